From an optimization exercise on the open Yosys and OpenROAD flow, aimed at small area; shortcuts taken in it are not production practice. RTL that was checked went through simulation tests only; none was proved equivalent to the original. Order is by start time. A run may have started before the one above it ended, and the first run may already hold edits. Not every run is shown, and edits may drop behaviour that the tests do not exercise. For runs 2, 15 to 17, 22 and 23, only the layout was checked, not whether the RTL still works. Power and IR drop assume default switching activity.

`design.v`:
```
package anc_pkg;
    typedef logic signed [14-1:0] sample_t;
    typedef logic signed [16-1:0] weight_t;
    typedef logic signed [14+16+3:0] acc_t;
    typedef logic [3-1:0] tap_idx_t;
    typedef enum logic [4:0] {
        ST_NONE   = 5'b00000,
        ST_IDLE   = 5'b00001,
        ST_FILTER = 5'b00010,
        ST_ERROR  = 5'b00100,
        ST_UPDATE = 5'b01000,
        ST_DONE   = 5'b10000
    } seq_state_t;
    typedef struct packed {
        logic     start;       
        logic     filter_en;   
        logic     error_en;    
        logic     update_en;   
        tap_idx_t tap;
    } frame_ctl_t;
endpackage
module frame_sequencer
(
    input  logic       clk,
    input  logic       rstn,
    input  logic       head_flag,
    output logic       start,
    output logic       filter_en,
    output logic       update_en,
    output logic       out_load,
    output logic       last_upd
);
    logic [4:0] s;
    assign start     = (s == 5'd0) && head_flag;
    assign filter_en = (s >= 5'd1) && (s <= 5'd8);
    assign update_en = (s >= 5'd10) && (s <= 5'd17);
    assign out_load  = (s == 5'd10);
    assign last_upd  = (s == 5'd17);
    always_ff @(posedge clk or negedge rstn)
    begin
        if (!rstn)
            s <= 5'd0;
        else if (s == 5'd0)
        begin
            if (head_flag)
                s <= 5'd1;
        end
        else if (s == 5'd18)
        begin
            if (!head_flag)
                s <= 5'd0;
        end
        else
            s <= s + 5'd1;
    end
endmodule
module step_counter
(
    input  logic       clk,
    output logic [2:0] ptr
);
    always_ff @(posedge clk)
        ptr <= ptr + 3'd1;
endmodule
module ref_delay_line
(
    input  logic               clk,
    input  logic               rstn,
    input  logic               start,
    input  logic signed [13:0] reff,
    input  logic [2:0]         ptr,
    output logic signed [13:0] x
);
    logic signed [13:0] taps [8];
    logic [3:0]         nf;
    always_ff @(posedge clk)
    begin
        if (start)
        begin
            taps[0] <= reff;
            for (int i = 1; i < 8; i++)
                taps[i] <= taps[i-1];
        end
    end
    always_ff @(posedge clk or negedge rstn)
    begin
        if (!rstn)
            nf <= 4'd0;
        else if (start && !nf[3])
            nf <= nf + 4'd1;
    end
    assign x = (nf[3] || (ptr < nf[2:0])) ? taps[ptr] : 14'sd0;
endmodule
module lms_channel
(
    input  logic               clk,
    input  logic               start,
    input  logic               filter_en,
    input  logic               update_en,
    input  logic               wv,
    input  logic signed [13:0] primary,
    input  logic signed [13:0] x,
    output logic signed [13:0] err
);
    logic signed [15:0] w [8];
    logic signed [32:0] acc;
    logic signed [15:0] w_rd;
    logic signed [15:0] m;
    logic signed [32:0] addend;
    logic signed [32:0] t;
    logic signed [20:0] y;
    assign w_rd = wv ? w[7] : 16'sd0;
    assign y = ~acc[32:12];
    always_comb
    begin
        if (y[20:13] != {8{y[13]}})
            err = y[20] ? -14'sd8192 : 14'sd8191;
        else
            err = y[13:0];
    end
    assign m      = filter_en ? w_rd : (update_en ? 16'(err) : 16'sd0);
    assign addend = update_en ? {2'b00, w_rd, 15'd0} : acc;
    assign t      = addend + m * x;
    always_ff @(posedge clk)
    begin
        if (start)
            acc <= {{7{~primary[13]}}, ~primary, 12'd0};
        else if (filter_en)
            acc <= t;
    end
    always_ff @(posedge clk)
    begin
        w[0] <= update_en ? t[30:15] : w[7];
        for (int i = 1; i < 8; i++)
            w[i] <= w[i-1];
    end
endmodule
module anc_top
(
    input  logic        clk,
    input  logic        rstn,
    input  logic        head_flag,
    input  anc_pkg::sample_t reff,
    input  anc_pkg::sample_t primary_a,
    input  anc_pkg::sample_t primary_b,
    output anc_pkg::sample_t dout,
    output logic        frame_done
);
    logic start, filter_en, update_en, out_load, last_upd;
    logic [2:0] ptr;
    logic signed [13:0] x;
    logic signed [13:0] err_a;
    logic signed [13:0] err_b;
    logic wv;
    frame_sequencer seq_i (
        .clk       (clk),
        .rstn      (rstn),
        .head_flag (head_flag),
        .start     (start),
        .filter_en (filter_en),
        .update_en (update_en),
        .out_load  (out_load),
        .last_upd  (last_upd)
    );
    step_counter step_i (
        .clk (clk),
        .ptr (ptr)
    );
    ref_delay_line ref_i (
        .clk   (clk),
        .rstn  (rstn),
        .start (start),
        .reff  (reff),
        .ptr   (ptr),
        .x     (x)
    );
    always_ff @(posedge clk or negedge rstn)
    begin
        if (!rstn)
            wv <= 1'b0;
        else if (last_upd)
            wv <= 1'b1;
    end
    lms_channel chan_a (
        .clk       (clk),
        .start     (start),
        .filter_en (filter_en),
        .update_en (update_en),
        .wv        (wv),
        .primary   (primary_a),
        .x         (x),
        .err       (err_a)
    );
    lms_channel chan_b (
        .clk       (clk),
        .start     (start),
        .filter_en (filter_en),
        .update_en (update_en),
        .wv        (wv),
        .primary   (primary_b),
        .x         (x),
        .err       (err_b)
    );
    always_ff @(posedge clk or negedge rstn)
    begin
        if (!rstn)
        begin
            dout       <= '0;
            frame_done <= 1'b0;
        end
        else
        begin
            frame_done <= out_load;
            if (out_load)
                dout <= err_a + err_b;
        end
    end
endmodule
```
`run.sh`:
```
#!/bin/bash
# synth_recipe.tcl (not shown) runs the flow's synth.tcl, then flattens the netlist and writes it again
# the make line also repeats each setting of config.mk as NAME=value (left out here)
make -C /OpenROAD-flow-scripts/flow DESIGN_CONFIG=/design/flow/config.mk WORK_HOME=/design/flow/orfs CLKGATE_MAP_FILE= SYNTH_SCRIPT=/design/flow/synth_recipe.tcl finish
```
`config.mk`:
```
export PLATFORM = sky130hd
export DESIGN_NAME = anc_top
export DESIGN_NICKNAME = anc_top
export VERILOG_FILES = /design/flow/design.v
export SDC_FILE = /design/flow/constraint.sdc
export NUM_CORES = 4
export LEC_CHECK = 0
export CAP_MARGIN = 20
export CORE_MARGIN = 2
export CORE_UTILIZATION = 40
export SLEW_MARGIN = 20
```
`constraint.sdc`:
```
create_clock -name core_clock -period 12.0 [get_ports {clk}]
set_input_delay 2.4000 -clock core_clock [delete_from_list [all_inputs] [get_ports {clk}]]
set_output_delay 2.4000 -clock core_clock [all_outputs]
set_load 0.01 [all_outputs]
```
==> metrics.md, run 1 <==
| Metric | Value |
|---|---|
| Worst skew pair latency | 0.60 ns |
| Cts hold-fix bufs | 0 |
| Core box area | 0.0854 mm^2 |
| Gate count after technology mapping | 3,504 |
| Hold depth | 0 |
| Worst hold-check path type | flop to flop |
| Max cap viols | 0 |
| Area growth from synthesis to layout | 10.9% |
| Share of layout cells above drive strength 1 | 5.65% |
| Top_reg_cell synth | dfxtp_1 |
| Measured slew at the worst slew-check pin | 1.11 ns |
| Synthesized area | 0.0346 mm^2 |
| Setup tns final | 0 ns |
| R2r worst-path depth | 36 |
| Fmax | 90.4 MHz |
| Crit path largest cell delay | 0.82 ns |
| Number of fill cells | 8,322 |
| FF/Latch Area | 0.0109 mm^2 |
| Largest net degree at the start of global routing | 74 |
| Post-synth EDFFs | 154 |
| Ports | 60 |
| Worst hold path endpoint | chan_a.w[3][2] |
| Vias per cell | 5.16 |
| Highest-delay cell along the critical path | nor2b_1 |
| Critical path's most frequent cell | fa_1 |
| Syn_area_per_cell | 9.86 um^2 |
| Synth async-reset ratio | 5.41% |
| FF-to-FF End | chan_a.acc[31] |
| Tmin final | 11.06 ns |
| Nets@finish | 4,271 |
| Most frequent cells in the layout | inv_1, fa_1, nand2_1 |
| Hold Startpoint | chan_a.w[2][2] |
| Initial core utilization | 40.5% |
| DRT Wirelength | 87,000 um |
| Tot GR Track Use | 19.9% |
| Reg2Reg Launch Point | step_i.ptr[0] |
| CP Capture Type | flop |
| Max Root-Sink Buffers | 3 |
| Syn nets | 4,218 |
| First-pass GRT wire length | 139,000 um |
| WL/cell | 18.4 um |
| Area taken by multi-input logic gates | 0.0212 mm^2 |
| Seq cells post-synth | 462 |
| Req. time, crit path | 12.32 ns |
| Sink Count | 462 |
| Post-synthesis sequential area ratio | 31.6% |
| Post-cts sizing count | 0 |
| Critical path class | flop to flop |
| Final Setup Violations | 0 |
| Postcts setup bufs | 0 |
| Period utilization | 92.2% |
| CP arrival | 11.38 ns |
| Worst-path fanout max | 19 |
| Routed Antenna Nets | 0 |
| Initial antenna violation count | 0 |
| Htree depth | 2 |
| Synth warn | 7 |
| Post-synth top area cell | fa_1 |
| Most common cell after layout, fill and taps aside | inv_1 |
| Reg clk slew, reported paths | 0.07 ns |
| Max-slew headroom | 25.6% |
| RSZ-0062 raised after global routing | no |
| Fin cells | 4,739 |
| DRT iter0 DRCs | 1,952 |
| Vias in the first global route | 24.5k |
| CTS root buf | clkbuf_16 |
| DRC viols | 0 |
| Largest cells by area after synthesis | fa_1, dfxtp_1, edfxtp_1 |
| CP startpoint kind | flop |
| Top-area cell type share of the netlist area | 25.5% |
| Status | finished clean |
| Die area | 0.0888 mm^2 |
| CTS buffer count | 47 |
| Clock Skew | 0.0249 ns |
| Dpl cells | 4,650 |
| Total gr overflow | 0 |
| # diodes | 0 |
| Row cnt | 107 |
| Die height | 298 um |
| Gp weighted congestion | 0.909 |
| Flop-to-flop setup slack | 0.94 ns |
| Die Wd | 298 um |
| DR pass1 iterations | 6 |
| Routed via count | 24.5k |
| CTS tree | built |
| Cell variety after synth | 88 |
| Final Hold Viols | 0 |
| Final HPWL DP | 67,700 um |
| # port buffers | 59 |
| Fin. max-slew vios | 0 |
## how the worst max path moves through the flow
stage	from	to	slack (ns)	cells after the start
5_1_grt	step_i.ptr[1]	chan_a.acc[32]	0.20	34
3_5_place_dp	step_i.ptr[1]	chan_a.acc[31]	1.02	35
6_report	step_i.ptr[0]	chan_a.acc[31]	0.94	36
3_3_place_gp	step_i.ptr[1]	chan_a.acc[31]	1.27	35
4_1_cts	step_i.ptr[0]	chan_a.acc[32]	0.99	35
2_1_floorplan	seq_i.s[0]	chan_a.acc[30]	2.70	41
## cell type report
| type | count | share of cell area [%] |
|---|---|---|
| clock buffers | 60 | 3.38 |
| clock inverters | 27 | 0.832 |
| inverters | 550 | 5.40 |
| multi-input cells | 2368 | 55.3 |
| flip-flops and latches | 462 | 28.5 |
| well taps | 1144 | 3.73 |
| repair buffers | 128 | 2.89 |
## state kept, by name, summed over array words and instances (netlist names)
register,cells
ref_i.taps,112
chan_a.w,128
chan_a.acc,33
step_i.ptr,3
dout,14
ref_i.nf,4
chan_b.w,128
chan_b.acc,33
wv,1
frame_done,1
seq_i.s,5
## cells in the mapped netlist (12+ instances only)
cell,n
a22oi_1,34
nor3_1,25
nand2_1,372
a22o_1,23
o21ai_1,19
dfxtp_1,283
o21a_1,23
a21o_1,51
nand3_1,59
nor2_1,323
o211ai_1,14
a211oi_1,20
inv_1,549
nand2b_1,47
dfrtp_1,25
xor2_1,32
o22ai_1,32
fa_1,441
and2_1,45
nor2b_1,20
o21bai_1,12
ha_1,228
a21oi_1,154
a222oi_1,17
xnor2_1,103
edfxtp_1,154
o21ai_0,111
and3_1,17
clkbuf_1,114
a31oi_1,16
## cell families after synthesis
family,count (synthesis),synth area share [%]
fa+ha+maj,669,33.8
flops,462,31.6
mux,3,0.0869
xor+xnor,136,3.50
simple gates,950,11.9
buf+inv,674,7.37
compound gates,610,11.7
## routing by layer
metal	vias to the layer above	wire length, um	track usage (%)	part of all wire [%]
met5	-	0	0	0
li1	11500	-	-	-
met3	108	5450	3.45	6.3
met1	12207	39800	28.3	46
met2	643	39300	31.1	45
met4	0	2480	5.89	2.8
## through the flow
stage	util (%)	hold slack [ns]	setup WS (ns)	area (um^2)
6_report	44.9	0.309	0.940	38300
5_1_grt	44.9	0.309	0.200	38300
4_1_cts	44.9	0.306	0.991	38300
3_5_place_dp	43.0	0.312	1.02	36700
3_3_place_gp	43.0	0.310	1.27	36700
2_1_floorplan	-	0.310	2.70	34600
## worst max-delay path: cells and delay by family (launching register included)
kind	cells	cell delay, ns
buf+inv	4	0.25
simple gates	7	2.10
fa+ha+maj	9	4.26
flops	1	0.33
compound gates	15	3.67
xor+xnor	1	0.13
Power of run 1 is not shown: default switching activity piles up to over one toggle a cycle in this logic, so the estimate is an artifact.
==> run 2: changes to the inputs <==
--- a/design.v
+++ b/design.v
@@ -100,5 +100,7 @@
     input  logic               wv,
     input  logic signed [13:0] primary,
-    input  logic signed [13:0] x,
+    input  logic [6:0]         neg,
+    input  logic [6:0]         one,
+    input  logic [6:0]         two,
     output logic signed [13:0] err
 );
@@ -121,5 +123,12 @@
     assign m      = filter_en ? w_rd : (update_en ? 16'(err) : 16'sd0);
     assign addend = update_en ? {2'b00, w_rd, 15'd0} : acc;
-    assign t      = addend + m * x;
+    anc_mac mac_i (
+        .m   (m),
+        .neg (neg),
+        .one (one),
+        .two (two),
+        .add (addend),
+        .t   (t)
+    );
     always_ff @(posedge clk)
     begin
@@ -136,4 +145,927 @@
     end
 endmodule
+module anc_mac
+(
+    input  logic [15:0] m,
+    input  logic [6:0] neg,
+    input  logic [6:0] one,
+    input  logic [6:0] two,
+    input  logic [32:0] add,
+    output logic [32:0] t
+);
+    logic p1;
+    logic p2;
+    logic p3;
+    logic p4;
+    logic p5;
+    logic p6;
+    logic p7;
+    logic p8;
+    logic p9;
+    logic p10;
+    logic p11;
+    logic p12;
+    logic p13;
+    logic p14;
+    logic p15;
+    logic p16;
+    logic p17;
+    logic p18;
+    logic p19;
+    logic p20;
+    logic p21;
+    logic p22;
+    logic p23;
+    logic p24;
+    logic p25;
+    logic p26;
+    logic p27;
+    logic p28;
+    logic p29;
+    logic p30;
+    logic p31;
+    logic p32;
+    logic p33;
+    logic p34;
+    logic p35;
+    logic p36;
+    logic p37;
+    logic p38;
+    logic p39;
+    logic p40;
+    logic p41;
+    logic p42;
+    logic p43;
+    logic p44;
+    logic p45;
+    logic p46;
+    logic p47;
+    logic p48;
+    logic p49;
+    logic p50;
+    logic p51;
+    logic p52;
+    logic p53;
+    logic p54;
+    logic p55;
+    logic p56;
+    logic p57;
+    logic p58;
+    logic p59;
+    logic p60;
+    logic p61;
+    logic p62;
+    logic p63;
+    logic p64;
+    logic p65;
+    logic p66;
+    logic p67;
+    logic p68;
+    logic p69;
+    logic p70;
+    logic p71;
+    logic p72;
+    logic p73;
+    logic p74;
+    logic p75;
+    logic p76;
+    logic p77;
+    logic p78;
+    logic p79;
+    logic p80;
+    logic p81;
+    logic p82;
+    logic p83;
+    logic p84;
+    logic p85;
+    logic p86;
+    logic p87;
+    logic p88;
+    logic p89;
+    logic p90;
+    logic p91;
+    logic p92;
+    logic p93;
+    logic p94;
+    logic p95;
+    logic p96;
+    logic p97;
+    logic p98;
+    logic p99;
+    logic p100;
+    logic p101;
+    logic p102;
+    logic p103;
+    logic p104;
+    logic p105;
+    logic p106;
+    logic p107;
+    logic p108;
+    logic p109;
+    logic p110;
+    logic p111;
+    logic p112;
+    logic p113;
+    logic p114;
+    logic p115;
+    logic p116;
+    logic p117;
+    logic p118;
+    logic p119;
+    logic p120;
+    logic p121;
+    logic p122;
+    logic p123;
+    logic p124;
+    logic p125;
+    logic p126;
+    logic k127;
+    logic k128;
+    logic k129;
+    logic k130;
+    logic k131;
+    logic k132;
+    logic k133;
+    logic k134;
+    logic k135;
+    logic k136;
+    logic k137;
+    logic s138;
+    logic c139;
+    logic s140;
+    logic c141;
+    logic s142;
+    logic c143;
+    logic s144;
+    logic c145;
+    logic s146;
+    logic c147;
+    logic s148;
+    logic c149;
+    logic s150;
+    logic c151;
+    logic s152;
+    logic c153;
+    logic s154;
+    logic c155;
+    logic s156;
+    logic c157;
+    logic s158;
+    logic c159;
+    logic s160;
+    logic c161;
+    logic s162;
+    logic c163;
+    logic s164;
+    logic c165;
+    logic s166;
+    logic c167;
+    logic s168;
+    logic c169;
+    logic s170;
+    logic c171;
+    logic s172;
+    logic c173;
+    logic s174;
+    logic c175;
+    logic s176;
+    logic c177;
+    logic s178;
+    logic c179;
+    logic s180;
+    logic c181;
+    logic s182;
+    logic c183;
+    logic s184;
+    logic c185;
+    logic s186;
+    logic c187;
+    logic s188;
+    logic c189;
+    logic s190;
+    logic c191;
+    logic s192;
+    logic c193;
+    logic s194;
+    logic c195;
+    logic s196;
+    logic c197;
+    logic s198;
+    logic c199;
+    logic s200;
+    logic c201;
+    logic s202;
+    logic c203;
+    logic s204;
+    logic c205;
+    logic s206;
+    logic c207;
+    logic s208;
+    logic c209;
+    logic s210;
+    logic c211;
+    logic s212;
+    logic c213;
+    logic s214;
+    logic c215;
+    logic s216;
+    logic c217;
+    logic s218;
+    logic c219;
+    logic s220;
+    logic c221;
+    logic s222;
+    logic c223;
+    logic s224;
+    logic c225;
+    logic s226;
+    logic c227;
+    logic s228;
+    logic c229;
+    logic s230;
+    logic c231;
+    logic s232;
+    logic c233;
+    logic s234;
+    logic c235;
+    logic s236;
+    logic c237;
+    logic s238;
+    logic c239;
+    logic s240;
+    logic c241;
+    logic s242;
+    logic c243;
+    logic s244;
+    logic c245;
+    logic s246;
+    logic c247;
+    logic s248;
+    logic c249;
+    logic s250;
+    logic c251;
+    logic s252;
+    logic c253;
+    logic s254;
+    logic c255;
+    logic s256;
+    logic c257;
+    logic s258;
+    logic c259;
+    logic s260;
+    logic c261;
+    logic s262;
+    logic c263;
+    logic s264;
+    logic c265;
+    logic s266;
+    logic c267;
+    logic s268;
+    logic c269;
+    logic s270;
+    logic c271;
+    logic s272;
+    logic c273;
+    logic s274;
+    logic c275;
+    logic s276;
+    logic c277;
+    logic s278;
+    logic c279;
+    logic s280;
+    logic c281;
+    logic s282;
+    logic c283;
+    logic s284;
+    logic c285;
+    logic s286;
+    logic c287;
+    logic s288;
+    logic c289;
+    logic s290;
+    logic c291;
+    logic s292;
+    logic c293;
+    logic s294;
+    logic c295;
+    logic s296;
+    logic c297;
+    logic s298;
+    logic c299;
+    logic s300;
+    logic c301;
+    logic s302;
+    logic c303;
+    logic s304;
+    logic c305;
+    logic s306;
+    logic c307;
+    logic s308;
+    logic c309;
+    logic s310;
+    logic c311;
+    logic s312;
+    logic c313;
+    logic s314;
+    logic c315;
+    logic s316;
+    logic c317;
+    logic s318;
+    logic c319;
+    logic s320;
+    logic c321;
+    logic s322;
+    logic c323;
+    logic s324;
+    logic c325;
+    logic s326;
+    logic c327;
+    logic s328;
+    logic c329;
+    logic s330;
+    logic c331;
+    logic s332;
+    logic c333;
+    logic s334;
+    logic c335;
+    logic s336;
+    logic c337;
+    logic s338;
+    logic c339;
+    logic s340;
+    logic c341;
+    logic s342;
+    logic c343;
+    logic s344;
+    logic c345;
+    logic s346;
+    logic c347;
+    logic s348;
+    logic c349;
+    logic s350;
+    logic c351;
+    logic s352;
+    logic c353;
+    logic s354;
+    logic c355;
+    logic s356;
+    logic c357;
+    logic s358;
+    logic c359;
+    logic s360;
+    logic c361;
+    logic s362;
+    logic c363;
+    logic s364;
+    logic c365;
+    logic s366;
+    logic c367;
+    logic s368;
+    logic c369;
+    logic s370;
+    logic c371;
+    logic s372;
+    logic c373;
+    logic s374;
+    logic c375;
+    logic s376;
+    logic c377;
+    logic s378;
+    logic c379;
+    logic s380;
+    logic c381;
+    logic s382;
+    logic c383;
+    logic s384;
+    logic c385;
+    logic s386;
+    logic c387;
+    logic s388;
+    logic c389;
+    logic s390;
+    logic c391;
+    logic s392;
+    logic c393;
+    logic s394;
+    logic c395;
+    logic s396;
+    logic c397;
+    logic s398;
+    logic c399;
+    logic s400;
+    logic c401;
+    logic s402;
+    logic c403;
+    logic s404;
+    logic c405;
+    logic s406;
+    logic c407;
+    logic r408;
+    logic r409;
+    logic r410;
+    logic r411;
+    logic r412;
+    logic r413;
+    logic r414;
+    logic r415;
+    logic r416;
+    logic r417;
+    logic r418;
+    logic r419;
+    logic r420;
+    logic r421;
+    logic r422;
+    logic r423;
+    logic r424;
+    logic r425;
+    logic r426;
+    logic r427;
+    logic r428;
+    logic r429;
+    logic r430;
+    logic r431;
+    logic r432;
+    logic r433;
+    logic r434;
+    logic r435;
+    logic r436;
+    logic r437;
+    logic r438;
+    logic r439;
+    logic r440;
+    assign p1 = (one[0] & m[0]) ^ neg[0];
+    assign p2 = ((one[0] & m[1]) | (two[0] & m[0])) ^ neg[0];
+    assign p3 = ((one[0] & m[2]) | (two[0] & m[1])) ^ neg[0];
+    assign p4 = ((one[0] & m[3]) | (two[0] & m[2])) ^ neg[0];
+    assign p5 = ((one[0] & m[4]) | (two[0] & m[3])) ^ neg[0];
+    assign p6 = ((one[0] & m[5]) | (two[0] & m[4])) ^ neg[0];
+    assign p7 = ((one[0] & m[6]) | (two[0] & m[5])) ^ neg[0];
+    assign p8 = ((one[0] & m[7]) | (two[0] & m[6])) ^ neg[0];
+    assign p9 = ((one[0] & m[8]) | (two[0] & m[7])) ^ neg[0];
+    assign p10 = ((one[0] & m[9]) | (two[0] & m[8])) ^ neg[0];
+    assign p11 = ((one[0] & m[10]) | (two[0] & m[9])) ^ neg[0];
+    assign p12 = ((one[0] & m[11]) | (two[0] & m[10])) ^ neg[0];
+    assign p13 = ((one[0] & m[12]) | (two[0] & m[11])) ^ neg[0];
+    assign p14 = ((one[0] & m[13]) | (two[0] & m[12])) ^ neg[0];
+    assign p15 = ((one[0] & m[14]) | (two[0] & m[13])) ^ neg[0];
+    assign p16 = ((one[0] & m[15]) | (two[0] & m[14])) ^ neg[0];
+    assign p17 = ((one[0] & m[15]) | (two[0] & m[15])) ^ neg[0];
+    assign p18 = ~p17;
+    assign p19 = (one[1] & m[0]) ^ neg[1];
+    assign p20 = ((one[1] & m[1]) | (two[1] & m[0])) ^ neg[1];
+    assign p21 = ((one[1] & m[2]) | (two[1] & m[1])) ^ neg[1];
+    assign p22 = ((one[1] & m[3]) | (two[1] & m[2])) ^ neg[1];
+    assign p23 = ((one[1] & m[4]) | (two[1] & m[3])) ^ neg[1];
+    assign p24 = ((one[1] & m[5]) | (two[1] & m[4])) ^ neg[1];
+    assign p25 = ((one[1] & m[6]) | (two[1] & m[5])) ^ neg[1];
+    assign p26 = ((one[1] & m[7]) | (two[1] & m[6])) ^ neg[1];
+    assign p27 = ((one[1] & m[8]) | (two[1] & m[7])) ^ neg[1];
+    assign p28 = ((one[1] & m[9]) | (two[1] & m[8])) ^ neg[1];
+    assign p29 = ((one[1] & m[10]) | (two[1] & m[9])) ^ neg[1];
+    assign p30 = ((one[1] & m[11]) | (two[1] & m[10])) ^ neg[1];
+    assign p31 = ((one[1] & m[12]) | (two[1] & m[11])) ^ neg[1];
+    assign p32 = ((one[1] & m[13]) | (two[1] & m[12])) ^ neg[1];
+    assign p33 = ((one[1] & m[14]) | (two[1] & m[13])) ^ neg[1];
+    assign p34 = ((one[1] & m[15]) | (two[1] & m[14])) ^ neg[1];
+    assign p35 = ((one[1] & m[15]) | (two[1] & m[15])) ^ neg[1];
+    assign p36 = ~p35;
+    assign p37 = (one[2] & m[0]) ^ neg[2];
+    assign p38 = ((one[2] & m[1]) | (two[2] & m[0])) ^ neg[2];
+    assign p39 = ((one[2] & m[2]) | (two[2] & m[1])) ^ neg[2];
+    assign p40 = ((one[2] & m[3]) | (two[2] & m[2])) ^ neg[2];
+    assign p41 = ((one[2] & m[4]) | (two[2] & m[3])) ^ neg[2];
+    assign p42 = ((one[2] & m[5]) | (two[2] & m[4])) ^ neg[2];
+    assign p43 = ((one[2] & m[6]) | (two[2] & m[5])) ^ neg[2];
+    assign p44 = ((one[2] & m[7]) | (two[2] & m[6])) ^ neg[2];
+    assign p45 = ((one[2] & m[8]) | (two[2] & m[7])) ^ neg[2];
+    assign p46 = ((one[2] & m[9]) | (two[2] & m[8])) ^ neg[2];
+    assign p47 = ((one[2] & m[10]) | (two[2] & m[9])) ^ neg[2];
+    assign p48 = ((one[2] & m[11]) | (two[2] & m[10])) ^ neg[2];
+    assign p49 = ((one[2] & m[12]) | (two[2] & m[11])) ^ neg[2];
+    assign p50 = ((one[2] & m[13]) | (two[2] & m[12])) ^ neg[2];
+    assign p51 = ((one[2] & m[14]) | (two[2] & m[13])) ^ neg[2];
+    assign p52 = ((one[2] & m[15]) | (two[2] & m[14])) ^ neg[2];
+    assign p53 = ((one[2] & m[15]) | (two[2] & m[15])) ^ neg[2];
+    assign p54 = ~p53;
+    assign p55 = (one[3] & m[0]) ^ neg[3];
+    assign p56 = ((one[3] & m[1]) | (two[3] & m[0])) ^ neg[3];
+    assign p57 = ((one[3] & m[2]) | (two[3] & m[1])) ^ neg[3];
+    assign p58 = ((one[3] & m[3]) | (two[3] & m[2])) ^ neg[3];
+    assign p59 = ((one[3] & m[4]) | (two[3] & m[3])) ^ neg[3];
+    assign p60 = ((one[3] & m[5]) | (two[3] & m[4])) ^ neg[3];
+    assign p61 = ((one[3] & m[6]) | (two[3] & m[5])) ^ neg[3];
+    assign p62 = ((one[3] & m[7]) | (two[3] & m[6])) ^ neg[3];
+    assign p63 = ((one[3] & m[8]) | (two[3] & m[7])) ^ neg[3];
+    assign p64 = ((one[3] & m[9]) | (two[3] & m[8])) ^ neg[3];
+    assign p65 = ((one[3] & m[10]) | (two[3] & m[9])) ^ neg[3];
+    assign p66 = ((one[3] & m[11]) | (two[3] & m[10])) ^ neg[3];
+    assign p67 = ((one[3] & m[12]) | (two[3] & m[11])) ^ neg[3];
+    assign p68 = ((one[3] & m[13]) | (two[3] & m[12])) ^ neg[3];
+    assign p69 = ((one[3] & m[14]) | (two[3] & m[13])) ^ neg[3];
+    assign p70 = ((one[3] & m[15]) | (two[3] & m[14])) ^ neg[3];
+    assign p71 = ((one[3] & m[15]) | (two[3] & m[15])) ^ neg[3];
+    assign p72 = ~p71;
+    assign p73 = (one[4] & m[0]) ^ neg[4];
+    assign p74 = ((one[4] & m[1]) | (two[4] & m[0])) ^ neg[4];
+    assign p75 = ((one[4] & m[2]) | (two[4] & m[1])) ^ neg[4];
+    assign p76 = ((one[4] & m[3]) | (two[4] & m[2])) ^ neg[4];
+    assign p77 = ((one[4] & m[4]) | (two[4] & m[3])) ^ neg[4];
+    assign p78 = ((one[4] & m[5]) | (two[4] & m[4])) ^ neg[4];
+    assign p79 = ((one[4] & m[6]) | (two[4] & m[5])) ^ neg[4];
+    assign p80 = ((one[4] & m[7]) | (two[4] & m[6])) ^ neg[4];
+    assign p81 = ((one[4] & m[8]) | (two[4] & m[7])) ^ neg[4];
+    assign p82 = ((one[4] & m[9]) | (two[4] & m[8])) ^ neg[4];
+    assign p83 = ((one[4] & m[10]) | (two[4] & m[9])) ^ neg[4];
+    assign p84 = ((one[4] & m[11]) | (two[4] & m[10])) ^ neg[4];
+    assign p85 = ((one[4] & m[12]) | (two[4] & m[11])) ^ neg[4];
+    assign p86 = ((one[4] & m[13]) | (two[4] & m[12])) ^ neg[4];
+    assign p87 = ((one[4] & m[14]) | (two[4] & m[13])) ^ neg[4];
+    assign p88 = ((one[4] & m[15]) | (two[4] & m[14])) ^ neg[4];
+    assign p89 = ((one[4] & m[15]) | (two[4] & m[15])) ^ neg[4];
+    assign p90 = ~p89;
+    assign p91 = (one[5] & m[0]) ^ neg[5];
+    assign p92 = ((one[5] & m[1]) | (two[5] & m[0])) ^ neg[5];
+    assign p93 = ((one[5] & m[2]) | (two[5] & m[1])) ^ neg[5];
+    assign p94 = ((one[5] & m[3]) | (two[5] & m[2])) ^ neg[5];
+    assign p95 = ((one[5] & m[4]) | (two[5] & m[3])) ^ neg[5];
+    assign p96 = ((one[5] & m[5]) | (two[5] & m[4])) ^ neg[5];
+    assign p97 = ((one[5] & m[6]) | (two[5] & m[5])) ^ neg[5];
+    assign p98 = ((one[5] & m[7]) | (two[5] & m[6])) ^ neg[5];
+    assign p99 = ((one[5] & m[8]) | (two[5] & m[7])) ^ neg[5];
+    assign p100 = ((one[5] & m[9]) | (two[5] & m[8])) ^ neg[5];
+    assign p101 = ((one[5] & m[10]) | (two[5] & m[9])) ^ neg[5];
+    assign p102 = ((one[5] & m[11]) | (two[5] & m[10])) ^ neg[5];
+    assign p103 = ((one[5] & m[12]) | (two[5] & m[11])) ^ neg[5];
+    assign p104 = ((one[5] & m[13]) | (two[5] & m[12])) ^ neg[5];
+    assign p105 = ((one[5] & m[14]) | (two[5] & m[13])) ^ neg[5];
+    assign p106 = ((one[5] & m[15]) | (two[5] & m[14])) ^ neg[5];
+    assign p107 = ((one[5] & m[15]) | (two[5] & m[15])) ^ neg[5];
+    assign p108 = ~p107;
+    assign p109 = (one[6] & m[0]) ^ neg[6];
+    assign p110 = ((one[6] & m[1]) | (two[6] & m[0])) ^ neg[6];
+    assign p111 = ((one[6] & m[2]) | (two[6] & m[1])) ^ neg[6];
+    assign p112 = ((one[6] & m[3]) | (two[6] & m[2])) ^ neg[6];
+    assign p113 = ((one[6] & m[4]) | (two[6] & m[3])) ^ neg[6];
+    assign p114 = ((one[6] & m[5]) | (two[6] & m[4])) ^ neg[6];
+    assign p115 = ((one[6] & m[6]) | (two[6] & m[5])) ^ neg[6];
+    assign p116 = ((one[6] & m[7]) | (two[6] & m[6])) ^ neg[6];
+    assign p117 = ((one[6] & m[8]) | (two[6] & m[7])) ^ neg[6];
+    assign p118 = ((one[6] & m[9]) | (two[6] & m[8])) ^ neg[6];
+    assign p119 = ((one[6] & m[10]) | (two[6] & m[9])) ^ neg[6];
+    assign p120 = ((one[6] & m[11]) | (two[6] & m[10])) ^ neg[6];
+    assign p121 = ((one[6] & m[12]) | (two[6] & m[11])) ^ neg[6];
+    assign p122 = ((one[6] & m[13]) | (two[6] & m[12])) ^ neg[6];
+    assign p123 = ((one[6] & m[14]) | (two[6] & m[13])) ^ neg[6];
+    assign p124 = ((one[6] & m[15]) | (two[6] & m[14])) ^ neg[6];
+    assign p125 = ((one[6] & m[15]) | (two[6] & m[15])) ^ neg[6];
+    assign p126 = ~p125;
+    assign k127 = ~p18;
+    assign k128 = ~p34;
+    assign k129 = ~p52;
+    assign k130 = ~p70;
+    assign k131 = ~p88;
+    assign k132 = ~p106;
+    assign k133 = ~p124;
+    assign k134 = ~add[29];
+    assign k135 = ~add[30];
+    assign k136 = ~add[31];
+    assign k137 = ~add[32];
+    assign s138 = p9 ^ p25;
+    assign c139 = p9 & p25;
+    assign s140 = p10 ^ p26;
+    assign c141 = p10 & p26;
+    assign s142 = p11 ^ p27 ^ p43;
+    assign c143 = (p11 & p27) | (p11 & p43) | (p27 & p43);
+    assign s144 = p59 ^ p75;
+    assign c145 = p59 & p75;
+    assign s146 = p12 ^ p28 ^ p44;
+    assign c147 = (p12 & p28) | (p12 & p44) | (p28 & p44);
+    assign s148 = p60 ^ p76;
+    assign c149 = p60 & p76;
+    assign s150 = p13 ^ p29 ^ p45;
+    assign c151 = (p13 & p29) | (p13 & p45) | (p29 & p45);
+    assign s152 = p61 ^ p77 ^ p93;
+    assign c153 = (p61 & p77) | (p61 & p93) | (p77 & p93);
+    assign s154 = p109 ^ neg[6];
+    assign c155 = p109 & neg[6];
+    assign s156 = p14 ^ p30 ^ p46;
+    assign c157 = (p14 & p30) | (p14 & p46) | (p30 & p46);
+    assign s158 = p62 ^ p78 ^ p94;
+    assign c159 = (p62 & p78) | (p62 & p94) | (p78 & p94);
+    assign s160 = p110 ^ add[13];
+    assign c161 = p110 & add[13];
+    assign s162 = p15 ^ p31 ^ p47;
+    assign c163 = (p15 & p31) | (p15 & p47) | (p31 & p47);
+    assign s164 = p63 ^ p79 ^ p95;
+    assign c165 = (p63 & p79) | (p63 & p95) | (p79 & p95);
+    assign s166 = p111 ^ add[14];
+    assign c167 = p111 & add[14];
+    assign s168 = p16 ^ p32 ^ p48;
+    assign c169 = (p16 & p32) | (p16 & p48) | (p32 & p48);
+    assign s170 = p64 ^ p80 ^ p96;
+    assign c171 = (p64 & p80) | (p64 & p96) | (p80 & p96);
+    assign s172 = p112 ^ add[15];
+    assign c173 = p112 & add[15];
+    assign s174 = p33 ^ p49 ^ p65;
+    assign c175 = (p33 & p49) | (p33 & p65) | (p49 & p65);
+    assign s176 = p81 ^ p97 ^ p113;
+    assign c177 = (p81 & p97) | (p81 & p113) | (p97 & p113);
+    assign s178 = add[16] ^ k127;
+    assign c179 = add[16] & k127;
+    assign s180 = p50 ^ p66 ^ p82;
+    assign c181 = (p50 & p66) | (p50 & p82) | (p66 & p82);
+    assign s182 = p98 ^ p114 ^ add[17];
+    assign c183 = (p98 & p114) | (p98 & add[17]) | (p114 & add[17]);
+    assign s184 = p18 ^ k128;
+    assign c185 = p18 & k128;
+    assign s186 = p36 ^ p51 ^ p67;
+    assign c187 = (p36 & p51) | (p36 & p67) | (p51 & p67);
+    assign s188 = p83 ^ p99 ^ p115;
+    assign c189 = (p83 & p99) | (p83 & p115) | (p99 & p115);
+    assign s190 = add[18] ^ p34;
+    assign c191 = add[18] & p34;
+    assign s192 = p68 ^ p84 ^ p100;
+    assign c193 = (p68 & p84) | (p68 & p100) | (p84 & p100);
+    assign s194 = p116 ^ add[19];
+    assign c195 = p116 & add[19];
+    assign s196 = p54 ^ p69 ^ p85;
+    assign c197 = (p54 & p69) | (p54 & p85) | (p69 & p85);
+    assign s198 = p101 ^ p117;
+    assign c199 = p101 & p117;
+    assign s200 = p86 ^ p102;
+    assign c201 = p86 & p102;
+    assign s202 = p72 ^ p87;
+    assign c203 = p72 & p87;
+    assign s204 = p5 ^ p21;
+    assign c205 = p5 & p21;
+    assign s206 = p6 ^ p22;
+    assign c207 = p6 & p22;
+    assign s208 = p7 ^ p23 ^ p39;
+    assign c209 = (p7 & p23) | (p7 & p39) | (p23 & p39);
+    assign s210 = p55 ^ neg[3];
+    assign c211 = p55 & neg[3];
+    assign s212 = p8 ^ p24 ^ p40;
+    assign c213 = (p8 & p24) | (p8 & p40) | (p24 & p40);
+    assign s214 = p56 ^ add[7];
+    assign c215 = p56 & add[7];
+    assign s216 = s138 ^ p41 ^ p57;
+    assign c217 = (s138 & p41) | (s138 & p57) | (p41 & p57);
+    assign s218 = p73 ^ neg[4] ^ add[8];
+    assign c219 = (p73 & neg[4]) | (p73 & add[8]) | (neg[4] & add[8]);
+    assign s220 = c139 ^ s140 ^ p42;
+    assign c221 = (c139 & s140) | (c139 & p42) | (s140 & p42);
+    assign s222 = p58 ^ p74 ^ add[9];
+    assign c223 = (p58 & p74) | (p58 & add[9]) | (p74 & add[9]);
+    assign s224 = c141 ^ s142 ^ s144;
+    assign c225 = (c141 & s142) | (c141 & s144) | (s142 & s144);
+    assign s226 = p91 ^ neg[5] ^ add[10];
+    assign c227 = (p91 & neg[5]) | (p91 & add[10]) | (neg[5] & add[10]);
+    assign s228 = c143 ^ c145 ^ s146;
+    assign c229 = (c143 & c145) | (c143 & s146) | (c145 & s146);
+    assign s230 = s148 ^ p92 ^ add[11];
+    assign c231 = (s148 & p92) | (s148 & add[11]) | (p92 & add[11]);
+    assign s232 = c147 ^ c149 ^ s150;
+    assign c233 = (c147 & c149) | (c147 & s150) | (c149 & s150);
+    assign s234 = s152 ^ s154 ^ add[12];
+    assign c235 = (s152 & s154) | (s152 & add[12]) | (s154 & add[12]);
+    assign s236 = c151 ^ c153 ^ c155;
+    assign c237 = (c151 & c153) | (c151 & c155) | (c153 & c155);
+    assign s238 = s156 ^ s158 ^ s160;
+    assign c239 = (s156 & s158) | (s156 & s160) | (s158 & s160);
+    assign s240 = c157 ^ c159 ^ c161;
+    assign c241 = (c157 & c159) | (c157 & c161) | (c159 & c161);
+    assign s242 = s162 ^ s164 ^ s166;
+    assign c243 = (s162 & s164) | (s162 & s166) | (s164 & s166);
+    assign s244 = c163 ^ c165 ^ c167;
+    assign c245 = (c163 & c165) | (c163 & c167) | (c165 & c167);
+    assign s246 = s168 ^ s170 ^ s172;
+    assign c247 = (s168 & s170) | (s168 & s172) | (s170 & s172);
+    assign s248 = c169 ^ c171 ^ c173;
+    assign c249 = (c169 & c171) | (c169 & c173) | (c171 & c173);
+    assign s250 = s174 ^ s176 ^ s178;
+    assign c251 = (s174 & s176) | (s174 & s178) | (s176 & s178);
+    assign s252 = c175 ^ c177 ^ c179;
+    assign c253 = (c175 & c177) | (c175 & c179) | (c177 & c179);
+    assign s254 = s180 ^ s182 ^ s184;
+    assign c255 = (s180 & s182) | (s180 & s184) | (s182 & s184);
+    assign s256 = c181 ^ c183 ^ c185;
+    assign c257 = (c181 & c183) | (c181 & c185) | (c183 & c185);
+    assign s258 = s186 ^ s188 ^ s190;
+    assign c259 = (s186 & s188) | (s186 & s190) | (s188 & s190);
+    assign s260 = c187 ^ c189 ^ c191;
+    assign c261 = (c187 & c189) | (c187 & c191) | (c189 & c191);
+    assign s262 = s192 ^ s194 ^ k129;
+    assign c263 = (s192 & s194) | (s192 & k129) | (s194 & k129);
+    assign s264 = c193 ^ c195 ^ s196;
+    assign c265 = (c193 & c195) | (c193 & s196) | (c195 & s196);
+    assign s266 = s198 ^ add[20] ^ p52;
+    assign c267 = (s198 & add[20]) | (s198 & p52) | (add[20] & p52);
+    assign s268 = c197 ^ c199 ^ s200;
+    assign c269 = (c197 & c199) | (c197 & s200) | (c199 & s200);
+    assign s270 = p118 ^ add[21] ^ k130;
+    assign c271 = (p118 & add[21]) | (p118 & k130) | (add[21] & k130);
+    assign s272 = c201 ^ s202 ^ p103;
+    assign c273 = (c201 & s202) | (c201 & p103) | (s202 & p103);
+    assign s274 = p119 ^ add[22] ^ p70;
+    assign c275 = (p119 & add[22]) | (p119 & p70) | (add[22] & p70);
+    assign s276 = c203 ^ p104 ^ p120;
+    assign c277 = (c203 & p104) | (c203 & p120) | (p104 & p120);
+    assign s278 = add[23] ^ k131;
+    assign c279 = add[23] & k131;
+    assign s280 = p90 ^ p105 ^ p121;
+    assign c281 = (p90 & p105) | (p90 & p121) | (p105 & p121);
+    assign s282 = add[24] ^ p88;
+    assign c283 = add[24] & p88;
+    assign s284 = p122 ^ add[25];
+    assign c285 = p122 & add[25];
+    assign s286 = p108 ^ p123;
+    assign c287 = p108 & p123;
+    assign s288 = p3 ^ p19;
+    assign c289 = p3 & p19;
+    assign s290 = p4 ^ p20;
+    assign c291 = p4 & p20;
+    assign s292 = s204 ^ p37 ^ neg[2];
+    assign c293 = (s204 & p37) | (s204 & neg[2]) | (p37 & neg[2]);
+    assign s294 = c205 ^ s206 ^ p38;
+    assign c295 = (c205 & s206) | (c205 & p38) | (s206 & p38);
+    assign s296 = c207 ^ s208 ^ s210;
+    assign c297 = (c207 & s208) | (c207 & s210) | (s208 & s210);
+    assign s298 = c209 ^ c211 ^ s212;
+    assign c299 = (c209 & c211) | (c209 & s212) | (c211 & s212);
+    assign s300 = c213 ^ c215 ^ s216;
+    assign c301 = (c213 & c215) | (c213 & s216) | (c215 & s216);
+    assign s302 = c217 ^ c219 ^ s220;
+    assign c303 = (c217 & c219) | (c217 & s220) | (c219 & s220);
+    assign s304 = c221 ^ c223 ^ s224;
+    assign c305 = (c221 & c223) | (c221 & s224) | (c223 & s224);
+    assign s306 = c225 ^ c227 ^ s228;
+    assign c307 = (c225 & c227) | (c225 & s228) | (c227 & s228);
+    assign s308 = c229 ^ c231 ^ s232;
+    assign c309 = (c229 & c231) | (c229 & s232) | (c231 & s232);
+    assign s310 = c233 ^ c235 ^ s236;
+    assign c311 = (c233 & c235) | (c233 & s236) | (c235 & s236);
+    assign s312 = c237 ^ c239 ^ s240;
+    assign c313 = (c237 & c239) | (c237 & s240) | (c239 & s240);
+    assign s314 = c241 ^ c243 ^ s244;
+    assign c315 = (c241 & c243) | (c241 & s244) | (c243 & s244);
+    assign s316 = c245 ^ c247 ^ s248;
+    assign c317 = (c245 & c247) | (c245 & s248) | (c247 & s248);
+    assign s318 = c249 ^ c251 ^ s252;
+    assign c319 = (c249 & c251) | (c249 & s252) | (c251 & s252);
+    assign s320 = c253 ^ c255 ^ s256;
+    assign c321 = (c253 & c255) | (c253 & s256) | (c255 & s256);
+    assign s322 = c257 ^ c259 ^ s260;
+    assign c323 = (c257 & c259) | (c257 & s260) | (c259 & s260);
+    assign s324 = c261 ^ c263 ^ s264;
+    assign c325 = (c261 & c263) | (c261 & s264) | (c263 & s264);
+    assign s326 = c265 ^ c267 ^ s268;
+    assign c327 = (c265 & c267) | (c265 & s268) | (c267 & s268);
+    assign s328 = c269 ^ c271 ^ s272;
+    assign c329 = (c269 & c271) | (c269 & s272) | (c271 & s272);
+    assign s330 = c273 ^ c275 ^ s276;
+    assign c331 = (c273 & c275) | (c273 & s276) | (c275 & s276);
+    assign s332 = c277 ^ c279 ^ s280;
+    assign c333 = (c277 & c279) | (c277 & s280) | (c279 & s280);
+    assign s334 = c281 ^ c283 ^ s284;
+    assign c335 = (c281 & c283) | (c281 & s284) | (c283 & s284);
+    assign s336 = c285 ^ s286 ^ add[26];
+    assign c337 = (c285 & s286) | (c285 & add[26]) | (s286 & add[26]);
+    assign s338 = c287 ^ add[27];
+    assign c339 = c287 & add[27];
+    assign s340 = p126 ^ add[28];
+    assign c341 = p126 & add[28];
+    assign s342 = p1 ^ neg[0];
+    assign c343 = p1 & neg[0];
+    assign s344 = p2 ^ add[1];
+    assign c345 = p2 & add[1];
+    assign s346 = s288 ^ neg[1] ^ add[2];
+    assign c347 = (s288 & neg[1]) | (s288 & add[2]) | (neg[1] & add[2]);
+    assign s348 = c289 ^ s290 ^ add[3];
+    assign c349 = (c289 & s290) | (c289 & add[3]) | (s290 & add[3]);
+    assign s350 = c291 ^ s292 ^ add[4];
+    assign c351 = (c291 & s292) | (c291 & add[4]) | (s292 & add[4]);
+    assign s352 = c293 ^ s294 ^ add[5];
+    assign c353 = (c293 & s294) | (c293 & add[5]) | (s294 & add[5]);
+    assign s354 = c295 ^ s296 ^ add[6];
+    assign c355 = (c295 & s296) | (c295 & add[6]) | (s296 & add[6]);
+    assign s356 = c297 ^ s298 ^ s214;
+    assign c357 = (c297 & s298) | (c297 & s214) | (s298 & s214);
+    assign s358 = c299 ^ s300 ^ s218;
+    assign c359 = (c299 & s300) | (c299 & s218) | (s300 & s218);
+    assign s360 = c301 ^ s302 ^ s222;
+    assign c361 = (c301 & s302) | (c301 & s222) | (s302 & s222);
+    assign s362 = c303 ^ s304 ^ s226;
+    assign c363 = (c303 & s304) | (c303 & s226) | (s304 & s226);
+    assign s364 = c305 ^ s306 ^ s230;
+    assign c365 = (c305 & s306) | (c305 & s230) | (s306 & s230);
+    assign s366 = c307 ^ s308 ^ s234;
+    assign c367 = (c307 & s308) | (c307 & s234) | (s308 & s234);
+    assign s368 = c309 ^ s310 ^ s238;
+    assign c369 = (c309 & s310) | (c309 & s238) | (s310 & s238);
+    assign s370 = c311 ^ s312 ^ s242;
+    assign c371 = (c311 & s312) | (c311 & s242) | (s312 & s242);
+    assign s372 = c313 ^ s314 ^ s246;
+    assign c373 = (c313 & s314) | (c313 & s246) | (s314 & s246);
+    assign s374 = c315 ^ s316 ^ s250;
+    assign c375 = (c315 & s316) | (c315 & s250) | (s316 & s250);
+    assign s376 = c317 ^ s318 ^ s254;
+    assign c377 = (c317 & s318) | (c317 & s254) | (s318 & s254);
+    assign s378 = c319 ^ s320 ^ s258;
+    assign c379 = (c319 & s320) | (c319 & s258) | (s320 & s258);
+    assign s380 = c321 ^ s322 ^ s262;
+    assign c381 = (c321 & s322) | (c321 & s262) | (s322 & s262);
+    assign s382 = c323 ^ s324 ^ s266;
+    assign c383 = (c323 & s324) | (c323 & s266) | (s324 & s266);
+    assign s384 = c325 ^ s326 ^ s270;
+    assign c385 = (c325 & s326) | (c325 & s270) | (s326 & s270);
+    assign s386 = c327 ^ s328 ^ s274;
+    assign c387 = (c327 & s328) | (c327 & s274) | (s328 & s274);
+    assign s388 = c329 ^ s330 ^ s278;
+    assign c389 = (c329 & s330) | (c329 & s278) | (s330 & s278);
+    assign s390 = c331 ^ s332 ^ s282;
+    assign c391 = (c331 & s332) | (c331 & s282) | (s332 & s282);
+    assign s392 = c333 ^ s334 ^ k132;
+    assign c393 = (c333 & s334) | (c333 & k132) | (s334 & k132);
+    assign s394 = c335 ^ s336 ^ p106;
+    assign c395 = (c335 & s336) | (c335 & p106) | (s336 & p106);
+    assign s396 = c337 ^ s338 ^ k133;
+    assign c397 = (c337 & s338) | (c337 & k133) | (s338 & k133);
+    assign s398 = c339 ^ s340 ^ p124;
+    assign c399 = (c339 & s340) | (c339 & p124) | (s340 & p124);
+    assign s400 = c341 ^ k134;
+    assign c401 = c341 & k134;
+    assign s402 = add[29] ^ k135;
+    assign c403 = add[29] & k135;
+    assign s404 = add[30] ^ k136;
+    assign c405 = add[30] & k136;
+    assign s406 = add[31] ^ k137;
+    assign c407 = add[31] & k137;
+    assign t[0] = s342 ^ add[0];
+    assign r408 = s342 & add[0];
+    assign t[1] = c343 ^ s344 ^ r408;
+    assign r409 = (c343 & s344) | (c343 & r408) | (s344 & r408);
+    assign t[2] = c345 ^ s346 ^ r409;
+    assign r410 = (c345 & s346) | (c345 & r409) | (s346 & r409);
+    assign t[3] = c347 ^ s348 ^ r410;
+    assign r411 = (c347 & s348) | (c347 & r410) | (s348 & r410);
+    assign t[4] = c349 ^ s350 ^ r411;
+    assign r412 = (c349 & s350) | (c349 & r411) | (s350 & r411);
+    assign t[5] = c351 ^ s352 ^ r412;
+    assign r413 = (c351 & s352) | (c351 & r412) | (s352 & r412);
+    assign t[6] = c353 ^ s354 ^ r413;
+    assign r414 = (c353 & s354) | (c353 & r413) | (s354 & r413);
+    assign t[7] = c355 ^ s356 ^ r414;
+    assign r415 = (c355 & s356) | (c355 & r414) | (s356 & r414);
+    assign t[8] = c357 ^ s358 ^ r415;
+    assign r416 = (c357 & s358) | (c357 & r415) | (s358 & r415);
+    assign t[9] = c359 ^ s360 ^ r416;
+    assign r417 = (c359 & s360) | (c359 & r416) | (s360 & r416);
+    assign t[10] = c361 ^ s362 ^ r417;
+    assign r418 = (c361 & s362) | (c361 & r417) | (s362 & r417);
+    assign t[11] = c363 ^ s364 ^ r418;
+    assign r419 = (c363 & s364) | (c363 & r418) | (s364 & r418);
+    assign t[12] = c365 ^ s366 ^ r419;
+    assign r420 = (c365 & s366) | (c365 & r419) | (s366 & r419);
+    assign t[13] = c367 ^ s368 ^ r420;
+    assign r421 = (c367 & s368) | (c367 & r420) | (s368 & r420);
+    assign t[14] = c369 ^ s370 ^ r421;
+    assign r422 = (c369 & s370) | (c369 & r421) | (s370 & r421);
+    assign t[15] = c371 ^ s372 ^ r422;
+    assign r423 = (c371 & s372) | (c371 & r422) | (s372 & r422);
+    assign t[16] = c373 ^ s374 ^ r423;
+    assign r424 = (c373 & s374) | (c373 & r423) | (s374 & r423);
+    assign t[17] = c375 ^ s376 ^ r424;
+    assign r425 = (c375 & s376) | (c375 & r424) | (s376 & r424);
+    assign t[18] = c377 ^ s378 ^ r425;
+    assign r426 = (c377 & s378) | (c377 & r425) | (s378 & r425);
+    assign t[19] = c379 ^ s380 ^ r426;
+    assign r427 = (c379 & s380) | (c379 & r426) | (s380 & r426);
+    assign t[20] = c381 ^ s382 ^ r427;
+    assign r428 = (c381 & s382) | (c381 & r427) | (s382 & r427);
+    assign t[21] = c383 ^ s384 ^ r428;
+    assign r429 = (c383 & s384) | (c383 & r428) | (s384 & r428);
+    assign t[22] = c385 ^ s386 ^ r429;
+    assign r430 = (c385 & s386) | (c385 & r429) | (s386 & r429);
+    assign t[23] = c387 ^ s388 ^ r430;
+    assign r431 = (c387 & s388) | (c387 & r430) | (s388 & r430);
+    assign t[24] = c389 ^ s390 ^ r431;
+    assign r432 = (c389 & s390) | (c389 & r431) | (s390 & r431);
+    assign t[25] = c391 ^ s392 ^ r432;
+    assign r433 = (c391 & s392) | (c391 & r432) | (s392 & r432);
+    assign t[26] = c393 ^ s394 ^ r433;
+    assign r434 = (c393 & s394) | (c393 & r433) | (s394 & r433);
+    assign t[27] = c395 ^ s396 ^ r434;
+    assign r435 = (c395 & s396) | (c395 & r434) | (s396 & r434);
+    assign t[28] = c397 ^ s398 ^ r435;
+    assign r436 = (c397 & s398) | (c397 & r435) | (s398 & r435);
+    assign t[29] = c399 ^ s400 ^ r436;
+    assign r437 = (c399 & s400) | (c399 & r436) | (s400 & r436);
+    assign t[30] = c401 ^ s402 ^ r437;
+    assign r438 = (c401 & s402) | (c401 & r437) | (s402 & r437);
+    assign t[31] = c403 ^ s404 ^ r438;
+    assign r439 = (c403 & s404) | (c403 & r438) | (s404 & r438);
+    assign t[32] = c405 ^ s406 ^ r439;
+    assign r440 = (c405 & s406) | (c405 & r439) | (s406 & r439);
+endmodule
 module anc_top
 (
@@ -153,4 +1085,15 @@
     logic signed [13:0] err_b;
     logic wv;
+    logic [6:0] neg, one, two;
+    for (genvar j = 0; j < 7; j++)
+    begin : booth
+        logic b2, b1, b0;
+        assign b2     = x[2*j+1];
+        assign b1     = x[2*j];
+        assign b0     = (j == 0) ? 1'b0 : x[2*j-1];
+        assign neg[j] = b2;
+        assign one[j] = b1 ^ b0;
+        assign two[j] = (b2 & ~b1 & ~b0) | (~b2 & b1 & b0);
+    end
     frame_sequencer seq_i (
         .clk       (clk),
@@ -189,5 +1132,7 @@
         .wv        (wv),
         .primary   (primary_a),
-        .x         (x),
+        .neg       (neg),
+        .one       (one),
+        .two       (two),
         .err       (err_a)
     );
@@ -199,5 +1144,7 @@
         .wv        (wv),
         .primary   (primary_b),
-        .x         (x),
+        .neg       (neg),
+        .one       (one),
+        .two       (two),
         .err       (err_b)
     );
==> run 2 against run 1 <==
- the layout now fails its checks (negative setup slack)
- setup slack got worse by 3.1 ns
- cell count decreased by 15%
- synthesized cell count decreased by 21%
- via count decreased by 9.7%
- clock-buffer cell count increased by 4
- critical path type unchanged
==> metrics.md, run 2 <==
| Metric | Value |
|---|---|
| Vias in the first global route | 22.6k |
| Critical path buffer and inverter count | 7 |
| DRC viols | 0 |
| DRT Wirelength | 89,800 um |
| Post-synth top cells | nand2_1, inv_1, dfxtp_1 |
| Cell variety after synth | 78 |
| Worst path top cell family by delay | adder cells |
| Worst skew pair latency | 0.60 ns |
| Htree depth | 2 |
| RSZ-0062 raised after global routing | yes |
| Largest net degree at the start of global routing | 63 |
| Clock Skew | 0.0236 ns |
| Period utilization | 118% |
| Syn nets | 3,166 |
| Top-area cell type share of the netlist area | 20.1% |
| Highest-delay cell along the critical path | or4_4 |
| Die area | 0.0725 mm^2 |
| Dpl cells | 3,914 |
| Setup tns final | -29.52 ns |
| Measured slew at the worst slew-check pin | 1.02 ns |
| Vias per cell | 5.51 |
| Final HPWL DP | 68,900 um |
| Synth async-reset ratio | 5.41% |
| Die height | 269 um |
| Number of fill cells | 6,426 |
| Regs by FF count | chan_a.w (128), chan_b.w (128), ref_i.taps (112) |
| Share of layout cells above drive strength 1 | 18.7% |
| CTS tree | built |
| FF-to-FF End | chan_a.acc[32] |
| Most frequent cell after synthesis | nand2_1 |
| Synth warn | 7 |
| Max cap viols | 0 |
| Fin worst setup slack | -2.12 ns |
| CP Capture Type | flop |
| Tot GR Track Use | 24.7% |
| Critical path's most frequent cell | fa_2 |
| Gate count after technology mapping | 2,768 |
| Final Setup Violations | 28 |
| Worst-path fanout max | 5 |
| Area taken by multi-input logic gates | 0.0157 mm^2 |
| Initial core utilization | 40.3% |
| Die Wd | 269 um |
| CP arrival | 14.45 ns |
| Initial antenna violation count | 0 |
| First-pass GRT wire length | 137,000 um |
| Nets@finish | 3,430 |
| Post-synth EDFFs | 154 |
| DR pass1 iterations | 6 |
| DRT iter0 DRCs | 1,937 |
| Routed via count | 22.1k |
| Fin. max-slew vios | 0 |
| Fin cells | 4,010 |
| Most common cell after layout, fill and taps aside | buf_4 |
| # diodes | 0 |
| Worst Setup SP | step_i.ptr[0] |
| CTS buffer count | 48 |
| FF/Latch Area | 0.0109 mm^2 |
| Cts hold-fix bufs | 0 |
| WL/cell | 22.4 um |
| Largest cells by area after synthesis | dfxtp_1, fa_1, edfxtp_1 |
| Routed Antenna Nets | 0 |
| Crit path largest cell delay | 0.55 ns |
| Most frequent cells in the layout | buf_4, nand2_1, inv_1 |
| Reg2Reg Launch Point | step_i.ptr[0] |
| Status | finished with violations |
| Critical path depth | 50 |
| Final Hold Viols | 0 |
| Area growth from synthesis to layout | 20.5% |
| Row cnt | 97 |
| Max-slew headroom | 31.8% |
| Gp weighted congestion | 0.960 |
| Critical path class | flop to flop |
| Flop-to-flop setup slack | -2.12 ns |
| Post-synth top area cell | dfxtp_1 |
| Place WS | -2.30 ns |
| Reg clk slew, reported paths | 0.07 ns |
| Sink Count | 462 |
| Total gr overflow | 0 |
| R2r worst-path depth | 50 |
| Syn_area_per_cell | 10.2 um^2 |
| Synthesized area | 0.0281 mm^2 |
| Seq cells post-synth | 462 |
| CP Capture Point | chan_a.acc[32] |
| Req. time, crit path | 12.33 ns |
| Tmin final | 14.12 ns |
| Fmax | 70.8 MHz |
| Worst hold-check path type | flop to flop |
| Core box area | 0.0698 mm^2 |
| # port buffers | 59 |
| CP startpoint kind | flop |
| SO Viols | negative setup slack |
| Top_reg_cell synth | dfxtp_1 |
| Ports | 60 |
| Max Root-Sink Buffers | 3 |
| CTS root buf | clkbuf_16 |
| Post-synthesis sequential area ratio | 38.8% |
==> run 2: cell types whose count changed in the layout (fill, tap and decap cells not counted), moves of 41 or more <==
| cell | delta |
|---|---|
| ha_1 | -138 |
| buf_4 | +281 |
| o22ai_1 | +129 |
| fa_1 | -237 |
| xnor2_1 | +52 |
| nand2b_1 | -41 |
| nor2_1 | -263 |
| inv_1 | -257 |
| fa_2 | +57 |
| nand2_1 | -67 |
==> run 2: worst min-delay path by stage <==
stage                     from               to  slack, ns  depth (start not counted)
6_report        chan_b.w[6][2]   chan_b.w[7][2]       0.32                          0
5_1_grt        chan_b.w[1][14]  chan_b.w[2][14]       0.32                          0
4_1_cts        chan_b.w[2][12]  chan_b.w[3][12]       0.32                          0
3_5_place_dp   chan_a.w[1][11]  chan_a.w[2][11]       0.31                          0
3_3_place_gp    chan_a.w[3][6]   chan_a.w[4][6]       0.31                          0
2_1_floorplan   chan_a.w[0][0]   chan_a.w[1][0]       0.31                          0
==> run 2: routing by layer <==
| metal | vias up | part of all wire [%] | global-route usage (%) |
|---|---|---|---|
| met5 | - | 0 | 0 |
| met2 | 792 | 48 | 41.5 |
| met1 | 11136 | 42 | 32.4 |
| li1 | 10008 | - | - |
| met3 | 160 | 5.8 | 3.07 |
| met4 | 0 | 4.1 | 9.59 |
==> run 2: worst reg2reg max path, delay by kind of cell (launching register included) <==
| kind | cells | cell delay [ns] |
|---|---|---|
| AO/OA/AOI/OAI | 4 | 0.53 |
| XOR/XNOR | 3 | 0.41 |
| adder cells (fa/ha/maj) | 33 | 10.57 |
| buffers and inverters | 7 | 0.59 |
| flip-flops | 1 | 0.36 |
| AND/OR/NAND/NOR | 3 | 1.37 |
==> run 2: timing repair <==
item / in CTS / in global routing
pin swaps: 3 / 10
setup buffers: 1 / 7
gates resized for setup: 14 / 13
endpoints found under the setup margin: 28 / 32
hold endpoints to repair: 0 / 0
cloned: 0 / 0
==> run 2: cell type report <==
cell class | instances | share of cell area, %
Multi-Input combinational cell | 1804 | 46.3
Inverter | 302 | 3.37
Timing Repair Buffer | 414 | 9.79
Clock buffer | 64 | 3.99
Clock inverter | 24 | 0.904
Tap cell | 940 | 3.47
Sequential cell | 462 | 32.2
==> run 2: cell families (layout without fill, tap and decap cells) <==
family / after synthesis / in the layout / share of synthesized area [%]
adders and majority gates: 357 / 357 / 22.8
muxes: 21 / 21 / 0.769
xor gates and xnor gates: 195 / 195 / 6.10
DFF: 462 / 462 / 38.8
and+or+nand+nor: 538 / 538 / 8.41
AOI/OAI and AO/OA: 693 / 693 / 16.2
buffers and inverters: 502 / 804 / 6.98
==> run 2: through the flow <==
| stage | util (%) | cell area [um^2] | hold WS (ns) |
|---|---|---|---|
| 3_5_place_dp | 45.9 | 32100 | 0.312 |
| 3_3_place_gp | 45.9 | 32100 | 0.310 |
| 4_1_cts | 48.4 | 33800 | 0.318 |
| 6_report | 48.6 | 33900 | 0.319 |
| 2_1_floorplan | - | 28400 | 0.310 |
| 5_1_grt | 48.6 | 33900 | 0.323 |
Power of run 2 is left out for the same reason.
==> run 3: changes to the inputs <==
==> design.v (replaced) <==
package anc_pkg;
    typedef logic signed [14-1:0] sample_t;
    typedef logic signed [16-1:0] weight_t;
    typedef logic signed [14+16+3:0] acc_t;
    typedef logic [3-1:0] tap_idx_t;
    typedef enum logic [4:0] {
        ST_NONE   = 5'b00000,
        ST_IDLE   = 5'b00001,
        ST_FILTER = 5'b00010,
        ST_ERROR  = 5'b00100,
        ST_UPDATE = 5'b01000,
        ST_DONE   = 5'b10000
    } seq_state_t;
    typedef struct packed {
        logic     start;       
        logic     filter_en;   
        logic     error_en;    
        logic     update_en;   
        tap_idx_t tap;
    } frame_ctl_t;
endpackage
module frame_sequencer
(
    input  logic       clk,
    input  logic       rstn,
    input  logic       head_flag,
    output logic       start,
    output logic       filter_en,
    output logic       update_en,
    output logic       out_load,
    output logic       last_upd
);
    logic [4:0] s;
    assign start     = (s == 5'd0) && head_flag;
    assign filter_en = (s >= 5'd2) && (s <= 5'd9);
    assign update_en = (s >= 5'd10) && (s <= 5'd17);
    assign out_load  = (s == 5'd10);
    assign last_upd  = (s == 5'd17);
    always_ff @(posedge clk or negedge rstn)
    begin
        if (!rstn)
            s <= 5'd0;
        else if (s == 5'd0)
        begin
            if (head_flag)
                s <= 5'd1;
        end
        else if (s == 5'd18)
        begin
            if (!head_flag)
                s <= 5'd0;
        end
        else
            s <= s + 5'd1;
    end
endmodule
module step_counter
(
    input  logic       clk,
    output logic [2:0] ptr
);
    always_ff @(posedge clk)
        ptr <= ptr + 3'd1;
endmodule
module ref_delay_line
(
    input  logic               clk,
    input  logic               rstn,
    input  logic               start,
    input  logic signed [13:0] reff,
    input  logic [2:0]         ptr,
    output logic signed [13:0] x
);
    logic signed [13:0] taps [8];
    logic [3:0]         nf;
    always_ff @(posedge clk)
    begin
        if (start)
        begin
            taps[0] <= reff;
            for (int i = 1; i < 8; i++)
                taps[i] <= taps[i-1];
        end
    end
    always_ff @(posedge clk or negedge rstn)
    begin
        if (!rstn)
            nf <= 4'd0;
        else if (start && !nf[3])
            nf <= nf + 4'd1;
    end
    always_ff @(posedge clk)
        x <= (nf[3] || (ptr < nf[2:0])) ? taps[ptr] : 14'sd0;
endmodule
module lms_channel
(
    input  logic               clk,
    input  logic               start,
    input  logic               filter_en,
    input  logic               update_en,
    input  logic               wv,
    input  logic signed [13:0] primary,
    input  logic [6:0]         neg,
    input  logic [6:0]         one,
    input  logic [6:0]         two,
    output logic signed [13:0] err
);
    logic signed [15:0] w [8];
    logic signed [32:0] acc;
    logic signed [15:0] w_rd;
    logic signed [15:0] m;
    logic signed [32:0] addend;
    logic signed [32:0] t;
    logic signed [20:0] y;
    assign w_rd = wv ? w[0] : 16'sd0;
    assign y = ~acc[32:12];
    always_comb
    begin
        if (y[20:13] != {8{y[13]}})
            err = y[20] ? -14'sd8192 : 14'sd8191;
        else
            err = y[13:0];
    end
    assign m      = filter_en ? w_rd : (update_en ? 16'(err) : 16'sd0);
    assign addend = update_en ? {2'b00, w_rd, 15'd0} : acc;
    anc_mac mac_i (
        .m   (m),
        .neg (neg),
        .one (one),
        .two (two),
        .add (addend),
        .t   (t)
    );
    always_ff @(posedge clk)
    begin
        if (start)
            acc <= {{7{~primary[13]}}, ~primary, 12'd0};
        else if (filter_en)
            acc <= t;
    end
    always_ff @(posedge clk)
    begin
        w[0] <= w[7];
        w[1] <= update_en ? t[30:15] : w[0];
        for (int i = 2; i < 8; i++)
            w[i] <= w[i-1];
    end
endmodule
module anc_mac
(
    input  logic [15:0] m,
    input  logic [6:0] neg,
    input  logic [6:0] one,
    input  logic [6:0] two,
    input  logic [32:0] add,
    output logic [32:0] t
);
    logic p1;
    logic y0_0;
    logic p2;
    logic y0_1;
    logic p3;
    logic y0_2;
    logic p4;
    logic y0_3;
    logic p5;
    logic y0_4;
    logic p6;
    logic y0_5;
    logic p7;
    logic y0_6;
    logic p8;
    logic y0_7;
    logic p9;
    logic y0_8;
    logic p10;
    logic y0_9;
    logic p11;
    logic y0_10;
    logic p12;
    logic y0_11;
    logic p13;
    logic y0_12;
    logic p14;
    logic y0_13;
    logic p15;
    logic y0_14;
    logic p16;
    logic y0_15;
    logic p17;
    logic p18;
    logic p19;
    logic y1_0;
    logic p20;
    logic y1_1;
    logic p21;
    logic y1_2;
    logic p22;
    logic y1_3;
    logic p23;
    logic y1_4;
    logic p24;
    logic y1_5;
    logic p25;
    logic y1_6;
    logic p26;
    logic y1_7;
    logic p27;
    logic y1_8;
    logic p28;
    logic y1_9;
    logic p29;
    logic y1_10;
    logic p30;
    logic y1_11;
    logic p31;
    logic y1_12;
    logic p32;
    logic y1_13;
    logic p33;
    logic y1_14;
    logic p34;
    logic y1_15;
    logic p35;
    logic p36;
    logic p37;
    logic y2_0;
    logic p38;
    logic y2_1;
    logic p39;
    logic y2_2;
    logic p40;
    logic y2_3;
    logic p41;
    logic y2_4;
    logic p42;
    logic y2_5;
    logic p43;
    logic y2_6;
    logic p44;
    logic y2_7;
    logic p45;
    logic y2_8;
    logic p46;
    logic y2_9;
    logic p47;
    logic y2_10;
    logic p48;
    logic y2_11;
    logic p49;
    logic y2_12;
    logic p50;
    logic y2_13;
    logic p51;
    logic y2_14;
    logic p52;
    logic y2_15;
    logic p53;
    logic p54;
    logic p55;
    logic y3_0;
    logic p56;
    logic y3_1;
    logic p57;
    logic y3_2;
    logic p58;
    logic y3_3;
    logic p59;
    logic y3_4;
    logic p60;
    logic y3_5;
    logic p61;
    logic y3_6;
    logic p62;
    logic y3_7;
    logic p63;
    logic y3_8;
    logic p64;
    logic y3_9;
    logic p65;
    logic y3_10;
    logic p66;
    logic y3_11;
    logic p67;
    logic y3_12;
    logic p68;
    logic y3_13;
    logic p69;
    logic y3_14;
    logic p70;
    logic y3_15;
    logic p71;
    logic p72;
    logic p73;
    logic y4_0;
    logic p74;
    logic y4_1;
    logic p75;
    logic y4_2;
    logic p76;
    logic y4_3;
    logic p77;
    logic y4_4;
    logic p78;
    logic y4_5;
    logic p79;
    logic y4_6;
    logic p80;
    logic y4_7;
    logic p81;
    logic y4_8;
    logic p82;
    logic y4_9;
    logic p83;
    logic y4_10;
    logic p84;
    logic y4_11;
    logic p85;
    logic y4_12;
    logic p86;
    logic y4_13;
    logic p87;
    logic y4_14;
    logic p88;
    logic y4_15;
    logic p89;
    logic p90;
    logic p91;
    logic y5_0;
    logic p92;
    logic y5_1;
    logic p93;
    logic y5_2;
    logic p94;
    logic y5_3;
    logic p95;
    logic y5_4;
    logic p96;
    logic y5_5;
    logic p97;
    logic y5_6;
    logic p98;
    logic y5_7;
    logic p99;
    logic y5_8;
    logic p100;
    logic y5_9;
    logic p101;
    logic y5_10;
    logic p102;
    logic y5_11;
    logic p103;
    logic y5_12;
    logic p104;
    logic y5_13;
    logic p105;
    logic y5_14;
    logic p106;
    logic y5_15;
    logic p107;
    logic p108;
    logic p109;
    logic y6_0;
    logic p110;
    logic y6_1;
    logic p111;
    logic y6_2;
    logic p112;
    logic y6_3;
    logic p113;
    logic y6_4;
    logic p114;
    logic y6_5;
    logic p115;
    logic y6_6;
    logic p116;
    logic y6_7;
    logic p117;
    logic y6_8;
    logic p118;
    logic y6_9;
    logic p119;
    logic y6_10;
    logic p120;
    logic y6_11;
    logic p121;
    logic y6_12;
    logic p122;
    logic y6_13;
    logic p123;
    logic y6_14;
    logic p124;
    logic y6_15;
    logic p125;
    logic p126;
    logic s127;
    logic c128;
    logic s129;
    logic c130;
    logic s131;
    logic c132;
    logic s133;
    logic c134;
    logic s135;
    logic c136;
    logic s137;
    logic c138;
    logic s139;
    logic c140;
    logic s141;
    logic c142;
    logic s143;
    logic c144;
    logic s145;
    logic c146;
    logic s147;
    logic c148;
    logic s149;
    logic c150;
    logic s151;
    logic c152;
    logic s153;
    logic c154;
    logic s155;
    logic c156;
    logic s157;
    logic c158;
    logic s159;
    logic c160;
    logic s161;
    logic c162;
    logic s163;
    logic c164;
    logic s165;
    logic c166;
    logic s167;
    logic c168;
    logic s169;
    logic c170;
    logic s171;
    logic c172;
    logic s173;
    logic c174;
    logic s175;
    logic c176;
    logic s177;
    logic c178;
    logic s179;
    logic c180;
    logic s181;
    logic c182;
    logic s183;
    logic c184;
    logic s185;
    logic c186;
    logic s187;
    logic c188;
    logic s189;
    logic c190;
    logic s191;
    logic c192;
    logic s193;
    logic c194;
    logic s195;
    logic c196;
    logic s197;
    logic c198;
    logic s199;
    logic c200;
    logic s201;
    logic c202;
    logic s203;
    logic c204;
    logic s205;
    logic c206;
    logic s207;
    logic c208;
    logic s209;
    logic c210;
    logic s211;
    logic c212;
    logic s213;
    logic c214;
    logic s215;
    logic c216;
    logic s217;
    logic c218;
    logic s219;
    logic c220;
    logic s221;
    logic c222;
    logic s223;
    logic c224;
    logic s225;
    logic c226;
    logic s227;
    logic c228;
    logic s229;
    logic c230;
    logic s231;
    logic c232;
    logic s233;
    logic c234;
    logic s235;
    logic c236;
    logic s237;
    logic c238;
    logic s239;
    logic c240;
    logic s241;
    logic c242;
    logic s243;
    logic c244;
    logic s245;
    logic c246;
    logic s247;
    logic c248;
    logic s249;
    logic c250;
    logic s251;
    logic c252;
    logic s253;
    logic c254;
    logic s255;
    logic c256;
    logic s257;
    logic c258;
    logic s259;
    logic c260;
    logic s261;
    logic c262;
    logic s263;
    logic c264;
    logic s265;
    logic c266;
    logic s267;
    logic c268;
    logic s269;
    logic c270;
    logic s271;
    logic c272;
    logic s273;
    logic c274;
    logic s275;
    logic c276;
    logic s277;
    logic c278;
    logic s279;
    logic c280;
    logic s281;
    logic c282;
    logic s283;
    logic c284;
    logic s285;
    logic c286;
    logic s287;
    logic c288;
    logic s289;
    logic c290;
    logic s291;
    logic c292;
    logic s293;
    logic c294;
    logic s295;
    logic c296;
    logic s297;
    logic c298;
    logic s299;
    logic c300;
    logic s301;
    logic c302;
    logic s303;
    logic c304;
    logic s305;
    logic c306;
    logic s307;
    logic c308;
    logic s309;
    logic c310;
    logic s311;
    logic c312;
    logic s313;
    logic c314;
    logic s315;
    logic c316;
    logic s317;
    logic c318;
    logic s319;
    logic c320;
    logic s321;
    logic c322;
    logic s323;
    logic c324;
    logic s325;
    logic c326;
    logic s327;
    logic c328;
    logic s329;
    logic c330;
    logic s331;
    logic c332;
    logic s333;
    logic c334;
    logic s335;
    logic c336;
    logic s337;
    logic c338;
    logic s339;
    logic c340;
    logic s341;
    logic c342;
    logic s343;
    logic c344;
    logic s345;
    logic c346;
    logic s347;
    logic c348;
    logic s349;
    logic c350;
    logic s351;
    logic c352;
    logic s353;
    logic c354;
    logic s355;
    logic c356;
    logic s357;
    logic c358;
    logic s359;
    logic c360;
    logic s361;
    logic c362;
    logic s363;
    logic c364;
    logic s365;
    logic c366;
    logic s367;
    logic c368;
    logic s369;
    logic c370;
    logic s371;
    logic c372;
    logic s373;
    logic c374;
    logic s375;
    logic c376;
    logic s377;
    logic c378;
    logic s379;
    logic c380;
    logic s381;
    logic c382;
    logic s383;
    logic c384;
    logic r385;
    logic r386;
    logic r387;
    logic r388;
    logic r389;
    logic r390;
    logic r391;
    logic r392;
    logic r393;
    logic r394;
    logic r395;
    logic r396;
    logic r397;
    logic r398;
    logic r399;
    logic r400;
    logic r401;
    logic r402;
    logic r403;
    logic r404;
    logic q405;
    logic r406;
    logic q407;
    logic r408;
    logic q409;
    logic r410;
    logic q411;
    logic r412;
    logic q413;
    logic r414;
    logic q415;
    logic r416;
    logic q417;
    logic r418;
    logic q419;
    logic r420;
    logic q421;
    logic r422;
    logic q423;
    logic r424;
    logic q425;
    logic r426;
    logic q427;
    logic r428;
    logic q429;
    logic r430;
    logic q431;
    logic r432;
    logic q433;
    logic r434;
    logic q435;
    logic r436;
    logic q437;
    logic r438;
    logic q439;
    logic r440;
    logic q441;
    logic r442;
    logic q443;
    logic r444;
    logic q445;
    logic r446;
    logic q447;
    logic r448;
    logic q449;
    logic r450;
    logic q451;
    logic r452;
    logic q453;
    logic r454;
    logic q455;
    logic r456;
    logic r457;
    assign y0_0 = m[0] ^ neg[0];
    assign p1 = (one[0] & y0_0) | (two[0] & neg[0]);
    assign y0_1 = m[1] ^ neg[0];
    assign p2 = (one[0] & y0_1) | (two[0] & y0_0);
    assign y0_2 = m[2] ^ neg[0];
    assign p3 = (one[0] & y0_2) | (two[0] & y0_1);
    assign y0_3 = m[3] ^ neg[0];
    assign p4 = (one[0] & y0_3) | (two[0] & y0_2);
    assign y0_4 = m[4] ^ neg[0];
    assign p5 = (one[0] & y0_4) | (two[0] & y0_3);
    assign y0_5 = m[5] ^ neg[0];
    assign p6 = (one[0] & y0_5) | (two[0] & y0_4);
    assign y0_6 = m[6] ^ neg[0];
    assign p7 = (one[0] & y0_6) | (two[0] & y0_5);
    assign y0_7 = m[7] ^ neg[0];
    assign p8 = (one[0] & y0_7) | (two[0] & y0_6);
    assign y0_8 = m[8] ^ neg[0];
    assign p9 = (one[0] & y0_8) | (two[0] & y0_7);
    assign y0_9 = m[9] ^ neg[0];
    assign p10 = (one[0] & y0_9) | (two[0] & y0_8);
    assign y0_10 = m[10] ^ neg[0];
    assign p11 = (one[0] & y0_10) | (two[0] & y0_9);
    assign y0_11 = m[11] ^ neg[0];
    assign p12 = (one[0] & y0_11) | (two[0] & y0_10);
    assign y0_12 = m[12] ^ neg[0];
    assign p13 = (one[0] & y0_12) | (two[0] & y0_11);
    assign y0_13 = m[13] ^ neg[0];
    assign p14 = (one[0] & y0_13) | (two[0] & y0_12);
    assign y0_14 = m[14] ^ neg[0];
    assign p15 = (one[0] & y0_14) | (two[0] & y0_13);
    assign y0_15 = m[15] ^ neg[0];
    assign p16 = (one[0] & y0_15) | (two[0] & y0_14);
    assign p17 = (one[0] & y0_15) | (two[0] & y0_15);
    assign p18 = ~p17;
    assign y1_0 = m[0] ^ neg[1];
    assign p19 = (one[1] & y1_0) | (two[1] & neg[1]);
    assign y1_1 = m[1] ^ neg[1];
    assign p20 = (one[1] & y1_1) | (two[1] & y1_0);
    assign y1_2 = m[2] ^ neg[1];
    assign p21 = (one[1] & y1_2) | (two[1] & y1_1);
    assign y1_3 = m[3] ^ neg[1];
    assign p22 = (one[1] & y1_3) | (two[1] & y1_2);
    assign y1_4 = m[4] ^ neg[1];
    assign p23 = (one[1] & y1_4) | (two[1] & y1_3);
    assign y1_5 = m[5] ^ neg[1];
    assign p24 = (one[1] & y1_5) | (two[1] & y1_4);
    assign y1_6 = m[6] ^ neg[1];
    assign p25 = (one[1] & y1_6) | (two[1] & y1_5);
    assign y1_7 = m[7] ^ neg[1];
    assign p26 = (one[1] & y1_7) | (two[1] & y1_6);
    assign y1_8 = m[8] ^ neg[1];
    assign p27 = (one[1] & y1_8) | (two[1] & y1_7);
    assign y1_9 = m[9] ^ neg[1];
    assign p28 = (one[1] & y1_9) | (two[1] & y1_8);
    assign y1_10 = m[10] ^ neg[1];
    assign p29 = (one[1] & y1_10) | (two[1] & y1_9);
    assign y1_11 = m[11] ^ neg[1];
    assign p30 = (one[1] & y1_11) | (two[1] & y1_10);
    assign y1_12 = m[12] ^ neg[1];
    assign p31 = (one[1] & y1_12) | (two[1] & y1_11);
    assign y1_13 = m[13] ^ neg[1];
    assign p32 = (one[1] & y1_13) | (two[1] & y1_12);
    assign y1_14 = m[14] ^ neg[1];
    assign p33 = (one[1] & y1_14) | (two[1] & y1_13);
    assign y1_15 = m[15] ^ neg[1];
    assign p34 = (one[1] & y1_15) | (two[1] & y1_14);
    assign p35 = (one[1] & y1_15) | (two[1] & y1_15);
    assign p36 = ~p35;
    assign y2_0 = m[0] ^ neg[2];
    assign p37 = (one[2] & y2_0) | (two[2] & neg[2]);
    assign y2_1 = m[1] ^ neg[2];
    assign p38 = (one[2] & y2_1) | (two[2] & y2_0);
    assign y2_2 = m[2] ^ neg[2];
    assign p39 = (one[2] & y2_2) | (two[2] & y2_1);
    assign y2_3 = m[3] ^ neg[2];
    assign p40 = (one[2] & y2_3) | (two[2] & y2_2);
    assign y2_4 = m[4] ^ neg[2];
    assign p41 = (one[2] & y2_4) | (two[2] & y2_3);
    assign y2_5 = m[5] ^ neg[2];
    assign p42 = (one[2] & y2_5) | (two[2] & y2_4);
    assign y2_6 = m[6] ^ neg[2];
    assign p43 = (one[2] & y2_6) | (two[2] & y2_5);
    assign y2_7 = m[7] ^ neg[2];
    assign p44 = (one[2] & y2_7) | (two[2] & y2_6);
    assign y2_8 = m[8] ^ neg[2];
    assign p45 = (one[2] & y2_8) | (two[2] & y2_7);
    assign y2_9 = m[9] ^ neg[2];
    assign p46 = (one[2] & y2_9) | (two[2] & y2_8);
    assign y2_10 = m[10] ^ neg[2];
    assign p47 = (one[2] & y2_10) | (two[2] & y2_9);
    assign y2_11 = m[11] ^ neg[2];
    assign p48 = (one[2] & y2_11) | (two[2] & y2_10);
    assign y2_12 = m[12] ^ neg[2];
    assign p49 = (one[2] & y2_12) | (two[2] & y2_11);
    assign y2_13 = m[13] ^ neg[2];
    assign p50 = (one[2] & y2_13) | (two[2] & y2_12);
    assign y2_14 = m[14] ^ neg[2];
    assign p51 = (one[2] & y2_14) | (two[2] & y2_13);
    assign y2_15 = m[15] ^ neg[2];
    assign p52 = (one[2] & y2_15) | (two[2] & y2_14);
    assign p53 = (one[2] & y2_15) | (two[2] & y2_15);
    assign p54 = ~p53;
    assign y3_0 = m[0] ^ neg[3];
    assign p55 = (one[3] & y3_0) | (two[3] & neg[3]);
    assign y3_1 = m[1] ^ neg[3];
    assign p56 = (one[3] & y3_1) | (two[3] & y3_0);
    assign y3_2 = m[2] ^ neg[3];
    assign p57 = (one[3] & y3_2) | (two[3] & y3_1);
    assign y3_3 = m[3] ^ neg[3];
    assign p58 = (one[3] & y3_3) | (two[3] & y3_2);
    assign y3_4 = m[4] ^ neg[3];
    assign p59 = (one[3] & y3_4) | (two[3] & y3_3);
    assign y3_5 = m[5] ^ neg[3];
    assign p60 = (one[3] & y3_5) | (two[3] & y3_4);
    assign y3_6 = m[6] ^ neg[3];
    assign p61 = (one[3] & y3_6) | (two[3] & y3_5);
    assign y3_7 = m[7] ^ neg[3];
    assign p62 = (one[3] & y3_7) | (two[3] & y3_6);
    assign y3_8 = m[8] ^ neg[3];
    assign p63 = (one[3] & y3_8) | (two[3] & y3_7);
    assign y3_9 = m[9] ^ neg[3];
    assign p64 = (one[3] & y3_9) | (two[3] & y3_8);
    assign y3_10 = m[10] ^ neg[3];
    assign p65 = (one[3] & y3_10) | (two[3] & y3_9);
    assign y3_11 = m[11] ^ neg[3];
    assign p66 = (one[3] & y3_11) | (two[3] & y3_10);
    assign y3_12 = m[12] ^ neg[3];
    assign p67 = (one[3] & y3_12) | (two[3] & y3_11);
    assign y3_13 = m[13] ^ neg[3];
    assign p68 = (one[3] & y3_13) | (two[3] & y3_12);
    assign y3_14 = m[14] ^ neg[3];
    assign p69 = (one[3] & y3_14) | (two[3] & y3_13);
    assign y3_15 = m[15] ^ neg[3];
    assign p70 = (one[3] & y3_15) | (two[3] & y3_14);
    assign p71 = (one[3] & y3_15) | (two[3] & y3_15);
    assign p72 = ~p71;
    assign y4_0 = m[0] ^ neg[4];
    assign p73 = (one[4] & y4_0) | (two[4] & neg[4]);
    assign y4_1 = m[1] ^ neg[4];
    assign p74 = (one[4] & y4_1) | (two[4] & y4_0);
    assign y4_2 = m[2] ^ neg[4];
    assign p75 = (one[4] & y4_2) | (two[4] & y4_1);
    assign y4_3 = m[3] ^ neg[4];
    assign p76 = (one[4] & y4_3) | (two[4] & y4_2);
    assign y4_4 = m[4] ^ neg[4];
    assign p77 = (one[4] & y4_4) | (two[4] & y4_3);
    assign y4_5 = m[5] ^ neg[4];
    assign p78 = (one[4] & y4_5) | (two[4] & y4_4);
    assign y4_6 = m[6] ^ neg[4];
    assign p79 = (one[4] & y4_6) | (two[4] & y4_5);
    assign y4_7 = m[7] ^ neg[4];
    assign p80 = (one[4] & y4_7) | (two[4] & y4_6);
    assign y4_8 = m[8] ^ neg[4];
    assign p81 = (one[4] & y4_8) | (two[4] & y4_7);
    assign y4_9 = m[9] ^ neg[4];
    assign p82 = (one[4] & y4_9) | (two[4] & y4_8);
    assign y4_10 = m[10] ^ neg[4];
    assign p83 = (one[4] & y4_10) | (two[4] & y4_9);
    assign y4_11 = m[11] ^ neg[4];
    assign p84 = (one[4] & y4_11) | (two[4] & y4_10);
    assign y4_12 = m[12] ^ neg[4];
    assign p85 = (one[4] & y4_12) | (two[4] & y4_11);
    assign y4_13 = m[13] ^ neg[4];
    assign p86 = (one[4] & y4_13) | (two[4] & y4_12);
    assign y4_14 = m[14] ^ neg[4];
    assign p87 = (one[4] & y4_14) | (two[4] & y4_13);
    assign y4_15 = m[15] ^ neg[4];
    assign p88 = (one[4] & y4_15) | (two[4] & y4_14);
    assign p89 = (one[4] & y4_15) | (two[4] & y4_15);
    assign p90 = ~p89;
    assign y5_0 = m[0] ^ neg[5];
    assign p91 = (one[5] & y5_0) | (two[5] & neg[5]);
    assign y5_1 = m[1] ^ neg[5];
    assign p92 = (one[5] & y5_1) | (two[5] & y5_0);
    assign y5_2 = m[2] ^ neg[5];
    assign p93 = (one[5] & y5_2) | (two[5] & y5_1);
    assign y5_3 = m[3] ^ neg[5];
    assign p94 = (one[5] & y5_3) | (two[5] & y5_2);
    assign y5_4 = m[4] ^ neg[5];
    assign p95 = (one[5] & y5_4) | (two[5] & y5_3);
    assign y5_5 = m[5] ^ neg[5];
    assign p96 = (one[5] & y5_5) | (two[5] & y5_4);
    assign y5_6 = m[6] ^ neg[5];
    assign p97 = (one[5] & y5_6) | (two[5] & y5_5);
    assign y5_7 = m[7] ^ neg[5];
    assign p98 = (one[5] & y5_7) | (two[5] & y5_6);
    assign y5_8 = m[8] ^ neg[5];
    assign p99 = (one[5] & y5_8) | (two[5] & y5_7);
    assign y5_9 = m[9] ^ neg[5];
    assign p100 = (one[5] & y5_9) | (two[5] & y5_8);
    assign y5_10 = m[10] ^ neg[5];
    assign p101 = (one[5] & y5_10) | (two[5] & y5_9);
    assign y5_11 = m[11] ^ neg[5];
    assign p102 = (one[5] & y5_11) | (two[5] & y5_10);
    assign y5_12 = m[12] ^ neg[5];
    assign p103 = (one[5] & y5_12) | (two[5] & y5_11);
    assign y5_13 = m[13] ^ neg[5];
    assign p104 = (one[5] & y5_13) | (two[5] & y5_12);
    assign y5_14 = m[14] ^ neg[5];
    assign p105 = (one[5] & y5_14) | (two[5] & y5_13);
    assign y5_15 = m[15] ^ neg[5];
    assign p106 = (one[5] & y5_15) | (two[5] & y5_14);
    assign p107 = (one[5] & y5_15) | (two[5] & y5_15);
    assign p108 = ~p107;
    assign y6_0 = m[0] ^ neg[6];
    assign p109 = (one[6] & y6_0) | (two[6] & neg[6]);
    assign y6_1 = m[1] ^ neg[6];
    assign p110 = (one[6] & y6_1) | (two[6] & y6_0);
    assign y6_2 = m[2] ^ neg[6];
    assign p111 = (one[6] & y6_2) | (two[6] & y6_1);
    assign y6_3 = m[3] ^ neg[6];
    assign p112 = (one[6] & y6_3) | (two[6] & y6_2);
    assign y6_4 = m[4] ^ neg[6];
    assign p113 = (one[6] & y6_4) | (two[6] & y6_3);
    assign y6_5 = m[5] ^ neg[6];
    assign p114 = (one[6] & y6_5) | (two[6] & y6_4);
    assign y6_6 = m[6] ^ neg[6];
    assign p115 = (one[6] & y6_6) | (two[6] & y6_5);
    assign y6_7 = m[7] ^ neg[6];
    assign p116 = (one[6] & y6_7) | (two[6] & y6_6);
    assign y6_8 = m[8] ^ neg[6];
    assign p117 = (one[6] & y6_8) | (two[6] & y6_7);
    assign y6_9 = m[9] ^ neg[6];
    assign p118 = (one[6] & y6_9) | (two[6] & y6_8);
    assign y6_10 = m[10] ^ neg[6];
    assign p119 = (one[6] & y6_10) | (two[6] & y6_9);
    assign y6_11 = m[11] ^ neg[6];
    assign p120 = (one[6] & y6_11) | (two[6] & y6_10);
    assign y6_12 = m[12] ^ neg[6];
    assign p121 = (one[6] & y6_12) | (two[6] & y6_11);
    assign y6_13 = m[13] ^ neg[6];
    assign p122 = (one[6] & y6_13) | (two[6] & y6_12);
    assign y6_14 = m[14] ^ neg[6];
    assign p123 = (one[6] & y6_14) | (two[6] & y6_13);
    assign y6_15 = m[15] ^ neg[6];
    assign p124 = (one[6] & y6_15) | (two[6] & y6_14);
    assign p125 = (one[6] & y6_15) | (two[6] & y6_15);
    assign p126 = ~p125;
    assign s127 = p9 ^ p25;
    assign c128 = p9 & p25;
    assign s129 = p10 ^ p26;
    assign c130 = p10 & p26;
    assign s131 = p11 ^ p27 ^ p43;
    assign c132 = (p11 & p27) | (p11 & p43) | (p27 & p43);
    assign s133 = p59 ^ p75;
    assign c134 = p59 & p75;
    assign s135 = p12 ^ p28 ^ p44;
    assign c136 = (p12 & p28) | (p12 & p44) | (p28 & p44);
    assign s137 = p60 ^ p76;
    assign c138 = p60 & p76;
    assign s139 = p13 ^ p29 ^ p45;
    assign c140 = (p13 & p29) | (p13 & p45) | (p29 & p45);
    assign s141 = p61 ^ p77 ^ p93;
    assign c142 = (p61 & p77) | (p61 & p93) | (p77 & p93);
    assign s143 = p109 ^ neg[6];
    assign c144 = p109 & neg[6];
    assign s145 = p14 ^ p30 ^ p46;
    assign c146 = (p14 & p30) | (p14 & p46) | (p30 & p46);
    assign s147 = p62 ^ p78 ^ p94;
    assign c148 = (p62 & p78) | (p62 & p94) | (p78 & p94);
    assign s149 = p110 ^ add[13];
    assign c150 = p110 & add[13];
    assign s151 = p15 ^ p31 ^ p47;
    assign c152 = (p15 & p31) | (p15 & p47) | (p31 & p47);
    assign s153 = p63 ^ p79 ^ p95;
    assign c154 = (p63 & p79) | (p63 & p95) | (p79 & p95);
    assign s155 = p111 ^ add[14];
    assign c156 = p111 & add[14];
    assign s157 = p16 ^ p32 ^ p48;
    assign c158 = (p16 & p32) | (p16 & p48) | (p32 & p48);
    assign s159 = p64 ^ p80 ^ p96;
    assign c160 = (p64 & p80) | (p64 & p96) | (p80 & p96);
    assign s161 = p112 ^ add[15];
    assign c162 = p112 & add[15];
    assign s163 = p18 ^ p33 ^ p49;
    assign c164 = (p18 & p33) | (p18 & p49) | (p33 & p49);
    assign s165 = p65 ^ p81 ^ p97;
    assign c166 = (p65 & p81) | (p65 & p97) | (p81 & p97);
    assign s167 = ~(p113 ^ add[16]);
    assign c168 = p113 | add[16];
    assign s169 = p34 ^ p50 ^ p66;
    assign c170 = (p34 & p50) | (p34 & p66) | (p50 & p66);
    assign s171 = p82 ^ p98 ^ p114;
    assign c172 = (p82 & p98) | (p82 & p114) | (p98 & p114);
    assign s173 = ~add[17];
    assign c174 = add[17];
    assign s175 = p36 ^ p51 ^ p67;
    assign c176 = (p36 & p51) | (p36 & p67) | (p51 & p67);
    assign s177 = p83 ^ p99 ^ p115;
    assign c178 = (p83 & p99) | (p83 & p115) | (p99 & p115);
    assign s179 = p52 ^ p68 ^ p84;
    assign c180 = (p52 & p68) | (p52 & p84) | (p68 & p84);
    assign s181 = p100 ^ p116;
    assign c182 = p100 & p116;
    assign s183 = p54 ^ p69 ^ p85;
    assign c184 = (p54 & p69) | (p54 & p85) | (p69 & p85);
    assign s185 = p70 ^ p86;
    assign c186 = p70 & p86;
    assign s187 = p5 ^ p21;
    assign c188 = p5 & p21;
    assign s189 = p6 ^ p22;
    assign c190 = p6 & p22;
    assign s191 = p7 ^ p23 ^ p39;
    assign c192 = (p7 & p23) | (p7 & p39) | (p23 & p39);
    assign s193 = p55 ^ neg[3];
    assign c194 = p55 & neg[3];
    assign s195 = p8 ^ p24 ^ p40;
    assign c196 = (p8 & p24) | (p8 & p40) | (p24 & p40);
    assign s197 = p56 ^ add[7];
    assign c198 = p56 & add[7];
    assign s199 = s127 ^ p41 ^ p57;
    assign c200 = (s127 & p41) | (s127 & p57) | (p41 & p57);
    assign s201 = p73 ^ neg[4] ^ add[8];
    assign c202 = (p73 & neg[4]) | (p73 & add[8]) | (neg[4] & add[8]);
    assign s203 = c128 ^ s129 ^ p42;
    assign c204 = (c128 & s129) | (c128 & p42) | (s129 & p42);
    assign s205 = p58 ^ p74 ^ add[9];
    assign c206 = (p58 & p74) | (p58 & add[9]) | (p74 & add[9]);
    assign s207 = c130 ^ s131 ^ s133;
    assign c208 = (c130 & s131) | (c130 & s133) | (s131 & s133);
    assign s209 = p91 ^ neg[5] ^ add[10];
    assign c210 = (p91 & neg[5]) | (p91 & add[10]) | (neg[5] & add[10]);
    assign s211 = c132 ^ c134 ^ s135;
    assign c212 = (c132 & c134) | (c132 & s135) | (c134 & s135);
    assign s213 = s137 ^ p92 ^ add[11];
    assign c214 = (s137 & p92) | (s137 & add[11]) | (p92 & add[11]);
    assign s215 = c136 ^ c138 ^ s139;
    assign c216 = (c136 & c138) | (c136 & s139) | (c138 & s139);
    assign s217 = s141 ^ s143 ^ add[12];
    assign c218 = (s141 & s143) | (s141 & add[12]) | (s143 & add[12]);
    assign s219 = c140 ^ c142 ^ c144;
    assign c220 = (c140 & c142) | (c140 & c144) | (c142 & c144);
    assign s221 = s145 ^ s147 ^ s149;
    assign c222 = (s145 & s147) | (s145 & s149) | (s147 & s149);
    assign s223 = c146 ^ c148 ^ c150;
    assign c224 = (c146 & c148) | (c146 & c150) | (c148 & c150);
    assign s225 = s151 ^ s153 ^ s155;
    assign c226 = (s151 & s153) | (s151 & s155) | (s153 & s155);
    assign s227 = c152 ^ c154 ^ c156;
    assign c228 = (c152 & c154) | (c152 & c156) | (c154 & c156);
    assign s229 = s157 ^ s159 ^ s161;
    assign c230 = (s157 & s159) | (s157 & s161) | (s159 & s161);
    assign s231 = c158 ^ c160 ^ c162;
    assign c232 = (c158 & c160) | (c158 & c162) | (c160 & c162);
    assign s233 = s163 ^ s165 ^ s167;
    assign c234 = (s163 & s165) | (s163 & s167) | (s165 & s167);
    assign s235 = c164 ^ c166 ^ c168;
    assign c236 = (c164 & c166) | (c164 & c168) | (c166 & c168);
    assign s237 = s169 ^ s171 ^ s173;
    assign c238 = (s169 & s171) | (s169 & s173) | (s171 & s173);
    assign s239 = c170 ^ c172 ^ c174;
    assign c240 = (c170 & c172) | (c170 & c174) | (c172 & c174);
    assign s241 = s175 ^ s177 ^ add[18];
    assign c242 = (s175 & s177) | (s175 & add[18]) | (s177 & add[18]);
    assign s243 = c176 ^ c178 ^ s179;
    assign c244 = (c176 & c178) | (c176 & s179) | (c178 & s179);
    assign s245 = ~(s181 ^ add[19]);
    assign c246 = s181 | add[19];
    assign s247 = c180 ^ c182 ^ s183;
    assign c248 = (c180 & c182) | (c180 & s183) | (c182 & s183);
    assign s249 = p101 ^ p117 ^ add[20];
    assign c250 = (p101 & p117) | (p101 & add[20]) | (p117 & add[20]);
    assign s251 = c184 ^ s185 ^ p102;
    assign c252 = (c184 & s185) | (c184 & p102) | (s185 & p102);
    assign s253 = ~(p118 ^ add[21]);
    assign c254 = p118 | add[21];
    assign s255 = c186 ^ p72 ^ p87;
    assign c256 = (c186 & p72) | (c186 & p87) | (p72 & p87);
    assign s257 = p103 ^ p119 ^ add[22];
    assign c258 = (p103 & p119) | (p103 & add[22]) | (p119 & add[22]);
    assign s259 = p88 ^ p104 ^ p120;
    assign c260 = (p88 & p104) | (p88 & p120) | (p104 & p120);
    assign s261 = ~add[23];
    assign c262 = add[23];
    assign s263 = p90 ^ p105 ^ p121;
    assign c264 = (p90 & p105) | (p90 & p121) | (p105 & p121);
    assign s265 = p106 ^ p122;
    assign c266 = p106 & p122;
    assign s267 = p3 ^ p19;
    assign c268 = p3 & p19;
    assign s269 = p4 ^ p20;
    assign c270 = p4 & p20;
    assign s271 = s187 ^ p37 ^ neg[2];
    assign c272 = (s187 & p37) | (s187 & neg[2]) | (p37 & neg[2]);
    assign s273 = c188 ^ s189 ^ p38;
    assign c274 = (c188 & s189) | (c188 & p38) | (s189 & p38);
    assign s275 = c190 ^ s191 ^ s193;
    assign c276 = (c190 & s191) | (c190 & s193) | (s191 & s193);
    assign s277 = c192 ^ c194 ^ s195;
    assign c278 = (c192 & c194) | (c192 & s195) | (c194 & s195);
    assign s279 = c196 ^ c198 ^ s199;
    assign c280 = (c196 & c198) | (c196 & s199) | (c198 & s199);
    assign s281 = c200 ^ c202 ^ s203;
    assign c282 = (c200 & c202) | (c200 & s203) | (c202 & s203);
    assign s283 = c204 ^ c206 ^ s207;
    assign c284 = (c204 & c206) | (c204 & s207) | (c206 & s207);
    assign s285 = c208 ^ c210 ^ s211;
    assign c286 = (c208 & c210) | (c208 & s211) | (c210 & s211);
    assign s287 = c212 ^ c214 ^ s215;
    assign c288 = (c212 & c214) | (c212 & s215) | (c214 & s215);
    assign s289 = c216 ^ c218 ^ s219;
    assign c290 = (c216 & c218) | (c216 & s219) | (c218 & s219);
    assign s291 = c220 ^ c222 ^ s223;
    assign c292 = (c220 & c222) | (c220 & s223) | (c222 & s223);
    assign s293 = c224 ^ c226 ^ s227;
    assign c294 = (c224 & c226) | (c224 & s227) | (c226 & s227);
    assign s295 = c228 ^ c230 ^ s231;
    assign c296 = (c228 & c230) | (c228 & s231) | (c230 & s231);
    assign s297 = c232 ^ c234 ^ s235;
    assign c298 = (c232 & c234) | (c232 & s235) | (c234 & s235);
    assign s299 = c236 ^ c238 ^ s239;
    assign c300 = (c236 & c238) | (c236 & s239) | (c238 & s239);
    assign s301 = c240 ^ c242 ^ s243;
    assign c302 = (c240 & c242) | (c240 & s243) | (c242 & s243);
    assign s303 = c244 ^ c246 ^ s247;
    assign c304 = (c244 & c246) | (c244 & s247) | (c246 & s247);
    assign s305 = c248 ^ c250 ^ s251;
    assign c306 = (c248 & c250) | (c248 & s251) | (c250 & s251);
    assign s307 = c252 ^ c254 ^ s255;
    assign c308 = (c252 & c254) | (c252 & s255) | (c254 & s255);
    assign s309 = c256 ^ c258 ^ s259;
    assign c310 = (c256 & c258) | (c256 & s259) | (c258 & s259);
    assign s311 = c260 ^ c262 ^ s263;
    assign c312 = (c260 & c262) | (c260 & s263) | (c262 & s263);
    assign s313 = c264 ^ s265 ^ add[25];
    assign c314 = (c264 & s265) | (c264 & add[25]) | (s265 & add[25]);
    assign s315 = c266 ^ p108 ^ p123;
    assign c316 = (c266 & p108) | (c266 & p123) | (p108 & p123);
    assign s317 = p124 ^ add[27];
    assign c318 = p124 & add[27];
    assign s319 = p1 ^ neg[0];
    assign c320 = p1 & neg[0];
    assign s321 = p2 ^ add[1];
    assign c322 = p2 & add[1];
    assign s323 = s267 ^ neg[1] ^ add[2];
    assign c324 = (s267 & neg[1]) | (s267 & add[2]) | (neg[1] & add[2]);
    assign s325 = c268 ^ s269 ^ add[3];
    assign c326 = (c268 & s269) | (c268 & add[3]) | (s269 & add[3]);
    assign s327 = c270 ^ s271 ^ add[4];
    assign c328 = (c270 & s271) | (c270 & add[4]) | (s271 & add[4]);
    assign s329 = c272 ^ s273 ^ add[5];
    assign c330 = (c272 & s273) | (c272 & add[5]) | (s273 & add[5]);
    assign s331 = c274 ^ s275 ^ add[6];
    assign c332 = (c274 & s275) | (c274 & add[6]) | (s275 & add[6]);
    assign s333 = c276 ^ s277 ^ s197;
    assign c334 = (c276 & s277) | (c276 & s197) | (s277 & s197);
    assign s335 = c278 ^ s279 ^ s201;
    assign c336 = (c278 & s279) | (c278 & s201) | (s279 & s201);
    assign s337 = c280 ^ s281 ^ s205;
    assign c338 = (c280 & s281) | (c280 & s205) | (s281 & s205);
    assign s339 = c282 ^ s283 ^ s209;
    assign c340 = (c282 & s283) | (c282 & s209) | (s283 & s209);
    assign s341 = c284 ^ s285 ^ s213;
    assign c342 = (c284 & s285) | (c284 & s213) | (s285 & s213);
    assign s343 = c286 ^ s287 ^ s217;
    assign c344 = (c286 & s287) | (c286 & s217) | (s287 & s217);
    assign s345 = c288 ^ s289 ^ s221;
    assign c346 = (c288 & s289) | (c288 & s221) | (s289 & s221);
    assign s347 = c290 ^ s291 ^ s225;
    assign c348 = (c290 & s291) | (c290 & s225) | (s291 & s225);
    assign s349 = c292 ^ s293 ^ s229;
    assign c350 = (c292 & s293) | (c292 & s229) | (s293 & s229);
    assign s351 = c294 ^ s295 ^ s233;
    assign c352 = (c294 & s295) | (c294 & s233) | (s295 & s233);
    assign s353 = c296 ^ s297 ^ s237;
    assign c354 = (c296 & s297) | (c296 & s237) | (s297 & s237);
    assign s355 = c298 ^ s299 ^ s241;
    assign c356 = (c298 & s299) | (c298 & s241) | (s299 & s241);
    assign s357 = c300 ^ s301 ^ s245;
    assign c358 = (c300 & s301) | (c300 & s245) | (s301 & s245);
    assign s359 = c302 ^ s303 ^ s249;
    assign c360 = (c302 & s303) | (c302 & s249) | (s303 & s249);
    assign s361 = c304 ^ s305 ^ s253;
    assign c362 = (c304 & s305) | (c304 & s253) | (s305 & s253);
    assign s363 = c306 ^ s307 ^ s257;
    assign c364 = (c306 & s307) | (c306 & s257) | (s307 & s257);
    assign s365 = c308 ^ s309 ^ s261;
    assign c366 = (c308 & s309) | (c308 & s261) | (s309 & s261);
    assign s367 = c310 ^ s311 ^ add[24];
    assign c368 = (c310 & s311) | (c310 & add[24]) | (s311 & add[24]);
    assign s369 = ~(c312 ^ s313);
    assign c370 = c312 | s313;
    assign s371 = c314 ^ s315 ^ add[26];
    assign c372 = (c314 & s315) | (c314 & add[26]) | (s315 & add[26]);
    assign s373 = ~(c316 ^ s317);
    assign c374 = c316 | s317;
    assign s375 = c318 ^ p126 ^ add[28];
    assign c376 = (c318 & p126) | (c318 & add[28]) | (p126 & add[28]);
    assign s377 = ~add[29];
    assign c378 = add[29];
    assign s379 = ~add[30];
    assign c380 = add[30];
    assign s381 = ~add[31];
    assign c382 = add[31];
    assign s383 = ~add[32];
    assign c384 = add[32];
    assign t[0] = s319 ^ add[0];
    assign r385 = s319 & add[0];
    assign t[1] = c320 ^ s321 ^ r385;
    assign r386 = (c320 & s321) | (c320 & r385) | (s321 & r385);
    assign t[2] = c322 ^ s323 ^ r386;
    assign r387 = (c322 & s323) | (c322 & r386) | (s323 & r386);
    assign t[3] = c324 ^ s325 ^ r387;
    assign r388 = (c324 & s325) | (c324 & r387) | (s325 & r387);
    assign t[4] = c326 ^ s327 ^ r388;
    assign r389 = (c326 & s327) | (c326 & r388) | (s327 & r388);
    assign t[5] = c328 ^ s329 ^ r389;
    assign r390 = (c328 & s329) | (c328 & r389) | (s329 & r389);
    assign t[6] = c330 ^ s331 ^ r390;
    assign r391 = (c330 & s331) | (c330 & r390) | (s331 & r390);
    assign t[7] = c332 ^ s333 ^ r391;
    assign r392 = (c332 & s333) | (c332 & r391) | (s333 & r391);
    assign t[8] = c334 ^ s335 ^ r392;
    assign r393 = (c334 & s335) | (c334 & r392) | (s335 & r392);
    assign t[9] = c336 ^ s337 ^ r393;
    assign r394 = (c336 & s337) | (c336 & r393) | (s337 & r393);
    assign t[10] = c338 ^ s339 ^ r394;
    assign r395 = (c338 & s339) | (c338 & r394) | (s339 & r394);
    assign t[11] = c340 ^ s341 ^ r395;
    assign r396 = (c340 & s341) | (c340 & r395) | (s341 & r395);
    assign t[12] = c342 ^ s343 ^ r396;
    assign r397 = (c342 & s343) | (c342 & r396) | (s343 & r396);
    assign t[13] = c344 ^ s345 ^ r397;
    assign r398 = (c344 & s345) | (c344 & r397) | (s345 & r397);
    assign t[14] = c346 ^ s347 ^ r398;
    assign r399 = (c346 & s347) | (c346 & r398) | (s347 & r398);
    assign t[15] = c348 ^ s349 ^ r399;
    assign r400 = (c348 & s349) | (c348 & r399) | (s349 & r399);
    assign t[16] = c350 ^ s351 ^ r400;
    assign r401 = (c350 & s351) | (c350 & r400) | (s351 & r400);
    assign t[17] = c352 ^ s353 ^ r401;
    assign r402 = (c352 & s353) | (c352 & r401) | (s353 & r401);
    assign t[18] = c354 ^ s355 ^ r402;
    assign r403 = (c354 & s355) | (c354 & r402) | (s355 & r402);
    assign t[19] = c356 ^ s357 ^ r403;
    assign r404 = (c356 & s357) | (c356 & r403) | (s357 & r403);
    assign q405 = c358 ^ s359;
    assign r406 = c358 & s359;
    assign q407 = c360 ^ s361 ^ r406;
    assign r408 = (c360 & s361) | (c360 & r406) | (s361 & r406);
    assign q409 = c362 ^ s363 ^ r408;
    assign r410 = (c362 & s363) | (c362 & r408) | (s363 & r408);
    assign q411 = c364 ^ s365 ^ r410;
    assign r412 = (c364 & s365) | (c364 & r410) | (s365 & r410);
    assign q413 = c366 ^ s367 ^ r412;
    assign r414 = (c366 & s367) | (c366 & r412) | (s367 & r412);
    assign q415 = c368 ^ s369 ^ r414;
    assign r416 = (c368 & s369) | (c368 & r414) | (s369 & r414);
    assign q417 = c370 ^ s371 ^ r416;
    assign r418 = (c370 & s371) | (c370 & r416) | (s371 & r416);
    assign q419 = c372 ^ s373 ^ r418;
    assign r420 = (c372 & s373) | (c372 & r418) | (s373 & r418);
    assign q421 = c374 ^ s375 ^ r420;
    assign r422 = (c374 & s375) | (c374 & r420) | (s375 & r420);
    assign q423 = c376 ^ s377 ^ r422;
    assign r424 = (c376 & s377) | (c376 & r422) | (s377 & r422);
    assign q425 = c378 ^ s379 ^ r424;
    assign r426 = (c378 & s379) | (c378 & r424) | (s379 & r424);
    assign q427 = c380 ^ s381 ^ r426;
    assign r428 = (c380 & s381) | (c380 & r426) | (s381 & r426);
    assign q429 = c382 ^ s383 ^ r428;
    assign r430 = (c382 & s383) | (c382 & r428) | (s383 & r428);
    assign q431 = ~(c358 ^ s359);
    assign r432 = c358 | s359;
    assign q433 = c360 ^ s361 ^ r432;
    assign r434 = (c360 & s361) | (c360 & r432) | (s361 & r432);
    assign q435 = c362 ^ s363 ^ r434;
    assign r436 = (c362 & s363) | (c362 & r434) | (s363 & r434);
    assign q437 = c364 ^ s365 ^ r436;
    assign r438 = (c364 & s365) | (c364 & r436) | (s365 & r436);
    assign q439 = c366 ^ s367 ^ r438;
    assign r440 = (c366 & s367) | (c366 & r438) | (s367 & r438);
    assign q441 = c368 ^ s369 ^ r440;
    assign r442 = (c368 & s369) | (c368 & r440) | (s369 & r440);
    assign q443 = c370 ^ s371 ^ r442;
    assign r444 = (c370 & s371) | (c370 & r442) | (s371 & r442);
    assign q445 = c372 ^ s373 ^ r444;
    assign r446 = (c372 & s373) | (c372 & r444) | (s373 & r444);
    assign q447 = c374 ^ s375 ^ r446;
    assign r448 = (c374 & s375) | (c374 & r446) | (s375 & r446);
    assign q449 = c376 ^ s377 ^ r448;
    assign r450 = (c376 & s377) | (c376 & r448) | (s377 & r448);
    assign q451 = c378 ^ s379 ^ r450;
    assign r452 = (c378 & s379) | (c378 & r450) | (s379 & r450);
    assign q453 = c380 ^ s381 ^ r452;
    assign r454 = (c380 & s381) | (c380 & r452) | (s381 & r452);
    assign q455 = c382 ^ s383 ^ r454;
    assign r456 = (c382 & s383) | (c382 & r454) | (s383 & r454);
    assign t[20] = r404 ? q431 : q405;
    assign t[21] = r404 ? q433 : q407;
    assign t[22] = r404 ? q435 : q409;
    assign t[23] = r404 ? q437 : q411;
    assign t[24] = r404 ? q439 : q413;
    assign t[25] = r404 ? q441 : q415;
    assign t[26] = r404 ? q443 : q417;
    assign t[27] = r404 ? q445 : q419;
    assign t[28] = r404 ? q447 : q421;
    assign t[29] = r404 ? q449 : q423;
    assign t[30] = r404 ? q451 : q425;
    assign t[31] = r404 ? q453 : q427;
    assign t[32] = r404 ? q455 : q429;
    assign r457 = r430 | (r404 & r456);
endmodule
module anc_top
(
    input  logic        clk,
    input  logic        rstn,
    input  logic        head_flag,
    input  anc_pkg::sample_t reff,
    input  anc_pkg::sample_t primary_a,
    input  anc_pkg::sample_t primary_b,
    output anc_pkg::sample_t dout,
    output logic        frame_done
);
    logic start, filter_en, update_en, out_load, last_upd;
    logic [2:0] ptr;
    logic signed [13:0] x;
    logic signed [13:0] err_a;
    logic signed [13:0] err_b;
    logic wv;
    logic [6:0] neg, one, two;
    for (genvar j = 0; j < 7; j++)
    begin : booth
        logic b2, b1, b0;
        assign b2     = x[2*j+1];
        assign b1     = x[2*j];
        assign b0     = (j == 0) ? 1'b0 : x[2*j-1];
        assign neg[j] = b2 & ~(b1 & b0);
        assign one[j] = b1 ^ b0;
        assign two[j] = (b2 & ~b1 & ~b0) | (~b2 & b1 & b0);
    end
    frame_sequencer seq_i (
        .clk       (clk),
        .rstn      (rstn),
        .head_flag (head_flag),
        .start     (start),
        .filter_en (filter_en),
        .update_en (update_en),
        .out_load  (out_load),
        .last_upd  (last_upd)
    );
    step_counter step_i (
        .clk (clk),
        .ptr (ptr)
    );
    ref_delay_line ref_i (
        .clk   (clk),
        .rstn  (rstn),
        .start (start),
        .reff  (reff),
        .ptr   (ptr),
        .x     (x)
    );
    always_ff @(posedge clk or negedge rstn)
    begin
        if (!rstn)
            wv <= 1'b0;
        else if (last_upd)
            wv <= 1'b1;
    end
    lms_channel chan_a (
        .clk       (clk),
        .start     (start),
        .filter_en (filter_en),
        .update_en (update_en),
        .wv        (wv),
        .primary   (primary_a),
        .neg       (neg),
        .one       (one),
        .two       (two),
        .err       (err_a)
    );
    lms_channel chan_b (
        .clk       (clk),
        .start     (start),
        .filter_en (filter_en),
        .update_en (update_en),
        .wv        (wv),
        .primary   (primary_b),
        .neg       (neg),
        .one       (one),
        .two       (two),
        .err       (err_b)
    );
    always_ff @(posedge clk or negedge rstn)
    begin
        if (!rstn)
        begin
            dout       <= '0;
            frame_done <= 1'b0;
        end
        else
        begin
            frame_done <= out_load;
            if (out_load)
                dout <= err_a + err_b;
        end
    end
endmodule
==> run 3 against run 2 <==
- the run now finishes clean
- register-to-register slack better by 2.6 ns
- largest cell class unchanged
- clock skew up 0.013 ns
- worst hold slack got worse by 0.0017 ns
- area after synthesis down 1.8%
==> metrics.md, run 3 <==
| Metric | Value |
|---|---|
| Reg clk slew, reported paths | 0.07 ns |
| Worst hold-check path type | flop to flop |
| # port buffers | 59 |
| Top-area cell type share of the netlist area | 21.5% |
| Post-synth top area cell | dfxtp_1 |
| DRC viols | 0 |
| Regs by FF count | chan_a.w (128), chan_b.w (128), ref_i.taps (112) |
| Initial core utilization | 40.4% |
| Cell variety after synth | 72 |
| CTS tree | built |
| Most common cell after layout, fill and taps aside | dfxtp_1 |
| Most frequent cells in the layout | dfxtp_1, inv_1, fa_1 |
| Critical path's most frequent cell | fa_1 |
| First-pass GRT wire length | 112,000 um |
| DR pass1 iterations | 6 |
| Synth warn | 7 |
| Row cnt | 96 |
| Synthesized area | 0.0276 mm^2 |
| Cts hold-fix bufs | 0 |
| Nets@finish | 2,969 |
| # diodes | 0 |
| Routed via count | 18.9k |
| Max cap viols | 0 |
| Reg2Reg Launch Point | seq_i.s[1] |
| Total gr overflow | 0 |
| CP Capture Type | flop |
| Htree depth | 2 |
| Final Setup Violations | 0 |
| CP arrival | 11.99 ns |
| Fmax | 86.6 MHz |
| R2r worst-path depth | 39 |
| Worst hold path endpoint | chan_b.w[7][5] |
| Largest net degree at the start of global routing | 112 |
| FF-to-FF End | chan_a.acc[32] |
| CTS buffer count | 48 |
| DRT iter0 DRCs | 1,793 |
| Vias per cell | 5.41 |
| Hold Startpoint | chan_b.w[6][5] |
| Max-slew headroom | 25.7% |
| Die area | 0.0712 mm^2 |
| Final HPWL DP | 52,100 um |
| Req. time, crit path | 12.45 ns |
| Seq cells post-synth | 476 |
| Routed Antenna Nets | 0 |
| Critical path class | flop to flop |
| Worst hold slack | 0.317 ns |
| Core box area | 0.0685 mm^2 |
| DRT Wirelength | 70,900 um |
| Initial antenna violation count | 1 |
| Hold depth | 0 |
| Worst skew pair latency | 0.61 ns |
| Tmin final | 11.54 ns |
| Post-synth EDFFs | 154 |
| Post-synthesis sequential area ratio | 40.5% |
| Share of layout cells above drive strength 1 | 9.85% |
| Fin. max-slew vios | 0 |
| Area growth from synthesis to layout | 13.1% |
| CTS root buf | clkbuf_16 |
| Final Hold Viols | 0 |
| Largest cells by area after synthesis | dfxtp_1, fa_1, edfxtp_1 |
| Most frequent cell after synthesis | dfxtp_1 |
| Measured slew at the worst slew-check pin | 1.12 ns |
| Ports | 60 |
| Syn_area_per_cell | 10.9 um^2 |
| Status | finished clean |
| WL/cell | 20.3 um |
| Top_reg_cell synth | dfxtp_1 |
| Crit path largest cell delay | 0.51 ns |
| Worst-path fanout max | 7 |
| Utilization after layout | 45.6% |
| Gp weighted congestion | 0.922 |
| Clock Skew | 0.0364 ns |
| Die height | 267 um |
| CP startpoint kind | flop |
| Flop-to-flop setup slack | 0.46 ns |
| Sink Count | 476 |
| Syn nets | 2,920 |
| Tot GR Track Use | 20.2% |
| Synth async-reset ratio | 5.25% |
| Vias in the first global route | 19.1k |
| Die Wd | 267 um |
| Max Root-Sink Buffers | 3 |
| Highest-delay cell along the critical path | fa_1 |
| Gate count after technology mapping | 2,530 |
| RSZ-0062 raised after global routing | no |
| Setup tns final | 0 ns |
| Post-synth top cells | dfxtp_1, inv_1, fa_1 |
| Period utilization | 96.2% |
==> run 3: cell count changes after synthesis, sizes merged, moves of 26 or more <==
cell	delta
o22ai	-159
a22oi	+32
a21oi	-35
clkbuf	-55
a32oi	-30
fa	-26
o21ai	-37
xnor2	+39
nand2	-103
a22o	+100
==> run 3: layout make-up <==
cell class / instances / area, um^2
Tap cell: 882 / 1100
Inverter: 292 / 1100
Multi-Input combinational cell: 1600 / 14800
Sequential cell: 476 / 11200
Timing Repair Buffer: 161 / 1370
Clock buffer: 67 / 1410
Fill cell: 6315 / 37200
Clock inverter: 22 / 282
==> run 3: worst max-delay path: cells and delay by family, from the launching register on <==
kind / cells / cell delay [ns]
compound gates: 7 / 1.78
flops: 1 / 0.38
simple gates: 6 / 1.44
fa+ha+maj: 20 / 7.23
buf+inv: 6 / 0.55
==> run 3: worst max-delay path by stage <==
| stage | startpoint | to | slack, ns |
|---|---|---|---|
| global route | seq_i.s[1] | chan_b.acc[26] | 0.01 |
| global placement | chan_b.acc[28] | chan_b.acc[26] | 0.08 |
| floorplan | seq_i.s[1] | chan_a.acc[32] | 0.34 |
| CTS | chan_b.acc[28] | chan_b.acc[26] | 0.003 |
| detailed placement | seq_i.s[0] | chan_a.acc[32] | 0.009 |
| finish | seq_i.s[1] | chan_a.acc[32] | 0.46 |
==> run 3: per-layer routing <==
metal	GRT usage (%)	vias to the layer above	share of wire, %
li1	-	8699	-
met1	28.7	9444	45
met2	31.7	641	45
met3	2.63	138	6.1
met4	7.33	0	3.7
met5	0	-	0
==> run 3: cells by family after synthesis <==
kind of cell | Yosys count | synth area share, %
adder cells (fa/ha/maj) | 345 | 22.0
XOR/XNOR | 238 | 7.54
multiplexers | 21 | 0.815
flip-flops | 476 | 40.5
AND/OR/NAND/NOR | 436 | 7.34
buffers and inverters | 454 | 6.52
AO/OA/AOI/OAI | 560 | 15.3
==> run 3: what timing repair did <==
action / CTS / global route
endpoints found under the setup margin: 0 / 22
setup buffers: 0 / 7
gates resized for setup: 0 / 27
==> run 3: stage by stage <==
step,cell area (um^2),setup WS (ns),instances
after floorplan,27600,0.341,2530
after global placement,29400,0.0829,3404
after detailed placement,29400,0.00923,3404
after CTS,31100,0.00285,3493
after global routing,31200,0.0119,3500
final,31200,0.459,3500
Power of run 3 is not shown: the default activity estimate is doubtful for this run.
==> run 4: changes to the inputs <==
--- a/config.mk
+++ b/config.mk
@@ -8,4 +8,5 @@
 export CAP_MARGIN = 20
 export CORE_MARGIN = 2
-export CORE_UTILIZATION = 40
+export CORE_UTILIZATION = 65
+export CTS_BUF_LIST = sky130_fd_sc_hd__clkbuf_8
 export SLEW_MARGIN = 20
==> run 4 against run 3 <==
- area after synthesis did not move
- cell count fell by 8.5%
- still clean on timing, DRC and antenna
- clock-buffer cell count rose by 24
- critical path depth did not move
- non-clock buffer count fell by 7
- core utilization rose by 27 points
- sequential share of layout area rose by 0.72 points
==> metrics.md, run 4 <==
| Metric | Value |
|---|---|
| Top_reg_cell synth | dfxtp_1 |
| Core box area | 0.0419 mm^2 |
| Post-synth top cells | dfxtp_1, inv_1, fa_1 |
| First-pass GRT wire length | 112,000 um |
| Area share of fa/ha/maj cells after synthesis | 22.0% |
| Dpl cells | 3,053 |
| Routed Antenna Nets | 0 |
| Syn_area_per_cell | 10.9 um^2 |
| Cell variety after synth | 72 |
| Cts hold-fix bufs | 0 |
| Synth warn | 7 |
| Sink Count | 476 |
| Synthesized area | 0.0276 mm^2 |
| Worst hold path endpoint | chan_b.w[6][1] |
| Critical path's most frequent cell | fa_1 |
| # port buffers | 59 |
| Vias per cell | 6.10 |
| Reg2Reg Launch Point | seq_i.s[1] |
| Total gr overflow | 0 |
| Seq cells post-synth | 476 |
| Post-synthesis mux area share | 0.815% |
| Fin cells | 3,201 |
| Fin. max-slew vios | 0 |
| Largest family of logic cells by synthesized area | adder cells |
| Max-slew headroom | 43.6% |
| CP arrival | 12.23 ns |
| DRT iter0 DRCs | 1,868 |
| Post-synth top area cell | dfxtp_1 |
| DR pass1 iterations | 10 |
| Utilization after layout | 73.0% |
| Ports | 60 |
| Critical path class | flop to flop |
| Top-area cell type share of the netlist area | 21.5% |
| Post-synth EDFFs | 154 |
| RSZ-0062 raised after global routing | yes |
| CTS root buf | clkbuf_8 |
| Worst skew pair latency | 0.70 ns |
| Die Wd | 210 um |
| Max cap viols | 0 |
| Final HPWL DP | 50,600 um |
| Routed via count | 19.5k |
| Worst-path fanout max | 7 |
| CTS buffer count | 76 |
| XOR/XNOR Fraction of Synth Area | 7.54% |
| CTS tree | built |
| Gate count after technology mapping | 2,530 |
| Status | finished clean |
| Number of fill cells | 3,024 |
| DRC viols | 0 |
| Hold depth | 0 |
| Worst hold slack | 0.309 ns |
| Gp weighted congestion | 0.986 |
| Crit path largest cell delay | 0.51 ns |
| FF/Latch Area | 0.0112 mm^2 |
| Hold Startpoint | chan_b.w[5][1] |
| Synth async-reset ratio | 5.25% |
| Fmax | 85.6 MHz |
| Htree depth | 3 |
| Nets@finish | 2,990 |
| Area taken by multi-input logic gates | 0.0148 mm^2 |
| CP Capture Type | flop |
| Die area | 0.0442 mm^2 |
| Req. time, crit path | 12.54 ns |
| Most frequent cell after synthesis | dfxtp_1 |
| Reg clk slew, reported paths | 0.07 ns |
| Die height | 210 um |
| # diodes | 0 |
| Compound-Gate Fraction of Synth Area | 15.3% |
| Max Root-Sink Buffers | 3 |
| Share of layout cells above drive strength 1 | 10.7% |
| R2r worst-path depth | 39 |
| Initial antenna violation count | 0 |
| Row cnt | 75 |
| Post-synthesis sequential area ratio | 40.5% |
| WL/cell | 22.0 um |
| Tmin final | 11.69 ns |
| Largest net degree at the start of global routing | 95 |
| Final Setup Violations | 0 |
| Flop-to-flop setup slack | 0.31 ns |
| Clock Skew | 0.0428 ns |
| CP startpoint kind | flop |
| Initial core utilization | 65.9% |
| Most frequent cells in the layout | inv_1, dfxtp_1, fa_1 |
| Area growth from synthesis to layout | 10.8% |
| Simple-Gate Fraction of Synth Area | 7.34% |
| DRT Wirelength | 70,500 um |
| Largest cells by area after synthesis | dfxtp_1, fa_1, edfxtp_1 |
| Period utilization | 97.4% |
| Highest-delay cell along the critical path | fa_1 |
| Syn nets | 2,920 |
| FF-to-FF End | chan_a.acc[32] |
| Regs by FF count | chan_a.w (128), chan_b.w (128), ref_i.taps (112) |
| Tot GR Track Use | 33.0% |
| Vias in the first global route | 20.4k |
| Measured slew at the worst slew-check pin | 0.847 ns |
| Most common cell after layout, fill and taps aside | inv_1 |
| Worst hold-check path type | flop to flop |
| Final Hold Viols | 0 |
-- run 4: cell count changes in the layout (fill, tap and decap cells not counted), moves of 2 or more --
cell	change
clkinvlp_4	-2
fa_2	-3
bufinv_16	-3
clkbuf_1	-11
fa_1	+3
inv_1	+29
clkbuf_8	+88
clkinv_4	-3
clkinv_2	+7
clkbuf_16	-53
buf_4	-6
inv_12	+2
-- run 4: area by class of cell --
cell class | instances | area share, %
Clock inverter | 49 | 0.989
Tap cell | 539 | 2.20
Clock buffer | 91 | 4.09
Timing Repair Buffer | 154 | 4.27
Multi-Input combinational cell | 1600 | 48.3
Inverter | 292 | 3.60
Sequential cell | 476 | 36.6
-- run 4: worst max path at each step --
stage	cells past startpoint	startpoint	slack (ns)	to
floorplan	44	seq_i.s[1]	0.34	chan_a.acc[32]
global placement	40	chan_b.acc[28]	-0.02	chan_b.acc[26]
detailed placement	40	chan_b.acc[27]	-0.17	chan_b.acc[26]
CTS	39	seq_i.s[0]	0.03	chan_a.acc[32]
global route	40	chan_a.acc[29]	-0.04	chan_a.acc[32]
finish	39	seq_i.s[1]	0.31	chan_a.acc[32]
-- run 4: worst max-delay path, delay by kind of cell, from the launching register on --
family	cells	cell delay [ns]
adders and majority gates	20	7.31
AOI/OAI and AO/OA	7	1.76
DFF	1	0.38
buffers and inverters	6	0.63
and+or+nand+nor	6	1.45
-- run 4: logic make-up after synthesis --
logic type / count (synthesis)
DFF: 476
buffers and inverters: 454
muxes: 21
AOI/OAI and AO/OA: 560
adders and majority gates: 345
xor gates and xnor gates: 238
and+or+nand+nor: 436
-- run 4: per-stage QoR --
step	cell area, um^2	setup TNS (ns)	worst slack (ns)
after floorplan	27600	0	0.341
after detailed placement	28900	-0.509	-0.175
after CTS	30500	0	0.0255
after global routing	30600	-0.0405	-0.0405
final	30600	0	0.312
after global placement	28900	-0.0159	-0.0159
-- run 4: what timing repair did --
item | CTS | global route
pin swaps | 0 | 8
setup buffers | 0 | 8
gates resized for setup | 3 | 24
endpoints found under the setup margin | 6 | 25
-- run 4: routing by layer --
| layer | share of wire, % | track usage, % | vias up |
|---|---|---|---|
| met2 | 47 | 53.0 | 939 |
| met5 | 0 | 0 | - |
| li1 | - | - | 8760 |
| met1 | 41 | 44.0 | 9613 |
| met4 | 4.2 | 14.4 | 0 |
| met3 | 8.4 | 6.62 | 204 |
Power of run 4 is not shown: the default activity estimate is doubtful for this run.
==> run 5: changes to the inputs <==
--- a/config.mk
+++ b/config.mk
@@ -10,3 +10,4 @@
 export CORE_UTILIZATION = 65
 export CTS_BUF_LIST = sky130_fd_sc_hd__clkbuf_8
+export GPL_TIMING_DRIVEN = 0
 export SLEW_MARGIN = 20
==> run 5 against run 4 <==
- non-clock buffer count up 95
- clock-buffer cell count fell by 3
- fmax decreased by 0.50%
- worst hold slack better by 0.0050 ns
- critical path type unchanged
- critical endpoint unchanged
- highest routed layer is now met5
==> metrics.md, run 5 <==
| Metric | Value |
|---|---|
| Gp weighted congestion | 0.972 |
| Die area | 0.0442 mm^2 |
| Req. time, crit path | 12.57 ns |
| Utilization after layout | 74.1% |
| Gate count after technology mapping | 2,530 |
| # port buffers | 59 |
| Worst skew pair latency | 0.72 ns |
| Initial antenna violation count | 1 |
| Max cap viols | 0 |
| Regs by FF count | chan_a.w (128), chan_b.w (128), ref_i.taps (112) |
| Ports | 60 |
| Clock Skew | 0.0368 ns |
| Routed Antenna Nets | 0 |
| Synthesized area | 0.0276 mm^2 |
| Final Hold Viols | 0 |
| Crit path largest cell delay | 0.49 ns |
| Reg clk slew, reported paths | 0.07 ns |
| Reg2Reg Launch Point | seq_i.s[0] |
| Synth async-reset ratio | 5.25% |
| Final HPWL DP | 60,500 um |
| Die Wd | 210 um |
| Syn_area_per_cell | 10.9 um^2 |
| Worst hold-check path type | flop to flop |
| CTS tree | built |
| R2r worst-path depth | 43 |
| Tot GR Track Use | 37.7% |
| CP startpoint kind | flop |
| DRT iter0 DRCs | 2,666 |
| DRC viols | 0 |
| Fmax | 85.1 MHz |
| Worst-path fanout max | 10 |
| Status | finished clean |
| Synth warn | 7 |
| Measured slew at the worst slew-check pin | 1.10 ns |
| Post-synthesis sequential area ratio | 40.5% |
| Syn nets | 2,920 |
| Most frequent cell after synthesis | dfxtp_1 |
| Most frequent cells in the layout | inv_1, dfxtp_1, fa_1 |
| Period utilization | 97.9% |
| Fin cells | 3,291 |
| Dpl cells | 3,133 |
| Worst hold path endpoint | chan_a.w[0][9] |
| Htree depth | 3 |
| Area growth from synthesis to layout | 12.5% |
| Most common cell after layout, fill and taps aside | inv_1 |
| Sink Count | 476 |
| WL/cell | 24.8 um |
| Top-area cell type share of the netlist area | 21.5% |
| Seq cells post-synth | 476 |
| Post-synth top cells | dfxtp_1, inv_1, fa_1 |
| Row cnt | 75 |
| Share of layout cells above drive strength 1 | 9.92% |
| Post-synth EDFFs | 154 |
| Initial core utilization | 65.9% |
| Top_reg_cell synth | dfxtp_1 |
| First-pass GRT wire length | 124,000 um |
| Die height | 210 um |
| Setup tns final | 0 ns |
| Vias in the first global route | 21.3k |
| Critical path's most frequent cell | fa_2 |
| Fin. max-slew vios | 0 |
| Largest net degree at the start of global routing | 36 |
| Highest-delay cell along the critical path | fa_1 |
| Hold depth | 0 |
| Cell variety after synth | 72 |
| CP arrival | 12.32 ns |
| Post-synth top area cell | dfxtp_1 |
| Max Root-Sink Buffers | 3 |
| Total gr overflow | 0 |
| Worst hold slack | 0.314 ns |
| Vias per cell | 6.32 |
| Final Setup Violations | 0 |
| Nets@finish | 3,083 |
| Largest cells by area after synthesis | dfxtp_1, fa_1, edfxtp_1 |
| Routed via count | 20.8k |
| CTS buffer count | 74 |
| CP Capture Type | flop |
| DR pass1 iterations | 6 |
| Hold Startpoint | chan_a.w[7][9] |
| Core box area | 0.0419 mm^2 |
| DRT Wirelength | 81,800 um |
| Tmin final | 11.75 ns |
| CTS root buf | clkbuf_8 |
| # diodes | 0 |
| Max-slew headroom | 26.6% |
| Critical path class | flop to flop |
| FF-to-FF End | chan_a.acc[32] |
| Flop-to-flop setup slack | 0.25 ns |
run 5: cell counts after synthesis:
Identical to the previous run, type by type.
run 5: metal layers:
layer	wire length, um	track usage, %
met4	3720	16.9
met3	8980	8.51
met5	17	0
met2	37100	59.3
met1	32000	50.4
run 5: cell type report:
class | instances | area (um^2)
repair buffers | 87 | 873
fillers | 2835 | 10900
clock buffers | 88 | 1210
flip-flops and latches | 476 | 11200
inverters | 292 | 1100
multi-input cells | 1600 | 14900
clock inverters | 47 | 382
plain buffers | 162 | 762
well taps | 539 | 674
run 5: critical path: cells and delay by family, from the launching register on:
kind | cells | cell delay (ns)
AOI/OAI and AO/OA | 8 | 1.96
and+or+nand+nor | 6 | 1.21
adders and majority gates | 21 | 7.27
buffers and inverters | 8 | 0.71
DFF | 1 | 0.44
run 5: through the flow:
stage	setup slack [ns]	area [um^2]
finish	0.253	31100
floorplan	0.341	27600
detailed placement	-0.955	29000
CTS	0.0191	31000
global route	-0.0824	31100
global placement	-0.775	28900
run 5: kinds of logic after synthesis:
family | after synthesis | share of synthesized area [%]
compound gates | 560 | 15.3
xor+xnor | 238 | 7.54
fa+ha+maj | 345 | 22.0
buf+inv | 454 | 6.52
flops | 476 | 40.5
mux | 21 | 0.815
simple gates | 436 | 7.34
run 5: worst max-delay path by stage:
stage | from | end | slack [ns] | cells past startpoint
after detailed placement | seq_i.s[0] | chan_a.acc[32] | -0.96 | 39
after global placement | seq_i.s[0] | chan_a.acc[32] | -0.77 | 39
after CTS | seq_i.s[0] | chan_b.w[1][11] | 0.02 | 42
final | seq_i.s[0] | chan_a.acc[32] | 0.25 | 43
after floorplan | seq_i.s[1] | chan_a.acc[32] | 0.34 | 44
after global routing | seq_i.s[0] | chan_a.acc[26] | -0.08 | 44
run 5: timing repair:
action                                  in CTS  in global routing
pin swaps                                   12                 10
endpoints found under the setup margin      42                 29
gates cloned                                 0                  0
gates resized for setup                     48                 31
setup buffers                               22                  1
hold buffers                                 0                  0
Power of run 5 is not shown: the default activity estimate is doubtful for this run.
==> run 6: changes to the inputs <==
--- a/config.mk
+++ b/config.mk
@@ -9,5 +9,5 @@
 export CORE_MARGIN = 2
 export CORE_UTILIZATION = 65
-export CTS_BUF_LIST = sky130_fd_sc_hd__clkbuf_8
-export GPL_TIMING_DRIVEN = 0
+export CTS_BUF_LIST = sky130_fd_sc_hd__clkbuf_4
+export CTS_CLUSTER_SIZE = 20
 export SLEW_MARGIN = 20
==> run 6 against run 5 <==
- clock-buffer cell count up 84
- critical endpoint unchanged
- worst hold slack worse by 0.082 ns
- sequential share of layout area up 0.60 points
- still clean
==> metrics.md, run 6 <==
| Metric | Value |
|---|---|
| Reg2Reg Launch Point | seq_i.s[1] |
| First-pass GRT wire length | 112,000 um |
| Regs by FF count | chan_a.w (128), chan_b.w (128), ref_i.taps (112) |
| Most frequent cells in the layout | dfxtp_1, inv_1, fa_1 |
| Largest family of logic cells by synthesized area | adder cells |
| Post-synth top area cell | dfxtp_1 |
| Sink Count | 476 |
| Core box area | 0.0419 mm^2 |
| Critical path's most frequent cell | fa_1 |
| Fin. max-slew vios | 0 |
| Cts hold-fix bufs | 0 |
| Largest cells by area after synthesis | dfxtp_1, fa_1, edfxtp_1 |
| Seq cells post-synth | 476 |
| XOR/XNOR Fraction of Synth Area | 7.54% |
| Synthesized area | 0.0276 mm^2 |
| Worst skew pair latency | 0.95 ns |
| CTS tree | built |
| Synth async-reset ratio | 5.25% |
| Syn nets | 2,920 |
| Top_reg_cell synth | dfxtp_1 |
| Utilization after layout | 72.9% |
| Post-synthesis mux area share | 0.815% |
| CP startpoint kind | flop |
| Tmin final | 11.68 ns |
| Worst-path fanout max | 7 |
| DRT Wirelength | 70,400 um |
| Nets@finish | 3,029 |
| Vias per cell | 6.04 |
| Die height | 210 um |
| DRC viols | 0 |
| Fmax | 85.6 MHz |
| Status | finished clean |
| Vias in the first global route | 20.6k |
| Htree depth | 3 |
| CTS root buf | clkbuf_4 |
| Dpl cells | 3,053 |
| RSZ-0062 raised after global routing | yes |
| Critical path buffer and inverter count | 6 |
| Share of layout cells above drive strength 1 | 13.2% |
| Row cnt | 75 |
| Cell variety after synth | 72 |
| Area share of fa/ha/maj cells after synthesis | 22.0% |
| Largest net degree at the start of global routing | 95 |
| Tot GR Track Use | 33.0% |
| Initial antenna violation count | 1 |
| Max cap viols | 0 |
| CTS buffer count | 115 |
| Routed Antenna Nets | 0 |
| Area growth from synthesis to layout | 10.6% |
| Die Wd | 210 um |
| Compound-Gate Fraction of Synth Area | 15.3% |
| Worst path top cell family by delay | adder cells |
| Flop-to-flop setup slack | 0.32 ns |
| Final Cell Area | 0.0306 mm^2 |
| Initial core utilization | 65.9% |
| Ports | 60 |
| Measured slew at the worst slew-check pin | 0.840 ns |
| Crit path largest cell delay | 0.51 ns |
| Most common cell after layout, fill and taps aside | dfxtp_1 |
| DP Area | 0.0289 mm^2 |
| Gate count after technology mapping | 2,530 |
| WL/cell | 21.5 um |
| Final Setup Violations | 0 |
| Synth warn | 7 |
| Post-synthesis sequential area ratio | 40.5% |
| Period utilization | 97.3% |
| Final Hold Viols | 0 |
| Gp weighted congestion | 0.986 |
| Number of fill cells | 3,042 |
| Worst hold slack | 0.232 ns |
| Syn_area_per_cell | 10.9 um^2 |
| Post-synth top cells | dfxtp_1, inv_1, fa_1 |
| Max Root-Sink Buffers | 3 |
| Hold Startpoint | chan_a.w[7][2] |
| Routed via count | 19.8k |
| # port buffers | 59 |
| CP Capture Type | flop |
| Simple-Gate Fraction of Synth Area | 7.34% |
| Final HPWL DP | 50,600 um |
| Most frequent cell after synthesis | dfxtp_1 |
| Reg clk slew, reported paths | 0.09 ns |
| Clock Skew | 0.117 ns |
| Fin cells | 3,269 |
| DRT iter0 DRCs | 1,903 |
| Post-synth EDFFs | 154 |
| Total gr overflow | 0 |
| Critical path class | flop to flop |
| Worst Setup SP | seq_i.s[1] |
| CP arrival | 12.42 ns |
| Die area | 0.0442 mm^2 |
| Top-area cell type share of the netlist area | 21.5% |
| DR pass1 iterations | 8 |
| Req. time, crit path | 12.74 ns |
| Worst hold-check path type | flop to flop |
| Max-slew headroom | 43.9% |
| Highest-delay cell along the critical path | fa_1 |
==> run 6: cell counts after synthesis <==
No cell type changed its count.
==> run 6: layout make-up <==
cell class	count	area [um^2]	area share (%)
Multi-Input combinational cell	1600	14800	48.4
Antenna cell	2	5.00	0.0164
Clock inverter	34	191	0.626
Tap cell	539	674	2.21
Sequential cell	476	11200	36.6
Clock buffer	172	1290	4.22
Inverter	292	1100	3.60
Timing Repair Buffer	154	1310	4.28
==> run 6: stage by stage <==
step	setup TNS (ns)	worst slack [ns]
3_5_place_dp	-0.509	-0.175
6_report	0	0.323
3_3_place_gp	-0.0159	-0.0159
5_1_grt	-0.0645	-0.0645
2_1_floorplan	0	0.341
4_1_cts	0	0.0302
==> run 6: final timing paths <==
path	endpoint	depth (start not counted)
max	chan_a.acc[32]	39
max reg2reg	chan_a.acc[32]	39
min	chan_a.w[0][2]	0
min reg2reg	chan_a.w[0][2]	0
max in group asynchronous	dout[12]	2
min in group asynchronous	wv	2
==> run 6: what timing repair did <==
action | CTS | global route
setup buffers | 2 | 6
setup endpoints to repair | 6 | 24
cloned | 0 | 0
pin swaps | 2 | 7
resized for setup | 4 | 25
==> run 6: cell families (layout without fill, tap and decap cells) <==
| group | Yosys count | after routing |
|---|---|---|
| compound gates | 560 | 560 |
| simple gates | 436 | 436 |
| flops | 476 | 476 |
| xor+xnor | 238 | 238 |
| other cells | 0 | 2 |
| mux | 21 | 21 |
| buf+inv | 454 | 652 |
| fa+ha+maj | 345 | 345 |
==> run 6: layer usage <==
layer | up-vias | part of all wire (%) | track usage, %
met5 | - | 0 | 0
met4 | 0 | 4.4 | 15.7
met3 | 198 | 8.8 | 7.21
met2 | 1021 | 46 | 52.3
met1 | 9647 | 41 | 43.7
li1 | 8892 | - | -
Power of run 6 is not shown: the default activity estimate is doubtful for this run.
==> run 7: changes to the inputs <==
==> flow/run.sh (new file) <==
#!/bin/bash
# probe: run the standard layout unchanged
bash standard.sh > standard.log 2>&1
==> standard.sh (new file) <==
#!/bin/bash
# synth_recipe.tcl (not shown) runs the flow's synth.tcl, then flattens the netlist and writes it again
# the make line also repeats each setting of config.mk as NAME=value (left out here)
make -C /OpenROAD-flow-scripts/flow DESIGN_CONFIG=/design/flow/config.mk WORK_HOME=/design/flow/orfs CLKGATE_MAP_FILE= SYNTH_SCRIPT=/design/flow/synth_recipe.tcl "${@:-finish}"
--- a/config.mk
+++ b/config.mk
@@ -8,6 +8,4 @@
 export CAP_MARGIN = 20
 export CORE_MARGIN = 2
-export CORE_UTILIZATION = 65
-export CTS_BUF_LIST = sky130_fd_sc_hd__clkbuf_4
-export CTS_CLUSTER_SIZE = 20
+export CORE_UTILIZATION = 40
 export SLEW_MARGIN = 20
removed: run.sh
==> run 7 against run 6 <==
- still clean on timing, DRC and antenna
- via count fell by 4.2%
- critical path depth did not move
- critical endpoint unchanged
- worst hold slack improved by 0.086 ns
- highest routed layer unchanged
- sequential cell count did not move
- die area rose by 61%
- register-to-register slack improved by 0.14 ns
- clock-buffer cell count fell by 105
- sequential share of layout area fell by 0.79 points
- fmax rose by 1.2%
==> metrics.md, run 7 <==
| Metric | Value |
|---|---|
| Seq cells post-synth | 476 |
| Setup tns final | 0 ns |
| Most common cell after layout, fill and taps aside | dfxtp_1 |
| Max cap viols | 0 |
| Gate count after technology mapping | 2,530 |
| Regs by FF count | chan_a.w (128), chan_b.w (128), ref_i.taps (112) |
| # diodes | 0 |
| Die Wd | 267 um |
| Worst hold-check path type | flop to flop |
| Largest net degree at the start of global routing | 112 |
| CTS root buf | clkbuf_16 |
| Largest cells by area after synthesis | dfxtp_1, fa_1, edfxtp_1 |
| Area share of fa/ha/maj cells after synthesis | 22.0% |
| Compound-Gate Fraction of Synth Area | 15.3% |
| Syn nets | 2,920 |
| Most frequent cell after synthesis | dfxtp_1 |
| Worst path top cell family by delay | adder cells |
| Ports | 60 |
| Core box area | 0.0685 mm^2 |
| Post-synth top area cell | dfxtp_1 |
| Area growth from synthesis to layout | 13.1% |
| Max Root-Sink Buffers | 3 |
| Post-synth EDFFs | 154 |
| Gp weighted congestion | 0.922 |
| CTS buffer count | 48 |
| DRT Wirelength | 70,900 um |
| Htree depth | 2 |
| Final HPWL DP | 52,100 um |
| Tmin final | 11.54 ns |
| Simple-Gate Fraction of Synth Area | 7.34% |
| CP startpoint kind | flop |
| Final Setup Violations | 0 |
| Critical path's most frequent cell | fa_1 |
| Fin. max-slew vios | 0 |
| Synth warn | 7 |
| Largest family of logic cells by synthesized area | adder cells |
| Total gr overflow | 0 |
| Worst skew pair latency | 0.61 ns |
| Cts hold-fix bufs | 0 |
| Share of layout cells above drive strength 1 | 9.85% |
| WL/cell | 20.3 um |
| Die area | 0.0712 mm^2 |
| CP arrival | 11.99 ns |
| Nets@finish | 2,969 |
| Most frequent cells in the layout | dfxtp_1, inv_1, fa_1 |
| Synth async-reset ratio | 5.25% |
| Worst-path fanout max | 7 |
| First-pass GRT wire length | 112,000 um |
| Reg clk slew, reported paths | 0.07 ns |
| Vias in the first global route | 19.1k |
| Highest-delay cell along the critical path | fa_1 |
| Fmax | 86.6 MHz |
| Initial core utilization | 40.4% |
| Cell variety after synth | 72 |
| CTS tree | built |
| Status | finished clean |
| Syn_area_per_cell | 10.9 um^2 |
| Sink Count | 476 |
| XOR/XNOR Fraction of Synth Area | 7.54% |
| Max-slew headroom | 25.7% |
| Vias per cell | 5.41 |
| Post-synthesis mux area share | 0.815% |
| CP Capture Type | flop |
| Routed Antenna Nets | 0 |
| Top-area cell type share of the netlist area | 21.5% |
| Worst hold slack | 0.317 ns |
| Critical path buffer and inverter count | 6 |
| RSZ-0062 raised after global routing | no |
| Post-synthesis sequential area ratio | 40.5% |
| Critical path class | flop to flop |
| Clock Skew | 0.0364 ns |
| Post-synth top cells | dfxtp_1, inv_1, fa_1 |
| Measured slew at the worst slew-check pin | 1.12 ns |
| DRC viols | 0 |
| Initial antenna violation count | 1 |
| # port buffers | 59 |
| Crit path largest cell delay | 0.51 ns |
| Synthesized area | 0.0276 mm^2 |
| Die height | 267 um |
| Req. time, crit path | 12.45 ns |
| Routed via count | 18.9k |
| Utilization after layout | 45.6% |
| DRT iter0 DRCs | 1,793 |
| Top_reg_cell synth | dfxtp_1 |
| DR pass1 iterations | 6 |
| Final Hold Viols | 0 |
| Row cnt | 96 |
| Period utilization | 96.2% |
| Tot GR Track Use | 20.2% |
run 7: cell types whose count changed in the layout (fill, tap and decap cells not counted), sizes merged:
cell / before / now
clkbuf: 172 / 67
bufinv: 1 / 4
clkinv: 31 / 13
clkinvlp: 1 / 2
inv: 293 / 295
diode: 2 / 0
buf: 95 / 102
run 7: what timing repair did:
item,CTS,global route
endpoints found under the setup margin,0,22
setup buffers,0,7
gates resized for setup,0,27
run 7: worst register-to-register path: cells and delay by family (launching register included):
| family | cells | cell delay [ns] |
|---|---|---|
| AO/OA/AOI/OAI | 7 | 1.79 |
| adder cells (fa/ha/maj) | 20 | 7.23 |
| buffers and inverters | 6 | 0.55 |
| flip-flops | 1 | 0.38 |
| AND/OR/NAND/NOR | 6 | 1.44 |
run 7: routing by layer:
layer | routed length [um] | share of wire [%] | global-route usage (%)
met1 | 32000 | 45 | 28.7
met2 | 32000 | 45 | 31.7
met3 | 4300 | 6.1 | 2.63
met4 | 2650 | 3.7 | 7.33
met5 | 0 | 0 | 0
run 7: worst paths after layout:
path | start | end | slack [ns] | cells past startpoint
worst max-delay path | seq_i.s[1] | chan_a.acc[32] | 0.46 | 39
worst min-delay path | chan_b.w[6][5] | chan_b.w[7][5] | 0.32 | 0
worst max register to register | seq_i.s[1] | chan_a.acc[32] | 0.46 | 39
worst min register to register | chan_b.w[6][5] | chan_b.w[7][5] | 0.32 | 0
max in group asynchronous | rstn | seq_i.s[0] | 9.45 | 2
min in group asynchronous | rstn | dout[6] | 2.21 | 2
run 7: kinds of logic after synthesis:
group | after synthesis
muxes | 21
AOI/OAI and AO/OA | 560
and+or+nand+nor | 436
xor gates and xnor gates | 238
buffers and inverters | 454
adders and majority gates | 345
DFF | 476
run 7: area by class of cell:
cell class	count	area [um^2]
clock buffer	67	1410
clock inverter	22	282
fill	6315	37200
inverter	292	1100
multi-input combinational	1600	14800
sequential	476	11200
tap	882	1100
timing repair buffer	161	1370
run 7: stage by stage:
stage	area (um^2)	worst slack, ns	cells
floorplan	27600	0.341	2530
global placement	29400	0.0829	3404
detailed placement	29400	0.00923	3404
CTS	31100	0.00285	3493
global route	31200	0.0119	3500
finish	31200	0.459	3500
Power of run 7 is not shown: the default activity estimate is doubtful for this run.
==> run 8: changes to the inputs <==
==> run.sh (new file) <==
#!/bin/bash
# synth_recipe.tcl (not shown) runs the flow's synth.tcl, then flattens the netlist and writes it again
# the make line also repeats each setting of config.mk as NAME=value (left out here)
make -C /OpenROAD-flow-scripts/flow DESIGN_CONFIG=/design/flow/config.mk WORK_HOME=/design/flow/orfs CLKGATE_MAP_FILE= SYNTH_SCRIPT=/design/flow/synth_recipe.tcl finish
--- a/config.mk
+++ b/config.mk
@@ -8,4 +8,7 @@
 export CAP_MARGIN = 20
 export CORE_MARGIN = 2
-export CORE_UTILIZATION = 40
+export CORE_UTILIZATION = 65
+export CTS_BUF_LIST = sky130_fd_sc_hd__clkbuf_16
+export CTS_CLUSTER_DIAMETER = 60
+export CTS_CLUSTER_SIZE = 25
 export SLEW_MARGIN = 20
removed: flow/run.sh
removed: standard.sh
==> run 8 against run 7 <==
- wire length shrank 1.8%
- worst hold slack better by 0.0047 ns
- core utilization up 26 points
- cell area shrank 3.3%
- first-iteration DRC count grew 7.8%
- setup slack got worse by 0.084 ns
- register-to-register slack worse by 0.08 ns
- via count increased by 1.8%
- clock skew is 0.0036 ns higher
==> metrics.md, run 8 <==
| Metric | Value |
|---|---|
| Status | finished clean |
| Post-synth EDFFs | 154 |
| Worst-path fanout max | 7 |
| Htree depth | 2 |
| Period utilization | 96.9% |
| Initial antenna violation count | 0 |
| Max cap viols | 0 |
| Post-synth top area cell | dfxtp_1 |
| Area growth from synthesis to layout | 9.32% |
| Top_reg_cell synth | dfxtp_1 |
| Crit path largest cell delay | 0.51 ns |
| DRC viols | 0 |
| Post-synth top cells | dfxtp_1, inv_1, fa_1 |
| Fin. max-slew vios | 0 |
| Nets@finish | 2,948 |
| Cts hold-fix bufs | 0 |
| CP arrival | 12.08 ns |
| CTS root buf | clkbuf_16 |
| Tmin final | 11.63 ns |
| Highest-delay cell along the critical path | fa_1 |
| Largest net degree at the start of global routing | 95 |
| Gp weighted congestion | 0.986 |
| # diodes | 0 |
| Die area | 0.0442 mm^2 |
| # port buffers | 59 |
| DRT Wirelength | 69,600 um |
| Flop-to-flop setup slack | 0.37 ns |
| Worst skew pair latency | 0.59 ns |
| Most frequent cells in the layout | dfxtp_1, inv_1, fa_1 |
| CP Capture Type | flop |
| Regs by FF count | chan_a.w (128), chan_b.w (128), ref_i.taps (112) |
| Critical path's most frequent cell | fa_1 |
| Worst Setup SP | seq_i.s[1] |
| First-pass GRT wire length | 110,000 um |
| Final Setup Violations | 0 |
| Tot GR Track Use | 32.4% |
| CTS buffer count | 34 |
| Vias per cell | 6.17 |
| RSZ-0062 raised after global routing | no |
| Final HPWL DP | 50,600 um |
| DR pass1 iterations | 6 |
| Top-area cell type share of the netlist area | 21.5% |
| Cell variety after synth | 72 |
| DRT iter0 DRCs | 1,933 |
| Post-synthesis sequential area ratio | 40.5% |
| Most common cell after layout, fill and taps aside | dfxtp_1 |
| Most frequent cell after synthesis | dfxtp_1 |
| Clock Skew | 0.0400 ns |
| Req. time, crit path | 12.45 ns |
| Initial core utilization | 65.9% |
| Setup tns final | 0 ns |
| WL/cell | 22.3 um |
| Routed via count | 19.3k |
| Worst hold path endpoint | chan_b.w[3][8] |
| Largest cells by area after synthesis | dfxtp_1, fa_1, edfxtp_1 |
| Synth async-reset ratio | 5.25% |
| Total gr overflow | 0 |
| R2r worst-path depth | 39 |
| Die height | 210 um |
| Hold depth | 0 |
| Core box area | 0.0419 mm^2 |
| Row cnt | 75 |
| CP startpoint kind | flop |
| Die Wd | 210 um |
| Gate count after technology mapping | 2,530 |
| Sink Count | 476 |
| Hold Startpoint | chan_b.w[2][8] |
| Seq cells post-synth | 476 |
| Final Hold Viols | 0 |
| Reg clk slew, reported paths | 0.09 ns |
| Max Root-Sink Buffers | 3 |
| Max-slew headroom | 43.3% |
| Reg2Reg Launch Point | seq_i.s[1] |
| FF-to-FF End | chan_a.acc[32] |
| Syn_area_per_cell | 10.9 um^2 |
| Fmax | 86.0 MHz |
| Share of layout cells above drive strength 1 | 8.83% |
| Synth warn | 7 |
| Synthesized area | 0.0276 mm^2 |
| CTS tree | built |
| Syn nets | 2,920 |
| Critical path class | flop to flop |
| Measured slew at the worst slew-check pin | 0.851 ns |
| Worst hold-check path type | flop to flop |
| Ports | 60 |
| Number of fill cells | 3,063 |
| Vias in the first global route | 19.9k |
| Routed Antenna Nets | 0 |
[run 8: kinds of logic (layout without fill, tap and decap cells)]
family | Yosys count | in the layout | synth area share, %
compound gates | 560 | 560 | 15.3
flops | 476 | 476 | 40.5
buf+inv | 454 | 507 | 6.52
simple gates | 436 | 436 | 7.34
fa+ha+maj | 345 | 345 | 22.0
xor+xnor | 238 | 238 | 7.54
mux | 21 | 21 | 0.815
[run 8: how the worst max path moves through the flow]
stage                           to  slack (ns)
floorplan           chan_a.acc[32]        0.34
CTS                 chan_a.acc[32]        0.05
global route        chan_a.acc[32]       0.002
finish              chan_a.acc[32]        0.37
detailed placement  chan_b.acc[26]       -0.17
global placement    chan_b.acc[26]       -0.02
[run 8: repair_timing]
| item | 4_1_cts | 5_1_grt |
|---|---|---|
| gates resized for setup | 3 | 25 |
| setup buffers | 0 | 8 |
| pin swaps | 0 | 8 |
| setup endpoints to repair | 6 | 24 |
[run 8: layer usage]
layer	track usage [%]	part of all wire, %	up-vias
li1	-	-	8654
met1	43.7	41	9508
met2	52.2	47	912
met3	5.10	7.6	182
met4	14.5	4.2	0
met5	0	0	-
[run 8: area by class of cell]
cell class / instances / area, um^2 / share of cell area [%]
Clock inverter: 26 / 259 / 0.857
Sequential cell: 476 / 11200 / 37.1
Timing Repair Buffer: 154 / 1310 / 4.33
Multi-Input combinational cell: 1600 / 14800 / 49.0
Clock buffer: 35 / 876 / 2.90
Tap cell: 539 / 674 / 2.23
Inverter: 292 / 1100 / 3.65
[run 8: worst max-delay path, delay by kind of cell (launching register included)]
family / cells / cell delay, ns
adders and majority gates: 20 / 7.28
buffers and inverters: 6 / 0.63
DFF: 1 / 0.38
and+or+nand+nor: 6 / 1.43
AOI/OAI and AO/OA: 7 / 1.77
[run 8: through the flow]
| step | cell area (um^2) | utilization, % | hold slack [ns] | setup slack [ns] | std cells |
|---|---|---|---|---|---|
| 2_1_floorplan | 27600 | - | 0.310 | 0.341 | 2530 |
| 3_3_place_gp | 28900 | 68.9 | 0.310 | -0.0159 | 3053 |
| 3_5_place_dp | 28900 | 68.9 | 0.312 | -0.175 | 3053 |
| 4_1_cts | 30100 | 71.7 | 0.326 | 0.0459 | 3114 |
| 5_1_grt | 30200 | 72.0 | 0.331 | 0.00168 | 3122 |
| 6_report | 30200 | 72.0 | 0.322 | 0.375 | 3122 |
Power of run 8 is not shown: the default activity estimate is doubtful for this run.
==> run 9: changes to the inputs <==
==> flow/run.sh (new file) <==
#!/bin/bash
# Layout flow: the standard synthesis and layout, with two changes.
#  1. After the standard synthesis, flow/invopt.py picks the polarity of each
#     full-adder cell so that fewer inverters are needed (a full adder is
#     self-dual); registers and all other cells are left as synthesised.
#  2. The layout then runs with smaller port buffers and a coarser clock tree
#     (see the make variables below).
# Each step writes its full output to a log file in this folder.
set -euo pipefail
R=orfs/results/sky130hd/anc_top/base
bash standard.sh synth > synth.log 2>&1
cp $R/1_2_yosys.v 1_2_yosys_standard.v
python3 flow/invopt.py 1_2_yosys_standard.v $R/1_2_yosys.v > invopt.log 2>&1
touch $R/1_2_yosys.v
source flow/layout_args.sh
bash standard.sh "${LAYOUT_ARGS[@]}" finish > layout.log 2>&1
==> flow/invopt.py (new file) <==
#!/usr/bin/env python3
"""Choose the polarity of every full adder to minimise inverters.

A full adder is self-dual: FA(~a, ~b, ~c) = (~sum, ~cout). Each fa cell may
therefore take complemented inputs and deliver complemented outputs. This
script collects every signal together with the inverters that hang off it,
picks a polarity for each fa cell (local search) so that as few signals as
possible are needed in both polarities, then rebuilds the netlist with one
inverter per signal that still needs one. Registers and all other cells keep
their names, types and functions.
usage: invopt.py IN.v OUT.v
"""
import re, sys, random
from collections import defaultdict

src = open(sys.argv[1]).read()
inst_re = re.compile(r'^(\s*)(sky130_fd_sc_hd__\w+)\s+(\S+)\s*\((.*?)\);\n', re.S | re.M)
pin_re = re.compile(r'\.(\w+)\(((?:[^()]|\([^()]*\))*)\)')
ms = list(inst_re.finditer(src))
head, tail = src[:ms[0].start()], src[ms[-1].end():]
assert 'assign' not in src
insts = {}
order = []
for m in ms:
    typ, name, body = m.group(2), m.group(3), m.group(4)
    insts[name] = [typ, {p: n.strip() for p, n in pin_re.findall(body)}]
    order.append(name)

OUTS = {'X', 'Y', 'Q', 'Q_N', 'SUM', 'COUT', 'HI', 'LO'}
is_inv = lambda t: re.search(r'__(inv|clkinv)_\d+$', t) is not None
is_fa = lambda t: re.search(r'__fa_\d+$', t) is not None
ports = set(m.group(3) for m in re.finditer(r'^\s*(input|output)\s+(\[[^\]]*\]\s*)?(\S+);', head, re.M))
is_port = lambda n: n.split('[')[0].strip() in ports or n.startswith("1'")

drv = {}
loads = defaultdict(list)
for name, (typ, pins) in insts.items():
    for p, n in pins.items():
        if p in OUTS:
            drv[n] = (name, p)
        else:
            loads[n].append((name, p))

# signal trees: root net -> list of (load inst, pin, parity); inverters in tree
def root_of(n):
    par = 0
    seen = 0
    while n in drv and is_inv(insts[drv[n][0]][0]):
        n = insts[drv[n][0]][1]['A']
        par ^= 1
        seen += 1
        if seen > 100: break
    return n, par

roots = {}
for n in list(drv.keys()) + [n for n in loads if n not in drv]:
    r, _ = root_of(n)
    if r in roots: continue
    # walk the tree
    tl, invs, nets, frozen = [], [], [], False
    stack = [(r, 0)]
    while stack:
        net, par = stack.pop()
        nets.append(net)
        if net != r and is_port(net): frozen = True
        for (i, p) in loads[net]:
            if is_inv(insts[i][0]) and p == 'A':
                invs.append(i)
                stack.append((insts[i][1]['Y'], par ^ 1))
            else:
                tl.append((i, p, par))
    roots[r] = dict(loads=tl, invs=invs, frozen=frozen or not invs and False)
    if frozen:
        roots[r]['frozen'] = True

fas = [n for n in order if is_fa(insts[n][0])]
x = {f: 0 for f in fas}
fa_roots = defaultdict(set)
for r, d in roots.items():
    if d['frozen']: continue
    dr = drv.get(r)
    if dr and dr[0] in x: fa_roots[dr[0]].add(r)
    for (i, p, par) in d['loads']:
        if i in x: fa_roots[i].add(r)

def cost_root(r):
    d = roots[r]
    if d['frozen']:
        return len(d['invs'])
    dr = drv.get(r)
    xd = x.get(dr[0], 0) if dr else 0
    need = False
    for (i, p, par) in d['loads']:
        if par ^ x.get(i, 0) ^ xd:
            need = True
            break
    return 1 if need else 0

def total():
    return sum(cost_root(r) for r in roots)

before = sum(1 for t, _ in insts.values() if is_inv(t))
cur = total()
best = cur
bestx = dict(x)
random.seed(1)
T = 1.0
for step in range(200000):
    f = random.choice(fas)
    rs = fa_roots[f]
    old = sum(cost_root(r) for r in rs)
    x[f] ^= 1
    new = sum(cost_root(r) for r in rs)
    dlt = new - old
    if dlt <= 0 or random.random() < pow(2.718, -dlt / T):
        cur += dlt
        if cur < best:
            best = cur; bestx = dict(x)
    else:
        x[f] ^= 1
    T = max(0.02, 1.0 * (1 - step / 150000))
x = bestx
assert total() == best

# rebuild
cnt = [0]
newnets = []
for r, d in roots.items():
    if d['frozen'] or not d['invs'] and all(par == 0 for (_, _, par) in d['loads']) and all(x.get(i, 0) == 0 for (i, _, _) in d['loads']) and x.get(drv.get(r, ('', ''))[0], 0) == 0:
        continue
    for i in d['invs']:
        del insts[i]
    dr = drv.get(r)
    xd = x.get(dr[0], 0) if dr else 0
    inv_net = None
    for (i, p, par) in d['loads']:
        if par ^ x.get(i, 0) ^ xd:
            if inv_net is None:
                cnt[0] += 1
                inv_net = f'_po{cnt[0]}_'
                newnets.append(inv_net)
                iname = f'_poinv{cnt[0]}_'
                insts[iname] = ['sky130_fd_sc_hd__inv_1', {'A': r, 'Y': inv_net}]
                order.append(iname)
            insts[i][1][p] = inv_net
        else:
            insts[i][1][p] = r
after = sum(1 for t, _ in insts.values() if is_inv(t))
sys.stderr.write(f'invopt: inverters {before} -> {after} (model {best})\n')

out = [head.rstrip('\n') + '\n']
for n in newnets:
    out.append(f'  wire {n};\n')
for name in order:
    if name not in insts: continue
    typ, pins = insts[name]
    body = ',\n'.join(f'    .{p}({n} )' if n.startswith('\\') else f'    .{p}({n})' for p, n in pins.items())
    out.append(f'  {typ} {name} (\n{body}\n  );\n')
out.append(tail.lstrip('\n') if tail.strip() else 'endmodule\n')
open(sys.argv[2], 'w').write(''.join(out))
==> flow/layout_args.sh (new file) <==
# make variables for the layout steps
LAYOUT_ARGS=(
  "BUFFER_PORTS_ARGS=-buffer_cell sky130_fd_sc_hd__buf_1"
)
==> standard.sh (new file) <==
#!/bin/bash
# synth_recipe.tcl (not shown) runs the flow's synth.tcl, then flattens the netlist and writes it again
# the make line also repeats each setting of config.mk as NAME=value (left out here)
make -C /OpenROAD-flow-scripts/flow DESIGN_CONFIG=/design/flow/config.mk WORK_HOME=/design/flow/orfs CLKGATE_MAP_FILE= SYNTH_SCRIPT=/design/flow/synth_recipe.tcl "${@:-finish}"
--- a/config.mk
+++ b/config.mk
@@ -9,6 +9,4 @@
 export CORE_MARGIN = 2
 export CORE_UTILIZATION = 65
-export CTS_BUF_LIST = sky130_fd_sc_hd__clkbuf_16
-export CTS_CLUSTER_DIAMETER = 60
-export CTS_CLUSTER_SIZE = 25
+export CTS_BUF_LIST = sky130_fd_sc_hd__clkbuf_8
 export SLEW_MARGIN = 20
removed: run.sh
==> run 9 against run 8 <==
- register-to-register slack worse by 0.05 ns
- global-route usage grew 0.062 points
- clock skew is 0.0060 ns higher
- synthesized cell count down 5.7%
- critical path type unchanged
- core utilization grew 0.72 points
- critical endpoint unchanged
- still clean on timing, DRC and antenna
==> metrics.md, run 9 <==
| Metric | Value |
|---|---|
| Worst hold-check path type | flop to flop |
| DR pass1 iterations | 6 |
| Status | finished clean |
| Reg2Reg Launch Point | seq_i.s[1] |
| DR WL met2 | 32,000 um |
| Number of fill cells | 2,942 |
| Clock Skew | 0.0459 ns |
| CTS tree | built |
| DP Area | 0.0282 mm^2 |
| Routed Antenna Nets | 0 |
| Nets@finish | 2,863 |
| Die area | 0.0433 mm^2 |
| Total gr overflow | 0 |
| Vias per cell | 6.18 |
| Routed via count | 18.9k |
| Req. time, crit path | 12.51 ns |
| CP startpoint kind | flop |
| Die height | 208 um |
| Gate count after technology mapping | 2,386 |
| CTS root buf | clkbuf_8 |
| Core box area | 0.0410 mm^2 |
| Critical path's most frequent cell | fa_1 |
| Synth warn | 7 |
| Final Hold Viols | 0 |
| Synthesized area | 0.0271 mm^2 |
| Fin. max-slew vios | 0 |
| Syn nets | 2,776 |
| Hold Startpoint | chan_b.w[1][4] |
| Fmax | 85.6 MHz |
| Die Wd | 208 um |
| Measured slew at the worst slew-check pin | 0.941 ns |
| Ports | 60 |
| Final Setup Violations | 0 |
| WL/cell | 22.3 um |
| Vias in the first global route | 20.0k |
| Crit path largest cell delay | 0.49 ns |
| Most common cell after layout, fill and taps aside | dfxtp_1 |
| Utilization after layout | 72.7% |
| Max cap viols | 0 |
| # diodes | 0 |
| Setup tns final | 0 ns |
| Tmin final | 11.68 ns |
| Worst skew pair latency | 0.69 ns |
| Initial core utilization | 66.0% |
| DRC viols | 0 |
| Share of layout cells above drive strength 1 | 11.8% |
| Fin cells | 3,065 |
| # port buffers | 59 |
| CTS buffer count | 75 |
| Row cnt | 74 |
| CP Capture Type | flop |
| Final Cell Area | 0.0298 mm^2 |
| DRT iter0 DRCs | 1,812 |
| WL met1 | 28,500 um |
| Worst Setup SP | seq_i.s[1] |
| Regs by FF count | chan_a.w (128), chan_b.w (128), ref_i.taps (112) |
| CP arrival | 12.19 ns |
| Worst-path fanout max | 7 |
| Reg clk slew, reported paths | 0.06 ns |
| Htree depth | 3 |
| Final HPWL DP | 49,600 um |
| Highest-delay cell along the critical path | or4_1 |
| First-pass GRT wire length | 109,000 um |
| DR top layer | met4 |
| Area growth from synthesis to layout | 10.1% |
| Syn_area_per_cell | 11.4 um^2 |
| Dpl cells | 2,924 |
| Sink Count | 476 |
| Largest net degree at the start of global routing | 77 |
| WL met3 | 5290 um |
| Worst path top cell family by delay | adder cells |
| Max Root-Sink Buffers | 3 |
| Critical path buffer and inverter count | 1 |
| DRT Wirelength | 68,300 um |
| Critical path class | flop to flop |
| Max-slew headroom | 37.3% |
| Most frequent cells in the layout | dfxtp_1, fa_1, nand2_1 |
| Initial antenna violation count | 0 |
| Gp weighted congestion | 0.950 |
| Period utilization | 97.3% |
| Tot GR Track Use | 32.4% |
[run 9: what timing repair did]
item | in CTS | in global routing
setup buffers | 2 | 2
endpoints found under the hold margin | 0 | 0
hold buffers | 0 | 0
pin swaps | 5 | 13
gates resized for setup | 6 | 24
setup endpoints to repair | 5 | 30
cloned | 0 | 0
[run 9: metal layers]
layer  vias up  GRT usage [%]
met3       167           6.64
met4         0           13.3
met1      9403           42.9
met5         -              0
li1       8506              -
met2       868           52.8
[run 9: layout make-up]
class	count	area (um^2)	share of cell area [%]
clock inverters	57	415	1.39
multi-input cells	1600	14800	49.6
well taps	532	666	2.23
flip-flops and latches	476	11200	37.5
repair buffers	172	1110	3.71
inverters	148	561	1.88
clock buffers	80	1100	3.69
[run 9: per-stage QoR]
stage / worst slack [ns] / hold slack [ns]
4_1_cts: 0.0194 / 0.319
3_5_place_dp: -0.117 / 0.312
5_1_grt: -0.0143 / 0.325
2_1_floorplan: 0.0681 / 0.310
6_report: 0.322 / 0.308
3_3_place_gp: 0.0317 / 0.310
[run 9: path summary, 6_finish.rpt]
| path | slack [ns] | endpoint | cells after the start |
|---|---|---|---|
| max reg2reg | 0.32 | chan_a.acc[32] | 35 |
| min in group asynchronous | 1.73 | dout[6] | 2 |
| max in group asynchronous | 9.93 | ref_i.nf[2] | 2 |
| min | 0.31 | chan_b.w[2][4] | 0 |
| max | 0.32 | chan_a.acc[32] | 35 |
| min reg2reg | 0.31 | chan_b.w[2][4] | 0 |
Power of run 9 is not shown: the default activity estimate is doubtful for this run.
==> run 10: changes to the inputs <==
==> flow/invopt.py (replaced) <==
#!/usr/bin/env python3
"""Choose signal polarities in a Yosys gate netlist to save inverters.

Full adders are self-dual, FA(~a,~b,~c) = (~sum, ~cout), so each fa cell may
take complemented inputs and give complemented outputs. An xor2/xnor2 cell
accepts either polarity on each input and gives either polarity at its
output by switching between xor2 and xnor2. A half adder may be rebuilt as an
xor2/xnor2 for its sum and a 2-input gate (and2, nand2, nor2, or2, nor2b,
nand2b) for its carry, which lets it take complemented inputs or give a
complemented carry. A local search picks the polarities that minimise the
area of inverters plus rebuilt half adders; the netlist is then rewritten
with one inverter per signal that is still needed in both polarities.
Registers and all other cells keep their names, types and functions.
usage: invopt2.py IN.v OUT.v
"""
import re, sys, random
from collections import defaultdict

src = open(sys.argv[1]).read()
inst_re = re.compile(r'^(\s*)(sky130_fd_sc_hd__\w+)\s+(\S+)\s*\((.*?)\);\n', re.S | re.M)
pin_re = re.compile(r'\.(\w+)\(((?:[^()]|\([^()]*\))*)\)')
ms = list(inst_re.finditer(src))
head, tail = src[:ms[0].start()], src[ms[-1].end():]
assert 'assign' not in src
insts = {}
order = []
for m in ms:
    typ, name, body = m.group(2), m.group(3), m.group(4)
    insts[name] = [typ, {p: n.strip() for p, n in pin_re.findall(body)}]
    order.append(name)

P = 'sky130_fd_sc_hd__'
OUTS = {'X', 'Y', 'Q', 'Q_N', 'SUM', 'COUT', 'HI', 'LO'}
kind = lambda t: t[len(P):].rsplit('_', 1)[0]
is_inv = lambda t: kind(t) in ('inv', 'clkinv')
ports = set(m.group(3) for m in re.finditer(r'^\s*(input|output)\s+(\[[^\]]*\]\s*)?(\S+);', head, re.M))
is_port = lambda n: n.split('[')[0].strip() in ports or n.startswith("1'")
INV_A = 3.7536
AREA = {'and2': 6.256, 'nand2': 3.7536, 'nor2': 3.7536, 'or2': 6.256, 'nor2b': 6.256, 'nand2b': 6.256, 'xor2': 8.7584, 'ha': 12.512}

drv = {}
loads = defaultdict(list)
for name, (typ, pins) in insts.items():
    for p, n in pins.items():
        if p in OUTS:
            drv[n] = (name, p)
        else:
            loads[n].append((name, p))

# variables
var = []                         # current values
cellvar = {}                     # inst -> dict role -> var index
def newvar():
    var.append(0)
    return len(var) - 1
for name, (typ, pins) in insts.items():
    k = kind(typ)
    if k == 'fa':
        v = newvar(); cellvar[name] = {'x': v}
    elif k in ('xor2', 'xnor2'):
        cellvar[name] = {'x': newvar()}
    elif k == 'ha':
        cellvar[name] = {'pa': newvar(), 'pb': newvar(), 'xc': newvar(), 'xs': newvar()}

def out_var(inst, pin):
    cv = cellvar.get(inst)
    if not cv: return None
    k = kind(insts[inst][0])
    if k == 'ha':
        return cv['xs'] if pin == 'SUM' else cv['xc']
    return cv['x']
def in_want(inst, pin):
    """var index wanted at this input, -1 for don't care, None for fixed 0"""
    cv = cellvar.get(inst)
    if not cv: return None
    k = kind(insts[inst][0])
    if k in ('xor2', 'xnor2'): return -1
    if k == 'ha': return cv['pa'] if pin == 'A' else cv['pb']
    return cv['x']

# signal trees
roots = {}
def root_of(n):
    while n in drv and is_inv(insts[drv[n][0]][0]):
        n = insts[drv[n][0]][1]['A']
    return n
allnets = set(drv) | set(loads)
for n in allnets:
    r = root_of(n)
    if r in roots: continue
    tl, invs, frozen = [], [], False
    stack = [(r, 0)]
    while stack:
        net, par = stack.pop()
        if net != r and is_port(net): frozen = True
        for (i, p) in loads[net]:
            if is_inv(insts[i][0]) and p == 'A':
                invs.append(i)
                stack.append((insts[i][1]['Y'], par ^ 1))
            else:
                tl.append((i, p, par))
    if is_port(r) and r in drv: frozen = True
    roots[r] = dict(loads=tl, invs=invs, frozen=frozen)

var_roots = defaultdict(set)
for r, d in roots.items():
    if d['frozen']: continue
    dr = drv.get(r)
    if dr:
        v = out_var(*dr)
        if v is not None: var_roots[v].add(r)
    for (i, p, par) in d['loads']:
        w = in_want(i, p)
        if w is not None and w >= 0: var_roots[w].add(r)

def root_cost(r):
    d = roots[r]
    if d['frozen']: return INV_A * len(d['invs'])
    dr = drv.get(r)
    xd = var[out_var(*dr)] if dr and out_var(*dr) is not None else 0
    for (i, p, par) in d['loads']:
        w = in_want(i, p)
        if w == -1: continue
        wv = var[w] if w is not None else 0
        if xd ^ par ^ wv:
            return INV_A
    return 0.0

CARRY = {(0,0,0): 'and2', (0,0,1): 'nand2', (1,1,0): 'nor2', (1,1,1): 'or2',
         (0,1,0): 'nor2b', (1,0,0): 'nor2b', (0,1,1): 'nand2b', (1,0,1): 'nand2b'}
def ha_cost(inst):
    cv = cellvar[inst]
    pa, pb, xc, xs = var[cv['pa']], var[cv['pb']], var[cv['xc']], var[cv['xs']]
    if (pa, pb, xc) == (0, 0, 0) and (pa ^ pb ^ xs) == 0:
        return AREA['ha']
    return AREA['xor2'] + AREA[CARRY[(pa, pb, xc)]]
var_ha = {}
for name, cv in cellvar.items():
    if kind(insts[name][0]) == 'ha':
        for v in cv.values(): var_ha[v] = name

def total():
    return sum(root_cost(r) for r in roots) + sum(ha_cost(h) for h in set(var_ha.values()))
def local(v):
    c = sum(root_cost(r) for r in var_roots[v])
    if v in var_ha: c += ha_cost(var_ha[v])
    return c

start = total()
cur = start; best = cur; bestv = list(var)
random.seed(1)
N = len(var)
steps = 400000
for step in range(steps):
    v = random.randrange(N)
    old = local(v)
    var[v] ^= 1
    dl = local(v) - old
    T = max(0.05, 4.0 * (1 - step / (0.8 * steps)))
    if dl <= 1e-9 or random.random() < pow(2.718, -dl / T):
        cur += dl
        if cur < best - 1e-9:
            best = cur; bestv = list(var)
    else:
        var[v] ^= 1
var[:] = bestv
assert abs(total() - best) < 1e-6

# rebuild
before = sum(1 for t, _ in insts.values() if is_inv(t))
cnt = [0]
newnets = []
def fresh(prefix):
    cnt[0] += 1
    return f'_{prefix}{cnt[0]}_'
for r, d in roots.items():
    if d['frozen']: continue
    for i in d['invs']:
        del insts[i]
    dr = drv.get(r)
    xd = var[out_var(*dr)] if dr and out_var(*dr) is not None else 0
    inv_net = None
    for (i, p, par) in d['loads']:
        w = in_want(i, p)
        if w == -1:
            need = 0
            q = xd ^ par                 # received polarity change at this xor input
            insts[i].append(('q', p, q)) if False else None
            insts[i][1][p] = r
            cellvar[i].setdefault('qs', 0)
            cellvar[i]['qs'] ^= q
            continue
        wv = var[w] if w is not None else 0
        if xd ^ par ^ wv:
            if inv_net is None:
                inv_net = fresh('po'); newnets.append(inv_net)
                iname = fresh('poinv')
                insts[iname] = [P + 'inv_1', {'A': r, 'Y': inv_net}]
                order.append(iname)
            insts[i][1][p] = inv_net
        else:
            insts[i][1][p] = r
# xor cells: choose type
for name, cv in cellvar.items():
    if name not in insts: continue
    typ, pins = insts[name]
    k = kind(typ)
    if k in ('xor2', 'xnor2'):
        t0 = 0 if k == 'xor2' else 1
        t = t0 ^ cv.get('qs', 0) ^ var[cv['x']]
        outpin = 'X' if k == 'xor2' else 'Y'
        o = pins[outpin]
        if t == 0:
            insts[name] = [P + 'xor2_1', {'A': pins['A'], 'B': pins['B'], 'X': o}]
        else:
            insts[name] = [P + 'xnor2_1', {'A': pins['A'], 'B': pins['B'], 'Y': o}]
# half adders
nha = 0
for name, cv in list(cellvar.items()):
    if name not in insts or kind(insts[name][0]) != 'ha': continue
    typ, pins = insts[name]
    pa, pb, xc, xs = var[cv['pa']], var[cv['pb']], var[cv['xc']], var[cv['xs']]
    if (pa, pb, xc) == (0, 0, 0) and (pa ^ pb ^ xs) == 0:
        continue
    nha += 1
    a, b, s, c = pins['A'], pins['B'], pins['SUM'], pins['COUT']
    del insts[name]
    sn = name.rstrip('_') + 's_' if name.endswith('_') else name + '_s'
    cn = name.rstrip('_') + 'c_' if name.endswith('_') else name + '_c'
    if pa ^ pb ^ xs:
        insts[sn] = [P + 'xnor2_1', {'A': a, 'B': b, 'Y': s}]
    else:
        insts[sn] = [P + 'xor2_1', {'A': a, 'B': b, 'X': s}]
    g = CARRY[(pa, pb, xc)]
    if g == 'and2':   insts[cn] = [P + 'and2_1', {'A': a, 'B': b, 'X': c}]
    elif g == 'or2':  insts[cn] = [P + 'or2_1', {'A': a, 'B': b, 'X': c}]
    elif g == 'nand2': insts[cn] = [P + 'nand2_1', {'A': a, 'B': b, 'Y': c}]
    elif g == 'nor2': insts[cn] = [P + 'nor2_1', {'A': a, 'B': b, 'Y': c}]
    elif g == 'nor2b':
        # Y = !(A | !B_N): the complemented input goes to A, the true one to B_N
        if pa: insts[cn] = [P + 'nor2b_1', {'A': a, 'B_N': b, 'Y': c}]
        else:  insts[cn] = [P + 'nor2b_1', {'A': b, 'B_N': a, 'Y': c}]
    elif g == 'nand2b':
        # Y = !(!A_N & B): the complemented input goes to A_N, the true one to B
        if pa: insts[cn] = [P + 'nand2b_1', {'A_N': a, 'B': b, 'Y': c}]
        else:  insts[cn] = [P + 'nand2b_1', {'A_N': b, 'B': a, 'Y': c}]
    i = order.index(name)
    order[i:i+1] = [sn, cn]
after = sum(1 for t, _ in insts.values() if is_inv(t))
sys.stderr.write(f'invopt2: inverters {before} -> {after}, half adders rebuilt {nha}, area model {start:.1f} -> {best:.1f}\n')

out = [head.rstrip('\n') + '\n']
for n in newnets:
    out.append(f'  wire {n};\n')
for name in order:
    if name not in insts: continue
    typ, pins = insts[name]
    body = ',\n'.join(f'    .{p}({n} )' if n.startswith('\\') else f'    .{p}({n})' for p, n in pins.items())
    out.append(f'  {typ} {name} (\n{body}\n  );\n')
out.append(tail.lstrip('\n') if tail.strip() else 'endmodule\n')
open(sys.argv[2], 'w').write(''.join(out))
==> flow/layout_args.sh (replaced) <==
# make variables for the layout steps
LAYOUT_ARGS=(
  "BUFFER_PORTS_ARGS=-buffer_cell sky130_fd_sc_hd__buf_1"
  "CTS_ARGS=-sink_clustering_enable -repair_clock_nets -dont_use_dummy_load -buf_list sky130_fd_sc_hd__clkbuf_16 -sink_clustering_size 25 -sink_clustering_max_diameter 60"
)
--- a/config.mk
+++ b/config.mk
@@ -9,4 +9,6 @@
 export CORE_MARGIN = 2
 export CORE_UTILIZATION = 65
-export CTS_BUF_LIST = sky130_fd_sc_hd__clkbuf_8
+export CTS_BUF_LIST = sky130_fd_sc_hd__clkbuf_16
+export CTS_CLUSTER_DIAMETER = 60
+export CTS_CLUSTER_SIZE = 25
 export SLEW_MARGIN = 20
==> run 10 against run 9 <==
- synthesized cell count shrank 0.25%
- cell area decreased by 3.1%
- wire length is 0.29% lower
- largest cell class unchanged
- core utilization decreased by 2.0 points
- worst hold slack worse by 0.024 ns
- sequential share of layout area grew 1.2 points
- first-iteration DRC count grew 9.7%
- still clean on timing, DRC and antenna
- setup slack got worse by 0.050 ns
- die area down 0.76%
==> metrics.md, run 10 <==
| Metric | Value |
|---|---|
| Regs by FF count | chan_a.w (128), chan_b.w (128), ref_i.taps (112) |
| Routed via count | 18.5k |
| Hold depth | 0 |
| Worst-path fanout max | 10 |
| DRC viols | 0 |
| Max-slew headroom | 43.4% |
| CTS root buf | clkbuf_16 |
| CTS buffer count | 35 |
| Clock Skew | 0.0841 ns |
| Crit path largest cell delay | 0.59 ns |
| Die height | 207 um |
| Tot GR Track Use | 31.8% |
| Vias per cell | 6.28 |
| Share of layout cells above drive strength 1 | 8.76% |
| Gp weighted congestion | 0.944 |
| Die area | 0.0430 mm^2 |
| Most frequent cells in the layout | dfxtp_1, fa_1, nand2_1 |
| Initial antenna violation count | 0 |
| Worst hold slack | 0.284 ns |
| Critical path's most frequent cell | fa_1 |
| Tmin final | 11.73 ns |
| FF/Latch Area | 0.0112 mm^2 |
| Number of fill cells | 3,003 |
| Cts hold-fix bufs | 0 |
| Nets@finish | 2,761 |
| Max Root-Sink Buffers | 3 |
| Die Wd | 207 um |
| Req. time, crit path | 12.41 ns |
| Area growth from synthesis to layout | 7.50% |
| Vias in the first global route | 18.9k |
| Worst skew pair latency | 0.58 ns |
| DRT Wirelength | 68,100 um |
| Worst hold-check path type | flop to flop |
| Htree depth | 2 |
| Status | finished clean |
| Initial core utilization | 65.8% |
| Row cnt | 74 |
| Synthesized area | 0.0269 mm^2 |
| # port buffers | 59 |
| Final HPWL DP | 48,800 um |
| Max cap viols | 0 |
| CP Capture Type | flop |
| Sink Count | 476 |
| Most common cell after layout, fill and taps aside | dfxtp_1 |
| Final Hold Viols | 0 |
| Synth warn | 7 |
| Syn nets | 2,720 |
| # diodes | 0 |
| Core box area | 0.0408 mm^2 |
| DR pass1 iterations | 6 |
| Area taken by multi-input logic gates | 0.0148 mm^2 |
| Fin. max-slew vios | 0 |
| Measured slew at the worst slew-check pin | 0.847 ns |
| Fmax | 85.3 MHz |
| Total gr overflow | 0 |
| R2r worst-path depth | 32 |
| Largest net degree at the start of global routing | 91 |
| CP startpoint kind | flop |
| Critical path class | flop to flop |
| First-pass GRT wire length | 106,000 um |
| Routed Antenna Nets | 0 |
| Ports | 60 |
| Highest-delay cell along the critical path | fa_1 |
| Period utilization | 97.7% |
| Syn_area_per_cell | 11.3 um^2 |
| CP arrival | 12.13 ns |
| WL/cell | 23.1 um |
| CTS tree | built |
| DRT iter0 DRCs | 1,988 |
| Gate count after technology mapping | 2,380 |
| Reg clk slew, reported paths | 0.09 ns |
| Final Setup Violations | 0 |
[run 10: path summary, 6_finish.rpt]
check,from,to,slack (ns)
setup / recovery,seq_i.s[1],chan_a.acc[32],0.27
hold / removal,chan_a.w[4][3],chan_a.w[5][3],0.28
setup reg to reg,seq_i.s[1],chan_a.acc[32],0.27
hold reg to reg,chan_a.w[4][3],chan_a.w[5][3],0.28
max in group asynchronous,rstn,dout[7],9.83
min in group asynchronous,rstn,ref_i.nf[0],1.83
[run 10: cell type report]
class | instances | share of cell area [%]
clock buffers | 35 | 3.03
inverters | 98 | 1.29
multi-input cells | 1647 | 51.1
flip-flops and latches | 476 | 38.8
well taps | 532 | 2.30
repair buffers | 163 | 3.54
[run 10: metrics by stage]
step	worst slack [ns]	cells	TNS [ns]	utilization (%)	cell area [um^2]
6_report	0.272	2951	0	70.8	28900
5_1_grt	-0.0310	2951	-0.0310	70.8	28900
4_1_cts	0.0150	2923	0	70.0	28600
3_5_place_dp	0.0476	2888	0	67.9	27700
3_3_place_gp	0.251	2888	0	67.9	27700
2_1_floorplan	0.786	2380	0	-	26900
[run 10: routing by layer]
metal	up-vias	GRT usage (%)	part of all wire (%)
met5	-	0	0
met4	0	12.9	4.1
met3	181	4.72	8.0
met2	855	51.3	47
met1	9156	43.7	41
li1	8351	-	-
[run 10: worst max-delay path: cells and delay by family (launching register included)]
| family | cells | cell delay, ns |
|---|---|---|
| buffers and inverters | 1 | 0.21 |
| AOI/OAI and AO/OA | 7 | 1.95 |
| DFF | 1 | 0.48 |
| adders and majority gates | 18 | 7.44 |
| and+or+nand+nor | 6 | 1.49 |
[run 10: repair_timing]
action	in CTS	in global routing
resized for setup	0	16
endpoints found under the setup margin	0	15
setup buffers	0	24
Power of run 10 is not shown: the default activity estimate is doubtful for this run.
==> run 11: changes to the inputs <==
--- a/flow/invopt.py
+++ b/flow/invopt.py
@@ -12,5 +12,5 @@
 with one inverter per signal that is still needed in both polarities.
 Registers and all other cells keep their names, types and functions.
-usage: invopt2.py IN.v OUT.v
+usage: invopt.py IN.v OUT.v
 """
 import re, sys, random
@@ -38,4 +38,35 @@
 INV_A = 3.7536
 AREA = {'and2': 6.256, 'nand2': 3.7536, 'nor2': 3.7536, 'or2': 6.256, 'nor2b': 6.256, 'nand2b': 6.256, 'xor2': 8.7584, 'ha': 12.512}
+
+LIBAREA = {}
+_lib = open('/OpenROAD-flow-scripts/flow/platforms/sky130hd/lib/sky130_fd_sc_hd__tt_025C_1v80.lib').read()
+_cur = None
+for _line in _lib.split('\n'):
+    _m = re.match(r'\s*cell\s*\(\s*"?sky130_fd_sc_hd__(\w+)"?\s*\)', _line)
+    if _m: _cur = _m.group(1); continue
+    _m = re.match(r'\s*area\s*:\s*([\d.]+)', _line)
+    if _m and _cur and _cur not in LIBAREA: LIBAREA[_cur] = float(_m.group(1))
+PAIRS = [('and2', 'nand2'), ('and3', 'nand3'), ('and4', 'nand4'), ('or2', 'nor2'), ('or3', 'nor3'), ('or4', 'nor4'),
+         ('and2b', 'nand2b'), ('and3b', 'nand3b'), ('and4b', 'nand4b'), ('and4bb', 'nand4bb'),
+         ('or2b', 'nor2b'), ('or3b', 'nor3b'), ('or4b', 'nor4b'), ('or4bb', 'nor4bb'),
+         ('a21o', 'a21oi'), ('a22o', 'a22oi'), ('a31o', 'a31oi'), ('a32o', 'a32oi'), ('a41o', 'a41oi'),
+         ('a211o', 'a211oi'), ('a221o', 'a221oi'), ('a311o', 'a311oi'), ('a2111o', 'a2111oi'),
+         ('o21a', 'o21ai'), ('o22a', 'o22ai'), ('o31a', 'o31ai'), ('o32a', 'o32ai'), ('o41a', 'o41ai'),
+         ('o211a', 'o211ai'), ('o221a', 'o221ai'), ('o311a', 'o311ai'), ('o2111a', 'o2111ai'),
+         ('a21bo', 'a21boi'), ('o21ba', 'o21bai'), ('a2bb2o', 'a2bb2oi'), ('o2bb2a', 'o2bb2ai'), ('mux2', 'mux2i')]
+COMP = {}
+for _p, _q in PAIRS:
+    COMP[_p] = _q; COMP[_q] = _p
+def variant(typ):
+    """complementary cell type (name, out pin map) or None"""
+    base = typ[len(P):]
+    k, drive = base.rsplit('_', 1)
+    if k not in COMP: return None
+    c = COMP[k]
+    for d in [drive, '1', '2', '0', '4']:
+        if f'{c}_{d}' in LIBAREA:
+            return P + f'{c}_{d}'
+    return None
+outpin_of = lambda t: 'Y' if (kind(t).endswith('i') or kind(t) in ('nand2','nand3','nand4','nor2','nor3','nor4','nand2b','nand3b','nand4b','nand4bb','nor2b','nor3b','nor4b','nor4bb')) else 'X'
 
 drv = {}
@@ -62,4 +93,6 @@
     elif k == 'ha':
         cellvar[name] = {'pa': newvar(), 'pb': newvar(), 'xc': newvar(), 'xs': newvar()}
+    elif variant(typ) is not None and outpin_of(typ) in pins:
+        cellvar[name] = {'x': newvar(), 'flip': 1}
 
 def out_var(inst, pin):
@@ -77,4 +110,5 @@
     if k in ('xor2', 'xnor2'): return -1
     if k == 'ha': return cv['pa'] if pin == 'A' else cv['pb']
+    if cv.get('flip'): return None
     return cv['x']
 
@@ -140,9 +174,18 @@
         for v in cv.values(): var_ha[v] = name
 
+var_flip = {}
+for name, cv in cellvar.items():
+    if cv.get('flip'): var_flip[cv['x']] = name
+def flip_cost(name):
+    t = insts[name][0]
+    if var[cellvar[name]['x']]:
+        t = variant(t)
+    return LIBAREA[t[len(P):]]
 def total():
-    return sum(root_cost(r) for r in roots) + sum(ha_cost(h) for h in set(var_ha.values()))
+    return sum(root_cost(r) for r in roots) + sum(ha_cost(h) for h in set(var_ha.values())) + sum(flip_cost(f) for f in var_flip.values())
 def local(v):
     c = sum(root_cost(r) for r in var_roots[v])
     if v in var_ha: c += ha_cost(var_ha[v])
+    if v in var_flip: c += flip_cost(var_flip[v])
     return c
 
@@ -215,4 +258,16 @@
         else:
             insts[name] = [P + 'xnor2_1', {'A': pins['A'], 'B': pins['B'], 'Y': o}]
+# complemented cells
+nflip = 0
+for name, cv in cellvar.items():
+    if cv.get('flip') and var[cv['x']] and name in insts:
+        typ, pins = insts[name]
+        nt = variant(typ)
+        op, nop = outpin_of(typ), outpin_of(nt)
+        newpins = {}
+        for p, n in pins.items():
+            newpins[nop if p == op else p] = n
+        insts[name] = [nt, newpins]
+        nflip += 1
 # half adders
 nha = 0
@@ -248,5 +303,5 @@
     order[i:i+1] = [sn, cn]
 after = sum(1 for t, _ in insts.values() if is_inv(t))
-sys.stderr.write(f'invopt2: inverters {before} -> {after}, half adders rebuilt {nha}, area model {start:.1f} -> {best:.1f}\n')
+sys.stderr.write(f'invopt: inverters {before} -> {after}, half adders rebuilt {nha}, cells complemented {nflip}, area model {start:.1f} -> {best:.1f}\n')
 
 out = [head.rstrip('\n') + '\n']
==> run 11 against run 10 <==
- still clean on timing, DRC and antenna
- global-route usage decreased by 0.29 points
- synthesized cell count increased by 0.63%
- area after synthesis down 0.52%
- sequential share of layout area grew 0.96 points
- via count is 0.91% lower
- worst hold slack gained 0.029 ns
- core utilization decreased by 1.6 points
- setup slack improved by 0.19 ns
- wire length is 3.5% lower
- critical path type unchanged
==> metrics.md, run 11 <==
| Metric | Value |
|---|---|
| Cts hold-fix bufs | 0 |
| CTS tree | built |
| Worst Setup SP | seq_i.s[0] |
| Fin. max-slew vios | 0 |
| Max-slew headroom | 40.1% |
| # port buffers | 59 |
| Most common cell after layout, fill and taps aside | dfxtp_1 |
| Dpl cells | 2,877 |
| Req. time, crit path | 12.44 ns |
| Fmax | 86.7 MHz |
| CP startpoint kind | flop |
| RSZ-0062 raised after global routing | no |
| Final Hold Viols | 0 |
| Gate count after technology mapping | 2,395 |
| CTS root buf | clkbuf_16 |
| WL/cell | 22.6 um |
| Routed via count | 18.4k |
| DP Area | 0.0274 mm^2 |
| Initial antenna violation count | 0 |
| Fin cells | 2,909 |
| DRT iter0 DRCs | 2,009 |
| Worst hold-check path type | flop to flop |
| Synthesized area | 0.0267 mm^2 |
| Syn nets | 2,711 |
| Hold depth | 0 |
| Critical path class | flop to flop |
| Die Wd | 207 um |
| Worst-path fanout max | 18 |
| Fin worst setup slack | 0.464 ns |
| Syn_area_per_cell | 11.2 um^2 |
| Period utilization | 96.1% |
| Nets@finish | 2,695 |
| Synth warn | 7 |
| DRC viols | 0 |
| Die height | 207 um |
| Crit path largest cell delay | 0.52 ns |
| Clock Skew | 0.0780 ns |
| Row cnt | 74 |
| Htree depth | 1 |
| Worst hold path endpoint | chan_b.w[2][1] |
| Routed Antenna Nets | 0 |
| Final Cell Area | 0.0282 mm^2 |
| Total gr overflow | 0 |
| Die area | 0.0428 mm^2 |
| FF-to-FF End | chan_a.acc[32] |
| Regs by FF count | chan_a.w (128), chan_b.w (128), ref_i.taps (112) |
| Max Root-Sink Buffers | 3 |
| Worst skew pair latency | 0.63 ns |
| Tot GR Track Use | 31.5% |
| Reg2Reg Launch Point | seq_i.s[0] |
| Place WS | 0.382 ns |
| R2r worst-path depth | 39 |
| Flop-to-flop setup slack | 0.46 ns |
| Tmin final | 11.54 ns |
| # diodes | 0 |
| Highest-delay cell along the critical path | dfrtp_1 |
| Share of layout cells above drive strength 1 | 6.10% |
| Most frequent cells in the layout | dfxtp_1, fa_1, nand2_1 |
| Vias per cell | 6.32 |
| First-pass GRT wire length | 103,000 um |
| Gp weighted congestion | 0.993 |
| Critical path's most frequent cell | fa_1 |
| Measured slew at the worst slew-check pin | 0.898 ns |
| DR pass1 iterations | 9 |
| Max cap viols | 0 |
| Ports | 60 |
| Setup tns final | 0 ns |
| Final Setup Violations | 0 |
| Largest net degree at the start of global routing | 92 |
| Vias in the first global route | 18.4k |
| DRT Wirelength | 65,700 um |
| Area growth from synthesis to layout | 5.41% |
| CP Capture Type | flop |
| Sink Count | 476 |
| Initial core utilization | 65.6% |
| Final HPWL DP | 48,200 um |
| Hold Startpoint | chan_b.w[1][1] |
| Reg clk slew, reported paths | 0.09 ns |
| Status | finished clean |
| CP arrival | 11.98 ns |
| Core box area | 0.0407 mm^2 |
| CTS buffer count | 31 |
[run 11: critical path, delay by kind of cell, from the launching register on]
kind	cells	cell delay (ns)
adder cells (fa/ha/maj)	20	6.45
AO/OA/AOI/OAI	7	2.14
AND/OR/NAND/NOR	6	1.45
buffers and inverters	5	0.58
flip-flops	1	0.52
XOR/XNOR	1	0.23
[run 11: layer usage]
metal	up-vias	track usage (%)	routed length, um
li1	8269	-	-
met1	9094	44.5	27800
met2	834	49.8	29900
met3	177	4.47	5080
met4	0	12.2	2950
met5	-	0	0
[run 11: per-stage QoR]
| stage | hold WS, ns | utilization, % |
|---|---|---|
| floorplan | 0.310 | - |
| global placement | 0.310 | 67.2 |
| detailed placement | 0.312 | 67.2 |
| CTS | 0.322 | 69.1 |
| global route | 0.324 | 69.2 |
| finish | 0.313 | 69.2 |
[run 11: worst max-delay path by stage]
stage,to,slack [ns],cells past startpoint
finish,chan_a.acc[32],0.46,39
global route,chan_b.acc[26],0.06,39
CTS,chan_b.acc[26],0.39,40
detailed placement,chan_b.acc[26],0.38,40
global placement,chan_b.acc[26],0.52,40
floorplan,chan_b.acc[26],1.42,40
[run 11: final cells by class]
cell class / count / area [um^2]
clock buffers: 31 / 776
fillers: 3085 / 12600
inverters: 88 / 337
flip-flops and latches: 476 / 11200
well taps: 532 / 666
multi-input cells: 1669 / 14600
repair buffers: 113 / 647
[run 11: timing repair]
item,4_1_cts,5_1_grt
setup buffers,0,0
setup endpoints to repair,0,8
gates resized for setup,0,4
Power of run 11 is not shown: the default activity estimate is doubtful for this run.
==> run 12: changes to the inputs <==
==> flow/layout_args.sh (replaced) <==
# make variables for the layout steps
LAYOUT_ARGS=(
  "BUFFER_PORTS_ARGS=-buffer_cell sky130_fd_sc_hd__buf_1"
  "CTS_ARGS=-sink_clustering_enable -repair_clock_nets -dont_use_dummy_load -buf_list sky130_fd_sc_hd__clkbuf_16 -sink_clustering_size 32 -sink_clustering_max_diameter 80"
)
==> run 12 against run 11 <==
- global-route usage fell by 0.39 points
- sequential cell count did not move
- non-clock buffer count is 2 lower
- largest cell class unchanged
- clock skew shrank 0.012 ns
- synthesized cell count did not move
- area after synthesis unchanged
- die area unchanged
- highest routed layer unchanged
- worst hold slack got worse by 0.015 ns
- critical path type unchanged
- cell count shrank 0.28%
- via count shrank 0.88%
- core utilization fell by 0.46 points
- sequential share of layout area rose by 0.27 points
==> metrics.md, run 12 <==
| Metric | Value |
|---|---|
| Final Setup Violations | 0 |
| Dpl cells | 2,876 |
| Req. time, crit path | 12.44 ns |
| Area taken by multi-input logic gates | 0.0146 mm^2 |
| Clock Skew | 0.0660 ns |
| Cts hold-fix bufs | 0 |
| Core box area | 0.0407 mm^2 |
| Tmin final | 11.46 ns |
| Max Root-Sink Buffers | 3 |
| Critical path's most frequent cell | fa_1 |
| CTS buffer count | 25 |
| Status | finished clean |
| Critical path class | flop to flop |
| Most frequent cells in the layout | dfxtp_1, fa_1, nand2_1 |
| Share of layout cells above drive strength 1 | 5.83% |
| Vias in the first global route | 18.3k |
| Max cap viols | 0 |
| Gp weighted congestion | 0.967 |
| Routed via count | 18.2k |
| Highest-delay cell along the critical path | nor4_1 |
| First-pass GRT wire length | 102,000 um |
| Period utilization | 95.5% |
| Fmax | 87.3 MHz |
| Initial antenna violation count | 0 |
| Initial core utilization | 65.6% |
| Synth warn | 7 |
| Tot GR Track Use | 31.1% |
| FF/Latch Area | 0.0112 mm^2 |
| Synthesized area | 0.0267 mm^2 |
| Fin. max-slew vios | 0 |
| Total gr overflow | 0 |
| Postcts setup bufs | 0 |
| CP Capture Type | flop |
| Routed Antenna Nets | 0 |
| Worst hold-check path type | flop to flop |
| WL/cell | 22.4 um |
| CTS root buf | clkbuf_16 |
| Crit path largest cell delay | 0.63 ns |
| Htree depth | 1 |
| Largest net degree at the start of global routing | 92 |
| Setup tns final | 0 ns |
| DR pass1 iterations | 8 |
| Worst skew pair latency | 0.60 ns |
| Syn_area_per_cell | 11.2 um^2 |
| Number of fill cells | 3,094 |
| Most common cell after layout, fill and taps aside | dfxtp_1 |
| Final HPWL DP | 47,600 um |
| Final Hold Viols | 0 |
| Vias per cell | 6.28 |
| RSZ-0062 raised after global routing | no |
| Measured slew at the worst slew-check pin | 1.09 ns |
| CP startpoint kind | flop |
| Row cnt | 74 |
| DRT iter0 DRCs | 1,957 |
| Gate count after technology mapping | 2,395 |
| # port buffers | 59 |
| # diodes | 0 |
| Sink Count | 476 |
| Regs by FF count | chan_a.w (128), chan_b.w (128), ref_i.taps (112) |
| CTS tree | built |
| Post-cts sizing count | 0 |
| Area growth from synthesis to layout | 4.71% |
| Die area | 0.0428 mm^2 |
| Nets@finish | 2,687 |
| Syn nets | 2,711 |
| Max-slew headroom | 27.3% |
| DRT Wirelength | 65,100 um |
| Die Wd | 207 um |
| Fin cells | 2,901 |
| Reg clk slew, reported paths | 0.11 ns |
| Ports | 60 |
| CP arrival | 11.90 ns |
| Worst-path fanout max | 12 |
| DRC viols | 0 |
| Die height | 207 um |
run 12: critical path, delay by kind of cell (launching register included):
family	cells	cell delay, ns
XOR/XNOR	1	0.17
flip-flops	1	0.61
AND/OR/NAND/NOR	5	1.62
buffers and inverters	3	0.25
adder cells (fa/ha/maj)	19	6.09
AO/OA/AOI/OAI	8	2.56
run 12: path summary, 6_finish.rpt:
check,start,to,slack (ns),depth (start not counted)
max in group asynchronous,rstn,wv,9.86,2
worst min register to register,chan_a.w[3][4],chan_a.w[4][4],0.30,0
min in group asynchronous,rstn,dout[13],1.80,2
worst max register to register,chan_a.acc[32],chan_a.acc[32],0.54,36
worst max-delay path,chan_a.acc[32],chan_a.acc[32],0.54,36
worst min-delay path,chan_a.w[3][4],chan_a.w[4][4],0.30,0
run 12: metrics by stage:
step / utilization (%) / instance area [um^2] / setup WS [ns] / hold WS, ns
final: 68.7 / 28000 / 0.541 / 0.299
after detailed placement: 67.2 / 27400 / 0.467 / 0.312
after global routing: 68.7 / 28000 / 0.0495 / 0.301
after floorplan: - / 26700 / 1.42 / 0.310
after CTS: 68.7 / 28000 / 0.534 / 0.302
after global placement: 67.2 / 27400 / 0.579 / 0.310
run 12: cell type report:
| type | count | share of cell area, % |
|---|---|---|
| multi-input cells | 1669 | 52.0 |
| repair buffers | 111 | 2.19 |
| flip-flops and latches | 476 | 40.0 |
| inverters | 88 | 1.20 |
| clock buffers | 25 | 2.23 |
| well taps | 532 | 2.38 |
run 12: metal layers:
| layer | vias to the layer above | global-route usage, % | share of wire (%) |
|---|---|---|---|
| met2 | 835 | 48.9 | 45 |
| li1 | 8246 | - | - |
| met3 | 174 | 5.31 | 8.4 |
| met1 | 8957 | 43.7 | 42 |
| met4 | 0 | 12.0 | 4.2 |
| met5 | - | 0 | 0 |
Power of run 12 is not shown: the default activity estimate is doubtful for this run.
==> run 13: changes to the inputs <==
==> flow/run.sh (replaced) <==
#!/bin/bash
# Layout flow: the standard synthesis and layout, with these changes.
#  1. After the standard synthesis (unchanged), flow/invopt.py chooses signal
#     polarities to save inverters: full-adder cells are self-dual, xor2/xnor2
#     and and/or-type cells have complemented twins, and half adders can be
#     rebuilt from an xor and a 2-input gate. Registers are not touched.
#  2. The layout then runs with the smallest port buffers and a coarser
#     clock tree without dummy loads (flow/layout_args.sh).
# Each step writes its full output to a log file in this folder.
set -euo pipefail
R=orfs/results/sky130hd/anc_top/base
bash standard.sh synth > synth.log 2>&1
cp $R/1_2_yosys.v 1_2_yosys_standard.v
python3 flow/invopt.py 1_2_yosys_standard.v $R/1_2_yosys.v > invopt.log 2>&1
touch $R/1_2_yosys.v
source flow/layout_args.sh
bash standard.sh "${LAYOUT_ARGS[@]}" finish > layout.log 2>&1
--- a/config.mk
+++ b/config.mk
@@ -9,6 +9,3 @@
 export CORE_MARGIN = 2
 export CORE_UTILIZATION = 65
-export CTS_BUF_LIST = sky130_fd_sc_hd__clkbuf_16
-export CTS_CLUSTER_DIAMETER = 60
-export CTS_CLUSTER_SIZE = 25
 export SLEW_MARGIN = 20
==> run 13 against run 12 <==
- via count increased by 0.53%
- largest cell class unchanged
- cell count unchanged
- core utilization increased by 0.095 points
- highest routed layer unchanged
- sequential share of layout area decreased by 0.051 points
- worst hold slack got worse by 0.0032 ns
- critical path type unchanged
- wire length decreased by 1.3%
==> metrics.md, run 13 <==
| Metric | Value |
|---|---|
| Status | finished clean |
| Place WS | 0.376 ns |
| Routed Antenna Nets | 0 |
| Initial antenna violation count | 1 |
| First-pass GRT wire length | 101,000 um |
| Crit path largest cell delay | 0.72 ns |
| Worst hold-check path type | flop to flop |
| Hold depth | 0 |
| Worst-path fanout max | 11 |
| Core box area | 0.0407 mm^2 |
| CTS buffer count | 26 |
| Reg2Reg Launch Point | chan_b.acc[32] |
| Synth warn | 7 |
| Die area | 0.0428 mm^2 |
| Reg clk slew, reported paths | 0.11 ns |
| DRT iter0 DRCs | 2,000 |
| Critical path class | flop to flop |
| Most frequent cells in the layout | dfxtp_1, fa_1, nand2_1 |
| Tmin final | 11.54 ns |
| DR pass1 iterations | 6 |
| Initial core utilization | 65.6% |
| Final HPWL DP | 47,100 um |
| Ports | 60 |
| Number of fill cells | 3,125 |
| DP Area | 0.0274 mm^2 |
| Die height | 207 um |
| Regs by FF count | chan_a.w (128), chan_b.w (128), ref_i.taps (112) |
| Max-slew headroom | 26.7% |
| Critical path's most frequent cell | fa_1 |
| Htree depth | 1 |
| Die Wd | 207 um |
| Highest-delay cell along the critical path | a21boi_0 |
| Final Hold Viols | 0 |
| R2r worst-path depth | 37 |
| Measured slew at the worst slew-check pin | 1.10 ns |
| Most common cell after layout, fill and taps aside | dfxtp_1 |
| Max cap viols | 0 |
| Clock Skew | 0.101 ns |
| Gate count after technology mapping | 2,395 |
| CP arrival | 11.90 ns |
| Worst hold path endpoint | chan_a.w[3][0] |
| WL/cell | 22.1 um |
| DRC viols | 0 |
| Hold Startpoint | chan_a.w[2][0] |
| Syn nets | 2,711 |
| # port buffers | 59 |
| CP Capture Type | flop |
| Max Root-Sink Buffers | 3 |
| Nets@finish | 2,687 |
| CTS tree | built |
| RSZ-0062 raised after global routing | no |
| # diodes | 0 |
| Largest net degree at the start of global routing | 86 |
| Worst skew pair latency | 0.62 ns |
| Fin. max-slew vios | 0 |
| Fin worst setup slack | 0.465 ns |
| Period utilization | 96.1% |
| Vias per cell | 6.31 |
| CP startpoint kind | flop |
| Vias in the first global route | 18.4k |
| Sink Count | 476 |
| Req. time, crit path | 12.36 ns |
| Flop-to-flop setup slack | 0.46 ns |
| DRT Wirelength | 64,200 um |
| FF/Latch Area | 0.0112 mm^2 |
| Final Setup Violations | 0 |
| Row cnt | 74 |
| Syn_area_per_cell | 11.2 um^2 |
| Utilization after layout | 68.8% |
| FF-to-FF End | chan_b.acc[26] |
| Tot GR Track Use | 30.6% |
| Area growth from synthesis to layout | 4.85% |
| Setup tns final | 0 ns |
| Fmax | 86.7 MHz |
| Routed via count | 18.3k |
| Final Cell Area | 0.0280 mm^2 |
| Cts hold-fix bufs | 0 |
| Share of layout cells above drive strength 1 | 5.83% |
| Synthesized area | 0.0267 mm^2 |
| Total gr overflow | 0 |
| Area taken by multi-input logic gates | 0.0146 mm^2 |
| CTS root buf | clkbuf_16 |
| Gp weighted congestion | 0.924 |
[run 13: worst max path at each step]
stage / start / cells after the start / endpoint / slack, ns
6_report: chan_b.acc[32] / 37 / chan_b.acc[26] / 0.46
5_1_grt: seq_i.s[0] / 40 / chan_b.acc[26] / 0.06
4_1_cts: seq_i.s[0] / 40 / chan_b.acc[26] / 0.44
3_5_place_dp: seq_i.s[0] / 40 / chan_b.acc[26] / 0.38
3_3_place_gp: seq_i.s[0] / 40 / chan_b.acc[26] / 0.60
2_1_floorplan: seq_i.s[0] / 40 / chan_b.acc[26] / 1.42
[run 13: cell type report]
| class | count | area share [%] |
|---|---|---|
| Sequential cell | 476 | 39.9 |
| Multi-Input combinational cell | 1669 | 51.9 |
| Clock buffer | 26 | 2.32 |
| Timing Repair Buffer | 110 | 2.23 |
| Inverter | 88 | 1.20 |
| Tap cell | 532 | 2.37 |
[run 13: stage by stage]
step	hold WS (ns)	std cells
floorplan	0.310	2395
global placement	0.310	2874
global route	0.307	2901
CTS	0.289	2901
detailed placement	0.312	2875
finish	0.295	2901
[run 13: what timing repair did]
action,in CTS,in global routing
endpoints found under the setup margin,0,6
gates resized for setup,0,4
setup buffers,0,0
[run 13: worst max-delay path: cells and delay by family (launching register included)]
family | cells | cell delay (ns)
fa+ha+maj | 20 | 7.00
compound gates | 7 | 1.93
simple gates | 6 | 1.14
flops | 1 | 0.58
buf+inv | 3 | 0.46
xor+xnor | 1 | 0.16
[run 13: per-layer routing]
metal / vias up / GRT usage, % / part of all wire [%]
met5: - / 0 / 0
met4: 0 / 12.4 / 4.4
met3: 174 / 3.91 / 8.3
met2: 871 / 48.1 / 45
met1: 9042 / 43.6 / 42
li1: 8221 / - / -
Power of run 13 is not shown: the default activity estimate is doubtful for this run.
==> run 14: changes to the inputs <==
--- a/config.mk
+++ b/config.mk
@@ -6,6 +6,6 @@
 export NUM_CORES = 4
 export LEC_CHECK = 0
-export CAP_MARGIN = 20
+export CAP_MARGIN = 5
 export CORE_MARGIN = 2
 export CORE_UTILIZATION = 65
-export SLEW_MARGIN = 20
+export SLEW_MARGIN = 5
==> run 14 against run 13 <==
- worst hold slack got worse by 0.0041 ns
- non-clock buffer count down 1
- core utilization down 0.086 points
- synthesized cell count stayed put
- highest routed layer unchanged
- sequential share of layout area barely moved
- cell count is the same
- critical path depth is 2 higher
- clock skew down 0.0024 ns
- setup slack improved by 0.083 ns
- critical endpoint unchanged
- register-to-register slack better by 0.08 ns
- still clean
==> metrics.md, run 14 <==
| Metric | Value |
|---|---|
| Status | finished clean |
| Worst hold-check path type | flop to flop |
| Die area | 0.0428 mm^2 |
| Syn nets | 2,711 |
| R2r worst-path depth | 39 |
| CTS buffer count | 26 |
| Syn_area_per_cell | 11.2 um^2 |
| Reg2Reg Launch Point | seq_i.s[0] |
| Sink Count | 476 |
| Core box area | 0.0407 mm^2 |
| Flop-to-flop setup slack | 0.55 ns |
| Row cnt | 74 |
| Worst Setup SP | seq_i.s[0] |
| Worst hold path endpoint | chan_a.w[3][4] |
| Req. time, crit path | 12.33 ns |
| Gp weighted congestion | 0.979 |
| Max-slew headroom | 20.1% |
| DP Area | 0.0273 mm^2 |
| FF-to-FF End | chan_b.acc[26] |
| Final Setup Violations | 0 |
| DRT iter0 DRCs | 1,963 |
| Routed via count | 18.2k |
| Crit path largest cell delay | 0.51 ns |
| Fmax | 87.3 MHz |
| Total gr overflow | 0 |
| # port buffers | 59 |
| Ports | 60 |
| Setup tns final | 0 ns |
| Measured slew at the worst slew-check pin | 1.19 ns |
| First-pass GRT wire length | 102,000 um |
| Met1 usage | 44.0% |
| Fin. max-slew vios | 0 |
| CP Capture Type | flop |
| Most common cell after layout, fill and taps aside | dfxtp_1 |
| Share of layout cells above drive strength 1 | 5.70% |
| Final Cell Area | 0.0280 mm^2 |
| Gate count after technology mapping | 2,395 |
| Largest net degree at the start of global routing | 80 |
| CTS tree | built |
| Cts hold-fix bufs | 0 |
| CP arrival | 11.79 ns |
| Critical path class | flop to flop |
| Routed Antenna Nets | 0 |
| Grt met2 use | 49.3% |
| Synth warn | 7 |
| Period utilization | 95.4% |
| DRC viols | 0 |
| GR Layer Usage met3 | 4.30% |
| Die Wd | 207 um |
| Nets@finish | 2,686 |
| Max Root-Sink Buffers | 3 |
| Regs by FF count | chan_a.w (128), chan_b.w (128), ref_i.taps (112) |
| Hold depth | 0 |
| WL/cell | 22.5 um |
| Tot GR Track Use | 31.2% |
| Die height | 207 um |
| Initial antenna violation count | 0 |
| Critical path's most frequent cell | fa_1 |
| Worst skew pair latency | 0.62 ns |
| Vias in the first global route | 18.4k |
| Tmin final | 11.45 ns |
| Htree depth | 1 |
| Final Hold Viols | 0 |
| Max cap viols | 0 |
| Clock Skew | 0.0989 ns |
| DRT Wirelength | 65,200 um |
| Highest-delay cell along the critical path | a22o_1 |
| Initial core utilization | 65.6% |
| Most frequent cells in the layout | dfxtp_1, fa_1, nand2_1 |
| Final HPWL DP | 47,400 um |
| Worst-path fanout max | 24 |
| RSZ-0062 raised after global routing | no |
| Reg clk slew, reported paths | 0.10 ns |
| Area growth from synthesis to layout | 4.72% |
| CTS root buf | clkbuf_16 |
| Hold Startpoint | chan_a.w[2][4] |
| DR pass1 iterations | 6 |
| CP startpoint kind | flop |
| GR peak layer | met2 |
| Vias per cell | 6.29 |
| Synthesized area | 0.0267 mm^2 |
run 14: worst max-delay path by stage:
stage,endpoint,slack [ns]
CTS,chan_b.acc[26],0.49
global placement,chan_b.acc[26],0.56
global route,chan_b.acc[26],0.06
detailed placement,chan_b.acc[26],0.47
floorplan,chan_b.acc[26],1.42
finish,chan_b.acc[26],0.55
run 14: per-layer routing:
metal  vias up  part of all wire [%]
li1       8242                     -
met1      9014                    43
met2       817                    45
met3       168                   7.5
met4         0                   4.0
met5         -                     0
run 14: cell type report:
cell class	instances	area, um^2
multi-input combinational	1669	14600
fill	3143	12700
sequential	476	11200
tap	532	666
clock buffer	26	651
timing repair buffer	109	597
inverter	88	337
antenna	1	2.50
run 14: through the flow:
stage | hold WS [ns] | worst slack [ns] | cells | util (%)
after CTS | 0.292 | 0.486 | 2900 | 68.7
after global placement | 0.310 | 0.557 | 2874 | 67.1
final | 0.291 | 0.548 | 2901 | 68.7
after floorplan | 0.310 | 1.42 | 2395 | -
after detailed placement | 0.312 | 0.470 | 2874 | 67.1
after global routing | 0.291 | 0.0556 | 2900 | 68.7
run 14: critical path: cells and delay by family (launching register included):
family	cells	cell delay, ns
adder cells (fa/ha/maj)	18	6.26
AO/OA/AOI/OAI	7	1.76
AND/OR/NAND/NOR	6	1.36
buffers and inverters	6	0.95
flip-flops	1	0.50
XOR/XNOR	2	0.35
run 14: timing repair:
item | CTS | global route
resized for setup | 0 | 1
setup buffers | 0 | 0
setup endpoints to repair | 0 | 1
Power of run 14 is not shown: the default activity estimate is doubtful for this run.
==> run 15: changes to the inputs <==
--- a/design.v
+++ b/design.v
@@ -72,13 +72,22 @@
     output logic signed [13:0] x
 );
-    logic signed [13:0] taps [8];
+    logic signed [13:0] ring [8];
+    logic signed [13:0] xin;
+    logic [2:0]         g;
     logic [3:0]         nf;
+    logic               ins;
+    assign ins = (ptr == ~g);
+    always_ff @(posedge clk)
+    begin
+        ring[0] <= ins ? xin : ring[7];
+        for (int i = 1; i < 8; i++)
+            ring[i] <= ring[i-1];
+    end
     always_ff @(posedge clk)
     begin
         if (start)
         begin
-            taps[0] <= reff;
-            for (int i = 1; i < 8; i++)
-                taps[i] <= taps[i-1];
+            xin <= reff;
+            g   <= g + 3'd1;
         end
     end
@@ -91,5 +100,12 @@
     end
     always_ff @(posedge clk)
-        x <= (nf[3] || (ptr < nf[2:0])) ? taps[ptr] : 14'sd0;
+    begin
+        if (!(nf[3] || (ptr < nf[2:0])))
+            x <= 14'sd0;
+        else if (ptr == 3'd0)
+            x <= xin;
+        else
+            x <= ring[g];
+    end
 endmodule
 module lms_channel
--- a/config.mk
+++ b/config.mk
@@ -6,6 +6,6 @@
 export NUM_CORES = 4
 export LEC_CHECK = 0
-export CAP_MARGIN = 5
+export CAP_MARGIN = 20
 export CORE_MARGIN = 2
 export CORE_UTILIZATION = 65
-export SLEW_MARGIN = 5
+export SLEW_MARGIN = 20
==> run 15 against run 14 <==
- clock skew fell by 0.034 ns
- wire length grew 4.3%
- core utilization increased by 2.0 points
- area after synthesis down 0.55%
- worst hold slack got worse by 0.0056 ns
- cell count is 5.0% higher
- die area is 0.54% lower
- fmax shrank 1.8%
- first-iteration DRC count is 23% lower
- highest routed layer is now met5
- sequential cell count increased by 17
- non-clock buffer count grew 93
- critical path type unchanged
- largest cell class unchanged
- global-route usage rose by 1.4 points
- still clean
==> metrics.md, run 15 <==
| Metric | Value |
|---|---|
| Die height | 206 um |
| Regs by FF count | chan_a.w (128), chan_b.w (128), ref_i.ring (112) |
| Largest net degree at the start of global routing | 71 |
| Worst path top cell family by delay | adder cells |
| Most frequent cells in the layout | dfxtp_1, nand2_1, fa_1 |
| Hold Startpoint | chan_a.w[1][0] |
| Row cnt | 74 |
| Max cap viols | 0 |
| Gate count after technology mapping | 2,435 |
| Final Hold Viols | 0 |
| Syn_area_per_cell | 10.9 um^2 |
| Critical path depth | 39 |
| DRT iter0 DRCs | 1,514 |
| Worst Setup SP | seq_i.s[0] |
| DRT Wirelength | 68,000 um |
| Nets@finish | 2,846 |
| Critical path buffer and inverter count | 5 |
| Ports | 60 |
| Max-slew headroom | 25.1% |
| Initial antenna violation count | 1 |
| Final Setup Violations | 0 |
| Crit path largest cell delay | 0.47 ns |
| Share of layout cells above drive strength 1 | 11.3% |
| Total gr overflow | 0 |
| Vias per cell | 6.13 |
| DP Area | 0.0280 mm^2 |
| RSZ-0062 raised after global routing | no |
| Synthesized area | 0.0266 mm^2 |
| CTS tree | built |
| Worst-path fanout max | 5 |
| # port buffers | 59 |
| Core box area | 0.0406 mm^2 |
| Measured slew at the worst slew-check pin | 1.12 ns |
| Fmax | 85.7 MHz |
| Critical path class | flop to flop |
| CTS root buf | clkbuf_16 |
| Tot GR Track Use | 32.6% |
| Routed via count | 18.7k |
| CP arrival | 12.00 ns |
| Critical path's most frequent cell | fa_1 |
| # diodes | 0 |
| Vias in the first global route | 19.4k |
| Reg2Reg Launch Point | seq_i.s[0] |
| CTS buffer count | 25 |
| Initial core utilization | 65.4% |
| Worst skew pair latency | 0.59 ns |
| DRC viols | 0 |
| Gp weighted congestion | 0.971 |
| Cts hold-fix bufs | 0 |
| First-pass GRT wire length | 107,000 um |
| Area growth from synthesis to layout | 8.08% |
| CP startpoint kind | flop |
| Routed Antenna Nets | 0 |
| Req. time, crit path | 12.33 ns |
| Die area | 0.0425 mm^2 |
| Status | finished clean |
| Most common cell after layout, fill and taps aside | dfxtp_1 |
| R2r worst-path depth | 39 |
| Syn nets | 2,766 |
| Worst hold-check path type | flop to flop |
| Final Cell Area | 0.0287 mm^2 |
| Max Root-Sink Buffers | 3 |
| CP Capture Type | flop |
| DR pass1 iterations | 6 |
| Final HPWL DP | 49,900 um |
| Hold depth | 0 |
| Die Wd | 206 um |
| Tmin final | 11.67 ns |
| Highest-delay cell along the critical path | fa_1 |
| Reg clk slew, reported paths | 0.11 ns |
| Fin. max-slew vios | 0 |
| Synth warn | 7 |
| Sink Count | 493 |
| Clock Skew | 0.0646 ns |
| Period utilization | 97.2% |
| WL/cell | 22.3 um |
| Htree depth | 1 |
run 15: worst register-to-register path, delay by kind of cell, from the launching register on:
kind                     cells  cell delay, ns
buffers and inverters        5            0.62
AND/OR/NAND/NOR              2            0.49
XOR/XNOR                     2            0.25
flip-flops                   1            0.37
adder cells (fa/ha/maj)     21            8.00
AO/OA/AOI/OAI                9            1.67
run 15: metrics by stage:
stage | instances | utilization (%) | setup TNS (ns) | hold slack [ns] | setup WS (ns)
floorplan | 2435 | - | 0 | 0.310 | 0.00807
global placement | 3012 | 68.8 | -0.135 | 0.310 | -0.104
detailed placement | 3012 | 68.8 | -2.02 | 0.312 | -0.290
CTS | 3042 | 70.5 | 0 | 0.286 | 0.00992
global route | 3045 | 70.7 | 0 | 0.281 | 0.0250
finish | 3045 | 70.7 | 0 | 0.286 | 0.335
run 15: metal layers:
layer | vias up | GRT usage, % | part of all wire (%)
met5 | - | 0 | 0.018
met4 | 2 | 12.2 | 3.8
met3 | 150 | 5.39 | 7.4
met2 | 735 | 53.4 | 46
met1 | 9266 | 43.6 | 43
li1 | 8509 | - | -
run 15: worst paths after layout:
check / end / slack (ns)
hold reg to reg: chan_a.w[2][0] / 0.29
max in group asynchronous: ref_i.nf[2] / 9.86
min in group asynchronous: dout[3] / 1.84
setup / recovery: chan_b.acc[31] / 0.33
hold / removal: chan_a.w[2][0] / 0.29
setup reg to reg: chan_b.acc[31] / 0.33
run 15: cell type report:
cell class | instances | area, um^2
sequential | 493 | 10600
inverter | 60 | 226
fill | 3021 | 11900
multi-input combinational | 1733 | 15300
clock buffer | 25 | 626
timing repair buffer | 202 | 1310
tap | 532 | 666
run 15: timing repair:
action                                  in CTS  in global routing
pin swaps                                   10                 12
endpoints found under the setup margin      18                 33
setup buffers                                5                  3
gates resized for setup                     13                 16
endpoints found under the hold margin        0                  0
Power of run 15 is left out: the tool's default activity adds up to more than one toggle a clock period on the data nets, which glitch-free logic cannot reach.
==> run 16: changes to the inputs <==
--- a/design.v
+++ b/design.v
@@ -33,6 +33,21 @@
     logic [4:0] s;
     assign start     = (s == 5'd0) && head_flag;
-    assign filter_en = (s >= 5'd2) && (s <= 5'd9);
-    assign update_en = (s >= 5'd10) && (s <= 5'd17);
+    logic       filt_q;
+    logic       upd_q;
+    assign filter_en = filt_q;
+    assign update_en = upd_q;
+    always_ff @(posedge clk or negedge rstn)
+    begin
+        if (!rstn)
+        begin
+            filt_q <= 1'b0;
+            upd_q  <= 1'b0;
+        end
+        else
+        begin
+            filt_q <= (s >= 5'd1) && (s <= 5'd8);       
+            upd_q  <= (s >= 5'd9) && (s <= 5'd16);      
+        end
+    end
     assign out_load  = (s == 5'd10);
     assign last_upd  = (s == 5'd17);
@@ -72,22 +87,13 @@
     output logic signed [13:0] x
 );
-    logic signed [13:0] ring [8];
-    logic signed [13:0] xin;
-    logic [2:0]         g;
+    logic signed [13:0] taps [8];
     logic [3:0]         nf;
-    logic               ins;
-    assign ins = (ptr == ~g);
-    always_ff @(posedge clk)
-    begin
-        ring[0] <= ins ? xin : ring[7];
-        for (int i = 1; i < 8; i++)
-            ring[i] <= ring[i-1];
-    end
     always_ff @(posedge clk)
     begin
         if (start)
         begin
-            xin <= reff;
-            g   <= g + 3'd1;
+            taps[0] <= reff;
+            for (int i = 1; i < 8; i++)
+                taps[i] <= taps[i-1];
         end
     end
@@ -100,12 +106,5 @@
     end
     always_ff @(posedge clk)
-    begin
-        if (!(nf[3] || (ptr < nf[2:0])))
-            x <= 14'sd0;
-        else if (ptr == 3'd0)
-            x <= xin;
-        else
-            x <= ring[g];
-    end
+        x <= (nf[3] || (ptr < nf[2:0])) ? taps[ptr] : 14'sd0;
 endmodule
 module lms_channel
@@ -138,5 +137,5 @@
             err = y[13:0];
     end
-    assign m      = filter_en ? w_rd : (update_en ? 16'(err) : 16'sd0);
+    assign m      = filter_en ? w_rd : 16'(err);
     assign addend = update_en ? {2'b00, w_rd, 15'd0} : acc;
     anc_mac mac_i (
==> run 16 against run 15 <==
- critical path depth fell by 2
- non-clock buffer count fell by 100
- critical path type unchanged
- cell area fell by 1.6%
- clock-buffer cell count did not move
- register-to-register slack improved by 0.21 ns
- sequential share of layout area rose by 3.0 points
- still clean
- sequential cell count fell by 15
- area after synthesis rose by 1.2%
==> metrics.md, run 16 <==
| Metric | Value |
|---|---|
| Worst hold slack | 0.303 ns |
| Worst-path fanout max | 13 |
| Die Wd | 207 um |
| Hold Startpoint | chan_b.w[2][3] |
| Synthesized area | 0.0269 mm^2 |
| CP arrival | 11.77 ns |
| CTS tree | built |
| Initial core utilization | 65.9% |
| Clock Skew | 0.0725 ns |
| Final total power | 7.65 mW |
| Reg clk slew, reported paths | 0.11 ns |
| # port buffers | 59 |
| Static leakage | 10.5 nW |
| Reg2Reg Launch Point | chan_b.acc[32] |
| Period utilization | 95.5% |
| Area growth from synthesis to layout | 5.08% |
| Largest net degree at the start of global routing | 75 |
| Final HPWL DP | 47,100 um |
| Htree depth | 1 |
| Core box area | 0.0408 mm^2 |
| Gate count after technology mapping | 2,356 |
| Routed Antenna Nets | 0 |
| Nets@finish | 2,668 |
| Syn nets | 2,686 |
| Most common cell after layout, fill and taps aside | dfxtp_1 |
| WL/cell | 22.4 um |
| Final Setup Violations | 0 |
| Critical path class | flop to flop |
| Die area | 0.0430 mm^2 |
| Most frequent cells in the layout | dfxtp_1, fa_1, nand2_1 |
| Postcts setup bufs | 0 |
| Gp weighted congestion | 0.937 |
| CP startpoint kind | flop |
| Crit path largest cell delay | 0.65 ns |
| Req. time, crit path | 12.31 ns |
| Fin. max-slew vios | 0 |
| Vias in the first global route | 18.0k |
| Total gr overflow | 0 |
| Post-cts sizing count | 0 |
| Critical path's most frequent cell | fa_1 |
| Syn_area_per_cell | 11.4 um^2 |
| PwrDens | 271 mW/mm^2 |
| Die height | 207 um |
| Worst skew pair latency | 0.60 ns |
| Fin worst setup slack | 0.544 ns |
| Max VDD drop | 181 uV |
| DR pass1 iterations | 6 |
| Worst hold-check path type | flop to flop |
| DRC viols | 0 |
| CP Capture Type | flop |
| Sink Count | 478 |
| Place WS | 0.495 ns |
| First-pass GRT wire length | 102,000 um |
| DRT Wirelength | 64,300 um |
| Routed via count | 17.9k |
| Ports | 60 |
| Tmin final | 11.46 ns |
| Final Hold Viols | 0 |
| Vias per cell | 6.24 |
| RSZ-0062 raised after global routing | no |
| Max-slew headroom | 28.9% |
| Initial antenna violation count | 1 |
| Share of layout cells above drive strength 1 | 6.72% |
| Measured slew at the worst slew-check pin | 1.07 ns |
| Fmax | 87.3 MHz |
| Regs by FF count | chan_a.w (128), chan_b.w (128), ref_i.taps (112) |
| CTS root buf | clkbuf_16 |
| CTS buffer count | 25 |
| Setup tns final | 0 ns |
| Synth warn | 7 |
| Worst Setup SP | chan_b.acc[32] |
| Highest-delay cell along the critical path | and2_1 |
| Status | finished clean |
| DRT iter0 DRCs | 1,791 |
| Row cnt | 74 |
| Max Root-Sink Buffers | 3 |
| Max cap viols | 0 |
| Cts hold-fix bufs | 0 |
| Tot GR Track Use | 30.2% |
run 16: cell count changes in the layout (fill, tap and decap cells not counted), moves of 22 or more:
cell / change
a22oi_1: +64
o21ai_0: -33
dfxtp_1: -112
xnor2_1: +28
inv_1: +22
buf_4: -101
xor2_1: -26
edfxtp_1: +95
nand2_1: -75
a22o_1: -57
run 16: metal layers:
metal / global-route usage [%] / up-vias / wire length, um / share of wire (%)
li1: - / 8107 / - / -
met1: 43.6 / 8923 / 28100 / 44
met2: 48.3 / 751 / 29700 / 46
met3: 4.11 / 121 / 4640 / 7.2
met4: 8.30 / 0 / 1800 / 2.8
met5: 0 / - / 0 / 0
run 16: power by group:
part | internal [mW] | leakage (nW) | switching [mW]
Clock | 0.369 | 0.308 | 0.476
Combinational | 1.59 | 5.97 | 2.50
Sequential | 2.36 | 4.25 | 0.352
Total | 4.32 | 10.5 | 3.33
run 16: critical path, delay by kind of cell, from the launching register on:
family	cells	cell delay, ns
AOI/OAI and AO/OA	8	1.39
adders and majority gates	20	7.48
DFF	1	0.55
xor gates and xnor gates	2	0.38
and+or+nand+nor	5	1.23
buffers and inverters	2	0.13
run 16: worst paths after layout:
kind	endpoint	slack (ns)	depth (start not counted)
worst max-delay path	chan_b.acc[24]	0.54	37
worst min-delay path	chan_b.w[3][3]	0.30	0
worst max register to register	chan_b.acc[24]	0.54	37
worst min register to register	chan_b.w[3][3]	0.30	0
max in group asynchronous	seq_i.filt_q	9.47	1
min in group asynchronous	dout[13]	1.90	1
run 16: layout make-up:
class / instances / area (um^2)
antenna: 1 / 2.50
clock buffer: 25 / 626
fill: 3100 / 12600
inverter: 82 / 310
multi-input combinational: 1649 / 14900
sequential: 478 / 11300
tap: 532 / 666
timing repair buffer: 102 / 571
run 16: metrics by stage:
stage	area, um^2	utilization, %	std cells
2_1_floorplan	26900	-	2356
3_3_place_gp	27600	67.7	2843
3_5_place_dp	27600	67.7	2843
4_1_cts	28300	69.2	2868
5_1_grt	28300	69.3	2868
6_report	28300	69.3	2869
==> run 17: changes to the inputs <==
--- a/design.v
+++ b/design.v
@@ -46,5 +46,5 @@
         else
         begin
-            filt_q <= (s >= 5'd1) && (s <= 5'd8);       
+            filt_q <= start || ((s >= 5'd1) && (s <= 5'd7));    
             upd_q  <= (s >= 5'd9) && (s <= 5'd16);      
         end
@@ -87,13 +87,22 @@
     output logic signed [13:0] x
 );
-    logic signed [13:0] taps [8];
+    logic signed [13:0] ring [8];
+    logic signed [13:0] xin;
+    logic [2:0]         g;
     logic [3:0]         nf;
+    logic               ins;
+    assign ins = (ptr == ~g);
+    always_ff @(posedge clk)
+    begin
+        ring[0] <= ins ? xin : ring[7];
+        for (int i = 1; i < 8; i++)
+            ring[i] <= ring[i-1];
+    end
     always_ff @(posedge clk)
     begin
         if (start)
         begin
-            taps[0] <= reff;
-            for (int i = 1; i < 8; i++)
-                taps[i] <= taps[i-1];
+            xin <= reff;
+            g   <= g + 3'd1;
         end
     end
@@ -105,6 +114,13 @@
             nf <= nf + 4'd1;
     end
-    always_ff @(posedge clk)
-        x <= (nf[3] || (ptr < nf[2:0])) ? taps[ptr] : 14'sd0;
+    always_comb
+    begin
+        if (!(nf[3] || (ptr < nf[2:0])))
+            x = 14'sd0;
+        else if (ptr == 3'd0)
+            x = xin;
+        else
+            x = ring[g];
+    end
 endmodule
 module lms_channel
@@ -128,5 +144,5 @@
     logic signed [32:0] t;
     logic signed [20:0] y;
-    assign w_rd = wv ? w[0] : 16'sd0;
+    assign w_rd = wv ? w[7] : 16'sd0;
     assign y = ~acc[32:12];
     always_comb
@@ -156,7 +172,6 @@
     always_ff @(posedge clk)
     begin
-        w[0] <= w[7];
-        w[1] <= update_en ? t[30:15] : w[0];
-        for (int i = 2; i < 8; i++)
+        w[0] <= update_en ? t[30:15] : w[7];
+        for (int i = 1; i < 8; i++)
             w[i] <= w[i-1];
     end
==> run 17 against run 16 <==
- clock skew increased by 0.018 ns
- register-to-register slack worse by 0.18 ns
- worst hold slack worse by 0.032 ns
- clock-buffer cell count rose by 3
- sequential cell count grew 3
- core utilization rose by 1.9 points
- critical path depth increased by 2
- die area fell by 2.8%
- first-iteration DRC count decreased by 14%
==> metrics.md, run 17 <==
| Metric | Value |
|---|---|
| Req. time, crit path | 12.33 ns |
| Tmin final | 11.63 ns |
| Worst hold-check path type | flop to flop |
| Critical path's most frequent cell | fa_2 |
| DRT Wirelength | 64,700 um |
| WL/cell | 22.3 um |
| Tot GR Track Use | 31.7% |
| Max cap viols | 0 |
| Regs by FF count | chan_a.w (128), chan_b.w (128), ref_i.ring (112) |
| Worst hold path endpoint | chan_b.w[3][0] |
| # diodes | 0 |
| CTS buffer count | 28 |
| CP Capture Type | flop |
| Gp weighted congestion | 0.909 |
| Worst skew pair latency | 0.62 ns |
| Clock Skew | 0.0901 ns |
| Area growth from synthesis to layout | 8.02% |
| CP startpoint kind | flop |
| Most frequent cells in the layout | dfxtp_1, fa_1, xnor2_1 |
| Htree depth | 1 |
| CTS tree | built |
| Period utilization | 96.9% |
| Highest-delay cell along the critical path | or4_4 |
| Sink Count | 481 |
| R2r worst-path depth | 39 |
| Synthesized area | 0.0262 mm^2 |
| Vias per cell | 6.16 |
| Flop-to-flop setup slack | 0.37 ns |
| Final Setup Violations | 0 |
| Max Root-Sink Buffers | 3 |
| Status | finished clean |
| Reg2Reg Launch Point | ref_i.g[0] |
| Cts hold-fix bufs | 0 |
| Largest net degree at the start of global routing | 76 |
| Vias in the first global route | 18.3k |
| CTS root buf | clkbuf_16 |
| Fin. max-slew vios | 0 |
| Synth warn | 7 |
| Row cnt | 73 |
| Gate count after technology mapping | 2,305 |
| Total gr overflow | 0 |
| Hold depth | 0 |
| Die Wd | 205 um |
| Most common cell after layout, fill and taps aside | dfxtp_1 |
| FF-to-FF End | chan_b.acc[32] |
| First-pass GRT wire length | 103,000 um |
| Reg clk slew, reported paths | 0.10 ns |
| Max-slew headroom | 35.4% |
| Crit path largest cell delay | 0.50 ns |
| Die height | 205 um |
| Routed Antenna Nets | 0 |
| Measured slew at the worst slew-check pin | 0.963 ns |
| Die area | 0.0419 mm^2 |
| # port buffers | 59 |
| Final Hold Viols | 0 |
| Syn nets | 2,635 |
| DR pass1 iterations | 6 |
| Share of layout cells above drive strength 1 | 11.3% |
| Critical path class | flop to flop |
| Initial antenna violation count | 0 |
| CP arrival | 11.96 ns |
| Worst-path fanout max | 20 |
| Final HPWL DP | 48,500 um |
| Routed via count | 17.9k |
| Syn_area_per_cell | 11.3 um^2 |
| DRT iter0 DRCs | 1,533 |
| Ports | 60 |
| DRC viols | 0 |
| Worst hold slack | 0.271 ns |
| Nets@finish | 2,708 |
| Core box area | 0.0397 mm^2 |
| Hold Startpoint | chan_b.w[2][0] |
| Fmax | 86.0 MHz |
| Initial core utilization | 65.8% |
[run 17: layer usage]
metal  up-vias  routed length [um]  GRT usage (%)
met5         -                   0              0
met4         0                2100           9.58
met3       128                4010           3.47
met2       620               30300           51.8
met1      8927               28300           44.8
li1       8193                   -              -
[run 17: repair_timing]
item,CTS,global route
setup buffers,2,2
pin swaps,1,14
setup endpoints to repair,16,32
resized for setup,6,21
[run 17: final cells by class]
cell class | count | area, um^2
Sequential cell | 481 | 10400
Timing Repair Buffer | 191 | 1250
Fill cell | 2896 | 11500
Tap cell | 525 | 657
Multi-Input combinational cell | 1615 | 15000
Clock buffer | 28 | 701
Inverter | 61 | 233
[run 17: stage by stage]
stage | worst slack, ns | utilization, % | setup TNS (ns) | cells | instance area [um^2]
after floorplan | -0.0191 | - | -0.0191 | 2305 | 26300
after global placement | 0.103 | 69.0 | 0 | 2869 | 27400
after detailed placement | -0.176 | 69.0 | -1.26 | 2869 | 27400
after CTS | 0.0353 | 70.9 | 0 | 2899 | 28200
after global routing | -0.0329 | 71.1 | -0.0678 | 2901 | 28300
final | 0.367 | 71.1 | 0 | 2901 | 28300
[run 17: critical path: cells and delay by family (launching register included)]
kind,cells,cell delay [ns]
DFF,1,0.38
xor gates and xnor gates,1,0.19
and+or+nand+nor,2,0.62
muxes,1,0.23
adders and majority gates,22,7.71
buffers and inverters,4,0.51
AOI/OAI and AO/OA,9,1.69
[run 17: how the worst max path moves through the flow]
stage	startpoint	endpoint	slack, ns	depth (start not counted)
floorplan	ref_i.g[2]	chan_b.acc[32]	-0.02	42
global placement	ref_i.g[1]	chan_a.acc[32]	0.10	40
detailed placement	ref_i.g[1]	chan_a.acc[32]	-0.18	40
CTS	ref_i.g[0]	chan_b.acc[32]	0.04	39
global route	ref_i.g[0]	chan_a.acc[29]	-0.03	40
finish	ref_i.g[0]	chan_b.acc[32]	0.37	39
Power of run 17 is not shown: default switching activity piles up to over one toggle a cycle in this logic, so the estimate is an artifact.
==> run 18: changes to the inputs <==
--- a/design.v
+++ b/design.v
@@ -33,21 +33,6 @@
     logic [4:0] s;
     assign start     = (s == 5'd0) && head_flag;
-    logic       filt_q;
-    logic       upd_q;
-    assign filter_en = filt_q;
-    assign update_en = upd_q;
-    always_ff @(posedge clk or negedge rstn)
-    begin
-        if (!rstn)
-        begin
-            filt_q <= 1'b0;
-            upd_q  <= 1'b0;
-        end
-        else
-        begin
-            filt_q <= start || ((s >= 5'd1) && (s <= 5'd7));    
-            upd_q  <= (s >= 5'd9) && (s <= 5'd16);      
-        end
-    end
+    assign filter_en = (s >= 5'd2) && (s <= 5'd9);
+    assign update_en = (s >= 5'd10) && (s <= 5'd17);
     assign out_load  = (s == 5'd10);
     assign last_upd  = (s == 5'd17);
@@ -114,12 +99,12 @@
             nf <= nf + 4'd1;
     end
-    always_comb
+    always_ff @(posedge clk)
     begin
         if (!(nf[3] || (ptr < nf[2:0])))
-            x = 14'sd0;
+            x <= 14'sd0;
         else if (ptr == 3'd0)
-            x = xin;
+            x <= xin;
         else
-            x = ring[g];
+            x <= ring[g];
     end
 endmodule
@@ -144,5 +129,5 @@
     logic signed [32:0] t;
     logic signed [20:0] y;
-    assign w_rd = wv ? w[7] : 16'sd0;
+    assign w_rd = wv ? w[0] : 16'sd0;
     assign y = ~acc[32:12];
     always_comb
@@ -172,6 +157,7 @@
     always_ff @(posedge clk)
     begin
-        w[0] <= update_en ? t[30:15] : w[7];
-        for (int i = 1; i < 8; i++)
+        w[0] <= w[7];
+        w[1] <= update_en ? t[30:15] : w[0];
+        for (int i = 2; i < 8; i++)
             w[i] <= w[i-1];
     end
==> run 18 against run 17 <==
- still clean
- register-to-register slack gained 0.12 ns
- clock skew shrank 0.019 ns
- cell count grew 1.2%
- wire length grew 0.83%
- area after synthesis grew 0.34%
- critical path type unchanged
==> metrics.md, run 18 <==
| Metric | Value |
|---|---|
| Routed Antenna Nets | 0 |
| Core box area | 0.0398 mm^2 |
| Max cap viols | 0 |
| DRC viols | 0 |
| Fmax | 86.8 MHz |
| Area growth from synthesis to layout | 5.33% |
| DRT Wirelength | 65,300 um |
| Critical path buffer and inverter count | 3 |
| Place WS | 0.347 ns |
| Reg clk slew, reported paths | 0.11 ns |
| Crit path largest cell delay | 0.51 ns |
| Critical path's most frequent cell | fa_1 |
| Req. time, crit path | 12.37 ns |
| Fin worst setup slack | 0.485 ns |
| # diodes | 0 |
| Final Setup Violations | 0 |
| Regs by FF count | chan_a.w (128), chan_b.w (128), ref_i.ring (112) |
| Nets@finish | 2,740 |
| Period utilization | 96.0% |
| Die height | 205 um |
| Final HPWL DP | 47,800 um |
| Clock Skew | 0.0709 ns |
| Share of layout cells above drive strength 1 | 7.05% |
| Synthesized area | 0.0262 mm^2 |
| Flop-to-flop setup slack | 0.48 ns |
| Highest-delay cell along the critical path | fa_1 |
| CTS root buf | clkbuf_16 |
| DP Area | 0.0270 mm^2 |
| Initial antenna violation count | 0 |
| Utilization after layout | 69.4% |
| Worst hold-check path type | flop to flop |
| Status | finished clean |
| Die Wd | 205 um |
| Tmin final | 11.52 ns |
| CP Capture Type | flop |
| Htree depth | 1 |
| Tot GR Track Use | 31.9% |
| CTS tree | built |
| Sink Count | 493 |
| Fin. max-slew vios | 0 |
| Ports | 60 |
| First-pass GRT wire length | 103,000 um |
| Most common cell after layout, fill and taps aside | dfxtp_1 |
| Row cnt | 73 |
| Worst path top cell family by delay | adder cells |
| Final Cell Area | 0.0276 mm^2 |
| Routed via count | 18.2k |
| Total gr overflow | 0 |
| DRT iter0 DRCs | 1,552 |
| Syn nets | 2,750 |
| Gp weighted congestion | 0.949 |
| Most frequent cells in the layout | dfxtp_1, nand2_1, fa_1 |
| Worst-path fanout max | 8 |
| Synth warn | 7 |
| Critical path class | flop to flop |
| DR pass1 iterations | 6 |
| Gate count after technology mapping | 2,423 |
| Final Hold Viols | 0 |
| # port buffers | 59 |
| Worst hold slack | 0.301 ns |
| Max-slew headroom | 24.4% |
| Measured slew at the worst slew-check pin | 1.13 ns |
| Worst skew pair latency | 0.61 ns |
| Die area | 0.0420 mm^2 |
| Max Root-Sink Buffers | 3 |
| Syn_area_per_cell | 10.8 um^2 |
| CP startpoint kind | flop |
| WL/cell | 22.2 um |
| Vias per cell | 6.21 |
| CP arrival | 11.89 ns |
| Cts hold-fix bufs | 0 |
| Vias in the first global route | 18.9k |
| CTS buffer count | 25 |
| Largest net degree at the start of global routing | 68 |
| Initial core utilization | 65.9% |
==> run 18: cell types whose count changed in the layout (fill, tap and decap cells not counted), moves of 20 or more <==
cell | previous run | this run
fa_1 | 215 | 235
nor2b_1 | 52 | 16
xor2_1 | 98 | 120
fa_2 | 20 | 0
a21oi_1 | 57 | 86
and2_1 | 3 | 24
a22o_1 | 142 | 50
mux2i_1 | 54 | 3
a22oi_1 | 59 | 153
nor2_1 | 98 | 127
buf_4 | 128 | 66
nand2_1 | 96 | 240
==> run 18: stage by stage <==
| step | TNS [ns] | instances |
|---|---|---|
| global placement | 0 | 2908 |
| CTS | 0 | 2933 |
| global route | -0.0299 | 2936 |
| floorplan | 0 | 2423 |
| finish | 0 | 2936 |
| detailed placement | 0 | 2908 |
==> run 18: what timing repair did <==
| item | CTS | global route |
|---|---|---|
| endpoints found under the setup margin | 0 | 8 |
| resized for setup | 0 | 4 |
| setup buffers | 0 | 2 |
==> run 18: layer usage <==
metal	wire [um]	up-vias	global-route usage, %
met5	0	-	0
met4	3580	0	15.8
met3	3880	198	3.79
met2	31000	714	53.2
met1	26900	9026	41.3
li1	-	8300	-
==> run 18: path summary, 6_finish.rpt <==
path | cells past startpoint | endpoint | startpoint
max | 38 | chan_a.acc[32] | chan_a.acc[30]
min | 0 | chan_a.w[5][3] | chan_a.w[4][3]
max reg2reg | 38 | chan_a.acc[32] | chan_a.acc[30]
min reg2reg | 0 | chan_a.w[5][3] | chan_a.w[4][3]
max in group asynchronous | 2 | wv | rstn
min in group asynchronous | 2 | dout[7] | rstn
==> run 18: final cells by class <==
type | count | area, um^2
Tap cell | 525 | 657
Fill cell | 3088 | 12200
Inverter | 62 | 233
Timing Repair Buffer | 127 | 752
Clock buffer | 25 | 626
Sequential cell | 493 | 10600
Multi-Input combinational cell | 1704 | 14800
==> run 18: worst reg2reg max path: cells and delay by family, from the launching register on <==
family	cells	cell delay (ns)
fa+ha+maj	20	7.02
buf+inv	3	0.37
compound gates	10	2.36
flops	1	0.50
simple gates	5	1.05
Power of run 18 is left out for the same reason.
==> run 19: changes to the inputs <==
==> flow/layout_args.sh (replaced) <==
# make variables for the layout steps
LAYOUT_ARGS=(
  "BUFFER_PORTS_ARGS=-buffer_cell sky130_fd_sc_hd__buf_1"
  "CTS_ARGS=-sink_clustering_enable -repair_clock_nets -dont_use_dummy_load -buf_list sky130_fd_sc_hd__clkbuf_8 -sink_clustering_size 20 -sink_clustering_max_diameter 60"
)
==> run 19 against run 18 <==
- still clean
- sequential cell count unchanged
- wire length up 0.11%
- setup slack better by 0.078 ns
- cell area fell by 0.75%
- via count increased by 0.56%
- area after synthesis is the same
- clock skew up 0.012 ns
- non-clock buffer count is 6 lower
- register-to-register slack gained 0.08 ns
- synthesized cell count did not move
- die area did not move
- cell count up 0.14%
- largest cell class unchanged
==> metrics.md, run 19 <==
| Metric | Value |
|---|---|
| Measured slew at the worst slew-check pin | 1.02 ns |
| Area growth from synthesis to layout | 4.55% |
| Initial antenna violation count | 0 |
| Vias in the first global route | 18.8k |
| # diodes | 0 |
| DRC viols | 0 |
| RSZ-0062 raised after global routing | no |
| Critical path class | flop to flop |
| Clock Skew | 0.0825 ns |
| Synthesized area | 0.0262 mm^2 |
| Area taken by multi-input logic gates | 0.0148 mm^2 |
| Crit path largest cell delay | 0.58 ns |
| Reg clk slew, reported paths | 0.12 ns |
| Routed Antenna Nets | 0 |
| Worst-path fanout max | 12 |
| Hold Startpoint | chan_b.w[7][5] |
| R2r worst-path depth | 38 |
| Most common cell after layout, fill and taps aside | dfxtp_1 |
| Critical path's most frequent cell | fa_1 |
| Req. time, crit path | 12.40 ns |
| CP arrival | 11.84 ns |
| FF-to-FF End | chan_a.acc[32] |
| Tot GR Track Use | 31.8% |
| Syn nets | 2,750 |
| Die Wd | 205 um |
| Syn_area_per_cell | 10.8 um^2 |
| Regs by FF count | chan_a.w (128), chan_b.w (128), ref_i.ring (112) |
| DR pass1 iterations | 6 |
| Vias per cell | 6.24 |
| Reg2Reg Launch Point | seq_i.s[0] |
| Fmax | 87.4 MHz |
| Routed via count | 18.3k |
| Worst hold path endpoint | chan_b.w[0][5] |
| FF/Latch Area | 0.0106 mm^2 |
| Max cap viols | 0 |
| Most frequent cells in the layout | dfxtp_1, nand2_1, fa_1 |
| Final Setup Violations | 0 |
| Die height | 205 um |
| Nets@finish | 2,744 |
| Flop-to-flop setup slack | 0.56 ns |
| WL/cell | 22.2 um |
| CP Capture Type | flop |
| Core box area | 0.0398 mm^2 |
| Fin. max-slew vios | 0 |
| Row cnt | 73 |
| Share of layout cells above drive strength 1 | 7.16% |
| CP startpoint kind | flop |
| Final HPWL DP | 48,400 um |
| Highest-delay cell along the critical path | dfrtp_1 |
| Period utilization | 95.3% |
| Ports | 60 |
| # port buffers | 59 |
| CTS tree | built |
| Htree depth | 2 |
| Max Root-Sink Buffers | 3 |
| DRT Wirelength | 65,300 um |
| Status | finished clean |
| First-pass GRT wire length | 103,000 um |
| DRT iter0 DRCs | 1,857 |
| Tmin final | 11.44 ns |
| Largest net degree at the start of global routing | 77 |
| Total gr overflow | 0 |
| Gate count after technology mapping | 2,423 |
| Sink Count | 493 |
| Hold depth | 0 |
| Initial core utilization | 65.9% |
| Worst skew pair latency | 0.62 ns |
| Die area | 0.0420 mm^2 |
| Setup tns final | 0 ns |
| CTS root buf | clkbuf_8 |
| Synth warn | 7 |
| Final Hold Viols | 0 |
| Number of fill cells | 3,094 |
| Worst hold slack | 0.268 ns |
| Max-slew headroom | 32.2% |
| Gp weighted congestion | 0.939 |
| CTS buffer count | 35 |
| Worst hold-check path type | flop to flop |
-- run 19: through the flow --
step	std cells	utilization (%)	cell area [um^2]	setup slack [ns]
detailed placement	2903	67.6	26900	0.378
global route	2940	68.9	27400	0.0560
floorplan	2423	-	26200	1.09
finish	2940	68.9	27400	0.563
global placement	2903	67.6	26900	0.590
CTS	2938	68.8	27400	0.376
-- run 19: how the worst max path moves through the flow --
stage / start / to / slack (ns) / cells past startpoint
floorplan: seq_i.s[1] / chan_a.acc[32] / 1.09 / 39
global placement: seq_i.s[1] / chan_a.acc[32] / 0.59 / 38
detailed placement: seq_i.s[1] / chan_a.acc[32] / 0.38 / 37
CTS: seq_i.s[1] / chan_a.acc[32] / 0.38 / 37
global route: chan_b.acc[31] / chan_b.acc[32] / 0.06 / 37
finish: seq_i.s[0] / chan_a.acc[32] / 0.56 / 38
-- run 19: cell type report --
cell class	count	area share, %
inverters	62	0.848
well taps	525	2.39
clock buffers	35	1.76
repair buffers	121	2.55
multi-input cells	1704	53.9
flip-flops and latches	493	38.6
-- run 19: worst max-delay path, delay by kind of cell (launching register included) --
family                     cells  cell delay [ns]
adders and majority gates     21             7.30
AOI/OAI and AO/OA             10             2.26
DFF                            1             0.58
and+or+nand+nor                3             0.57
buffers and inverters          4             0.51
-- run 19: what timing repair did --
action	CTS	global route
hold buffers	0	0
setup buffers	0	2
endpoints found under the setup margin	0	4
resized for setup	0	3
-- run 19: layer usage --
layer,wire (um),global-route usage (%),up-vias,part of all wire [%]
met2,31200,52.5,754,48
met4,2070,10.9,0,3.2
met3,4920,4.68,147,7.5
met5,0,0,-,0
met1,27100,43.1,9146,42
li1,-,-,8294,-
Power of run 19 is left out for the same reason.
==> run 20: changes to the inputs <==
==> flow/layout_args.sh (replaced) <==
# make variables for the layout steps
LAYOUT_ARGS=(
  "BUFFER_PORTS_ARGS=-buffer_cell sky130_fd_sc_hd__buf_1"
  "CTS_ARGS=-sink_clustering_enable -repair_clock_nets -dont_use_dummy_load -buf_list sky130_fd_sc_hd__clkbuf_8 -sink_clustering_size 16 -sink_clustering_max_diameter 50"
)
==> run 20 against run 19 <==
- sequential share of layout area fell by 0.21 points
- synthesized cell count unchanged
- register-to-register slack worse by 0.09 ns
- worst hold slack better by 0.033 ns
==> metrics.md, run 20 <==
| Metric | Value |
|---|---|
| Reg clk slew, reported paths | 0.09 ns |
| Worst hold-check path type | flop to flop |
| Critical path class | flop to flop |
| CP startpoint kind | flop |
| Htree depth | 2 |
| Gp weighted congestion | 0.963 |
| Largest net degree at the start of global routing | 114 |
| Ports | 60 |
| Req. time, crit path | 12.40 ns |
| Hold depth | 0 |
| Total gr overflow | 0 |
| # diodes | 0 |
| Regs by FF count | chan_a.w (128), chan_b.w (128), ref_i.ring (112) |
| Die area | 0.0420 mm^2 |
| DRC viols | 0 |
| Most frequent cells in the layout | dfxtp_1, nand2_1, fa_1 |
| Die height | 205 um |
| Initial core utilization | 65.9% |
| CP arrival | 11.92 ns |
| Gate count after technology mapping | 2,423 |
| Highest-delay cell along the critical path | fa_1 |
| Status | finished clean |
| CTS root buf | clkbuf_8 |
| Syn_area_per_cell | 10.8 um^2 |
| Tot GR Track Use | 31.9% |
| First-pass GRT wire length | 103,000 um |
| Clock Skew | 0.0727 ns |
| Syn nets | 2,750 |
| Fmax | 86.8 MHz |
| Sink Count | 493 |
| Final Hold Viols | 0 |
| Vias per cell | 6.22 |
| Final HPWL DP | 47,700 um |
| Vias in the first global route | 18.8k |
| Flop-to-flop setup slack | 0.48 ns |
| Worst-path fanout max | 8 |
| Max Root-Sink Buffers | 3 |
| Max-slew headroom | 28.0% |
| Final Setup Violations | 0 |
| Fin cells | 2,953 |
| Setup tns final | 0 ns |
| Max cap viols | 0 |
| Worst skew pair latency | 0.64 ns |
| Share of layout cells above drive strength 1 | 7.58% |
| Die Wd | 205 um |
| CTS buffer count | 45 |
| Row cnt | 73 |
| Initial antenna violation count | 0 |
| Routed via count | 18.4k |
| Period utilization | 96.0% |
| Core box area | 0.0398 mm^2 |
| RSZ-0062 raised after global routing | no |
| Measured slew at the worst slew-check pin | 1.08 ns |
| Routed Antenna Nets | 0 |
| DR pass1 iterations | 6 |
| Nets@finish | 2,757 |
| Area growth from synthesis to layout | 5.12% |
| CP Capture Type | flop |
| WL/cell | 22.1 um |
| DRT iter0 DRCs | 1,849 |
| Dpl cells | 2,906 |
| CTS tree | built |
| Crit path largest cell delay | 0.52 ns |
| Fin. max-slew vios | 0 |
| DRT Wirelength | 65,300 um |
| Most common cell after layout, fill and taps aside | dfxtp_1 |
| Critical path's most frequent cell | fa_1 |
| R2r worst-path depth | 38 |
| Synth warn | 7 |
| # port buffers | 59 |
| Synthesized area | 0.0262 mm^2 |
| Tmin final | 11.52 ns |
-- run 20: cell type report --
| cell class | instances | area, um^2 |
|---|---|---|
| clock buffer | 45 | 619 |
| fill | 3100 | 12200 |
| inverter | 62 | 233 |
| multi-input combinational | 1704 | 14800 |
| sequential | 493 | 10600 |
| tap | 525 | 657 |
| timing repair buffer | 124 | 722 |
-- run 20: worst paths after layout --
check                                startpoint               to
worst max-delay path                 seq_i.s[1]   chan_a.acc[32]
worst min-delay path            chan_b.w[2][13]  chan_b.w[3][13]
worst max register to register       seq_i.s[1]   chan_a.acc[32]
worst min register to register  chan_b.w[2][13]  chan_b.w[3][13]
max in group asynchronous                  rstn               wv
min in group asynchronous                  rstn         dout[13]
-- run 20: metrics by stage --
step                      hold slack [ns]  setup WS (ns)  utilization, %  cell area [um^2]
after floorplan                     0.310           1.09               -             26200
after global placement              0.309          0.599            67.7             26900
after detailed placement            0.312          0.390            67.7             27000
after CTS                           0.302          0.388            69.2             27600
after global routing                0.303         0.0220            69.3             27600
final                               0.301          0.476            69.3             27600
-- run 20: layer usage --
| metal | track usage, % | wire length (um) | vias to the layer above |
|---|---|---|---|
| li1 | - | - | 8313 |
| met1 | 42.4 | 27300 | 9147 |
| met2 | 52.3 | 30900 | 741 |
| met3 | 5.14 | 4600 | 175 |
| met4 | 13.2 | 2530 | 0 |
| met5 | 0 | 0 | - |
-- run 20: what timing repair did --
action / CTS / global route
hold buffers: 0 / 0
gates resized for setup: 0 / 1
endpoints found under the setup margin: 0 / 2
setup buffers: 0 / 2
-- run 20: worst max-delay path, delay by kind of cell (launching register included) --
family / cells / cell delay, ns
flops: 1 / 0.47
fa+ha+maj: 21 / 7.28
simple gates: 2 / 0.44
compound gates: 10 / 2.50
buf+inv: 5 / 0.64
Power of run 20 is left out for the same reason.
==> run 21: changes to the inputs <==
==> flow/layout_args.sh (replaced) <==
# make variables for the layout steps
LAYOUT_ARGS=(
  "BUFFER_PORTS_ARGS=-buffer_cell sky130_fd_sc_hd__buf_1"
  "CTS_ARGS=-sink_clustering_enable -repair_clock_nets -dont_use_dummy_load -buf_list sky130_fd_sc_hd__clkbuf_16 -sink_clustering_size 32 -sink_clustering_max_diameter 80"
)
--- a/config.mk
+++ b/config.mk
@@ -6,4 +6,5 @@
 export NUM_CORES = 4
 export LEC_CHECK = 0
+export ABC_AREA = 1
 export CAP_MARGIN = 20
 export CORE_MARGIN = 2
==> run 21 against run 20 <==
- cell area decreased by 0.31%
- sequential cell count unchanged
- wire length decreased by 0.84%
- sequential share of layout area increased by 0.12 points
- setup slack improved by 0.30 ns
- worst hold slack got worse by 0.054 ns
- clock skew increased by 0.021 ns
- cell count increased by 3.8%
- core utilization decreased by 0.055 points
- critical path type unchanged
- area after synthesis decreased by 0.12%
- synthesized cell count increased by 5.0%
==> metrics.md, run 21 <==
| Metric | Value |
|---|---|
| Most frequent cells in the layout | dfxtp_1, nand2_1, fa_1 |
| WL/cell | 21.1 um |
| Worst skew pair latency | 0.60 ns |
| Cts hold-fix bufs | 0 |
| Initial antenna violation count | 0 |
| Tot GR Track Use | 32.0% |
| Crit path largest cell delay | 0.69 ns |
| Dpl cells | 3,039 |
| Final HPWL DP | 47,400 um |
| Final Hold Viols | 0 |
| DR pass1 iterations | 8 |
| DRC viols | 0 |
| Post-cts sizing count | 0 |
| Flop-to-flop setup slack | 0.78 ns |
| Worst-path fanout max | 21 |
| Critical path's most frequent cell | fa_1 |
| Tmin final | 11.22 ns |
| Initial core utilization | 66.0% |
| Share of layout cells above drive strength 1 | 5.95% |
| RSZ-0062 raised after global routing | no |
| Core box area | 0.0397 mm^2 |
| Postcts setup bufs | 0 |
| Fin. max-slew vios | 0 |
| Die Wd | 205 um |
| Worst hold-check path type | flop to flop |
| CTS root buf | clkbuf_16 |
| Reg clk slew, reported paths | 0.10 ns |
| Sink Count | 493 |
| Fmax | 89.1 MHz |
| Hold depth | 0 |
| Max-slew headroom | 20.4% |
| CP arrival | 11.49 ns |
| Status | finished clean |
| Routed Antenna Nets | 0 |
| Period utilization | 93.5% |
| Htree depth | 1 |
| Gate count after technology mapping | 2,544 |
| Measured slew at the worst slew-check pin | 1.19 ns |
| Hold Startpoint | chan_b.w[2][7] |
| Highest-delay cell along the critical path | fa_1 |
| Total gr overflow | 0 |
| Worst hold path endpoint | chan_b.w[3][7] |
| Syn_area_per_cell | 10.3 um^2 |
| Setup tns final | 0 ns |
| Critical path class | flop to flop |
| Gp weighted congestion | 0.960 |
| Vias in the first global route | 19.0k |
| Synth warn | 7 |
| # port buffers | 59 |
| CTS buffer count | 24 |
| DRT Wirelength | 64,800 um |
| CP Capture Type | flop |
| Synthesized area | 0.0262 mm^2 |
| Req. time, crit path | 12.28 ns |
| Ports | 60 |
| CP startpoint kind | flop |
| CTS tree | built |
| Syn nets | 2,877 |
| Max cap viols | 0 |
| FF-to-FF End | chan_a.acc[21] |
| Clock Skew | 0.0941 ns |
| Row cnt | 73 |
| Most common cell after layout, fill and taps aside | dfxtp_1 |
| First-pass GRT wire length | 104,000 um |
| Reg2Reg Launch Point | seq_i.s[1] |
| DRT iter0 DRCs | 1,406 |
| Die area | 0.0420 mm^2 |
| Vias per cell | 6.02 |
| R2r worst-path depth | 34 |
| Nets@finish | 2,873 |
| Routed via count | 18.5k |
| Fin cells | 3,064 |
| Area growth from synthesis to layout | 4.93% |
| Max Root-Sink Buffers | 3 |
| Regs by FF count | chan_a.w (128), chan_b.w (128), ref_i.ring (112) |
| Largest net degree at the start of global routing | 62 |
| Die height | 205 um |
| Final Setup Violations | 0 |
[run 21: changes by cell type in the layout (fill, tap and decap cells not counted), sizes merged, moves of 17 or more]
cell	previous run	this run
nand3	39	75
a22oi	153	0
a21oi	102	41
a22o	51	12
clkbuf	45	25
a222oi	22	0
o22a	2	19
nor2	128	67
nand2	242	381
inv	62	151
mux2	32	12
buf	124	98
o21ai	96	202
o22ai	7	205
[run 21: cell type report]
| class | instances | area [um^2] |
|---|---|---|
| inverters | 152 | 571 |
| clock buffers | 24 | 601 |
| multi-input cells | 1770 | 14600 |
| well taps | 525 | 657 |
| flip-flops and latches | 493 | 10600 |
| repair buffers | 99 | 523 |
| fillers | 3011 | 12200 |
| diodes | 1 | 2.50 |
[run 21: metrics by stage]
stage,hold slack (ns),setup WS [ns],util (%),area [um^2]
after floorplan,0.310,2.12,-,26200
after global placement,0.310,1.12,67.7,26900
after detailed placement,0.312,0.896,67.7,26900
after CTS,0.248,0.840,69.2,27500
after global routing,0.258,0.180,69.2,27500
final,0.247,0.781,69.2,27500
[run 21: worst max-delay path by stage]
stage          startpoint              to  slack, ns  depth (start not counted)
2_1_floorplan  seq_i.s[1]  chan_a.acc[29]       2.12                         36
3_3_place_gp   seq_i.s[1]  chan_a.acc[21]       1.12                         34
3_5_place_dp   seq_i.s[1]  chan_a.acc[21]       0.90                         34
4_1_cts        seq_i.s[1]  chan_a.acc[21]       0.84                         34
5_1_grt        seq_i.s[1]  chan_a.acc[21]       0.18                         34
6_report       seq_i.s[1]  chan_a.acc[21]       0.78                         34
[run 21: critical path: cells and delay by family, from the launching register on]
family                     cells  cell delay, ns
buffers and inverters          5            0.77
and+or+nand+nor                1            0.31
DFF                            1            0.43
adders and majority gates     21            7.85
AOI/OAI and AO/OA              5            1.13
xor gates and xnor gates       2            0.39
[run 21: layer usage]
layer / vias to the layer above / wire length (um) / GRT usage (%)
met5: - / 0 / 0
met4: 0 / 2200 / 10.2
met3: 146 / 5020 / 5.15
met2: 761 / 30400 / 53.4
met1: 9047 / 27200 / 42.9
li1: 8500 / - / -
Power of run 21 is left out for the same reason.
==> run 22: changes to the inputs <==
--- a/design.v
+++ b/design.v
@@ -28,13 +28,26 @@
     output logic       filter_en,
     output logic       update_en,
-    output logic       out_load,
-    output logic       last_upd
+    output logic       out_load
 );
     logic [4:0] s;
     assign start     = (s == 5'd0) && head_flag;
-    assign filter_en = (s >= 5'd2) && (s <= 5'd9);
-    assign update_en = (s >= 5'd10) && (s <= 5'd17);
+    logic       filt_q;
+    logic       upd_q;
+    assign filter_en = filt_q;
+    assign update_en = upd_q;
+    always_ff @(posedge clk or negedge rstn)
+    begin
+        if (!rstn)
+        begin
+            filt_q <= 1'b0;
+            upd_q  <= 1'b0;
+        end
+        else
+        begin
+            filt_q <= (s >= 5'd1) && (s <= 5'd8);       
+            upd_q  <= (s >= 5'd9) && (s <= 5'd16);      
+        end
+    end
     assign out_load  = (s == 5'd10);
-    assign last_upd  = (s == 5'd17);
     always_ff @(posedge clk or negedge rstn)
     begin
@@ -70,5 +83,6 @@
     input  logic signed [13:0] reff,
     input  logic [2:0]         ptr,
-    output logic signed [13:0] x
+    output logic signed [13:0] x,
+    output logic               wv
 );
     logic signed [13:0] ring [8];
@@ -99,4 +113,5 @@
             nf <= nf + 4'd1;
     end
+    assign wv = nf[3] | nf[2] | nf[1];
     always_ff @(posedge clk)
     begin
@@ -139,5 +154,5 @@
     end
     assign m      = filter_en ? w_rd : 16'(err);
-    assign addend = update_en ? {2'b00, w_rd, 15'd0} : acc;
+    assign addend = {acc[32:31], update_en ? w_rd : acc[30:15], update_en ? 15'd0 : acc[14:0]};
     anc_mac mac_i (
         .m   (m),
@@ -1355,5 +1370,5 @@
     output logic        frame_done
 );
-    logic start, filter_en, update_en, out_load, last_upd;
+    logic start, filter_en, update_en, out_load;
     logic [2:0] ptr;
     logic signed [13:0] x;
@@ -1379,6 +1394,5 @@
         .filter_en (filter_en),
         .update_en (update_en),
-        .out_load  (out_load),
-        .last_upd  (last_upd)
+        .out_load  (out_load)
     );
     step_counter step_i (
@@ -1392,13 +1406,7 @@
         .reff  (reff),
         .ptr   (ptr),
-        .x     (x)
+        .x     (x),
+        .wv    (wv)
     );
-    always_ff @(posedge clk or negedge rstn)
-    begin
-        if (!rstn)
-            wv <= 1'b0;
-        else if (last_upd)
-            wv <= 1'b1;
-    end
     lms_channel chan_a (
         .clk       (clk),
==> run 22 against run 21 <==
- largest cell class unchanged
- setup slack got worse by 0.28 ns
- fmax fell by 2.4%
- synthesized cell count fell by 1.1%
- sequential share of layout area barely moved
- global-route usage rose by 0.56 points
- cell area rose by 0.23%
- clock-buffer cell count rose by 2
- cell count fell by 0.13%
- core utilization rose by 0.32 points
- critical endpoint is now chan_a.acc[30]
==> metrics.md, run 22 <==
| Metric | Value |
|---|---|
| Fin. max-slew vios | 0 |
| Setup tns final | 0 ns |
| DRC viols | 0 |
| CP startpoint kind | flop |
| Share of layout cells above drive strength 1 | 6.27% |
| Fmax | 87.0 MHz |
| First-pass GRT wire length | 105,000 um |
| Syn_area_per_cell | 10.4 um^2 |
| FF-to-FF End | chan_a.acc[30] |
| Critical path class | flop to flop |
| Ports | 60 |
| RSZ-0062 raised after global routing | no |
| DRT iter0 DRCs | 1,422 |
| Vias per cell | 6.02 |
| # diodes | 0 |
| Reg2Reg Launch Point | chan_a.acc[27] |
| Sink Count | 494 |
| Vias in the first global route | 19.0k |
| Worst hold path endpoint | ref_i.ring[6][0] |
| Final Hold Viols | 0 |
| Max cap viols | 0 |
| Die height | 204 um |
| Routed Antenna Nets | 0 |
| Worst Setup SP | chan_a.acc[27] |
| CTS tree | built |
| Synthesized area | 0.0261 mm^2 |
| Worst-path fanout max | 10 |
| Worst hold-check path type | flop to flop |
| Gate count after technology mapping | 2,515 |
| Critical path buffer and inverter count | 2 |
| Gp weighted congestion | 0.979 |
| Hold Startpoint | ref_i.ring[5][0] |
| Measured slew at the worst slew-check pin | 1.07 ns |
| R2r worst-path depth | 32 |
| Critical path's most frequent cell | fa_1 |
| CTS buffer count | 26 |
| Final Setup Violations | 0 |
| Syn nets | 2,849 |
| Core box area | 0.0396 mm^2 |
| Tot GR Track Use | 32.6% |
| DP Area | 0.0269 mm^2 |
| Total gr overflow | 0 |
| Htree depth | 1 |
| Worst skew pair latency | 0.63 ns |
| Regs by FF count | chan_a.w (128), chan_b.w (128), ref_i.ring (112) |
| Req. time, crit path | 12.33 ns |
| Max Root-Sink Buffers | 3 |
| Row cnt | 73 |
| DRT Wirelength | 66,000 um |
| Clock Skew | 0.123 ns |
| Initial core utilization | 65.8% |
| # port buffers | 59 |
| Status | finished clean |
| Highest-delay cell along the critical path | fa_1 |
| WL/cell | 21.6 um |
| Most frequent cells in the layout | dfxtp_1, nand2_1, fa_1 |
| Most common cell after layout, fill and taps aside | dfxtp_1 |
| Largest net degree at the start of global routing | 61 |
| Hold depth | 0 |
| Tmin final | 11.50 ns |
| Final HPWL DP | 48,600 um |
| CTS root buf | clkbuf_16 |
| Synth warn | 7 |
| Flop-to-flop setup slack | 0.50 ns |
| Nets@finish | 2,871 |
| DR pass1 iterations | 6 |
| Reg clk slew, reported paths | 0.11 ns |
| Initial antenna violation count | 0 |
| CP arrival | 11.83 ns |
| Area growth from synthesis to layout | 5.70% |
| Worst path top cell family by delay | adder cells |
| Die area | 0.0417 mm^2 |
| Period utilization | 95.8% |
| CP Capture Type | flop |
| Final Cell Area | 0.0276 mm^2 |
| Crit path largest cell delay | 0.50 ns |
| Die Wd | 204 um |
| Max-slew headroom | 28.6% |
| Routed via count | 18.4k |
-- run 22: cell type report --
class	instances	area (um^2)
Clock buffer	26	651
Timing Repair inverter	1	7.51
Fill cell	3066	12100
Inverter	133	507
Tap cell	525	657
Multi-Input combinational cell	1761	14400
Sequential cell	494	10600
Timing Repair Buffer	120	693
-- run 22: how the worst max path moves through the flow --
stage	endpoint	slack, ns	cells after the start
6_report	chan_a.acc[30]	0.50	32
5_1_grt	chan_a.acc[26]	0.04	33
4_1_cts	chan_b.acc[23]	0.18	32
3_5_place_dp	chan_b.acc[25]	0.21	33
3_3_place_gp	chan_b.acc[26]	0.37	33
2_1_floorplan	chan_a.acc[28]	1.03	34
-- run 22: layer usage --
layer	GRT usage, %	part of all wire (%)	up-vias
li1	-	-	8474
met1	44.6	43	9025
met2	52.1	46	756
met3	4.99	6.6	181
met4	13.3	4.7	0
met5	0	0	-
-- run 22: repair_timing --
| item | CTS | global route |
|---|---|---|
| setup buffers | 0 | 2 |
| gates resized for setup | 0 | 5 |
| hold buffers | 0 | 0 |
| setup endpoints to repair | 0 | 40 |
| endpoints found under the hold margin | 0 | 0 |
-- run 22: metrics by stage --
stage | cells | setup WS (ns) | hold WS (ns) | util (%)
detailed placement | 3031 | 0.210 | 0.312 | 67.8
finish | 3060 | 0.501 | 0.221 | 69.5
floorplan | 2515 | 1.03 | 0.310 | -
CTS | 3057 | 0.175 | 0.219 | 69.4
global route | 3060 | 0.0384 | 0.219 | 69.5
global placement | 3031 | 0.368 | 0.310 | 67.8
Power of run 22 is left out for the same reason.
==> run 23: changes to the inputs <==
--- a/design.v
+++ b/design.v
@@ -45,5 +45,5 @@
         else
         begin
-            filt_q <= (s >= 5'd1) && (s <= 5'd8);       
+            filt_q <= start || ((s >= 5'd1) && (s <= 5'd7));    
             upd_q  <= (s >= 5'd9) && (s <= 5'd16);      
         end
@@ -114,12 +114,12 @@
     end
     assign wv = nf[3] | nf[2] | nf[1];
-    always_ff @(posedge clk)
+    always_comb
     begin
         if (!(nf[3] || (ptr < nf[2:0])))
-            x <= 14'sd0;
+            x = 14'sd0;
         else if (ptr == 3'd0)
-            x <= xin;
+            x = xin;
         else
-            x <= ring[g];
+            x = ring[g];
     end
 endmodule
@@ -144,5 +144,5 @@
     logic signed [32:0] t;
     logic signed [20:0] y;
-    assign w_rd = wv ? w[0] : 16'sd0;
+    assign w_rd = wv ? w[7] : 16'sd0;
     assign y = ~acc[32:12];
     always_comb
@@ -172,7 +172,6 @@
     always_ff @(posedge clk)
     begin
-        w[0] <= w[7];
-        w[1] <= update_en ? t[30:15] : w[0];
-        for (int i = 2; i < 8; i++)
+        w[0] <= update_en ? t[30:15] : w[7];
+        for (int i = 1; i < 8; i++)
             w[i] <= w[i-1];
     end
==> run 23 against run 22 <==
- wire length fell by 1.4%
- area after synthesis up 1.2%
- critical path depth increased by 5
- first-iteration DRC count rose by 7.3%
- sequential share of layout area is 1.2 points lower
- highest routed layer unchanged
- still clean
- die area is 1.1% higher
- core utilization fell by 0.20 points
==> metrics.md, run 23 <==
| Metric | Value |
|---|---|
| Status | finished clean |
| Setup tns final | 0 ns |
| Worst skew pair latency | 0.58 ns |
| Total gr overflow | 0 |
| # port buffers | 59 |
| Measured slew at the worst slew-check pin | 1.04 ns |
| Worst hold slack | 0.320 ns |
| DRT iter0 DRCs | 1,526 |
| Crit path largest cell delay | 0.49 ns |
| Flop-to-flop setup slack | 0.45 ns |
| Routed via count | 18.6k |
| FF/Latch Area | 0.0103 mm^2 |
| CP startpoint kind | flop |
| DRT Wirelength | 65,000 um |
| CTS buffer count | 22 |
| Tmin final | 11.55 ns |
| Vias per cell | 5.97 |
| CP arrival | 11.85 ns |
| Final Hold Viols | 0 |
| # diodes | 0 |
| Max Root-Sink Buffers | 3 |
| CTS tree | built |
| First-pass GRT wire length | 102,000 um |
| GR peak layer | met2 |
| Reg clk slew, reported paths | 0.11 ns |
| Core box area | 0.0399 mm^2 |
| Req. time, crit path | 12.30 ns |
| Largest net degree at the start of global routing | 74 |
| Gate count after technology mapping | 2,566 |
| Synthesized area | 0.0264 mm^2 |
| Grt met2 use | 49.8% |
| Area taken by multi-input logic gates | 0.0148 mm^2 |
| Hold depth | 0 |
| CTS root buf | clkbuf_16 |
| Sink Count | 480 |
| Most common cell after layout, fill and taps aside | nand2_1 |
| Fin. max-slew vios | 0 |
| Routed Antenna Nets | 0 |
| Fin worst setup slack | 0.453 ns |
| Hold Startpoint | chan_a.w[6][1] |
| Syn_area_per_cell | 10.3 um^2 |
| Reg2Reg Launch Point | ref_i.g[0] |
| Met1 usage | 44.1% |
| Gp weighted congestion | 0.956 |
| Area growth from synthesis to layout | 4.90% |
| DR pass1 iterations | 8 |
| Period utilization | 96.2% |
| DRC viols | 0 |
| FF-to-FF End | chan_b.acc[25] |
| Worst hold path endpoint | chan_a.w[7][1] |
| Share of layout cells above drive strength 1 | 7.26% |
| Highest-delay cell along the critical path | edfxtp_1 |
| Cts hold-fix bufs | 0 |
| Syn nets | 2,896 |
| Max-slew headroom | 30.7% |
| Tot GR Track Use | 31.4% |
| Critical path class | flop to flop |
| Die Wd | 205 um |
| Htree depth | 1 |
| Nets@finish | 2,921 |
| Row cnt | 73 |
| CP Capture Type | flop |
| Number of fill cells | 3,015 |
| RSZ-0062 raised after global routing | yes |
| Regs by FF count | chan_a.w (128), chan_b.w (128), ref_i.ring (112) |
| Synth warn | 7 |
| Die area | 0.0422 mm^2 |
| Initial core utilization | 66.1% |
| Vias in the first global route | 18.7k |
| Worst hold-check path type | flop to flop |
| GR Layer Usage met3 | 4.58% |
| Max cap viols | 0 |
| Place WS | -0.186 ns |
| Die height | 205 um |
| Utilization after layout | 69.3% |
| Ports | 60 |
| Most frequent cells in the layout | nand2_1, dfxtp_1, fa_1 |
| Final HPWL DP | 49,300 um |
| R2r worst-path depth | 37 |
| Initial antenna violation count | 0 |
| Worst-path fanout max | 7 |
| Fmax | 86.6 MHz |
| Clock Skew | 0.0905 ns |
| WL/cell | 20.9 um |
| Critical path's most frequent cell | fa_1 |
| Final Setup Violations | 0 |
run 23: final cells by class:
| type | instances | share of cell area [%] |
|---|---|---|
| inverters | 160 | 2.18 |
| flip-flops and latches | 480 | 37.3 |
| well taps | 525 | 2.37 |
| repair buffers | 122 | 2.66 |
| clock buffers | 22 | 1.99 |
| multi-input cells | 1803 | 53.4 |
| repair inverters | 2 | 0.0542 |
run 23: how the worst max path moves through the flow:
stage | from | endpoint | slack [ns] | cells past startpoint
after detailed placement | ref_i.g[0] | chan_b.acc[29] | -0.19 | 36
after floorplan | ref_i.g[1] | chan_b.acc[29] | 0.21 | 40
after global placement | ref_i.g[1] | chan_b.acc[22] | 0.12 | 38
after global routing | ref_i.g[0] | chan_b.acc[32] | -0.02 | 41
after CTS | ref_i.g[0] | chan_b.acc[29] | 0.04 | 37
final | ref_i.g[0] | chan_b.acc[25] | 0.45 | 37
run 23: per-stage QoR:
step                      std cells  cell area [um^2]
after CTS                      3109             27600
after detailed placement       3087             27000
final                          3114             27700
after global routing           3114             27700
after floorplan                2566             26400
after global placement         3087             27000
run 23: per-layer routing:
| metal | wire length [um] | vias to the layer above |
|---|---|---|
| li1 | - | 8631 |
| met1 | 28800 | 9084 |
| met2 | 29200 | 735 |
| met3 | 4550 | 132 |
| met4 | 2500 | 0 |
| met5 | 0 | - |
run 23: worst max-delay path, delay by kind of cell, from the launching register on:
kind | cells | cell delay [ns]
buffers and inverters | 3 | 0.50
XOR/XNOR | 2 | 0.41
AND/OR/NAND/NOR | 5 | 0.46
AO/OA/AOI/OAI | 4 | 0.62
adder cells (fa/ha/maj) | 23 | 8.78
flip-flops | 1 | 0.49
run 23: what timing repair did:
item / 4_1_cts / 5_1_grt
gates resized for setup: 1 / 12
gates cloned: 0 / 3
pin swaps: 0 / 1
endpoints found under the setup margin: 12 / 23
setup buffers: 0 / 2
Power of run 23 is left out for the same reason.
==> run 24: changes to the inputs <==
--- a/design.v
+++ b/design.v
@@ -28,5 +28,6 @@
     output logic       filter_en,
     output logic       update_en,
-    output logic       out_load
+    output logic       out_load,
+    output logic       last_upd
 );
     logic [4:0] s;
@@ -45,9 +46,10 @@
         else
         begin
-            filt_q <= start || ((s >= 5'd1) && (s <= 5'd7));    
+            filt_q <= (s >= 5'd1) && (s <= 5'd8);       
             upd_q  <= (s >= 5'd9) && (s <= 5'd16);      
         end
     end
     assign out_load  = (s == 5'd10);
+    assign last_upd  = (s == 5'd17);
     always_ff @(posedge clk or negedge rstn)
     begin
@@ -83,6 +85,5 @@
     input  logic signed [13:0] reff,
     input  logic [2:0]         ptr,
-    output logic signed [13:0] x,
-    output logic               wv
+    output logic signed [13:0] x
 );
     logic signed [13:0] ring [8];
@@ -113,13 +114,12 @@
             nf <= nf + 4'd1;
     end
-    assign wv = nf[3] | nf[2] | nf[1];
-    always_comb
+    always_ff @(posedge clk)
     begin
         if (!(nf[3] || (ptr < nf[2:0])))
-            x = 14'sd0;
+            x <= 14'sd0;
         else if (ptr == 3'd0)
-            x = xin;
+            x <= xin;
         else
-            x = ring[g];
+            x <= ring[g];
     end
 endmodule
@@ -144,5 +144,5 @@
     logic signed [32:0] t;
     logic signed [20:0] y;
-    assign w_rd = wv ? w[7] : 16'sd0;
+    assign w_rd = wv ? w[0] : 16'sd0;
     assign y = ~acc[32:12];
     always_comb
@@ -154,5 +154,5 @@
     end
     assign m      = filter_en ? w_rd : 16'(err);
-    assign addend = {acc[32:31], update_en ? w_rd : acc[30:15], update_en ? 15'd0 : acc[14:0]};
+    assign addend = update_en ? {2'b00, w_rd, 15'd0} : acc;
     anc_mac mac_i (
         .m   (m),
@@ -172,6 +172,7 @@
     always_ff @(posedge clk)
     begin
-        w[0] <= update_en ? t[30:15] : w[7];
-        for (int i = 1; i < 8; i++)
+        w[0] <= w[7];
+        w[1] <= update_en ? t[30:15] : w[0];
+        for (int i = 2; i < 8; i++)
             w[i] <= w[i-1];
     end
@@ -1369,5 +1370,5 @@
     output logic        frame_done
 );
-    logic start, filter_en, update_en, out_load;
+    logic start, filter_en, update_en, out_load, last_upd;
     logic [2:0] ptr;
     logic signed [13:0] x;
@@ -1393,5 +1394,6 @@
         .filter_en (filter_en),
         .update_en (update_en),
-        .out_load  (out_load)
+        .out_load  (out_load),
+        .last_upd  (last_upd)
     );
     step_counter step_i (
@@ -1405,7 +1407,13 @@
         .reff  (reff),
         .ptr   (ptr),
-        .x     (x),
-        .wv    (wv)
+        .x     (x)
     );
+    always_ff @(posedge clk or negedge rstn)
+    begin
+        if (!rstn)
+            wv <= 1'b0;
+        else if (last_upd)
+            wv <= 1'b1;
+    end
     lms_channel chan_a (
         .clk       (clk),
==> run 24 against run 23 <==
- core utilization down 0.22 points
- register-to-register slack better by 0.22 ns
- clock-buffer cell count up 3
- sequential share of layout area up 1.3 points
- worst hold slack worse by 0.044 ns
- non-clock buffer count down 19
- global-route usage up 0.54 points
- critical path depth down 2
- setup slack better by 0.22 ns
- via count down 1.2%
- area after synthesis down 0.37%
- cell count down 1.1%
- largest cell class unchanged
==> metrics.md, run 24 <==
| Metric | Value |
|---|---|
| Status | finished clean |
| Highest-delay cell along the critical path | fa_1 |
| Row cnt | 73 |
| Critical path class | flop to flop |
| Die area | 0.0421 mm^2 |
| Critical path's most frequent cell | fa_1 |
| DR pass1 iterations | 6 |
| Final HPWL DP | 48,100 um |
| Sink Count | 495 |
| Largest net degree at the start of global routing | 47 |
| CTS tree | built |
| Routed Antenna Nets | 0 |
| First-pass GRT wire length | 104,000 um |
| Critical path buffer and inverter count | 4 |
| # port buffers | 59 |
| Req. time, crit path | 12.27 ns |
| Regs by FF count | chan_a.w (128), chan_b.w (128), ref_i.ring (112) |
| Ports | 60 |
| CP startpoint kind | flop |
| Area growth from synthesis to layout | 4.72% |
| Routed via count | 18.4k |
| CP arrival | 11.59 ns |
| Vias in the first global route | 19.3k |
| Hold Startpoint | chan_a.w[2][12] |
| CTS buffer count | 25 |
| Gp weighted congestion | 0.908 |
| Synth warn | 7 |
| Tmin final | 11.32 ns |
| Reg2Reg Launch Point | chan_a.acc[30] |
| Max-slew headroom | 20.1% |
| Share of layout cells above drive strength 1 | 5.83% |
| Worst path top cell family by delay | adder cells |
| Synthesized area | 0.0263 mm^2 |
| Vias per cell | 5.96 |
| Measured slew at the worst slew-check pin | 1.19 ns |
| Most frequent cells in the layout | nand2_1, dfxtp_1, fa_1 |
| Tot GR Track Use | 31.9% |
| Most common cell after layout, fill and taps aside | nand2_1 |
| Period utilization | 94.4% |
| Total gr overflow | 0 |
| Syn_area_per_cell | 10.3 um^2 |
| Reg clk slew, reported paths | 0.11 ns |
| Max cap viols | 0 |
| DRT Wirelength | 64,800 um |
| DRT iter0 DRCs | 1,462 |
| Core box area | 0.0398 mm^2 |
| RSZ-0062 raised after global routing | no |
| Crit path largest cell delay | 0.54 ns |
| Worst hold-check path type | flop to flop |
| Syn nets | 2,871 |
| Nets@finish | 2,878 |
| Htree depth | 1 |
| CP Capture Type | flop |
| DRC viols | 0 |
| Fin. max-slew vios | 0 |
| Number of fill cells | 3,098 |
| Final Setup Violations | 0 |
| Die height | 205 um |
| Worst Setup SP | chan_a.acc[30] |
| Initial antenna violation count | 0 |
| Setup tns final | 0 ns |
| Initial core utilization | 66.0% |
| Clock Skew | 0.0949 ns |
| WL/cell | 21.1 um |
| Die Wd | 205 um |
| Gate count after technology mapping | 2,550 |
| Fmax | 88.3 MHz |
| Worst skew pair latency | 0.61 ns |
| CTS root buf | clkbuf_16 |
| Worst-path fanout max | 15 |
| Max Root-Sink Buffers | 3 |
| Final Hold Viols | 0 |
| # diodes | 0 |
-- run 24: metal layers --
layer  track usage (%)  wire length (um)
met2              51.6             29600
met5                 0                 0
met3              5.20              4580
met1              44.0             28200
met4              11.1              2410
-- run 24: path summary, 6_finish.rpt --
check	end	slack (ns)	cells after the start
min reg2reg	chan_a.w[3][12]	0.28	0
min in group asynchronous	ref_i.nf[0]	1.88	1
max reg2reg	chan_a.acc[28]	0.68	35
max	chan_a.acc[28]	0.68	35
max in group asynchronous	wv	9.47	1
min	chan_a.w[3][12]	0.28	0
-- run 24: final cells by class --
type	instances	area [um^2]	share of cell area (%)
Multi-Input combinational cell	1780	14500	52.6
Sequential cell	495	10600	38.6
Tap cell	525	657	2.39
Clock buffer	25	626	2.27
Inverter	152	574	2.09
Timing Repair Buffer	103	553	2.01
-- run 24: repair_timing --
item | 4_1_cts | 5_1_grt
setup buffers | 0 | 0
resized for setup | 0 | 3
endpoints found under the setup margin | 0 | 9
hold buffers | 0 | 0
-- run 24: stage by stage --
step | setup slack, ns | hold WS, ns | cells | instance area (um^2) | utilization, %
2_1_floorplan | 1.19 | 0.310 | 2550 | 26300 | -
3_3_place_gp | 0.629 | 0.310 | 3055 | 26900 | 67.5
3_5_place_dp | 0.526 | 0.312 | 3055 | 26900 | 67.5
4_1_cts | 0.456 | 0.275 | 3080 | 27500 | 69.1
5_1_grt | 0.0125 | 0.263 | 3080 | 27500 | 69.1
6_report | 0.676 | 0.276 | 3080 | 27500 | 69.1
Power of run 24 is left out for the same reason.
==> run 25: changes to the inputs <==
--- a/design.v
+++ b/design.v
@@ -73,8 +73,14 @@
 (
     input  logic       clk,
+    input  logic       rstn,
     output logic [2:0] ptr
 );
-    always_ff @(posedge clk)
-        ptr <= ptr + 3'd1;
+    always_ff @(posedge clk or negedge rstn)
+    begin
+        if (!rstn)
+            ptr <= 3'd0;
+        else
+            ptr <= ptr + 3'd1;
+    end
 endmodule
 module ref_delay_line
@@ -102,8 +108,12 @@
     begin
         if (start)
-        begin
             xin <= reff;
-            g   <= g + 3'd1;
-        end
+    end
+    always_ff @(posedge clk or negedge rstn)
+    begin
+        if (!rstn)
+            g <= 3'd0;
+        else if (start)
+            g <= g + 3'd1;
     end
     always_ff @(posedge clk or negedge rstn)
@@ -1398,6 +1408,7 @@
     );
     step_counter step_i (
-        .clk (clk),
-        .ptr (ptr)
+        .clk  (clk),
+        .rstn (rstn),
+        .ptr  (ptr)
     );
     ref_delay_line ref_i (
==> run 25 against run 24 <==
- global-route usage up 0.48 points
- largest cell class unchanged
- sequential cell count unchanged
- critical path type unchanged
- cell count is essentially flat
- area after synthesis fell by 0.81%
- core utilization is 0.38 points higher
- critical path depth is the same
- die area shrank 0.80%
- clock-buffer cell count fell by 1
- sequential share of layout area about the same
- synthesized cell count fell by 0.31%
- first-iteration DRC count rose by 21%
- register-to-register slack got worse by 0.19 ns
==> metrics.md, run 25 <==
| Metric | Value |
|---|---|
| Area taken by multi-input logic gates | 0.0145 mm^2 |
| Highest-delay cell along the critical path | or4_1 |
| Worst Setup SP | chan_a.acc[25] |
| Row cnt | 73 |
| Routed Antenna Nets | 0 |
| Req. time, crit path | 12.31 ns |
| Vias in the first global route | 18.7k |
| WL/cell | 21.4 um |
| Die area | 0.0417 mm^2 |
| FF/Latch Area | 0.0106 mm^2 |
| Gp weighted congestion | 0.947 |
| Regs by FF count | chan_a.w (128), chan_b.w (128), ref_i.ring (112) |
| Syn nets | 2,871 |
| CTS tree | built |
| Fmax | 86.9 MHz |
| Sink Count | 495 |
| CTS root buf | clkbuf_16 |
| Die height | 204 um |
| Most frequent cells in the layout | nand2_1, dfxtp_1, fa_1 |
| Syn_area_per_cell | 10.3 um^2 |
| CP startpoint kind | flop |
| Synth warn | 7 |
| DRT iter0 DRCs | 1,775 |
| Vias per cell | 6.00 |
| Hold Startpoint | ref_i.ring[4][7] |
| CTS buffer count | 24 |
| DRC viols | 0 |
| Largest net degree at the start of global routing | 71 |
| Nets@finish | 2,887 |
| Fin. max-slew vios | 0 |
| Clock Skew | 0.136 ns |
| Period utilization | 95.9% |
| Share of layout cells above drive strength 1 | 6.46% |
| Initial core utilization | 65.8% |
| Final Setup Violations | 0 |
| Area growth from synthesis to layout | 5.67% |
| CP arrival | 11.82 ns |
| Final Hold Viols | 0 |
| DR pass1 iterations | 6 |
| Max-slew headroom | 32.2% |
| Most common cell after layout, fill and taps aside | nand2_1 |
| Measured slew at the worst slew-check pin | 1.01 ns |
| Die Wd | 204 um |
| Final HPWL DP | 49,000 um |
| Tot GR Track Use | 32.4% |
| Setup tns final | 0 ns |
| CP Capture Type | flop |
| Initial antenna violation count | 0 |
| DRT Wirelength | 66,100 um |
| Total gr overflow | 0 |
| Worst skew pair latency | 0.62 ns |
| Crit path largest cell delay | 0.55 ns |
| Max Root-Sink Buffers | 3 |
| Ports | 60 |
| Worst hold-check path type | flop to flop |
| Core box area | 0.0396 mm^2 |
| # port buffers | 59 |
| Synthesized area | 0.0261 mm^2 |
| Gate count after technology mapping | 2,542 |
| Worst-path fanout max | 19 |
| Reg2Reg Launch Point | chan_a.acc[25] |
| Status | finished clean |
| Critical path's most frequent cell | fa_1 |
| First-pass GRT wire length | 104,000 um |
| Cts hold-fix bufs | 0 |
| RSZ-0062 raised after global routing | no |
| # diodes | 0 |
| Number of fill cells | 3,095 |
| Routed via count | 18.5k |
| Tmin final | 11.51 ns |
| Reg clk slew, reported paths | 0.11 ns |
| Max cap viols | 0 |
| Htree depth | 1 |
| Critical path class | flop to flop |
==> run 25: worst max-delay path, delay by kind of cell (launching register included) <==
kind	cells	cell delay, ns
simple gates	4	0.82
fa+ha+maj	20	8.47
flops	1	0.40
compound gates	6	0.80
xor+xnor	2	0.32
buf+inv	3	0.43
==> run 25: timing repair <==
| action | 4_1_cts | 5_1_grt |
|---|---|---|
| setup buffers | 0 | 8 |
| setup endpoints to repair | 0 | 23 |
| resized for setup | 0 | 11 |
==> run 25: final cells by class <==
cell class / count / share of cell area [%]
multi-input cells: 1782 / 52.5
inverters: 139 / 1.89
flip-flops and latches: 495 / 38.6
well taps: 525 / 2.38
repair buffers: 116 / 2.42
clock buffers: 24 / 2.18
==> run 25: path summary, 6_finish.rpt <==
| check | endpoint | slack (ns) | cells after the start |
|---|---|---|---|
| hold / removal | ref_i.ring[5][7] | 0.31 | 0 |
| setup / recovery | chan_a.acc[22] | 0.49 | 35 |
| max in group asynchronous | seq_i.upd_q | 9.33 | 1 |
| min in group asynchronous | ref_i.g[1] | 1.96 | 1 |
| hold reg to reg | ref_i.ring[5][7] | 0.31 | 0 |
| setup reg to reg | chan_a.acc[22] | 0.49 | 35 |
==> run 25: routing by layer <==
metal / routed length, um / vias up / track usage, %
li1: - / 8533 / -
met1: 28000 / 9045 / 44.5
met2: 30300 / 768 / 52.0
met3: 5110 / 145 / 5.58
met4: 2710 / 0 / 12.1
met5: 0 / - / 0
==> run 25: metrics by stage <==
| step | hold slack (ns) | worst slack (ns) | utilization (%) | cell area (um^2) | cells |
|---|---|---|---|---|---|
| floorplan | 0.310 | 0.558 | - | 26100 | 2542 |
| global placement | 0.309 | 0.271 | 67.7 | 26800 | 3049 |
| detailed placement | 0.312 | 0.177 | 67.7 | 26800 | 3049 |
| CTS | 0.303 | 0.176 | 69.2 | 27400 | 3073 |
| global route | 0.301 | 0.0339 | 69.5 | 27600 | 3081 |
| finish | 0.305 | 0.489 | 69.5 | 27600 | 3081 |
Power of run 25 is left out for the same reason.
==> run 26: changes to the inputs <==
--- a/design.v
+++ b/design.v
@@ -713,5 +713,5 @@
     logic r403;
     logic r404;
-    logic q405;
+    logic r405;
     logic r406;
     logic q407;
@@ -759,11 +759,5 @@
     logic q449;
     logic r450;
-    logic q451;
-    logic r452;
-    logic q453;
-    logic r454;
-    logic q455;
-    logic r456;
-    logic r457;
+    logic r451;
     assign y0_0 = m[0] ^ neg[0];
     assign p1 = (one[0] & y0_0) | (two[0] & neg[0]);
@@ -1302,70 +1296,64 @@
     assign t[19] = c356 ^ s357 ^ r403;
     assign r404 = (c356 & s357) | (c356 & r403) | (s357 & r403);
-    assign q405 = c358 ^ s359;
-    assign r406 = c358 & s359;
-    assign q407 = c360 ^ s361 ^ r406;
-    assign r408 = (c360 & s361) | (c360 & r406) | (s361 & r406);
-    assign q409 = c362 ^ s363 ^ r408;
-    assign r410 = (c362 & s363) | (c362 & r408) | (s363 & r408);
-    assign q411 = c364 ^ s365 ^ r410;
-    assign r412 = (c364 & s365) | (c364 & r410) | (s365 & r410);
-    assign q413 = c366 ^ s367 ^ r412;
-    assign r414 = (c366 & s367) | (c366 & r412) | (s367 & r412);
-    assign q415 = c368 ^ s369 ^ r414;
-    assign r416 = (c368 & s369) | (c368 & r414) | (s369 & r414);
-    assign q417 = c370 ^ s371 ^ r416;
-    assign r418 = (c370 & s371) | (c370 & r416) | (s371 & r416);
-    assign q419 = c372 ^ s373 ^ r418;
-    assign r420 = (c372 & s373) | (c372 & r418) | (s373 & r418);
-    assign q421 = c374 ^ s375 ^ r420;
-    assign r422 = (c374 & s375) | (c374 & r420) | (s375 & r420);
-    assign q423 = c376 ^ s377 ^ r422;
-    assign r424 = (c376 & s377) | (c376 & r422) | (s377 & r422);
-    assign q425 = c378 ^ s379 ^ r424;
-    assign r426 = (c378 & s379) | (c378 & r424) | (s379 & r424);
-    assign q427 = c380 ^ s381 ^ r426;
-    assign r428 = (c380 & s381) | (c380 & r426) | (s381 & r426);
-    assign q429 = c382 ^ s383 ^ r428;
-    assign r430 = (c382 & s383) | (c382 & r428) | (s383 & r428);
-    assign q431 = ~(c358 ^ s359);
-    assign r432 = c358 | s359;
-    assign q433 = c360 ^ s361 ^ r432;
-    assign r434 = (c360 & s361) | (c360 & r432) | (s361 & r432);
-    assign q435 = c362 ^ s363 ^ r434;
-    assign r436 = (c362 & s363) | (c362 & r434) | (s363 & r434);
-    assign q437 = c364 ^ s365 ^ r436;
-    assign r438 = (c364 & s365) | (c364 & r436) | (s365 & r436);
-    assign q439 = c366 ^ s367 ^ r438;
-    assign r440 = (c366 & s367) | (c366 & r438) | (s367 & r438);
-    assign q441 = c368 ^ s369 ^ r440;
-    assign r442 = (c368 & s369) | (c368 & r440) | (s369 & r440);
-    assign q443 = c370 ^ s371 ^ r442;
-    assign r444 = (c370 & s371) | (c370 & r442) | (s371 & r442);
-    assign q445 = c372 ^ s373 ^ r444;
-    assign r446 = (c372 & s373) | (c372 & r444) | (s373 & r444);
-    assign q447 = c374 ^ s375 ^ r446;
-    assign r448 = (c374 & s375) | (c374 & r446) | (s375 & r446);
-    assign q449 = c376 ^ s377 ^ r448;
-    assign r450 = (c376 & s377) | (c376 & r448) | (s377 & r448);
-    assign q451 = c378 ^ s379 ^ r450;
-    assign r452 = (c378 & s379) | (c378 & r450) | (s379 & r450);
-    assign q453 = c380 ^ s381 ^ r452;
-    assign r454 = (c380 & s381) | (c380 & r452) | (s381 & r452);
-    assign q455 = c382 ^ s383 ^ r454;
-    assign r456 = (c382 & s383) | (c382 & r454) | (s383 & r454);
-    assign t[20] = r404 ? q431 : q405;
-    assign t[21] = r404 ? q433 : q407;
-    assign t[22] = r404 ? q435 : q409;
-    assign t[23] = r404 ? q437 : q411;
-    assign t[24] = r404 ? q439 : q413;
-    assign t[25] = r404 ? q441 : q415;
-    assign t[26] = r404 ? q443 : q417;
-    assign t[27] = r404 ? q445 : q419;
-    assign t[28] = r404 ? q447 : q421;
-    assign t[29] = r404 ? q449 : q423;
-    assign t[30] = r404 ? q451 : q425;
-    assign t[31] = r404 ? q453 : q427;
-    assign t[32] = r404 ? q455 : q429;
-    assign r457 = r430 | (r404 & r456);
+    assign t[20] = c358 ^ s359 ^ r404;
+    assign r405 = (c358 & s359) | (c358 & r404) | (s359 & r404);
+    assign t[21] = c360 ^ s361 ^ r405;
+    assign r406 = (c360 & s361) | (c360 & r405) | (s361 & r405);
+    assign q407 = c362 ^ s363;
+    assign r408 = c362 & s363;
+    assign q409 = c364 ^ s365 ^ r408;
+    assign r410 = (c364 & s365) | (c364 & r408) | (s365 & r408);
+    assign q411 = c366 ^ s367 ^ r410;
+    assign r412 = (c366 & s367) | (c366 & r410) | (s367 & r410);
+    assign q413 = c368 ^ s369 ^ r412;
+    assign r414 = (c368 & s369) | (c368 & r412) | (s369 & r412);
+    assign q415 = c370 ^ s371 ^ r414;
+    assign r416 = (c370 & s371) | (c370 & r414) | (s371 & r414);
+    assign q417 = c372 ^ s373 ^ r416;
+    assign r418 = (c372 & s373) | (c372 & r416) | (s373 & r416);
+    assign q419 = c374 ^ s375 ^ r418;
+    assign r420 = (c374 & s375) | (c374 & r418) | (s375 & r418);
+    assign q421 = c376 ^ s377 ^ r420;
+    assign r422 = (c376 & s377) | (c376 & r420) | (s377 & r420);
+    assign q423 = c378 ^ s379 ^ r422;
+    assign r424 = (c378 & s379) | (c378 & r422) | (s379 & r422);
+    assign q425 = c380 ^ s381 ^ r424;
+    assign r426 = (c380 & s381) | (c380 & r424) | (s381 & r424);
+    assign q427 = c382 ^ s383 ^ r426;
+    assign r428 = (c382 & s383) | (c382 & r426) | (s383 & r426);
+    assign q429 = ~(c362 ^ s363);
+    assign r430 = c362 | s363;
+    assign q431 = c364 ^ s365 ^ r430;
+    assign r432 = (c364 & s365) | (c364 & r430) | (s365 & r430);
+    assign q433 = c366 ^ s367 ^ r432;
+    assign r434 = (c366 & s367) | (c366 & r432) | (s367 & r432);
+    assign q435 = c368 ^ s369 ^ r434;
+    assign r436 = (c368 & s369) | (c368 & r434) | (s369 & r434);
+    assign q437 = c370 ^ s371 ^ r436;
+    assign r438 = (c370 & s371) | (c370 & r436) | (s371 & r436);
+    assign q439 = c372 ^ s373 ^ r438;
+    assign r440 = (c372 & s373) | (c372 & r438) | (s373 & r438);
+    assign q441 = c374 ^ s375 ^ r440;
+    assign r442 = (c374 & s375) | (c374 & r440) | (s375 & r440);
+    assign q443 = c376 ^ s377 ^ r442;
+    assign r444 = (c376 & s377) | (c376 & r442) | (s377 & r442);
+    assign q445 = c378 ^ s379 ^ r444;
+    assign r446 = (c378 & s379) | (c378 & r444) | (s379 & r444);
+    assign q447 = c380 ^ s381 ^ r446;
+    assign r448 = (c380 & s381) | (c380 & r446) | (s381 & r446);
+    assign q449 = c382 ^ s383 ^ r448;
+    assign r450 = (c382 & s383) | (c382 & r448) | (s383 & r448);
+    assign t[22] = r406 ? q429 : q407;
+    assign t[23] = r406 ? q431 : q409;
+    assign t[24] = r406 ? q433 : q411;
+    assign t[25] = r406 ? q435 : q413;
+    assign t[26] = r406 ? q437 : q415;
+    assign t[27] = r406 ? q439 : q417;
+    assign t[28] = r406 ? q441 : q419;
+    assign t[29] = r406 ? q443 : q421;
+    assign t[30] = r406 ? q445 : q423;
+    assign t[31] = r406 ? q447 : q425;
+    assign t[32] = r406 ? q449 : q427;
+    assign r451 = r428 | (r406 & r450);
 endmodule
 module anc_top
--- a/flow/invopt.py
+++ b/flow/invopt.py
@@ -194,5 +194,5 @@
 random.seed(1)
 N = len(var)
-steps = 400000
+steps = 2000000
 for step in range(steps):
     v = random.randrange(N)
==> run 26 against run 25 <==
- non-clock buffer count rose by 29
- register-to-register slack got worse by 0.02 ns
- via count shrank 0.98%
- setup slack got worse by 0.022 ns
- sequential share of layout area shrank 0.16 points
- clock skew is 0.061 ns lower
- critical path type unchanged
- highest routed layer unchanged
==> metrics.md, run 26 <==
| Metric | Value |
|---|---|
| Status | finished clean |
| Req. time, crit path | 12.29 ns |
| Vias per cell | 5.97 |
| Syn nets | 2,841 |
| DRT Wirelength | 64,300 um |
| Worst hold-check path type | flop to flop |
| Utilization after layout | 70.0% |
| Share of layout cells above drive strength 1 | 7.83% |
| Fmax | 86.7 MHz |
| CTS buffer count | 23 |
| First-pass GRT wire length | 103,000 um |
| Highest-delay cell along the critical path | fa_1 |
| CP Capture Type | flop |
| Critical path's most frequent cell | fa_1 |
| Area growth from synthesis to layout | 6.61% |
| Max-slew headroom | 27.3% |
| WL/cell | 21.0 um |
| Tmin final | 11.53 ns |
| Max Root-Sink Buffers | 3 |
| Flop-to-flop setup slack | 0.47 ns |
| Gate count after technology mapping | 2,499 |
| Cts hold-fix bufs | 0 |
| Final HPWL DP | 48,000 um |
| Vias in the first global route | 18.8k |
| Initial core utilization | 65.6% |
| Worst skew pair latency | 0.59 ns |
| Core box area | 0.0395 mm^2 |
| Synth warn | 7 |
| Routed Antenna Nets | 0 |
| Die area | 0.0415 mm^2 |
| CP Capture Point | chan_b.acc[32] |
| Regs by FF count | chan_a.w (128), chan_b.w (128), ref_i.ring (112) |
| Largest net degree at the start of global routing | 50 |
| CTS root buf | clkbuf_16 |
| Max cap viols | 0 |
| Fin. max-slew vios | 0 |
| Setup tns final | 0 ns |
| Row cnt | 73 |
| Gp weighted congestion | 0.917 |
| Die Wd | 204 um |
| Final Cell Area | 0.0277 mm^2 |
| Worst Setup SP | chan_b.acc[27] |
| FF-to-FF End | chan_b.acc[32] |
| DR pass1 iterations | 5 |
| Most common cell after layout, fill and taps aside | dfxtp_1 |
| Period utilization | 96.1% |
| Tot GR Track Use | 31.7% |
| Initial antenna violation count | 0 |
| Synthesized area | 0.0260 mm^2 |
| DRT iter0 DRCs | 1,537 |
| DP Area | 0.0268 mm^2 |
| DRC viols | 0 |
| CP startpoint kind | flop |
| Final Hold Viols | 0 |
| Ports | 60 |
| Reg clk slew, reported paths | 0.11 ns |
| Number of fill cells | 3,007 |
| Nets@finish | 2,885 |
| # diodes | 0 |
| Most frequent cells in the layout | dfxtp_1, nand2_1, fa_1 |
| Crit path largest cell delay | 0.48 ns |
| Routed via count | 18.3k |
| Critical path class | flop to flop |
| Final Setup Violations | 0 |
| CP arrival | 11.82 ns |
| Htree depth | 1 |
| Measured slew at the worst slew-check pin | 1.09 ns |
| # port buffers | 59 |
| Worst-path fanout max | 9 |
| Clock Skew | 0.0745 ns |
| Sink Count | 495 |
| R2r worst-path depth | 43 |
| Reg2Reg Launch Point | chan_b.acc[27] |
| Total gr overflow | 0 |
| CTS tree | built |
| Syn_area_per_cell | 10.4 um^2 |
| Die height | 204 um |
==> run 26: layout make-up <==
cell class | instances | area [um^2] | share of cell area [%]
multi-input combinational | 1744 | 14400 | 52.0
sequential | 495 | 10600 | 38.4
timing repair buffer | 145 | 906 | 3.27
tap | 525 | 657 | 2.37
clock buffer | 23 | 576 | 2.08
inverter | 134 | 503 | 1.82
==> run 26: worst min path at each step <==
stage | start | endpoint | depth (start not counted)
final | chan_b.w[3][0] | chan_b.w[4][0] | 0
after global routing | chan_b.w[3][0] | chan_b.w[4][0] | 0
after CTS | chan_b.w[3][0] | chan_b.w[4][0] | 0
after detailed placement | chan_a.w[7][13] | chan_a.w[0][13] | 0
after global placement | chan_b.w[7][9] | chan_b.w[0][9] | 0
after floorplan | chan_a.w[7][0] | chan_a.w[0][0] | 0
==> run 26: metal layers <==
layer,GRT usage [%],routed length [um]
met1,44.4,27900
met2,50.3,29200
met3,5.71,4890
met4,10.5,2300
met5,0,0
==> run 26: what timing repair did <==
action                                  in CTS  in global routing
endpoints found under the setup margin       4                 40
gates cloned                                 0                  1
pin swaps                                    0                  8
setup buffers                                0                 19
gates resized for setup                      1                 30
==> run 26: stage by stage <==
stage / instances / setup WS, ns / hold WS, ns
after floorplan: 2499 / 0.594 / 0.310
after detailed placement: 3022 / -0.0841 / 0.312
after global routing: 3066 / -0.0266 / 0.276
final: 3066 / 0.468 / 0.278
after CTS: 3045 / 0.00519 / 0.282
after global placement: 3022 / 0.144 / 0.310
==> run 26: worst max-delay path, delay by kind of cell, from the launching register on <==
kind	cells	cell delay [ns]
compound gates	3	0.42
xor+xnor	1	0.21
fa+ha+maj	22	8.67
buf+inv	6	0.66
flops	1	0.38
simple gates	11	0.89
Power of run 26 is left out for the same reason.
==> run 27: changes to the inputs <==
==> flow/layout_args.sh (replaced) <==
# make variables for the layout steps
LAYOUT_ARGS=(
  "BUFFER_PORTS_ARGS=-buffer_cell sky130_fd_sc_hd__buf_1"
  "CTS_ARGS=-sink_clustering_enable -repair_clock_nets -dont_use_dummy_load -buf_list sky130_fd_sc_hd__clkbuf_8 -sink_clustering_size 16 -sink_clustering_max_diameter 50"
)
==> run 27 against run 26 <==
- wire length increased by 1.1%
- critical path depth decreased by 6
- setup slack got worse by 0.11 ns
- non-clock buffer count unchanged
- global-route usage increased by 0.61 points
- cell count increased by 0.62%
- cell area about the same
- fmax decreased by 0.95%
- sequential share of layout area about the same
- sequential cell count unchanged
- area after synthesis unchanged
- largest cell class unchanged
- highest routed layer unchanged
==> metrics.md, run 27 <==
| Metric | Value |
|---|---|
| Status | finished clean |
| Die area | 0.0415 mm^2 |
| Routed Antenna Nets | 0 |
| Vias per cell | 5.95 |
| Fin worst setup slack | 0.357 ns |
| Final HPWL DP | 48,400 um |
| Tot GR Track Use | 32.3% |
| Vias in the first global route | 18.9k |
| FF/Latch Area | 0.0106 mm^2 |
| Highest-delay cell along the critical path | edfxtp_1 |
| Die Wd | 204 um |
| DP Area | 0.0268 mm^2 |
| Tmin final | 11.64 ns |
| Worst path top cell family by delay | adder cells |
| Period utilization | 97.0% |
| Critical path class | flop to flop |
| Worst-path fanout max | 8 |
| Worst skew pair latency | 0.65 ns |
| CP Capture Type | flop |
| Clock Skew | 0.0833 ns |
| Number of fill cells | 2,989 |
| Initial core utilization | 65.6% |
| Htree depth | 2 |
| Syn nets | 2,841 |
| Max-slew headroom | 32.7% |
| DR pass1 iterations | 6 |
| Most frequent cells in the layout | dfxtp_1, nand2_1, fa_1 |
| Fmax | 85.9 MHz |
| WL/cell | 21.1 um |
| Place WS | -0.0530 ns |
| Ports | 60 |
| Share of layout cells above drive strength 1 | 8.59% |
| Critical path depth | 37 |
| First-pass GRT wire length | 104,000 um |
| Area growth from synthesis to layout | 6.72% |
| Syn_area_per_cell | 10.4 um^2 |
| DRT iter0 DRCs | 1,475 |
| Core box area | 0.0395 mm^2 |
| Routed via count | 18.4k |
| Total gr overflow | 0 |
| Measured slew at the worst slew-check pin | 0.999 ns |
| Initial antenna violation count | 1 |
| CTS tree | built |
| Critical path's most frequent cell | fa_1 |
| Die height | 204 um |
| Regs by FF count | chan_a.w (128), chan_b.w (128), ref_i.ring (112) |
| Synth warn | 7 |
| CP arrival | 11.96 ns |
| Synthesized area | 0.0260 mm^2 |
| Critical path buffer and inverter count | 3 |
| Crit path largest cell delay | 0.43 ns |
| Gp weighted congestion | 0.929 |
| Hold depth | 0 |
| Area taken by multi-input logic gates | 0.0144 mm^2 |
| CTS buffer count | 43 |
| Worst hold slack | 0.281 ns |
| Gate count after technology mapping | 2,499 |
| Flop-to-flop setup slack | 0.36 ns |
| Max Root-Sink Buffers | 3 |
| CTS root buf | clkbuf_8 |
| Max cap viols | 0 |
| Final Hold Viols | 0 |
| Reg clk slew, reported paths | 0.09 ns |
| Worst hold-check path type | flop to flop |
| Most common cell after layout, fill and taps aside | dfxtp_1 |
| # port buffers | 59 |
| Final Cell Area | 0.0277 mm^2 |
| Row cnt | 73 |
| Sink Count | 495 |
| Largest net degree at the start of global routing | 53 |
| Fin. max-slew vios | 0 |
| CP startpoint kind | flop |
| DRT Wirelength | 65,000 um |
| R2r worst-path depth | 37 |
| # diodes | 0 |
| Final Setup Violations | 0 |
| Req. time, crit path | 12.31 ns |
| DRC viols | 0 |
| Cts hold-fix bufs | 0 |
| Nets@finish | 2,904 |
==> run 27: per-layer routing <==
metal	up-vias	share of wire [%]	GRT usage, %
met5	-	0	0
met4	0	3.2	10.9
met3	130	8.2	6.62
met2	727	46	51.2
met1	8993	43	44.7
li1	8511	-	-
==> run 27: area by class of cell <==
type	count	share of cell area, %
Clock buffer	43	2.14
Inverter	134	1.82
Multi-Input combinational cell	1743	52.1
Sequential cell	495	38.4
Tap cell	525	2.37
Timing Repair Buffer	145	3.21
==> run 27: worst paths after layout <==
check / startpoint / endpoint
max in group asynchronous: rstn / seq_i.upd_q
min: chan_b.w[3][1] / chan_b.w[4][1]
min reg2reg: chan_b.w[3][1] / chan_b.w[4][1]
max reg2reg: chan_a.acc[30] / chan_a.acc[28]
min in group asynchronous: rstn / ref_i.nf[3]
max: chan_a.acc[30] / chan_a.acc[28]
==> run 27: repair_timing <==
action	in CTS	in global routing
endpoints found under the setup margin	7	39
pin swaps	0	8
gates resized for setup	1	29
setup buffers	0	23
==> run 27: per-stage QoR <==
step / std cells / TNS [ns] / util [%]
2_1_floorplan: 2499 / 0 / -
3_3_place_gp: 3019 / 0 / 67.8
3_5_place_dp: 3019 / -0.211 / 67.8
4_1_cts: 3062 / 0 / 69.3
5_1_grt: 3085 / -0.775 / 70.0
6_report: 3085 / 0 / 70.0
Power of run 27 is left out for the same reason.
==> run 28: changes to the inputs <==
==> design.v: back to that of run 25 <==
--- a/flow/invopt.py
+++ b/flow/invopt.py
@@ -194,5 +194,5 @@
 random.seed(1)
 N = len(var)
-steps = 2000000
+steps = 400000
 for step in range(steps):
     v = random.randrange(N)
==> flow/layout_args.sh (replaced) <==
# make variables for the layout steps
LAYOUT_ARGS=(
  "BUFFER_PORTS_ARGS=-buffer_cell sky130_fd_sc_hd__buf_1"
  "CTS_ARGS=-sink_clustering_enable -repair_clock_nets -dont_use_dummy_load -buf_list sky130_fd_sc_hd__clkbuf_16 -sink_clustering_size 32 -sink_clustering_max_diameter 80"
)
--- a/config.mk
+++ b/config.mk
@@ -10,3 +10,4 @@
 export CORE_MARGIN = 2
 export CORE_UTILIZATION = 65
+export GPL_TIMING_DRIVEN = 0
 export SLEW_MARGIN = 20
==> run 28 against run 27 <==
- sequential share of layout area fell by 0.17 points
- via count rose by 7.5%
- critical path type unchanged
- still clean
- global-route usage is 5.0 points higher
- register-to-register slack got worse by 0.02 ns
- die area up 0.46%
- cell area rose by 0.43%
- setup slack got worse by 0.025 ns
- non-clock buffer count increased by 63
==> metrics.md, run 28 <==
| Metric | Value |
|---|---|
| Critical path class | flop to flop |
| Most common cell after layout, fill and taps aside | nand2_1 |
| Final HPWL DP | 59,000 um |
| Setup tns final | 0 ns |
| Core box area | 0.0396 mm^2 |
| CTS tree | built |
| Vias per cell | 6.22 |
| WL/cell | 24.0 um |
| DP Area | 0.0270 mm^2 |
| Fin cells | 3,173 |
| Die height | 204 um |
| Largest net degree at the start of global routing | 44 |
| Synthesized area | 0.0261 mm^2 |
| Reg clk slew, reported paths | 0.11 ns |
| # diodes | 0 |
| Dpl cells | 3,127 |
| Max-slew headroom | 23.9% |
| CTS root buf | clkbuf_16 |
| CTS buffer count | 24 |
| Initial antenna violation count | 2 |
| Status | finished clean |
| Vias in the first global route | 19.9k |
| Final Hold Viols | 0 |
| Initial core utilization | 65.8% |
| Total gr overflow | 0 |
| CP startpoint kind | flop |
| Final Cell Area | 0.0278 mm^2 |
| Measured slew at the worst slew-check pin | 1.14 ns |
| Most frequent cells in the layout | nand2_1, dfxtp_1, fa_1 |
| Gp weighted congestion | 1.05 |
| Max cap viols | 0 |
| Regs by FF count | chan_a.w (128), chan_b.w (128), ref_i.ring (112) |
| Fmax | 85.7 MHz |
| Clock Skew | 0.122 ns |
| DRC viols | 0 |
| Fin. max-slew vios | 0 |
| RSZ-0062 raised after global routing | no |
| Worst skew pair latency | 0.61 ns |
| Req. time, crit path | 12.30 ns |
| Synth warn | 7 |
| Tmin final | 11.67 ns |
| Share of layout cells above drive strength 1 | 5.85% |
| Highest-delay cell along the critical path | or4_4 |
| CP Capture Type | flop |
| Routed via count | 19.7k |
| # port buffers | 59 |
| Cts hold-fix bufs | 0 |
| Gate count after technology mapping | 2,542 |
| Nets@finish | 2,979 |
| Worst hold slack | 0.292 ns |
| DRT iter0 DRCs | 2,558 |
| Syn nets | 2,871 |
| First-pass GRT wire length | 116,000 um |
| Max Root-Sink Buffers | 3 |
| Final Setup Violations | 0 |
| Critical path's most frequent cell | fa_1 |
| DR pass1 iterations | 6 |
| Die area | 0.0417 mm^2 |
| Crit path largest cell delay | 0.57 ns |
| Period utilization | 97.2% |
| Worst hold-check path type | flop to flop |
| CP arrival | 11.96 ns |
| Routed Antenna Nets | 0 |
| Sink Count | 495 |
| Htree depth | 1 |
| Tot GR Track Use | 37.3% |
| DRT Wirelength | 76,100 um |
| Ports | 60 |
| Worst-path fanout max | 10 |
| Row cnt | 73 |
| Die Wd | 204 um |
| Syn_area_per_cell | 10.3 um^2 |
| Number of fill cells | 3,038 |
| Area growth from synthesis to layout | 6.68% |
## run 28: cell type report
class,count,area (um^2),area share (%)
multi-input cells,1782,14500,52.0
clock buffers,24,601,2.16
inverters,139,524,1.88
repair buffers,82,408,1.47
well taps,525,657,2.36
plain buffers,126,528,1.90
flip-flops and latches,495,10600,38.2
## run 28: path summary, 6_finish.rpt
check / from / endpoint / slack [ns] / depth (start not counted)
worst max-delay path: chan_a.acc[25] / chan_a.acc[23] / 0.33 / 35
worst max register to register: chan_a.acc[25] / chan_a.acc[23] / 0.33 / 35
worst min-delay path: chan_a.w[1][0] / chan_a.w[2][0] / 0.29 / 0
worst min register to register: chan_a.w[1][0] / chan_a.w[2][0] / 0.29 / 0
max in group asynchronous: rstn / ref_i.g[2] / 9.79 / 2
min in group asynchronous: rstn / seq_i.s[4] / 1.74 / 1
## run 28: routing by layer
metal | routed length, um | track usage (%) | vias up | part of all wire (%)
met4 | 3600 | 15.5 | 2 | 4.7
met3 | 7750 | 7.54 | 220 | 10
met2 | 34000 | 58.3 | 1183 | 45
li1 | - | - | 8717 | -
met1 | 30700 | 51.0 | 9616 | 40
met5 | 13 | 0 | - | 0.017
## run 28: through the flow
stage	utilization [%]	setup WS, ns
final	70.2	0.332
after global routing	70.2	0.0228
after CTS	69.8	0.00880
after detailed placement	68.1	-1.06
after global placement	68.0	-1.05
after floorplan	-	0.558
## run 28: worst max-delay path: cells and delay by family (launching register included)
kind                       cells  cell delay (ns)
adders and majority gates     20             8.32
and+or+nand+nor                4             0.91
AOI/OAI and AO/OA              6             0.88
xor gates and xnor gates       2             0.45
DFF                            1             0.42
buffers and inverters          3             0.40
## run 28: what timing repair did
action	4_1_cts	5_1_grt
gates cloned	0	0
setup buffers	7	13
setup endpoints to repair	25	24
resized for setup	12	12
pin swaps	4	7
Power of run 28 is left out for the same reason.
==> run 29: changes to the inputs <==
==> design.v: back to that of run 26 <==
==> run 29 against run 28 <==
- global-route usage is 0.17 points higher
- worst hold slack worse by 0.0068 ns
- register-to-register slack gained 0.05 ns
- clock skew fell by 0.048 ns
- clock-buffer cell count decreased by 2
- non-clock buffer count is 6 higher
- critical path depth is 1 higher
- fmax rose by 0.42%
==> metrics.md, run 29 <==
| Metric | Value |
|---|---|
| Tot GR Track Use | 37.5% |
| Vias in the first global route | 19.8k |
| Initial antenna violation count | 0 |
| Fin. max-slew vios | 0 |
| Fin worst setup slack | 0.381 ns |
| Final HPWL DP | 58,500 um |
| DRT Wirelength | 77,000 um |
| Routed via count | 19.6k |
| Gate count after technology mapping | 2,508 |
| Fmax | 86.1 MHz |
| Die Wd | 204 um |
| First-pass GRT wire length | 116,000 um |
| Nets@finish | 2,959 |
| Syn nets | 2,848 |
| Gp weighted congestion | 1.04 |
| CP startpoint kind | flop |
| CP Capture Type | flop |
| CTS root buf | clkbuf_16 |
| DP Area | 0.0269 mm^2 |
| Place WS | -1.03 ns |
| Reg clk slew, reported paths | 0.12 ns |
| Ports | 60 |
| Initial core utilization | 65.6% |
| Synthesized area | 0.0260 mm^2 |
| RSZ-0062 raised after global routing | no |
| Vias per cell | 6.24 |
| Worst-path fanout max | 10 |
| Most common cell after layout, fill and taps aside | dfxtp_1 |
| Cts hold-fix bufs | 0 |
| Critical path class | flop to flop |
| Largest net degree at the start of global routing | 44 |
| Final Cell Area | 0.0278 mm^2 |
| Die height | 204 um |
| Htree depth | 1 |
| Max Root-Sink Buffers | 3 |
| Max cap viols | 0 |
| WL/cell | 24.5 um |
| FF/Latch Area | 0.0106 mm^2 |
| Final Setup Violations | 0 |
| DRC viols | 0 |
| Critical path's most frequent cell | fa_1 |
| Max-slew headroom | 21.5% |
| Worst hold-check path type | flop to flop |
| Share of layout cells above drive strength 1 | 6.27% |
| Core box area | 0.0396 mm^2 |
| DR pass1 iterations | 6 |
| CP arrival | 11.92 ns |
| Status | finished clean |
| Measured slew at the worst slew-check pin | 1.17 ns |
| Number of fill cells | 2,989 |
| DRT iter0 DRCs | 2,142 |
| CTS buffer count | 22 |
| Final Hold Viols | 0 |
| Crit path largest cell delay | 0.51 ns |
| Tmin final | 11.62 ns |
| # port buffers | 59 |
| Sink Count | 495 |
| Die area | 0.0416 mm^2 |
| # diodes | 0 |
| Req. time, crit path | 12.30 ns |
| Most frequent cells in the layout | dfxtp_1, nand2_1, fa_1 |
| Worst skew pair latency | 0.59 ns |
| Synth warn | 7 |
| Syn_area_per_cell | 10.4 um^2 |
| Period utilization | 96.8% |
| CTS tree | built |
| Highest-delay cell along the critical path | clkbuf_1 |
| Area growth from synthesis to layout | 6.90% |
| Area taken by multi-input logic gates | 0.0144 mm^2 |
| Row cnt | 73 |
| Clock Skew | 0.0740 ns |
| Routed Antenna Nets | 0 |
| Regs by FF count | chan_a.w (128), chan_b.w (128), ref_i.ring (112) |
| Total gr overflow | 0 |
==> run 29: worst max-delay path: cells and delay by family, from the launching register on <==
kind            cells  cell delay [ns]
compound gates      1             0.21
flops               1             0.33
buf+inv             5             1.56
simple gates        8             0.71
fa+ha+maj          22             8.52
==> run 29: routing by layer <==
| metal | vias to the layer above | share of wire, % | GRT usage [%] |
|---|---|---|---|
| li1 | 8641 | - | - |
| met1 | 9671 | 41 | 51.6 |
| met2 | 1076 | 44 | 58.3 |
| met3 | 207 | 9.5 | 7.35 |
| met4 | 0 | 4.6 | 16.0 |
| met5 | - | 0 | 0 |
==> run 29: metrics by stage <==
step                      setup TNS (ns)  utilization, %  hold slack [ns]  std cells
after floorplan                        0               -            0.310       2508
after global placement            -14.85            67.8            0.309       3092
after detailed placement          -18.58            67.9            0.312       3093
after CTS                              0            69.5            0.289       3117
after global routing                   0            70.1            0.289       3142
final                                  0            70.1            0.286       3142
==> run 29: path summary, 6_finish.rpt <==
check	from	end	slack, ns	cells past startpoint
setup / recovery	ref_i.x[0]	chan_b.acc[32]	0.38	36
hold / removal	chan_a.w[3][13]	chan_a.w[4][13]	0.29	0
setup reg to reg	ref_i.x[0]	chan_b.acc[32]	0.38	36
hold reg to reg	chan_a.w[3][13]	chan_a.w[4][13]	0.29	0
max in group asynchronous	rstn	ref_i.g[2]	9.89	2
min in group asynchronous	rstn	seq_i.s[2]	1.69	1
==> run 29: what timing repair did <==
action | 4_1_cts | 5_1_grt
resized for setup | 20 | 24
pin swaps | 2 | 4
setup buffers | 4 | 25
setup endpoints to repair | 22 | 37
==> run 29: cell type report <==
cell class	count	area share, %
tap	525	2.36
inverter	142	1.92
multi-input combinational	1744	51.8
buffer	125	1.94
sequential	495	38.3
timing repair buffer	89	1.70
clock buffer	22	1.98
Power of run 29 is left out for the same reason.
==> run 30: changes to the inputs <==
--- a/flow/run.sh
+++ b/flow/run.sh
@@ -4,5 +4,7 @@
 #     polarities to save inverters: full-adder cells are self-dual, xor2/xnor2
 #     and and/or-type cells have complemented twins, and half adders can be
-#     rebuilt from an xor and a 2-input gate. Registers are not touched.
+#     rebuilt from an xor and a 2-input gate. It also bypasses the plain
+#     buffers synthesis left; the layout re-buffers where it needs to.
+#     Registers are not touched.
 #  2. The layout then runs with the smallest port buffers and a coarser
 #     clock tree without dummy loads (flow/layout_args.sh).
@@ -12,5 +14,5 @@
 bash standard.sh synth > synth.log 2>&1
 cp $R/1_2_yosys.v 1_2_yosys_standard.v
-python3 flow/invopt.py 1_2_yosys_standard.v $R/1_2_yosys.v > invopt.log 2>&1
+python3 flow/invopt.py 1_2_yosys_standard.v $R/1_2_yosys.v --debuffer > invopt.log 2>&1
 touch $R/1_2_yosys.v
 source flow/layout_args.sh
--- a/flow/invopt.py
+++ b/flow/invopt.py
@@ -31,4 +31,35 @@
 
 P = 'sky130_fd_sc_hd__'
+
+# bypass plain buffers left by synthesis (the layout re-buffers as it needs);
+# a buffer that drives a port is kept
+def _bypass_buffers():
+    outs_ports = set(m.group(3) for m in re.finditer(r'^\s*(output)\s+(\[[^\]]*\]\s*)?(\S+);', head, re.M))
+    inps_ports = set(m.group(3) for m in re.finditer(r'^\s*(input)\s+(\[[^\]]*\]\s*)?(\S+);', head, re.M))
+    isport = lambda n: n.split('[')[0].strip() in outs_ports or n.split('[')[0].strip() in inps_ports
+    bufs = {}
+    for name, (typ, pins) in insts.items():
+        k = typ[len(P):].rsplit('_', 1)[0]
+        if k in ('buf', 'clkbuf') and 'A' in pins and 'X' in pins and not isport(pins['X']):
+            bufs[pins['X']] = (name, pins['A'])
+    if not bufs:
+        return 0
+    def src_of(n):
+        seen = 0
+        while n in bufs and seen < 100:
+            n = bufs[n][1]; seen += 1
+        return n
+    for name in list(insts):
+        if name not in insts: continue
+        typ, pins = insts[name]
+        for p in list(pins):
+            if p in ('X', 'Y', 'Q', 'Q_N', 'SUM', 'COUT', 'HI', 'LO'):
+                continue
+            if pins[p] in bufs:
+                pins[p] = src_of(pins[p])
+    for n, (name, a) in bufs.items():
+        del insts[name]
+    return len(bufs)
+nbuf = _bypass_buffers() if '--debuffer' in sys.argv else 0
 OUTS = {'X', 'Y', 'Q', 'Q_N', 'SUM', 'COUT', 'HI', 'LO'}
 kind = lambda t: t[len(P):].rsplit('_', 1)[0]
@@ -194,5 +225,5 @@
 random.seed(1)
 N = len(var)
-steps = 400000
+steps = 2000000
 for step in range(steps):
     v = random.randrange(N)
@@ -315,2 +346,3 @@
 out.append(tail.lstrip('\n') if tail.strip() else 'endmodule\n')
 open(sys.argv[2], 'w').write(''.join(out))
+sys.stderr.write(f'invopt: buffers bypassed {nbuf}\n')
==> run 30 against run 29 <==
- core utilization up 1.4 points
- fmax up 0.60%
- wire length is 21% lower
- critical endpoint unchanged
- highest routed layer unchanged
- setup slack better by 0.070 ns
- still clean on timing, DRC and antenna
==> metrics.md, run 30 <==
| Metric | Value |
|---|---|
| Worst hold slack | 0.285 ns |
| Vias in the first global route | 18.3k |
| # diodes | 0 |
| DRT Wirelength | 61,300 um |
| Ports | 60 |
| Htree depth | 1 |
| Initial antenna violation count | 0 |
| DP Area | 0.0268 mm^2 |
| Total gr overflow | 0 |
| Measured slew at the worst slew-check pin | 1.14 ns |
| Most frequent cells in the layout | dfxtp_1, nand2_1, fa_1 |
| Met1 usage | 44.7% |
| Fmax | 86.6 MHz |
| Area growth from synthesis to layout | 8.63% |
| CTS root buf | clkbuf_16 |
| Syn_area_per_cell | 10.7 um^2 |
| Die height | 202 um |
| Critical path class | flop to flop |
| Worst hold-check path type | flop to flop |
| Max-slew headroom | 23.7% |
| Status | finished clean |
| Gate count after technology mapping | 2,377 |
| Max cap viols | 0 |
| RSZ-0062 raised after global routing | no |
| Worst-path fanout max | 7 |
| CTS buffer count | 23 |
| Req. time, crit path | 12.31 ns |
| Fin. max-slew vios | 0 |
| CP arrival | 11.86 ns |
| Die area | 0.0408 mm^2 |
| Tot GR Track Use | 30.9% |
| Synth warn | 7 |
| Most common cell after layout, fill and taps aside | dfxtp_1 |
| DRC viols | 0 |
| Nets@finish | 2,838 |
| DRT iter0 DRCs | 1,632 |
| Critical path's most frequent cell | fa_1 |
| CTS tree | built |
| Highest-delay cell along the critical path | fa_1 |
| Max Root-Sink Buffers | 3 |
| Share of layout cells above drive strength 1 | 6.77% |
| Row cnt | 72 |
| GR peak layer | met2 |
| Syn nets | 2,717 |
| Routed via count | 18.2k |
| CP Capture Type | flop |
| DR pass1 iterations | 7 |
| Period utilization | 96.2% |
| Routed Antenna Nets | 0 |
| # port buffers | 59 |
| Final HPWL DP | 45,000 um |
| GR Layer Usage met3 | 3.24% |
| Vias per cell | 6.04 |
| Clock Skew | 0.0959 ns |
| Setup tns final | 0 ns |
| Die Wd | 202 um |
| CP startpoint kind | flop |
| Gp weighted congestion | 0.890 |
| Regs by FF count | chan_a.w (128), chan_b.w (128), ref_i.ring (112) |
| WL/cell | 20.3 um |
| Largest net degree at the start of global routing | 59 |
| Tmin final | 11.55 ns |
| Core box area | 0.0386 mm^2 |
| Sink Count | 495 |
| Final Cell Area | 0.0277 mm^2 |
| First-pass GRT wire length | 99,800 um |
| Grt met2 use | 49.0% |
| Final Setup Violations | 0 |
| Synthesized area | 0.0255 mm^2 |
| Initial core utilization | 65.9% |
| Final Hold Viols | 0 |
| Reg clk slew, reported paths | 0.11 ns |
| Worst skew pair latency | 0.60 ns |
| Crit path largest cell delay | 0.50 ns |
-- run 30: timing repair --
item | CTS | global route
endpoints found under the setup margin | 33 | 40
hold buffers | 0 | 0
pin swaps | 4 | 7
cloned | 0 | 3
setup buffers | 8 | 7
gates resized for setup | 13 | 19
-- run 30: area by class of cell --
class | instances | area, um^2
Timing Repair inverter | 1 | 5.00
Multi-Input combinational cell | 1745 | 14500
Inverter | 138 | 536
Timing Repair Buffer | 94 | 752
Fill cell | 2912 | 11000
Clock buffer | 23 | 576
Sequential cell | 495 | 10600
Tap cell | 518 | 648
-- run 30: worst paths after layout --
check	startpoint	to	slack, ns	cells past startpoint
min in group asynchronous	rstn	dout[8]	1.79	1
setup / recovery	chan_b.acc[32]	chan_b.acc[32]	0.45	40
hold / removal	chan_b.w[7][15]	chan_b.w[0][15]	0.29	0
hold reg to reg	chan_b.w[7][15]	chan_b.w[0][15]	0.29	0
max in group asynchronous	rstn	seq_i.filt_q	9.65	2
setup reg to reg	chan_b.acc[32]	chan_b.acc[32]	0.45	40
-- run 30: stage by stage --
stage	setup WS (ns)	std cells	utilization, %
6_report	0.451	3014	71.6
5_1_grt	0.0106	3014	71.6
4_1_cts	0.0360	3003	71.1
3_5_place_dp	-0.876	2972	69.4
3_3_place_gp	-2.68	2954	68.2
2_1_floorplan	0.125	2377	-
-- run 30: critical path, delay by kind of cell, from the launching register on --
| kind | cells | cell delay [ns] |
|---|---|---|
| fa+ha+maj | 22 | 8.70 |
| simple gates | 10 | 0.92 |
| buf+inv | 4 | 0.56 |
| compound gates | 3 | 0.52 |
| flops | 1 | 0.43 |
| xor+xnor | 1 | 0.16 |
-- run 30: metal layers --
metal | share of wire (%) | vias to the layer above
met5 | 0 | -
met4 | 4.0 | 0
met3 | 6.7 | 131
met2 | 45 | 749
met1 | 44 | 8910
li1 | - | 8411
Power of run 30 is left out for the same reason.
==> run 31: changes to the inputs <==
==> flow/run.sh (replaced) <==
#!/bin/bash
# Layout flow: the standard synthesis and layout, with these changes.
#  1. After the standard synthesis (unchanged), flow/invopt.py chooses signal
#     polarities to save inverters: full-adder cells are self-dual, xor2/xnor2
#     and and/or-type cells have complemented twins, and half adders can be
#     rebuilt from an xor and a 2-input gate. Registers are not touched.
#  2. The layout then runs with the smallest port buffers and a coarser
#     clock tree without dummy loads (flow/layout_args.sh).
# Each step writes its full output to a log file in this folder.
set -euo pipefail
R=orfs/results/sky130hd/anc_top/base
bash standard.sh synth > synth.log 2>&1
cp $R/1_2_yosys.v 1_2_yosys_standard.v
python3 flow/invopt.py 1_2_yosys_standard.v $R/1_2_yosys.v > invopt.log 2>&1
touch $R/1_2_yosys.v
source flow/layout_args.sh
bash standard.sh "${LAYOUT_ARGS[@]}" finish > layout.log 2>&1
--- a/flow/invopt.py
+++ b/flow/invopt.py
@@ -31,35 +31,4 @@
 
 P = 'sky130_fd_sc_hd__'
-
-# bypass plain buffers left by synthesis (the layout re-buffers as it needs);
-# a buffer that drives a port is kept
-def _bypass_buffers():
-    outs_ports = set(m.group(3) for m in re.finditer(r'^\s*(output)\s+(\[[^\]]*\]\s*)?(\S+);', head, re.M))
-    inps_ports = set(m.group(3) for m in re.finditer(r'^\s*(input)\s+(\[[^\]]*\]\s*)?(\S+);', head, re.M))
-    isport = lambda n: n.split('[')[0].strip() in outs_ports or n.split('[')[0].strip() in inps_ports
-    bufs = {}
-    for name, (typ, pins) in insts.items():
-        k = typ[len(P):].rsplit('_', 1)[0]
-        if k in ('buf', 'clkbuf') and 'A' in pins and 'X' in pins and not isport(pins['X']):
-            bufs[pins['X']] = (name, pins['A'])
-    if not bufs:
-        return 0
-    def src_of(n):
-        seen = 0
-        while n in bufs and seen < 100:
-            n = bufs[n][1]; seen += 1
-        return n
-    for name in list(insts):
-        if name not in insts: continue
-        typ, pins = insts[name]
-        for p in list(pins):
-            if p in ('X', 'Y', 'Q', 'Q_N', 'SUM', 'COUT', 'HI', 'LO'):
-                continue
-            if pins[p] in bufs:
-                pins[p] = src_of(pins[p])
-    for n, (name, a) in bufs.items():
-        del insts[name]
-    return len(bufs)
-nbuf = _bypass_buffers() if '--debuffer' in sys.argv else 0
 OUTS = {'X', 'Y', 'Q', 'Q_N', 'SUM', 'COUT', 'HI', 'LO'}
 kind = lambda t: t[len(P):].rsplit('_', 1)[0]
@@ -225,5 +194,5 @@
 random.seed(1)
 N = len(var)
-steps = 2000000
+steps = 400000
 for step in range(steps):
     v = random.randrange(N)
@@ -346,3 +315,2 @@
 out.append(tail.lstrip('\n') if tail.strip() else 'endmodule\n')
 open(sys.argv[2], 'w').write(''.join(out))
-sys.stderr.write(f'invopt: buffers bypassed {nbuf}\n')
--- a/config.mk
+++ b/config.mk
@@ -10,4 +10,3 @@
 export CORE_MARGIN = 2
 export CORE_UTILIZATION = 65
-export GPL_TIMING_DRIVEN = 0
 export SLEW_MARGIN = 20
==> run 31 against run 30 <==
- synthesized cell count rose by 5.5%
- worst hold slack got worse by 0.0072 ns
- wire length rose by 5.5%
- sequential cell count did not move
- largest cell class unchanged
==> metrics.md, run 31 <==
| Metric | Value |
|---|---|
| First-pass GRT wire length | 103,000 um |
| Final Hold Viols | 0 |
| Tot GR Track Use | 31.9% |
| Die height | 204 um |
| Vias in the first global route | 18.7k |
| DR pass1 iterations | 6 |
| Htree depth | 1 |
| Measured slew at the worst slew-check pin | 1.09 ns |
| Routed Antenna Nets | 0 |
| Ports | 60 |
| Share of layout cells above drive strength 1 | 6.60% |
| R2r worst-path depth | 37 |
| Clock Skew | 0.0865 ns |
| Max-slew headroom | 27.3% |
| Period utilization | 96.3% |
| CTS buffer count | 24 |
| Gate count after technology mapping | 2,508 |
| Worst-path fanout max | 7 |
| Gp weighted congestion | 0.933 |
| FF-to-FF End | chan_b.acc[23] |
| Largest net degree at the start of global routing | 50 |
| Nets@finish | 2,871 |
| Most frequent cells in the layout | dfxtp_1, nand2_1, fa_1 |
| Die area | 0.0416 mm^2 |
| Setup tns final | 0 ns |
| Hold depth | 0 |
| Fmax | 86.5 MHz |
| Req. time, crit path | 12.35 ns |
| Initial core utilization | 65.6% |
| Total gr overflow | 0 |
| CP startpoint kind | flop |
| Regs by FF count | chan_a.w (128), chan_b.w (128), ref_i.ring (112) |
| Reg clk slew, reported paths | 0.11 ns |
| Sink Count | 495 |
| CP arrival | 11.91 ns |
| Routed via count | 18.2k |
| FF/Latch Area | 0.0106 mm^2 |
| Die Wd | 204 um |
| DRT iter0 DRCs | 1,618 |
| Hold Startpoint | chan_a.w[3][12] |
| DRC viols | 0 |
| Row cnt | 73 |
| Area taken by multi-input logic gates | 0.0144 mm^2 |
| Vias per cell | 5.95 |
| Most common cell after layout, fill and taps aside | dfxtp_1 |
| Reg2Reg Launch Point | chan_b.acc[29] |
| Number of fill cells | 3,118 |
| WL/cell | 21.1 um |
| Cts hold-fix bufs | 0 |
| Final HPWL DP | 48,600 um |
| Tmin final | 11.56 ns |
| Place WS | -0.0194 ns |
| Max cap viols | 0 |
| Synth warn | 7 |
| Area growth from synthesis to layout | 5.81% |
| # port buffers | 59 |
| Worst hold path endpoint | chan_a.w[4][12] |
| Critical path's most frequent cell | fa_1 |
| Core box area | 0.0396 mm^2 |
| Status | finished clean |
| Worst skew pair latency | 0.61 ns |
| CP Capture Type | flop |
| Worst hold-check path type | flop to flop |
| Crit path largest cell delay | 0.49 ns |
| Final Setup Violations | 0 |
| Syn nets | 2,848 |
| Flop-to-flop setup slack | 0.44 ns |
| Synthesized area | 0.0260 mm^2 |
| Syn_area_per_cell | 10.4 um^2 |
| Fin. max-slew vios | 0 |
| Max Root-Sink Buffers | 3 |
| DRT Wirelength | 64,600 um |
| RSZ-0062 raised after global routing | no |
| Initial antenna violation count | 0 |
| Critical path class | flop to flop |
| Highest-delay cell along the critical path | fa_1 |
| Fin worst setup slack | 0.442 ns |
| CTS root buf | clkbuf_16 |
| CTS tree | built |
==> run 31: cell count changes in the layout (fill, tap and decap cells not counted), sizes merged, moves of 3 or more <==
| cell | delta |
|---|---|
| xnor2 | +11 |
| clkbuf | +3 |
| inv | +6 |
| o21a | +3 |
| nor2 | -3 |
| o21ai | -3 |
| buf | +27 |
| xor2 | -11 |
| clkinvlp | -3 |
| or2 | +4 |
==> run 31: worst max path at each step <==
stage                         startpoint             end  cells after the start
after floorplan           chan_b.acc[32]  chan_b.acc[29]                     38
final                     chan_b.acc[29]  chan_b.acc[23]                     37
after global routing      chan_b.acc[32]  chan_b.acc[28]                     37
after detailed placement  chan_b.acc[32]  chan_b.acc[32]                     41
after CTS                 chan_b.acc[29]  chan_b.acc[32]                     41
after global placement    chan_b.acc[32]  chan_b.acc[32]                     41
==> run 31: critical path, delay by kind of cell, from the launching register on <==
family / cells / cell delay (ns)
AOI/OAI and AO/OA: 5 / 0.77
xor gates and xnor gates: 2 / 0.38
adders and majority gates: 22 / 8.71
buffers and inverters: 3 / 0.38
DFF: 1 / 0.39
and+or+nand+nor: 5 / 0.65
==> run 31: per-stage QoR <==
stage | hold slack [ns] | std cells | utilization, % | cell area, um^2
final | 0.278 | 3055 | 69.4 | 27500
after CTS | 0.274 | 3040 | 69.1 | 27400
after global placement | 0.310 | 3015 | 67.5 | 26800
after global routing | 0.286 | 3054 | 69.4 | 27500
after detailed placement | 0.312 | 3016 | 67.6 | 26800
after floorplan | 0.310 | 2508 | - | 26000
==> run 31: per-layer routing <==
layer | up-vias | routed length [um] | part of all wire (%) | global-route usage (%)
met5 | - | 0 | 0 | 0
met4 | 0 | 2020 | 3.1 | 9.03
met3 | 128 | 4520 | 7.0 | 5.53
met2 | 612 | 29900 | 46 | 52.0
met1 | 8991 | 28200 | 44 | 44.3
li1 | 8451 | - | - | -
==> run 31: timing repair <==
action | 4_1_cts | 5_1_grt
setup buffers | 0 | 13
gates resized for setup | 0 | 11
endpoints found under the setup margin | 0 | 20
==> run 31: final cells by class <==
cell class / instances / area share, %
Multi-Input combinational cell: 1745 / 52.3
Sequential cell: 495 / 38.7
Timing Repair Buffer: 123 / 2.56
Tap cell: 525 / 2.39
Clock buffer: 24 / 2.18
Inverter: 142 / 1.94
Antenna cell: 1 / 0.00909
Power of run 31 is left out for the same reason.
==> run 32: changes to the inputs <==
--- a/flow/run.sh
+++ b/flow/run.sh
@@ -4,5 +4,7 @@
 #     polarities to save inverters: full-adder cells are self-dual, xor2/xnor2
 #     and and/or-type cells have complemented twins, and half adders can be
-#     rebuilt from an xor and a 2-input gate. Registers are not touched.
+#     rebuilt from an xor and a 2-input gate. It also bypasses the plain
+#     buffers synthesis left; the layout re-buffers where it needs to.
+#     Registers are not touched.
 #  2. The layout then runs with the smallest port buffers and a coarser
 #     clock tree without dummy loads (flow/layout_args.sh).
@@ -12,5 +14,5 @@
 bash standard.sh synth > synth.log 2>&1
 cp $R/1_2_yosys.v 1_2_yosys_standard.v
-python3 flow/invopt.py 1_2_yosys_standard.v $R/1_2_yosys.v > invopt.log 2>&1
+python3 flow/invopt.py 1_2_yosys_standard.v $R/1_2_yosys.v --debuffer > invopt.log 2>&1
 touch $R/1_2_yosys.v
 source flow/layout_args.sh
--- a/flow/invopt.py
+++ b/flow/invopt.py
@@ -31,4 +31,35 @@
 
 P = 'sky130_fd_sc_hd__'
+
+# bypass plain buffers left by synthesis (the layout re-buffers as it needs);
+# a buffer that drives a port is kept
+def _bypass_buffers():
+    outs_ports = set(m.group(3) for m in re.finditer(r'^\s*(output)\s+(\[[^\]]*\]\s*)?(\S+);', head, re.M))
+    inps_ports = set(m.group(3) for m in re.finditer(r'^\s*(input)\s+(\[[^\]]*\]\s*)?(\S+);', head, re.M))
+    isport = lambda n: n.split('[')[0].strip() in outs_ports or n.split('[')[0].strip() in inps_ports
+    bufs = {}
+    for name, (typ, pins) in insts.items():
+        k = typ[len(P):].rsplit('_', 1)[0]
+        if k in ('buf', 'clkbuf') and 'A' in pins and 'X' in pins and not isport(pins['X']):
+            bufs[pins['X']] = (name, pins['A'])
+    if not bufs:
+        return 0
+    def src_of(n):
+        seen = 0
+        while n in bufs and seen < 100:
+            n = bufs[n][1]; seen += 1
+        return n
+    for name in list(insts):
+        if name not in insts: continue
+        typ, pins = insts[name]
+        for p in list(pins):
+            if p in ('X', 'Y', 'Q', 'Q_N', 'SUM', 'COUT', 'HI', 'LO'):
+                continue
+            if pins[p] in bufs:
+                pins[p] = src_of(pins[p])
+    for n, (name, a) in bufs.items():
+        del insts[name]
+    return len(bufs)
+nbuf = _bypass_buffers() if '--debuffer' in sys.argv else 0
 OUTS = {'X', 'Y', 'Q', 'Q_N', 'SUM', 'COUT', 'HI', 'LO'}
 kind = lambda t: t[len(P):].rsplit('_', 1)[0]
@@ -194,5 +225,5 @@
 random.seed(1)
 N = len(var)
-steps = 400000
+steps = 2000000
 for step in range(steps):
     v = random.randrange(N)
@@ -315,2 +346,3 @@
 out.append(tail.lstrip('\n') if tail.strip() else 'endmodule\n')
 open(sys.argv[2], 'w').write(''.join(out))
+sys.stderr.write(f'invopt: buffers bypassed {nbuf}\n')
==> run 32 against run 31 <==
- still clean on timing, DRC and antenna
- die area fell by 2.0%
- cell count fell by 0.75%
- first-iteration DRC count is 7.3% higher
- cell area shrank 0.36%
- register-to-register slack got worse by 0.03 ns
- core utilization is 1.5 points higher
- non-clock buffer count decreased by 8
- worst hold slack lost 0.0074 ns
- sequential share of layout area increased by 0.14 points
- sequential cell count did not move
- global-route usage up 0.31 points
==> metrics.md, run 32 <==
| Metric | Value |
|---|---|
| Nets@finish | 2,856 |
| FF-to-FF End | chan_b.acc[32] |
| GR peak layer | met2 |
| Die area | 0.0408 mm^2 |
| CP startpoint kind | flop |
| Fmax | 86.3 MHz |
| Worst hold path endpoint | chan_a.w[2][4] |
| Final HPWL DP | 47,500 um |
| Regs by FF count | chan_a.w (128), chan_b.w (128), ref_i.ring (112) |
| Max cap viols | 0 |
| Largest net degree at the start of global routing | 58 |
| Crit path largest cell delay | 0.48 ns |
| Core box area | 0.0386 mm^2 |
| Initial antenna violation count | 0 |
| Syn_area_per_cell | 10.7 um^2 |
| Hold Startpoint | chan_a.w[1][4] |
| Worst Setup SP | chan_b.acc[32] |
| Synthesized area | 0.0255 mm^2 |
| Die Wd | 202 um |
| Routed via count | 18.4k |
| Req. time, crit path | 12.31 ns |
| Highest-delay cell along the critical path | fa_1 |
| Tmin final | 11.59 ns |
| Tot GR Track Use | 32.2% |
| # port buffers | 59 |
| Worst hold slack | 0.271 ns |
| Row cnt | 72 |
| Total gr overflow | 0 |
| Final Setup Violations | 0 |
| Most common cell after layout, fill and taps aside | dfxtp_1 |
| Critical path's most frequent cell | fa_1 |
| Vias in the first global route | 18.7k |
| Share of layout cells above drive strength 1 | 6.44% |
| Htree depth | 1 |
| Utilization after layout | 70.9% |
| Max Root-Sink Buffers | 3 |
| First-pass GRT wire length | 103,000 um |
| WL/cell | 21.2 um |
| # diodes | 0 |
| Reg2Reg Launch Point | chan_b.acc[32] |
| Critical path depth | 42 |
| Period utilization | 96.6% |
| Hold depth | 0 |
| Die height | 202 um |
| Gate count after technology mapping | 2,377 |
| Routed Antenna Nets | 0 |
| R2r worst-path depth | 42 |
| Ports | 60 |
| Fin. max-slew vios | 0 |
| Fin worst setup slack | 0.412 ns |
| Status | finished clean |
| Critical path buffer and inverter count | 5 |
| Worst-path fanout max | 18 |
| CTS tree | built |
| Initial core utilization | 65.9% |
| CTS buffer count | 22 |
| Worst skew pair latency | 0.60 ns |
| Max-slew headroom | 33.9% |
| Clock Skew | 0.0992 ns |
| DR pass1 iterations | 6 |
| Sink Count | 495 |
| Syn nets | 2,717 |
| Grt met2 use | 52.0% |
| CTS root buf | clkbuf_16 |
| Reg clk slew, reported paths | 0.11 ns |
| Place WS | 0.00602 ns |
| CP arrival | 11.90 ns |
| Met1 usage | 44.4% |
| GR Layer Usage met3 | 3.64% |
| Measured slew at the worst slew-check pin | 0.989 ns |
| Gp weighted congestion | 1.00 |
| Synth warn | 7 |
| CP Capture Type | flop |
| Worst path top cell family by delay | adder cells |
| DRT iter0 DRCs | 1,736 |
| DRC viols | 0 |
| DRT Wirelength | 64,200 um |
| Critical path class | flop to flop |
| Flop-to-flop setup slack | 0.41 ns |
| Final Hold Viols | 0 |
| Area growth from synthesis to layout | 7.66% |
| Vias per cell | 6.06 |
| Worst hold-check path type | flop to flop |
| Most frequent cells in the layout | dfxtp_1, nand2_1, fa_1 |
[run 32: final cells by class]
type	instances	area, um^2
Clock buffer	22	551
Inverter	138	518
Tap cell	518	648
Fill cell	2925	11200
Multi-Input combinational cell	1744	14400
Sequential cell	495	10600
Timing Repair Buffer	115	647
[run 32: layer usage]
metal  wire length, um  part of all wire, %
met5                 0                    0
met4              3220                  5.0
met3              4350                  6.8
met2             29900                   47
met1             26800                   42
[run 32: how the worst max path moves through the flow]
stage | to
floorplan | chan_b.acc[23]
global placement | chan_b.acc[32]
detailed placement | chan_b.acc[27]
CTS | chan_b.acc[27]
global route | chan_b.acc[32]
finish | chan_b.acc[32]
[run 32: what timing repair did]
item | 4_1_cts | 5_1_grt
pin swaps | 0 | 2
setup buffers | 0 | 7
hold buffers | 0 | 0
resized for setup | 1 | 11
endpoints found under the setup margin | 1 | 37
[run 32: stage by stage]
step	instances	setup TNS (ns)	instance area, um^2
2_1_floorplan	2377	0	25500
3_3_place_gp	3003	0	26800
3_5_place_dp	3003	0	26800
4_1_cts	3025	0	27300
5_1_grt	3032	-0.0287	27400
6_report	3032	0	27400
Power of run 32 is left out for the same reason.

-- static timing again, ports no longer ideal --
How much do the figures lean on ideal ports? The routed layouts below were timed once more, with nothing changed but the port constraints.
Step 1: set_driving_cell puts a clkbuf_16 on clk and a buf_2 on each other input, an assumption about the parent block.
Step 2 moves the port delays by t, midway between the first and last clock arrival at a register: inputs arrive t later, outputs are due t later. That takes back most of the time a late clock gives input paths.
Three values: ideal, step 1, step 2; two values: the first two.
run | shift t [ns] | setup WS [ns] | worst hold slack (ns) | worst setup path at the end | clock arrival spread, ns
run 1 | 0.653 | 0.940 / 0.940 / 0.940 | 0.309 / 0.309 / 0.309 | register to register | 0.026 / 0.026
run 2 | 0.655 | -2.121 / -2.121 / -2.121 | 0.319 / 0.319 / 0.319 | register to register | 0.024 / 0.024
run 3 | 0.651 | 0.459 / 0.459 / 0.459 | 0.317 / 0.317 / 0.317 | register to register | 0.039 / 0.039
run 4 | 0.730 | 0.312 / 0.312 / 0.312 | 0.309 / 0.309 / 0.309 | register to register | 0.043 / 0.043
run 5 | 0.752 | 0.253 / 0.253 / 0.253 | 0.314 / 0.314 / 0.314 | register to register | 0.040 / 0.040
run 6 | 0.944 | 0.323 / 0.323 / 0.323 | 0.232 / 0.232 / 0.232 | register to register | 0.117 / 0.117
run 7 | 0.651 | 0.459 / 0.459 / 0.459 | 0.317 / 0.317 / 0.317 | register to register | 0.039 / 0.039
run 8 | 0.625 | 0.375 / 0.375 / 0.375 | 0.322 / 0.322 / 0.322 | register to register | 0.040 / 0.040
run 9 | 0.716 | 0.322 / 0.322 / 0.322 | 0.308 / 0.308 / 0.308 | register to register | 0.046 / 0.047
run 10 | 0.599 | 0.272 / 0.272 / 0.272 | 0.284 / 0.284 / 0.284 | register to register | 0.085 / 0.085
run 11 | 0.651 | 0.464 / 0.464 / 0.464 | 0.313 / 0.313 / 0.313 | register to register | 0.078 / 0.078
run 12 | 0.623 | 0.541 / 0.541 / 0.541 | 0.299 / 0.299 / 0.299 | register to register | 0.069 / 0.069
run 13 | 0.628 | 0.465 / 0.465 / 0.465 | 0.295 / 0.295 / 0.295 | register to register | 0.103 / 0.102
run 14 | 0.630 | 0.548 / 0.548 / 0.548 | 0.291 / 0.291 / 0.291 | register to register | 0.100 / 0.100
run 15 | 0.615 | 0.335 / 0.335 / 0.335 | 0.286 / 0.286 / 0.286 | register to register | 0.065 / 0.065
run 16 | 0.625 | 0.544 / 0.544 / 0.544 | 0.303 / 0.303 / 0.303 | register to register | 0.073 / 0.073
run 17 | 0.634 | 0.367 / 0.367 / 0.367 | 0.271 / 0.271 / 0.271 | register to register | 0.090 / 0.090
run 18 | 0.627 | 0.485 / 0.485 / 0.485 | 0.301 / 0.301 / 0.301 | register to register | 0.072 / 0.071
run 19 | 0.634 | 0.563 / 0.563 / 0.563 | 0.268 / 0.268 / 0.268 | register to register | 0.091 / 0.090
run 20 | 0.657 | 0.476 / 0.476 / 0.476 | 0.301 / 0.301 / 0.301 | register to register | 0.073 / 0.073
run 21 | 0.609 | 0.781 / 0.781 / 0.781 | 0.247 / 0.247 / 0.247 | register to register | 0.095 / 0.095
run 22 | 0.625 | 0.501 / 0.501 / 0.501 | 0.221 / 0.221 / 0.221 | register to register | 0.123 / 0.123
run 23 | 0.593 | 0.453 / 0.453 / 0.453 | 0.320 / 0.320 / 0.320 | register to register | 0.090 / 0.091
run 24 | 0.615 | 0.676 / 0.676 / 0.676 | 0.276 / 0.276 / 0.276 | register to register | 0.096 / 0.096
run 25 | 0.611 | 0.489 / 0.489 / 0.489 | 0.305 / 0.305 / 0.305 | register to register | 0.136 / 0.136
run 26 | 0.611 | 0.468 / 0.468 / 0.468 | 0.278 / 0.278 / 0.278 | register to register | 0.077 / 0.077
run 27 | 0.666 | 0.357 / 0.357 / 0.357 | 0.281 / 0.281 / 0.281 | register to register | 0.083 / 0.084
run 28 | 0.614 | 0.332 / 0.332 / 0.332 | 0.292 / 0.292 / 0.292 | register to register | 0.122 / 0.123
run 29 | 0.618 | 0.381 / 0.381 / 0.381 | 0.286 / 0.286 / 0.286 | register to register | 0.076 / 0.076
run 30 | 0.606 | 0.451 / 0.451 / 0.451 | 0.285 / 0.285 / 0.285 | register to register | 0.096 / 0.096
run 31 | 0.625 | 0.442 / 0.442 / 0.442 | 0.278 / 0.278 / 0.278 | register to register | 0.087 / 0.087
run 32 | 0.611 | 0.412 / 0.412 / 0.412 | 0.271 / 0.271 / 0.271 | register to register | 0.107 / 0.106
